What follows belongs to an exercise in optimizing a design on an open flow for small area, a short achievable clock period and few clock cycles; a production flow would make more cautious choices.
At most, simulation tests tie the RTL to the original design; equivalence was not proved.
The runs stand in the order in which they began. Some may have run side by side, so a run need not build on the results above it, and the first need not be the original design.
Not every run is shown, and edits may drop behaviour that the tests do not exercise.
No functional check of the RTL was part of runs 3 to 6, 8, 11 to 14 and 16 to 20.
No driver is modelled on the clock port, so clock power and skew are understated where the tree is cut down; a real chip needs a root buffer or a tree.
Power is estimated from default activity; no workload was simulated.

File: flow/design.v
`timescale 1ns / 1ps
package tmr_pkg;
    localparam int MAX_MOTIF_CHARS_DEFAULT = 16;
    localparam int MOTIF_REG_CHARS = 16;
    localparam int BASE_W = 8;
    localparam int LEN_W = 5;
    localparam int RUN_W = 8;
    localparam int CFG_IDX_W = 2;
    localparam int CFG_DATA_W = 64;
    localparam logic [CFG_IDX_W-1:0] REG_MOTIF_LOW = 2'd0;
    localparam logic [CFG_IDX_W-1:0] REG_MOTIF_HIGH = 2'd1;
    localparam logic [CFG_IDX_W-1:0] REG_MOTIF_LENGTH = 2'd2;
    localparam logic [CFG_IDX_W-1:0] REG_MIN_REPEATS = 2'd3;
    localparam logic [BASE_W-1:0] CHAR_A = 8'h41;
    localparam logic [BASE_W-1:0] CHAR_C = 8'h43;
    localparam logic [BASE_W-1:0] CHAR_G = 8'h47;
    localparam logic [BASE_W-1:0] CHAR_T = 8'h54;
    typedef struct packed {
        logic [MOTIF_REG_CHARS-1:0][BASE_W-1:0] motif;
        logic [LEN_W-1:0]                       len;
        logic [RUN_W-1:0]                       min_rep;
    } cfg_t;
    typedef struct packed {
        logic advance;
        logic first;
        logic last;
    } step_t;
    function automatic logic [BASE_W-1:0] complement(input logic [BASE_W-1:0] c);
        logic [BASE_W-1:0] r;
        case (c)
            CHAR_A:  r = CHAR_T;
            CHAR_T:  r = CHAR_A;
            CHAR_C:  r = CHAR_G;
            CHAR_G:  r = CHAR_C;
            default: r = c;
        endcase
        complement = r;
    endfunction
endpackage
`timescale 1ns / 1ps
module tmr_cfg_regs (
    input  logic                              aclk,
    input  logic                              aresetn,
    input  logic                              cfg_valid,
    output logic                              cfg_ready,
    input  logic [tmr_pkg::CFG_IDX_W-1:0]     cfg_index,
    input  logic [tmr_pkg::CFG_DATA_W-1:0]    cfg_data,
    output tmr_pkg::cfg_t                     cfg
);
    logic [tmr_pkg::CFG_DATA_W-1:0] motif_low_reg;
    logic [tmr_pkg::CFG_DATA_W-1:0] motif_high_reg;
    logic [tmr_pkg::LEN_W-1:0]      len_reg;
    logic [tmr_pkg::RUN_W-1:0]      min_rep_reg;
    assign cfg_ready = 1'b1;
    always_ff @(posedge aclk) begin
        if (!aresetn) begin
            motif_low_reg  <= '0;
            motif_high_reg <= '0;
            len_reg        <= '0;
            min_rep_reg    <= tmr_pkg::RUN_W'(1);
        end else if (cfg_valid) begin
            case (cfg_index)
                tmr_pkg::REG_MOTIF_LOW:    motif_low_reg  <= cfg_data;
                tmr_pkg::REG_MOTIF_HIGH:   motif_high_reg <= cfg_data;
                tmr_pkg::REG_MOTIF_LENGTH: len_reg        <= cfg_data[tmr_pkg::LEN_W-1:0];
                tmr_pkg::REG_MIN_REPEATS:  min_rep_reg    <= cfg_data[tmr_pkg::RUN_W-1:0];
                default: begin
                end
            endcase
        end
    end
    assign cfg.motif   = {motif_high_reg, motif_low_reg};
    assign cfg.len     = len_reg;
    assign cfg.min_rep = min_rep_reg;
endmodule
`timescale 1ns / 1ps
module tmr_scan_ctr (
    input  logic                          aclk,
    input  logic                          aresetn,
    input  tmr_pkg::step_t                step,
    input  tmr_pkg::cfg_t                 cfg,
    input  logic                          scan_en,
    input  logic                          match,
    output logic                          hit
);
    logic [tmr_pkg::LEN_W-1:0] skip_reg;
    logic [tmr_pkg::LEN_W-1:0] skip_eff;
    logic [tmr_pkg::LEN_W-1:0] skip_next;
    logic [tmr_pkg::RUN_W-1:0] run_reg;
    logic [tmr_pkg::RUN_W-1:0] run_eff;
    logic [tmr_pkg::RUN_W-1:0] run_next;
    always_comb begin
        skip_eff  = step.first ? '0 : skip_reg;
        run_eff   = step.first ? '0 : run_reg;
        skip_next = skip_eff;
        run_next  = run_eff;
        hit       = 1'b0;
        if (scan_en) begin
            if (skip_eff != '0) begin
                skip_next = skip_eff - 1'b1;
            end else if (match) begin
                run_next  = (run_eff == '1) ? run_eff : run_eff + 1'b1;
                skip_next = cfg.len - 1'b1;
                hit       = (run_next >= cfg.min_rep);
            end else begin
                run_next = '0;
            end
        end
    end
    always_ff @(posedge aclk) begin
        if (!aresetn) begin
            skip_reg <= '0;
            run_reg  <= '0;
        end else if (step.advance) begin
            skip_reg <= step.last ? '0 : skip_next;
            run_reg  <= step.last ? '0 : run_next;
        end
    end
endmodule
`timescale 1ns / 1ps
module tmr_window #(
    parameter int MAX_MOTIF_CHARS = tmr_pkg::MAX_MOTIF_CHARS_DEFAULT
) (
    input  logic                          aclk,
    input  logic                          aresetn,
    input  tmr_pkg::step_t                step,
    input  logic [tmr_pkg::BASE_W-1:0]    base,
    input  tmr_pkg::cfg_t                 cfg,
    output logic                          scan_en,
    output logic                          fwd_match,
    output logic                          rev_match
);
    localparam int CS_W = $clog2(MAX_MOTIF_CHARS + 1);
    localparam int LIMIT = (MAX_MOTIF_CHARS < tmr_pkg::MOTIF_REG_CHARS) ?
                           MAX_MOTIF_CHARS : tmr_pkg::MOTIF_REG_CHARS;
    logic [MAX_MOTIF_CHARS-1:0][tmr_pkg::BASE_W-1:0] recent_reg;
    logic [MAX_MOTIF_CHARS-1:0][tmr_pkg::BASE_W-1:0] recent_next;
    logic [CS_W-1:0]                                 seen_reg;
    logic [CS_W-1:0]                                 seen_eff;
    logic [CS_W-1:0]                                 seen_next;
    always_comb begin
        recent_next[0] = base;
        for (int i = 1; i < MAX_MOTIF_CHARS; i++) begin
            recent_next[i] = recent_reg[i-1];
        end
        seen_eff  = step.first ? '0 : seen_reg;
        seen_next = (seen_eff == CS_W'(MAX_MOTIF_CHARS)) ? seen_eff : seen_eff + 1'b1;
    end
    always_ff @(posedge aclk) begin
        if (step.advance) begin
            recent_reg <= recent_next;
        end
    end
    always_ff @(posedge aclk) begin
        if (!aresetn) begin
            seen_reg <= '0;
        end else if (step.advance) begin
            seen_reg <= step.last ? '0 : seen_next;
        end
    end
    always_comb begin
        logic [tmr_pkg::LEN_W-1:0] idx;
        scan_en = (cfg.len != '0) && (cfg.len <= tmr_pkg::LEN_W'(LIMIT)) &&
                  (cfg.min_rep != '0) &&
                  ({{tmr_pkg::LEN_W{1'b0}}, seen_next} >= {{CS_W{1'b0}}, cfg.len});
        fwd_match = 1'b1;
        rev_match = 1'b1;
        for (int j = 0; j < LIMIT; j++) begin
            idx = cfg.len - 5'd1 - tmr_pkg::LEN_W'(j);
            if (tmr_pkg::LEN_W'(j) < cfg.len) begin
                if (recent_next[j] != cfg.motif[idx[3:0]]) begin
                    fwd_match = 1'b0;
                end
                if (recent_next[j] != tmr_pkg::complement(cfg.motif[j])) begin
                    rev_match = 1'b0;
                end
            end
        end
    end
endmodule
`timescale 1ns / 1ps
module tandem_motif_repeat_detector #(
    parameter int MAX_MOTIF_CHARS = tmr_pkg::MAX_MOTIF_CHARS_DEFAULT
) (
    input  logic                              aclk,
    input  logic                              aresetn,
    input  logic                              s_tvalid,
    output logic                              s_tready,
    input  logic [7:0]                        s_tdata,    
    input  logic [1:0]                        s_tuser,    
    input  logic                              s_tlast,    
    output logic                              m_tvalid,
    input  logic                              m_tready,
    output logic [7:0]                        m_tdata,    
    output logic [0:0]                        m_tuser,    
    input  logic                              cfg_valid,
    output logic                              cfg_ready,
    input  logic [tmr_pkg::CFG_IDX_W-1:0]     cfg_index,
    input  logic [tmr_pkg::CFG_DATA_W-1:0]    cfg_data
);
    tmr_pkg::cfg_t  cfg;
    tmr_pkg::step_t step;
    logic                       in_valid_reg;
    logic [tmr_pkg::BASE_W-1:0] base_reg;
    logic                       region_reg;
    logic                       first_reg;
    logic                       last_reg;
    logic                       hit_latched_reg;
    logic                       hit_latched_next;
    logic                       out_valid_reg;
    logic                       out_region_reg;
    logic                       out_found_reg;
    logic                       advance;
    logic                       scan_en;
    logic                       fwd_match;
    logic                       rev_match;
    logic                       fwd_hit;
    logic                       rev_hit;
    tmr_cfg_regs u_cfg (
        .aclk      (aclk),
        .aresetn   (aresetn),
        .cfg_valid (cfg_valid),
        .cfg_ready (cfg_ready),
        .cfg_index (cfg_index),
        .cfg_data  (cfg_data),
        .cfg       (cfg)
    );
    assign advance  = in_valid_reg && (!last_reg || !out_valid_reg || m_tready);
    assign s_tready = !in_valid_reg || advance;
    assign step.advance = advance;
    assign step.first   = first_reg;
    assign step.last    = last_reg;
    always_ff @(posedge aclk) begin
        if (!aresetn) begin
            in_valid_reg <= 1'b0;
        end else if (s_tready) begin
            in_valid_reg <= s_tvalid;
        end
    end
    always_ff @(posedge aclk) begin
        if (s_tready && s_tvalid) begin
            base_reg   <= s_tdata;
            region_reg <= s_tuser[0];
            first_reg  <= s_tuser[1];
            last_reg   <= s_tlast;
        end
    end
    tmr_window #(
        .MAX_MOTIF_CHARS (MAX_MOTIF_CHARS)
    ) u_window (
        .aclk      (aclk),
        .aresetn   (aresetn),
        .step      (step),
        .base      (base_reg),
        .cfg       (cfg),
        .scan_en   (scan_en),
        .fwd_match (fwd_match),
        .rev_match (rev_match)
    );
    tmr_scan_ctr u_fwd_scan (
        .aclk    (aclk),
        .aresetn (aresetn),
        .step    (step),
        .cfg     (cfg),
        .scan_en (scan_en),
        .match   (fwd_match),
        .hit     (fwd_hit)
    );
    tmr_scan_ctr u_rev_scan (
        .aclk    (aclk),
        .aresetn (aresetn),
        .step    (step),
        .cfg     (cfg),
        .scan_en (scan_en),
        .match   (rev_match),
        .hit     (rev_hit)
    );
    assign hit_latched_next = (hit_latched_reg && !first_reg) || fwd_hit || rev_hit;
    always_ff @(posedge aclk) begin
        if (!aresetn) begin
            hit_latched_reg <= 1'b0;
        end else if (advance) begin
            hit_latched_reg <= last_reg ? 1'b0 : hit_latched_next;
        end
    end
    always_ff @(posedge aclk) begin
        if (!aresetn) begin
            out_valid_reg <= 1'b0;
        end else if (advance && last_reg) begin
            out_valid_reg <= 1'b1;
        end else if (m_tready) begin
            out_valid_reg <= 1'b0;
        end
    end
    always_ff @(posedge aclk) begin
        if (advance && last_reg) begin
            out_region_reg <= region_reg;
            out_found_reg  <= hit_latched_next;
        end
    end
    assign m_tvalid   = out_valid_reg;
    assign m_tdata    = {7'd0, out_found_reg};
    assign m_tuser[0] = out_region_reg;
endmodule
File: flow/constraint.sdc
create_clock -name core_clock -period 10.0 [get_ports {aclk}]
set_input_delay 2.0000 -clock core_clock [delete_from_list [all_inputs] [get_ports {aclk}]]
set_output_delay 2.0000 -clock core_clock [all_outputs]
set_load 0.01 [all_outputs]
File: flow/run.sh
#!/bin/bash
# synth_recipe.tcl (not shown) runs the flow's synth.tcl, then flattens the netlist and writes it again
# the make line also repeats each setting of config.mk as NAME=value (left out here)
make -C /OpenROAD-flow-scripts/flow DESIGN_CONFIG=/design/flow/config.mk WORK_HOME=/design/flow/orfs CLKGATE_MAP_FILE= SYNTH_SCRIPT=/design/flow/synth_recipe.tcl finish
File: flow/config.mk
export PLATFORM = sky130hd
export DESIGN_NAME = tandem_motif_repeat_detector
export DESIGN_NICKNAME = tandem_motif_repeat_detector
export VERILOG_FILES = /design/flow/design.v
export SDC_FILE = /design/flow/constraint.sdc
export NUM_CORES = 4
export LEC_CHECK = 0
export CAP_MARGIN = 20
export CORE_MARGIN = 2
export CORE_UTILIZATION = 40
export SLEW_MARGIN = 20
==> results of run 1 <==
[power by group]
group | internal [W] | switching, W | leakage (nW) | total, W
Combinational | 0.000305 | 0.000411 | 5.60 | 0.000715
Sequential | 0.00136 | 0.000120 | 2.67 | 0.00148
Clock | 0.000869 | 0.000600 | 0.651 | 0.00147
[worst max-delay path, delay by kind of cell, from the launching register on]
family / cells / cell delay [ns]
buffers and inverters: 2 / 0.64
xor gates and xnor gates: 2 / 1.15
and+or+nand+nor: 4 / 0.76
adders and majority gates: 3 / 1.50
DFF: 1 / 0.64
AOI/OAI and AO/OA: 2 / 0.81
muxes: 1 / 0.61
[layout make-up]
| cell class | count | area (um^2) | area share |
|---|---|---|---|
| antenna | 2 | 5.00 | 0.000185 |
| clock buffer | 55 | 1170 | 0.0433 |
| clock inverter | 16 | 139 | 0.00514 |
| inverter | 55 | 211 | 0.00782 |
| multi-input combinational | 2017 | 15900 | 0.587 |
| sequential | 308 | 7500 | 0.278 |
| tap | 782 | 978 | 0.0362 |
| timing repair buffer | 123 | 1150 | 0.0425 |
[cells in the mapped netlist, types with 12 or more instances]
cell / n
a21o_1: 13
a21oi_1: 206
a31oi_1: 21
buf_1: 21
buf_2: 29
buf_4: 25
buf_6: 14
clkbuf_1: 133
dfxtp_1: 175
edfxtp_1: 133
ha_1: 35
inv_1: 50
mux2_2: 104
mux2i_1: 154
mux4_2: 148
nand2_1: 407
nand2b_1: 31
nand3_1: 56
nand4_1: 37
nor2_1: 85
nor2b_1: 23
nor3_1: 80
nor4_1: 17
o211ai_1: 17
o21ai_0: 83
o221ai_1: 15
o22ai_1: 18
o31a_1: 26
or3_1: 20
or4b_2: 12
xnor2_1: 118
xor2_1: 115
[logic make-up (layout without fill, tap and decap cells)]
logic type,count (synthesis),in the layout,synth area share
and+or+nand+nor,829,829,0.162
AOI/OAI and AO/OA,495,495,0.125
muxes,408,408,0.247
DFF,308,308,0.305
buffers and inverters,280,249,0.0533
xor gates and xnor gates,241,241,0.0895
adders and majority gates,36,36,0.0182
other,2,10,0.000305
[per-stage QoR]
step,instances,total power [W]
after CTS,3356,0.00366
after global routing,3356,0.00376
after detailed placement,3285,0.00220
final,3358,0.00366
after floorplan,2605,0.00195
after global placement,3285,0.00219
[worst paths after layout]
path	startpoint	end	slack, ns	cells past startpoint
worst min-delay path	region_reg	out_region_reg	0.43	0
worst max-delay path	u_cfg.len_reg[1]	u_fwd_scan.run_reg[7]	3.71	14
worst max register to register	u_cfg.len_reg[1]	u_fwd_scan.run_reg[7]	3.71	14
worst min register to register	region_reg	out_region_reg	0.43	0
[routing by layer]
metal | vias to the layer above | GRT usage
met4 | 2 | 0.178
met3 | 291 | 0.0644
li1 | 9455 | -
met5 | - | 0
met2 | 1449 | 0.493
met1 | 10915 | 0.474
==> flow_summary.html, run 1 <==
<table>
<tr><th>Metric</th><th>Value</th></tr>
<tr><th colspan="2">Setup path</th></tr>
<tr><td>Endpoint class of the critical path</td><td>flip-flop</td></tr>
<tr><td>Max Fanout on Critical Path</td><td>63</td></tr>
<tr><td>Critical Path Max Stage Delay</td><td>0.96 ns</td></tr>
<tr><td>WS Path Type</td><td>reg2reg</td></tr>
<tr><td>Data required time of the critical path</td><td>10.46 ns</td></tr>
<tr><td>Cell repeated most along the worst path</td><td>inv_1</td></tr>
<tr><td>Arrival time reported for the critical path endpoint</td><td>6.75 ns</td></tr>
<tr><td>Cells along the critical path</td><td>inv_1 -&gt; ha_4 -&gt; inv_1 -&gt; ha_1 -&gt; xnor3_1 -&gt; mux4_2 -&gt; xnor2_1 -&gt; nand3_1 -&gt; nor4_2 -&gt; maj3_1 -&gt; nand2_1 -&gt; a21oi_2 -&gt; nand4_4 -&gt; a2111oi_2</td></tr>
<tr><td>Library cell contributing the largest single delay on the critical path</td><td>xnor3_1</td></tr>
<tr><td>Critical path startpoint category</td><td>flip-flop</td></tr>
<tr><th colspan="2">Placed design</th></tr>
<tr><td>Count of buffers inserted at the top-level ports</td><td>85</td></tr>
<tr><td>HPWL Detailed</td><td>83.8 mm</td></tr>
<tr><td>Dpl ws</td><td>3.88 ns</td></tr>
<tr><td>Final estimated routing congestion in global placement</td><td>0.996</td></tr>
<tr><td>Placed instance area</td><td>25700 um^2</td></tr>
<tr><th colspan="2">Detailed routing</th></tr>
<tr><td>DR pass1 iterations</td><td>6</td></tr>
<tr><td>Number of vias after detailed routing</td><td>22112</td></tr>
<tr><td>Top metal layer carrying routed signals</td><td>met5</td></tr>
<tr><td>Met3 wire len</td><td>12.0 mm</td></tr>
<tr><td>M1 WL</td><td>44.5 mm</td></tr>
<tr><td>Initial DRC Count</td><td>3095</td></tr>
<tr><td>Post-detailed-route count of antenna-violating nets</td><td>0</td></tr>
<tr><td>Detailed-route wire length per cell</td><td>32.4 um</td></tr>
<tr><td>Met2 wirelength from detailed routing</td><td>45.6 mm</td></tr>
<tr><td>Total Routed Length</td><td>109 mm</td></tr>
<tr><td>Per-cell via count in the routed design</td><td>6.58</td></tr>
<tr><td>DR DRC count</td><td>0</td></tr>
<tr><th colspan="2">STA</th></tr>
<tr><td>Final number of setup-violating endpoints</td><td>0</td></tr>
<tr><td>Hold Fails Final Rpt</td><td>0</td></tr>
<tr><td>Clock Skew</td><td>0.0194 ns</td></tr>
<tr><td>Min Tclk post-route</td><td>6.29 ns</td></tr>
<tr><td>Part of the cycle the worst path needs</td><td>0.629</td></tr>
<tr><td>Total count of max-transition violations in the final report</td><td>0</td></tr>
<tr><td>Unrepaired setup endpoints after global routing</td><td>false</td></tr>
<tr><td>F_max</td><td>0.159 GHz</td></tr>
<tr><td>Tightest hold margin</td><td>0.433 ns</td></tr>
<tr><td>Slew at the pin with the worst max-slew slack</td><td>1.08 ns</td></tr>
<tr><td>Final setup TNS</td><td>0 ns</td></tr>
<tr><td>Final setup slack of the worst path</td><td>3.71 ns</td></tr>
<tr><td>Worst-case headroom to the max-slew limit</td><td>0.276</td></tr>
<tr><th colspan="2">Die</th></tr>
<tr><td>Number of top-level design ports</td><td>94</td></tr>
<tr><td>Initial core utilization</td><td>0.406</td></tr>
<tr><td>CORE AREA</td><td>60600 um^2</td></tr>
<tr><td>Area of the die</td><td>63500 um^2</td></tr>
<tr><td>Site Rows</td><td>90</td></tr>
<tr><td>Die boundary width</td><td>252 um</td></tr>
<tr><td>Height of the die</td><td>252 um</td></tr>
<tr><th colspan="2">Global routing</th></tr>
<tr><td>Overflow left after global routing</td><td>0</td></tr>
<tr><td>Maximum number of pins on one net before global-route repair</td><td>111</td></tr>
<tr><td>Initial antenna violation count</td><td>14</td></tr>
<tr><td>Vias in the first global route</td><td>20408</td></tr>
<tr><td>Total track usage</td><td>0.338</td></tr>
<tr><td>Global-route wire length before repair</td><td>152 mm</td></tr>
<tr><th colspan="2">Finish</th></tr>
<tr><td>Fraction of final layout cells sized beyond drive strength 1</td><td>0.157</td></tr>
<tr><td>Area growth syn-to-layout</td><td>9.93%</td></tr>
<tr><td>Most common cell after layout, fill and taps aside</td><td>nand2_1</td></tr>
<tr><td>Post-Layout Inst Area</td><td>27000 um^2</td></tr>
<tr><td>Post-layout util</td><td>0.446</td></tr>
<tr><td>Highest-count cells in the layout ignoring fill and taps</td><td>nand2_1 (407), a21oi_1 (206), dfxtp_1 (173)</td></tr>
<tr><td>Number of nets in the final layout</td><td>2661</td></tr>
<tr><td>Fill cell count</td><td>5786</td></tr>
<tr><td>Flip-flop count of the largest register after layout</td><td>120</td></tr>
<tr><th colspan="2">Clock tree</th></tr>
<tr><td>Clock buffers created by TritonCTS</td><td>39</td></tr>
<tr><td>Post-cts gate resize count</td><td>0</td></tr>
<tr><td>Skew-Pair Late Insertion Delay</td><td>0.58 ns</td></tr>
<tr><td>H-tree levels</td><td>2</td></tr>
<tr><td>Longest Clk Path Bufs</td><td>3</td></tr>
<tr><td>TritonCTS clock tree</td><td>built</td></tr>
<tr><td>Root buffer selected by CTS</td><td>clkbuf_16</td></tr>
<tr><td>Hold buffer count at CTS</td><td>0</td></tr>
<tr><td>CTS clk-pin slew, worst paths</td><td>0.07 ns</td></tr>
<tr><td># Post-CTS Setup Buffers</td><td>0</td></tr>
<tr><td>Clock Sinks</td><td>308</td></tr>
<tr><th colspan="2">Logic synthesis</th></tr>
<tr><td>Synth area leader</td><td>edfxtp_1</td></tr>
<tr><td>Number of enable-type register cells in the synthesized netlist</td><td>133</td></tr>
<tr><td>Cell area after synthesis</td><td>24600 um^2</td></tr>
<tr><td>Post-synth top area share</td><td>0.162</td></tr>
<tr><td>Sequential area share after synthesis</td><td>0.305</td></tr>
<tr><td>Mean instance size in the synthesized netlist</td><td>9.46 um^2</td></tr>
<tr><td>Leading cell types by total area after synthesis</td><td>edfxtp_1 (16%), dfxtp_1 (14%), mux4_2 (14%)</td></tr>
<tr><td>Syn Inst Count</td><td>2599</td></tr>
<tr><td>Number of different library cells in the post-synthesis netlist</td><td>88</td></tr>
<tr><td>Async set-or-reset flop fraction in the synthesized netlist</td><td>0</td></tr>
<tr><td>Number of warning messages in the yosys log</td><td>4</td></tr>
<tr><td>#FFs+latches synth</td><td>308</td></tr>
<tr><td>Ys flop type</td><td>dfxtp_1</td></tr>
<tr><th colspan="2">Job</th></tr>
<tr><td>Maximum capacitance violations</td><td>0</td></tr>
<tr><th colspan="2">Power and ir drop</th></tr>
<tr><td>Worst voltage drop across the vdd grid</td><td>0.000111 V</td></tr>
<tr><td>Total power density per cell area</td><td>136 nW/um^2</td></tr>
<tr><td>Lkg Pwr</td><td>8.92 nW</td></tr>
<tr><th colspan="2">Run status</th></tr>
<tr><td>Outcome</td><td>complete, no violations</td></tr>
<tr><th colspan="2">Worst hold path</th></tr>
<tr><td>Classification of the worst-slack hold path</td><td>reg2reg</td></tr>
</table>
Testbench counts, summed over its fixed seeds: cycles 41,639.
==> inputs of run 2 (changes only) <==
==> flow/design.v (replaced) <==
`timescale 1ns / 1ps
package tmr_pkg;
    localparam int MOTIF_CHARS = 16;
    localparam int BASE_W = 8;
    localparam int LEN_W = 5;
    localparam int RUN_W = 8;
    localparam int SKIP_W = 4;
    localparam int CFG_IDX_W = 2;
    localparam int CFG_DATA_W = 64;
    localparam logic [CFG_IDX_W-1:0] REG_MOTIF_LOW = 2'd0;
    localparam logic [CFG_IDX_W-1:0] REG_MOTIF_HIGH = 2'd1;
    localparam logic [CFG_IDX_W-1:0] REG_MOTIF_LENGTH = 2'd2;
    localparam logic [CFG_IDX_W-1:0] REG_MIN_REPEATS = 2'd3;
    localparam logic [BASE_W-1:0] CHAR_A = 8'h41;
    localparam logic [BASE_W-1:0] CHAR_C = 8'h43;
    localparam logic [BASE_W-1:0] CHAR_G = 8'h47;
    localparam logic [BASE_W-1:0] CHAR_T = 8'h54;
endpackage
`timescale 1ns / 1ps
module tmr_cfg_regs (
    input  logic                                                   aclk,
    input  logic                                                   aresetn,
    input  logic                                                   cfg_valid,
    output logic                                                   cfg_ready,
    input  logic [tmr_pkg::CFG_IDX_W-1:0]                          cfg_index,
    input  logic [tmr_pkg::CFG_DATA_W-1:0]                         cfg_data,
    output logic [tmr_pkg::MOTIF_CHARS-1:0][tmr_pkg::BASE_W-1:0]   motif,
    output logic [tmr_pkg::LEN_W-1:0]                              len,
    output logic [tmr_pkg::RUN_W-1:0]                              min_rep,
    output logic                                                   cfg_ok
);
    logic [tmr_pkg::CFG_DATA_W-1:0] motif_low_reg;
    logic [tmr_pkg::CFG_DATA_W-1:0] motif_high_reg;
    logic [tmr_pkg::LEN_W-1:0]      len_reg;
    logic [tmr_pkg::RUN_W-1:0]      min_rep_reg;
    assign cfg_ready = 1'b1;
    always_ff @(posedge aclk) begin
        if (!aresetn) begin
            motif_low_reg  <= '0;
            motif_high_reg <= '0;
            len_reg        <= '0;
            min_rep_reg    <= tmr_pkg::RUN_W'(1);
        end else if (cfg_valid) begin
            case (cfg_index)
                tmr_pkg::REG_MOTIF_LOW:    motif_low_reg  <= cfg_data;
                tmr_pkg::REG_MOTIF_HIGH:   motif_high_reg <= cfg_data;
                tmr_pkg::REG_MOTIF_LENGTH: len_reg        <= cfg_data[tmr_pkg::LEN_W-1:0];
                tmr_pkg::REG_MIN_REPEATS:  min_rep_reg    <= cfg_data[tmr_pkg::RUN_W-1:0];
                default: begin
                end
            endcase
        end
    end
    assign motif   = {motif_high_reg, motif_low_reg};
    assign len     = len_reg;
    assign min_rep = min_rep_reg;
    assign cfg_ok  = (len_reg != '0) && (!len_reg[4] || (len_reg[3:0] == '0)) &&
                     (min_rep_reg != '0);
endmodule
`timescale 1ns / 1ps
module tmr_scan_ctr (
    input  logic                          aclk,
    input  logic                          step,       
    input  logic                          restart,    
    input  logic [tmr_pkg::LEN_W-1:0]     len,
    input  logic [tmr_pkg::RUN_W-1:0]     min_rep,
    input  logic                          match,      
    output logic                          hit
);
    logic [tmr_pkg::SKIP_W-1:0] skip_reg;
    logic [tmr_pkg::SKIP_W-1:0] skip_eff;
    logic [tmr_pkg::SKIP_W-1:0] skip_next;
    logic [tmr_pkg::RUN_W-1:0]  need_reg;
    logic [tmr_pkg::RUN_W-1:0]  need_eff;
    logic [tmr_pkg::RUN_W-1:0]  need_next;
    always_comb begin
        skip_eff  = restart ? '0 : skip_reg;
        need_eff  = restart ? min_rep : need_reg;
        skip_next = skip_eff;
        need_next = need_eff;
        hit       = 1'b0;
        if (skip_eff != '0) begin
            skip_next = skip_eff - 1'b1;
        end else if (match) begin
            need_next = need_eff - 1'b1;
            skip_next = len[tmr_pkg::SKIP_W-1:0] - 1'b1;
            hit       = (need_eff == tmr_pkg::RUN_W'(1));
        end else begin
            need_next = min_rep;
        end
    end
    always_ff @(posedge aclk) begin
        if (step) begin
            skip_reg <= skip_next;
            need_reg <= need_next;
        end
    end
endmodule
`timescale 1ns / 1ps
module tmr_window (
    input  logic                                                   aclk,
    input  logic                                                   accept,
    input  logic                                                   restart,
    input  logic [tmr_pkg::BASE_W-1:0]                             base,
    input  logic [tmr_pkg::MOTIF_CHARS-1:0][tmr_pkg::BASE_W-1:0]   motif,
    input  logic [tmr_pkg::LEN_W-1:0]                              len,
    output logic                                                   fwd_match,
    output logic                                                   rev_match
);
    localparam int N = tmr_pkg::MOTIF_CHARS;
    logic [N-1:0] fwd_reg;
    logic [N-1:0] rev_reg;
    logic [N-1:0] fwd_next;
    logic [N-1:0] rev_next;
    logic [N-1:0] eq;
    logic [N-1:0] eqc;
    logic [N-1:0] rev_start;
    logic         is_at;
    logic         is_nuc;
    logic [3:0]   last_idx;
    assign is_at  = (base == tmr_pkg::CHAR_A) || (base == tmr_pkg::CHAR_T);
    assign is_nuc = is_at || (base == tmr_pkg::CHAR_C) || (base == tmr_pkg::CHAR_G);
    always_comb begin
        logic [tmr_pkg::BASE_W-1:0] d;
        logic                       z;
        for (int k = 0; k < N; k++) begin
            d      = base ^ motif[k];
            z      = !(d[7] || d[6] || d[5] || d[3] || d[1]);
            eq[k]  = z && !d[4] && !d[2] && !d[0];
            eqc[k] = z && (d[4] == is_at) && (d[2] == is_nuc) && (d[0] == is_at);
            rev_start[k] = ({1'b0, len} <= 6'(k + 1));
        end
        for (int k = 0; k < N; k++) begin
            fwd_next[k] = eq[k] && ((k == 0) || (!restart && fwd_reg[(k == 0) ? 0 : k - 1]));
            rev_next[k] = eqc[k] && (rev_start[k] || (!restart && rev_reg[(k == N - 1) ? k : k + 1]));
        end
    end
    always_ff @(posedge aclk) begin
        if (accept) begin
            fwd_reg <= fwd_next;
            rev_reg <= rev_next;
        end
    end
    assign last_idx  = len[3:0] - 4'd1;
    assign fwd_match = fwd_reg[last_idx];
    assign rev_match = rev_reg[0];
endmodule
`timescale 1ns / 1ps
module tandem_motif_repeat_detector (
    input  logic                              aclk,
    input  logic                              aresetn,
    input  logic                              s_tvalid,
    output logic                              s_tready,
    input  logic [7:0]                        s_tdata,    
    input  logic [1:0]                        s_tuser,    
    input  logic                              s_tlast,    
    output logic                              m_tvalid,
    input  logic                              m_tready,
    output logic [7:0]                        m_tdata,    
    output logic [0:0]                        m_tuser,    
    input  logic                              cfg_valid,
    output logic                              cfg_ready,
    input  logic [tmr_pkg::CFG_IDX_W-1:0]     cfg_index,
    input  logic [tmr_pkg::CFG_DATA_W-1:0]    cfg_data
);
    logic [tmr_pkg::MOTIF_CHARS-1:0][tmr_pkg::BASE_W-1:0] motif;
    logic [tmr_pkg::LEN_W-1:0]  len;
    logic [tmr_pkg::RUN_W-1:0]  min_rep;
    logic                       cfg_ok;
    logic accept;
    logic restart;
    logic ready_reg;
    logic after_last_reg;    
    logic fwd_match;
    logic rev_match;
    logic scan_valid_reg;
    logic scan_restart_reg;
    logic scan_last_reg;
    logic scan_region_reg;
    logic found_reg;
    logic found_next;
    logic fwd_hit;
    logic rev_hit;
    logic push;
    logic out_valid_reg;
    logic out_found_reg;
    logic out_region_reg;
    logic spare_valid_reg;
    logic spare_found_reg;
    logic spare_region_reg;
    logic pop;
    logic head_valid;
    logic head_found;
    logic head_region;
    logic [1:0] queued_next;
    tmr_cfg_regs u_cfg (
        .aclk      (aclk),
        .aresetn   (aresetn),
        .cfg_valid (cfg_valid),
        .cfg_ready (cfg_ready),
        .cfg_index (cfg_index),
        .cfg_data  (cfg_data),
        .motif     (motif),
        .len       (len),
        .min_rep   (min_rep),
        .cfg_ok    (cfg_ok)
    );
    assign s_tready = ready_reg;
    assign accept   = s_tvalid && ready_reg;
    assign restart  = s_tuser[1] || after_last_reg;
    always_ff @(posedge aclk) begin
        if (!aresetn) begin
            after_last_reg <= 1'b1;
        end else if (accept) begin
            after_last_reg <= s_tlast;
        end
    end
    tmr_window u_window (
        .aclk      (aclk),
        .accept    (accept),
        .restart   (restart),
        .base      (s_tdata),
        .motif     (motif),
        .len       (len),
        .fwd_match (fwd_match),
        .rev_match (rev_match)
    );
    always_ff @(posedge aclk) begin
        if (!aresetn) begin
            scan_valid_reg <= 1'b0;
        end else begin
            scan_valid_reg <= accept;
        end
    end
    always_ff @(posedge aclk) begin
        if (accept) begin
            scan_restart_reg <= restart;
            scan_last_reg    <= s_tlast;
            scan_region_reg  <= s_tuser[0];
        end
    end
    tmr_scan_ctr u_fwd_scan (
        .aclk    (aclk),
        .step    (scan_valid_reg),
        .restart (scan_restart_reg),
        .len     (len),
        .min_rep (min_rep),
        .match   (fwd_match && cfg_ok),
        .hit     (fwd_hit)
    );
    tmr_scan_ctr u_rev_scan (
        .aclk    (aclk),
        .step    (scan_valid_reg),
        .restart (scan_restart_reg),
        .len     (len),
        .min_rep (min_rep),
        .match   (rev_match && cfg_ok),
        .hit     (rev_hit)
    );
    assign found_next = (found_reg && !scan_restart_reg) || fwd_hit || rev_hit;
    always_ff @(posedge aclk) begin
        if (scan_valid_reg) begin
            found_reg <= found_next;
        end
    end
    assign push = scan_valid_reg && scan_last_reg;
    assign pop         = out_valid_reg && m_tready;
    assign head_valid  = pop ? spare_valid_reg  : out_valid_reg;
    assign head_found  = pop ? spare_found_reg  : out_found_reg;
    assign head_region = pop ? spare_region_reg : out_region_reg;
    always_ff @(posedge aclk) begin
        if (!aresetn) begin
            out_valid_reg   <= 1'b0;
            spare_valid_reg <= 1'b0;
        end else begin
            out_valid_reg   <= head_valid || push;
            spare_valid_reg <= (pop ? 1'b0 : spare_valid_reg) || (push && head_valid);
        end
    end
    always_ff @(posedge aclk) begin
        if (!head_valid) begin
            out_found_reg  <= found_next;
            out_region_reg <= scan_region_reg;
        end else begin
            out_found_reg  <= head_found;
            out_region_reg <= head_region;
        end
        if (push && head_valid) begin
            spare_found_reg  <= found_next;
            spare_region_reg <= scan_region_reg;
        end
    end
    assign queued_next = 2'(head_valid) + 2'(push) + 2'(!pop && spare_valid_reg);
    always_ff @(posedge aclk) begin
        if (!aresetn) begin
            ready_reg <= 1'b1;
        end else begin
            ready_reg <= (queued_next + 2'(accept && s_tlast)) <= 2'd1;
        end
    end
    assign m_tvalid   = out_valid_reg;
    assign m_tdata    = {7'd0, out_found_reg};
    assign m_tuser[0] = out_region_reg;
endmodule
==> run 2 against run 1 <==
Against the previous run: sequential power down 36%; final area is 51% lower; highest routed layer is now met4; combinational power decreased by 64%; die area down 53%; clock-buffer cell count down 23; register-to-register slack improved by 2.8 ns; synthesized cell count fell by 50%; via count decreased by 59%; non-clock buffer count down 18.
==> flow_summary.html, run 2 <==
<table>
<tr><th>Metric</th><th>Value</th></tr>
<tr><th colspan="2">STA</th></tr>
<tr><td>F_max</td><td>0.232 GHz (+46%)</td></tr>
<tr><td>Part of the cycle the worst path needs</td><td>0.430 (-0.198)</td></tr>
<tr><td>Tightest hold margin</td><td>0.472 ns (+0.0390 ns)</td></tr>
<tr><td>Total count of max-transition violations in the final report</td><td>0 (unchanged)</td></tr>
<tr><td>Final setup TNS</td><td>0 ns (unchanged)</td></tr>
<tr><td>Hold Fails Final Rpt</td><td>0 (unchanged)</td></tr>
<tr><td>Worst-case headroom to the max-slew limit</td><td>0.437 (+0.161)</td></tr>
<tr><td>Clock Skew</td><td>0.0236 ns (+0.00415 ns)</td></tr>
<tr><td>Slew at the pin with the worst max-slew slack</td><td>0.845 ns (-0.238 ns)</td></tr>
<tr><td>Final number of setup-violating endpoints</td><td>0 (unchanged)</td></tr>
<tr><td>Unrepaired setup endpoints after global routing</td><td>false</td></tr>
<tr><td>Min Tclk post-route</td><td>4.30 ns (-1.98 ns)</td></tr>
<tr><th colspan="2">Logic synthesis</th></tr>
<tr><td>Syn Inst Count</td><td>1312 (-50%)</td></tr>
<tr><td>Async set-or-reset flop fraction in the synthesized netlist</td><td>0 (unchanged)</td></tr>
<tr><td>Synth area leader</td><td>dfxtp_1</td></tr>
<tr><td>Number of warning messages in the yosys log</td><td>4 (unchanged)</td></tr>
<tr><td>Cell area after synthesis</td><td>11300 um^2 (-54%)</td></tr>
<tr><td>Most numerous cell types in the synthesized netlist</td><td>nand2_1 (316), dfxtp_1 (146), a21boi_0 (137)</td></tr>
<tr><td>Post-synth top area share</td><td>0.258 (+0.0951)</td></tr>
<tr><td>Leading cell types by total area after synthesis</td><td>dfxtp_1 (26%), edfxtp_1 (17%), nand2_1 (10%)</td></tr>
<tr><td>Mean instance size in the synthesized netlist</td><td>8.65 um^2 (-8.6%)</td></tr>
<tr><td>Dominant cell by count in the synthesized netlist</td><td>nand2_1</td></tr>
<tr><td>Number of enable-type register cells in the synthesized netlist</td><td>64 (-52%)</td></tr>
<tr><td>Sequential area share after synthesis</td><td>0.427 (+0.122)</td></tr>
<tr><td>Number of different library cells in the post-synthesis netlist</td><td>71 (-19%)</td></tr>
<tr><td>Ys flop type</td><td>dfxtp_1</td></tr>
<tr><td>#FFs+latches synth</td><td>210 (-32%)</td></tr>
<tr><th colspan="2">Setup path</th></tr>
<tr><td>R2R depth</td><td>7 (-7)</td></tr>
<tr><td>Endpoint class of the critical path</td><td>flip-flop</td></tr>
<tr><td>WS Path Type</td><td>in2reg</td></tr>
<tr><td>Data required time of the critical path</td><td>10.31 ns (-0.15 ns)</td></tr>
<tr><td>Arrival time reported for the critical path endpoint</td><td>4.61 ns (-2.14 ns)</td></tr>
<tr><td>Critical path startpoint category</td><td>input pin</td></tr>
<tr><td>Max Fanout on Critical Path</td><td>20 (-68%)</td></tr>
<tr><th colspan="2">Placed design</th></tr>
<tr><td>Final estimated routing congestion in global placement</td><td>0.830 (-17%)</td></tr>
<tr><td>Count of buffers inserted at the top-level ports</td><td>85 (unchanged)</td></tr>
<tr><td>HPWL Detailed</td><td>18.7 mm (-78%)</td></tr>
<tr><th colspan="2">Worst hold path</th></tr>
<tr><td>Classification of the worst-slack hold path</td><td>reg2reg</td></tr>
<tr><td>Number of cells traversed by the worst hold path</td><td>0 (unchanged)</td></tr>
<tr><th colspan="2">Detailed routing</th></tr>
<tr><td>DR DRC count</td><td>0 (unchanged)</td></tr>
<tr><td>Detailed-route wire length per cell</td><td>16.6 um (-49%)</td></tr>
<tr><td>Initial DRC Count</td><td>646 (-79%)</td></tr>
<tr><td>Total Routed Length</td><td>29.0 mm (-73%)</td></tr>
<tr><td>DR pass1 iterations</td><td>5 (-1)</td></tr>
<tr><td>Number of vias after detailed routing</td><td>9139 (-59%)</td></tr>
<tr><td>Post-detailed-route count of antenna-violating nets</td><td>0 (unchanged)</td></tr>
<tr><td>Per-cell via count in the routed design</td><td>5.24 (-20%)</td></tr>
<tr><th colspan="2">Die</th></tr>
<tr><td>Die boundary width</td><td>172 um (-32%)</td></tr>
<tr><td>Height of the die</td><td>172 um (-32%)</td></tr>
<tr><td>CORE AREA</td><td>27900 um^2 (-54%)</td></tr>
<tr><td>Initial core utilization</td><td>0.407 (+0.00150)</td></tr>
<tr><td>Site Rows</td><td>61 (-32%)</td></tr>
<tr><td>Area of the die</td><td>29700 um^2 (-53%)</td></tr>
<tr><td>Number of top-level design ports</td><td>94 (unchanged)</td></tr>
<tr><th colspan="2">Clock tree</th></tr>
<tr><td>Hold buffer count at CTS</td><td>0 (unchanged)</td></tr>
<tr><td># Post-CTS Setup Buffers</td><td>0 (unchanged)</td></tr>
<tr><td>CTS clk-pin slew, worst paths</td><td>0.06 ns (about the same)</td></tr>
<tr><td>Clock Sinks</td><td>210 (-32%)</td></tr>
<tr><td>Clock buffers created by TritonCTS</td><td>24 (-38%)</td></tr>
<tr><td>Skew-Pair Late Insertion Delay</td><td>0.54 ns (-0.04 ns)</td></tr>
<tr><td>Root buffer selected by CTS</td><td>clkbuf_16</td></tr>
<tr><td>Longest Clk Path Bufs</td><td>3 (unchanged)</td></tr>
<tr><td>TritonCTS clock tree</td><td>built</td></tr>
<tr><td>Post-cts gate resize count</td><td>0 (unchanged)</td></tr>
<tr><td>H-tree levels</td><td>1 (-1)</td></tr>
<tr><th colspan="2">Finish</th></tr>
<tr><td>Post-layout util</td><td>0.473 (+0.0270)</td></tr>
<tr><td>Fraction of final layout cells sized beyond drive strength 1</td><td>0.0673 (-0.0892)</td></tr>
<tr><td>Area growth syn-to-layout</td><td>16.1%</td></tr>
<tr><td>Fill cell count</td><td>2717 (-53%)</td></tr>
<tr><td>Highest-count cells in the layout ignoring fill and taps</td><td>nand2_1 (316), dfxtp_1 (146), a21boi_0 (137)</td></tr>
<tr><td>Number of nets in the final layout</td><td>1441 (-46%)</td></tr>
<tr><td>ANT cells</td><td>0 (-2)</td></tr>
<tr><td>Most common cell after layout, fill and taps aside</td><td>nand2_1</td></tr>
<tr><th colspan="2">Power and ir drop</th></tr>
<tr><td>Fraction of power consumed by combinational cells</td><td>0.126 (-0.069)</td></tr>
<tr><td>Clock network fraction of total power</td><td>0.415 (+0.014)</td></tr>
<tr><td>Internal</td><td>0.00151 W (-40%)</td></tr>
<tr><td>Lkg Pwr</td><td>4.64 nW (-48%)</td></tr>
<tr><td>Overall Power</td><td>0.00205 W (-44%)</td></tr>
<tr><td>Worst voltage drop across the vdd grid</td><td>0.000132 V (+19%)</td></tr>
<tr><td>Net Sw Power</td><td>0.000540 W (-52%)</td></tr>
<tr><td>Seq pwr share</td><td>0.459 (+0.055)</td></tr>
<tr><td>Switching portion of total power</td><td>0.264 (-0.0449)</td></tr>
<tr><td>Total power density per cell area</td><td>155 nW/um^2 (+15%)</td></tr>
<tr><th colspan="2">Global routing</th></tr>
<tr><td>Global-route wire length before repair</td><td>46.7 mm (-69%)</td></tr>
<tr><td>Maximum number of pins on one net before global-route repair</td><td>133 (+20%)</td></tr>
<tr><td>Initial antenna violation count</td><td>0 (-14)</td></tr>
<tr><td>Vias in the first global route</td><td>8688 (-57%)</td></tr>
<tr><td>Total track usage</td><td>0.197 (-0.141)</td></tr>
<tr><td>Overflow left after global routing</td><td>0 (unchanged)</td></tr>
<tr><th colspan="2">Job</th></tr>
<tr><td>Maximum capacitance violations</td><td>0 (unchanged)</td></tr>
<tr><th colspan="2">Run status</th></tr>
<tr><td>Outcome</td><td>complete, no violations</td></tr>
</table>
[run 2: cell count changes after synthesis, moves of 67 or more]
cell,change
nand2_1,-91
a21boi_0,+132
clkbuf_1,-69
mux2_2,-95
mux4_2,-143
o21ai_0,-67
a21oi_1,-154
edfxtp_1,-69
mux2i_1,-137
[run 2: power by group through the flow]
stage	clock, W	sequential [W]	combinational (W)
after CTS	0.000873	0.000939	0.000261
after detailed placement	0	0.000958	0.000260
after global placement	0	0.000957	0.000256
after floorplan	0	0.000948	0.000178
final	0.000851	0.000940	0.000259
after global routing	0.000908	0.000943	0.000287
[run 2: area by class of cell]
class	count	area, um^2	area share
clock buffer	32	681	0.0516
clock inverter	12	88.8	0.00674
inverter	13	48.8	0.00370
multi-input combinational	994	6050	0.459
sequential	210	4840	0.368
tap	378	473	0.0359
timing repair buffer	105	997	0.0757
[run 2: final timing paths]
path,start,end,slack (ns)
hold / removal,scan_region_reg,spare_region_reg,0.47
setup reg to reg,u_cfg.len_reg[0],u_fwd_scan.need_reg[2],6.54
setup / recovery,s_tdata[6],u_window.rev_reg[15],5.70
hold reg to reg,scan_region_reg,spare_region_reg,0.47
[run 2: logic make-up after synthesis]
logic type | count (synthesis) | share of synthesized area
simple gates | 525 | 0.200
other cells | 2 | 0.000662
fa+ha+maj | 11 | 0.0128
buf+inv | 114 | 0.0433
mux | 33 | 0.0358
xor+xnor | 149 | 0.116
flops | 210 | 0.427
compound gates | 268 | 0.165
[run 2: metal layers]
metal	wire [um]	vias up	track usage	part of all wire
li1	-	4545	-	-
met3	1370	37	0.0252	0.047
met4	552	0	0.0471	0.019
met2	13400	231	0.327	0.46
met5	0	-	0	0
met1	13600	4326	0.273	0.47
[run 2: metrics by stage]
step                cells  cell area [um^2]  setup slack [ns]
finish               1744             13200              5.70
detailed placement   1700             12400              4.94
global route         1744             13200              5.46
CTS                  1744             13200              5.51
global placement     1700             12400              5.06
floorplan            1318             11400              5.89
[run 2: critical path, cell delays in order]
cell and delay [ns]:
clkdlybuf4s50_1 0.45, buf_4 0.33, nor4b_2 0.35, nand2b_1 0.14, a21oi_2 0.47, buf_4 0.36
a21oi_1 0.09, a2111oi_0 0.41
Testbench counts for the RTL of run 2, summed over its fixed seeds: cycles 41,639.
==> inputs of run 3 (changes only) <==
--- a/flow/design.v
+++ b/flow/design.v
@@ -25,44 +25,59 @@
     input  logic [tmr_pkg::CFG_IDX_W-1:0]                          cfg_index,
     input  logic [tmr_pkg::CFG_DATA_W-1:0]                         cfg_data,
     output logic [tmr_pkg::MOTIF_CHARS-1:0][tmr_pkg::BASE_W-1:0]   motif,
-    output logic [tmr_pkg::LEN_W-1:0]                              len,
+    output logic [tmr_pkg::SKIP_W-1:0]                             len_m1,
     output logic [tmr_pkg::RUN_W-1:0]                              min_rep,
     output logic                                                   cfg_ok
 );
     logic [tmr_pkg::CFG_DATA_W-1:0] motif_low_reg;
     logic [tmr_pkg::CFG_DATA_W-1:0] motif_high_reg;
-    logic [tmr_pkg::LEN_W-1:0]      len_reg;
+    logic [tmr_pkg::SKIP_W-1:0]     len_m1_reg;    
+    logic                           len_ok_reg;    
     logic [tmr_pkg::RUN_W-1:0]      min_rep_reg;
     assign cfg_ready = 1'b1;
+    logic [tmr_pkg::CFG_DATA_W-1:0] wdata;
+    logic                           we_low;
+    logic                           we_high;
+    assign wdata   = aresetn ? cfg_data : '0;
+    assign we_low  = !aresetn || (cfg_valid && (cfg_index == tmr_pkg::REG_MOTIF_LOW));
+    assign we_high = !aresetn || (cfg_valid && (cfg_index == tmr_pkg::REG_MOTIF_HIGH));
+    always_ff @(posedge aclk) begin
+        if (we_low) begin
+            motif_low_reg <= wdata;
+        end
+        if (we_high) begin
+            motif_high_reg <= wdata;
+        end
+    end
     always_ff @(posedge aclk) begin
         if (!aresetn) begin
-            motif_low_reg  <= '0;
-            motif_high_reg <= '0;
-            len_reg        <= '0;
-            min_rep_reg    <= tmr_pkg::RUN_W'(1);
+            len_m1_reg  <= '1;
+            len_ok_reg  <= 1'b0;
+            min_rep_reg <= tmr_pkg::RUN_W'(1);
         end else if (cfg_valid) begin
             case (cfg_index)
-                tmr_pkg::REG_MOTIF_LOW:    motif_low_reg  <= cfg_data;
-                tmr_pkg::REG_MOTIF_HIGH:   motif_high_reg <= cfg_data;
-                tmr_pkg::REG_MOTIF_LENGTH: len_reg        <= cfg_data[tmr_pkg::LEN_W-1:0];
-                tmr_pkg::REG_MIN_REPEATS:  min_rep_reg    <= cfg_data[tmr_pkg::RUN_W-1:0];
+                tmr_pkg::REG_MOTIF_LENGTH: begin
+                    len_m1_reg <= cfg_data[tmr_pkg::SKIP_W-1:0] - 1'b1;
+                    len_ok_reg <= (cfg_data[tmr_pkg::LEN_W-1:0] != '0) &&
+                                  (cfg_data[tmr_pkg::LEN_W-1:0] <= tmr_pkg::LEN_W'(16));
+                end
+                tmr_pkg::REG_MIN_REPEATS:  min_rep_reg <= cfg_data[tmr_pkg::RUN_W-1:0];
                 default: begin
                 end
             endcase
         end
     end
     assign motif   = {motif_high_reg, motif_low_reg};
-    assign len     = len_reg;
+    assign len_m1  = len_m1_reg;
     assign min_rep = min_rep_reg;
-    assign cfg_ok  = (len_reg != '0) && (!len_reg[4] || (len_reg[3:0] == '0)) &&
-                     (min_rep_reg != '0);
+    assign cfg_ok  = len_ok_reg && (min_rep_reg != '0);
 endmodule
 `timescale 1ns / 1ps
 module tmr_scan_ctr (
     input  logic                          aclk,
     input  logic                          step,       
     input  logic                          restart,    
-    input  logic [tmr_pkg::LEN_W-1:0]     len,
+    input  logic [tmr_pkg::SKIP_W-1:0]    len_m1,
     input  logic [tmr_pkg::RUN_W-1:0]     min_rep,
     input  logic                          match,      
     output logic                          hit
@@ -83,7 +98,7 @@
             skip_next = skip_eff - 1'b1;
         end else if (match) begin
             need_next = need_eff - 1'b1;
-            skip_next = len[tmr_pkg::SKIP_W-1:0] - 1'b1;
+            skip_next = len_m1;
             hit       = (need_eff == tmr_pkg::RUN_W'(1));
         end else begin
             need_next = min_rep;
@@ -103,7 +118,7 @@
     input  logic                                                   restart,
     input  logic [tmr_pkg::BASE_W-1:0]                             base,
     input  logic [tmr_pkg::MOTIF_CHARS-1:0][tmr_pkg::BASE_W-1:0]   motif,
-    input  logic [tmr_pkg::LEN_W-1:0]                              len,
+    input  logic [tmr_pkg::SKIP_W-1:0]                             len_m1,
     output logic                                                   fwd_match,
     output logic                                                   rev_match
 );
@@ -117,7 +132,6 @@
     logic [N-1:0] rev_start;
     logic         is_at;
     logic         is_nuc;
-    logic [3:0]   last_idx;
     assign is_at  = (base == tmr_pkg::CHAR_A) || (base == tmr_pkg::CHAR_T);
     assign is_nuc = is_at || (base == tmr_pkg::CHAR_C) || (base == tmr_pkg::CHAR_G);
     always_comb begin
@@ -128,7 +142,7 @@
             z      = !(d[7] || d[6] || d[5] || d[3] || d[1]);
             eq[k]  = z && !d[4] && !d[2] && !d[0];
             eqc[k] = z && (d[4] == is_at) && (d[2] == is_nuc) && (d[0] == is_at);
-            rev_start[k] = ({1'b0, len} <= 6'(k + 1));
+            rev_start[k] = (len_m1 <= 4'(k));
         end
         for (int k = 0; k < N; k++) begin
             fwd_next[k] = eq[k] && ((k == 0) || (!restart && fwd_reg[(k == 0) ? 0 : k - 1]));
@@ -141,8 +155,7 @@
             rev_reg <= rev_next;
         end
     end
-    assign last_idx  = len[3:0] - 4'd1;
-    assign fwd_match = fwd_reg[last_idx];
+    assign fwd_match = fwd_reg[len_m1];
     assign rev_match = rev_reg[0];
 endmodule
 `timescale 1ns / 1ps
@@ -164,15 +177,20 @@
     input  logic [tmr_pkg::CFG_DATA_W-1:0]    cfg_data
 );
     logic [tmr_pkg::MOTIF_CHARS-1:0][tmr_pkg::BASE_W-1:0] motif;
-    logic [tmr_pkg::LEN_W-1:0]  len;
+    logic [tmr_pkg::SKIP_W-1:0] len_m1;
     logic [tmr_pkg::RUN_W-1:0]  min_rep;
     logic                       cfg_ok;
     logic accept;
-    logic restart;
     logic ready_reg;
-    logic after_last_reg;    
-    logic fwd_match;
-    logic rev_match;
+    logic                       in_valid_reg;
+    logic [tmr_pkg::BASE_W-1:0] in_base_reg;
+    logic                       in_first_reg;
+    logic                       in_last_reg;
+    logic                       in_region_reg;
+    logic                       in_restart;
+    logic                       after_last_reg;    
+    logic                       fwd_match;
+    logic                       rev_match;
     logic scan_valid_reg;
     logic scan_restart_reg;
     logic scan_last_reg;
@@ -201,27 +219,40 @@
         .cfg_index (cfg_index),
         .cfg_data  (cfg_data),
         .motif     (motif),
-        .len       (len),
+        .len_m1    (len_m1),
         .min_rep   (min_rep),
         .cfg_ok    (cfg_ok)
     );
     assign s_tready = ready_reg;
     assign accept   = s_tvalid && ready_reg;
-    assign restart  = s_tuser[1] || after_last_reg;
+    always_ff @(posedge aclk) begin
+        if (!aresetn) begin
+            in_valid_reg <= 1'b0;
+        end else begin
+            in_valid_reg <= accept;
+        end
+    end
+    always_ff @(posedge aclk) begin
+        in_base_reg   <= s_tdata;
+        in_first_reg  <= s_tuser[1];
+        in_last_reg   <= s_tlast;
+        in_region_reg <= s_tuser[0];
+    end
+    assign in_restart = in_first_reg || after_last_reg;
     always_ff @(posedge aclk) begin
         if (!aresetn) begin
             after_last_reg <= 1'b1;
-        end else if (accept) begin
-            after_last_reg <= s_tlast;
+        end else if (in_valid_reg) begin
+            after_last_reg <= in_last_reg;
         end
     end
     tmr_window u_window (
         .aclk      (aclk),
-        .accept    (accept),
-        .restart   (restart),
-        .base      (s_tdata),
+        .accept    (in_valid_reg),
+        .restart   (in_restart),
+        .base      (in_base_reg),
         .motif     (motif),
-        .len       (len),
+        .len_m1    (len_m1),
         .fwd_match (fwd_match),
         .rev_match (rev_match)
     );
@@ -229,21 +260,19 @@
         if (!aresetn) begin
             scan_valid_reg <= 1'b0;
         end else begin
-            scan_valid_reg <= accept;
+            scan_valid_reg <= in_valid_reg;
         end
     end
     always_ff @(posedge aclk) begin
-        if (accept) begin
-            scan_restart_reg <= restart;
-            scan_last_reg    <= s_tlast;
-            scan_region_reg  <= s_tuser[0];
-        end
+        scan_restart_reg <= in_restart;
+        scan_last_reg    <= in_last_reg;
+        scan_region_reg  <= in_region_reg;
     end
     tmr_scan_ctr u_fwd_scan (
         .aclk    (aclk),
         .step    (scan_valid_reg),
         .restart (scan_restart_reg),
-        .len     (len),
+        .len_m1  (len_m1),
         .min_rep (min_rep),
         .match   (fwd_match && cfg_ok),
         .hit     (fwd_hit)
@@ -252,7 +281,7 @@
         .aclk    (aclk),
         .step    (scan_valid_reg),
         .restart (scan_restart_reg),
-        .len     (len),
+        .len_m1  (len_m1),
         .min_rep (min_rep),
         .match   (rev_match && cfg_ok),
         .hit     (rev_hit)
@@ -295,7 +324,8 @@
         if (!aresetn) begin
             ready_reg <= 1'b1;
         end else begin
-            ready_reg <= (queued_next + 2'(accept && s_tlast)) <= 2'd1;
+            ready_reg <= (3'(queued_next) + 3'(accept && s_tlast) +
+                          3'(in_valid_reg && in_last_reg)) <= 3'd1;
         end
     end
     assign m_tvalid   = out_valid_reg;
==> flow/flow/run.sh (new file) <==
#!/bin/bash
# Standard layout (standard.sh: standard synthesis and ORFS steps),
# with repair_timing aiming for setup slack well beyond the clock period's
# needs, so that sizing and buffering shorten the critical paths.
set -euo pipefail
bash standard.sh SETUP_SLACK_MARGIN=6.8 finish > make_finish.log 2>&1
==> flow/standard.sh (new file) <==
#!/bin/bash
# synth_recipe.tcl (not shown) runs the flow's synth.tcl, then flattens the netlist and writes it again
# the make line also repeats each setting of config.mk as NAME=value (left out here)
make -C /OpenROAD-flow-scripts/flow DESIGN_CONFIG=/design/flow/config.mk WORK_HOME=/design/flow/orfs CLKGATE_MAP_FILE= SYNTH_SCRIPT=/design/flow/synth_recipe.tcl "${@:-finish}"
removed: flow/run.sh
==> run 3 against run 2 <==
Against the previous run: synthesized area shrank 2.6%; non-clock buffer count is 4 lower; still clean; global-route usage down 3.4 points; sequential share of layout area up 12 points; critical path depth is 4 lower; highest routed layer unchanged; sequential cell count rose by 12; utilization is 0.88 points higher; fmax up 37%.
==> flow_summary.html, run 3 <==
<table>
<tr><th>Metric</th><th>Value</th></tr>
<tr><th colspan="2">Run status</th></tr>
<tr><td>Outcome</td><td>complete, no violations</td></tr>
<tr><th colspan="2">STA</th></tr>
<tr><td>Hold Fails Final Rpt</td><td>0 (unchanged)</td></tr>
<tr><td>Final setup TNS</td><td>0 ns (unchanged)</td></tr>
<tr><td>Total count of max-transition violations in the final report</td><td>0 (unchanged)</td></tr>
<tr><td>Clock Skew</td><td>0.0134 ns (-0.0101 ns)</td></tr>
<tr><td>Final number of setup-violating endpoints</td><td>0 (unchanged)</td></tr>
<tr><td>Worst-case headroom to the max-slew limit</td><td>0.287 (-0.149)</td></tr>
<tr><td>Slew at the pin with the worst max-slew slack</td><td>1.07 ns (+0.223 ns)</td></tr>
<tr><td>Tightest hold margin</td><td>0.330 ns (-0.142 ns)</td></tr>
<tr><td>Min Tclk post-route</td><td>3.15 ns (-1.15 ns)</td></tr>
<tr><td>F_max</td><td>0.318 GHz (+37%)</td></tr>
<tr><td>Part of the cycle the worst path needs</td><td>0.315 (-0.115)</td></tr>
<tr><td>Unrepaired setup endpoints after global routing</td><td>true</td></tr>
<tr><th colspan="2">Detailed routing</th></tr>
<tr><td>DR pass1 iterations</td><td>5 (unchanged)</td></tr>
<tr><td>Per-cell via count in the routed design</td><td>5.18 (-1.1%)</td></tr>
<tr><td>DR DRC count</td><td>0 (unchanged)</td></tr>
<tr><td>Post-detailed-route count of antenna-violating nets</td><td>0 (unchanged)</td></tr>
<tr><td>Initial DRC Count</td><td>350 (-46%)</td></tr>
<tr><td>Detailed-route wire length per cell</td><td>16.9 um (+1.6%)</td></tr>
<tr><td>Number of vias after detailed routing</td><td>7177 (-21%)</td></tr>
<tr><td>Total Routed Length</td><td>23.4 mm (-19%)</td></tr>
<tr><th colspan="2">Setup path</th></tr>
<tr><td>Arrival time reported for the critical path endpoint</td><td>3.31 ns (-1.30 ns)</td></tr>
<tr><td>Max Fanout on Critical Path</td><td>64 (+220%)</td></tr>
<tr><td>Data required time of the critical path</td><td>10.17 ns (-0.14 ns)</td></tr>
<tr><td>Critical Path Max Stage Delay</td><td>0.57 ns (+0.10 ns)</td></tr>
<tr><td>Endpoint class of the critical path</td><td>flip-flop</td></tr>
<tr><td>Cells along the critical path</td><td>clkdlybuf4s50_1 -&gt; inv_1 -&gt; o21ai_4 -&gt; buf_8</td></tr>
<tr><td>WS Path Type</td><td>in2reg</td></tr>
<tr><td>Library cell contributing the largest single delay on the critical path</td><td>clkdlybuf4s50_1</td></tr>
<tr><td>Critical path startpoint category</td><td>input pin</td></tr>
<tr><th colspan="2">Logic synthesis</th></tr>
<tr><td>#FFs+latches synth</td><td>222 (+5.7%)</td></tr>
<tr><td>Leading cell types by total area after synthesis</td><td>edfxtp_1 (51%), xnor2_1 (6.7%), dfxtp_1 (6.0%)</td></tr>
<tr><td>Most numerous cell types in the synthesized netlist</td><td>edfxtp_1 (189), xnor2_1 (85), nand2_1 (82)</td></tr>
<tr><td>Sequential area share after synthesis</td><td>0.573 (+0.146)</td></tr>
<tr><td>Dominant cell by count in the synthesized netlist</td><td>edfxtp_1</td></tr>
<tr><td>Async set-or-reset flop fraction in the synthesized netlist</td><td>0 (unchanged)</td></tr>
<tr><td>Synth area leader</td><td>edfxtp_1</td></tr>
<tr><td>Number of warning messages in the yosys log</td><td>4 (unchanged)</td></tr>
<tr><td>Post-synth top area share</td><td>0.513 (+0.256)</td></tr>
<tr><td>Syn Inst Count</td><td>958 (-27%)</td></tr>
<tr><td>Mean instance size in the synthesized netlist</td><td>11.5 um^2 (+33%)</td></tr>
<tr><td>Number of enable-type register cells in the synthesized netlist</td><td>189 (+200%)</td></tr>
<tr><td>Cell area after synthesis</td><td>11100 um^2 (-2.6%)</td></tr>
<tr><td>Number of different library cells in the post-synthesis netlist</td><td>67 (-5.6%)</td></tr>
<tr><td>Ys flop type</td><td>edfxtp_1</td></tr>
<tr><th colspan="2">Finish</th></tr>
<tr><td>Most common cell after layout, fill and taps aside</td><td>edfxtp_1</td></tr>
<tr><td>Fraction of final layout cells sized beyond drive strength 1</td><td>0.0795 (+0.0122)</td></tr>
<tr><td>Post-Layout Inst Area</td><td>13000 um^2 (-1.2%)</td></tr>
<tr><td>Number of nets in the final layout</td><td>1117 (-22%)</td></tr>
<tr><td>Area growth syn-to-layout</td><td>17.9%</td></tr>
<tr><td>Highest-count cells in the layout ignoring fill and taps</td><td>edfxtp_1 (189), xnor2_1 (85), nand2_1 (82)</td></tr>
<tr><td>ANT cells</td><td>0 (unchanged)</td></tr>
<tr><th colspan="2">Die</th></tr>
<tr><td>Site Rows</td><td>60 (-1.6%)</td></tr>
<tr><td>Height of the die</td><td>170 um (-1.3%)</td></tr>
<tr><td>Die boundary width</td><td>170 um (-1.3%)</td></tr>
<tr><td>Number of top-level design ports</td><td>94 (unchanged)</td></tr>
<tr><td>Area of the die</td><td>29000 um^2 (-2.6%)</td></tr>
<tr><td>CORE AREA</td><td>27000 um^2 (-3.0%)</td></tr>
<tr><td>Initial core utilization</td><td>0.409 (+0.00157)</td></tr>
<tr><th colspan="2">Clock tree</th></tr>
<tr><td># Post-CTS Setup Buffers</td><td>0 (unchanged)</td></tr>
<tr><td>Clock buffers created by TritonCTS</td><td>25 (+4.2%)</td></tr>
<tr><td>CTS clk-pin slew, worst paths</td><td>0.06 ns (about the same)</td></tr>
<tr><td>TritonCTS clock tree</td><td>built</td></tr>
<tr><td>Longest Clk Path Bufs</td><td>3 (unchanged)</td></tr>
<tr><td>H-tree levels</td><td>1 (unchanged)</td></tr>
<tr><td>Clock Sinks</td><td>222 (+5.7%)</td></tr>
<tr><td>Root buffer selected by CTS</td><td>clkbuf_16</td></tr>
<tr><td>Skew-Pair Late Insertion Delay</td><td>0.54 ns (about the same)</td></tr>
<tr><th colspan="2">Global routing</th></tr>
<tr><td>Maximum number of pins on one net before global-route repair</td><td>86 (-35%)</td></tr>
<tr><td>Initial antenna violation count</td><td>0 (unchanged)</td></tr>
<tr><td>Vias in the first global route</td><td>7052 (-19%)</td></tr>
<tr><td>Global-route wire length before repair</td><td>37.5 mm (-20%)</td></tr>
<tr><td>Total track usage</td><td>0.163 (-0.0338)</td></tr>
<tr><td>Overflow left after global routing</td><td>0 (unchanged)</td></tr>
<tr><th colspan="2">Placed design</th></tr>
<tr><td>Count of buffers inserted at the top-level ports</td><td>85 (unchanged)</td></tr>
<tr><td>Placed instance area</td><td>12200 um^2 (-1.9%)</td></tr>
<tr><td>Final estimated routing congestion in global placement</td><td>0.804 (-3.2%)</td></tr>
<tr><td>HPWL Detailed</td><td>15.7 mm (-16%)</td></tr>
<tr><th colspan="2">Worst hold path</th></tr>
<tr><td>Classification of the worst-slack hold path</td><td>reg2reg</td></tr>
<tr><th colspan="2">Power and ir drop</th></tr>
<tr><td>Worst voltage drop across the vdd grid</td><td>0.000104 V (-21%)</td></tr>
<tr><td>Total power density per cell area</td><td>175 nW/um^2 (+12%)</td></tr>
<tr><td>Lkg Pwr</td><td>4.64 nW (-0.12%)</td></tr>
<tr><th colspan="2">Job</th></tr>
<tr><td>Maximum capacitance violations</td><td>0 (unchanged)</td></tr>
</table>
-- run 3: cell count changes in the layout (fill, tap and decap cells not counted), sizes merged, moves of 6 or more --
| cell | change |
|---|---|
| and2 | +64 |
| nor3 | -17 |
| nand2 | -235 |
| a21oi | -11 |
| a21boi | -127 |
| clkdlybuf4s50 | -6 |
| dfxtp | -113 |
| nand3 | -18 |
| edfxtp | +125 |
| inv | +9 |
-- run 3: power breakdown --
group	total, W	switching [W]	leakage, nW	internal [W]
registers	0.00111	0.0000349	2.12	0.00108
clock network	0.000908	0.000377	0.416	0.000532
logic	0.000253	0.000134	2.10	0.000119
-- run 3: worst max-delay path, delay by kind of cell --
| family | cells | cell delay [ns] |
|---|---|---|
| buffers and inverters | 3 | 1.07 |
| AOI/OAI and AO/OA | 1 | 0.14 |
-- run 3: metal layers --
metal | global-route usage | vias to the layer above | routed length [um]
li1 | - | 3546 | -
met1 | 0.221 | 3412 | 10500
met2 | 0.276 | 182 | 11300
met3 | 0.0247 | 37 | 1120
met4 | 0.0416 | 0 | 514
met5 | 0 | - | 0
-- run 3: through the flow --
stage	total power (W)	worst slack, ns	utilization	std cells
6_report	0.00227	6.85	0.482	1385
5_1_grt	0.00237	6.80	0.482	1385
4_1_cts	0.00230	6.79	0.482	1385
3_5_place_dp	0.00139	6.02	0.450	1339
3_3_place_gp	0.00138	6.05	0.450	1339
2_1_floorplan	0.00130	6.35	-	964
-- run 3: kinds of logic after synthesis --
logic type,Yosys count,share of synthesized area
and+or+nand+nor,315,0.143
DFF,222,0.573
xor gates and xnor gates,149,0.118
AOI/OAI and AO/OA,148,0.0903
buffers and inverters,88,0.0376
muxes,24,0.0247
adders and majority gates,10,0.0120
other,2,0.000679
-- run 3: worst paths after layout --
check | from | to | slack [ns] | depth (start not counted)
worst max-delay path | cfg_index[0] | u_cfg.motif_high_reg[32] | 6.85 | 4
worst min-delay path | in_region_reg | scan_region_reg | 0.33 | 0
worst max register to register | scan_restart_reg | out_found_reg | 7.02 | 9
worst min register to register | in_region_reg | scan_region_reg | 0.33 | 0
-- run 3: cell type report --
class | instances | area, um^2
Clock inverter | 10 | 70.1
Timing Repair Buffer | 101 | 980
Sequential cell | 222 | 6340
Fill cell | 2439 | 14000
Tap cell | 341 | 427
Clock buffer | 36 | 759
Multi-Input combinational cell | 654 | 4370
Inverter | 21 | 78.8
-- run 3: what timing repair did --
action                     4_1_cts  5_1_grt
setup endpoints to repair      136       72
resized for setup               12       10
pin swaps                        3        3
cloned                           0        0
hold buffers                     0        0
==> inputs of run 4 (changes only) <==
==> flow/run.sh (new file) <==
#!/bin/bash
# synth_recipe.tcl (not shown) runs the flow's synth.tcl, then flattens the netlist and writes it again
# the make line also repeats each setting of config.mk as NAME=value (left out here)
make -C /OpenROAD-flow-scripts/flow DESIGN_CONFIG=/design/flow/config.mk WORK_HOME=/design/flow/orfs CLKGATE_MAP_FILE= SYNTH_SCRIPT=/design/flow/synth_recipe.tcl finish
removed: flow/flow/run.sh
removed: flow/standard.sh
==> run 4 against run 3 <==
Against the previous run: largest cell class unchanged; largest power group unchanged; highest routed layer unchanged; still clean on timing, DRC and antenna; combinational power barely moved; synthesized area is the same; hold slack improved by 0.0074 ns.
==> flow_summary.html, run 4 <==
<table>
<tr><th>Metric</th><th>Value</th></tr>
<tr><th colspan="2">Clock tree</th></tr>
<tr><td>H-tree levels</td><td>1 (unchanged)</td></tr>
<tr><td>Clock buffers created by TritonCTS</td><td>26 (+4.0%)</td></tr>
<tr><td>TritonCTS clock tree</td><td>built</td></tr>
<tr><td>Hold buffer count at CTS</td><td>0 (unchanged)</td></tr>
<tr><td># Post-CTS Setup Buffers</td><td>0 (unchanged)</td></tr>
<tr><td>Root buffer selected by CTS</td><td>clkbuf_16</td></tr>
<tr><td>Post-cts gate resize count</td><td>0 (-12)</td></tr>
<tr><td>Clock Sinks</td><td>222 (unchanged)</td></tr>
<tr><td>Longest Clk Path Bufs</td><td>3 (unchanged)</td></tr>
<tr><td>CTS clk-pin slew, worst paths</td><td>0.06 ns (about the same)</td></tr>
<tr><td>Skew-Pair Late Insertion Delay</td><td>0.54 ns (about the same)</td></tr>
<tr><th colspan="2">Finish</th></tr>
<tr><td>ANT cells</td><td>0 (unchanged)</td></tr>
<tr><td>Post-Layout Inst Area</td><td>13100 um^2 (+0.48%)</td></tr>
<tr><td>Highest-count cells in the layout ignoring fill and taps</td><td>edfxtp_1 (189), xnor2_1 (85), clkdlybuf4s50_1 (84)</td></tr>
<tr><td>Area taken by flip-flops and latches</td><td>6340 um^2 (about the same)</td></tr>
<tr><td>Area growth syn-to-layout</td><td>18.4%</td></tr>
<tr><td>Fraction of final layout cells sized beyond drive strength 1</td><td>0.0744 (-0.00515)</td></tr>
<tr><td>Cell Count, Final, Fillers Out</td><td>1390 (+0.36%)</td></tr>
<tr><td>Most common cell after layout, fill and taps aside</td><td>edfxtp_1</td></tr>
<tr><td>Area taken by multi-input logic gates</td><td>4350 um^2 (-0.57%)</td></tr>
<tr><td>Fill cell count</td><td>2491 (+2.1%)</td></tr>
<tr><td>Number of nets in the final layout</td><td>1121 (+0.36%)</td></tr>
<tr><th colspan="2">Die</th></tr>
<tr><td>Site Rows</td><td>60 (unchanged)</td></tr>
<tr><td>Height of the die</td><td>170 um (unchanged)</td></tr>
<tr><td>Die boundary width</td><td>170 um (unchanged)</td></tr>
<tr><td>CORE AREA</td><td>27000 um^2 (unchanged)</td></tr>
<tr><td>Area of the die</td><td>29000 um^2 (unchanged)</td></tr>
<tr><td>Number of top-level design ports</td><td>94 (unchanged)</td></tr>
<tr><td>Initial core utilization</td><td>0.409 (unchanged)</td></tr>
<tr><th colspan="2">Placed design</th></tr>
<tr><td>Final estimated routing congestion in global placement</td><td>0.797 (-0.85%)</td></tr>
<tr><td>Placed cells</td><td>1341 (+0.15%)</td></tr>
<tr><td>Count of buffers inserted at the top-level ports</td><td>85 (unchanged)</td></tr>
<tr><td>HPWL Detailed</td><td>15.8 mm (+0.31%)</td></tr>
<tr><td>Placed instance area</td><td>12200 um^2 (about the same)</td></tr>
<tr><th colspan="2">Logic synthesis</th></tr>
<tr><td>Most numerous cell types in the synthesized netlist</td><td>edfxtp_1 (189), xnor2_1 (85), nand2_1 (82)</td></tr>
<tr><td>Cell area after synthesis</td><td>11100 um^2 (unchanged)</td></tr>
<tr><td>Synth area leader</td><td>edfxtp_1</td></tr>
<tr><td>Mean instance size in the synthesized netlist</td><td>11.5 um^2 (unchanged)</td></tr>
<tr><td>Sequential area share after synthesis</td><td>0.573 (unchanged)</td></tr>
<tr><td>Syn Inst Count</td><td>958 (unchanged)</td></tr>
<tr><td>Post-synth top area share</td><td>0.513 (unchanged)</td></tr>
<tr><td>Async set-or-reset flop fraction in the synthesized netlist</td><td>0 (unchanged)</td></tr>
<tr><td>Number of different library cells in the post-synthesis netlist</td><td>67 (unchanged)</td></tr>
<tr><td>#FFs+latches synth</td><td>222 (unchanged)</td></tr>
<tr><td>Dominant cell by count in the synthesized netlist</td><td>edfxtp_1</td></tr>
<tr><td>Number of enable-type register cells in the synthesized netlist</td><td>189 (unchanged)</td></tr>
<tr><td>Number of warning messages in the yosys log</td><td>4 (unchanged)</td></tr>
<tr><td>Ys flop type</td><td>edfxtp_1</td></tr>
<tr><td>Leading cell types by total area after synthesis</td><td>edfxtp_1 (51%), xnor2_1 (6.7%), dfxtp_1 (6.0%)</td></tr>
<tr><th colspan="2">STA</th></tr>
<tr><td>Total count of max-transition violations in the final report</td><td>0 (unchanged)</td></tr>
<tr><td>Unrepaired setup endpoints after global routing</td><td>false</td></tr>
<tr><td>Hold Fails Final Rpt</td><td>0 (unchanged)</td></tr>
<tr><td>Clock Skew</td><td>0.0224 ns (+0.00900 ns)</td></tr>
<tr><td>F_max</td><td>0.287 GHz (-9.6%)</td></tr>
<tr><td>Final setup TNS</td><td>0 ns (unchanged)</td></tr>
<tr><td>Part of the cycle the worst path needs</td><td>0.348 (+0.0333)</td></tr>
<tr><td>Tightest hold margin</td><td>0.338 ns (+0.00740 ns)</td></tr>
<tr><td>Worst-case headroom to the max-slew limit</td><td>0.383 (+0.0956)</td></tr>
<tr><td>Min Tclk post-route</td><td>3.48 ns (+0.333 ns)</td></tr>
<tr><td>Slew at the pin with the worst max-slew slack</td><td>0.925 ns (-0.142 ns)</td></tr>
<tr><td>Final number of setup-violating endpoints</td><td>0 (unchanged)</td></tr>
<tr><th colspan="2">Power and ir drop</th></tr>
<tr><td>Total power density per cell area</td><td>178 nW/um^2 (+2.2%)</td></tr>
<tr><td>Lkg Pwr</td><td>4.65 nW (+0.24%)</td></tr>
<tr><td>Worst voltage drop across the vdd grid</td><td>0.000116 V (+11%)</td></tr>
<tr><th colspan="2">Global routing</th></tr>
<tr><td>Most used routing layer</td><td>met2</td></tr>
<tr><td>Vias in the first global route</td><td>6991 (-0.87%)</td></tr>
<tr><td>Global-route wire length before repair</td><td>37.4 mm (about the same)</td></tr>
<tr><td>Total track usage</td><td>0.163 (-0.000512)</td></tr>
<tr><td>Met3 global-route usage</td><td>0.0244 (-0.000233)</td></tr>
<tr><td>Met1 demand-to-capacity share in global routing</td><td>0.223 (+0.00223)</td></tr>
<tr><td>Met2 track demand over resource</td><td>0.274 (-0.00230)</td></tr>
<tr><td>Initial antenna violation count</td><td>0 (unchanged)</td></tr>
<tr><td>Overflow left after global routing</td><td>0 (unchanged)</td></tr>
<tr><td>Maximum number of pins on one net before global-route repair</td><td>86 (unchanged)</td></tr>
<tr><th colspan="2">Detailed routing</th></tr>
<tr><td>Detailed-route wire length per cell</td><td>16.9 um (+0.28%)</td></tr>
<tr><td>Number of vias after detailed routing</td><td>7193 (+0.22%)</td></tr>
<tr><td>Initial DRC Count</td><td>398 (+14%)</td></tr>
<tr><td>DR DRC count</td><td>0 (unchanged)</td></tr>
<tr><td>DR pass1 iterations</td><td>5 (unchanged)</td></tr>
<tr><td>Per-cell via count in the routed design</td><td>5.17 (-0.14%)</td></tr>
<tr><td>Total Routed Length</td><td>23.5 mm (+0.64%)</td></tr>
<tr><td>Post-detailed-route count of antenna-violating nets</td><td>0 (unchanged)</td></tr>
<tr><th colspan="2">Run status</th></tr>
<tr><td>Outcome</td><td>complete, no violations</td></tr>
<tr><th colspan="2">Setup path</th></tr>
<tr><td>Endpoint class of the critical path</td><td>flip-flop</td></tr>
<tr><td>Slack of the worst reg-to-reg path</td><td>6.66 ns (-0.36 ns)</td></tr>
<tr><td>Max Fanout on Critical Path</td><td>64 (unchanged)</td></tr>
<tr><td>WS Path Type</td><td>in2reg</td></tr>
<tr><td>Data required time of the critical path</td><td>10.14 ns (-0.03 ns)</td></tr>
<tr><td>Critical path startpoint category</td><td>input pin</td></tr>
<tr><td>Arrival time reported for the critical path endpoint</td><td>3.62 ns (+0.31 ns)</td></tr>
<tr><th colspan="2">Job</th></tr>
<tr><td>Maximum capacitance violations</td><td>0 (unchanged)</td></tr>
<tr><th colspan="2">Worst hold path</th></tr>
<tr><td>Classification of the worst-slack hold path</td><td>reg2reg</td></tr>
</table>
run 4: cell counts after synthesis:
Identical to the previous run, type by type.
run 4: cell families after synthesis:
family | count (synthesis) | share of synthesized area
fa+ha+maj | 10 | 0.0120
buf+inv | 88 | 0.0376
mux | 24 | 0.0247
compound gates | 148 | 0.0903
other cells | 2 | 0.000679
xor+xnor | 149 | 0.118
flops | 222 | 0.573
simple gates | 315 | 0.143
run 4: through the flow:
step	utilization	setup slack, ns	power, W
6_report	0.484	6.52	0.00234
5_1_grt	0.484	6.31	0.00243
4_1_cts	0.484	6.52	0.00236
3_5_place_dp	0.450	5.96	0.00139
3_3_place_gp	0.450	6.01	0.00138
2_1_floorplan	-	2.78	0.00131
run 4: worst max-delay path, stage by stage:
cell and delay [ns]:
clkdlybuf4s50_1 0.46, nand2b_1 0.25, o21ai_4 0.15, buf_4 0.68
run 4: routing by layer:
layer  vias up  wire length, um
met2       178            11200
met4         0              485
met1      3421            10800
met3        34             1020
li1       3560                -
met5         -                0
run 4: layout make-up:
class	count	area share
clock inverters	7	0.00870
inverters	21	0.00602
well taps	341	0.0326
multi-input cells	654	0.332
flip-flops and latches	222	0.484
clock buffers	41	0.0602
repair buffers	104	0.0761
run 4: final timing paths:
| path | end | startpoint | cells after the start |
|---|---|---|---|
| setup / recovery | u_cfg.motif_low_reg[36] | cfg_index[1] | 4 |
| hold / removal | scan_region_reg | in_region_reg | 0 |
| setup reg to reg | out_found_reg | scan_restart_reg | 9 |
| hold reg to reg | scan_region_reg | in_region_reg | 0 |
run 4: power breakdown:
part           switching [W]  internal (W)  total, W
Sequential         0.0000328       0.00108   0.00111
Clock               0.000375      0.000595  0.000970
Combinational       0.000137      0.000119  0.000256
Total               0.000544       0.00179   0.00234
==> inputs of run 5 (changes only) <==
==> flow/flow/run.sh (new file) <==
#!/bin/bash
set -euo pipefail
bash standard.sh SETUP_SLACK_MARGIN=7.0 "BUFFER_PORTS_ARGS=-buffer_cell sky130_fd_sc_hd__buf_1" finish > make_finish.log 2>&1
==> flow/standard.sh (new file) <==
#!/bin/bash
# synth_recipe.tcl (not shown) runs the flow's synth.tcl, then flattens the netlist and writes it again
# the make line also repeats each setting of config.mk as NAME=value (left out here)
make -C /OpenROAD-flow-scripts/flow DESIGN_CONFIG=/design/flow/config.mk WORK_HOME=/design/flow/orfs CLKGATE_MAP_FILE= SYNTH_SCRIPT=/design/flow/synth_recipe.tcl "${@:-finish}"
--- a/flow/config.mk
+++ b/flow/config.mk
@@ -7,5 +7,7 @@
 export LEC_CHECK = 0
 export CAP_MARGIN = 20
 export CORE_MARGIN = 2
-export CORE_UTILIZATION = 40
+export CORE_UTILIZATION = 60
+export CTS_BUF_LIST = sky130_fd_sc_hd__clkbuf_4 sky130_fd_sc_hd__clkbuf_8
+export CTS_CLUSTER_SIZE = 20
 export SLEW_MARGIN = 20
removed: flow/run.sh
==> run 5 against run 4 <==
Against the previous run: via count increased by 2.9%; wire length decreased by 1.8%; final area decreased by 5.0%; hold slack got worse by 0.0075 ns; sequential share of layout area increased by 2.6 points; clock skew increased by 0.00053 ns; total power decreased by 5.2%; critical path type is now reg2out; utilization increased by 21 points; sequential power about the same; non-clock buffer count increased by 1; largest power group unchanged; combinational power decreased by 9.0%; sequential cell count unchanged.
==> flow_summary.html, run 5 <==
<table>
<tr><th>Metric</th><th>Value</th></tr>
<tr><th colspan="2">Logic synthesis</th></tr>
<tr><td>Number of warning messages in the yosys log</td><td>4 (unchanged)</td></tr>
<tr><td>Sequential area share after synthesis</td><td>0.573 (unchanged)</td></tr>
<tr><td>Post-synthesis share of cell area spent on and, or, nand and nor gates</td><td>0.143 (unchanged)</td></tr>
<tr><td>Dominant combinational cell family by area after synthesis</td><td>simple AND/OR/NAND/NOR gates</td></tr>
<tr><td>Most numerous cell types in the synthesized netlist</td><td>edfxtp_1 (189), xnor2_1 (85), nand2_1 (82)</td></tr>
<tr><td>Synth area leader</td><td>edfxtp_1</td></tr>
<tr><td>Async set-or-reset flop fraction in the synthesized netlist</td><td>0 (unchanged)</td></tr>
<tr><td>Fraction of synthesized area in multiplexers</td><td>0.0247 (unchanged)</td></tr>
<tr><td>Compound-cell area share of the yosys netlist</td><td>0.0903 (unchanged)</td></tr>
<tr><td>Number of enable-type register cells in the synthesized netlist</td><td>189 (unchanged)</td></tr>
<tr><td>Xor/xnor cell area share of the yosys netlist</td><td>0.118 (unchanged)</td></tr>
<tr><td>Ys flop type</td><td>edfxtp_1</td></tr>
<tr><td>Leading cell types by total area after synthesis</td><td>edfxtp_1 (51%), xnor2_1 (6.7%), dfxtp_1 (6.0%)</td></tr>
<tr><td>Post-synth top area share</td><td>0.513 (unchanged)</td></tr>
<tr><td>Dominant cell by count in the synthesized netlist</td><td>edfxtp_1</td></tr>
<tr><td>Mean instance size in the synthesized netlist</td><td>11.5 um^2 (unchanged)</td></tr>
<tr><td>Cell area after synthesis</td><td>11100 um^2 (unchanged)</td></tr>
<tr><td>#FFs+latches synth</td><td>222 (unchanged)</td></tr>
<tr><td>Number of different library cells in the post-synthesis netlist</td><td>67 (unchanged)</td></tr>
<tr><td>Adder and majority cell fraction of the synthesized area</td><td>0.0120 (unchanged)</td></tr>
<tr><td>Syn Inst Count</td><td>958 (unchanged)</td></tr>
<tr><th colspan="2">Detailed routing</th></tr>
<tr><td>DR DRC count</td><td>0 (unchanged)</td></tr>
<tr><td>Met2 wirelength from detailed routing</td><td>11.8 mm (+5.0%)</td></tr>
<tr><td>Initial DRC Count</td><td>429 (+7.8%)</td></tr>
<tr><td>Post-detailed-route count of antenna-violating nets</td><td>0 (unchanged)</td></tr>
<tr><td>Met3 wire len</td><td>1.02 mm (+0.39%)</td></tr>
<tr><td>Per-cell via count in the routed design</td><td>5.69 (+9.9%)</td></tr>
<tr><td>Detailed-route wire length per cell</td><td>17.8 um (+4.9%)</td></tr>
<tr><td>M1 WL</td><td>9.80 mm (-9.4%)</td></tr>
<tr><td>DR pass1 iterations</td><td>5 (unchanged)</td></tr>
<tr><td>Top metal layer carrying routed signals</td><td>met4</td></tr>
<tr><td>Total Routed Length</td><td>23.1 mm (-1.8%)</td></tr>
<tr><td>Number of vias after detailed routing</td><td>7402 (+2.9%)</td></tr>
<tr><th colspan="2">Clock tree</th></tr>
<tr><td>H-tree levels</td><td>2 (+1)</td></tr>
<tr><td>CTS clk-pin slew, worst paths</td><td>0.06 ns (about the same)</td></tr>
<tr><td>Skew-Pair Late Insertion Delay</td><td>0.52 ns (-0.02 ns)</td></tr>
<tr><td>TritonCTS clock tree</td><td>built</td></tr>
<tr><td>Hold buffer count at CTS</td><td>0 (unchanged)</td></tr>
<tr><td>Clock buffers created by TritonCTS</td><td>39 (+50%)</td></tr>
<tr><td>Root buffer selected by CTS</td><td>clkbuf_8</td></tr>
<tr><td>Clock Sinks</td><td>222 (unchanged)</td></tr>
<tr><td>Longest Clk Path Bufs</td><td>3 (unchanged)</td></tr>
<tr><th colspan="2">STA</th></tr>
<tr><td>Final setup slack of the worst path</td><td>7.01 ns (+0.486 ns)</td></tr>
<tr><td>Worst-case headroom to the max-slew limit</td><td>0.314 (-0.0688)</td></tr>
<tr><td>F_max</td><td>0.334 GHz (+16%)</td></tr>
<tr><td>Clock Skew</td><td>0.0229 ns (+0.000530 ns)</td></tr>
<tr><td>Total count of max-transition violations in the final report</td><td>0 (unchanged)</td></tr>
<tr><td>Final number of setup-violating endpoints</td><td>0 (unchanged)</td></tr>
<tr><td>Min Tclk post-route</td><td>2.99 ns (-0.486 ns)</td></tr>
<tr><td>Hold Fails Final Rpt</td><td>0 (unchanged)</td></tr>
<tr><td>Final setup TNS</td><td>0 ns (unchanged)</td></tr>
<tr><td>Unrepaired setup endpoints after global routing</td><td>true</td></tr>
<tr><td>Part of the cycle the worst path needs</td><td>0.299 (-0.0486)</td></tr>
<tr><td>Slew at the pin with the worst max-slew slack</td><td>1.03 ns (+0.102 ns)</td></tr>
<tr><th colspan="2">Finish</th></tr>
<tr><td>ANT cells</td><td>0 (unchanged)</td></tr>
<tr><td>Fill cell count</td><td>1372 (-45%)</td></tr>
<tr><td>Highest-count cells in the layout ignoring fill and taps</td><td>edfxtp_1 (189), xnor2_1 (85), nand2_1 (82)</td></tr>
<tr><td>Area growth syn-to-layout</td><td>12.5%</td></tr>
<tr><td>Fraction of final layout cells sized beyond drive strength 1</td><td>0.110 (+0.0357)</td></tr>
<tr><td>Area taken by flip-flops and latches</td><td>6340 um^2 (about the same)</td></tr>
<tr><td>Number of nets in the final layout</td><td>1135 (+1.2%)</td></tr>
<tr><td>Most common cell after layout, fill and taps aside</td><td>edfxtp_1</td></tr>
<tr><td>Area taken by multi-input logic gates</td><td>4380 um^2 (+0.72%)</td></tr>
<tr><th colspan="2">Worst hold path</th></tr>
<tr><td>Classification of the worst-slack hold path</td><td>reg2reg</td></tr>
<tr><th colspan="2">Setup path</th></tr>
<tr><td>Arrival time reported for the critical path endpoint</td><td>0.99 ns (-2.63 ns)</td></tr>
<tr><td>Data required time of the critical path</td><td>8.00 ns (-2.14 ns)</td></tr>
<tr><td>Cells along the critical path</td><td>clkbuf_2</td></tr>
<tr><td>Critical path startpoint category</td><td>flip-flop</td></tr>
<tr><td>Buffer and inverter count on the worst path</td><td>1 (-1)</td></tr>
<tr><td>Library cell contributing the largest single delay on the critical path</td><td>edfxtp_1</td></tr>
<tr><td>Max Fanout on Critical Path</td><td>1 (-98%)</td></tr>
<tr><td>Critical Path Max Stage Delay</td><td>0.36 ns (-0.32 ns)</td></tr>
<tr><td>Dominant delay contributor by cell family on the critical path</td><td>flip-flops</td></tr>
<tr><td>Endpoint class of the critical path</td><td>primary output</td></tr>
<tr><td>WS Path Type</td><td>reg2out</td></tr>
<tr><th colspan="2">Global routing</th></tr>
<tr><td>Global-route wire length before repair</td><td>37.3 mm (-0.42%)</td></tr>
<tr><td>Vias in the first global route</td><td>7457 (+6.7%)</td></tr>
<tr><td>Total track usage</td><td>0.237 (+0.0740)</td></tr>
<tr><td>Overflow left after global routing</td><td>0 (unchanged)</td></tr>
<tr><td>Initial antenna violation count</td><td>0 (unchanged)</td></tr>
<tr><td>Maximum number of pins on one net before global-route repair</td><td>86 (unchanged)</td></tr>
<tr><th colspan="2">Die</th></tr>
<tr><td>Number of top-level design ports</td><td>94 (unchanged)</td></tr>
<tr><td>Area of the die</td><td>19500 um^2 (-33%)</td></tr>
<tr><td>CORE AREA</td><td>18000 um^2 (-33%)</td></tr>
<tr><td>Height of the die</td><td>140 um (-18%)</td></tr>
<tr><td>Initial core utilization</td><td>0.613 (+0.204)</td></tr>
<tr><td>Site Rows</td><td>49 (-18%)</td></tr>
<tr><td>Die boundary width</td><td>140 um (-18%)</td></tr>
<tr><th colspan="2">Power and ir drop</th></tr>
<tr><td>Worst voltage drop across the vdd grid</td><td>0.000120 V (+3.7%)</td></tr>
<tr><td>Lkg Pwr</td><td>4.45 nW (-4.2%)</td></tr>
<tr><td>Total power density per cell area</td><td>178 nW/um^2 (-0.15%)</td></tr>
<tr><th colspan="2">Run status</th></tr>
<tr><td>Outcome</td><td>complete, no violations</td></tr>
<tr><th colspan="2">Job</th></tr>
<tr><td>Maximum capacitance violations</td><td>0 (unchanged)</td></tr>
<tr><th colspan="2">Placed design</th></tr>
<tr><td>HPWL Detailed</td><td>15.5 mm (-1.8%)</td></tr>
<tr><td>Dpl ws</td><td>6.26 ns (+0.299 ns)</td></tr>
<tr><td>Final estimated routing congestion in global placement</td><td>0.877 (+10%)</td></tr>
<tr><td>Count of buffers inserted at the top-level ports</td><td>85 (unchanged)</td></tr>
</table>
-- run 5: timing repair --
| action | 4_1_cts | 5_1_grt |
|---|---|---|
| gates resized for setup | 9 | 9 |
| setup buffers | 1 | 4 |
| setup endpoints to repair | 137 | 70 |
-- run 5: cell families (layout without fill, tap and decap cells) --
kind of cell	count (synthesis)	after routing
compound gates	148	148
xor+xnor	149	149
fa+ha+maj	10	10
buf+inv	88	196
flops	222	222
mux	24	24
other cells	2	8
simple gates	315	315
-- run 5: final timing paths --
| check | endpoint | depth (start not counted) | start | slack (ns) |
|---|---|---|---|---|
| worst max register to register | u_window.rev_reg[8] | 5 | in_base_reg[2] | 7.09 |
| worst min register to register | scan_region_reg | 0 | in_region_reg | 0.33 |
| worst max-delay path | m_tdata[0] | 1 | out_found_reg | 7.01 |
| worst min-delay path | scan_region_reg | 0 | in_region_reg | 0.33 |
-- run 5: report_power, final --
| part | internal, W | total, W | leakage, nW | switching, W |
|---|---|---|---|---|
| Clock | 0.000521 | 0.000866 | 0.448 | 0.000346 |
| Sequential | 0.00108 | 0.00112 | 2.12 | 0.0000377 |
| Combinational | 0.0000997 | 0.000233 | 1.89 | 0.000133 |
| Total | 0.00170 | 0.00221 | 4.45 | 0.000517 |
-- run 5: per-layer routing --
| metal | vias up | global-route usage |
|---|---|---|
| li1 | 3597 | - |
| met1 | 3549 | 0.301 |
| met2 | 210 | 0.411 |
| met3 | 46 | 0.0420 |
| met4 | 0 | 0.0837 |
| met5 | - | 0 |
-- run 5: through the flow --
step                utilization  cells  hold slack, ns  power [W]  area (um^2)
floorplan                     -    964           0.310    0.00130        11100
global placement          0.638   1226           0.311    0.00135        11500
detailed placement        0.638   1226           0.320    0.00137        11500
CTS                       0.686   1297           0.334    0.00224        12400
global route              0.690   1301           0.347    0.00231        12400
finish                    0.690   1301           0.330    0.00221        12400
-- run 5: final cells by class --
cell class / instances / share of cell area
multi-input combinational: 654 / 0.352
sequential: 222 / 0.510
timing repair buffer: 105 / 0.0404
inverter: 21 / 0.00664
clock buffer: 64 / 0.0633
tap: 229 / 0.0230
clock inverter: 6 / 0.00413
==> inputs of run 6 (changes only) <==
--- a/flow/config.mk
+++ b/flow/config.mk
@@ -8,6 +8,4 @@
 export CAP_MARGIN = 20
 export CORE_MARGIN = 2
 export CORE_UTILIZATION = 60
-export CTS_BUF_LIST = sky130_fd_sc_hd__clkbuf_4 sky130_fd_sc_hd__clkbuf_8
-export CTS_CLUSTER_SIZE = 20
 export SLEW_MARGIN = 20
==> run 6 against run 5 <==
Against the previous run: worst setup slack got worse by 0.0050 ns; critical path type unchanged; hold slack about the same; clock skew is 0.0073 ns lower; sequential share of layout area is 0.18 points lower; combinational power is essentially flat; wire length up 0.19%; clock-buffer cell count shrank 29; register-to-register slack improved by 0.06 ns; highest routed layer unchanged; final area grew 0.35%; largest cell class unchanged.
==> flow_summary.html, run 6 <==
<table>
<tr><th>Metric</th><th>Value</th></tr>
<tr><th colspan="2">STA</th></tr>
<tr><td>Slew at the pin with the worst max-slew slack</td><td>1.01 ns (-0.0146 ns)</td></tr>
<tr><td>Hold Fails Final Rpt</td><td>0 (unchanged)</td></tr>
<tr><td>Min Tclk post-route</td><td>3.00 ns (+0.00503 ns)</td></tr>
<tr><td>Final setup TNS</td><td>0 ns (unchanged)</td></tr>
<tr><td>Total count of max-transition violations in the final report</td><td>0 (unchanged)</td></tr>
<tr><td>Tightest hold margin</td><td>0.330 ns (+0.0000890 ns)</td></tr>
<tr><td>Final setup slack of the worst path</td><td>7.00 ns (-0.00503 ns)</td></tr>
<tr><td>F_max</td><td>0.333 GHz (-0.17%)</td></tr>
<tr><td>Unrepaired setup endpoints after global routing</td><td>true</td></tr>
<tr><td>Final number of setup-violating endpoints</td><td>0 (unchanged)</td></tr>
<tr><td>Part of the cycle the worst path needs</td><td>0.300 (+0.000503)</td></tr>
<tr><td>Worst-case headroom to the max-slew limit</td><td>0.324 (+0.00972)</td></tr>
<tr><td>Clock Skew</td><td>0.0156 ns (-0.00730 ns)</td></tr>
<tr><th colspan="2">Global routing</th></tr>
<tr><td>Initial antenna violation count</td><td>0 (unchanged)</td></tr>
<tr><td>Total track usage</td><td>0.235 (-0.00159)</td></tr>
<tr><td>Maximum number of pins on one net before global-route repair</td><td>86 (unchanged)</td></tr>
<tr><td>Vias in the first global route</td><td>7349 (-1.4%)</td></tr>
<tr><td>Global-route wire length before repair</td><td>37.3 mm (about the same)</td></tr>
<tr><td>Overflow left after global routing</td><td>0 (unchanged)</td></tr>
<tr><th colspan="2">Placed design</th></tr>
<tr><td>Count of buffers inserted at the top-level ports</td><td>85 (unchanged)</td></tr>
<tr><td>HPWL Detailed</td><td>15.5 mm (unchanged)</td></tr>
<tr><td>Placed cells</td><td>1226 (unchanged)</td></tr>
<tr><td>Final estimated routing congestion in global placement</td><td>0.877 (unchanged)</td></tr>
<tr><td>Dpl ws</td><td>6.26 ns (unchanged)</td></tr>
<tr><th colspan="2">Logic synthesis</th></tr>
<tr><td>Most numerous cell types in the synthesized netlist</td><td>edfxtp_1 (189), xnor2_1 (85), nand2_1 (82)</td></tr>
<tr><td>#FFs+latches synth</td><td>222 (unchanged)</td></tr>
<tr><td>Cell area after synthesis</td><td>11100 um^2 (unchanged)</td></tr>
<tr><td>Post-synth top area share</td><td>0.513 (unchanged)</td></tr>
<tr><td>Syn Inst Count</td><td>958 (unchanged)</td></tr>
<tr><td>Sequential area share after synthesis</td><td>0.573 (unchanged)</td></tr>
<tr><td>Number of enable-type register cells in the synthesized netlist</td><td>189 (unchanged)</td></tr>
<tr><td>Mean instance size in the synthesized netlist</td><td>11.5 um^2 (unchanged)</td></tr>
<tr><td>Number of different library cells in the post-synthesis netlist</td><td>67 (unchanged)</td></tr>
<tr><td>Synth area leader</td><td>edfxtp_1</td></tr>
<tr><td>Number of warning messages in the yosys log</td><td>4 (unchanged)</td></tr>
<tr><td>Dominant cell by count in the synthesized netlist</td><td>edfxtp_1</td></tr>
<tr><td>Ys flop type</td><td>edfxtp_1</td></tr>
<tr><td>Leading cell types by total area after synthesis</td><td>edfxtp_1 (51%), xnor2_1 (6.7%), dfxtp_1 (6.0%)</td></tr>
<tr><td>Async set-or-reset flop fraction in the synthesized netlist</td><td>0 (unchanged)</td></tr>
<tr><th colspan="2">Setup path</th></tr>
<tr><td>Max Fanout on Critical Path</td><td>1 (unchanged)</td></tr>
<tr><td>Critical register-to-register path startpoint</td><td>scan_restart_reg</td></tr>
<tr><td>R2R depth</td><td>9 (+4)</td></tr>
<tr><td>Buffer and inverter count on the worst path</td><td>1 (unchanged)</td></tr>
<tr><td>Crit. path cell count</td><td>1 (unchanged)</td></tr>
<tr><td>Slack of the worst reg-to-reg path</td><td>7.15 ns (+0.06 ns)</td></tr>
<tr><td>Critical Path Max Stage Delay</td><td>0.36 ns (about the same)</td></tr>
<tr><td>WS Path Type</td><td>reg2out</td></tr>
<tr><td>Dominant delay contributor by cell family on the critical path</td><td>flip-flops</td></tr>
<tr><td>Critical path startpoint category</td><td>flip-flop</td></tr>
<tr><td>Data required time of the critical path</td><td>8.00 ns (about the same)</td></tr>
<tr><td>Endpoint class of the critical path</td><td>primary output</td></tr>
<tr><td>Terminus of the critical flop-to-flop path</td><td>out_found_reg</td></tr>
<tr><td>Cells along the critical path</td><td>clkbuf_2</td></tr>
<tr><td>Library cell contributing the largest single delay on the critical path</td><td>edfxtp_1</td></tr>
<tr><td>Arrival time reported for the critical path endpoint</td><td>1.00 ns (about the same)</td></tr>
<tr><th colspan="2">Clock tree</th></tr>
<tr><td>Hold buffer count at CTS</td><td>0 (unchanged)</td></tr>
<tr><td>Clock buffers created by TritonCTS</td><td>24 (-38%)</td></tr>
<tr><td>TritonCTS clock tree</td><td>built</td></tr>
<tr><td>H-tree levels</td><td>1 (-1)</td></tr>
<tr><td>CTS clk-pin slew, worst paths</td><td>0.06 ns (about the same)</td></tr>
<tr><td>Clock Sinks</td><td>222 (unchanged)</td></tr>
<tr><td>Skew-Pair Late Insertion Delay</td><td>0.51 ns (about the same)</td></tr>
<tr><td>Root buffer selected by CTS</td><td>clkbuf_16</td></tr>
<tr><td>Longest Clk Path Bufs</td><td>3 (unchanged)</td></tr>
<tr><th colspan="2">Worst hold path</th></tr>
<tr><td>Hold Path End</td><td>scan_region_reg</td></tr>
<tr><td>Classification of the worst-slack hold path</td><td>reg2reg</td></tr>
<tr><td>Critical hold path startpoint</td><td>in_region_reg</td></tr>
<tr><td>Number of cells traversed by the worst hold path</td><td>0 (unchanged)</td></tr>
<tr><th colspan="2">Detailed routing</th></tr>
<tr><td>Initial DRC Count</td><td>443 (+3.3%)</td></tr>
<tr><td>Total Routed Length</td><td>23.2 mm (+0.19%)</td></tr>
<tr><td>Per-cell via count in the routed design</td><td>5.80 (+2.0%)</td></tr>
<tr><td>Detailed-route wire length per cell</td><td>18.2 um (+2.6%)</td></tr>
<tr><td>DR pass1 iterations</td><td>5 (unchanged)</td></tr>
<tr><td>Number of vias after detailed routing</td><td>7374 (-0.38%)</td></tr>
<tr><td>DR DRC count</td><td>0 (unchanged)</td></tr>
<tr><td>Post-detailed-route count of antenna-violating nets</td><td>0 (unchanged)</td></tr>
<tr><th colspan="2">Job</th></tr>
<tr><td>Maximum capacitance violations</td><td>0 (unchanged)</td></tr>
<tr><th colspan="2">Power and ir drop</th></tr>
<tr><td>Total power density per cell area</td><td>188 nW/um^2 (+5.2%)</td></tr>
<tr><td>Lkg Pwr</td><td>4.44 nW (-0.16%)</td></tr>
<tr><td>Worst voltage drop across the vdd grid</td><td>0.000164 V (+37%)</td></tr>
<tr><th colspan="2">Finish</th></tr>
<tr><td>Fraction of final layout cells sized beyond drive strength 1</td><td>0.0825 (-0.0275)</td></tr>
<tr><td>Area growth syn-to-layout</td><td>12.9%</td></tr>
<tr><td>ANT cells</td><td>0 (unchanged)</td></tr>
<tr><td>Post-layout util</td><td>0.692 (+0.00243)</td></tr>
<tr><td>Highest-count cells in the layout ignoring fill and taps</td><td>edfxtp_1 (189), xnor2_1 (85), nand2_1 (82)</td></tr>
<tr><td>Number of nets in the final layout</td><td>1116 (-1.7%)</td></tr>
<tr><td>Cell Count, Final, Fillers Out</td><td>1271 (-2.3%)</td></tr>
<tr><td>Most common cell after layout, fill and taps aside</td><td>edfxtp_1</td></tr>
<tr><th colspan="2">Die</th></tr>
<tr><td>CORE AREA</td><td>18000 um^2 (unchanged)</td></tr>
<tr><td>Die boundary width</td><td>140 um (unchanged)</td></tr>
<tr><td>Number of top-level design ports</td><td>94 (unchanged)</td></tr>
<tr><td>Area of the die</td><td>19500 um^2 (unchanged)</td></tr>
<tr><td>Site Rows</td><td>49 (unchanged)</td></tr>
<tr><td>Initial core utilization</td><td>0.613 (unchanged)</td></tr>
<tr><td>Height of the die</td><td>140 um (unchanged)</td></tr>
<tr><th colspan="2">Run status</th></tr>
<tr><td>Outcome</td><td>complete, no violations</td></tr>
</table>
## run 6: cell counts after synthesis
Identical to the previous run, type by type.
## run 6: area by class of cell
cell class / count / area [um^2]
fillers: 1331 / 5550
clock inverters: 9 / 170
well taps: 229 / 287
clock buffers: 35 / 746
inverters: 21 / 78.8
repair buffers: 101 / 472
multi-input cells: 654 / 4380
flip-flops and latches: 222 / 6340
## run 6: worst max path at each step
stage                     slack [ns]                  endpoint        startpoint
after CTS                       6.86             out_found_reg  scan_restart_reg
final                           7.00                m_tdata[0]     out_found_reg
after global placement          6.31  u_cfg.motif_high_reg[24]           aresetn
after floorplan                 6.35   u_cfg.motif_high_reg[0]      cfg_index[1]
after detailed placement        6.26   u_cfg.motif_low_reg[24]           aresetn
after global routing            6.92             out_found_reg  scan_restart_reg
## run 6: where the power goes
group | total, W | internal (W) | switching, W
Combinational | 0.000233 | 0.0000991 | 0.000134
Sequential | 0.00112 | 0.00108 | 0.0000380
Clock | 0.000991 | 0.000645 | 0.000346
Total | 0.00234 | 0.00182 | 0.000518
## run 6: timing repair
action | 4_1_cts | 5_1_grt
hold endpoints to repair | 0 | 0
setup buffers | 1 | 0
endpoints found under the setup margin | 137 | 111
resized for setup | 9 | 8
## run 6: routing by layer
metal,wire length [um],vias up,global-route usage,share of wire
met2,11900,219,0.417,0.52
met1,9680,3563,0.304,0.42
met5,0,-,0,0
met4,469,0,0.0668,0.020
met3,1060,40,0.0320,0.046
li1,-,3552,-,-
## run 6: stage by stage
step,total power [W],instance area [um^2]
after detailed placement,0.00137,11500
after global placement,0.00135,11500
after CTS,0.00236,12400
after floorplan,0.00130,11100
after global routing,0.00243,12500
final,0.00234,12500
## run 6: cells by family after synthesis
group | share of synthesized area
AOI/OAI and AO/OA | 0.0903
xor gates and xnor gates | 0.118
adders and majority gates | 0.0120
buffers and inverters | 0.0376
DFF | 0.573
muxes | 0.0247
other | 0.000679
and+or+nand+nor | 0.143
==> inputs of run 7 (changes only) <==
--- a/flow/design.v
+++ b/flow/design.v
@@ -26,14 +26,15 @@
     input  logic [tmr_pkg::CFG_DATA_W-1:0]                         cfg_data,
     output logic [tmr_pkg::MOTIF_CHARS-1:0][tmr_pkg::BASE_W-1:0]   motif,
     output logic [tmr_pkg::SKIP_W-1:0]                             len_m1,
-    output logic [tmr_pkg::RUN_W-1:0]                              min_rep,
+    output logic [tmr_pkg::RUN_W-1:0]                              min_rep_m1,
+    output logic                                                   min_rep_is1,
     output logic                                                   cfg_ok
 );
     logic [tmr_pkg::CFG_DATA_W-1:0] motif_low_reg;
     logic [tmr_pkg::CFG_DATA_W-1:0] motif_high_reg;
     logic [tmr_pkg::SKIP_W-1:0]     len_m1_reg;    
     logic                           len_ok_reg;    
-    logic [tmr_pkg::RUN_W-1:0]      min_rep_reg;
+    logic [tmr_pkg::RUN_W-1:0]      min_rep_m1_reg;    
     assign cfg_ready = 1'b1;
     logic [tmr_pkg::CFG_DATA_W-1:0] wdata;
     logic                           we_low;
@@ -53,7 +54,7 @@
         if (!aresetn) begin
             len_m1_reg  <= '1;
             len_ok_reg  <= 1'b0;
-            min_rep_reg <= tmr_pkg::RUN_W'(1);
+            min_rep_m1_reg <= '0;
         end else if (cfg_valid) begin
             case (cfg_index)
                 tmr_pkg::REG_MOTIF_LENGTH: begin
@@ -61,7 +62,7 @@
                     len_ok_reg <= (cfg_data[tmr_pkg::LEN_W-1:0] != '0) &&
                                   (cfg_data[tmr_pkg::LEN_W-1:0] <= tmr_pkg::LEN_W'(16));
                 end
-                tmr_pkg::REG_MIN_REPEATS:  min_rep_reg <= cfg_data[tmr_pkg::RUN_W-1:0];
+                tmr_pkg::REG_MIN_REPEATS:  min_rep_m1_reg <= cfg_data[tmr_pkg::RUN_W-1:0] - 1'b1;
                 default: begin
                 end
             endcase
@@ -69,8 +70,9 @@
     end
     assign motif   = {motif_high_reg, motif_low_reg};
     assign len_m1  = len_m1_reg;
-    assign min_rep = min_rep_reg;
-    assign cfg_ok  = len_ok_reg && (min_rep_reg != '0);
+    assign min_rep_m1  = min_rep_m1_reg;
+    assign min_rep_is1 = (min_rep_m1_reg == '0);
+    assign cfg_ok  = len_ok_reg && (min_rep_m1_reg != '1);
 endmodule
 `timescale 1ns / 1ps
 module tmr_scan_ctr (
@@ -78,36 +80,24 @@
     input  logic                          step,       
     input  logic                          restart,    
     input  logic [tmr_pkg::SKIP_W-1:0]    len_m1,
-    input  logic [tmr_pkg::RUN_W-1:0]     min_rep,
+    input  logic [tmr_pkg::RUN_W-1:0]     min_rep_m1,
+    input  logic                          min_rep_is1,
     input  logic                          match,      
     output logic                          hit
 );
     logic [tmr_pkg::SKIP_W-1:0] skip_reg;
-    logic [tmr_pkg::SKIP_W-1:0] skip_eff;
-    logic [tmr_pkg::SKIP_W-1:0] skip_next;
-    logic [tmr_pkg::RUN_W-1:0]  need_reg;
-    logic [tmr_pkg::RUN_W-1:0]  need_eff;
-    logic [tmr_pkg::RUN_W-1:0]  need_next;
-    always_comb begin
-        skip_eff  = restart ? '0 : skip_reg;
-        need_eff  = restart ? min_rep : need_reg;
-        skip_next = skip_eff;
-        need_next = need_eff;
-        hit       = 1'b0;
-        if (skip_eff != '0) begin
-            skip_next = skip_eff - 1'b1;
-        end else if (match) begin
-            need_next = need_eff - 1'b1;
-            skip_next = len_m1;
-            hit       = (need_eff == tmr_pkg::RUN_W'(1));
-        end else begin
-            need_next = min_rep;
-        end
-    end
+    logic [tmr_pkg::RUN_W-1:0]  run_reg;
+    logic                       idle;        
+    assign idle = restart || (skip_reg == '0);
+    assign hit  = idle && match && (restart ? min_rep_is1 : (run_reg == min_rep_m1));
     always_ff @(posedge aclk) begin
         if (step) begin
-            skip_reg <= skip_next;
-            need_reg <= need_next;
+            if (!idle) begin
+                skip_reg <= skip_reg - 1'b1;
+            end else begin
+                skip_reg <= match ? len_m1 : '0;
+                run_reg  <= match ? (restart ? tmr_pkg::RUN_W'(1) : run_reg + 1'b1) : '0;
+            end
         end
     end
 endmodule
@@ -132,8 +122,12 @@
     logic [N-1:0] rev_start;
     logic         is_at;
     logic         is_nuc;
+    logic         is_cg;
+    logic [7:0]   base_c;
     assign is_at  = (base == tmr_pkg::CHAR_A) || (base == tmr_pkg::CHAR_T);
-    assign is_nuc = is_at || (base == tmr_pkg::CHAR_C) || (base == tmr_pkg::CHAR_G);
+    assign is_cg  = (base == tmr_pkg::CHAR_C) || (base == tmr_pkg::CHAR_G);
+    assign is_nuc = is_at || is_cg;
+    assign base_c = base ^ {3'b000, is_at, 1'b0, is_nuc, 1'b0, is_at};
     always_comb begin
         logic [tmr_pkg::BASE_W-1:0] d;
         logic                       z;
@@ -141,7 +135,9 @@
             d      = base ^ motif[k];
             z      = !(d[7] || d[6] || d[5] || d[3] || d[1]);
             eq[k]  = z && !d[4] && !d[2] && !d[0];
-            eqc[k] = z && (d[4] == is_at) && (d[2] == is_nuc) && (d[0] == is_at);
+            eqc[k] = z && ((!d[4] && !d[2] && !d[0] && !is_nuc) ||
+                           (d[4] && d[2] && d[0] && is_at) ||
+                           (!d[4] && d[2] && !d[0] && is_cg));
             rev_start[k] = (len_m1 <= 4'(k));
         end
         for (int k = 0; k < N; k++) begin
@@ -178,7 +174,8 @@
 );
     logic [tmr_pkg::MOTIF_CHARS-1:0][tmr_pkg::BASE_W-1:0] motif;
     logic [tmr_pkg::SKIP_W-1:0] len_m1;
-    logic [tmr_pkg::RUN_W-1:0]  min_rep;
+    logic [tmr_pkg::RUN_W-1:0]  min_rep_m1;
+    logic                       min_rep_is1;
     logic                       cfg_ok;
     logic accept;
     logic ready_reg;
@@ -220,7 +217,8 @@
         .cfg_data  (cfg_data),
         .motif     (motif),
         .len_m1    (len_m1),
-        .min_rep   (min_rep),
+        .min_rep_m1  (min_rep_m1),
+        .min_rep_is1 (min_rep_is1),
         .cfg_ok    (cfg_ok)
     );
     assign s_tready = ready_reg;
@@ -273,7 +271,8 @@
         .step    (scan_valid_reg),
         .restart (scan_restart_reg),
         .len_m1  (len_m1),
-        .min_rep (min_rep),
+        .min_rep_m1  (min_rep_m1),
+        .min_rep_is1 (min_rep_is1),
         .match   (fwd_match && cfg_ok),
         .hit     (fwd_hit)
     );
@@ -282,7 +281,8 @@
         .step    (scan_valid_reg),
         .restart (scan_restart_reg),
         .len_m1  (len_m1),
-        .min_rep (min_rep),
+        .min_rep_m1  (min_rep_m1),
+        .min_rep_is1 (min_rep_is1),
         .match   (rev_match && cfg_ok),
         .hit     (rev_hit)
     );
==> flow/flow/run.sh (replaced) <==
#!/bin/bash
set -euo pipefail
bash standard.sh SETUP_SLACK_MARGIN=7.0 "BUFFER_PORTS_ARGS=-buffer_cell sky130_fd_sc_hd__buf_1" \
  "CTS_ARGS=-sink_clustering_enable -repair_clock_nets -dont_use_dummy_load -root_buf sky130_fd_sc_hd__clkbuf_16 -buf_list sky130_fd_sc_hd__clkbuf_16 -sink_clustering_size 30 -sink_clustering_max_diameter 100" \
  finish > make_finish.log 2>&1
--- a/flow/config.mk
+++ b/flow/config.mk
@@ -7,5 +7,5 @@
 export LEC_CHECK = 0
 export CAP_MARGIN = 20
 export CORE_MARGIN = 2
-export CORE_UTILIZATION = 60
+export CORE_UTILIZATION = 70
 export SLEW_MARGIN = 20
==> run 7 against run 6 <==
Against the previous run: critical endpoint unchanged; final area is 9.4% lower; die area decreased by 18%; largest power group unchanged; global-route usage rose by 2.9 points; still clean; largest cell class unchanged; clock skew rose by 0.027 ns; via count down 9.8%; synthesized cell count down 9.4%; critical path type unchanged; clock-buffer cell count down 24.
==> flow_summary.html, run 7 <==
<table>
<tr><th>Metric</th><th>Value</th></tr>
<tr><th colspan="2">Detailed routing</th></tr>
<tr><td>Met2 wirelength from detailed routing</td><td>10.5 mm (-12%)</td></tr>
<tr><td>Initial DRC Count</td><td>504 (+14%)</td></tr>
<tr><td>Detailed-route wire length per cell</td><td>18.7 um (+2.7%)</td></tr>
<tr><td>Per-cell via count in the routed design</td><td>5.95 (+2.5%)</td></tr>
<tr><td>Top metal layer carrying routed signals</td><td>met4</td></tr>
<tr><td>Number of vias after detailed routing</td><td>6648 (-9.8%)</td></tr>
<tr><td>Total Routed Length</td><td>20.9 mm (-9.7%)</td></tr>
<tr><td>Post-detailed-route count of antenna-violating nets</td><td>0 (unchanged)</td></tr>
<tr><td>Met3 wire len</td><td>1.25 mm (+18%)</td></tr>
<tr><td>DR pass1 iterations</td><td>5 (unchanged)</td></tr>
<tr><td>DR DRC count</td><td>0 (unchanged)</td></tr>
<tr><td>M1 WL</td><td>8.81 mm (-9.0%)</td></tr>
<tr><th colspan="2">Logic synthesis</th></tr>
<tr><td>Syn Inst Count</td><td>868 (-9.4%)</td></tr>
<tr><td>Ys flop type</td><td>edfxtp_1</td></tr>
<tr><td>Sequential area share after synthesis</td><td>0.602 (+0.0288)</td></tr>
<tr><td>Number of warning messages in the yosys log</td><td>4 (unchanged)</td></tr>
<tr><td>#FFs+latches synth</td><td>222 (unchanged)</td></tr>
<tr><td>Leading cell types by total area after synthesis</td><td>edfxtp_1 (54%), xnor2_1 (7.6%), dfxtp_1 (6.3%)</td></tr>
<tr><td>Post-synth top area share</td><td>0.539 (+0.0258)</td></tr>
<tr><td>Cell area after synthesis</td><td>10500 um^2 (-4.8%)</td></tr>
<tr><td>Synth area leader</td><td>edfxtp_1</td></tr>
<tr><td>Most numerous cell types in the synthesized netlist</td><td>edfxtp_1 (189), xnor2_1 (91), xor2_1 (75)</td></tr>
<tr><td>Mean instance size in the synthesized netlist</td><td>12.1 um^2 (+5.1%)</td></tr>
<tr><td>Async set-or-reset flop fraction in the synthesized netlist</td><td>0 (unchanged)</td></tr>
<tr><td>Dominant cell by count in the synthesized netlist</td><td>edfxtp_1</td></tr>
<tr><td>Number of enable-type register cells in the synthesized netlist</td><td>189 (unchanged)</td></tr>
<tr><td>Number of different library cells in the post-synthesis netlist</td><td>51 (-24%)</td></tr>
<tr><th colspan="2">Finish</th></tr>
<tr><td>Fill cell count</td><td>927 (-30%)</td></tr>
<tr><td>ANT cells</td><td>0 (unchanged)</td></tr>
<tr><td>Highest-count cells in the layout ignoring fill and taps</td><td>edfxtp_1 (189), xnor2_1 (91), buf_1 (80)</td></tr>
<tr><td>Fraction of final layout cells sized beyond drive strength 1</td><td>0.0621 (-0.0204)</td></tr>
<tr><td>Area taken by flip-flops and latches</td><td>6340 um^2 (about the same)</td></tr>
<tr><td>Most common cell after layout, fill and taps aside</td><td>edfxtp_1</td></tr>
<tr><td>Number of nets in the final layout</td><td>1025 (-8.2%)</td></tr>
<tr><td>Area taken by multi-input logic gates</td><td>3950 um^2 (-9.8%)</td></tr>
<tr><td>Area growth syn-to-layout</td><td>7.37%</td></tr>
<tr><th colspan="2">Global routing</th></tr>
<tr><td>Global-route wire length before repair</td><td>33.7 mm (-9.6%)</td></tr>
<tr><td>Maximum number of pins on one net before global-route repair</td><td>74 (-14%)</td></tr>
<tr><td>Total track usage</td><td>0.265 (+0.0294)</td></tr>
<tr><td>Overflow left after global routing</td><td>0 (unchanged)</td></tr>
<tr><td>Vias in the first global route</td><td>6804 (-7.4%)</td></tr>
<tr><td>Initial antenna violation count</td><td>0 (unchanged)</td></tr>
<tr><th colspan="2">STA</th></tr>
<tr><td>Slew at the pin with the worst max-slew slack</td><td>1.00 ns (-0.00877 ns)</td></tr>
<tr><td>Final setup TNS</td><td>0 ns (unchanged)</td></tr>
<tr><td>Part of the cycle the worst path needs</td><td>0.297 (-0.00256)</td></tr>
<tr><td>Total count of max-transition violations in the final report</td><td>0 (unchanged)</td></tr>
<tr><td>Unrepaired setup endpoints after global routing</td><td>true</td></tr>
<tr><td>Clock Skew</td><td>0.0426 ns (+0.0269 ns)</td></tr>
<tr><td>F_max</td><td>0.336 GHz (+0.86%)</td></tr>
<tr><td>Hold Fails Final Rpt</td><td>0 (unchanged)</td></tr>
<tr><td>Final number of setup-violating endpoints</td><td>0 (unchanged)</td></tr>
<tr><td>Worst-case headroom to the max-slew limit</td><td>0.328 (+0.00430)</td></tr>
<tr><td>Min Tclk post-route</td><td>2.97 ns (-0.0256 ns)</td></tr>
<tr><th colspan="2">Die</th></tr>
<tr><td>Initial core utilization</td><td>0.721 (+0.108)</td></tr>
<tr><td>Height of the die</td><td>127 um (-9.4%)</td></tr>
<tr><td>Area of the die</td><td>16000 um^2 (-18%)</td></tr>
<tr><td>Site Rows</td><td>44 (-10%)</td></tr>
<tr><td>Number of top-level design ports</td><td>94 (unchanged)</td></tr>
<tr><td>CORE AREA</td><td>14600 um^2 (-19%)</td></tr>
<tr><td>Die boundary width</td><td>127 um (-9.4%)</td></tr>
<tr><th colspan="2">Clock tree</th></tr>
<tr><td>Root buffer selected by CTS</td><td>clkbuf_16</td></tr>
<tr><td>Skew-Pair Late Insertion Delay</td><td>0.46 ns (-0.05 ns)</td></tr>
<tr><td>Hold buffer count at CTS</td><td>0 (unchanged)</td></tr>
<tr><td>CTS clk-pin slew, worst paths</td><td>0.11 ns (+0.05 ns)</td></tr>
<tr><td>Clock Sinks</td><td>222 (unchanged)</td></tr>
<tr><td>TritonCTS clock tree</td><td>built</td></tr>
<tr><td>Clock buffers created by TritonCTS</td><td>11 (-54%)</td></tr>
<tr><td>Longest Clk Path Bufs</td><td>3 (unchanged)</td></tr>
<tr><td>H-tree levels</td><td>1 (unchanged)</td></tr>
<tr><th colspan="2">Power and ir drop</th></tr>
<tr><td>Worst voltage drop across the vdd grid</td><td>0.000138 V (-16%)</td></tr>
<tr><td>Total power density per cell area</td><td>158 nW/um^2 (-16%)</td></tr>
<tr><td>Lkg Pwr</td><td>3.86 nW (-13%)</td></tr>
<tr><td>Overall Power</td><td>0.00178 W (-24%)</td></tr>
<tr><th colspan="2">Setup path</th></tr>
<tr><td>Crit. path cell count</td><td>1 (unchanged)</td></tr>
<tr><td>Cells along the critical path</td><td>clkbuf_2</td></tr>
<tr><td>Max Fanout on Critical Path</td><td>1 (unchanged)</td></tr>
<tr><td>Critical path startpoint category</td><td>flip-flop</td></tr>
<tr><td>Library cell contributing the largest single delay on the critical path</td><td>edfxtp_1</td></tr>
<tr><td>Dominant delay contributor by cell family on the critical path</td><td>flip-flops</td></tr>
<tr><td>WS Path Type</td><td>reg2out</td></tr>
<tr><td>R2R depth</td><td>6 (-3)</td></tr>
<tr><td>Data required time of the critical path</td><td>8.00 ns (about the same)</td></tr>
<tr><td>Critical register-to-register path startpoint</td><td>in_base_reg[6]</td></tr>
<tr><td>Endpoint class of the critical path</td><td>primary output</td></tr>
<tr><td>Slack of the worst reg-to-reg path</td><td>7.25 ns (+0.10 ns)</td></tr>
<tr><td>Terminus of the critical flop-to-flop path</td><td>u_window.rev_reg[9]</td></tr>
<tr><td>Arrival time reported for the critical path endpoint</td><td>0.97 ns (-0.03 ns)</td></tr>
<tr><td>Critical Path Max Stage Delay</td><td>0.38 ns (+0.02 ns)</td></tr>
<tr><td>Worst Setup EP</td><td>m_tdata[0]</td></tr>
<tr><td>Buffer and inverter count on the worst path</td><td>1 (unchanged)</td></tr>
<tr><td>Start point of the critical path</td><td>out_found_reg</td></tr>
<tr><th colspan="2">Placed design</th></tr>
<tr><td>Final estimated routing congestion in global placement</td><td>0.884 (+0.72%)</td></tr>
<tr><td>Count of buffers inserted at the top-level ports</td><td>85 (unchanged)</td></tr>
<tr><td>HPWL Detailed</td><td>14.4 mm (-6.8%)</td></tr>
<tr><th colspan="2">Worst hold path</th></tr>
<tr><td>Classification of the worst-slack hold path</td><td>reg2reg</td></tr>
<tr><th colspan="2">Job</th></tr>
<tr><td>Maximum capacitance violations</td><td>0 (unchanged)</td></tr>
<tr><th colspan="2">Run status</th></tr>
<tr><td>Outcome</td><td>complete, no violations</td></tr>
</table>
[run 7: area by class of cell]
type                       instances  share of cell area
clock buffer                      11              0.0244
tap                              184              0.0204
inverter                          15             0.00498
multi-input combinational        588               0.350
timing repair buffer              98              0.0395
sequential                       222               0.561
[run 7: worst register-to-register path: cells and delay by family, from the launching register on]
kind / cells / cell delay, ns
AOI/OAI and AO/OA: 2 / 0.83
DFF: 1 / 0.34
and+or+nand+nor: 3 / 1.05
buffers and inverters: 1 / 0.30
[run 7: per-layer routing]
layer,GRT usage,vias up
met5,0,-
met4,0.0569,0
met3,0.0413,31
met2,0.462,211
met1,0.356,3191
li1,-,3215
[run 7: kinds of logic after synthesis]
group,after synthesis,synth area share
AND/OR/NAND/NOR,305,0.149
flip-flops,222,0.602
XOR/XNOR,166,0.138
AO/OA/AOI/OAI,92,0.0617
buffers and inverters,64,0.0292
multiplexers,10,0.0105
adder cells (fa/ha/maj),7,0.00903
other,2,0.000714
[run 7: stage by stage]
stage	setup slack (ns)	utilization	cell area [um^2]	cells	hold slack (ns)
after floorplan	6.35	-	10600	874	0.310
after global placement	6.36	0.752	11000	1106	0.311
after detailed placement	6.32	0.752	11000	1106	0.314
after CTS	7.00	0.773	11300	1117	0.339
after global routing	6.98	0.775	11300	1118	0.347
final	7.03	0.775	11300	1118	0.338
[run 7: report_power, final]
| group | internal, W | leakage, nW | switching [W] |
|---|---|---|---|
| Combinational | 0.0000880 | 1.60 | 0.000121 |
| Sequential | 0.00107 | 2.12 | 0.0000376 |
| Clock | 0.000199 | 0.136 | 0.000261 |
[run 7: repair_timing]
action,in CTS,in global routing
setup buffers,0,1
gates resized for setup,6,10
pin swaps,0,0
endpoints found under the setup margin,133,28
[run 7: worst min path at each step]
stage,depth (start not counted),endpoint,slack [ns],startpoint
floorplan,0,scan_region_reg,0.31,in_region_reg
global placement,0,scan_region_reg,0.31,in_region_reg
detailed placement,0,scan_region_reg,0.31,in_region_reg
CTS,0,scan_region_reg,0.34,in_region_reg
global route,0,scan_region_reg,0.35,in_region_reg
finish,0,scan_region_reg,0.34,in_region_reg
Testbench counts for the RTL of run 7, summed over its fixed seeds: cycles 41,687.
==> inputs of run 8 (changes only) <==
--- a/flow/design.v
+++ b/flow/design.v
@@ -179,12 +179,7 @@
     logic                       cfg_ok;
     logic accept;
     logic ready_reg;
-    logic                       in_valid_reg;
-    logic [tmr_pkg::BASE_W-1:0] in_base_reg;
-    logic                       in_first_reg;
-    logic                       in_last_reg;
-    logic                       in_region_reg;
-    logic                       in_restart;
+    logic                       restart;
     logic                       after_last_reg;    
     logic                       fwd_match;
     logic                       rev_match;
@@ -223,32 +218,19 @@
     );
     assign s_tready = ready_reg;
     assign accept   = s_tvalid && ready_reg;
-    always_ff @(posedge aclk) begin
-        if (!aresetn) begin
-            in_valid_reg <= 1'b0;
-        end else begin
-            in_valid_reg <= accept;
-        end
-    end
-    always_ff @(posedge aclk) begin
-        in_base_reg   <= s_tdata;
-        in_first_reg  <= s_tuser[1];
-        in_last_reg   <= s_tlast;
-        in_region_reg <= s_tuser[0];
-    end
-    assign in_restart = in_first_reg || after_last_reg;
+    assign restart = s_tuser[1] || after_last_reg;
     always_ff @(posedge aclk) begin
         if (!aresetn) begin
             after_last_reg <= 1'b1;
-        end else if (in_valid_reg) begin
-            after_last_reg <= in_last_reg;
+        end else if (accept) begin
+            after_last_reg <= s_tlast;
         end
     end
     tmr_window u_window (
         .aclk      (aclk),
-        .accept    (in_valid_reg),
-        .restart   (in_restart),
-        .base      (in_base_reg),
+        .accept    (accept),
+        .restart   (restart),
+        .base      (s_tdata),
         .motif     (motif),
         .len_m1    (len_m1),
         .fwd_match (fwd_match),
@@ -258,13 +240,13 @@
         if (!aresetn) begin
             scan_valid_reg <= 1'b0;
         end else begin
-            scan_valid_reg <= in_valid_reg;
+            scan_valid_reg <= accept;
         end
     end
     always_ff @(posedge aclk) begin
-        scan_restart_reg <= in_restart;
-        scan_last_reg    <= in_last_reg;
-        scan_region_reg  <= in_region_reg;
+        scan_restart_reg <= restart;
+        scan_last_reg    <= s_tlast;
+        scan_region_reg  <= s_tuser[0];
     end
     tmr_scan_ctr u_fwd_scan (
         .aclk    (aclk),
@@ -324,8 +306,7 @@
         if (!aresetn) begin
             ready_reg <= 1'b1;
         end else begin
-            ready_reg <= (3'(queued_next) + 3'(accept && s_tlast) +
-                          3'(in_valid_reg && in_last_reg)) <= 3'd1;
+            ready_reg <= (3'(queued_next) + 3'(accept && s_tlast)) <= 3'd1;
         end
     end
     assign m_tvalid   = out_valid_reg;
==> flow/flow/run.sh (replaced) <==
#!/bin/bash
set -euo pipefail
bash standard.sh SETUP_SLACK_MARGIN=7.0 "BUFFER_PORTS_ARGS=-buffer_cell sky130_fd_sc_hd__buf_1" \
  "CTS_ARGS=-sink_clustering_enable -repair_clock_nets -dont_use_dummy_load -root_buf sky130_fd_sc_hd__clkbuf_16 -buf_list sky130_fd_sc_hd__clkbuf_8 -sink_clustering_size 16 -sink_clustering_max_diameter 60" \
  finish > make_finish.log 2>&1
==> run 8 against run 7 <==
Against the previous run: critical path type is now in2reg; utilization up 4.8 points; die area down 2.2%; worst setup slack worse by 0.56 ns; hold slack better by 0.12 ns; synthesized cell count down 1.8%; sequential cell count down 12; highest routed layer unchanged; register-to-register slack better by 0.09 ns; still clean on timing, DRC and antenna; synthesized area down 2.3%; critical path depth up 6.
==> flow_summary.html, run 8 <==
<table>
<tr><th>Metric</th><th>Value</th></tr>
<tr><th colspan="2">Run status</th></tr>
<tr><td>Outcome</td><td>complete, no violations</td></tr>
<tr><th colspan="2">Finish</th></tr>
<tr><td>Most common cell after layout, fill and taps aside</td><td>edfxtp_1</td></tr>
<tr><td>ANT cells</td><td>0 (unchanged)</td></tr>
<tr><td>Fill cell count</td><td>795 (-14%)</td></tr>
<tr><td>Highest-count cells in the layout ignoring fill and taps</td><td>edfxtp_1 (189), xor2_1 (89), buf_1 (78)</td></tr>
<tr><td>Cell Count, Final, Fillers Out</td><td>1130 (+1.1%)</td></tr>
<tr><td>Number of nets in the final layout</td><td>1037 (+1.2%)</td></tr>
<tr><td>Fraction of final layout cells sized beyond drive strength 1</td><td>0.166 (+0.104)</td></tr>
<tr><td>Area growth syn-to-layout</td><td>15.4%</td></tr>
<tr><th colspan="2">Clock tree</th></tr>
<tr><td>Hold buffer count at CTS</td><td>0 (unchanged)</td></tr>
<tr><td>CTS clk-pin slew, worst paths</td><td>0.11 ns (about the same)</td></tr>
<tr><td>H-tree levels</td><td>1 (unchanged)</td></tr>
<tr><td>Clock Sinks</td><td>210 (-5.4%)</td></tr>
<tr><td>Root buffer selected by CTS</td><td>clkbuf_16</td></tr>
<tr><td>Longest Clk Path Bufs</td><td>3 (unchanged)</td></tr>
<tr><td>Skew-Pair Late Insertion Delay</td><td>0.47 ns (about the same)</td></tr>
<tr><td>Clock buffers created by TritonCTS</td><td>17 (+6)</td></tr>
<tr><td>TritonCTS clock tree</td><td>built</td></tr>
<tr><th colspan="2">Detailed routing</th></tr>
<tr><td>Initial DRC Count</td><td>523 (+3.8%)</td></tr>
<tr><td>Detailed-route wire length per cell</td><td>20.4 um (+9.2%)</td></tr>
<tr><td>Per-cell via count in the routed design</td><td>6.15 (+3.5%)</td></tr>
<tr><td>DR pass1 iterations</td><td>5 (unchanged)</td></tr>
<tr><td>DR DRC count</td><td>0 (unchanged)</td></tr>
<tr><td>Total Routed Length</td><td>23.1 mm (+10%)</td></tr>
<tr><td>Number of vias after detailed routing</td><td>6953 (+4.6%)</td></tr>
<tr><td>Post-detailed-route count of antenna-violating nets</td><td>0 (unchanged)</td></tr>
<tr><th colspan="2">STA</th></tr>
<tr><td>Slew at the pin with the worst max-slew slack</td><td>0.819 ns (-0.185 ns)</td></tr>
<tr><td>Part of the cycle the worst path needs</td><td>0.353 (+0.0555)</td></tr>
<tr><td>Unrepaired setup endpoints after global routing</td><td>true</td></tr>
<tr><td>Worst-case headroom to the max-slew limit</td><td>0.454 (+0.125)</td></tr>
<tr><td>Final setup slack of the worst path</td><td>6.47 ns (-0.555 ns)</td></tr>
<tr><td>Final number of setup-violating endpoints</td><td>0 (unchanged)</td></tr>
<tr><td>Tightest hold margin</td><td>0.455 ns (+0.117 ns)</td></tr>
<tr><td>Min Tclk post-route</td><td>3.53 ns (+0.555 ns)</td></tr>
<tr><td>Final setup TNS</td><td>0 ns (unchanged)</td></tr>
<tr><td>Hold Fails Final Rpt</td><td>0 (unchanged)</td></tr>
<tr><td>F_max</td><td>0.283 GHz (-16%)</td></tr>
<tr><td>Clock Skew</td><td>0.0234 ns (-0.0192 ns)</td></tr>
<tr><td>Total count of max-transition violations in the final report</td><td>0 (unchanged)</td></tr>
<tr><th colspan="2">Setup path</th></tr>
<tr><td>Critical path startpoint category</td><td>input pin</td></tr>
<tr><td>Data required time of the critical path</td><td>10.20 ns (+2.20 ns)</td></tr>
<tr><td>Critical Path Max Stage Delay</td><td>0.57 ns (+0.19 ns)</td></tr>
<tr><td>Terminus of the critical flop-to-flop path</td><td>out_found_reg</td></tr>
<tr><td>Slack of the worst reg-to-reg path</td><td>7.34 ns (+0.09 ns)</td></tr>
<tr><td>Worst Setup EP</td><td>u_window.rev_reg[7]</td></tr>
<tr><td>Start point of the critical path</td><td>s_tdata[3]</td></tr>
<tr><td>Critical register-to-register path startpoint</td><td>u_cfg.len_m1_reg[1]</td></tr>
<tr><td>R2R depth</td><td>5 (-1)</td></tr>
<tr><td>Max Fanout on Critical Path</td><td>8 (+7)</td></tr>
<tr><td>WS Path Type</td><td>in2reg</td></tr>
<tr><td>Endpoint class of the critical path</td><td>flip-flop</td></tr>
<tr><td>Library cell contributing the largest single delay on the critical path</td><td>or4b_4</td></tr>
<tr><td>Arrival time reported for the critical path endpoint</td><td>3.73 ns (+2.76 ns)</td></tr>
<tr><td>Cells along the critical path</td><td>buf_8 -&gt; buf_12 -&gt; or4b_4 -&gt; or3_4 -&gt; and2_4 -&gt; a22oi_2 -&gt; a211oi_2</td></tr>
<tr><th colspan="2">Placed design</th></tr>
<tr><td>Placed cells</td><td>1089 (-1.5%)</td></tr>
<tr><td>HPWL Detailed</td><td>14.7 mm (+1.9%)</td></tr>
<tr><td>Final estimated routing congestion in global placement</td><td>0.887 (+0.40%)</td></tr>
<tr><td>Count of buffers inserted at the top-level ports</td><td>85 (unchanged)</td></tr>
<tr><td>Dpl ws</td><td>5.57 ns (-0.746 ns)</td></tr>
<tr><th colspan="2">Logic synthesis</th></tr>
<tr><td>Leading cell types by total area after synthesis</td><td>edfxtp_1 (55%), xor2_1 (8.0%), xnor2_1 (6.1%)</td></tr>
<tr><td>Ys flop type</td><td>edfxtp_1</td></tr>
<tr><td>Mean instance size in the synthesized netlist</td><td>12.1 um^2 (-0.42%)</td></tr>
<tr><td>Number of different library cells in the post-synthesis netlist</td><td>51 (unchanged)</td></tr>
<tr><td>Number of enable-type register cells in the synthesized netlist</td><td>189 (unchanged)</td></tr>
<tr><td>Most numerous cell types in the synthesized netlist</td><td>edfxtp_1 (189), xor2_1 (94), xnor2_1 (72)</td></tr>
<tr><td>Async set-or-reset flop fraction in the synthesized netlist</td><td>0 (unchanged)</td></tr>
<tr><td>Dominant cell by count in the synthesized netlist</td><td>edfxtp_1</td></tr>
<tr><td>#FFs+latches synth</td><td>210 (-5.4%)</td></tr>
<tr><td>Post-synth top area share</td><td>0.552 (+0.0125)</td></tr>
<tr><td>Syn Inst Count</td><td>852 (-1.8%)</td></tr>
<tr><td>Sequential area share after synthesis</td><td>0.593 (-0.00944)</td></tr>
<tr><td>Cell area after synthesis</td><td>10300 um^2 (-2.3%)</td></tr>
<tr><td>Number of warning messages in the yosys log</td><td>4 (unchanged)</td></tr>
<tr><td>Synth area leader</td><td>edfxtp_1</td></tr>
<tr><th colspan="2">Global routing</th></tr>
<tr><td>Initial antenna violation count</td><td>0 (unchanged)</td></tr>
<tr><td>Met2 track demand over resource</td><td>0.482 (+0.0200)</td></tr>
<tr><td>Overflow left after global routing</td><td>0 (unchanged)</td></tr>
<tr><td>Most used routing layer</td><td>met2</td></tr>
<tr><td>Global-route wire length before repair</td><td>36.4 mm (+7.9%)</td></tr>
<tr><td>Met1 demand-to-capacity share in global routing</td><td>0.391 (+0.0343)</td></tr>
<tr><td>Maximum number of pins on one net before global-route repair</td><td>65 (-12%)</td></tr>
<tr><td>Met3 global-route usage</td><td>0.0603 (+0.0190)</td></tr>
<tr><td>Vias in the first global route</td><td>7099 (+4.3%)</td></tr>
<tr><td>Total track usage</td><td>0.295 (+0.0300)</td></tr>
<tr><th colspan="2">Worst hold path</th></tr>
<tr><td>Classification of the worst-slack hold path</td><td>reg2reg</td></tr>
<tr><td>Number of cells traversed by the worst hold path</td><td>0 (unchanged)</td></tr>
<tr><th colspan="2">Power and ir drop</th></tr>
<tr><td>Total power density per cell area</td><td>150 nW/um^2 (-5.0%)</td></tr>
<tr><td>Overall Power</td><td>0.00178 W (-0.21%)</td></tr>
<tr><td>Worst voltage drop across the vdd grid</td><td>0.000146 V (+5.7%)</td></tr>
<tr><td>Lkg Pwr</td><td>4.10 nW (+6.2%)</td></tr>
<tr><th colspan="2">Die</th></tr>
<tr><td>CORE AREA</td><td>14400 um^2 (-1.1%)</td></tr>
<tr><td>Number of top-level design ports</td><td>94 (unchanged)</td></tr>
<tr><td>Height of the die</td><td>125 um (-1.1%)</td></tr>
<tr><td>Site Rows</td><td>44 (unchanged)</td></tr>
<tr><td>Area of the die</td><td>15700 um^2 (-2.2%)</td></tr>
<tr><td>Die boundary width</td><td>125 um (-1.1%)</td></tr>
<tr><td>Initial core utilization</td><td>0.713 (-0.00822)</td></tr>
<tr><th colspan="2">Job</th></tr>
<tr><td>Maximum capacitance violations</td><td>0 (unchanged)</td></tr>
</table>
run 8: how the worst min path moves through the flow:
stage                    start  slack [ns]               end
2_1_floorplan  scan_region_reg        0.41  spare_region_reg
3_3_place_gp   scan_region_reg        0.42  spare_region_reg
3_5_place_dp   scan_region_reg        0.42  spare_region_reg
4_1_cts        scan_region_reg        0.45  spare_region_reg
5_1_grt        scan_region_reg        0.48  spare_region_reg
6_report       scan_region_reg        0.46  spare_region_reg
run 8: kinds of logic (layout without fill, tap and decap cells):
family          after synthesis  after routing  share of synthesized area
buf+inv                      66            152                     0.0324
simple gates                302            304                      0.149
flops                       210            210                      0.593
other cells                   2              8                   0.000730
mux                           7              7                     0.0129
compound gates               92             92                     0.0617
xor+xnor                    166            166                      0.141
fa+ha+maj                     7              7                    0.00924
run 8: metrics by stage:
| step | utilization | cell area (um^2) |
|---|---|---|
| after floorplan | - | 10600 |
| after global placement | 0.751 | 10800 |
| after detailed placement | 0.751 | 10800 |
| after CTS | 0.804 | 11600 |
| after global routing | 0.823 | 11900 |
| final | 0.823 | 11900 |
run 8: critical path: cells and delay by family:
family	cells	cell delay (ns)
AOI/OAI and AO/OA	2	0.28
and+or+nand+nor	3	1.22
buffers and inverters	2	0.21
run 8: area by class of cell:
cell class | instances | area (um^2) | share of cell area
clock buffer | 17 | 268 | 0.0226
inverter | 16 | 80.1 | 0.00675
multi-input combinational | 584 | 4400 | 0.370
sequential | 210 | 6100 | 0.514
tap | 184 | 230 | 0.0194
timing repair buffer | 119 | 793 | 0.0668
run 8: repair_timing:
item	in CTS	in global routing
endpoints found under the setup margin	166	158
gates resized for setup	73	52
gates cloned	3	0
setup buffers	18	3
pin swaps	15	19
hold endpoints to repair	0	0
run 8: power breakdown:
group          internal (W)  switching (W)  leakage [nW]
Combinational      0.000113       0.000153          1.92
Clock              0.000181       0.000261         0.138
Sequential          0.00103      0.0000417          2.05
run 8: metal layers:
layer | part of all wire | vias to the layer above
met4 | 0.037 | 0
met5 | 0 | -
met1 | 0.40 | 3338
li1 | - | 3207
met3 | 0.077 | 65
met2 | 0.49 | 343
==> inputs of run 9 (changes only) <==
==> flow/design.v: back to that of run 7 <==
==> flow/flow/run.sh (replaced) <==
#!/bin/bash
set -euo pipefail
bash standard.sh SETUP_SLACK_MARGIN=7.3 "BUFFER_PORTS_ARGS=-buffer_cell sky130_fd_sc_hd__buf_1" \
  "CTS_ARGS=-sink_clustering_enable -repair_clock_nets -dont_use_dummy_load -root_buf sky130_fd_sc_hd__clkbuf_16 -buf_list sky130_fd_sc_hd__clkbuf_8 -sink_clustering_size 16 -sink_clustering_max_diameter 60" \
  finish > make_finish.log 2>&1
==> run 9 against run 8 <==
Against the previous run: still clean; non-clock buffer count shrank 9; sequential share of layout area grew 3.3 points; utilization shrank 2.7 points; final cell count grew 0.62%; sequential cell count grew 12; largest power group unchanged.
==> flow_summary.html, run 9 <==
<table>
<tr><th>Metric</th><th>Value</th></tr>
<tr><th colspan="2">STA</th></tr>
<tr><td>Total count of max-transition violations in the final report</td><td>0 (unchanged)</td></tr>
<tr><td>Unrepaired setup endpoints after global routing</td><td>true</td></tr>
<tr><td>Min Tclk post-route</td><td>2.98 ns (-0.544 ns)</td></tr>
<tr><td>F_max</td><td>0.335 GHz (+18%)</td></tr>
<tr><td>Final number of setup-violating endpoints</td><td>0 (unchanged)</td></tr>
<tr><td>Part of the cycle the worst path needs</td><td>0.298 (-0.0544)</td></tr>
<tr><td>Hold Fails Final Rpt</td><td>0 (unchanged)</td></tr>
<tr><td>Worst-case headroom to the max-slew limit</td><td>0.517 (+0.0632)</td></tr>
<tr><td>Slew at the pin with the worst max-slew slack</td><td>0.722 ns (-0.0964 ns)</td></tr>
<tr><td>Final setup TNS</td><td>0 ns (unchanged)</td></tr>
<tr><td>Clock Skew</td><td>0.0371 ns (+0.0137 ns)</td></tr>
<tr><td>Tightest hold margin</td><td>0.325 ns (-0.131 ns)</td></tr>
<tr><th colspan="2">Logic synthesis</th></tr>
<tr><td>Ys flop type</td><td>edfxtp_1</td></tr>
<tr><td>Mean instance size in the synthesized netlist</td><td>12.1 um^2 (+0.42%)</td></tr>
<tr><td>Most numerous cell types in the synthesized netlist</td><td>edfxtp_1 (189), xnor2_1 (91), xor2_1 (75)</td></tr>
<tr><td>Number of different library cells in the post-synthesis netlist</td><td>51 (unchanged)</td></tr>
<tr><td>Syn Inst Count</td><td>868 (+1.9%)</td></tr>
<tr><td>Synth area leader</td><td>edfxtp_1</td></tr>
<tr><td>Post-synth top area share</td><td>0.539 (-0.0125)</td></tr>
<tr><td>Number of warning messages in the yosys log</td><td>4 (unchanged)</td></tr>
<tr><td>Leading cell types by total area after synthesis</td><td>edfxtp_1 (54%), xnor2_1 (7.6%), dfxtp_1 (6.3%)</td></tr>
<tr><td>Cell area after synthesis</td><td>10500 um^2 (+2.3%)</td></tr>
<tr><td>Sequential area share after synthesis</td><td>0.602 (+0.00944)</td></tr>
<tr><td>Async set-or-reset flop fraction in the synthesized netlist</td><td>0 (unchanged)</td></tr>
<tr><td>Dominant cell by count in the synthesized netlist</td><td>edfxtp_1</td></tr>
<tr><td>#FFs+latches synth</td><td>222 (+5.7%)</td></tr>
<tr><td>Number of enable-type register cells in the synthesized netlist</td><td>189 (unchanged)</td></tr>
<tr><th colspan="2">Setup path</th></tr>
<tr><td>Critical register-to-register path startpoint</td><td>in_base_reg[0]</td></tr>
<tr><td>Buffer and inverter count on the worst path</td><td>1 (-1)</td></tr>
<tr><td>Critical path startpoint category</td><td>input pin</td></tr>
<tr><td>Crit. path cell count</td><td>6 (-1)</td></tr>
<tr><td>Arrival time reported for the critical path endpoint</td><td>3.39 ns (-0.34 ns)</td></tr>
<tr><td>R2R depth</td><td>6 (+1)</td></tr>
<tr><td>Start point of the critical path</td><td>m_tready</td></tr>
<tr><td>Worst Setup EP</td><td>ready_reg</td></tr>
<tr><td>Critical Path Max Stage Delay</td><td>0.45 ns (-0.12 ns)</td></tr>
<tr><td>Endpoint class of the critical path</td><td>flip-flop</td></tr>
<tr><td>Library cell contributing the largest single delay on the critical path</td><td>fa_1</td></tr>
<tr><td>Slack of the worst reg-to-reg path</td><td>7.44 ns (+0.10 ns)</td></tr>
<tr><td>Dominant delay contributor by cell family on the critical path</td><td>adder cells</td></tr>
<tr><td>Cells along the critical path</td><td>buf_1 -&gt; a21boi_2 -&gt; fa_1 -&gt; ha_1 -&gt; a311o_1 -&gt; nand2_1</td></tr>
<tr><td>Terminus of the critical flop-to-flop path</td><td>u_window.rev_reg[0]</td></tr>
<tr><td>Data required time of the critical path</td><td>10.41 ns (+0.21 ns)</td></tr>
<tr><td>Max Fanout on Critical Path</td><td>2 (-6)</td></tr>
<tr><td>WS Path Type</td><td>in2reg</td></tr>
<tr><th colspan="2">Placed design</th></tr>
<tr><td>HPWL Detailed</td><td>14.9 mm (+0.94%)</td></tr>
<tr><td>Placed cells</td><td>1106 (+1.6%)</td></tr>
<tr><td>Final estimated routing congestion in global placement</td><td>0.871 (-1.8%)</td></tr>
<tr><td>Count of buffers inserted at the top-level ports</td><td>85 (unchanged)</td></tr>
<tr><th colspan="2">Detailed routing</th></tr>
<tr><td>Number of vias after detailed routing</td><td>7023 (+1.0%)</td></tr>
<tr><td>Post-detailed-route count of antenna-violating nets</td><td>0 (unchanged)</td></tr>
<tr><td>Detailed-route wire length per cell</td><td>20.1 um (-1.7%)</td></tr>
<tr><td>Total Routed Length</td><td>22.8 mm (-1.1%)</td></tr>
<tr><td>Per-cell via count in the routed design</td><td>6.18 (+0.38%)</td></tr>
<tr><td>Initial DRC Count</td><td>621 (+19%)</td></tr>
<tr><td>DR DRC count</td><td>0 (unchanged)</td></tr>
<tr><td>DR pass1 iterations</td><td>7 (+2)</td></tr>
<tr><th colspan="2">Worst hold path</th></tr>
<tr><td>Critical hold path startpoint</td><td>in_region_reg</td></tr>
<tr><td>Classification of the worst-slack hold path</td><td>reg2reg</td></tr>
<tr><th colspan="2">Global routing</th></tr>
<tr><td>Maximum number of pins on one net before global-route repair</td><td>74 (+14%)</td></tr>
<tr><td>Global-route wire length before repair</td><td>36.0 mm (-1.1%)</td></tr>
<tr><td>Initial antenna violation count</td><td>0 (unchanged)</td></tr>
<tr><td>Vias in the first global route</td><td>7139 (+0.56%)</td></tr>
<tr><td>Total track usage</td><td>0.288 (-0.00700)</td></tr>
<tr><td>Overflow left after global routing</td><td>0 (unchanged)</td></tr>
<tr><th colspan="2">Die</th></tr>
<tr><td>Height of the die</td><td>127 um (+1.1%)</td></tr>
<tr><td>CORE AREA</td><td>14600 um^2 (+1.1%)</td></tr>
<tr><td>Initial core utilization</td><td>0.721 (+0.00822)</td></tr>
<tr><td>Site Rows</td><td>44 (unchanged)</td></tr>
<tr><td>Die boundary width</td><td>127 um (+1.1%)</td></tr>
<tr><td>Area of the die</td><td>16000 um^2 (+2.2%)</td></tr>
<tr><td>Number of top-level design ports</td><td>94 (unchanged)</td></tr>
<tr><th colspan="2">Clock tree</th></tr>
<tr><td>TritonCTS clock tree</td><td>built</td></tr>
<tr><td>CTS clk-pin slew, worst paths</td><td>0.10 ns (about the same)</td></tr>
<tr><td>Clock buffers created by TritonCTS</td><td>18 (+1)</td></tr>
<tr><td>Clock Sinks</td><td>222 (+5.7%)</td></tr>
<tr><td>Hold buffer count at CTS</td><td>0 (unchanged)</td></tr>
<tr><td>Longest Clk Path Bufs</td><td>3 (unchanged)</td></tr>
<tr><td>Root buffer selected by CTS</td><td>clkbuf_16</td></tr>
<tr><td>H-tree levels</td><td>1 (unchanged)</td></tr>
<tr><td>Skew-Pair Late Insertion Delay</td><td>0.47 ns (about the same)</td></tr>
<tr><th colspan="2">Finish</th></tr>
<tr><td>Highest-count cells in the layout ignoring fill and taps</td><td>edfxtp_1 (189), xnor2_1 (91), buf_1 (79)</td></tr>
<tr><td>Most common cell after layout, fill and taps aside</td><td>edfxtp_1</td></tr>
<tr><td>ANT cells</td><td>0 (unchanged)</td></tr>
<tr><td>Cell Count, Final, Fillers Out</td><td>1137 (+0.62%)</td></tr>
<tr><td>Number of nets in the final layout</td><td>1044 (+0.68%)</td></tr>
<tr><td>Post-layout util</td><td>0.795 (-0.0273)</td></tr>
<tr><td>Fill cell count</td><td>897 (+13%)</td></tr>
<tr><td>Fraction of final layout cells sized beyond drive strength 1</td><td>0.0976 (-0.0684)</td></tr>
<tr><td>Area growth syn-to-layout</td><td>10.3%</td></tr>
<tr><th colspan="2">Power and ir drop</th></tr>
<tr><td>Worst voltage drop across the vdd grid</td><td>0.000144 V (-0.99%)</td></tr>
<tr><td>Overall Power</td><td>0.00180 W (+1.2%)</td></tr>
<tr><td>Lkg Pwr</td><td>3.99 nW (-2.7%)</td></tr>
<tr><td>Total power density per cell area</td><td>155 nW/um^2 (+3.5%)</td></tr>
<tr><th colspan="2">Run status</th></tr>
<tr><td>Outcome</td><td>complete, no violations</td></tr>
<tr><th colspan="2">Job</th></tr>
<tr><td>Maximum capacitance violations</td><td>0 (unchanged)</td></tr>
</table>
==> run 9: cell count changes after synthesis, moves of 4 or more <==
cell     change
nand3_1      -6
mux4_2       -5
buf_2        +4
xor2_1      -19
xnor2_1     +19
nand4_1      +5
nor2_1       -6
nor3_1       +9
dfxtp_1     +12
mux2_2       +8
==> run 9: metal layers <==
metal	up-vias	GRT usage	wire, um
met2	312	0.493	11300
li1	3246	-	-
met5	-	0	0
met1	3420	0.382	9170
met3	45	0.0523	1810
met4	0	0.0802	550
==> run 9: timing repair <==
action                                  4_1_cts  5_1_grt
setup buffers                                 5        3
gates resized for setup                      24        5
endpoints found under the hold margin         0        0
cloned                                        4        1
endpoints found under the setup margin      159       71
pin swaps                                     1        4
==> run 9: worst min-delay path by stage <==
| stage | end | depth (start not counted) |
|---|---|---|
| 2_1_floorplan | scan_region_reg | 0 |
| 3_3_place_gp | scan_region_reg | 0 |
| 3_5_place_dp | scan_region_reg | 0 |
| 4_1_cts | scan_region_reg | 0 |
| 5_1_grt | scan_region_reg | 0 |
| 6_report | scan_region_reg | 0 |
==> run 9: where the power goes <==
part,internal [W],switching [W],total (W)
Sequential,0.00107,0.0000397,0.00111
Combinational,0.0000994,0.000128,0.000228
Clock,0.000190,0.000268,0.000458
Total,0.00136,0.000436,0.00180
==> run 9: layout make-up <==
type	count	area, um^2	share of cell area
sequential	222	6340	0.547
multi-input combinational	588	4020	0.346
timing repair buffer	110	674	0.0581
clock buffer	18	282	0.0243
tap	184	230	0.0198
inverter	15	56.3	0.00485
==> run 9: cell families after synthesis <==
| family | after synthesis | share of synthesized area |
|---|---|---|
| AOI/OAI and AO/OA | 92 | 0.0617 |
| xor gates and xnor gates | 166 | 0.138 |
| adders and majority gates | 7 | 0.00903 |
| buffers and inverters | 64 | 0.0292 |
| DFF | 222 | 0.602 |
| muxes | 10 | 0.0105 |
| other | 2 | 0.000714 |
| and+or+nand+nor | 305 | 0.149 |
==> run 9: through the flow <==
stage / setup slack (ns) / instance area (um^2)
floorplan: 6.35 / 10700
global placement: 6.34 / 11000
detailed placement: 6.32 / 11000
CTS: 7.02 / 11500
global route: 6.96 / 11600
finish: 7.02 / 11600
Testbench counts for the RTL of run 9, summed over its fixed seeds: cycles 41,687.
==> inputs of run 10 (changes only) <==
==> flow/flow/run.sh (replaced) <==
#!/bin/bash
# Standard layout (standard.sh) with:
#  - repair_timing aiming for a setup slack of 7 ns at the 10 ns clock;
#  - buf_1 as the port buffer (repair upsizes it where timing needs);
#  - CTS with clkbuf_8 leaves of at most 16 sinks and no dummy loads;
#  - the clock tree's root buffer removed after CTS, so the clock port
#    drives the tree's first level (2 clock buffers) directly.
set -euo pipefail
KNOBS=(SETUP_SLACK_MARGIN=7.0
  "BUFFER_PORTS_ARGS=-buffer_cell sky130_fd_sc_hd__buf_1"
  "CTS_ARGS=-sink_clustering_enable -repair_clock_nets -dont_use_dummy_load -root_buf sky130_fd_sc_hd__clkbuf_16 -buf_list sky130_fd_sc_hd__clkbuf_8 -sink_clustering_size 16 -sink_clustering_max_diameter 60")
bash standard.sh "${KNOBS[@]}" cts > make_cts.log 2>&1
RESULTS=$PWD/orfs/results/$FLOW_PLATFORM/tandem_motif_repeat_detector/base \
  openroad -no_init -exit flow/drop_clock_root.tcl > drop_clock_root.log 2>&1
bash standard.sh "${KNOBS[@]}" finish > make_finish.log 2>&1
==> flow/flow/drop_clock_root.tcl (new file) <==
proc drop_clock_root {} {
  set block [ord::get_db_block]
  set clknet [$block findNet aclk]
  set roots {}
  foreach it [$clknet getITerms] { lappend roots [$it getInst] }
  if {[llength $roots] != 1} { puts "drop_clock_root: port drives [llength $roots] pins, nothing done"; return }
  set root [lindex $roots 0]
  if {![string match "*clkbuf*" [[$root getMaster] getName]]} { puts "drop_clock_root: root is not a clock buffer"; return }
  set outnet ""
  foreach it [$root getITerms] { if {[[$it getMTerm] getName] eq "X"} { set outnet [$it getNet] } }
  set loads {}
  foreach it [$outnet getITerms] { if {[$it getInst] ne $root} { lappend loads $it } }
  if {[llength $loads] > 4} { puts "drop_clock_root: root drives [llength $loads] pins, nothing done"; return }
  foreach it $loads { $it disconnect; $it connect $clknet }
  odb::dbInst_destroy $root
  odb::dbNet_destroy $outnet
  puts "drop_clock_root: port now drives [llength $loads] clock buffers"
}

set results $::env(RESULTS)
read_db $results/4_cts.odb
drop_clock_root
write_db $results/4_cts.odb
==> run 10 against run 9 <==
Against the previous run: register-to-register slack got worse by 0.16 ns; still clean on timing, DRC and antenna; final area decreased by 2.9%; clock-buffer cell count decreased by 1; worst setup slack got worse by 0.037 ns; sequential share of layout area increased by 1.6 points.
==> flow_summary.html, run 10 <==
<table>
<tr><th>Metric</th><th>Value</th></tr>
<tr><th colspan="2">Setup path</th></tr>
<tr><td>Slack of the worst reg-to-reg path</td><td>7.28 ns (-0.16 ns)</td></tr>
<tr><td>Max Fanout on Critical Path</td><td>2 (unchanged)</td></tr>
<tr><td>R2R depth</td><td>6 (unchanged)</td></tr>
<tr><td>Critical register-to-register path startpoint</td><td>in_base_reg[6]</td></tr>
<tr><td>Endpoint class of the critical path</td><td>flip-flop</td></tr>
<tr><td>Start point of the critical path</td><td>m_tready</td></tr>
<tr><td>Terminus of the critical flop-to-flop path</td><td>u_window.rev_reg[7]</td></tr>
<tr><td>WS Path Type</td><td>in2reg</td></tr>
<tr><td>Critical path startpoint category</td><td>input pin</td></tr>
<tr><td>Arrival time reported for the critical path endpoint</td><td>3.30 ns (-0.09 ns)</td></tr>
<tr><td>Data required time of the critical path</td><td>10.28 ns (-0.13 ns)</td></tr>
<tr><th colspan="2">Power and ir drop</th></tr>
<tr><td>Fraction of power consumed by combinational cells</td><td>0.118 (-0.009)</td></tr>
<tr><td>Lkg Pwr</td><td>3.85 nW (-3.6%)</td></tr>
<tr><td>Switching portion of total power</td><td>0.237 (-0.00548)</td></tr>
<tr><td>Total power density per cell area</td><td>155 nW/um^2 (about the same)</td></tr>
<tr><td>Internal</td><td>0.00133 W (-2.1%)</td></tr>
<tr><td>Worst voltage drop across the vdd grid</td><td>0.000118 V (-18%)</td></tr>
<tr><td>Net Sw Power</td><td>0.000414 W (-5.0%)</td></tr>
<tr><td>Seq pwr share</td><td>0.636 (+0.017)</td></tr>
<tr><td>Clock network fraction of total power</td><td>0.246 (-0.008)</td></tr>
<tr><th colspan="2">Die</th></tr>
<tr><td>Initial core utilization</td><td>0.721 (unchanged)</td></tr>
<tr><td>Die boundary width</td><td>127 um (unchanged)</td></tr>
<tr><td>Number of top-level design ports</td><td>94 (unchanged)</td></tr>
<tr><td>Area of the die</td><td>16000 um^2 (unchanged)</td></tr>
<tr><td>Site Rows</td><td>44 (unchanged)</td></tr>
<tr><td>CORE AREA</td><td>14600 um^2 (unchanged)</td></tr>
<tr><td>Height of the die</td><td>127 um (unchanged)</td></tr>
<tr><th colspan="2">Detailed routing</th></tr>
<tr><td>Post-detailed-route count of antenna-violating nets</td><td>0 (unchanged)</td></tr>
<tr><td>DR pass1 iterations</td><td>7 (unchanged)</td></tr>
<tr><td>Detailed-route wire length per cell</td><td>18.5 um (-8.0%)</td></tr>
<tr><td>DR DRC count</td><td>0 (unchanged)</td></tr>
<tr><td>Number of vias after detailed routing</td><td>6649 (-5.3%)</td></tr>
<tr><td>Initial DRC Count</td><td>554 (-11%)</td></tr>
<tr><td>Per-cell via count in the routed design</td><td>5.92 (-4.1%)</td></tr>
<tr><td>Total Routed Length</td><td>20.7 mm (-9.2%)</td></tr>
<tr><th colspan="2">Finish</th></tr>
<tr><td>Fraction of final layout cells sized beyond drive strength 1</td><td>0.0618 (-0.0358)</td></tr>
<tr><td>Most common cell after layout, fill and taps aside</td><td>edfxtp_1</td></tr>
<tr><td>ANT cells</td><td>0 (unchanged)</td></tr>
<tr><td>Area growth syn-to-layout</td><td>7.09%</td></tr>
<tr><td>Number of nets in the final layout</td><td>1030 (-1.3%)</td></tr>
<tr><td>Highest-count cells in the layout ignoring fill and taps</td><td>edfxtp_1 (189), xnor2_1 (91), buf_1 (83)</td></tr>
<tr><td>Cell Count, Final, Fillers Out</td><td>1123 (-1.2%)</td></tr>
<tr><th colspan="2">Global routing</th></tr>
<tr><td>Overflow left after global routing</td><td>0 (unchanged)</td></tr>
<tr><td>Global-route wire length before repair</td><td>33.4 mm (-7.2%)</td></tr>
<tr><td>Initial antenna violation count</td><td>0 (unchanged)</td></tr>
<tr><td>Vias in the first global route</td><td>6772 (-5.1%)</td></tr>
<tr><td>Total track usage</td><td>0.262 (-0.0259)</td></tr>
<tr><td>Maximum number of pins on one net before global-route repair</td><td>74 (unchanged)</td></tr>
<tr><th colspan="2">STA</th></tr>
<tr><td>Clock Skew</td><td>0.0294 ns (-0.00779 ns)</td></tr>
<tr><td>Min Tclk post-route</td><td>3.02 ns (+0.0370 ns)</td></tr>
<tr><td>F_max</td><td>0.331 GHz (-1.2%)</td></tr>
<tr><td>Final setup TNS</td><td>0 ns (unchanged)</td></tr>
<tr><td>Total count of max-transition violations in the final report</td><td>0 (unchanged)</td></tr>
<tr><td>Hold Fails Final Rpt</td><td>0 (unchanged)</td></tr>
<tr><td>Worst-case headroom to the max-slew limit</td><td>0.331 (-0.186)</td></tr>
<tr><td>Final setup slack of the worst path</td><td>6.98 ns (-0.0370 ns)</td></tr>
<tr><td>Unrepaired setup endpoints after global routing</td><td>true</td></tr>
<tr><td>Part of the cycle the worst path needs</td><td>0.302 (+0.00370)</td></tr>
<tr><td>Final number of setup-violating endpoints</td><td>0 (unchanged)</td></tr>
<tr><td>Slew at the pin with the worst max-slew slack</td><td>1.00 ns (+0.278 ns)</td></tr>
<tr><th colspan="2">Clock tree</th></tr>
<tr><td>Clock Sinks</td><td>222 (unchanged)</td></tr>
<tr><td>Hold buffer count at CTS</td><td>0 (unchanged)</td></tr>
<tr><td>CTS clk-pin slew, worst paths</td><td>0.10 ns (about the same)</td></tr>
<tr><td>Skew-Pair Late Insertion Delay</td><td>0.34 ns (-0.13 ns)</td></tr>
<tr><th colspan="2">Placed design</th></tr>
<tr><td>HPWL Detailed</td><td>14.4 mm (-2.8%)</td></tr>
<tr><td>Placed cells</td><td>1106 (unchanged)</td></tr>
<tr><td>Final estimated routing congestion in global placement</td><td>0.884 (+1.4%)</td></tr>
<tr><td>Dpl ws</td><td>6.32 ns (+0.00432 ns)</td></tr>
<tr><td>Count of buffers inserted at the top-level ports</td><td>85 (unchanged)</td></tr>
<tr><th colspan="2">Logic synthesis</th></tr>
<tr><td>Async set-or-reset flop fraction in the synthesized netlist</td><td>0 (unchanged)</td></tr>
<tr><td>Number of enable-type register cells in the synthesized netlist</td><td>189 (unchanged)</td></tr>
<tr><td>Post-synth top area share</td><td>0.539 (unchanged)</td></tr>
<tr><td>Syn Inst Count</td><td>868 (unchanged)</td></tr>
<tr><td>#FFs+latches synth</td><td>222 (unchanged)</td></tr>
<tr><td>Dominant cell by count in the synthesized netlist</td><td>edfxtp_1</td></tr>
<tr><td>Leading cell types by total area after synthesis</td><td>edfxtp_1 (54%), xnor2_1 (7.6%), dfxtp_1 (6.3%)</td></tr>
<tr><td>Number of different library cells in the post-synthesis netlist</td><td>51 (unchanged)</td></tr>
<tr><td>Mean instance size in the synthesized netlist</td><td>12.1 um^2 (unchanged)</td></tr>
<tr><td>Ys flop type</td><td>edfxtp_1</td></tr>
<tr><td>Sequential area share after synthesis</td><td>0.602 (unchanged)</td></tr>
<tr><td>Synth area leader</td><td>edfxtp_1</td></tr>
<tr><td>Most numerous cell types in the synthesized netlist</td><td>edfxtp_1 (189), xnor2_1 (91), xor2_1 (75)</td></tr>
<tr><td>Number of warning messages in the yosys log</td><td>4 (unchanged)</td></tr>
<tr><td>Cell area after synthesis</td><td>10500 um^2 (unchanged)</td></tr>
<tr><th colspan="2">Job</th></tr>
<tr><td>Maximum capacitance violations</td><td>0 (unchanged)</td></tr>
<tr><th colspan="2">Worst hold path</th></tr>
<tr><td>Classification of the worst-slack hold path</td><td>reg2reg</td></tr>
<tr><td>Number of cells traversed by the worst hold path</td><td>0 (unchanged)</td></tr>
<tr><td>Critical hold path startpoint</td><td>in_region_reg</td></tr>
<tr><td>Hold Path End</td><td>scan_region_reg</td></tr>
<tr><th colspan="2">Run status</th></tr>
<tr><td>Outcome</td><td>complete, no violations</td></tr>
</table>
==> run 10: cell count changes in the layout (fill, tap and decap cells not counted), moves of 3 or more <==
cell / before / now
buf_4: 16 / 9
a211oi_1: 11 / 15
buf_1: 79 / 83
buf_16: 4 / 0
a211oi_2: 4 / 1
dfxtp_1: 29 / 32
inv_1: 12 / 15
inv_2: 3 / 0
==> run 10: worst max-delay path by stage <==
stage / to / slack [ns] / cells after the start
CTS: s_tready / 7.00 / 1
global route: ready_reg / 6.89 / 7
finish: ready_reg / 6.98 / 6
global placement: u_cfg.motif_high_reg[32] / 6.36 / 4
floorplan: u_cfg.motif_high_reg[0] / 6.35 / 2
detailed placement: u_cfg.motif_low_reg[40] / 6.32 / 4
==> run 10: cell type report <==
type / instances / area [um^2]
Inverter: 15 / 56.3
Multi-Input combinational cell: 588 / 3950
Clock buffer: 17 / 256
Tap cell: 184 / 230
Timing Repair Buffer: 97 / 440
Fill cell: 935 / 3320
Sequential cell: 222 / 6340
==> run 10: routing by layer <==
| metal | global-route usage | vias to the layer above | part of all wire |
|---|---|---|---|
| met5 | 0 | - | 0 |
| li1 | - | 3222 | - |
| met4 | 0.0549 | 0 | 0.020 |
| met3 | 0.0384 | 38 | 0.059 |
| met1 | 0.352 | 3171 | 0.42 |
| met2 | 0.460 | 218 | 0.50 |
==> run 10: critical path, cell delays in order <==
cell and delay, ns:
buf_1 0.09, a21boi_2 0.19, fa_1 0.42, ha_1 0.28, a311o_1 0.26, nand2_1 0.06
==> run 10: power by group through the flow <==
stage	logic (W)	clock network, W	registers (W)
detailed placement	0.000204	0	0.00113
finish	0.000207	0.000430	0.00111
floorplan	0.000158	0	0.00112
global route	0.000230	0.000467	0.00112
CTS	0.000207	0.000464	0.00111
global placement	0.000196	0	0.00113
==> run 10: cells by family (layout without fill, tap and decap cells) <==
logic type                 Yosys count  after routing  share of synthesized area
muxes                               10             10                     0.0105
and+or+nand+nor                    305            305                      0.149
adders and majority gates            7              7                    0.00903
buffers and inverters               64            129                     0.0292
DFF                                222            222                      0.602
other                                2              8                   0.000714
xor gates and xnor gates           166            166                      0.138
AOI/OAI and AO/OA                   92             92                     0.0617
==> run 10: metrics by stage <==
step | instance area, um^2 | hold WS (ns) | total power (W) | utilization
after floorplan | 10600 | 0.310 | 0.00128 | -
after global placement | 11000 | 0.311 | 0.00133 | 0.752
after detailed placement | 11000 | 0.314 | 0.00134 | 0.752
after CTS | 11300 | 0.337 | 0.00178 | 0.773
after global routing | 11300 | 0.346 | 0.00181 | 0.773
final | 11300 | 0.332 | 0.00175 | 0.773
==> run 10: repair_timing <==
action	in CTS	in global routing
hold endpoints to repair	0	0
setup endpoints to repair	134	151
resized for setup	6	5
cloned	0	0
setup buffers	0	0
==> inputs of run 11 (changes only) <==
--- a/flow/design.v
+++ b/flow/design.v
@@ -26,7 +26,7 @@
     input  logic [tmr_pkg::CFG_DATA_W-1:0]                         cfg_data,
     output logic [tmr_pkg::MOTIF_CHARS-1:0][tmr_pkg::BASE_W-1:0]   motif,
     output logic [tmr_pkg::SKIP_W-1:0]                             len_m1,
-    output logic [tmr_pkg::RUN_W-1:0]                              min_rep_m1,
+    output logic [tmr_pkg::RUN_W-1:0]                              min_rep,
     output logic                                                   min_rep_is1,
     output logic                                                   cfg_ok
 );
@@ -34,7 +34,7 @@
     logic [tmr_pkg::CFG_DATA_W-1:0] motif_high_reg;
     logic [tmr_pkg::SKIP_W-1:0]     len_m1_reg;    
     logic                           len_ok_reg;    
-    logic [tmr_pkg::RUN_W-1:0]      min_rep_m1_reg;    
+    logic [tmr_pkg::RUN_W-1:0]      min_rep_reg;
     assign cfg_ready = 1'b1;
     logic [tmr_pkg::CFG_DATA_W-1:0] wdata;
     logic                           we_low;
@@ -54,7 +54,7 @@
         if (!aresetn) begin
             len_m1_reg  <= '1;
             len_ok_reg  <= 1'b0;
-            min_rep_m1_reg <= '0;
+            min_rep_reg <= tmr_pkg::RUN_W'(1);
         end else if (cfg_valid) begin
             case (cfg_index)
                 tmr_pkg::REG_MOTIF_LENGTH: begin
@@ -62,7 +62,7 @@
                     len_ok_reg <= (cfg_data[tmr_pkg::LEN_W-1:0] != '0) &&
                                   (cfg_data[tmr_pkg::LEN_W-1:0] <= tmr_pkg::LEN_W'(16));
                 end
-                tmr_pkg::REG_MIN_REPEATS:  min_rep_m1_reg <= cfg_data[tmr_pkg::RUN_W-1:0] - 1'b1;
+                tmr_pkg::REG_MIN_REPEATS:  min_rep_reg <= cfg_data[tmr_pkg::RUN_W-1:0];
                 default: begin
                 end
             endcase
@@ -70,9 +70,9 @@
     end
     assign motif   = {motif_high_reg, motif_low_reg};
     assign len_m1  = len_m1_reg;
-    assign min_rep_m1  = min_rep_m1_reg;
-    assign min_rep_is1 = (min_rep_m1_reg == '0);
-    assign cfg_ok  = len_ok_reg && (min_rep_m1_reg != '1);
+    assign min_rep     = min_rep_reg;
+    assign min_rep_is1 = (min_rep_reg == tmr_pkg::RUN_W'(1));
+    assign cfg_ok  = len_ok_reg && (min_rep_reg != '0);
 endmodule
 `timescale 1ns / 1ps
 module tmr_scan_ctr (
@@ -80,7 +80,7 @@
     input  logic                          step,       
     input  logic                          restart,    
     input  logic [tmr_pkg::SKIP_W-1:0]    len_m1,
-    input  logic [tmr_pkg::RUN_W-1:0]     min_rep_m1,
+    input  logic [tmr_pkg::RUN_W-1:0]     min_rep,
     input  logic                          min_rep_is1,
     input  logic                          match,      
     output logic                          hit
@@ -88,15 +88,17 @@
     logic [tmr_pkg::SKIP_W-1:0] skip_reg;
     logic [tmr_pkg::RUN_W-1:0]  run_reg;
     logic                       idle;        
+    logic [tmr_pkg::RUN_W-1:0]  run_inc;
     assign idle = restart || (skip_reg == '0);
-    assign hit  = idle && match && (restart ? min_rep_is1 : (run_reg == min_rep_m1));
+    assign run_inc = run_reg + 1'b1;
+    assign hit     = idle && match && (restart ? min_rep_is1 : (run_inc == min_rep));
     always_ff @(posedge aclk) begin
         if (step) begin
             if (!idle) begin
                 skip_reg <= skip_reg - 1'b1;
             end else begin
                 skip_reg <= match ? len_m1 : '0;
-                run_reg  <= match ? (restart ? tmr_pkg::RUN_W'(1) : run_reg + 1'b1) : '0;
+                run_reg  <= match ? (restart ? tmr_pkg::RUN_W'(1) : run_inc) : '0;
             end
         end
     end
@@ -174,7 +176,7 @@
 );
     logic [tmr_pkg::MOTIF_CHARS-1:0][tmr_pkg::BASE_W-1:0] motif;
     logic [tmr_pkg::SKIP_W-1:0] len_m1;
-    logic [tmr_pkg::RUN_W-1:0]  min_rep_m1;
+    logic [tmr_pkg::RUN_W-1:0]  min_rep;
     logic                       min_rep_is1;
     logic                       cfg_ok;
     logic accept;
@@ -207,7 +209,8 @@
     logic head_valid;
     logic head_found;
     logic head_region;
-    logic [1:0] queued_next;
+    logic [2:0] owed;        
+    logic       accept_last;
     tmr_cfg_regs u_cfg (
         .aclk      (aclk),
         .aresetn   (aresetn),
@@ -217,7 +220,7 @@
         .cfg_data  (cfg_data),
         .motif     (motif),
         .len_m1    (len_m1),
-        .min_rep_m1  (min_rep_m1),
+        .min_rep     (min_rep),
         .min_rep_is1 (min_rep_is1),
         .cfg_ok    (cfg_ok)
     );
@@ -271,7 +274,7 @@
         .step    (scan_valid_reg),
         .restart (scan_restart_reg),
         .len_m1  (len_m1),
-        .min_rep_m1  (min_rep_m1),
+        .min_rep     (min_rep),
         .min_rep_is1 (min_rep_is1),
         .match   (fwd_match && cfg_ok),
         .hit     (fwd_hit)
@@ -281,7 +284,7 @@
         .step    (scan_valid_reg),
         .restart (scan_restart_reg),
         .len_m1  (len_m1),
-        .min_rep_m1  (min_rep_m1),
+        .min_rep     (min_rep),
         .min_rep_is1 (min_rep_is1),
         .match   (rev_match && cfg_ok),
         .hit     (rev_hit)
@@ -319,13 +322,16 @@
             spare_region_reg <= scan_region_reg;
         end
     end
-    assign queued_next = 2'(head_valid) + 2'(push) + 2'(!pop && spare_valid_reg);
+    assign owed        = 3'(out_valid_reg) + 3'(spare_valid_reg) + 3'(push) +
+                         3'(in_valid_reg && in_last_reg);
+    assign accept_last = accept && s_tlast;
     always_ff @(posedge aclk) begin
         if (!aresetn) begin
             ready_reg <= 1'b1;
         end else begin
-            ready_reg <= (3'(queued_next) + 3'(accept && s_tlast) +
-                          3'(in_valid_reg && in_last_reg)) <= 3'd1;
+            ready_reg <= (owed == 3'd0) ||
+                         ((owed == 3'd1) && (pop || !accept_last)) ||
+                         ((owed == 3'd2) && pop && !accept_last);
         end
     end
     assign m_tvalid   = out_valid_reg;
==> flow/flow/run.sh (replaced) <==
#!/bin/bash
set -euo pipefail
bash standard.sh SETUP_SLACK_MARGIN=7.0 "BUFFER_PORTS_ARGS=-buffer_cell sky130_fd_sc_hd__buf_1" \
  "CTS_ARGS=-sink_clustering_enable -repair_clock_nets -dont_use_dummy_load -root_buf sky130_fd_sc_hd__clkbuf_16 -buf_list sky130_fd_sc_hd__clkbuf_8 -sink_clustering_size 16 -sink_clustering_max_diameter 60" \
  finish > make_finish.log 2>&1
removed: flow/flow/drop_clock_root.tcl
==> run 11 against run 10 <==
Against the previous run: clock skew rose by 0.023 ns; still clean on timing, DRC and antenna; worst setup slack improved by 0.042 ns; register-to-register slack got worse by 0.12 ns; total power rose by 2.0%; critical path type is now reg2out; highest routed layer unchanged.
==> flow_summary.html, run 11 <==
<table>
<tr><th>Metric</th><th>Value</th></tr>
<tr><th colspan="2">Detailed routing</th></tr>
<tr><td>Number of vias after detailed routing</td><td>6990 (+5.1%)</td></tr>
<tr><td>Per-cell via count in the routed design</td><td>5.99 (+1.2%)</td></tr>
<tr><td>Detailed-route wire length per cell</td><td>18.8 um (+1.6%)</td></tr>
<tr><td>DR pass1 iterations</td><td>5 (-2)</td></tr>
<tr><td>Total Routed Length</td><td>21.9 mm (+5.5%)</td></tr>
<tr><td>Initial DRC Count</td><td>544 (-1.8%)</td></tr>
<tr><td>DR DRC count</td><td>0 (unchanged)</td></tr>
<tr><td>Post-detailed-route count of antenna-violating nets</td><td>0 (unchanged)</td></tr>
<tr><th colspan="2">Placed design</th></tr>
<tr><td>Final estimated routing congestion in global placement</td><td>0.846 (-4.3%)</td></tr>
<tr><td>Placed instance area</td><td>11100 um^2 (+1.6%)</td></tr>
<tr><td>HPWL Detailed</td><td>15.2 mm (+5.0%)</td></tr>
<tr><td>Placed cells</td><td>1147 (+3.7%)</td></tr>
<tr><td>Count of buffers inserted at the top-level ports</td><td>85 (unchanged)</td></tr>
<tr><th colspan="2">STA</th></tr>
<tr><td>Hold Fails Final Rpt</td><td>0 (unchanged)</td></tr>
<tr><td>Part of the cycle the worst path needs</td><td>0.298 (-0.00421)</td></tr>
<tr><td>Min Tclk post-route</td><td>2.98 ns (-0.0421 ns)</td></tr>
<tr><td>Final number of setup-violating endpoints</td><td>0 (unchanged)</td></tr>
<tr><td>Clock Skew</td><td>0.0522 ns (+0.0229 ns)</td></tr>
<tr><td>F_max</td><td>0.336 GHz (+1.4%)</td></tr>
<tr><td>Slew at the pin with the worst max-slew slack</td><td>0.974 ns (-0.0264 ns)</td></tr>
<tr><td>Worst-case headroom to the max-slew limit</td><td>0.342 (+0.0109)</td></tr>
<tr><td>Total count of max-transition violations in the final report</td><td>0 (unchanged)</td></tr>
<tr><td>Unrepaired setup endpoints after global routing</td><td>true</td></tr>
<tr><td>Final setup TNS</td><td>0 ns (unchanged)</td></tr>
<tr><th colspan="2">Worst hold path</th></tr>
<tr><td>Classification of the worst-slack hold path</td><td>reg2reg</td></tr>
<tr><td>Number of cells traversed by the worst hold path</td><td>0 (unchanged)</td></tr>
<tr><th colspan="2">Setup path</th></tr>
<tr><td>Max Fanout on Critical Path</td><td>1 (-1)</td></tr>
<tr><td>WS Path Type</td><td>reg2out</td></tr>
<tr><td>Critical Path Max Stage Delay</td><td>0.37 ns (-0.05 ns)</td></tr>
<tr><td>Start point of the critical path</td><td>out_found_reg</td></tr>
<tr><td>Critical register-to-register path startpoint</td><td>u_rev_scan.skip_reg[0]</td></tr>
<tr><td>R2R depth</td><td>7 (+1)</td></tr>
<tr><td>Endpoint class of the critical path</td><td>primary output</td></tr>
<tr><td>Library cell contributing the largest single delay on the critical path</td><td>edfxtp_1</td></tr>
<tr><td>Worst Setup EP</td><td>m_tdata[0]</td></tr>
<tr><td>Buffer and inverter count on the worst path</td><td>1 (unchanged)</td></tr>
<tr><td>Data required time of the critical path</td><td>8.00 ns (-2.28 ns)</td></tr>
<tr><td>Arrival time reported for the critical path endpoint</td><td>0.98 ns (-2.32 ns)</td></tr>
<tr><td>Cells along the critical path</td><td>clkbuf_2</td></tr>
<tr><td>Crit. path cell count</td><td>1 (-5)</td></tr>
<tr><td>Critical path startpoint category</td><td>flip-flop</td></tr>
<tr><td>Slack of the worst reg-to-reg path</td><td>7.16 ns (-0.12 ns)</td></tr>
<tr><td>Terminus of the critical flop-to-flop path</td><td>out_found_reg</td></tr>
<tr><td>Dominant delay contributor by cell family on the critical path</td><td>flip-flops</td></tr>
<tr><th colspan="2">Clock tree</th></tr>
<tr><td>Longest Clk Path Bufs</td><td>3</td></tr>
<tr><td>H-tree levels</td><td>1</td></tr>
<tr><td>Clock buffers created by TritonCTS</td><td>18</td></tr>
<tr><td>CTS clk-pin slew, worst paths</td><td>0.10 ns (about the same)</td></tr>
<tr><td>Clock Sinks</td><td>222 (unchanged)</td></tr>
<tr><td>TritonCTS clock tree</td><td>built</td></tr>
<tr><td>Hold buffer count at CTS</td><td>0 (unchanged)</td></tr>
<tr><td>Root buffer selected by CTS</td><td>clkbuf_16</td></tr>
<tr><td>Skew-Pair Late Insertion Delay</td><td>0.48 ns (+0.14 ns)</td></tr>
<tr><th colspan="2">Logic synthesis</th></tr>
<tr><td>Most numerous cell types in the synthesized netlist</td><td>edfxtp_1 (189), xnor2_1 (79), xor2_1 (77)</td></tr>
<tr><td>Synth area leader</td><td>edfxtp_1</td></tr>
<tr><td>Async set-or-reset flop fraction in the synthesized netlist</td><td>0 (unchanged)</td></tr>
<tr><td>Number of warning messages in the yosys log</td><td>4 (unchanged)</td></tr>
<tr><td>#FFs+latches synth</td><td>222 (unchanged)</td></tr>
<tr><td>Mean instance size in the synthesized netlist</td><td>11.8 um^2 (-2.7%)</td></tr>
<tr><td>Number of different library cells in the post-synthesis netlist</td><td>62 (+22%)</td></tr>
<tr><td>Cell area after synthesis</td><td>10700 um^2 (+1.8%)</td></tr>
<tr><td>Sequential area share after synthesis</td><td>0.591 (-0.0108)</td></tr>
<tr><td>Ys flop type</td><td>edfxtp_1</td></tr>
<tr><td>Post-synth top area share</td><td>0.530 (-0.00963)</td></tr>
<tr><td>Number of enable-type register cells in the synthesized netlist</td><td>189 (unchanged)</td></tr>
<tr><td>Leading cell types by total area after synthesis</td><td>edfxtp_1 (53%), xnor2_1 (6.5%), xor2_1 (6.3%)</td></tr>
<tr><td>Syn Inst Count</td><td>908 (+4.6%)</td></tr>
<tr><td>Dominant cell by count in the synthesized netlist</td><td>edfxtp_1</td></tr>
<tr><th colspan="2">Power and ir drop</th></tr>
<tr><td>Worst voltage drop across the vdd grid</td><td>0.000166 V (+41%)</td></tr>
<tr><td>Overall Power</td><td>0.00178 W (+2.0%)</td></tr>
<tr><td>Lkg Pwr</td><td>3.99 nW (+3.7%)</td></tr>
<tr><td>Total power density per cell area</td><td>155 nW/um^2 (+0.15%)</td></tr>
<tr><th colspan="2">Die</th></tr>
<tr><td>Height of the die</td><td>128 um (+0.88%)</td></tr>
<tr><td>Die boundary width</td><td>128 um (+0.88%)</td></tr>
<tr><td>Number of top-level design ports</td><td>94 (unchanged)</td></tr>
<tr><td>Site Rows</td><td>45 (+2.3%)</td></tr>
<tr><td>Initial core utilization</td><td>0.710 (-0.0112)</td></tr>
<tr><td>Area of the die</td><td>16300 um^2 (+1.8%)</td></tr>
<tr><td>CORE AREA</td><td>15100 um^2 (+3.4%)</td></tr>
<tr><th colspan="2">Global routing</th></tr>
<tr><td>Maximum number of pins on one net before global-route repair</td><td>86 (+16%)</td></tr>
<tr><td>Overflow left after global routing</td><td>0 (unchanged)</td></tr>
<tr><td>Total track usage</td><td>0.273 (+0.0107)</td></tr>
<tr><td>Initial antenna violation count</td><td>0 (unchanged)</td></tr>
<tr><td>Global-route wire length before repair</td><td>34.8 mm (+4.2%)</td></tr>
<tr><td>Vias in the first global route</td><td>7004 (+3.4%)</td></tr>
<tr><th colspan="2">Finish</th></tr>
<tr><td>Fraction of final layout cells sized beyond drive strength 1</td><td>0.0633 (+0.00156)</td></tr>
<tr><td>Cell Count, Final, Fillers Out</td><td>1167 (+3.9%)</td></tr>
<tr><td>Area growth syn-to-layout</td><td>7.12% (about the same)</td></tr>
<tr><td>Number of nets in the final layout</td><td>1071 (+4.0%)</td></tr>
<tr><td>Highest-count cells in the layout ignoring fill and taps</td><td>edfxtp_1 (189), buf_1 (80), xnor2_1 (79)</td></tr>
<tr><td>Post-Layout Inst Area</td><td>11500 um^2 (+1.9%)</td></tr>
<tr><td>Most common cell after layout, fill and taps aside</td><td>edfxtp_1</td></tr>
<tr><td>Fill cell count</td><td>1002 (+7.2%)</td></tr>
<tr><td>Post-layout util</td><td>0.761 (-0.0118)</td></tr>
<tr><td>ANT cells</td><td>0 (unchanged)</td></tr>
<tr><th colspan="2">Run status</th></tr>
<tr><td>Outcome</td><td>complete, no violations</td></tr>
<tr><th colspan="2">Job</th></tr>
<tr><td>Maximum capacitance violations</td><td>0 (unchanged)</td></tr>
</table>
[run 11: kinds of logic after synthesis]
| group | synth area share |
|---|---|
| adders and majority gates | 0.0100 |
| and+or+nand+nor | 0.156 |
| other | 0.000701 |
| muxes | 0.0114 |
| DFF | 0.591 |
| buffers and inverters | 0.0316 |
| xor gates and xnor gates | 0.132 |
| AOI/OAI and AO/OA | 0.0669 |
[run 11: power breakdown]
group / leakage, nW / switching [W] / internal [W] / total [W]
registers: 2.13 / 0.0000394 / 0.00107 / 0.00111
clock network: 0.145 / 0.000276 / 0.000190 / 0.000466
logic: 1.72 / 0.000118 / 0.0000864 / 0.000205
total: 3.99 / 0.000434 / 0.00135 / 0.00178
[run 11: metal layers]
layer,wire length [um],track usage,vias up
li1,-,-,3335
met3,1390,0.0547,38
met4,387,0.0808,0
met2,10500,0.443,254
met5,0,0,-
met1,9570,0.378,3363
[run 11: area by class of cell]
cell class,instances,area (um^2),share of cell area
multi-input cells,621,4100,0.357
inverters,19,71.3,0.00621
flip-flops and latches,222,6340,0.553
well taps,188,235,0.0205
clock buffers,18,282,0.0245
repair buffers,99,449,0.0391
[run 11: worst min-delay path by stage]
| stage | startpoint | endpoint | slack, ns |
|---|---|---|---|
| 4_1_cts | in_region_reg | scan_region_reg | 0.33 |
| 3_5_place_dp | in_region_reg | scan_region_reg | 0.31 |
| 3_3_place_gp | in_region_reg | scan_region_reg | 0.31 |
| 6_report | in_region_reg | scan_region_reg | 0.33 |
| 5_1_grt | in_region_reg | scan_region_reg | 0.35 |
| 2_1_floorplan | in_region_reg | scan_region_reg | 0.31 |
[run 11: what timing repair did]
| action | in CTS | in global routing |
|---|---|---|
| setup buffers | 1 | 1 |
| pin swaps | 1 | 0 |
| gates resized for setup | 8 | 7 |
| setup endpoints to repair | 143 | 20 |
[run 11: metrics by stage]
stage,worst slack (ns),hold WS [ns]
final,7.02,0.334
after floorplan,6.35,0.310
after CTS,7.00,0.334
after global routing,6.97,0.351
after global placement,6.36,0.312
after detailed placement,6.32,0.312
==> inputs of run 12 (changes only) <==
==> flow/flow/run.sh (replaced) <==
#!/bin/bash
# Standard layout (standard.sh) with:
#  - repair_timing aiming for a setup slack of 7 ns at the 10 ns clock;
#  - buf_1 as the port buffer (repair upsizes it where timing needs);
#  - CTS with clkbuf_8 leaves of at most 16 sinks and no dummy loads;
#  - the clock tree's root buffer removed after CTS, so the clock port
#    drives the tree's first level (2 clock buffers) directly.
set -euo pipefail
KNOBS=(SETUP_SLACK_MARGIN=7.0
  "BUFFER_PORTS_ARGS=-buffer_cell sky130_fd_sc_hd__buf_1"
  "CTS_ARGS=-sink_clustering_enable -repair_clock_nets -dont_use_dummy_load -root_buf sky130_fd_sc_hd__clkbuf_16 -buf_list sky130_fd_sc_hd__clkbuf_8 -sink_clustering_size 16 -sink_clustering_max_diameter 60")
bash standard.sh "${KNOBS[@]}" cts > make_cts.log 2>&1
RESULTS=$PWD/orfs/results/$FLOW_PLATFORM/tandem_motif_repeat_detector/base \
  openroad -no_init -exit flow/drop_clock_root.tcl > drop_clock_root.log 2>&1
bash standard.sh "${KNOBS[@]}" finish > make_finish.log 2>&1
==> flow/flow/drop_clock_root.tcl (new file) <==
proc drop_clock_root {} {
  set block [ord::get_db_block]
  set clknet [$block findNet aclk]
  set roots {}
  foreach it [$clknet getITerms] { lappend roots [$it getInst] }
  if {[llength $roots] != 1} { puts "drop_clock_root: port drives [llength $roots] pins, nothing done"; return }
  set root [lindex $roots 0]
  if {![string match "*clkbuf*" [[$root getMaster] getName]]} { puts "drop_clock_root: root is not a clock buffer"; return }
  set outnet ""
  foreach it [$root getITerms] { if {[[$it getMTerm] getName] eq "X"} { set outnet [$it getNet] } }
  set loads {}
  foreach it [$outnet getITerms] { if {[$it getInst] ne $root} { lappend loads $it } }
  if {[llength $loads] > 4} { puts "drop_clock_root: root drives [llength $loads] pins, nothing done"; return }
  foreach it $loads { $it disconnect; $it connect $clknet }
  odb::dbInst_destroy $root
  odb::dbNet_destroy $outnet
  puts "drop_clock_root: port now drives [llength $loads] clock buffers"
}

set results $::env(RESULTS)
read_db $results/4_cts.odb
drop_clock_root
write_db $results/4_cts.odb
==> run 12 against run 11 <==
Against the previous run: hold slack got worse by 0.00056 ns; sequential share of layout area is 0.12 points higher; worst setup slack better by 0.071 ns; synthesized cell count unchanged; global-route usage shrank 0.22 points.
==> flow_summary.html, run 12 <==
<table>
<tr><th>Metric</th><th>Value</th></tr>
<tr><th colspan="2">Setup path</th></tr>
<tr><td>Terminus of the critical flop-to-flop path</td><td>out_found_reg</td></tr>
<tr><td>Critical path startpoint category</td><td>input pin</td></tr>
<tr><td>Endpoint class of the critical path</td><td>flip-flop</td></tr>
<tr><td>Data required time of the critical path</td><td>9.95 ns (+1.95 ns)</td></tr>
<tr><td>Library cell contributing the largest single delay on the critical path</td><td>buf_12</td></tr>
<tr><td>Dominant delay contributor by cell family on the critical path</td><td>buffers and inverters</td></tr>
<tr><td>Critical Path Max Stage Delay</td><td>0.32 ns (-0.05 ns)</td></tr>
<tr><td>Max Fanout on Critical Path</td><td>64 (+63)</td></tr>
<tr><td>R2R depth</td><td>7 (unchanged)</td></tr>
<tr><td>Buffer and inverter count on the worst path</td><td>3 (+2)</td></tr>
<tr><td>Slack of the worst reg-to-reg path</td><td>7.16 ns (about the same)</td></tr>
<tr><td>WS Path Type</td><td>in2reg</td></tr>
<tr><td>Arrival time reported for the critical path endpoint</td><td>2.86 ns (+1.88 ns)</td></tr>
<tr><td>Crit. path cell count</td><td>4 (+3)</td></tr>
<tr><td>Cells along the critical path</td><td>buf_1 -&gt; inv_1 -&gt; o21ai_4 -&gt; buf_12</td></tr>
<tr><td>Critical register-to-register path startpoint</td><td>u_rev_scan.skip_reg[0]</td></tr>
<tr><th colspan="2">Die</th></tr>
<tr><td>Initial core utilization</td><td>0.710 (unchanged)</td></tr>
<tr><td>Height of the die</td><td>128 um (unchanged)</td></tr>
<tr><td>Die boundary width</td><td>128 um (unchanged)</td></tr>
<tr><td>Site Rows</td><td>45 (unchanged)</td></tr>
<tr><td>Number of top-level design ports</td><td>94 (unchanged)</td></tr>
<tr><td>Area of the die</td><td>16300 um^2 (unchanged)</td></tr>
<tr><td>CORE AREA</td><td>15100 um^2 (unchanged)</td></tr>
<tr><th colspan="2">Global routing</th></tr>
<tr><td>Total track usage</td><td>0.270 (-0.00220)</td></tr>
<tr><td>Global-route wire length before repair</td><td>34.6 mm (-0.49%)</td></tr>
<tr><td>Initial antenna violation count</td><td>0 (unchanged)</td></tr>
<tr><td>Vias in the first global route</td><td>6991 (-0.19%)</td></tr>
<tr><td>Maximum number of pins on one net before global-route repair</td><td>86 (unchanged)</td></tr>
<tr><td>Overflow left after global routing</td><td>0 (unchanged)</td></tr>
<tr><th colspan="2">STA</th></tr>
<tr><td>Min Tclk post-route</td><td>2.91 ns (-0.0709 ns)</td></tr>
<tr><td>Unrepaired setup endpoints after global routing</td><td>false</td></tr>
<tr><td>Final number of setup-violating endpoints</td><td>0 (unchanged)</td></tr>
<tr><td>Total count of max-transition violations in the final report</td><td>0 (unchanged)</td></tr>
<tr><td>F_max</td><td>0.344 GHz (+2.4%)</td></tr>
<tr><td>Worst-case headroom to the max-slew limit</td><td>0.331 (-0.0108)</td></tr>
<tr><td>Slew at the pin with the worst max-slew slack</td><td>0.990 ns (+0.0160 ns)</td></tr>
<tr><td>Clock Skew</td><td>0.0454 ns (-0.00683 ns)</td></tr>
<tr><td>Final setup TNS</td><td>0 ns (unchanged)</td></tr>
<tr><td>Part of the cycle the worst path needs</td><td>0.291 (-0.00709)</td></tr>
<tr><td>Hold Fails Final Rpt</td><td>0 (unchanged)</td></tr>
<tr><th colspan="2">Worst hold path</th></tr>
<tr><td>Number of cells traversed by the worst hold path</td><td>0 (unchanged)</td></tr>
<tr><td>Critical hold path startpoint</td><td>in_region_reg</td></tr>
<tr><td>Hold Path End</td><td>scan_region_reg</td></tr>
<tr><td>Classification of the worst-slack hold path</td><td>reg2reg</td></tr>
<tr><th colspan="2">Detailed routing</th></tr>
<tr><td>Initial DRC Count</td><td>536 (-1.5%)</td></tr>
<tr><td>Post-detailed-route count of antenna-violating nets</td><td>0 (unchanged)</td></tr>
<tr><td>Per-cell via count in the routed design</td><td>5.94 (-0.77%)</td></tr>
<tr><td>DR pass1 iterations</td><td>5 (unchanged)</td></tr>
<tr><td>Detailed-route wire length per cell</td><td>18.7 um (-0.42%)</td></tr>
<tr><td>Number of vias after detailed routing</td><td>6924 (-0.94%)</td></tr>
<tr><td>Total Routed Length</td><td>21.8 mm (-0.59%)</td></tr>
<tr><td>DR DRC count</td><td>0 (unchanged)</td></tr>
<tr><th colspan="2">Placed design</th></tr>
<tr><td>HPWL Detailed</td><td>15.2 mm (unchanged)</td></tr>
<tr><td>Placed cells</td><td>1147 (unchanged)</td></tr>
<tr><td>Final estimated routing congestion in global placement</td><td>0.846 (unchanged)</td></tr>
<tr><td>Count of buffers inserted at the top-level ports</td><td>85 (unchanged)</td></tr>
<tr><th colspan="2">Logic synthesis</th></tr>
<tr><td>Leading cell types by total area after synthesis</td><td>edfxtp_1 (53%), xnor2_1 (6.5%), xor2_1 (6.3%)</td></tr>
<tr><td>Number of enable-type register cells in the synthesized netlist</td><td>189 (unchanged)</td></tr>
<tr><td>Most numerous cell types in the synthesized netlist</td><td>edfxtp_1 (189), xnor2_1 (79), xor2_1 (77)</td></tr>
<tr><td>Async set-or-reset flop fraction in the synthesized netlist</td><td>0 (unchanged)</td></tr>
<tr><td>Ys flop type</td><td>edfxtp_1</td></tr>
<tr><td>Syn Inst Count</td><td>908 (unchanged)</td></tr>
<tr><td>Dominant cell by count in the synthesized netlist</td><td>edfxtp_1</td></tr>
<tr><td>Cell area after synthesis</td><td>10700 um^2 (unchanged)</td></tr>
<tr><td>Synth area leader</td><td>edfxtp_1</td></tr>
<tr><td>Number of different library cells in the post-synthesis netlist</td><td>62 (unchanged)</td></tr>
<tr><td>Number of warning messages in the yosys log</td><td>4 (unchanged)</td></tr>
<tr><td>Mean instance size in the synthesized netlist</td><td>11.8 um^2 (unchanged)</td></tr>
<tr><td>Post-synth top area share</td><td>0.530 (unchanged)</td></tr>
<tr><td>#FFs+latches synth</td><td>222 (unchanged)</td></tr>
<tr><td>Sequential area share after synthesis</td><td>0.591 (unchanged)</td></tr>
<tr><th colspan="2">Power and ir drop</th></tr>
<tr><td>Total power density per cell area</td><td>153 nW/um^2 (-1.4%)</td></tr>
<tr><td>Lkg Pwr</td><td>3.97 nW (-0.55%)</td></tr>
<tr><td>Worst voltage drop across the vdd grid</td><td>0.000166 V (about the same)</td></tr>
<tr><th colspan="2">Finish</th></tr>
<tr><td>Area growth syn-to-layout</td><td>6.86%</td></tr>
<tr><td>Fraction of final layout cells sized beyond drive strength 1</td><td>0.0573 (-0.00601)</td></tr>
<tr><td>ANT cells</td><td>0 (unchanged)</td></tr>
<tr><td>Highest-count cells in the layout ignoring fill and taps</td><td>edfxtp_1 (189), buf_1 (83), xnor2_1 (79)</td></tr>
<tr><td>Cell Count, Final, Fillers Out</td><td>1165 (-0.17%)</td></tr>
<tr><td>Number of nets in the final layout</td><td>1069 (-0.19%)</td></tr>
<tr><td>Most common cell after layout, fill and taps aside</td><td>edfxtp_1</td></tr>
<tr><th colspan="2">Job</th></tr>
<tr><td>Maximum capacitance violations</td><td>0 (unchanged)</td></tr>
<tr><th colspan="2">Run status</th></tr>
<tr><td>Outcome</td><td>complete, no violations</td></tr>
<tr><th colspan="2">Clock tree</th></tr>
<tr><td>Hold buffer count at CTS</td><td>0 (unchanged)</td></tr>
<tr><td>Clock Sinks</td><td>222 (unchanged)</td></tr>
<tr><td>CTS clk-pin slew, worst paths</td><td>0.09 ns (about the same)</td></tr>
<tr><td>Skew-Pair Late Insertion Delay</td><td>0.34 ns (-0.14 ns)</td></tr>
</table>
## run 12: cell counts after synthesis
No cell type changed its count.
## run 12: report_power, final
part / total [W] / internal [W] / switching [W] / leakage (nW)
registers: 0.00111 / 0.00107 / 0.0000394 / 2.13
logic: 0.000205 / 0.0000868 / 0.000118 / 1.71
clock network: 0.000437 / 0.000172 / 0.000265 / 0.132
total: 0.00175 / 0.00133 / 0.000422 / 3.97
## run 12: how the worst max path moves through the flow
stage,start,end,slack [ns]
4_1_cts,out_valid_reg,m_tvalid,7.00
3_5_place_dp,aresetn,u_cfg.motif_high_reg[44],6.32
5_1_grt,m_tready,out_found_reg,7.00
2_1_floorplan,cfg_index[1],u_cfg.motif_high_reg[0],6.35
6_report,cfg_index[0],u_cfg.motif_high_reg[31],7.09
3_3_place_gp,aresetn,u_cfg.motif_low_reg[40],6.36
## run 12: layout make-up
| class | count | area, um^2 |
|---|---|---|
| sequential | 222 | 6340 |
| multi-input combinational | 621 | 4100 |
| fill | 1005 | 3640 |
| timing repair buffer | 98 | 448 |
| clock buffer | 17 | 256 |
| tap | 188 | 235 |
| inverter | 19 | 71.3 |
## run 12: worst reg2reg max path, delay by kind of cell, from the launching register on
| kind | cells | cell delay [ns] |
|---|---|---|
| AOI/OAI and AO/OA | 2 | 0.79 |
| adders and majority gates | 1 | 0.18 |
| and+or+nand+nor | 3 | 1.25 |
| DFF | 1 | 0.43 |
| buffers and inverters | 1 | 0.08 |
## run 12: cell families (layout without fill, tap and decap cells)
| group | after synthesis | in the layout | synth area share |
|---|---|---|---|
| multiplexers | 9 | 9 | 0.0114 |
| AND/OR/NAND/NOR | 325 | 325 | 0.156 |
| AO/OA/AOI/OAI | 113 | 113 | 0.0669 |
| buffers and inverters | 71 | 134 | 0.0316 |
| flip-flops | 222 | 222 | 0.591 |
| adder cells (fa/ha/maj) | 8 | 8 | 0.0100 |
| XOR/XNOR | 158 | 158 | 0.132 |
| other | 2 | 8 | 0.000701 |
## run 12: layer usage
metal	global-route usage	routed length [um]	part of all wire	vias up
met5	0	0	0	-
met4	0.0692	361	0.017	0
met3	0.0626	1580	0.073	36
met2	0.443	10500	0.48	233
met1	0.371	9290	0.43	3326
li1	-	-	-	3329
## run 12: through the flow
step / hold slack (ns) / power [W] / setup slack [ns] / utilization / instance area, um^2
after floorplan: 0.310 / 0.00128 / 6.35 / - / 10800
after global placement: 0.312 / 0.00133 / 6.36 / 0.739 / 11100
after detailed placement: 0.312 / 0.00134 / 6.32 / 0.739 / 11100
after CTS: 0.334 / 0.00179 / 7.00 / 0.759 / 11500
after global routing: 0.352 / 0.00182 / 7.00 / 0.759 / 11500
final: 0.334 / 0.00175 / 7.09 / 0.759 / 11500
## run 12: timing repair
item / 4_1_cts / 5_1_grt
gates cloned: 0 / 0
endpoints found under the setup margin: 143 / 130
setup buffers: 1 / 0
pin swaps: 1 / 0
resized for setup: 8 / 5
==> inputs of run 13 (changes only) <==
--- a/flow/flow/run.sh
+++ b/flow/flow/run.sh
@@ -6,7 +6,7 @@
 #  - the clock tree's root buffer removed after CTS, so the clock port
 #    drives the tree's first level (2 clock buffers) directly.
 set -euo pipefail
-KNOBS=(SETUP_SLACK_MARGIN=7.0
+KNOBS=(SETUP_SLACK_MARGIN=7.2
   "BUFFER_PORTS_ARGS=-buffer_cell sky130_fd_sc_hd__buf_1"
   "CTS_ARGS=-sink_clustering_enable -repair_clock_nets -dont_use_dummy_load -root_buf sky130_fd_sc_hd__clkbuf_16 -buf_list sky130_fd_sc_hd__clkbuf_8 -sink_clustering_size 16 -sink_clustering_max_diameter 60")
 bash standard.sh "${KNOBS[@]}" cts > make_cts.log 2>&1
==> run 13 against run 12 <==
Against the previous run: still clean on timing, DRC and antenna; clock power up 0.9%; clock skew fell by 0.016 ns; via count grew 2.5%; critical path depth fell by 3; sequential share of layout area fell by 0.77 points; synthesized cell count is the same; worst setup slack gained 0.037 ns; utilization grew 1.1 points; synthesized area is the same; global-route usage is essentially flat; total power increased by 0.76%; largest power group unchanged.
==> flow_summary.html, run 13 <==
<table>
<tr><th>Metric</th><th>Value</th></tr>
<tr><th colspan="2">Setup path</th></tr>
<tr><td>Dominant delay contributor by cell family on the critical path</td><td>flip-flops</td></tr>
<tr><td>Buffer and inverter count on the worst path</td><td>1 (-2)</td></tr>
<tr><td>Worst Setup EP</td><td>m_tuser[0]</td></tr>
<tr><td>Critical path startpoint category</td><td>flip-flop</td></tr>
<tr><td>Arrival time reported for the critical path endpoint</td><td>0.87 ns (-1.99 ns)</td></tr>
<tr><td>WS Path Type</td><td>reg2out</td></tr>
<tr><td>Slack of the worst reg-to-reg path</td><td>7.35 ns (+0.19 ns)</td></tr>
<tr><td>Crit. path cell count</td><td>1 (-3)</td></tr>
<tr><td>Terminus of the critical flop-to-flop path</td><td>out_found_reg</td></tr>
<tr><td>Cells along the critical path</td><td>clkbuf_2</td></tr>
<tr><td>Max Fanout on Critical Path</td><td>1 (-98%)</td></tr>
<tr><td>Start point of the critical path</td><td>out_region_reg</td></tr>
<tr><td>R2R depth</td><td>6 (-1)</td></tr>
<tr><td>Critical register-to-register path startpoint</td><td>u_cfg.len_m1_reg[3]</td></tr>
<tr><td>Library cell contributing the largest single delay on the critical path</td><td>edfxtp_1</td></tr>
<tr><td>Endpoint class of the critical path</td><td>primary output</td></tr>
<tr><td>Critical Path Max Stage Delay</td><td>0.40 ns (+0.08 ns)</td></tr>
<tr><td>Data required time of the critical path</td><td>8.00 ns (-1.95 ns)</td></tr>
<tr><th colspan="2">Logic synthesis</th></tr>
<tr><td>Compound-cell area share of the yosys netlist</td><td>0.0669 (unchanged)</td></tr>
<tr><td>Adder and majority cell fraction of the synthesized area</td><td>0.0100 (unchanged)</td></tr>
<tr><td>Fraction of synthesized area in multiplexers</td><td>0.0114 (unchanged)</td></tr>
<tr><td>#FFs+latches synth</td><td>222 (unchanged)</td></tr>
<tr><td>Leading cell types by total area after synthesis</td><td>edfxtp_1 (53%), xnor2_1 (6.5%), xor2_1 (6.3%)</td></tr>
<tr><td>Synth area leader</td><td>edfxtp_1</td></tr>
<tr><td>Number of enable-type register cells in the synthesized netlist</td><td>189 (unchanged)</td></tr>
<tr><td>Number of warning messages in the yosys log</td><td>4 (unchanged)</td></tr>
<tr><td>Cell area after synthesis</td><td>10700 um^2 (unchanged)</td></tr>
<tr><td>Number of different library cells in the post-synthesis netlist</td><td>62 (unchanged)</td></tr>
<tr><td>Syn Inst Count</td><td>908 (unchanged)</td></tr>
<tr><td>Dominant cell by count in the synthesized netlist</td><td>edfxtp_1</td></tr>
<tr><td>Most numerous cell types in the synthesized netlist</td><td>edfxtp_1 (189), xnor2_1 (79), xor2_1 (77)</td></tr>
<tr><td>Post-synthesis share of cell area spent on and, or, nand and nor gates</td><td>0.156 (unchanged)</td></tr>
<tr><td>Xor/xnor cell area share of the yosys netlist</td><td>0.132 (unchanged)</td></tr>
<tr><td>Ys flop type</td><td>edfxtp_1</td></tr>
<tr><td>Post-synth top area share</td><td>0.530 (unchanged)</td></tr>
<tr><td>Mean instance size in the synthesized netlist</td><td>11.8 um^2 (unchanged)</td></tr>
<tr><td>Dominant combinational cell family by area after synthesis</td><td>simple AND/OR/NAND/NOR gates</td></tr>
<tr><td>Sequential area share after synthesis</td><td>0.591 (unchanged)</td></tr>
<tr><td>Async set-or-reset flop fraction in the synthesized netlist</td><td>0 (unchanged)</td></tr>
<tr><th colspan="2">Die</th></tr>
<tr><td>Number of top-level design ports</td><td>94 (unchanged)</td></tr>
<tr><td>CORE AREA</td><td>15100 um^2 (unchanged)</td></tr>
<tr><td>Site Rows</td><td>45 (unchanged)</td></tr>
<tr><td>Initial core utilization</td><td>0.710 (unchanged)</td></tr>
<tr><td>Die boundary width</td><td>128 um (unchanged)</td></tr>
<tr><td>Area of the die</td><td>16300 um^2 (unchanged)</td></tr>
<tr><td>Height of the die</td><td>128 um (unchanged)</td></tr>
<tr><th colspan="2">Detailed routing</th></tr>
<tr><td>DR DRC count</td><td>0 (unchanged)</td></tr>
<tr><td>DR pass1 iterations</td><td>5 (unchanged)</td></tr>
<tr><td>Post-detailed-route count of antenna-violating nets</td><td>0 (unchanged)</td></tr>
<tr><td>Number of vias after detailed routing</td><td>7097 (+2.5%)</td></tr>
<tr><td>Detailed-route wire length per cell</td><td>19.2 um (+3.1%)</td></tr>
<tr><td>Total Routed Length</td><td>22.6 mm (+3.8%)</td></tr>
<tr><td>Initial DRC Count</td><td>556 (+3.7%)</td></tr>
<tr><td>Per-cell via count in the routed design</td><td>6.05 (+1.7%)</td></tr>
<tr><th colspan="2">Finish</th></tr>
<tr><td>Number of nets in the final layout</td><td>1078 (+0.84%)</td></tr>
<tr><td>Area growth syn-to-layout</td><td>8.39%</td></tr>
<tr><td>Area taken by multi-input logic gates</td><td>4120 um^2 (+0.46%)</td></tr>
<tr><td>Most common cell after layout, fill and taps aside</td><td>edfxtp_1</td></tr>
<tr><td>Highest-count cells in the layout ignoring fill and taps</td><td>edfxtp_1 (189), xnor2_1 (79), buf_1 (79)</td></tr>
<tr><td>Fraction of final layout cells sized beyond drive strength 1</td><td>0.0720 (+0.0147)</td></tr>
<tr><td>Area taken by flip-flops and latches</td><td>6340 um^2 (about the same)</td></tr>
<tr><td>ANT cells</td><td>0 (unchanged)</td></tr>
<tr><td>Fill cell count</td><td>997 (-0.80%)</td></tr>
<tr><th colspan="2">Global routing</th></tr>
<tr><td>Met2 track demand over resource</td><td>0.448 (+0.00472)</td></tr>
<tr><td>Met1 demand-to-capacity share in global routing</td><td>0.379 (+0.00766)</td></tr>
<tr><td>Met3 global-route usage</td><td>0.0313 (-0.0313)</td></tr>
<tr><td>Overflow left after global routing</td><td>0 (unchanged)</td></tr>
<tr><td>Total track usage</td><td>0.270 (about the same)</td></tr>
<tr><td>Maximum number of pins on one net before global-route repair</td><td>86 (unchanged)</td></tr>
<tr><td>Vias in the first global route</td><td>7071 (+1.1%)</td></tr>
<tr><td>Initial antenna violation count</td><td>0 (unchanged)</td></tr>
<tr><td>Global-route wire length before repair</td><td>34.6 mm (-0.18%)</td></tr>
<tr><td>Most used routing layer</td><td>met2</td></tr>
<tr><th colspan="2">Placed design</th></tr>
<tr><td>Final estimated routing congestion in global placement</td><td>0.863 (+2.1%)</td></tr>
<tr><td>Count of buffers inserted at the top-level ports</td><td>85 (unchanged)</td></tr>
<tr><td>HPWL Detailed</td><td>15.1 mm (-0.28%)</td></tr>
<tr><td>Dpl ws</td><td>6.33 ns (+0.00948 ns)</td></tr>
<tr><th colspan="2">STA</th></tr>
<tr><td>Min Tclk post-route</td><td>2.87 ns (-0.0368 ns)</td></tr>
<tr><td>Part of the cycle the worst path needs</td><td>0.287 (-0.00368)</td></tr>
<tr><td>Clock Skew</td><td>0.0290 ns (-0.0164 ns)</td></tr>
<tr><td>Total count of max-transition violations in the final report</td><td>0 (unchanged)</td></tr>
<tr><td>Final setup slack of the worst path</td><td>7.13 ns (+0.0368 ns)</td></tr>
<tr><td>Final number of setup-violating endpoints</td><td>0 (unchanged)</td></tr>
<tr><td>Unrepaired setup endpoints after global routing</td><td>true</td></tr>
<tr><td>Hold Fails Final Rpt</td><td>0 (unchanged)</td></tr>
<tr><td>Slew at the pin with the worst max-slew slack</td><td>1.07 ns (+0.0767 ns)</td></tr>
<tr><td>F_max</td><td>0.348 GHz (+1.3%)</td></tr>
<tr><td>Worst-case headroom to the max-slew limit</td><td>0.287 (-0.0445)</td></tr>
<tr><td>Final setup TNS</td><td>0 ns (unchanged)</td></tr>
<tr><th colspan="2">Clock tree</th></tr>
<tr><td>Hold buffer count at CTS</td><td>0 (unchanged)</td></tr>
<tr><td>CTS clk-pin slew, worst paths</td><td>0.09 ns (about the same)</td></tr>
<tr><td>Skew-Pair Late Insertion Delay</td><td>0.34 ns (about the same)</td></tr>
<tr><td>Clock Sinks</td><td>222 (unchanged)</td></tr>
<tr><th colspan="2">Run status</th></tr>
<tr><td>Outcome</td><td>complete, no violations</td></tr>
<tr><th colspan="2">Power and ir drop</th></tr>
<tr><td>Total power density per cell area</td><td>152 nW/um^2 (-0.66%)</td></tr>
<tr><td>Worst voltage drop across the vdd grid</td><td>0.000129 V (-22%)</td></tr>
<tr><td>Lkg Pwr</td><td>4.05 nW (+2.2%)</td></tr>
<tr><th colspan="2">Worst hold path</th></tr>
<tr><td>Classification of the worst-slack hold path</td><td>reg2reg</td></tr>
<tr><th colspan="2">Job</th></tr>
<tr><td>Maximum capacitance violations</td><td>0 (unchanged)</td></tr>
</table>
-- run 13: cell counts after synthesis --
No cell type changed its count.
-- run 13: timing repair --
item | 4_1_cts | 5_1_grt
gates cloned | 0 | 4
gates resized for setup | 16 | 15
endpoints found under the setup margin | 149 | 136
pin swaps | 1 | 2
setup buffers | 2 | 3
-- run 13: worst min path at each step --
| stage | end | startpoint | cells past startpoint |
|---|---|---|---|
| after floorplan | scan_region_reg | in_region_reg | 0 |
| after global placement | scan_region_reg | in_region_reg | 0 |
| after detailed placement | scan_region_reg | in_region_reg | 0 |
| after CTS | scan_region_reg | in_region_reg | 0 |
| after global routing | scan_region_reg | in_region_reg | 0 |
| final | scan_region_reg | in_region_reg | 0 |
-- run 13: final cells by class --
cell class / instances / area share
multi-input combinational: 621 / 0.354
timing repair buffer: 107 / 0.0509
tap: 188 / 0.0202
sequential: 222 / 0.546
clock buffer: 17 / 0.0221
inverter: 19 / 0.00614
-- run 13: metrics by stage --
| stage | util | std cells | area (um^2) | total power (W) | hold WS, ns |
|---|---|---|---|---|---|
| 5_1_grt | 0.770 | 1174 | 11600 | 0.00183 | 0.346 |
| 3_3_place_gp | 0.740 | 1148 | 11200 | 0.00133 | 0.311 |
| 6_report | 0.770 | 1174 | 11600 | 0.00177 | 0.338 |
| 4_1_cts | 0.763 | 1168 | 11500 | 0.00179 | 0.337 |
| 2_1_floorplan | - | 914 | 10800 | 0.00128 | 0.310 |
| 3_5_place_dp | 0.740 | 1148 | 11200 | 0.00134 | 0.315 |
-- run 13: cell families after synthesis --
| group | after synthesis |
|---|---|
| AND/OR/NAND/NOR | 325 |
| flip-flops | 222 |
| XOR/XNOR | 158 |
| AO/OA/AOI/OAI | 113 |
| buffers and inverters | 71 |
| multiplexers | 9 |
| adder cells (fa/ha/maj) | 8 |
| other | 2 |
-- run 13: report_power, final --
part	switching [W]	internal [W]
logic	0.000123	0.0000923
registers	0.0000383	0.00107
clock network	0.000269	0.000172
total	0.000430	0.00134
-- run 13: metal layers --
layer  vias up  wire length, um
met5         -                0
met3        42             1310
met4         0              502
met2       262            10900
met1      3450             9890
li1       3343                -
==> inputs of run 14 (changes only) <==
==> flow/flow/run.sh (replaced) <==
#!/bin/bash
# Standard layout (standard.sh) with:
#  - synthesis as standard.sh's, but ABC maps with an area-oriented script;
#  - repair_timing aiming for a setup slack of 7 ns at the 10 ns clock;
#  - buf_1 as the port buffer (repair upsizes it where timing needs);
#  - CTS with clkbuf_8 leaves of at most 16 sinks and no dummy loads;
#  - the clock tree's root buffer removed after CTS, so the clock port
#    drives the tree's first level (2 clock buffers) directly.
set -euo pipefail
export MY_ABC_SCRIPT=$PWD/flow/abc_area.script
KNOBS=(SETUP_SLACK_MARGIN=7.0
  "BUFFER_PORTS_ARGS=-buffer_cell sky130_fd_sc_hd__buf_1"
  "CTS_ARGS=-sink_clustering_enable -repair_clock_nets -dont_use_dummy_load -root_buf sky130_fd_sc_hd__clkbuf_16 -buf_list sky130_fd_sc_hd__clkbuf_8 -sink_clustering_size 16 -sink_clustering_max_diameter 60"
  SYNTH_SCRIPT=$PWD/flow/synth.tcl)
bash standard.sh "${KNOBS[@]}" cts > make_cts.log 2>&1
RESULTS=$PWD/orfs/results/$FLOW_PLATFORM/tandem_motif_repeat_detector/base \
  openroad -no_init -exit flow/drop_clock_root.tcl > drop_clock_root.log 2>&1
bash standard.sh "${KNOBS[@]}" finish > make_finish.log 2>&1
==> flow/flow/abc_area.script (new file) <==
strash
&get -n
&fraig -x
&put
scorr
dc2
dretime
strash
&get -n
&dch -f
&nf -R 1000
&put
==> flow/flow/synth.tcl (new file) <==
# The standard synthesis script (synth_recipe.tcl), except that ABC maps
# the logic with an area-oriented script (abc_area.script beside this file);
# registers are mapped before ABC, so they are the standard synthesis's.
proc synth {args} { yosys synth -nofsm -noshare {*}$args }
proc abc {args} {
  set i [lsearch -exact $args -script]
  if {$i >= 0} { set args [lreplace $args $i [expr {$i+1}] -script $::env(MY_ABC_SCRIPT)] }
  yosys abc {*}$args
}
source $::env(SCRIPTS_DIR)/synth.tcl
# left out here: clear keep_hierarchy, flatten, clean up, hide names made inside functions, write 1_2_yosys.v
==> run 14 against run 13 <==
Against the previous run: via count decreased by 1.6%; register-to-register slack got worse by 0.21 ns; non-clock buffer count decreased by 2; critical path depth increased by 3; still clean on timing, DRC and antenna; hold slack improved by 0.012 ns; first-iteration DRC count increased by 13%.
==> flow_summary.html, run 14 <==
<table>
<tr><th>Metric</th><th>Value</th></tr>
<tr><th colspan="2">Logic synthesis</th></tr>
<tr><td>Post-synth top area share</td><td>0.554 (+0.0242)</td></tr>
<tr><td>Syn Inst Count</td><td>844 (-7.0%)</td></tr>
<tr><td>Cell area after synthesis</td><td>10200 um^2 (-4.4%)</td></tr>
<tr><td>Mean instance size in the synthesized netlist</td><td>12.1 um^2 (+2.9%)</td></tr>
<tr><td>Number of enable-type register cells in the synthesized netlist</td><td>189 (unchanged)</td></tr>
<tr><td>Leading cell types by total area after synthesis</td><td>edfxtp_1 (55%), xor2_1 (8.2%), dfxtp_1 (6.4%)</td></tr>
<tr><td>#FFs+latches synth</td><td>222 (unchanged)</td></tr>
<tr><td>Async set-or-reset flop fraction in the synthesized netlist</td><td>0 (unchanged)</td></tr>
<tr><td>Number of different library cells in the post-synthesis netlist</td><td>47 (-24%)</td></tr>
<tr><td>Synth area leader</td><td>edfxtp_1</td></tr>
<tr><td>Number of warning messages in the yosys log</td><td>4 (unchanged)</td></tr>
<tr><td>Most numerous cell types in the synthesized netlist</td><td>edfxtp_1 (189), xor2_1 (96), and2_0 (69)</td></tr>
<tr><td>Dominant cell by count in the synthesized netlist</td><td>edfxtp_1</td></tr>
<tr><td>Sequential area share after synthesis</td><td>0.618 (+0.0271)</td></tr>
<tr><td>Ys flop type</td><td>edfxtp_1</td></tr>
<tr><th colspan="2">Setup path</th></tr>
<tr><td>Data required time of the critical path</td><td>9.97 ns (+1.97 ns)</td></tr>
<tr><td>Dominant delay contributor by cell family on the critical path</td><td>buffers and inverters</td></tr>
<tr><td>Cells along the critical path</td><td>buf_1 -&gt; clkinv_1 -&gt; o21ai_4 -&gt; clkbuf_16</td></tr>
<tr><td>Library cell contributing the largest single delay on the critical path</td><td>clkbuf_16</td></tr>
<tr><td>Max Fanout on Critical Path</td><td>32 (+31)</td></tr>
<tr><td>Arrival time reported for the critical path endpoint</td><td>2.97 ns (+2.10 ns)</td></tr>
<tr><td>WS Path Type</td><td>in2reg</td></tr>
<tr><td>Critical path startpoint category</td><td>input pin</td></tr>
<tr><td>Endpoint class of the critical path</td><td>flip-flop</td></tr>
<tr><td>Buffer and inverter count on the worst path</td><td>3 (+2)</td></tr>
<tr><td>Critical Path Max Stage Delay</td><td>0.28 ns (-0.12 ns)</td></tr>
<tr><th colspan="2">Clock tree</th></tr>
<tr><td>Skew-Pair Late Insertion Delay</td><td>0.33 ns (about the same)</td></tr>
<tr><td>Clock Sinks</td><td>222 (unchanged)</td></tr>
<tr><td>CTS clk-pin slew, worst paths</td><td>0.09 ns (about the same)</td></tr>
<tr><th colspan="2">Detailed routing</th></tr>
<tr><td>Initial DRC Count</td><td>628 (+13%)</td></tr>
<tr><td>DR DRC count</td><td>0 (unchanged)</td></tr>
<tr><td>Number of vias after detailed routing</td><td>6983 (-1.6%)</td></tr>
<tr><td>DR pass1 iterations</td><td>5 (unchanged)</td></tr>
<tr><td>Post-detailed-route count of antenna-violating nets</td><td>0 (unchanged)</td></tr>
<tr><td>Per-cell via count in the routed design</td><td>6.09 (+0.71%)</td></tr>
<tr><td>Total Routed Length</td><td>22.1 mm (-2.2%)</td></tr>
<tr><td>Detailed-route wire length per cell</td><td>19.3 um (+0.13%)</td></tr>
<tr><th colspan="2">Job</th></tr>
<tr><td>Maximum capacitance violations</td><td>0 (unchanged)</td></tr>
<tr><th colspan="2">Die</th></tr>
<tr><td>Number of top-level design ports</td><td>94 (unchanged)</td></tr>
<tr><td>Site Rows</td><td>44 (-2.2%)</td></tr>
<tr><td>CORE AREA</td><td>14400 um^2 (-4.4%)</td></tr>
<tr><td>Height of the die</td><td>125 um (-2.1%)</td></tr>
<tr><td>Initial core utilization</td><td>0.710 (about the same)</td></tr>
<tr><td>Area of the die</td><td>15600 um^2 (-4.2%)</td></tr>
<tr><td>Die boundary width</td><td>125 um (-2.1%)</td></tr>
<tr><th colspan="2">STA</th></tr>
<tr><td>Tightest hold margin</td><td>0.350 ns (+0.0117 ns)</td></tr>
<tr><td>Worst-case headroom to the max-slew limit</td><td>0.545 (+0.259)</td></tr>
<tr><td>Final setup TNS</td><td>0 ns (unchanged)</td></tr>
<tr><td>Hold Fails Final Rpt</td><td>0 (unchanged)</td></tr>
<tr><td>Final number of setup-violating endpoints</td><td>0 (unchanged)</td></tr>
<tr><td>Slew at the pin with the worst max-slew slack</td><td>0.681 ns (-0.385 ns)</td></tr>
<tr><td>Total count of max-transition violations in the final report</td><td>0 (unchanged)</td></tr>
<tr><td>Unrepaired setup endpoints after global routing</td><td>true</td></tr>
<tr><td>Min Tclk post-route</td><td>3.00 ns (+0.127 ns)</td></tr>
<tr><td>Clock Skew</td><td>0.0515 ns (+0.0225 ns)</td></tr>
<tr><td>F_max</td><td>0.333 GHz (-4.2%)</td></tr>
<tr><td>Part of the cycle the worst path needs</td><td>0.300 (+0.0127)</td></tr>
<tr><th colspan="2">Global routing</th></tr>
<tr><td>Vias in the first global route</td><td>7059 (-0.17%)</td></tr>
<tr><td>Overflow left after global routing</td><td>0 (unchanged)</td></tr>
<tr><td>Total track usage</td><td>0.276 (+0.00618)</td></tr>
<tr><td>Maximum number of pins on one net before global-route repair</td><td>86 (unchanged)</td></tr>
<tr><td>Initial antenna violation count</td><td>0 (unchanged)</td></tr>
<tr><td>Global-route wire length before repair</td><td>34.9 mm (+0.86%)</td></tr>
<tr><th colspan="2">Finish</th></tr>
<tr><td>Area growth syn-to-layout</td><td>10.1%</td></tr>
<tr><td>Post-Layout Inst Area</td><td>11300 um^2 (-2.9%)</td></tr>
<tr><td>ANT cells</td><td>0 (unchanged)</td></tr>
<tr><td>Highest-count cells in the layout ignoring fill and taps</td><td>edfxtp_1 (189), xor2_1 (96), buf_1 (81)</td></tr>
<tr><td>Most common cell after layout, fill and taps aside</td><td>edfxtp_1</td></tr>
<tr><td>Fill cell count</td><td>916 (-8.1%)</td></tr>
<tr><td>Number of nets in the final layout</td><td>1055 (-2.1%)</td></tr>
<tr><td>Fraction of final layout cells sized beyond drive strength 1</td><td>0.0571 (-0.0149)</td></tr>
<tr><th colspan="2">Placed design</th></tr>
<tr><td>Count of buffers inserted at the top-level ports</td><td>85 (unchanged)</td></tr>
<tr><td>HPWL Detailed</td><td>14.4 mm (-4.6%)</td></tr>
<tr><td>Final estimated routing congestion in global placement</td><td>0.888 (+2.8%)</td></tr>
<tr><td>Placed instance area</td><td>10900 um^2 (-2.5%)</td></tr>
<tr><th colspan="2">Power and ir drop</th></tr>
<tr><td>Lkg Pwr</td><td>3.80 nW (-6.3%)</td></tr>
<tr><td>Overall Power</td><td>0.00175 W (-0.74%)</td></tr>
<tr><td>Worst voltage drop across the vdd grid</td><td>0.000136 V (+5.1%)</td></tr>
<tr><td>Total power density per cell area</td><td>156 nW/um^2 (+2.2%)</td></tr>
<tr><th colspan="2">Worst hold path</th></tr>
<tr><td>Classification of the worst-slack hold path</td><td>reg2reg</td></tr>
<tr><th colspan="2">Run status</th></tr>
<tr><td>Outcome</td><td>complete, no violations</td></tr>
</table>
==> run 14: logic make-up (layout without fill, tap and decap cells) <==
kind of cell | count (synthesis) | after routing | synth area share
xor gates and xnor gates | 142 | 142 | 0.121
adders and majority gates | 8 | 8 | 0.0105
muxes | 2 | 2 | 0.00220
AOI/OAI and AO/OA | 139 | 139 | 0.0856
other | 2 | 8 | 0.000733
buffers and inverters | 40 | 153 | 0.0179
and+or+nand+nor | 289 | 289 | 0.143
DFF | 222 | 222 | 0.618
==> run 14: worst paths after layout <==
| kind | end | depth (start not counted) | from | slack (ns) |
|---|---|---|---|---|
| hold / removal | scan_region_reg | 0 | in_region_reg | 0.35 |
| setup / recovery | u_cfg.motif_high_reg[31] | 4 | cfg_index[0] | 7.00 |
| hold reg to reg | scan_region_reg | 0 | in_region_reg | 0.35 |
| setup reg to reg | out_found_reg | 11 | u_cfg.len_m1_reg[3] | 7.14 |
==> run 14: timing repair <==
item / 4_1_cts / 5_1_grt
pin swaps: 0 / 2
resized for setup: 12 / 15
endpoints found under the setup margin: 143 / 141
cloned: 0 / 2
setup buffers: 0 / 5
hold buffers: 0 / 0
==> run 14: cell type report <==
class	instances	area (um^2)	area share
inverters	31	116	0.0103
repair buffers	105	528	0.0468
multi-input cells	588	3810	0.338
clock buffers	17	256	0.0227
well taps	184	230	0.0204
flip-flops and latches	222	6340	0.562
==> run 14: power breakdown <==
part           total [W]  switching [W]  internal [W]
Clock           0.000431       0.000259      0.000172
Combinational   0.000213       0.000129     0.0000837
Sequential       0.00111      0.0000366       0.00107
Total            0.00175       0.000425       0.00133
==> run 14: per-stage QoR <==
step                worst slack, ns   util  cells
CTS                            7.01  0.777   1141
finish                         7.00  0.782   1147
detailed placement             6.28  0.755   1123
global placement               6.32  0.755   1123
floorplan                      6.35      -    850
global route                   6.95  0.782   1147
==> run 14: per-layer routing <==
layer / wire, um / GRT usage / up-vias / share of wire
met5: 0 / 0 / - / 0
met4: 451 / 0.0712 / 0 / 0.020
met3: 1610 / 0.0377 / 38 / 0.073
met2: 10900 / 0.476 / 301 / 0.49
met1: 9170 / 0.377 / 3369 / 0.41
li1: - / - / 3275 / -
==> inputs of run 15 (changes only) <==
==> flow/design.v: back to that of run 7 <==
==> flow/flow/run.sh (replaced) <==
#!/bin/bash
set -euo pipefail
bash standard.sh SETUP_SLACK_MARGIN=7.0 "BUFFER_PORTS_ARGS=-buffer_cell sky130_fd_sc_hd__buf_1" \
  "CTS_ARGS=-sink_clustering_enable -repair_clock_nets -dont_use_dummy_load -root_buf sky130_fd_sc_hd__clkbuf_16 -buf_list sky130_fd_sc_hd__clkbuf_8 -sink_clustering_size 16 -sink_clustering_max_diameter 60" \
  finish > make_finish.log 2>&1
removed: flow/flow/abc_area.script
removed: flow/flow/drop_clock_root.tcl
removed: flow/flow/synth.tcl
==> run 15 against run 14 <==
Against the previous run: critical path type is now reg2out; via count shrank 4.9%; wire length shrank 6.2%; die area is 2.6% higher; critical path depth down 3; clock power increased by 5.6%.
==> flow_summary.html, run 15 <==
<table>
<tr><th>Metric</th><th>Value</th></tr>
<tr><th colspan="2">Run status</th></tr>
<tr><td>Outcome</td><td>complete, no violations</td></tr>
<tr><th colspan="2">STA</th></tr>
<tr><td>Final setup TNS</td><td>0 ns (unchanged)</td></tr>
<tr><td>Part of the cycle the worst path needs</td><td>0.294 (-0.00604)</td></tr>
<tr><td>Total count of max-transition violations in the final report</td><td>0 (unchanged)</td></tr>
<tr><td>Min Tclk post-route</td><td>2.94 ns (-0.0604 ns)</td></tr>
<tr><td>Worst-case headroom to the max-slew limit</td><td>0.331 (-0.214)</td></tr>
<tr><td>Final number of setup-violating endpoints</td><td>0 (unchanged)</td></tr>
<tr><td>Slew at the pin with the worst max-slew slack</td><td>1.00 ns (+0.318 ns)</td></tr>
<tr><td>F_max</td><td>0.340 GHz (+2.1%)</td></tr>
<tr><td>Hold Fails Final Rpt</td><td>0 (unchanged)</td></tr>
<tr><td>Clock Skew</td><td>0.0358 ns (-0.0157 ns)</td></tr>
<tr><td>Unrepaired setup endpoints after global routing</td><td>false</td></tr>
<tr><th colspan="2">Worst hold path</th></tr>
<tr><td>Classification of the worst-slack hold path</td><td>reg2reg</td></tr>
<tr><th colspan="2">Global routing</th></tr>
<tr><td>Initial antenna violation count</td><td>0 (unchanged)</td></tr>
<tr><td>Global-route wire length before repair</td><td>33.5 mm (-4.0%)</td></tr>
<tr><td>Most used routing layer</td><td>met2</td></tr>
<tr><td>Met3 global-route usage</td><td>0.0434 (+0.00579)</td></tr>
<tr><td>Overflow left after global routing</td><td>0 (unchanged)</td></tr>
<tr><td>Vias in the first global route</td><td>6779 (-4.0%)</td></tr>
<tr><td>Met2 track demand over resource</td><td>0.460 (-0.0161)</td></tr>
<tr><td>Maximum number of pins on one net before global-route repair</td><td>74 (-14%)</td></tr>
<tr><td>Met1 demand-to-capacity share in global routing</td><td>0.352 (-0.0256)</td></tr>
<tr><td>Total track usage</td><td>0.264 (-0.0128)</td></tr>
<tr><th colspan="2">Logic synthesis</th></tr>
<tr><td>Number of warning messages in the yosys log</td><td>4 (unchanged)</td></tr>
<tr><td>Ys flop type</td><td>edfxtp_1</td></tr>
<tr><td>Async set-or-reset flop fraction in the synthesized netlist</td><td>0 (unchanged)</td></tr>
<tr><td>Post-synth top area share</td><td>0.539 (-0.0146)</td></tr>
<tr><td>Mean instance size in the synthesized netlist</td><td>12.1 um^2 (-0.13%)</td></tr>
<tr><td>Number of different library cells in the post-synthesis netlist</td><td>51 (+8.5%)</td></tr>
<tr><td>#FFs+latches synth</td><td>222 (unchanged)</td></tr>
<tr><td>Number of enable-type register cells in the synthesized netlist</td><td>189 (unchanged)</td></tr>
<tr><td>Sequential area share after synthesis</td><td>0.602 (-0.0163)</td></tr>
<tr><td>Syn Inst Count</td><td>868 (+2.8%)</td></tr>
<tr><td>Cell area after synthesis</td><td>10500 um^2 (+2.7%)</td></tr>
<tr><td>Most numerous cell types in the synthesized netlist</td><td>edfxtp_1 (189), xnor2_1 (91), xor2_1 (75)</td></tr>
<tr><td>Leading cell types by total area after synthesis</td><td>edfxtp_1 (54%), xnor2_1 (7.6%), dfxtp_1 (6.3%)</td></tr>
<tr><td>Dominant cell by count in the synthesized netlist</td><td>edfxtp_1</td></tr>
<tr><td>Synth area leader</td><td>edfxtp_1</td></tr>
<tr><th colspan="2">Detailed routing</th></tr>
<tr><td>Total Routed Length</td><td>20.7 mm (-6.2%)</td></tr>
<tr><td>Initial DRC Count</td><td>543 (-14%)</td></tr>
<tr><td>DR DRC count</td><td>0 (unchanged)</td></tr>
<tr><td>Detailed-route wire length per cell</td><td>18.4 um (-4.3%)</td></tr>
<tr><td>Post-detailed-route count of antenna-violating nets</td><td>0 (unchanged)</td></tr>
<tr><td>Number of vias after detailed routing</td><td>6642 (-4.9%)</td></tr>
<tr><td>Per-cell via count in the routed design</td><td>5.91 (-2.9%)</td></tr>
<tr><td>DR pass1 iterations</td><td>5 (unchanged)</td></tr>
<tr><th colspan="2">Placed design</th></tr>
<tr><td>HPWL Detailed</td><td>14.4 mm (+0.19%)</td></tr>
<tr><td>Count of buffers inserted at the top-level ports</td><td>85 (unchanged)</td></tr>
<tr><td>Placed instance area</td><td>11000 um^2 (+0.87%)</td></tr>
<tr><td>Final estimated routing congestion in global placement</td><td>0.884 (-0.51%)</td></tr>
<tr><th colspan="2">Clock tree</th></tr>
<tr><td>H-tree levels</td><td>1</td></tr>
<tr><td>Longest Clk Path Bufs</td><td>3</td></tr>
<tr><td>Skew-Pair Late Insertion Delay</td><td>0.47 ns (+0.14 ns)</td></tr>
<tr><td>Root buffer selected by CTS</td><td>clkbuf_16</td></tr>
<tr><td># Post-CTS Setup Buffers</td><td>0 (unchanged)</td></tr>
<tr><td>Hold buffer count at CTS</td><td>0 (unchanged)</td></tr>
<tr><td>CTS clk-pin slew, worst paths</td><td>0.09 ns (about the same)</td></tr>
<tr><td>Clock Sinks</td><td>222 (unchanged)</td></tr>
<tr><td>Clock buffers created by TritonCTS</td><td>18</td></tr>
<tr><td>TritonCTS clock tree</td><td>built</td></tr>
<tr><th colspan="2">Die</th></tr>
<tr><td>Die boundary width</td><td>127 um (+1.3%)</td></tr>
<tr><td>Site Rows</td><td>44 (unchanged)</td></tr>
<tr><td>CORE AREA</td><td>14600 um^2 (+1.1%)</td></tr>
<tr><td>Initial core utilization</td><td>0.721 (+0.0110)</td></tr>
<tr><td>Area of the die</td><td>16000 um^2 (+2.6%)</td></tr>
<tr><td>Number of top-level design ports</td><td>94 (unchanged)</td></tr>
<tr><td>Height of the die</td><td>127 um (+1.3%)</td></tr>
<tr><th colspan="2">Setup path</th></tr>
<tr><td>Slack of the worst reg-to-reg path</td><td>7.27 ns (+0.13 ns)</td></tr>
<tr><td>Data required time of the critical path</td><td>8.00 ns (-1.97 ns)</td></tr>
<tr><td>Buffer and inverter count on the worst path</td><td>1 (-2)</td></tr>
<tr><td>Critical path startpoint category</td><td>flip-flop</td></tr>
<tr><td>Dominant delay contributor by cell family on the critical path</td><td>flip-flops</td></tr>
<tr><td>Critical Path Max Stage Delay</td><td>0.35 ns (+0.07 ns)</td></tr>
<tr><td>WS Path Type</td><td>reg2out</td></tr>
<tr><td>Cells along the critical path</td><td>clkbuf_2</td></tr>
<tr><td>Library cell contributing the largest single delay on the critical path</td><td>dfxtp_2</td></tr>
<tr><td>Arrival time reported for the critical path endpoint</td><td>0.94 ns (-2.03 ns)</td></tr>
<tr><td>Max Fanout on Critical Path</td><td>3 (-91%)</td></tr>
<tr><td>Endpoint class of the critical path</td><td>primary output</td></tr>
<tr><th colspan="2">Job</th></tr>
<tr><td>Maximum capacitance violations</td><td>0 (unchanged)</td></tr>
<tr><th colspan="2">Power and ir drop</th></tr>
<tr><td>Lkg Pwr</td><td>3.86 nW (+1.6%)</td></tr>
<tr><td>Worst voltage drop across the vdd grid</td><td>0.000117 V (-13%)</td></tr>
<tr><td>Total power density per cell area</td><td>157 nW/um^2 (+0.93%)</td></tr>
<tr><th colspan="2">Finish</th></tr>
<tr><td>ANT cells</td><td>0 (unchanged)</td></tr>
<tr><td>Most common cell after layout, fill and taps aside</td><td>edfxtp_1</td></tr>
<tr><td>Number of nets in the final layout</td><td>1031 (-2.3%)</td></tr>
<tr><td>Area growth syn-to-layout</td><td>7.26%</td></tr>
<tr><td>Highest-count cells in the layout ignoring fill and taps</td><td>edfxtp_1 (189), xnor2_1 (91), buf_1 (82)</td></tr>
<tr><td>Post-Layout Inst Area</td><td>11300 um^2 (about the same)</td></tr>
<tr><td>Fraction of final layout cells sized beyond drive strength 1</td><td>0.0660 (+0.00884)</td></tr>
</table>
run 15: changes by cell type after synthesis, sizes merged, moves of 9 or more:
cell	delta
nor2	-10
xor2	-21
a21oi	-12
inv	+15
nor3	+9
o21ai	-37
clkbuf	+21
buf	+19
clkinv	-31
xnor2	+45
nand2	+10
run 15: worst paths after layout:
path / from / to / depth (start not counted)
max: ready_reg / s_tready / 1
min reg2reg: in_region_reg / scan_region_reg / 0
max reg2reg: in_base_reg[6] / u_window.rev_reg[7] / 6
min: in_region_reg / scan_region_reg / 0
run 15: per-stage QoR:
step                hold slack (ns)   util  total power [W]  worst slack, ns  std cells
global route                  0.346  0.774          0.00184             7.01       1124
floorplan                     0.310      -          0.00128             6.35        874
CTS                           0.337  0.773          0.00178             7.00       1124
finish                        0.332  0.774          0.00177             7.06       1124
global placement              0.311  0.752          0.00133             6.36       1106
detailed placement            0.314  0.752          0.00134             6.32       1106
run 15: power by group:
part	switching (W)	internal [W]
Combinational	0.000119	0.0000874
Sequential	0.0000377	0.00107
Clock	0.000265	0.000190
run 15: layout make-up:
| cell class | instances | area [um^2] |
|---|---|---|
| clock buffers | 18 | 282 |
| fillers | 935 | 3300 |
| inverters | 15 | 56.3 |
| multi-input cells | 588 | 3950 |
| flip-flops and latches | 222 | 6340 |
| well taps | 184 | 230 |
| repair buffers | 97 | 432 |
run 15: cells by family after synthesis:
logic type,synth area share
xor gates and xnor gates,0.138
muxes,0.0105
DFF,0.602
AOI/OAI and AO/OA,0.0617
buffers and inverters,0.0292
other,0.000714
and+or+nand+nor,0.149
adders and majority gates,0.00903
run 15: routing by layer:
metal | up-vias | part of all wire
met3 | 34 | 0.062
met2 | 222 | 0.50
li1 | 3215 | -
met1 | 3171 | 0.42
met5 | - | 0
met4 | 0 | 0.019
run 15: repair_timing:
item                       in CTS  in global routing
setup endpoints to repair     134                 17
cloned                          0                  0
resized for setup               6                  6
Testbench counts for the RTL of run 15, summed over its fixed seeds: cycles 41,687.
==> inputs of run 16 (changes only) <==
--- a/flow/design.v
+++ b/flow/design.v
@@ -25,8 +25,9 @@
     input  logic [tmr_pkg::CFG_IDX_W-1:0]                          cfg_index,
     input  logic [tmr_pkg::CFG_DATA_W-1:0]                         cfg_data,
     output logic [tmr_pkg::MOTIF_CHARS-1:0][tmr_pkg::BASE_W-1:0]   motif,
+    output logic [1:0]                                             motif_written,
     output logic [tmr_pkg::SKIP_W-1:0]                             len_m1,
-    output logic [tmr_pkg::RUN_W-1:0]                              min_rep_m1,
+    output logic [tmr_pkg::RUN_W-1:0]                              min_rep,
     output logic                                                   min_rep_is1,
     output logic                                                   cfg_ok
 );
@@ -34,27 +35,37 @@
     logic [tmr_pkg::CFG_DATA_W-1:0] motif_high_reg;
     logic [tmr_pkg::SKIP_W-1:0]     len_m1_reg;    
     logic                           len_ok_reg;    
-    logic [tmr_pkg::RUN_W-1:0]      min_rep_m1_reg;    
+    logic [tmr_pkg::RUN_W-1:0]      min_rep_reg;
     assign cfg_ready = 1'b1;
-    logic [tmr_pkg::CFG_DATA_W-1:0] wdata;
-    logic                           we_low;
-    logic                           we_high;
-    assign wdata   = aresetn ? cfg_data : '0;
-    assign we_low  = !aresetn || (cfg_valid && (cfg_index == tmr_pkg::REG_MOTIF_LOW));
-    assign we_high = !aresetn || (cfg_valid && (cfg_index == tmr_pkg::REG_MOTIF_HIGH));
+    logic motif_low_written_reg;
+    logic motif_high_written_reg;
     always_ff @(posedge aclk) begin
-        if (we_low) begin
-            motif_low_reg <= wdata;
+        if (cfg_valid && (cfg_index == tmr_pkg::REG_MOTIF_LOW)) begin
+            motif_low_reg <= cfg_data;
         end
-        if (we_high) begin
-            motif_high_reg <= wdata;
+        if (cfg_valid && (cfg_index == tmr_pkg::REG_MOTIF_HIGH)) begin
+            motif_high_reg <= cfg_data;
         end
     end
     always_ff @(posedge aclk) begin
         if (!aresetn) begin
+            motif_low_written_reg  <= 1'b0;
+            motif_high_written_reg <= 1'b0;
+        end else if (cfg_valid) begin
+            if (cfg_index == tmr_pkg::REG_MOTIF_LOW) begin
+                motif_low_written_reg <= 1'b1;
+            end
+            if (cfg_index == tmr_pkg::REG_MOTIF_HIGH) begin
+                motif_high_written_reg <= 1'b1;
+            end
+        end
+    end
+    assign motif_written = {motif_high_written_reg, motif_low_written_reg};
+    always_ff @(posedge aclk) begin
+        if (!aresetn) begin
             len_m1_reg  <= '1;
             len_ok_reg  <= 1'b0;
-            min_rep_m1_reg <= '0;
+            min_rep_reg <= tmr_pkg::RUN_W'(1);
         end else if (cfg_valid) begin
             case (cfg_index)
                 tmr_pkg::REG_MOTIF_LENGTH: begin
@@ -62,7 +73,7 @@
                     len_ok_reg <= (cfg_data[tmr_pkg::LEN_W-1:0] != '0) &&
                                   (cfg_data[tmr_pkg::LEN_W-1:0] <= tmr_pkg::LEN_W'(16));
                 end
-                tmr_pkg::REG_MIN_REPEATS:  min_rep_m1_reg <= cfg_data[tmr_pkg::RUN_W-1:0] - 1'b1;
+                tmr_pkg::REG_MIN_REPEATS:  min_rep_reg <= cfg_data[tmr_pkg::RUN_W-1:0];
                 default: begin
                 end
             endcase
@@ -70,9 +81,9 @@
     end
     assign motif   = {motif_high_reg, motif_low_reg};
     assign len_m1  = len_m1_reg;
-    assign min_rep_m1  = min_rep_m1_reg;
-    assign min_rep_is1 = (min_rep_m1_reg == '0);
-    assign cfg_ok  = len_ok_reg && (min_rep_m1_reg != '1);
+    assign min_rep     = min_rep_reg;
+    assign min_rep_is1 = (min_rep_reg == tmr_pkg::RUN_W'(1));
+    assign cfg_ok  = len_ok_reg && (min_rep_reg != '0);
 endmodule
 `timescale 1ns / 1ps
 module tmr_scan_ctr (
@@ -80,7 +91,7 @@
     input  logic                          step,       
     input  logic                          restart,    
     input  logic [tmr_pkg::SKIP_W-1:0]    len_m1,
-    input  logic [tmr_pkg::RUN_W-1:0]     min_rep_m1,
+    input  logic [tmr_pkg::RUN_W-1:0]     min_rep,
     input  logic                          min_rep_is1,
     input  logic                          match,      
     output logic                          hit
@@ -88,15 +99,17 @@
     logic [tmr_pkg::SKIP_W-1:0] skip_reg;
     logic [tmr_pkg::RUN_W-1:0]  run_reg;
     logic                       idle;        
+    logic [tmr_pkg::RUN_W-1:0]  run_inc;
     assign idle = restart || (skip_reg == '0);
-    assign hit  = idle && match && (restart ? min_rep_is1 : (run_reg == min_rep_m1));
+    assign run_inc = run_reg + 1'b1;
+    assign hit     = idle && match && (restart ? min_rep_is1 : (run_inc == min_rep));
     always_ff @(posedge aclk) begin
         if (step) begin
             if (!idle) begin
                 skip_reg <= skip_reg - 1'b1;
             end else begin
                 skip_reg <= match ? len_m1 : '0;
-                run_reg  <= match ? (restart ? tmr_pkg::RUN_W'(1) : run_reg + 1'b1) : '0;
+                run_reg  <= match ? (restart ? tmr_pkg::RUN_W'(1) : run_inc) : '0;
             end
         end
     end
@@ -108,6 +121,7 @@
     input  logic                                                   restart,
     input  logic [tmr_pkg::BASE_W-1:0]                             base,
     input  logic [tmr_pkg::MOTIF_CHARS-1:0][tmr_pkg::BASE_W-1:0]   motif,
+    input  logic [1:0]                                             motif_written,   
     input  logic [tmr_pkg::SKIP_W-1:0]                             len_m1,
     output logic                                                   fwd_match,
     output logic                                                   rev_match
@@ -123,10 +137,12 @@
     logic         is_at;
     logic         is_nuc;
     logic         is_cg;
+    logic         is_zero;
     logic [7:0]   base_c;
     assign is_at  = (base == tmr_pkg::CHAR_A) || (base == tmr_pkg::CHAR_T);
     assign is_cg  = (base == tmr_pkg::CHAR_C) || (base == tmr_pkg::CHAR_G);
     assign is_nuc = is_at || is_cg;
+    assign is_zero = (base == '0);
     assign base_c = base ^ {3'b000, is_at, 1'b0, is_nuc, 1'b0, is_at};
     always_comb begin
         logic [tmr_pkg::BASE_W-1:0] d;
@@ -138,6 +154,10 @@
             eqc[k] = z && ((!d[4] && !d[2] && !d[0] && !is_nuc) ||
                            (d[4] && d[2] && d[0] && is_at) ||
                            (!d[4] && d[2] && !d[0] && is_cg));
+            if (!motif_written[k / 8]) begin
+                eq[k]  = is_zero;
+                eqc[k] = is_zero;
+            end
             rev_start[k] = (len_m1 <= 4'(k));
         end
         for (int k = 0; k < N; k++) begin
@@ -173,8 +193,9 @@
     input  logic [tmr_pkg::CFG_DATA_W-1:0]    cfg_data
 );
     logic [tmr_pkg::MOTIF_CHARS-1:0][tmr_pkg::BASE_W-1:0] motif;
+    logic [1:0]                 motif_written;
     logic [tmr_pkg::SKIP_W-1:0] len_m1;
-    logic [tmr_pkg::RUN_W-1:0]  min_rep_m1;
+    logic [tmr_pkg::RUN_W-1:0]  min_rep;
     logic                       min_rep_is1;
     logic                       cfg_ok;
     logic accept;
@@ -207,7 +228,8 @@
     logic head_valid;
     logic head_found;
     logic head_region;
-    logic [1:0] queued_next;
+    logic [2:0] owed;        
+    logic       accept_last;
     tmr_cfg_regs u_cfg (
         .aclk      (aclk),
         .aresetn   (aresetn),
@@ -216,8 +238,9 @@
         .cfg_index (cfg_index),
         .cfg_data  (cfg_data),
         .motif     (motif),
+        .motif_written (motif_written),
         .len_m1    (len_m1),
-        .min_rep_m1  (min_rep_m1),
+        .min_rep     (min_rep),
         .min_rep_is1 (min_rep_is1),
         .cfg_ok    (cfg_ok)
     );
@@ -250,6 +273,7 @@
         .restart   (in_restart),
         .base      (in_base_reg),
         .motif     (motif),
+        .motif_written (motif_written),
         .len_m1    (len_m1),
         .fwd_match (fwd_match),
         .rev_match (rev_match)
@@ -271,7 +295,7 @@
         .step    (scan_valid_reg),
         .restart (scan_restart_reg),
         .len_m1  (len_m1),
-        .min_rep_m1  (min_rep_m1),
+        .min_rep     (min_rep),
         .min_rep_is1 (min_rep_is1),
         .match   (fwd_match && cfg_ok),
         .hit     (fwd_hit)
@@ -281,7 +305,7 @@
         .step    (scan_valid_reg),
         .restart (scan_restart_reg),
         .len_m1  (len_m1),
-        .min_rep_m1  (min_rep_m1),
+        .min_rep     (min_rep),
         .min_rep_is1 (min_rep_is1),
         .match   (rev_match && cfg_ok),
         .hit     (rev_hit)
@@ -319,13 +343,16 @@
             spare_region_reg <= scan_region_reg;
         end
     end
-    assign queued_next = 2'(head_valid) + 2'(push) + 2'(!pop && spare_valid_reg);
+    assign owed        = 3'(out_valid_reg) + 3'(spare_valid_reg) + 3'(push) +
+                         3'(in_valid_reg && in_last_reg);
+    assign accept_last = accept && s_tlast;
     always_ff @(posedge aclk) begin
         if (!aresetn) begin
             ready_reg <= 1'b1;
         end else begin
-            ready_reg <= (3'(queued_next) + 3'(accept && s_tlast) +
-                          3'(in_valid_reg && in_last_reg)) <= 3'd1;
+            ready_reg <= (owed == 3'd0) ||
+                         ((owed == 3'd1) && (pop || !accept_last)) ||
+                         ((owed == 3'd2) && pop && !accept_last);
         end
     end
     assign m_tvalid   = out_valid_reg;
==> flow/flow/run.sh (replaced) <==
#!/bin/bash
# Standard layout (standard.sh) with:
#  - repair_timing aiming for a setup slack of 7 ns at the 10 ns clock;
#  - buf_1 as the port buffer (repair upsizes it where timing needs);
#  - CTS with clkbuf_8 leaves of at most 16 sinks and no dummy loads;
#  - the clock tree's root buffer removed after CTS, so the clock port
#    drives the tree's first level (2 clock buffers) directly.
set -euo pipefail
KNOBS=(SETUP_SLACK_MARGIN=7.2
  "BUFFER_PORTS_ARGS=-buffer_cell sky130_fd_sc_hd__buf_1"
  "CTS_ARGS=-sink_clustering_enable -repair_clock_nets -dont_use_dummy_load -root_buf sky130_fd_sc_hd__clkbuf_16 -buf_list sky130_fd_sc_hd__clkbuf_8 -sink_clustering_size 16 -sink_clustering_max_diameter 60")
bash standard.sh "${KNOBS[@]}" cts > make_cts.log 2>&1
RESULTS=$PWD/orfs/results/$FLOW_PLATFORM/tandem_motif_repeat_detector/base \
  openroad -no_init -exit flow/drop_clock_root.tcl > drop_clock_root.log 2>&1
bash standard.sh "${KNOBS[@]}" finish > make_finish.log 2>&1
==> flow/flow/drop_clock_root.tcl (new file) <==
proc drop_clock_root {} {
  set block [ord::get_db_block]
  set clknet [$block findNet aclk]
  set roots {}
  foreach it [$clknet getITerms] { lappend roots [$it getInst] }
  if {[llength $roots] != 1} { puts "drop_clock_root: port drives [llength $roots] pins, nothing done"; return }
  set root [lindex $roots 0]
  if {![string match "*clkbuf*" [[$root getMaster] getName]]} { puts "drop_clock_root: root is not a clock buffer"; return }
  set outnet ""
  foreach it [$root getITerms] { if {[[$it getMTerm] getName] eq "X"} { set outnet [$it getNet] } }
  set loads {}
  foreach it [$outnet getITerms] { if {[$it getInst] ne $root} { lappend loads $it } }
  if {[llength $loads] > 4} { puts "drop_clock_root: root drives [llength $loads] pins, nothing done"; return }
  foreach it $loads { $it disconnect; $it connect $clknet }
  odb::dbInst_destroy $root
  odb::dbNet_destroy $outnet
  puts "drop_clock_root: port now drives [llength $loads] clock buffers"
}

set results $::env(RESULTS)
read_db $results/4_cts.odb
drop_clock_root
write_db $results/4_cts.odb
==> run 16 against run 15 <==
Against the previous run: still clean on timing, DRC and antenna; synthesized area increased by 3.2%; sequential power about the same; fmax increased by 4.1%; sequential share of layout area decreased by 1.8 points; register-to-register slack improved by 0.04 ns; sequential cell count increased by 2; utilization decreased by 0.17 points; final cell count increased by 2.3%; global-route usage increased by 3.0 points; non-clock buffer count increased by 9; largest power group unchanged.
==> flow_summary.html, run 16 <==
<table>
<tr><th>Metric</th><th>Value</th></tr>
<tr><th colspan="2">Global routing</th></tr>
<tr><td>Total track usage</td><td>0.293 (+0.0299)</td></tr>
<tr><td>Maximum number of pins on one net before global-route repair</td><td>38 (-49%)</td></tr>
<tr><td>Vias in the first global route</td><td>7190 (+6.1%)</td></tr>
<tr><td>Global-route wire length before repair</td><td>37.4 mm (+12%)</td></tr>
<tr><td>Overflow left after global routing</td><td>0 (unchanged)</td></tr>
<tr><td>Initial antenna violation count</td><td>0 (unchanged)</td></tr>
<tr><th colspan="2">Setup path</th></tr>
<tr><td>Buffer and inverter count on the worst path</td><td>1 (unchanged)</td></tr>
<tr><td>Terminus of the critical flop-to-flop path</td><td>u_window.fwd_reg[11]</td></tr>
<tr><td>Critical path startpoint category</td><td>flip-flop</td></tr>
<tr><td>Critical register-to-register path startpoint</td><td>in_base_reg[1]</td></tr>
<tr><td>R2R depth</td><td>6 (unchanged)</td></tr>
<tr><td>Critical Path Max Stage Delay</td><td>0.37 ns (+0.02 ns)</td></tr>
<tr><td>Endpoint class of the critical path</td><td>primary output</td></tr>
<tr><td>Max Fanout on Critical Path</td><td>1 (-2)</td></tr>
<tr><td>Arrival time reported for the critical path endpoint</td><td>0.82 ns (-0.12 ns)</td></tr>
<tr><td>Cells along the critical path</td><td>clkbuf_2</td></tr>
<tr><td>Dominant delay contributor by cell family on the critical path</td><td>flip-flops</td></tr>
<tr><td>Data required time of the critical path</td><td>8.00 ns (about the same)</td></tr>
<tr><td>WS Path Type</td><td>reg2out</td></tr>
<tr><td>Slack of the worst reg-to-reg path</td><td>7.31 ns (+0.04 ns)</td></tr>
<tr><td>Library cell contributing the largest single delay on the critical path</td><td>edfxtp_1</td></tr>
<tr><th colspan="2">Logic synthesis</th></tr>
<tr><td>Leading cell types by total area after synthesis</td><td>edfxtp_1 (52%), xnor2_1 (6.7%), dfxtp_1 (6.4%)</td></tr>
<tr><td>Number of warning messages in the yosys log</td><td>4 (unchanged)</td></tr>
<tr><td>Syn Inst Count</td><td>892 (+2.8%)</td></tr>
<tr><td>Async set-or-reset flop fraction in the synthesized netlist</td><td>0 (unchanged)</td></tr>
<tr><td>Number of enable-type register cells in the synthesized netlist</td><td>189 (unchanged)</td></tr>
<tr><td>Most numerous cell types in the synthesized netlist</td><td>edfxtp_1 (189), xnor2_1 (83), xor2_1 (77)</td></tr>
<tr><td>Ys flop type</td><td>edfxtp_1</td></tr>
<tr><td>Cell area after synthesis</td><td>10900 um^2 (+3.2%)</td></tr>
<tr><td>Post-synth top area share</td><td>0.522 (-0.0168)</td></tr>
<tr><td>Sequential area share after synthesis</td><td>0.587 (-0.0151)</td></tr>
<tr><td>Dominant cell by count in the synthesized netlist</td><td>edfxtp_1</td></tr>
<tr><td>Mean instance size in the synthesized netlist</td><td>12.2 um^2 (+0.44%)</td></tr>
<tr><td>Synth area leader</td><td>edfxtp_1</td></tr>
<tr><td>Number of different library cells in the post-synthesis netlist</td><td>63 (+24%)</td></tr>
<tr><td>#FFs+latches synth</td><td>224 (+0.90%)</td></tr>
<tr><th colspan="2">Clock tree</th></tr>
<tr><td>Skew-Pair Late Insertion Delay</td><td>0.36 ns (-0.11 ns)</td></tr>
<tr><td>Clock Sinks</td><td>224 (+0.90%)</td></tr>
<tr><td>Hold buffer count at CTS</td><td>0 (unchanged)</td></tr>
<tr><td>CTS clk-pin slew, worst paths</td><td>0.09 ns (about the same)</td></tr>
<tr><th colspan="2">STA</th></tr>
<tr><td>Final setup slack of the worst path</td><td>7.18 ns (+0.115 ns)</td></tr>
<tr><td>Final number of setup-violating endpoints</td><td>0 (unchanged)</td></tr>
<tr><td>Worst-case headroom to the max-slew limit</td><td>0.465 (+0.134)</td></tr>
<tr><td>Part of the cycle the worst path needs</td><td>0.282 (-0.0115)</td></tr>
<tr><td>Tightest hold margin</td><td>0.325 ns (-0.00636 ns)</td></tr>
<tr><td>Slew at the pin with the worst max-slew slack</td><td>0.802 ns (-0.198 ns)</td></tr>
<tr><td>Unrepaired setup endpoints after global routing</td><td>true</td></tr>
<tr><td>Final setup TNS</td><td>0 ns (unchanged)</td></tr>
<tr><td>Clock Skew</td><td>0.0614 ns (+0.0256 ns)</td></tr>
<tr><td>Total count of max-transition violations in the final report</td><td>0 (unchanged)</td></tr>
<tr><td>Hold Fails Final Rpt</td><td>0 (unchanged)</td></tr>
<tr><td>F_max</td><td>0.354 GHz (+4.1%)</td></tr>
<tr><td>Min Tclk post-route</td><td>2.82 ns (-0.115 ns)</td></tr>
<tr><th colspan="2">Placed design</th></tr>
<tr><td>Dpl ws</td><td>6.37 ns (+0.0454 ns)</td></tr>
<tr><td>Count of buffers inserted at the top-level ports</td><td>85 (unchanged)</td></tr>
<tr><td>HPWL Detailed</td><td>15.5 mm (+7.4%)</td></tr>
<tr><td>Final estimated routing congestion in global placement</td><td>0.971 (+9.9%)</td></tr>
<tr><td>Placed instance area</td><td>11200 um^2 (+2.4%)</td></tr>
<tr><th colspan="2">Die</th></tr>
<tr><td>Area of the die</td><td>16500 um^2 (+3.1%)</td></tr>
<tr><td>Site Rows</td><td>45 (+2.3%)</td></tr>
<tr><td>Number of top-level design ports</td><td>94 (unchanged)</td></tr>
<tr><td>Initial core utilization</td><td>0.715 (-0.00679)</td></tr>
<tr><td>Height of the die</td><td>129 um (+1.5%)</td></tr>
<tr><td>CORE AREA</td><td>15200 um^2 (+4.2%)</td></tr>
<tr><td>Die boundary width</td><td>129 um (+1.5%)</td></tr>
<tr><th colspan="2">Job</th></tr>
<tr><td>Maximum capacitance violations</td><td>0 (unchanged)</td></tr>
<tr><th colspan="2">Detailed routing</th></tr>
<tr><td>Detailed-route wire length per cell</td><td>21.4 um (+16%)</td></tr>
<tr><td>DR pass1 iterations</td><td>5 (unchanged)</td></tr>
<tr><td>Post-detailed-route count of antenna-violating nets</td><td>0 (unchanged)</td></tr>
<tr><td>Total Routed Length</td><td>24.6 mm (+19%)</td></tr>
<tr><td>Per-cell via count in the routed design</td><td>6.43 (+8.9%)</td></tr>
<tr><td>DR DRC count</td><td>0 (unchanged)</td></tr>
<tr><td>Number of vias after detailed routing</td><td>7400 (+11%)</td></tr>
<tr><td>Initial DRC Count</td><td>736 (+36%)</td></tr>
<tr><th colspan="2">Finish</th></tr>
<tr><td>Fill cell count</td><td>968 (+3.5%)</td></tr>
<tr><td>Post-layout util</td><td>0.772 (-0.00166)</td></tr>
<tr><td>Area growth syn-to-layout</td><td>8.05%</td></tr>
<tr><td>ANT cells</td><td>0 (unchanged)</td></tr>
<tr><td>Post-Layout Inst Area</td><td>11700 um^2 (+4.0%)</td></tr>
<tr><td>Most common cell after layout, fill and taps aside</td><td>edfxtp_1</td></tr>
<tr><td>Number of nets in the final layout</td><td>1054 (+2.2%)</td></tr>
<tr><td>Highest-count cells in the layout ignoring fill and taps</td><td>edfxtp_1 (189), xnor2_1 (83), xor2_1 (77), buf_1 (77)</td></tr>
<tr><td>Fraction of final layout cells sized beyond drive strength 1</td><td>0.0811 (+0.0151)</td></tr>
<tr><th colspan="2">Run status</th></tr>
<tr><td>Outcome</td><td>complete, no violations</td></tr>
<tr><th colspan="2">Worst hold path</th></tr>
<tr><td>Number of cells traversed by the worst hold path</td><td>0 (unchanged)</td></tr>
<tr><td>Critical hold path startpoint</td><td>in_region_reg</td></tr>
<tr><td>Classification of the worst-slack hold path</td><td>reg2reg</td></tr>
<tr><td>Hold Path End</td><td>scan_region_reg</td></tr>
<tr><th colspan="2">Power and ir drop</th></tr>
<tr><td>Worst voltage drop across the vdd grid</td><td>0.000135 V (+15%)</td></tr>
<tr><td>Lkg Pwr</td><td>3.98 nW (+3.2%)</td></tr>
<tr><td>Total power density per cell area</td><td>145 nW/um^2 (-7.9%)</td></tr>
</table>
==> run 16: cell types whose count changed after synthesis, moves of 11 or more <==
cell,delta
a32oi_1,+14
and2_1,-61
a21oi_1,+18
o31ai_1,+17
o21ai_0,+15
nor4_1,+11
clkbuf_1,+13
nor3_1,-38
nand2b_1,+11
inv_1,+17
nand3b_1,+15
nor2_1,-28
o32ai_1,+11
==> run 16: worst reg2reg max path, stage by stage (launching register included) <==
cell and delay (ns):
dfxtp_1 0.33, buf_4 0.29, or2_2 0.56, or4_1 0.48, or3_4 0.46, o21ai_0 0.19
and3_1 0.22
==> run 16: timing repair <==
item	in CTS	in global routing
pin swaps	3	0
endpoints found under the setup margin	150	116
gates resized for setup	21	11
cloned	3	3
setup buffers	3	3
==> run 16: worst max path at each step <==
| stage | from | end | slack [ns] | depth (start not counted) |
|---|---|---|---|---|
| after global routing | out_found_reg | m_tdata[0] | 7.14 | 1 |
| final | out_region_reg | m_tuser[0] | 7.18 | 1 |
| after global placement | cfg_index[1] | u_cfg.motif_high_reg[40] | 6.41 | 2 |
| after CTS | out_region_reg | m_tuser[0] | 7.03 | 1 |
| after detailed placement | cfg_index[1] | u_cfg.motif_high_reg[26] | 6.37 | 2 |
| after floorplan | cfg_valid | u_cfg.motif_low_reg[0] | 5.89 | 1 |
==> run 16: layout make-up <==
| type | count | area (um^2) | area share |
|---|---|---|---|
| Timing Repair Buffer | 106 | 581 | 0.0495 |
| Tap cell | 188 | 235 | 0.0200 |
| Inverter | 32 | 120 | 0.0102 |
| Multi-Input combinational cell | 583 | 4160 | 0.355 |
| Sequential cell | 224 | 6380 | 0.544 |
| Clock buffer | 17 | 256 | 0.0219 |
==> run 16: power by group <==
| part | internal, W | switching [W] |
|---|---|---|
| Sequential | 0.00105 | 0.0000305 |
| Clock | 0.000172 | 0.000270 |
| Combinational | 0.0000709 | 0.000102 |
| Total | 0.00130 | 0.000402 |
==> run 16: stage by stage <==
step                power (W)  std cells
floorplan             0.00121        898
global placement      0.00125       1121
detailed placement    0.00126       1121
CTS                   0.00172       1145
global route          0.00175       1150
finish                0.00170       1150
==> run 16: routing by layer <==
layer,GRT usage,wire length (um)
met3,0.0349,1910
met2,0.489,11900
met5,0,0
met1,0.407,10100
met4,0.102,669
==> run 16: kinds of logic (layout without fill, tap and decap cells) <==
family | Yosys count | in the layout | share of synthesized area
AOI/OAI and AO/OA | 163 | 163 | 0.103
DFF | 224 | 224 | 0.587
and+or+nand+nor | 230 | 233 | 0.115
buffers and inverters | 94 | 155 | 0.0396
muxes | 10 | 10 | 0.0141
other | 2 | 8 | 0.000691
adders and majority gates | 8 | 8 | 0.00990
xor gates and xnor gates | 161 | 161 | 0.131
==> inputs of run 17 (changes only) <==
==> flow/flow/run.sh (replaced) <==
#!/bin/bash
# Standard layout (standard.sh) with:
#  - synthesis as standard.sh's, but ABC maps with an area-oriented script;
#  - repair_timing aiming for a setup slack of 7 ns at the 10 ns clock;
#  - buf_1 as the port buffer (repair upsizes it where timing needs);
#  - CTS with clkbuf_8 leaves of at most 16 sinks and no dummy loads;
#  - the clock tree's root buffer removed after CTS, so the clock port
#    drives the tree's first level (2 clock buffers) directly.
set -euo pipefail
export MY_ABC_SCRIPT=$PWD/flow/abc_area.script
KNOBS=(SETUP_SLACK_MARGIN=7.2
  "BUFFER_PORTS_ARGS=-buffer_cell sky130_fd_sc_hd__buf_1"
  "CTS_ARGS=-sink_clustering_enable -repair_clock_nets -dont_use_dummy_load -root_buf sky130_fd_sc_hd__clkbuf_16 -buf_list sky130_fd_sc_hd__clkbuf_8 -sink_clustering_size 16 -sink_clustering_max_diameter 60"
  SYNTH_SCRIPT=$PWD/flow/synth.tcl)
bash standard.sh "${KNOBS[@]}" cts > make_cts.log 2>&1
RESULTS=$PWD/orfs/results/$FLOW_PLATFORM/tandem_motif_repeat_detector/base \
  openroad -no_init -exit flow/drop_clock_root.tcl > drop_clock_root.log 2>&1
bash standard.sh "${KNOBS[@]}" finish > make_finish.log 2>&1
==> flow/flow/abc_area.script (new file) <==
strash
&get -n
&fraig -x
&put
scorr
dc2
dretime
strash
&get -n
&dch -f
&nf -R 1000
&put
==> flow/flow/synth.tcl (new file) <==
# The standard synthesis script (synth_recipe.tcl), except that ABC maps
# the logic with an area-oriented script (abc_area.script beside this file);
# registers are mapped before ABC, so they are the standard synthesis's.
proc synth {args} { yosys synth -nofsm -noshare {*}$args }
proc abc {args} {
  set i [lsearch -exact $args -script]
  if {$i >= 0} { set args [lreplace $args $i [expr {$i+1}] -script $::env(MY_ABC_SCRIPT)] }
  yosys abc {*}$args
}
source $::env(SCRIPTS_DIR)/synth.tcl
# left out here: clear keep_hierarchy, flatten, clean up, hide names made inside functions, write 1_2_yosys.v
==> run 17 against run 16 <==
Against the previous run: largest power group unchanged; hold slack better by 0.027 ns; worst setup slack worse by 0.018 ns; clock power fell by 1%; still clean; critical path type unchanged; fmax fell by 0.63%; first-iteration DRC count increased by 37%; sequential power barely moved; sequential cell count unchanged; utilization rose by 4.2 points; clock skew is 0.028 ns lower; wire length down 1.4%; critical path depth is the same; synthesized area shrank 7.7%.
==> flow_summary.html, run 17 <==
<table>
<tr><th>Metric</th><th>Value</th></tr>
<tr><th colspan="2">Detailed routing</th></tr>
<tr><td>DR pass1 iterations</td><td>8 (+3)</td></tr>
<tr><td>Total Routed Length</td><td>24.3 mm (-1.4%)</td></tr>
<tr><td>Per-cell via count in the routed design</td><td>6.66 (+3.6%)</td></tr>
<tr><td>Initial DRC Count</td><td>1007 (+37%)</td></tr>
<tr><td>Detailed-route wire length per cell</td><td>21.8 um (+2.0%)</td></tr>
<tr><td>Number of vias after detailed routing</td><td>7410 (+0.14%)</td></tr>
<tr><td>DR DRC count</td><td>0 (unchanged)</td></tr>
<tr><td>Post-detailed-route count of antenna-violating nets</td><td>0 (unchanged)</td></tr>
<tr><th colspan="2">Worst hold path</th></tr>
<tr><td>Critical hold path startpoint</td><td>in_last_reg</td></tr>
<tr><td>Classification of the worst-slack hold path</td><td>reg2reg</td></tr>
<tr><td>Hold Path End</td><td>scan_last_reg</td></tr>
<tr><td>Number of cells traversed by the worst hold path</td><td>0 (unchanged)</td></tr>
<tr><th colspan="2">STA</th></tr>
<tr><td>Clock Skew</td><td>0.0333 ns (-0.0281 ns)</td></tr>
<tr><td>Final number of setup-violating endpoints</td><td>0 (unchanged)</td></tr>
<tr><td>Total count of max-transition violations in the final report</td><td>0 (unchanged)</td></tr>
<tr><td>Min Tclk post-route</td><td>2.84 ns (+0.0179 ns)</td></tr>
<tr><td>Hold Fails Final Rpt</td><td>0 (unchanged)</td></tr>
<tr><td>F_max</td><td>0.352 GHz (-0.63%)</td></tr>
<tr><td>Slew at the pin with the worst max-slew slack</td><td>0.717 ns (-0.0855 ns)</td></tr>
<tr><td>Tightest hold margin</td><td>0.352 ns (+0.0265 ns)</td></tr>
<tr><td>Unrepaired setup endpoints after global routing</td><td>true</td></tr>
<tr><td>Part of the cycle the worst path needs</td><td>0.284 (+0.00179)</td></tr>
<tr><td>Worst-case headroom to the max-slew limit</td><td>0.510 (+0.0446)</td></tr>
<tr><td>Final setup TNS</td><td>0 ns (unchanged)</td></tr>
<tr><th colspan="2">Power and ir drop</th></tr>
<tr><td>Worst voltage drop across the vdd grid</td><td>0.000185 V (+37%)</td></tr>
<tr><td>Net Sw Power</td><td>0.000393 W (-2.4%)</td></tr>
<tr><td>Seq pwr share</td><td>0.643 (+0.005)</td></tr>
<tr><td>Lkg Pwr</td><td>3.74 nW (-5.9%)</td></tr>
<tr><td>Clock network fraction of total power</td><td>0.260 (about the same)</td></tr>
<tr><td>Switching portion of total power</td><td>0.234 (-0.00331)</td></tr>
<tr><td>Internal</td><td>0.00129 W (-0.62%)</td></tr>
<tr><td>Fraction of power consumed by combinational cells</td><td>0.097 (-0.005)</td></tr>
<tr><td>Total power density per cell area</td><td>148 nW/um^2 (+2.3%)</td></tr>
<tr><th colspan="2">Setup path</th></tr>
<tr><td>Buffer and inverter count on the worst path</td><td>1 (unchanged)</td></tr>
<tr><td>Max Fanout on Critical Path</td><td>1 (unchanged)</td></tr>
<tr><td>Arrival time reported for the critical path endpoint</td><td>0.84 ns (+0.02 ns)</td></tr>
<tr><td>Terminus of the critical flop-to-flop path</td><td>out_found_reg</td></tr>
<tr><td>Data required time of the critical path</td><td>8.00 ns (about the same)</td></tr>
<tr><td>R2R depth</td><td>11 (+5)</td></tr>
<tr><td>Critical Path Max Stage Delay</td><td>0.38 ns (about the same)</td></tr>
<tr><td>Library cell contributing the largest single delay on the critical path</td><td>edfxtp_1</td></tr>
<tr><td>Critical register-to-register path startpoint</td><td>u_cfg.len_m1_reg[3]</td></tr>
<tr><td>Critical path startpoint category</td><td>flip-flop</td></tr>
<tr><td>Cells along the critical path</td><td>clkbuf_2</td></tr>
<tr><td>Slack of the worst reg-to-reg path</td><td>7.16 ns (-0.15 ns)</td></tr>
<tr><td>Endpoint class of the critical path</td><td>primary output</td></tr>
<tr><td>Dominant delay contributor by cell family on the critical path</td><td>flip-flops</td></tr>
<tr><td>WS Path Type</td><td>reg2out</td></tr>
<tr><th colspan="2">Placed design</th></tr>
<tr><td>Placed instance area</td><td>10700 um^2 (-5.2%)</td></tr>
<tr><td>Count of buffers inserted at the top-level ports</td><td>85 (unchanged)</td></tr>
<tr><td>Final estimated routing congestion in global placement</td><td>0.892 (-8.1%)</td></tr>
<tr><td>HPWL Detailed</td><td>15.2 mm (-1.7%)</td></tr>
<tr><th colspan="2">Finish</th></tr>
<tr><td>Post-layout util</td><td>0.815 (+0.0425)</td></tr>
<tr><td>Fraction of final layout cells sized beyond drive strength 1</td><td>0.0966 (+0.0155)</td></tr>
<tr><td>Number of nets in the final layout</td><td>1024 (-2.8%)</td></tr>
<tr><td>Highest-count cells in the layout ignoring fill and taps</td><td>edfxtp_1 (189), buf_1 (75), nor2_1 (63)</td></tr>
<tr><td>Area growth syn-to-layout</td><td>13.3%</td></tr>
<tr><td>Most common cell after layout, fill and taps aside</td><td>edfxtp_1</td></tr>
<tr><td>ANT cells</td><td>0 (unchanged)</td></tr>
<tr><td>Post-Layout Inst Area</td><td>11400 um^2 (-3.3%)</td></tr>
<tr><th colspan="2">Clock tree</th></tr>
<tr><td>CTS clk-pin slew, worst paths</td><td>0.10 ns (about the same)</td></tr>
<tr><td>Hold buffer count at CTS</td><td>0 (unchanged)</td></tr>
<tr><td>Skew-Pair Late Insertion Delay</td><td>0.33 ns (-0.03 ns)</td></tr>
<tr><td>Clock Sinks</td><td>224 (unchanged)</td></tr>
<tr><th colspan="2">Die</th></tr>
<tr><td>Die boundary width</td><td>124 um (-3.8%)</td></tr>
<tr><td>CORE AREA</td><td>13900 um^2 (-8.3%)</td></tr>
<tr><td>Height of the die</td><td>124 um (-3.8%)</td></tr>
<tr><td>Site Rows</td><td>43 (-4.4%)</td></tr>
<tr><td>Initial core utilization</td><td>0.719 (+0.00466)</td></tr>
<tr><td>Number of top-level design ports</td><td>94 (unchanged)</td></tr>
<tr><td>Area of the die</td><td>15300 um^2 (-7.5%)</td></tr>
<tr><th colspan="2">Logic synthesis</th></tr>
<tr><td>Mean instance size in the synthesized netlist</td><td>12.5 um^2 (+2.4%)</td></tr>
<tr><td>Most numerous cell types in the synthesized netlist</td><td>edfxtp_1 (189), nor2_1 (65), nand2_1 (58)</td></tr>
<tr><td>Dominant cell by count in the synthesized netlist</td><td>edfxtp_1</td></tr>
<tr><td>Compound-cell area share of the yosys netlist</td><td>0.136 (+0.0336)</td></tr>
<tr><td>Xor/xnor cell area share of the yosys netlist</td><td>0.0865 (-0.0447)</td></tr>
<tr><td>Post-synth top area share</td><td>0.566 (+0.0438)</td></tr>
<tr><td>Synth area leader</td><td>edfxtp_1</td></tr>
<tr><td>Number of enable-type register cells in the synthesized netlist</td><td>189 (unchanged)</td></tr>
<tr><td>Async set-or-reset flop fraction in the synthesized netlist</td><td>0 (unchanged)</td></tr>
<tr><td>Cell area after synthesis</td><td>10000 um^2 (-7.7%)</td></tr>
<tr><td>Adder and majority cell fraction of the synthesized area</td><td>0.0107 (+0.000831)</td></tr>
<tr><td>Number of warning messages in the yosys log</td><td>4 (unchanged)</td></tr>
<tr><td>Dominant combinational cell family by area after synthesis</td><td>compound AO/OA/AOI/OAI gates</td></tr>
<tr><td>Post-synthesis share of cell area spent on and, or, nand and nor gates</td><td>0.108 (-0.00710)</td></tr>
<tr><td>Leading cell types by total area after synthesis</td><td>edfxtp_1 (57%), dfxtp_1 (7.0%), xor2_1 (4.5%)</td></tr>
<tr><td>#FFs+latches synth</td><td>224 (unchanged)</td></tr>
<tr><td>Number of different library cells in the post-synthesis netlist</td><td>54 (-14%)</td></tr>
<tr><td>Ys flop type</td><td>edfxtp_1</td></tr>
<tr><td>Fraction of synthesized area in multiplexers</td><td>0.00337 (-0.0107)</td></tr>
<tr><td>Syn Inst Count</td><td>804 (-9.9%)</td></tr>
<tr><td>Sequential area share after synthesis</td><td>0.636 (+0.0492)</td></tr>
<tr><th colspan="2">Global routing</th></tr>
<tr><td>Initial antenna violation count</td><td>0 (unchanged)</td></tr>
<tr><td>Vias in the first global route</td><td>7130 (-0.83%)</td></tr>
<tr><td>Overflow left after global routing</td><td>0 (unchanged)</td></tr>
<tr><td>Global-route wire length before repair</td><td>36.6 mm (-2.2%)</td></tr>
<tr><td>Maximum number of pins on one net before global-route repair</td><td>36 (-5.3%)</td></tr>
<tr><td>Total track usage</td><td>0.316 (+0.0222)</td></tr>
<tr><th colspan="2">Run status</th></tr>
<tr><td>Outcome</td><td>complete, no violations</td></tr>
<tr><th colspan="2">Job</th></tr>
<tr><td>Maximum capacitance violations</td><td>0 (unchanged)</td></tr>
</table>
run 17: layer usage:
layer	vias up	global-route usage	part of all wire
met4	0	0.134	0.046
li1	3311	-	-
met2	512	0.533	0.49
met3	85	0.0394	0.097
met1	3502	0.417	0.36
met5	-	0	0
run 17: kinds of logic after synthesis:
kind of cell | after synthesis
DFF | 224
and+or+nand+nor | 223
AOI/OAI and AO/OA | 205
xor gates and xnor gates | 99
buffers and inverters | 40
adders and majority gates | 8
muxes | 3
other | 2
run 17: cell type report:
class / instances / area (um^2)
tap: 180 / 225
timing repair buffer: 114 / 716
multi-input combinational: 546 / 3640
inverter: 31 / 124
sequential: 224 / 6390
clock buffer: 17 / 256
fill: 837 / 2580
run 17: what timing repair did:
action / CTS / global route
setup endpoints to repair: 162 / 157
pin swaps: 2 / 5
gates resized for setup: 31 / 37
setup buffers: 6 / 6
cloned: 2 / 4
run 17: worst max-delay path by stage:
stage | startpoint | to | slack, ns | depth (start not counted)
final | out_found_reg | m_tdata[0] | 7.16 | 1
after global routing | in_base_reg[1] | u_window.rev_reg[10] | 7.07 | 6
after CTS | out_found_reg | m_tdata[0] | 7.01 | 1
after detailed placement | cfg_valid | u_cfg.motif_low_reg[18] | 6.25 | 3
after global placement | cfg_valid | u_cfg.motif_low_reg[10] | 6.34 | 3
after floorplan | cfg_valid | u_cfg.motif_low_reg[0] | 5.89 | 1
run 17: power by group through the flow:
stage / sequential, W / combinational [W] / clock, W
floorplan: 0.00110 / 0.0000851 / 0
global placement: 0.00110 / 0.000134 / 0
detailed placement: 0.00110 / 0.000142 / 0
CTS: 0.00108 / 0.000150 / 0.000469
global route: 0.00108 / 0.000176 / 0.000475
finish: 0.00108 / 0.000162 / 0.000437
run 17: stage by stage:
step	setup WS, ns	instances	total power, W
after global routing	7.07	1112	0.00174
after floorplan	5.89	810	0.00119
final	7.16	1112	0.00168
after detailed placement	6.25	1077	0.00124
after global placement	6.34	1077	0.00123
after CTS	7.01	1103	0.00170
==> inputs of run 18 (changes only) <==
--- a/flow/flow/run.sh
+++ b/flow/flow/run.sh
@@ -8,7 +8,7 @@
 #    drives the tree's first level (2 clock buffers) directly.
 set -euo pipefail
 export MY_ABC_SCRIPT=$PWD/flow/abc_area.script
-KNOBS=(SETUP_SLACK_MARGIN=7.2
+KNOBS=(SETUP_SLACK_MARGIN=6.9
   "BUFFER_PORTS_ARGS=-buffer_cell sky130_fd_sc_hd__buf_1"
   "CTS_ARGS=-sink_clustering_enable -repair_clock_nets -dont_use_dummy_load -root_buf sky130_fd_sc_hd__clkbuf_16 -buf_list sky130_fd_sc_hd__clkbuf_8 -sink_clustering_size 16 -sink_clustering_max_diameter 60"
   SYNTH_SCRIPT=$PWD/flow/synth.tcl)
==> run 18 against run 17 <==
Against the previous run: sequential power about the same; final area is 3.7% lower; sequential cell count unchanged; die area is the same; critical path type is now in2reg; sequential share of layout area up 2.1 points; clock-buffer cell count did not move; still clean; clock power rose by 1%; hold slack improved by 0.0073 ns; combinational power shrank 14%.
==> flow_summary.html, run 18 <==
<table>
<tr><th>Metric</th><th>Value</th></tr>
<tr><th colspan="2">STA</th></tr>
<tr><td>Worst-case headroom to the max-slew limit</td><td>0.312 (-0.198)</td></tr>
<tr><td>Slew at the pin with the worst max-slew slack</td><td>1.03 ns (+0.311 ns)</td></tr>
<tr><td>Hold Fails Final Rpt</td><td>0 (unchanged)</td></tr>
<tr><td>Total count of max-transition violations in the final report</td><td>0 (unchanged)</td></tr>
<tr><td>Unrepaired setup endpoints after global routing</td><td>true</td></tr>
<tr><td>Final setup TNS</td><td>0 ns (unchanged)</td></tr>
<tr><td>Final number of setup-violating endpoints</td><td>0 (unchanged)</td></tr>
<tr><td>Part of the cycle the worst path needs</td><td>0.306 (+0.0214)</td></tr>
<tr><td>Final setup slack of the worst path</td><td>6.94 ns (-0.214 ns)</td></tr>
<tr><td>F_max</td><td>0.327 GHz (-7.0%)</td></tr>
<tr><td>Min Tclk post-route</td><td>3.06 ns (+0.214 ns)</td></tr>
<tr><td>Clock Skew</td><td>0.0638 ns (+0.0305 ns)</td></tr>
<tr><th colspan="2">Logic synthesis</th></tr>
<tr><td>#FFs+latches synth</td><td>224 (unchanged)</td></tr>
<tr><td>Cell area after synthesis</td><td>10000 um^2 (unchanged)</td></tr>
<tr><td>Most numerous cell types in the synthesized netlist</td><td>edfxtp_1 (189), nor2_1 (65), nand2_1 (58)</td></tr>
<tr><td>Post-synth top area share</td><td>0.566 (unchanged)</td></tr>
<tr><td>Sequential area share after synthesis</td><td>0.636 (unchanged)</td></tr>
<tr><td>Dominant cell by count in the synthesized netlist</td><td>edfxtp_1</td></tr>
<tr><td>Async set-or-reset flop fraction in the synthesized netlist</td><td>0 (unchanged)</td></tr>
<tr><td>Synth area leader</td><td>edfxtp_1</td></tr>
<tr><td>Leading cell types by total area after synthesis</td><td>edfxtp_1 (57%), dfxtp_1 (7.0%), xor2_1 (4.5%)</td></tr>
<tr><td>Number of enable-type register cells in the synthesized netlist</td><td>189 (unchanged)</td></tr>
<tr><td>Syn Inst Count</td><td>804 (unchanged)</td></tr>
<tr><td>Number of different library cells in the post-synthesis netlist</td><td>54 (unchanged)</td></tr>
<tr><td>Ys flop type</td><td>edfxtp_1</td></tr>
<tr><td>Mean instance size in the synthesized netlist</td><td>12.5 um^2 (unchanged)</td></tr>
<tr><td>Number of warning messages in the yosys log</td><td>4 (unchanged)</td></tr>
<tr><th colspan="2">Placed design</th></tr>
<tr><td>HPWL Detailed</td><td>14.7 mm (-3.5%)</td></tr>
<tr><td>Dpl ws</td><td>6.32 ns (+0.0645 ns)</td></tr>
<tr><td>Count of buffers inserted at the top-level ports</td><td>85 (unchanged)</td></tr>
<tr><td>Final estimated routing congestion in global placement</td><td>0.920 (+3.1%)</td></tr>
<tr><th colspan="2">Finish</th></tr>
<tr><td>Area growth syn-to-layout</td><td>9.09%</td></tr>
<tr><td>Fraction of final layout cells sized beyond drive strength 1</td><td>0.0416 (-0.0549)</td></tr>
<tr><td>Highest-count cells in the layout ignoring fill and taps</td><td>edfxtp_1 (189), buf_1 (85), nor2_1 (64)</td></tr>
<tr><td>Number of nets in the final layout</td><td>1005 (-1.9%)</td></tr>
<tr><td>ANT cells</td><td>0 (unchanged)</td></tr>
<tr><td>Most common cell after layout, fill and taps aside</td><td>edfxtp_1</td></tr>
<tr><th colspan="2">Power and ir drop</th></tr>
<tr><td>Fraction of power consumed by combinational cells</td><td>0.084 (-0.013)</td></tr>
<tr><td>Total power density per cell area</td><td>152 nW/um^2 (+2.9%)</td></tr>
<tr><td>Seq pwr share</td><td>0.650 (+0.007)</td></tr>
<tr><td>Net Sw Power</td><td>0.000387 W (-1.5%)</td></tr>
<tr><td>Switching portion of total power</td><td>0.232 (-0.00147)</td></tr>
<tr><td>Clock network fraction of total power</td><td>0.266 (+0.006)</td></tr>
<tr><td>Lkg Pwr</td><td>3.55 nW (-5.2%)</td></tr>
<tr><td>Worst voltage drop across the vdd grid</td><td>0.000174 V (-6.3%)</td></tr>
<tr><td>Internal</td><td>0.00128 W (-0.69%)</td></tr>
<tr><th colspan="2">Setup path</th></tr>
<tr><td>Critical path startpoint category</td><td>input pin</td></tr>
<tr><td>WS Path Type</td><td>in2reg</td></tr>
<tr><td>Library cell contributing the largest single delay on the critical path</td><td>clkbuf_16</td></tr>
<tr><td>Buffer and inverter count on the worst path</td><td>2 (+1)</td></tr>
<tr><td>Endpoint class of the critical path</td><td>flip-flop</td></tr>
<tr><td>Max Fanout on Critical Path</td><td>65 (+64)</td></tr>
<tr><td>Critical Path Max Stage Delay</td><td>0.35 ns (-0.03 ns)</td></tr>
<tr><td>Data required time of the critical path</td><td>9.94 ns (+1.94 ns)</td></tr>
<tr><td>Dominant delay contributor by cell family on the critical path</td><td>buffers and inverters</td></tr>
<tr><td>Cells along the critical path</td><td>buf_1 -&gt; nor3b_4 -&gt; clkbuf_16</td></tr>
<tr><td>Arrival time reported for the critical path endpoint</td><td>3.00 ns (+2.16 ns)</td></tr>
<tr><th colspan="2">Detailed routing</th></tr>
<tr><td>Detailed-route wire length per cell</td><td>20.0 um (-8.1%)</td></tr>
<tr><td>Total Routed Length</td><td>21.9 mm (-9.7%)</td></tr>
<tr><td>Number of vias after detailed routing</td><td>7101 (-4.2%)</td></tr>
<tr><td>DR DRC count</td><td>0 (unchanged)</td></tr>
<tr><td>Initial DRC Count</td><td>683 (-32%)</td></tr>
<tr><td>DR pass1 iterations</td><td>7 (-1)</td></tr>
<tr><td>Post-detailed-route count of antenna-violating nets</td><td>0 (unchanged)</td></tr>
<tr><td>Per-cell via count in the routed design</td><td>6.50 (-2.5%)</td></tr>
<tr><th colspan="2">Clock tree</th></tr>
<tr><td>Clock Sinks</td><td>224 (unchanged)</td></tr>
<tr><td>CTS clk-pin slew, worst paths</td><td>0.10 ns (about the same)</td></tr>
<tr><td>Skew-Pair Late Insertion Delay</td><td>0.34 ns (about the same)</td></tr>
<tr><th colspan="2">Global routing</th></tr>
<tr><td>Overflow left after global routing</td><td>0 (unchanged)</td></tr>
<tr><td>Maximum number of pins on one net before global-route repair</td><td>66 (+83%)</td></tr>
<tr><td>Vias in the first global route</td><td>6713 (-5.8%)</td></tr>
<tr><td>Initial antenna violation count</td><td>0 (unchanged)</td></tr>
<tr><td>Global-route wire length before repair</td><td>33.9 mm (-7.4%)</td></tr>
<tr><td>Total track usage</td><td>0.291 (-0.0243)</td></tr>
<tr><th colspan="2">Die</th></tr>
<tr><td>Initial core utilization</td><td>0.719 (unchanged)</td></tr>
<tr><td>Area of the die</td><td>15300 um^2 (unchanged)</td></tr>
<tr><td>Height of the die</td><td>124 um (unchanged)</td></tr>
<tr><td>Number of top-level design ports</td><td>94 (unchanged)</td></tr>
<tr><td>CORE AREA</td><td>13900 um^2 (unchanged)</td></tr>
<tr><td>Site Rows</td><td>43 (unchanged)</td></tr>
<tr><td>Die boundary width</td><td>124 um (unchanged)</td></tr>
<tr><th colspan="2">Run status</th></tr>
<tr><td>Outcome</td><td>complete, no violations</td></tr>
<tr><th colspan="2">Job</th></tr>
<tr><td>Maximum capacitance violations</td><td>0 (unchanged)</td></tr>
<tr><th colspan="2">Worst hold path</th></tr>
<tr><td>Classification of the worst-slack hold path</td><td>reg2reg</td></tr>
</table>
==> run 18: area by class of cell <==
type / count / area, um^2
Clock buffer: 17 / 256
Fill cell: 878 / 3000
Multi-Input combinational cell: 546 / 3530
Inverter: 31 / 119
Timing Repair Buffer: 95 / 424
Tap cell: 180 / 225
Sequential cell: 224 / 6380
==> run 18: kinds of logic after synthesis <==
group,synth area share
flip-flops,0.636
multiplexers,0.00337
AND/OR/NAND/NOR,0.108
other,0.000749
adder cells (fa/ha/maj),0.0107
buffers and inverters,0.0183
AO/OA/AOI/OAI,0.136
XOR/XNOR,0.0865
==> run 18: worst paths after layout <==
| check | start | to | slack (ns) | cells past startpoint |
|---|---|---|---|---|
| worst max-delay path | cfg_valid | u_cfg.motif_low_reg[54] | 6.94 | 3 |
| worst min-delay path | in_last_reg | scan_last_reg | 0.36 | 0 |
| worst max register to register | in_base_reg[7] | u_window.rev_reg[10] | 7.00 | 9 |
| worst min register to register | in_last_reg | scan_last_reg | 0.36 | 0 |
==> run 18: per-layer routing <==
metal / vias up / share of wire / global-route usage
li1: 3272 / - / -
met2: 407 / 0.48 / 0.485
met3: 54 / 0.093 / 0.0485
met1: 3368 / 0.40 / 0.391
met5: - / 0 / 0
met4: 0 / 0.032 / 0.104
==> run 18: through the flow <==
stage	hold WS [ns]	instance area, um^2	instances	power [W]	utilization
6_report	0.359	10900	1093	0.00167	0.785
5_1_grt	0.369	10900	1093	0.00172	0.785
2_1_floorplan	0.310	10100	810	0.00119	-
3_3_place_gp	0.314	10600	1076	0.00123	0.763
4_1_cts	0.360	10900	1094	0.00169	0.784
3_5_place_dp	0.323	10600	1076	0.00124	0.763
==> run 18: timing repair <==
| item | 4_1_cts | 5_1_grt |
|---|---|---|
| setup endpoints to repair | 135 | 144 |
| resized for setup | 6 | 11 |
| hold buffers | 0 | 0 |
| gates cloned | 0 | 0 |
| setup buffers | 0 | 0 |
==> run 18: power by group through the flow <==
| stage | Sequential [W] | Combinational, W | Clock [W] |
|---|---|---|---|
| 6_report | 0.00108 | 0.000140 | 0.000443 |
| 2_1_floorplan | 0.00110 | 0.0000848 | 0 |
| 3_5_place_dp | 0.00110 | 0.000136 | 0 |
| 4_1_cts | 0.00108 | 0.000138 | 0.000468 |
| 5_1_grt | 0.00109 | 0.000155 | 0.000477 |
| 3_3_place_gp | 0.00110 | 0.000130 | 0 |
==> inputs of run 19 (changes only) <==
==> flow/flow/run.sh (replaced) <==
#!/bin/bash
# Standard layout (standard.sh) with:
#  - repair_timing aiming for a setup slack of 7 ns at the 10 ns clock;
#  - buf_1 as the port buffer (repair upsizes it where timing needs);
#  - CTS with clkbuf_8 leaves of at most 16 sinks and no dummy loads;
#  - the clock tree's root buffer removed after CTS, so the clock port
#    drives the tree's first level (2 clock buffers) directly.
set -euo pipefail
KNOBS=(SETUP_SLACK_MARGIN=7.2 TNS_END_PERCENT=10
  "BUFFER_PORTS_ARGS=-buffer_cell sky130_fd_sc_hd__buf_1"
  "CTS_ARGS=-sink_clustering_enable -repair_clock_nets -dont_use_dummy_load -root_buf sky130_fd_sc_hd__clkbuf_16 -buf_list sky130_fd_sc_hd__clkbuf_8 -sink_clustering_size 16 -sink_clustering_max_diameter 60")
bash standard.sh "${KNOBS[@]}" cts > make_cts.log 2>&1
RESULTS=$PWD/orfs/results/$FLOW_PLATFORM/tandem_motif_repeat_detector/base \
  openroad -no_init -exit flow/drop_clock_root.tcl > drop_clock_root.log 2>&1
bash standard.sh "${KNOBS[@]}" finish > make_finish.log 2>&1
--- a/flow/config.mk
+++ b/flow/config.mk
@@ -7,5 +7,5 @@
 export LEC_CHECK = 0
 export CAP_MARGIN = 20
 export CORE_MARGIN = 2
-export CORE_UTILIZATION = 70
+export CORE_UTILIZATION = 80
 export SLEW_MARGIN = 20
removed: flow/flow/abc_area.script
removed: flow/flow/synth.tcl
==> run 19 against run 18 <==
Against the previous run: sequential share of layout area down 3.3 points; clock-buffer cell count is the same; synthesized cell count grew 11%; via count rose by 11%; sequential cell count did not move; first-iteration DRC count up 78%; sequential power hardly changed; wire length increased by 22%; clock skew grew 0.0026 ns; hold slack better by 0.0094 ns; non-clock buffer count grew 8; final cell count up 3.6%; critical endpoint is now u_cfg.motif_high_reg[11]; largest cell class unchanged.
==> flow_summary.html, run 19 <==
<table>
<tr><th>Metric</th><th>Value</th></tr>
<tr><th colspan="2">Setup path</th></tr>
<tr><td>Terminus of the critical flop-to-flop path</td><td>u_window.rev_reg[1]</td></tr>
<tr><td>Data required time of the critical path</td><td>9.94 ns (about the same)</td></tr>
<tr><td>Library cell contributing the largest single delay on the critical path</td><td>buf_12</td></tr>
<tr><td>Slack of the worst reg-to-reg path</td><td>7.12 ns (+0.12 ns)</td></tr>
<tr><td>Critical register-to-register path startpoint</td><td>in_base_reg[6]</td></tr>
<tr><td>Endpoint class of the critical path</td><td>flip-flop</td></tr>
<tr><td>Cells along the critical path</td><td>buf_1 -&gt; and3b_2 -&gt; buf_12</td></tr>
<tr><td>WS Path Type</td><td>in2reg</td></tr>
<tr><td>Max Fanout on Critical Path</td><td>65 (unchanged)</td></tr>
<tr><td>Arrival time reported for the critical path endpoint</td><td>2.84 ns (-0.16 ns)</td></tr>
<tr><td>Critical path startpoint category</td><td>input pin</td></tr>
<tr><td>R2R depth</td><td>7 (-2)</td></tr>
<tr><td>Critical Path Max Stage Delay</td><td>0.30 ns (-0.05 ns)</td></tr>
<tr><th colspan="2">Logic synthesis</th></tr>
<tr><td>#FFs+latches synth</td><td>224 (unchanged)</td></tr>
<tr><td>Syn Inst Count</td><td>892 (+11%)</td></tr>
<tr><td>Cell area after synthesis</td><td>10900 um^2 (+8.4%)</td></tr>
<tr><td>Leading cell types by total area after synthesis</td><td>edfxtp_1 (52%), xnor2_1 (6.7%), dfxtp_1 (6.4%)</td></tr>
<tr><td>Number of warning messages in the yosys log</td><td>4 (unchanged)</td></tr>
<tr><td>Most numerous cell types in the synthesized netlist</td><td>edfxtp_1 (189), xnor2_1 (83), xor2_1 (77)</td></tr>
<tr><td>Synth area leader</td><td>edfxtp_1</td></tr>
<tr><td>Ys flop type</td><td>edfxtp_1</td></tr>
<tr><td>Dominant cell by count in the synthesized netlist</td><td>edfxtp_1</td></tr>
<tr><td>Number of enable-type register cells in the synthesized netlist</td><td>189 (unchanged)</td></tr>
<tr><td>Post-synth top area share</td><td>0.522 (-0.0438)</td></tr>
<tr><td>Async set-or-reset flop fraction in the synthesized netlist</td><td>0 (unchanged)</td></tr>
<tr><td>Number of different library cells in the post-synthesis netlist</td><td>63 (+17%)</td></tr>
<tr><td>Sequential area share after synthesis</td><td>0.587 (-0.0492)</td></tr>
<tr><td>Mean instance size in the synthesized netlist</td><td>12.2 um^2 (-2.3%)</td></tr>
<tr><th colspan="2">Placed design</th></tr>
<tr><td>HPWL Detailed</td><td>16.4 mm (+12%)</td></tr>
<tr><td>Final estimated routing congestion in global placement</td><td>0.897 (-2.5%)</td></tr>
<tr><td>Count of buffers inserted at the top-level ports</td><td>85 (unchanged)</td></tr>
<tr><th colspan="2">Global routing</th></tr>
<tr><td>Total track usage</td><td>0.348 (+0.0567)</td></tr>
<tr><td>Initial antenna violation count</td><td>0 (unchanged)</td></tr>
<tr><td>Overflow left after global routing</td><td>0 (unchanged)</td></tr>
<tr><td>Vias in the first global route</td><td>7564 (+13%)</td></tr>
<tr><td>Global-route wire length before repair</td><td>38.8 mm (+15%)</td></tr>
<tr><td>Maximum number of pins on one net before global-route repair</td><td>66 (unchanged)</td></tr>
<tr><th colspan="2">Power and ir drop</th></tr>
<tr><td>Internal</td><td>0.00129 W (+1.1%)</td></tr>
<tr><td>Total power density per cell area</td><td>147 nW/um^2 (-3.4%)</td></tr>
<tr><td>Worst voltage drop across the vdd grid</td><td>0.000164 V (-5.7%)</td></tr>
<tr><td>Fraction of power consumed by combinational cells</td><td>0.102 (+0.018)</td></tr>
<tr><td>Clock network fraction of total power</td><td>0.261 (-0.005)</td></tr>
<tr><td>Net Sw Power</td><td>0.000413 W (+6.7%)</td></tr>
<tr><td>Lkg Pwr</td><td>3.91 nW (+10%)</td></tr>
<tr><td>Seq pwr share</td><td>0.637 (-0.013)</td></tr>
<tr><td>Switching portion of total power</td><td>0.242 (+0.00972)</td></tr>
<tr><th colspan="2">Detailed routing</th></tr>
<tr><td>Post-detailed-route count of antenna-violating nets</td><td>0 (unchanged)</td></tr>
<tr><td>Detailed-route wire length per cell</td><td>23.5 um (+17%)</td></tr>
<tr><td>DR DRC count</td><td>0 (unchanged)</td></tr>
<tr><td>Initial DRC Count</td><td>1216 (+78%)</td></tr>
<tr><td>Per-cell via count in the routed design</td><td>6.94 (+6.8%)</td></tr>
<tr><td>Total Routed Length</td><td>26.6 mm (+22%)</td></tr>
<tr><td>DR pass1 iterations</td><td>5 (-2)</td></tr>
<tr><td>Number of vias after detailed routing</td><td>7855 (+11%)</td></tr>
<tr><th colspan="2">Finish</th></tr>
<tr><td>Area growth syn-to-layout</td><td>6.71%</td></tr>
<tr><td>Highest-count cells in the layout ignoring fill and taps</td><td>edfxtp_1 (189), xnor2_1 (83), buf_1 (83)</td></tr>
<tr><td>ANT cells</td><td>0 (unchanged)</td></tr>
<tr><td>Post-layout util</td><td>0.875 (+0.0908)</td></tr>
<tr><td>Number of nets in the final layout</td><td>1048 (+4.3%)</td></tr>
<tr><td>Fill cell count</td><td>595 (-32%)</td></tr>
<tr><td>Most common cell after layout, fill and taps aside</td><td>edfxtp_1</td></tr>
<tr><td>Fraction of final layout cells sized beyond drive strength 1</td><td>0.0649 (+0.0232)</td></tr>
<tr><th colspan="2">STA</th></tr>
<tr><td>Unrepaired setup endpoints after global routing</td><td>true</td></tr>
<tr><td>Worst-case headroom to the max-slew limit</td><td>0.440 (+0.128)</td></tr>
<tr><td>Min Tclk post-route</td><td>2.89 ns (-0.162 ns)</td></tr>
<tr><td>Part of the cycle the worst path needs</td><td>0.289 (-0.0162)</td></tr>
<tr><td>Slew at the pin with the worst max-slew slack</td><td>0.839 ns (-0.188 ns)</td></tr>
<tr><td>Clock Skew</td><td>0.0664 ns (+0.00257 ns)</td></tr>
<tr><td>Final setup TNS</td><td>0 ns (unchanged)</td></tr>
<tr><td>F_max</td><td>0.346 GHz (+5.6%)</td></tr>
<tr><td>Total count of max-transition violations in the final report</td><td>0 (unchanged)</td></tr>
<tr><td>Final number of setup-violating endpoints</td><td>0 (unchanged)</td></tr>
<tr><td>Hold Fails Final Rpt</td><td>0 (unchanged)</td></tr>
<tr><th colspan="2">Die</th></tr>
<tr><td>Area of the die</td><td>14500 um^2 (-5.0%)</td></tr>
<tr><td>Initial core utilization</td><td>0.820 (+0.101)</td></tr>
<tr><td>CORE AREA</td><td>13200 um^2 (-5.0%)</td></tr>
<tr><td>Height of the die</td><td>121 um (-2.5%)</td></tr>
<tr><td>Number of top-level design ports</td><td>94 (unchanged)</td></tr>
<tr><td>Site Rows</td><td>42 (-2.3%)</td></tr>
<tr><td>Die boundary width</td><td>121 um (-2.5%)</td></tr>
<tr><th colspan="2">Worst hold path</th></tr>
<tr><td>Critical hold path startpoint</td><td>in_region_reg</td></tr>
<tr><td>Number of cells traversed by the worst hold path</td><td>0 (unchanged)</td></tr>
<tr><td>Classification of the worst-slack hold path</td><td>reg2reg</td></tr>
<tr><td>Hold Path End</td><td>scan_region_reg</td></tr>
<tr><th colspan="2">Job</th></tr>
<tr><td>Maximum capacitance violations</td><td>0 (unchanged)</td></tr>
<tr><th colspan="2">Clock tree</th></tr>
<tr><td>CTS clk-pin slew, worst paths</td><td>0.08 ns (-0.02 ns)</td></tr>
<tr><td>Skew-Pair Late Insertion Delay</td><td>0.35 ns (about the same)</td></tr>
<tr><td>Clock Sinks</td><td>224 (unchanged)</td></tr>
<tr><th colspan="2">Run status</th></tr>
<tr><td>Outcome</td><td>complete, no violations</td></tr>
</table>
## run 19: cell types whose count changed after synthesis, sizes merged, moves of 25 or more
cell    change
nor2       -41
xor2       +25
xnor2      +36
inv        +32
clkinv     -31
clkbuf     +34
nand3      +29
## run 19: metal layers
metal  GRT usage  up-vias  share of wire
met5           0        -              0
li1            -     3381              -
met2       0.588      651           0.49
met1       0.470     3718           0.35
met4       0.130        0          0.040
met3      0.0429      105           0.12
## run 19: how the worst max path moves through the flow
stage                    from                  endpoint  slack [ns]  cells after the start
2_1_floorplan       cfg_valid    u_cfg.motif_low_reg[0]        5.89                      1
3_3_place_gp     cfg_index[0]  u_cfg.motif_high_reg[49]        6.52                      3
3_5_place_dp     cfg_index[0]  u_cfg.motif_high_reg[34]        6.48                      3
4_1_cts        out_region_reg                m_tuser[0]        7.00                      1
5_1_grt        in_base_reg[6]       u_window.rev_reg[1]        7.05                      7
6_report         cfg_index[0]  u_cfg.motif_high_reg[11]        7.11                      3
## run 19: layout make-up
cell class | count | area, um^2 | area share
timing repair buffer | 103 | 507 | 0.0437
inverter | 32 | 120 | 0.0104
multi-input combinational | 580 | 4110 | 0.354
sequential | 224 | 6380 | 0.550
clock buffer | 17 | 256 | 0.0221
tap | 176 | 220 | 0.0190
## run 19: metrics by stage
stage | total power, W | setup WS (ns) | cell area (um^2) | std cells | hold WS [ns]
6_report | 0.00171 | 7.11 | 11600 | 1132 | 0.369
2_1_floorplan | 0.00121 | 5.89 | 10900 | 898 | 0.310
3_5_place_dp | 0.00127 | 6.48 | 11200 | 1110 | 0.334
4_1_cts | 0.00171 | 7.00 | 11600 | 1129 | 0.354
3_3_place_gp | 0.00125 | 6.52 | 11200 | 1110 | 0.315
5_1_grt | 0.00175 | 7.05 | 11600 | 1132 | 0.362
## run 19: power groups by stage
stage | clock network (W) | registers, W | logic, W
floorplan | 0 | 0.00109 | 0.000120
global placement | 0 | 0.00110 | 0.000151
detailed placement | 0 | 0.00110 | 0.000161
CTS | 0.000463 | 0.00108 | 0.000165
global route | 0.000470 | 0.00109 | 0.000187
finish | 0.000446 | 0.00109 | 0.000174
## run 19: logic make-up (layout without fill, tap and decap cells)
logic type	count (synthesis)	in the layout	synth area share
buf+inv	94	152	0.0396
other cells	2	8	0.000691
fa+ha+maj	8	8	0.00990
simple gates	230	230	0.115
mux	10	10	0.0141
xor+xnor	161	161	0.131
compound gates	163	163	0.103
flops	224	224	0.587
## run 19: worst max-delay path: cells and delay by family
family | cells | cell delay (ns)
buffers and inverters | 2 | 0.51
AND/OR/NAND/NOR | 1 | 0.25
## run 19: what timing repair did
| item | CTS | global route |
|---|---|---|
| endpoints found under the setup margin | 149 | 156 |
| setup buffers | 1 | 2 |
| gates cloned | 0 | 2 |
| hold buffers | 0 | 0 |
| gates resized for setup | 14 | 7 |
==> inputs of run 20 (changes only) <==
--- a/flow/config.mk
+++ b/flow/config.mk
@@ -7,5 +7,5 @@
 export LEC_CHECK = 0
 export CAP_MARGIN = 20
 export CORE_MARGIN = 2
-export CORE_UTILIZATION = 80
+export CORE_UTILIZATION = 70
 export SLEW_MARGIN = 20
==> run 20 against run 19 <==
Against the previous run: total power decreased by 1.4%; fmax increased by 0.57%; first-iteration DRC count decreased by 45%; wire length decreased by 13%; die area increased by 14%; sequential power about the same; critical path depth increased by 1; synthesized cell count unchanged; clock-buffer cell count unchanged; worst setup slack improved by 0.016 ns; clock skew decreased by 0.028 ns; hold slack got worse by 0.030 ns; critical endpoint is now out_region_reg.
==> flow_summary.html, run 20 <==
<table>
<tr><th>Metric</th><th>Value</th></tr>
<tr><th colspan="2">Run status</th></tr>
<tr><td>Outcome</td><td>complete, no violations</td></tr>
<tr><th colspan="2">Logic synthesis</th></tr>
<tr><td>Number of enable-type register cells in the synthesized netlist</td><td>189 (unchanged)</td></tr>
<tr><td>Sequential area share after synthesis</td><td>0.587 (unchanged)</td></tr>
<tr><td>Mean instance size in the synthesized netlist</td><td>12.2 um^2 (unchanged)</td></tr>
<tr><td>Dominant cell by count in the synthesized netlist</td><td>edfxtp_1</td></tr>
<tr><td>Post-synth top area share</td><td>0.522 (unchanged)</td></tr>
<tr><td>Syn Inst Count</td><td>892 (unchanged)</td></tr>
<tr><td>Async set-or-reset flop fraction in the synthesized netlist</td><td>0 (unchanged)</td></tr>
<tr><td>Number of warning messages in the yosys log</td><td>4 (unchanged)</td></tr>
<tr><td>Leading cell types by total area after synthesis</td><td>edfxtp_1 (52%), xnor2_1 (6.7%), dfxtp_1 (6.4%)</td></tr>
<tr><td>Number of different library cells in the post-synthesis netlist</td><td>63 (unchanged)</td></tr>
<tr><td>Cell area after synthesis</td><td>10900 um^2 (unchanged)</td></tr>
<tr><td>#FFs+latches synth</td><td>224 (unchanged)</td></tr>
<tr><td>Synth area leader</td><td>edfxtp_1</td></tr>
<tr><td>Most numerous cell types in the synthesized netlist</td><td>edfxtp_1 (189), xnor2_1 (83), xor2_1 (77)</td></tr>
<tr><td>Ys flop type</td><td>edfxtp_1</td></tr>
<tr><th colspan="2">Setup path</th></tr>
<tr><td>Terminus of the critical flop-to-flop path</td><td>u_window.rev_reg[10]</td></tr>
<tr><td>Critical register-to-register path startpoint</td><td>in_base_reg[6]</td></tr>
<tr><td>R2R depth</td><td>6 (-1)</td></tr>
<tr><td>Endpoint class of the critical path</td><td>flip-flop</td></tr>
<tr><td>Slack of the worst reg-to-reg path</td><td>7.18 ns (+0.06 ns)</td></tr>
<tr><td>Worst Setup EP</td><td>out_region_reg</td></tr>
<tr><td>Critical Path Max Stage Delay</td><td>0.45 ns (+0.15 ns)</td></tr>
<tr><td>WS Path Type</td><td>in2reg</td></tr>
<tr><td>Critical path startpoint category</td><td>input pin</td></tr>
<tr><td>Data required time of the critical path</td><td>10.10 ns (+0.16 ns)</td></tr>
<tr><td>Max Fanout on Critical Path</td><td>5 (-92%)</td></tr>
<tr><td>Library cell contributing the largest single delay on the critical path</td><td>o21ai_0</td></tr>
<tr><td>Start point of the critical path</td><td>m_tready</td></tr>
<tr><td>Cells along the critical path</td><td>buf_1 -&gt; inv_1 -&gt; o21ai_0 -&gt; mux2_2</td></tr>
<tr><td>Arrival time reported for the critical path endpoint</td><td>2.98 ns (+0.14 ns)</td></tr>
<tr><th colspan="2">Power and ir drop</th></tr>
<tr><td>Lkg Pwr</td><td>3.92 nW (+0.32%)</td></tr>
<tr><td>Overall Power</td><td>0.00168 W (-1.4%)</td></tr>
<tr><td>Total power density per cell area</td><td>145 nW/um^2 (-1.6%)</td></tr>
<tr><td>Worst voltage drop across the vdd grid</td><td>0.000163 V (-0.77%)</td></tr>
<tr><th colspan="2">Global routing</th></tr>
<tr><td>Maximum number of pins on one net before global-route repair</td><td>66 (unchanged)</td></tr>
<tr><td>Initial antenna violation count</td><td>0 (unchanged)</td></tr>
<tr><td>Global-route wire length before repair</td><td>35.7 mm (-8.0%)</td></tr>
<tr><td>Vias in the first global route</td><td>6984 (-7.7%)</td></tr>
<tr><td>Overflow left after global routing</td><td>0 (unchanged)</td></tr>
<tr><td>Total track usage</td><td>0.278 (-0.0704)</td></tr>
<tr><th colspan="2">Detailed routing</th></tr>
<tr><td>Number of vias after detailed routing</td><td>7357 (-6.3%)</td></tr>
<tr><td>Post-detailed-route count of antenna-violating nets</td><td>0 (unchanged)</td></tr>
<tr><td>DR DRC count</td><td>0 (unchanged)</td></tr>
<tr><td>Per-cell via count in the routed design</td><td>6.43 (-7.4%)</td></tr>
<tr><td>Initial DRC Count</td><td>672 (-45%)</td></tr>
<tr><td>DR pass1 iterations</td><td>5 (unchanged)</td></tr>
<tr><td>Total Routed Length</td><td>23.3 mm (-13%)</td></tr>
<tr><td>Detailed-route wire length per cell</td><td>20.3 um (-14%)</td></tr>
<tr><th colspan="2">Finish</th></tr>
<tr><td>Area taken by flip-flops and latches</td><td>6380 um^2 (about the same)</td></tr>
<tr><td>Area taken by multi-input logic gates</td><td>4100 um^2 (-0.21%)</td></tr>
<tr><td>Highest-count cells in the layout ignoring fill and taps</td><td>edfxtp_1 (189), xnor2_1 (83), buf_1 (80)</td></tr>
<tr><td>Fraction of final layout cells sized beyond drive strength 1</td><td>0.0658 (+0.000977)</td></tr>
<tr><td>ANT cells</td><td>0 (unchanged)</td></tr>
<tr><td>Most common cell after layout, fill and taps aside</td><td>edfxtp_1</td></tr>
<tr><td>Number of nets in the final layout</td><td>1049 (+0.095%)</td></tr>
<tr><td>Fill cell count</td><td>981 (+65%)</td></tr>
<tr><td>Area growth syn-to-layout</td><td>6.85%</td></tr>
<tr><th colspan="2">STA</th></tr>
<tr><td>Slew at the pin with the worst max-slew slack</td><td>1.02 ns (+0.180 ns)</td></tr>
<tr><td>Total count of max-transition violations in the final report</td><td>0 (unchanged)</td></tr>
<tr><td>Tightest hold margin</td><td>0.339 ns (-0.0301 ns)</td></tr>
<tr><td>Hold Fails Final Rpt</td><td>0 (unchanged)</td></tr>
<tr><td>Final setup slack of the worst path</td><td>7.12 ns (+0.0163 ns)</td></tr>
<tr><td>Min Tclk post-route</td><td>2.88 ns (-0.0163 ns)</td></tr>
<tr><td>Clock Skew</td><td>0.0382 ns (-0.0281 ns)</td></tr>
<tr><td>Final setup TNS</td><td>0 ns (unchanged)</td></tr>
<tr><td>F_max</td><td>0.348 GHz (+0.57%)</td></tr>
<tr><td>Worst-case headroom to the max-slew limit</td><td>0.315 (-0.126)</td></tr>
<tr><td>Part of the cycle the worst path needs</td><td>0.288 (-0.00163)</td></tr>
<tr><td>Final number of setup-violating endpoints</td><td>0 (unchanged)</td></tr>
<tr><td>Unrepaired setup endpoints after global routing</td><td>true</td></tr>
<tr><th colspan="2">Worst hold path</th></tr>
<tr><td>Classification of the worst-slack hold path</td><td>reg2reg</td></tr>
<tr><th colspan="2">Clock tree</th></tr>
<tr><td>CTS clk-pin slew, worst paths</td><td>0.09 ns (about the same)</td></tr>
<tr><td>Clock Sinks</td><td>224 (unchanged)</td></tr>
<tr><td>Skew-Pair Late Insertion Delay</td><td>0.35 ns (about the same)</td></tr>
<tr><th colspan="2">Die</th></tr>
<tr><td>CORE AREA</td><td>15200 um^2 (+15%)</td></tr>
<tr><td>Height of the die</td><td>129 um (+6.7%)</td></tr>
<tr><td>Number of top-level design ports</td><td>94 (unchanged)</td></tr>
<tr><td>Die boundary width</td><td>129 um (+6.7%)</td></tr>
<tr><td>Site Rows</td><td>45 (+7.1%)</td></tr>
<tr><td>Area of the die</td><td>16500 um^2 (+14%)</td></tr>
<tr><td>Initial core utilization</td><td>0.715 (-0.106)</td></tr>
<tr><th colspan="2">Placed design</th></tr>
<tr><td>HPWL Detailed</td><td>15.4 mm (-6.0%)</td></tr>
<tr><td>Dpl ws</td><td>6.45 ns (-0.0286 ns)</td></tr>
<tr><td>Final estimated routing congestion in global placement</td><td>0.970 (+8.1%)</td></tr>
<tr><td>Count of buffers inserted at the top-level ports</td><td>85 (unchanged)</td></tr>
<tr><th colspan="2">Job</th></tr>
<tr><td>Maximum capacitance violations</td><td>0 (unchanged)</td></tr>
</table>
run 20: cell counts after synthesis:
Identical to the previous run, type by type.
run 20: layer usage:
layer / vias to the layer above / track usage / wire (um)
li1: 3388 / - / -
met1: 3567 / 0.379 / 9510
met2: 357 / 0.480 / 11500
met3: 45 / 0.0320 / 1730
met4: 0 / 0.0748 / 543
met5: - / 0 / 0
run 20: how the worst min path moves through the flow:
stage                        startpoint               to  depth (start not counted)
after detailed placement  in_region_reg  scan_region_reg                          0
after CTS                 in_region_reg  scan_region_reg                          0
after global routing      in_region_reg  scan_region_reg                          0
final                     in_region_reg  scan_region_reg                          0
after floorplan           in_region_reg  scan_region_reg                          0
after global placement    in_region_reg  scan_region_reg                          0
run 20: report_power, final:
| part | total [W] | internal [W] | leakage (nW) | switching [W] |
|---|---|---|---|---|
| Combinational | 0.000165 | 0.0000680 | 1.74 | 0.0000974 |
| Clock | 0.000433 | 0.000172 | 0.132 | 0.000261 |
| Sequential | 0.00108 | 0.00105 | 2.06 | 0.0000303 |
run 20: kinds of logic after synthesis:
family          synth area share
simple gates               0.115
flops                      0.587
compound gates             0.103
xor+xnor                   0.131
buf+inv                   0.0396
mux                       0.0141
fa+ha+maj                0.00990
other cells             0.000691
run 20: per-stage QoR:
stage               instances  utilization  cell area (um^2)
global route             1145        0.764             11600
floorplan                 898            -             10900
detailed placement       1122        0.739             11200
global placement         1122        0.739             11200
finish                   1145        0.764             11600
CTS                      1141        0.760             11600
run 20: timing repair:
| item | 4_1_cts | 5_1_grt |
|---|---|---|
| pin swaps | 0 | 1 |
| cloned | 0 | 3 |
| gates resized for setup | 7 | 12 |
| setup endpoints to repair | 148 | 146 |
| setup buffers | 1 | 2 |
| hold buffers | 0 | 0 |
run 20: area by class of cell:
cell class / instances / share of cell area
Clock buffer: 17 / 0.0221
Inverter: 32 / 0.0103
Multi-Input combinational cell: 580 / 0.353
Sequential cell: 224 / 0.549
Tap cell: 188 / 0.0203
Timing Repair Buffer: 104 / 0.0447
run 20: critical path, delay by kind of cell:
family	cells	cell delay [ns]
compound gates	1	0.45
buf+inv	2	0.14
mux	1	0.39
==> inputs of run 21 (changes only) <==
--- a/flow/design.v
+++ b/flow/design.v
@@ -330,14 +330,17 @@
             spare_valid_reg <= (pop ? 1'b0 : spare_valid_reg) || (push && head_valid);
         end
     end
+    logic keep_head;
+    logic take_spare;
+    logic take_new;
+    assign keep_head  = out_valid_reg && !pop;
+    assign take_spare = pop && spare_valid_reg;
+    assign take_new   = !head_valid;
     always_ff @(posedge aclk) begin
-        if (!head_valid) begin
-            out_found_reg  <= found_next;
-            out_region_reg <= scan_region_reg;
-        end else begin
-            out_found_reg  <= head_found;
-            out_region_reg <= head_region;
-        end
+        out_found_reg  <= (keep_head && out_found_reg) || (take_spare && spare_found_reg) ||
+                          (take_new && found_next);
+        out_region_reg <= (keep_head && out_region_reg) || (take_spare && spare_region_reg) ||
+                          (take_new && scan_region_reg);
         if (push && head_valid) begin
             spare_found_reg  <= found_next;
             spare_region_reg <= scan_region_reg;
--- a/flow/flow/run.sh
+++ b/flow/flow/run.sh
@@ -6,7 +6,7 @@
 #  - the clock tree's root buffer removed after CTS, so the clock port
 #    drives the tree's first level (2 clock buffers) directly.
 set -euo pipefail
-KNOBS=(SETUP_SLACK_MARGIN=7.2 TNS_END_PERCENT=10
+KNOBS=(SETUP_SLACK_MARGIN=7.2
   "BUFFER_PORTS_ARGS=-buffer_cell sky130_fd_sc_hd__buf_1"
   "CTS_ARGS=-sink_clustering_enable -repair_clock_nets -dont_use_dummy_load -root_buf sky130_fd_sc_hd__clkbuf_16 -buf_list sky130_fd_sc_hd__clkbuf_8 -sink_clustering_size 16 -sink_clustering_max_diameter 60")
 bash standard.sh "${KNOBS[@]}" cts > make_cts.log 2>&1
==> run 21 against run 20 <==
Against the previous run: synthesized area fell by 2.6%; still clean on timing, DRC and antenna; total power fell by 0.48%; largest cell class unchanged; global-route usage rose by 0.78 points; register-to-register slack improved by 0.23 ns; first-iteration DRC count rose by 13%; final area fell by 1.0%; critical path type is now reg2out; worst setup slack improved by 0.072 ns; hold slack got worse by 0.0086 ns; wire length fell by 0.72%; utilization rose by 2.1 points.
==> flow_summary.html, run 21 <==
<table>
<tr><th>Metric</th><th>Value</th></tr>
<tr><th colspan="2">Run status</th></tr>
<tr><td>Outcome</td><td>complete, no violations</td></tr>
<tr><th colspan="2">Clock tree</th></tr>
<tr><td>Clock Sinks</td><td>224 (unchanged)</td></tr>
<tr><td>Skew-Pair Late Insertion Delay</td><td>0.34 ns (about the same)</td></tr>
<tr><td>Hold buffer count at CTS</td><td>0 (unchanged)</td></tr>
<tr><td>CTS clk-pin slew, worst paths</td><td>0.09 ns (about the same)</td></tr>
<tr><th colspan="2">Placed design</th></tr>
<tr><td>Final estimated routing congestion in global placement</td><td>0.888 (-8.4%)</td></tr>
<tr><td>Placed instance area</td><td>11000 um^2 (-2.5%)</td></tr>
<tr><td>Count of buffers inserted at the top-level ports</td><td>85 (unchanged)</td></tr>
<tr><td>Dpl ws</td><td>6.36 ns (-0.0911 ns)</td></tr>
<tr><td>HPWL Detailed</td><td>15.3 mm (-0.94%)</td></tr>
<tr><th colspan="2">Global routing</th></tr>
<tr><td>Vias in the first global route</td><td>7016 (+0.46%)</td></tr>
<tr><td>Total track usage</td><td>0.285 (+0.00780)</td></tr>
<tr><td>Overflow left after global routing</td><td>0 (unchanged)</td></tr>
<tr><td>Maximum number of pins on one net before global-route repair</td><td>36 (-45%)</td></tr>
<tr><td>Initial antenna violation count</td><td>0 (unchanged)</td></tr>
<tr><td>Global-route wire length before repair</td><td>35.8 mm (+0.31%)</td></tr>
<tr><th colspan="2">Logic synthesis</th></tr>
<tr><td>Most numerous cell types in the synthesized netlist</td><td>edfxtp_1 (187), xor2_1 (113), nand2_1 (78)</td></tr>
<tr><td>Cell area after synthesis</td><td>10600 um^2 (-2.6%)</td></tr>
<tr><td>Post-synth top area share</td><td>0.531 (+0.00835)</td></tr>
<tr><td>Number of enable-type register cells in the synthesized netlist</td><td>187 (-1.1%)</td></tr>
<tr><td>Dominant cell by count in the synthesized netlist</td><td>edfxtp_1</td></tr>
<tr><td>Number of warning messages in the yosys log</td><td>4 (unchanged)</td></tr>
<tr><td>Leading cell types by total area after synthesis</td><td>edfxtp_1 (53%), xor2_1 (9.4%), dfxtp_1 (7.0%)</td></tr>
<tr><td>Ys flop type</td><td>edfxtp_1</td></tr>
<tr><td>Async set-or-reset flop fraction in the synthesized netlist</td><td>0 (unchanged)</td></tr>
<tr><td>Mean instance size in the synthesized netlist</td><td>12.0 um^2 (-1.5%)</td></tr>
<tr><td>Synth area leader</td><td>edfxtp_1</td></tr>
<tr><td>#FFs+latches synth</td><td>224 (unchanged)</td></tr>
<tr><td>Number of different library cells in the post-synthesis netlist</td><td>62 (-1.6%)</td></tr>
<tr><td>Sequential area share after synthesis</td><td>0.601 (+0.0139)</td></tr>
<tr><td>Syn Inst Count</td><td>882 (-1.1%)</td></tr>
<tr><th colspan="2">Setup path</th></tr>
<tr><td>Endpoint class of the critical path</td><td>primary output</td></tr>
<tr><td>Start point of the critical path</td><td>out_valid_reg</td></tr>
<tr><td>Dominant delay contributor by cell family on the critical path</td><td>flip-flops</td></tr>
<tr><td>Critical path startpoint category</td><td>flip-flop</td></tr>
<tr><td>WS Path Type</td><td>reg2out</td></tr>
<tr><td>Critical register-to-register path startpoint</td><td>u_cfg.len_m1_reg[1]</td></tr>
<tr><td>Buffer and inverter count on the worst path</td><td>1 (-1)</td></tr>
<tr><td>Arrival time reported for the critical path endpoint</td><td>0.80 ns (-2.18 ns)</td></tr>
<tr><td>Data required time of the critical path</td><td>8.00 ns (-2.10 ns)</td></tr>
<tr><td>Critical Path Max Stage Delay</td><td>0.36 ns (-0.09 ns)</td></tr>
<tr><td>Library cell contributing the largest single delay on the critical path</td><td>dfxtp_4</td></tr>
<tr><td>Cells along the critical path</td><td>buf_6</td></tr>
<tr><td>Max Fanout on Critical Path</td><td>2 (-3)</td></tr>
<tr><th colspan="2">Finish</th></tr>
<tr><td>Fraction of final layout cells sized beyond drive strength 1</td><td>0.0690 (+0.00321)</td></tr>
<tr><td>Post-Layout Inst Area</td><td>11500 um^2 (-1.0%)</td></tr>
<tr><td>Highest-count cells in the layout ignoring fill and taps</td><td>edfxtp_1 (187), xor2_1 (113), nand2_1 (78)</td></tr>
<tr><td>Most common cell after layout, fill and taps aside</td><td>edfxtp_1</td></tr>
<tr><td>Post-layout util</td><td>0.784 (+0.0208)</td></tr>
<tr><td>Area growth syn-to-layout</td><td>8.57%</td></tr>
<tr><td>ANT cells</td><td>0 (unchanged)</td></tr>
<tr><td>Number of nets in the final layout</td><td>1048 (-0.095%)</td></tr>
<tr><th colspan="2">STA</th></tr>
<tr><td>Hold Fails Final Rpt</td><td>0 (unchanged)</td></tr>
<tr><td>F_max</td><td>0.357 GHz (+2.6%)</td></tr>
<tr><td>Final number of setup-violating endpoints</td><td>0 (unchanged)</td></tr>
<tr><td>Unrepaired setup endpoints after global routing</td><td>true</td></tr>
<tr><td>Final setup TNS</td><td>0 ns (unchanged)</td></tr>
<tr><td>Worst-case headroom to the max-slew limit</td><td>0.438 (+0.123)</td></tr>
<tr><td>Part of the cycle the worst path needs</td><td>0.280 (-0.00723)</td></tr>
<tr><td>Final setup slack of the worst path</td><td>7.20 ns (+0.0723 ns)</td></tr>
<tr><td>Slew at the pin with the worst max-slew slack</td><td>0.843 ns (-0.176 ns)</td></tr>
<tr><td>Min Tclk post-route</td><td>2.80 ns (-0.0723 ns)</td></tr>
<tr><td>Total count of max-transition violations in the final report</td><td>0 (unchanged)</td></tr>
<tr><td>Clock Skew</td><td>0.0288 ns (-0.00947 ns)</td></tr>
<tr><th colspan="2">Power and ir drop</th></tr>
<tr><td>Total power density per cell area</td><td>146 nW/um^2 (+0.57%)</td></tr>
<tr><td>Switching portion of total power</td><td>0.231 (about the same)</td></tr>
<tr><td>Internal</td><td>0.00129 W (-0.49%)</td></tr>
<tr><td>Clock network fraction of total power</td><td>0.260 (+0.002)</td></tr>
<tr><td>Lkg Pwr</td><td>3.97 nW (+1.2%)</td></tr>
<tr><td>Net Sw Power</td><td>0.000386 W (-0.48%)</td></tr>
<tr><td>Fraction of power consumed by combinational cells</td><td>0.089 (-0.009)</td></tr>
<tr><td>Seq pwr share</td><td>0.651 (+0.007)</td></tr>
<tr><td>Worst voltage drop across the vdd grid</td><td>0.000142 V (-13%)</td></tr>
<tr><th colspan="2">Worst hold path</th></tr>
<tr><td>Critical hold path startpoint</td><td>in_region_reg</td></tr>
<tr><td>Classification of the worst-slack hold path</td><td>reg2reg</td></tr>
<tr><th colspan="2">Detailed routing</th></tr>
<tr><td>DR DRC count</td><td>0 (unchanged)</td></tr>
<tr><td>Initial DRC Count</td><td>762 (+13%)</td></tr>
<tr><td>DR pass1 iterations</td><td>5 (unchanged)</td></tr>
<tr><td>Detailed-route wire length per cell</td><td>20.3 um (-0.28%)</td></tr>
<tr><td>Post-detailed-route count of antenna-violating nets</td><td>0 (unchanged)</td></tr>
<tr><td>Total Routed Length</td><td>23.1 mm (-0.72%)</td></tr>
<tr><td>Number of vias after detailed routing</td><td>7081 (-3.8%)</td></tr>
<tr><td>Per-cell via count in the routed design</td><td>6.21 (-3.3%)</td></tr>
<tr><th colspan="2">Die</th></tr>
<tr><td>Height of the die</td><td>127 um (-1.3%)</td></tr>
<tr><td>Area of the die</td><td>16100 um^2 (-2.5%)</td></tr>
<tr><td>Initial core utilization</td><td>0.722 (+0.00784)</td></tr>
<tr><td>CORE AREA</td><td>14600 um^2 (-3.7%)</td></tr>
<tr><td>Die boundary width</td><td>127 um (-1.3%)</td></tr>
<tr><td>Site Rows</td><td>44 (-2.2%)</td></tr>
<tr><td>Number of top-level design ports</td><td>94 (unchanged)</td></tr>
<tr><th colspan="2">Job</th></tr>
<tr><td>Maximum capacitance violations</td><td>0 (unchanged)</td></tr>
</table>
run 21: cell count changes in the layout (fill, tap and decap cells not counted), sizes merged, moves of 16 or more:
| cell | change |
|---|---|
| nand3 | -20 |
| xor2 | +36 |
| nor2 | +16 |
| nand2 | +32 |
| o31ai | -16 |
| xnor2 | -37 |
| nand3b | -16 |
run 21: per-layer routing:
| metal | wire, um | global-route usage |
|---|---|---|
| met1 | 9240 | 0.381 |
| met5 | 0 | 0 |
| met2 | 11400 | 0.485 |
| met4 | 510 | 0.0853 |
| met3 | 2000 | 0.0523 |
run 21: kinds of logic (layout without fill, tap and decap cells):
group                    count (synthesis)  in the layout  share of synthesized area
adder cells (fa/ha/maj)                  8              8                     0.0102
other                                    2              8                   0.000710
buffers and inverters                   70            135                     0.0303
flip-flops                             224            224                      0.601
XOR/XNOR                               162            162                      0.138
multiplexers                             5              5                    0.00603
AO/OA/AOI/OAI                          146            146                     0.0860
AND/OR/NAND/NOR                        265            268                      0.128
run 21: cell type report:
class	count	area, um^2
tap	184	230
clock buffer	17	256
timing repair buffer	99	562
inverter	19	71.3
sequential	224	6370
fill	939	3160
multi-input combinational	597	3990
run 21: worst paths after layout:
kind	end	slack, ns	depth (start not counted)
worst max-delay path	m_tvalid	7.20	1
worst min-delay path	scan_region_reg	0.33	0
worst max register to register	found_reg	7.41	6
worst min register to register	scan_region_reg	0.33	0
run 21: metrics by stage:
stage / hold WS [ns] / total power (W) / std cells
2_1_floorplan: 0.310 / 0.00120 / 888
3_3_place_gp: 0.314 / 0.00124 / 1112
3_5_place_dp: 0.316 / 0.00125 / 1112
4_1_cts: 0.332 / 0.00170 / 1136
5_1_grt: 0.351 / 0.00173 / 1140
6_report: 0.330 / 0.00167 / 1140
run 21: power groups by stage:
| stage | sequential (W) | combinational, W | clock (W) |
|---|---|---|---|
| after CTS | 0.00109 | 0.000143 | 0.000466 |
| after global routing | 0.00109 | 0.000165 | 0.000471 |
| final | 0.00109 | 0.000149 | 0.000435 |
| after detailed placement | 0.00111 | 0.000136 | 0 |
| after global placement | 0.00111 | 0.000128 | 0 |
| after floorplan | 0.00109 | 0.000109 | 0 |
run 21: timing repair:
item                       in CTS  in global routing
pin swaps                       3                  3
gates cloned                    3                  3
setup endpoints to repair     158                166
resized for setup              25                 17
setup buffers                   3                  2
Testbench counts for the RTL of run 21, summed over its fixed seeds: cycles 41,687.
==> inputs of run 22 (changes only) <==
==> flow/flow/run.sh (replaced) <==
#!/bin/bash
# The standard layout (standard.sh: standard synthesis and ORFS steps at
# the design's clock period and SDC), with these changes to how it is made:
#  - repair_timing aims for a setup slack of 7.2 ns at the 10 ns clock, so
#    sizing and buffering shorten the critical paths;
#  - buf_1 as the port buffer of every input and output (repair upsizes it
#    where timing needs);
#  - CTS with clkbuf_8 leaves of at most 16 sinks and no dummy loads;
#  - after CTS, the tree's root buffer is removed so the clock port drives
#    the tree's first level (2 clock buffers) directly.
# Each step's output goes to its own log: make_cts.log, drop_clock_root.log,
# make_finish.log here, and ORFS's per-step logs under orfs/logs/.
set -euo pipefail
KNOBS=(SETUP_SLACK_MARGIN=7.0
  "BUFFER_PORTS_ARGS=-buffer_cell sky130_fd_sc_hd__buf_1"
  "CTS_ARGS=-sink_clustering_enable -repair_clock_nets -dont_use_dummy_load -root_buf sky130_fd_sc_hd__clkbuf_16 -buf_list sky130_fd_sc_hd__clkbuf_8 -sink_clustering_size 16 -sink_clustering_max_diameter 60")
bash standard.sh "${KNOBS[@]}" cts > make_cts.log 2>&1
RESULTS=$PWD/orfs/results/$FLOW_PLATFORM/tandem_motif_repeat_detector/base \
  openroad -no_init -exit flow/drop_clock_root.tcl > drop_clock_root.log 2>&1
bash standard.sh "${KNOBS[@]}" finish > make_finish.log 2>&1
==> run 22 against run 21 <==
Against the previous run: via count shrank 1.9%; synthesized area is the same; hold slack gained 0.0077 ns; clock skew shrank 0.0022 ns; clock power is essentially flat; wire length shrank 3.0%; sequential share of layout area grew 0.87 points; final cell count shrank 0.61%; critical endpoint is now u_cfg.motif_high_reg[13].
==> flow_summary.html, run 22 <==
<table>
<tr><th>Metric</th><th>Value</th></tr>
<tr><th colspan="2">STA</th></tr>
<tr><td>Worst-case headroom to the max-slew limit</td><td>0.278 (-0.160)</td></tr>
<tr><td>Total count of max-transition violations in the final report</td><td>0 (unchanged)</td></tr>
<tr><td>Final setup TNS</td><td>0 ns (unchanged)</td></tr>
<tr><td>F_max</td><td>0.330 GHz (-7.5%)</td></tr>
<tr><td>Final number of setup-violating endpoints</td><td>0 (unchanged)</td></tr>
<tr><td>Hold Fails Final Rpt</td><td>0 (unchanged)</td></tr>
<tr><td>Min Tclk post-route</td><td>3.03 ns (+0.226 ns)</td></tr>
<tr><td>Unrepaired setup endpoints after global routing</td><td>true</td></tr>
<tr><td>Clock Skew</td><td>0.0266 ns (-0.00215 ns)</td></tr>
<tr><td>Part of the cycle the worst path needs</td><td>0.303 (+0.0226)</td></tr>
<tr><td>Slew at the pin with the worst max-slew slack</td><td>1.08 ns (+0.239 ns)</td></tr>
<tr><th colspan="2">Setup path</th></tr>
<tr><td>Data required time of the critical path</td><td>9.95 ns (+1.95 ns)</td></tr>
<tr><td>WS Path Type</td><td>in2reg</td></tr>
<tr><td>Critical Path Max Stage Delay</td><td>0.64 ns (+0.28 ns)</td></tr>
<tr><td>Cells along the critical path</td><td>buf_1 -&gt; and3b_4</td></tr>
<tr><td>Critical path startpoint category</td><td>input pin</td></tr>
<tr><td>Library cell contributing the largest single delay on the critical path</td><td>and3b_4</td></tr>
<tr><td>Crit. path cell count</td><td>2 (+1)</td></tr>
<tr><td>Max Fanout on Critical Path</td><td>33 (+31)</td></tr>
<tr><td>Arrival time reported for the critical path endpoint</td><td>2.98 ns (+2.18 ns)</td></tr>
<tr><td>R2R depth</td><td>6 (unchanged)</td></tr>
<tr><td>Dominant delay contributor by cell family on the critical path</td><td>simple AND/OR/NAND/NOR gates</td></tr>
<tr><td>Endpoint class of the critical path</td><td>flip-flop</td></tr>
<tr><td>Buffer and inverter count on the worst path</td><td>1 (unchanged)</td></tr>
<tr><th colspan="2">Finish</th></tr>
<tr><td>Number of nets in the final layout</td><td>1041 (-0.67%)</td></tr>
<tr><td>Post-Layout Inst Area</td><td>11300 um^2 (-1.7%)</td></tr>
<tr><td>Highest-count cells in the layout ignoring fill and taps</td><td>edfxtp_1 (187), xor2_1 (113), buf_1 (81)</td></tr>
<tr><td>Fraction of final layout cells sized beyond drive strength 1</td><td>0.0474 (-0.0216)</td></tr>
<tr><td>ANT cells</td><td>0 (unchanged)</td></tr>
<tr><td>Most common cell after layout, fill and taps aside</td><td>edfxtp_1</td></tr>
<tr><td>Area growth syn-to-layout</td><td>6.73%</td></tr>
<tr><td>Post-layout util</td><td>0.771 (-0.0133)</td></tr>
<tr><th colspan="2">Logic synthesis</th></tr>
<tr><td>#FFs+latches synth</td><td>224 (unchanged)</td></tr>
<tr><td>Post-synth top area share</td><td>0.531 (unchanged)</td></tr>
<tr><td>Leading cell types by total area after synthesis</td><td>edfxtp_1 (53%), xor2_1 (9.4%), dfxtp_1 (7.0%)</td></tr>
<tr><td>Async set-or-reset flop fraction in the synthesized netlist</td><td>0 (unchanged)</td></tr>
<tr><td>Synth area leader</td><td>edfxtp_1</td></tr>
<tr><td>Ys flop type</td><td>edfxtp_1</td></tr>
<tr><td>Number of enable-type register cells in the synthesized netlist</td><td>187 (unchanged)</td></tr>
<tr><td>Sequential area share after synthesis</td><td>0.601 (unchanged)</td></tr>
<tr><td>Most numerous cell types in the synthesized netlist</td><td>edfxtp_1 (187), xor2_1 (113), nand2_1 (78)</td></tr>
<tr><td>Number of warning messages in the yosys log</td><td>4 (unchanged)</td></tr>
<tr><td>Dominant cell by count in the synthesized netlist</td><td>edfxtp_1</td></tr>
<tr><td>Mean instance size in the synthesized netlist</td><td>12.0 um^2 (unchanged)</td></tr>
<tr><td>Cell area after synthesis</td><td>10600 um^2 (unchanged)</td></tr>
<tr><td>Syn Inst Count</td><td>882 (unchanged)</td></tr>
<tr><td>Number of different library cells in the post-synthesis netlist</td><td>62 (unchanged)</td></tr>
<tr><th colspan="2">Placed design</th></tr>
<tr><td>Placed instance area</td><td>11000 um^2 (about the same)</td></tr>
<tr><td>Final estimated routing congestion in global placement</td><td>0.882 (-0.69%)</td></tr>
<tr><td>Count of buffers inserted at the top-level ports</td><td>85 (unchanged)</td></tr>
<tr><td>HPWL Detailed</td><td>15.3 mm (+0.16%)</td></tr>
<tr><th colspan="2">Die</th></tr>
<tr><td>Initial core utilization</td><td>0.722 (unchanged)</td></tr>
<tr><td>Number of top-level design ports</td><td>94 (unchanged)</td></tr>
<tr><td>Site Rows</td><td>44 (unchanged)</td></tr>
<tr><td>CORE AREA</td><td>14600 um^2 (unchanged)</td></tr>
<tr><td>Area of the die</td><td>16100 um^2 (unchanged)</td></tr>
<tr><td>Height of the die</td><td>127 um (unchanged)</td></tr>
<tr><td>Die boundary width</td><td>127 um (unchanged)</td></tr>
<tr><th colspan="2">Job</th></tr>
<tr><td>Maximum capacitance violations</td><td>0 (unchanged)</td></tr>
<tr><th colspan="2">Detailed routing</th></tr>
<tr><td>DR DRC count</td><td>0 (unchanged)</td></tr>
<tr><td>Number of vias after detailed routing</td><td>6943 (-1.9%)</td></tr>
<tr><td>Detailed-route wire length per cell</td><td>19.8 um (-2.4%)</td></tr>
<tr><td>Total Routed Length</td><td>22.4 mm (-3.0%)</td></tr>
<tr><td>DR pass1 iterations</td><td>5 (unchanged)</td></tr>
<tr><td>Initial DRC Count</td><td>708 (-7.1%)</td></tr>
<tr><td>Post-detailed-route count of antenna-violating nets</td><td>0 (unchanged)</td></tr>
<tr><td>Per-cell via count in the routed design</td><td>6.13 (-1.3%)</td></tr>
<tr><th colspan="2">Clock tree</th></tr>
<tr><td>Hold buffer count at CTS</td><td>0 (unchanged)</td></tr>
<tr><td>Clock Sinks</td><td>224 (unchanged)</td></tr>
<tr><td>CTS clk-pin slew, worst paths</td><td>0.09 ns (about the same)</td></tr>
<tr><td>Skew-Pair Late Insertion Delay</td><td>0.34 ns (about the same)</td></tr>
<tr><th colspan="2">Power and ir drop</th></tr>
<tr><td>Total power density per cell area</td><td>147 nW/um^2 (+1.1%)</td></tr>
<tr><td>Worst voltage drop across the vdd grid</td><td>0.000147 V (+3.7%)</td></tr>
<tr><td>Lkg Pwr</td><td>3.89 nW (-1.9%)</td></tr>
<tr><td>Overall Power</td><td>0.00166 W (-0.63%)</td></tr>
<tr><th colspan="2">Run status</th></tr>
<tr><td>Outcome</td><td>complete, no violations</td></tr>
<tr><th colspan="2">Worst hold path</th></tr>
<tr><td>Number of cells traversed by the worst hold path</td><td>0 (unchanged)</td></tr>
<tr><td>Classification of the worst-slack hold path</td><td>reg2reg</td></tr>
<tr><th colspan="2">Global routing</th></tr>
<tr><td>Overflow left after global routing</td><td>0 (unchanged)</td></tr>
<tr><td>Total track usage</td><td>0.280 (-0.00547)</td></tr>
<tr><td>Vias in the first global route</td><td>6932 (-1.2%)</td></tr>
<tr><td>Initial antenna violation count</td><td>0 (unchanged)</td></tr>
<tr><td>Maximum number of pins on one net before global-route repair</td><td>66 (+83%)</td></tr>
<tr><td>Global-route wire length before repair</td><td>35.3 mm (-1.5%)</td></tr>
</table>
[run 22: layer usage]
metal  up-vias  routed length (um)  GRT usage
met2       267               11100      0.482
li1       3290                   -          -
met1      3343                9300      0.378
met5         -                   0          0
met4         0                 518     0.0756
met3        43                1440     0.0405
[run 22: layout make-up]
cell class	instances	area [um^2]
flip-flops and latches	224	6360
inverters	19	71.3
multi-input cells	595	3960
well taps	184	230
clock buffers	17	256
repair buffers	94	413
fillers	927	3350
[run 22: timing repair]
action	4_1_cts	5_1_grt
cloned	1	1
resized for setup	10	8
pin swaps	0	2
setup buffers	1	0
endpoints found under the setup margin	96	148
[run 22: stage by stage]
stage                     std cells  worst slack [ns]  hold WS [ns]
after floorplan                 888              5.89         0.310
after global placement         1113              6.41         0.315
after detailed placement       1113              6.33         0.322
after CTS                      1133              6.98         0.338
after global routing           1133              6.92         0.357
final                          1133              6.97         0.338
[run 22: cell families after synthesis]
logic type	share of synthesized area
flops	0.601
fa+ha+maj	0.0102
compound gates	0.0860
simple gates	0.128
other cells	0.000710
mux	0.00603
buf+inv	0.0303
xor+xnor	0.138
[run 22: path summary, 6_finish.rpt]
kind / endpoint / slack (ns) / from
max reg2reg: u_window.rev_reg[5] / 7.21 / in_base_reg[3]
max: u_cfg.motif_high_reg[13] / 6.97 / cfg_index[0]
min: scan_region_reg / 0.34 / in_region_reg
min reg2reg: scan_region_reg / 0.34 / in_region_reg
[run 22: power breakdown]
group	internal (W)	leakage, nW	switching, W
Sequential	0.00105	2.05	0.0000361
Clock	0.000172	0.132	0.000262
Combinational	0.0000580	1.71	0.0000828
Total	0.00128	3.89	0.000381
==> inputs of run 23 (changes only) <==
--- a/flow/flow/run.sh
+++ b/flow/flow/run.sh
@@ -11,7 +11,7 @@
 # Each step's output goes to its own log: make_cts.log, drop_clock_root.log,
 # make_finish.log here, and ORFS's per-step logs under orfs/logs/.
 set -euo pipefail
-KNOBS=(SETUP_SLACK_MARGIN=7.0
+KNOBS=(SETUP_SLACK_MARGIN=7.2
   "BUFFER_PORTS_ARGS=-buffer_cell sky130_fd_sc_hd__buf_1"
   "CTS_ARGS=-sink_clustering_enable -repair_clock_nets -dont_use_dummy_load -root_buf sky130_fd_sc_hd__clkbuf_16 -buf_list sky130_fd_sc_hd__clkbuf_8 -sink_clustering_size 16 -sink_clustering_max_diameter 60")
 bash standard.sh "${KNOBS[@]}" cts > make_cts.log 2>&1
==> run 23 against run 22 <==
Against the previous run: still clean on timing, DRC and antenna; wire length grew 3.1%; first-iteration DRC count grew 7.6%; sequential power is essentially flat; die area is the same; sequential cell count is the same; hold slack lost 0.0077 ns; clock-buffer cell count is the same; non-clock buffer count grew 5; utilization grew 1.3 points; synthesized cell count is the same.
==> flow_summary.html, run 23 <==
<table>
<tr><th>Metric</th><th>Value</th></tr>
<tr><th colspan="2">Die</th></tr>
<tr><td>CORE AREA</td><td>14600 um^2 (unchanged)</td></tr>
<tr><td>Number of top-level design ports</td><td>94 (unchanged)</td></tr>
<tr><td>Initial core utilization</td><td>0.722 (unchanged)</td></tr>
<tr><td>Area of the die</td><td>16100 um^2 (unchanged)</td></tr>
<tr><td>Site Rows</td><td>44 (unchanged)</td></tr>
<tr><td>Die boundary width</td><td>127 um (unchanged)</td></tr>
<tr><td>Height of the die</td><td>127 um (unchanged)</td></tr>
<tr><th colspan="2">Clock tree</th></tr>
<tr><td>Clock Sinks</td><td>224 (unchanged)</td></tr>
<tr><td>CTS clk-pin slew, worst paths</td><td>0.09 ns (about the same)</td></tr>
<tr><td>Skew-Pair Late Insertion Delay</td><td>0.34 ns (about the same)</td></tr>
<tr><td>Hold buffer count at CTS</td><td>0 (unchanged)</td></tr>
<tr><th colspan="2">Power and ir drop</th></tr>
<tr><td>Net Sw Power</td><td>0.000386 W (+1.4%)</td></tr>
<tr><td>Switching portion of total power</td><td>0.231 (+0.00174)</td></tr>
<tr><td>Worst voltage drop across the vdd grid</td><td>0.000142 V (-3.5%)</td></tr>
<tr><td>Total power density per cell area</td><td>146 nW/um^2 (-1.1%)</td></tr>
<tr><td>Clock network fraction of total power</td><td>0.260 (about the same)</td></tr>
<tr><td>Internal</td><td>0.00129 W (+0.41%)</td></tr>
<tr><td>Seq pwr share</td><td>0.651 (-0.003)</td></tr>
<tr><td>Fraction of power consumed by combinational cells</td><td>0.089 (+0.004)</td></tr>
<tr><td>Lkg Pwr</td><td>3.97 nW (+2.0%)</td></tr>
<tr><th colspan="2">Global routing</th></tr>
<tr><td>Maximum number of pins on one net before global-route repair</td><td>36 (-45%)</td></tr>
<tr><td>Vias in the first global route</td><td>7016 (+1.2%)</td></tr>
<tr><td>Overflow left after global routing</td><td>0 (unchanged)</td></tr>
<tr><td>Initial antenna violation count</td><td>0 (unchanged)</td></tr>
<tr><td>Global-route wire length before repair</td><td>35.8 mm (+1.6%)</td></tr>
<tr><td>Total track usage</td><td>0.285 (+0.00547)</td></tr>
<tr><th colspan="2">Detailed routing</th></tr>
<tr><td>Detailed-route wire length per cell</td><td>20.3 um (+2.5%)</td></tr>
<tr><td>Number of vias after detailed routing</td><td>7081 (+2.0%)</td></tr>
<tr><td>Post-detailed-route count of antenna-violating nets</td><td>0 (unchanged)</td></tr>
<tr><td>Per-cell via count in the routed design</td><td>6.21 (+1.4%)</td></tr>
<tr><td>DR DRC count</td><td>0 (unchanged)</td></tr>
<tr><td>Total Routed Length</td><td>23.1 mm (+3.1%)</td></tr>
<tr><td>Initial DRC Count</td><td>762 (+7.6%)</td></tr>
<tr><td>DR pass1 iterations</td><td>5 (unchanged)</td></tr>
<tr><th colspan="2">Finish</th></tr>
<tr><td>Number of nets in the final layout</td><td>1048 (+0.67%)</td></tr>
<tr><td>Most common cell after layout, fill and taps aside</td><td>edfxtp_1</td></tr>
<tr><td>Fraction of final layout cells sized beyond drive strength 1</td><td>0.0690 (+0.0216)</td></tr>
<tr><td>ANT cells</td><td>0 (unchanged)</td></tr>
<tr><td>Highest-count cells in the layout ignoring fill and taps</td><td>edfxtp_1 (187), xor2_1 (113), nand2_1 (78)</td></tr>
<tr><td>Area growth syn-to-layout</td><td>8.57%</td></tr>
<tr><th colspan="2">Logic synthesis</th></tr>
<tr><td>Number of enable-type register cells in the synthesized netlist</td><td>187 (unchanged)</td></tr>
<tr><td>Most numerous cell types in the synthesized netlist</td><td>edfxtp_1 (187), xor2_1 (113), nand2_1 (78)</td></tr>
<tr><td>Sequential area share after synthesis</td><td>0.601 (unchanged)</td></tr>
<tr><td>Number of warning messages in the yosys log</td><td>4 (unchanged)</td></tr>
<tr><td>Leading cell types by total area after synthesis</td><td>edfxtp_1 (53%), xor2_1 (9.4%), dfxtp_1 (7.0%)</td></tr>
<tr><td>Cell area after synthesis</td><td>10600 um^2 (unchanged)</td></tr>
<tr><td>Syn Inst Count</td><td>882 (unchanged)</td></tr>
<tr><td>Ys flop type</td><td>edfxtp_1</td></tr>
<tr><td>Number of different library cells in the post-synthesis netlist</td><td>62 (unchanged)</td></tr>
<tr><td>Post-synth top area share</td><td>0.531 (unchanged)</td></tr>
<tr><td>Synth area leader</td><td>edfxtp_1</td></tr>
<tr><td>Dominant cell by count in the synthesized netlist</td><td>edfxtp_1</td></tr>
<tr><td>Mean instance size in the synthesized netlist</td><td>12.0 um^2 (unchanged)</td></tr>
<tr><td>#FFs+latches synth</td><td>224 (unchanged)</td></tr>
<tr><td>Async set-or-reset flop fraction in the synthesized netlist</td><td>0 (unchanged)</td></tr>
<tr><th colspan="2">STA</th></tr>
<tr><td>Final number of setup-violating endpoints</td><td>0 (unchanged)</td></tr>
<tr><td>Unrepaired setup endpoints after global routing</td><td>true</td></tr>
<tr><td>Part of the cycle the worst path needs</td><td>0.280 (-0.0226)</td></tr>
<tr><td>Clock Skew</td><td>0.0288 ns (+0.00215 ns)</td></tr>
<tr><td>Total count of max-transition violations in the final report</td><td>0 (unchanged)</td></tr>
<tr><td>Worst-case headroom to the max-slew limit</td><td>0.438 (+0.160)</td></tr>
<tr><td>F_max</td><td>0.357 GHz (+8.1%)</td></tr>
<tr><td>Hold Fails Final Rpt</td><td>0 (unchanged)</td></tr>
<tr><td>Min Tclk post-route</td><td>2.80 ns (-0.226 ns)</td></tr>
<tr><td>Slew at the pin with the worst max-slew slack</td><td>0.843 ns (-0.239 ns)</td></tr>
<tr><td>Final setup TNS</td><td>0 ns (unchanged)</td></tr>
<tr><td>Tightest hold margin</td><td>0.330 ns (-0.00774 ns)</td></tr>
<tr><th colspan="2">Setup path</th></tr>
<tr><td>Critical Path Max Stage Delay</td><td>0.36 ns (-0.28 ns)</td></tr>
<tr><td>Data required time of the critical path</td><td>8.00 ns (-1.95 ns)</td></tr>
<tr><td>Dominant delay contributor by cell family on the critical path</td><td>flip-flops</td></tr>
<tr><td>WS Path Type</td><td>reg2out</td></tr>
<tr><td>Library cell contributing the largest single delay on the critical path</td><td>dfxtp_4</td></tr>
<tr><td>Cells along the critical path</td><td>buf_6</td></tr>
<tr><td>Buffer and inverter count on the worst path</td><td>1 (unchanged)</td></tr>
<tr><td>Endpoint class of the critical path</td><td>primary output</td></tr>
<tr><td>Arrival time reported for the critical path endpoint</td><td>0.80 ns (-2.18 ns)</td></tr>
<tr><td>Max Fanout on Critical Path</td><td>2 (-94%)</td></tr>
<tr><td>Critical path startpoint category</td><td>flip-flop</td></tr>
<tr><th colspan="2">Placed design</th></tr>
<tr><td>Final estimated routing congestion in global placement</td><td>0.888 (+0.69%)</td></tr>
<tr><td>HPWL Detailed</td><td>15.3 mm (-0.16%)</td></tr>
<tr><td>Count of buffers inserted at the top-level ports</td><td>85 (unchanged)</td></tr>
<tr><th colspan="2">Run status</th></tr>
<tr><td>Outcome</td><td>complete, no violations</td></tr>
<tr><th colspan="2">Worst hold path</th></tr>
<tr><td>Classification of the worst-slack hold path</td><td>reg2reg</td></tr>
<tr><th colspan="2">Job</th></tr>
<tr><td>Maximum capacitance violations</td><td>0 (unchanged)</td></tr>
</table>
## run 23: cell counts after synthesis
No cell type changed its count.
## run 23: power groups by stage
stage                     Combinational [W]  Clock (W)  Sequential [W]
after floorplan                    0.000109          0         0.00109
after global placement             0.000128          0         0.00111
after detailed placement           0.000136          0         0.00111
after CTS                          0.000143   0.000466         0.00109
after global routing               0.000165   0.000471         0.00109
final                              0.000149   0.000435         0.00109
## run 23: final timing paths
kind | from | depth (start not counted) | to | slack [ns]
worst max-delay path | out_valid_reg | 1 | m_tvalid | 7.20
worst min-delay path | in_region_reg | 0 | scan_region_reg | 0.33
worst max register to register | u_cfg.len_m1_reg[1] | 6 | found_reg | 7.41
worst min register to register | in_region_reg | 0 | scan_region_reg | 0.33
## run 23: logic make-up (layout without fill, tap and decap cells)
kind of cell | count (synthesis) | count (layout) | share of synthesized area
other cells | 2 | 8 | 0.000710
buf+inv | 70 | 135 | 0.0303
mux | 5 | 5 | 0.00603
fa+ha+maj | 8 | 8 | 0.0102
compound gates | 146 | 146 | 0.0860
xor+xnor | 162 | 162 | 0.138
flops | 224 | 224 | 0.601
simple gates | 265 | 268 | 0.128
## run 23: final cells by class
type	count	area, um^2
inverters	19	71.3
flip-flops and latches	224	6370
well taps	184	230
clock buffers	17	256
fillers	939	3160
repair buffers	99	562
multi-input cells	597	3990
## run 23: per-stage QoR
stage	utilization	worst slack, ns	instance area [um^2]	std cells	power, W
6_report	0.784	7.20	11500	1140	0.00167
5_1_grt	0.784	7.18	11500	1140	0.00173
4_1_cts	0.778	7.05	11400	1136	0.00170
3_5_place_dp	0.749	6.36	11000	1112	0.00125
3_3_place_gp	0.749	6.41	11000	1112	0.00124
2_1_floorplan	-	5.89	10600	888	0.00120
## run 23: layer usage
metal	vias up	share of wire	wire length, um	GRT usage
li1	3312	-	-	-
met1	3385	0.40	9240	0.381
met2	336	0.49	11400	0.485
met3	48	0.086	2000	0.0523
met4	0	0.022	510	0.0853
met5	-	0	0	0
## run 23: what timing repair did
action	CTS	global route
pin swaps	3	3
setup buffers	3	2
endpoints found under the setup margin	158	166
cloned	3	3
resized for setup	25	17
==> inputs of run 24 (changes only) <==
--- a/flow/flow/run.sh
+++ b/flow/flow/run.sh
@@ -11,7 +11,9 @@
 # Each step's output goes to its own log: make_cts.log, drop_clock_root.log,
 # make_finish.log here, and ORFS's per-step logs under orfs/logs/.
 set -euo pipefail
-KNOBS=(SETUP_SLACK_MARGIN=7.2
+export MY_ABC_SCRIPT=$PWD/flow/abc_area.script
+KNOBS=(SYNTH_SCRIPT=$PWD/flow/synth.tcl
+  SETUP_SLACK_MARGIN=7.2
   "BUFFER_PORTS_ARGS=-buffer_cell sky130_fd_sc_hd__buf_1"
   "CTS_ARGS=-sink_clustering_enable -repair_clock_nets -dont_use_dummy_load -root_buf sky130_fd_sc_hd__clkbuf_16 -buf_list sky130_fd_sc_hd__clkbuf_8 -sink_clustering_size 16 -sink_clustering_max_diameter 60")
 bash standard.sh "${KNOBS[@]}" cts > make_cts.log 2>&1
==> flow/flow/abc_area.script (new file) <==
strash
&get -n
&fraig -x
&put
scorr
dc2
dretime
strash
&get -n
&dch -f
&nf -R 1000
&put
topo
stime -c
buffer -c
upsize -c
dnsize -c
==> flow/flow/synth.tcl (new file) <==
# The standard synthesis script (synth_recipe.tcl), except that ABC maps
# the logic with an area-oriented script (abc_area.script beside this file);
# registers are mapped before ABC, so they are the standard synthesis's.
proc synth {args} { yosys synth -nofsm -noshare {*}$args }
proc abc {args} {
  set i [lsearch -exact $args -script]
  if {$i >= 0} { set args [lreplace $args $i [expr {$i+1}] -script $::env(MY_ABC_SCRIPT)] }
  yosys abc {*}$args
}
source $::env(SCRIPTS_DIR)/synth.tcl
# left out here: clear keep_hierarchy, flatten, clean up, hide names made inside functions, write 1_2_yosys.v
==> run 24 against run 23 <==
Against the previous run: still clean; via count rose by 2.6%; clock-buffer cell count did not move; clock skew increased by 0.021 ns; hold slack better by 0.020 ns; total power is 0.39% lower; critical path type is now in2reg; largest power group unchanged.
==> flow_summary.html, run 24 <==
<table>
<tr><th>Metric</th><th>Value</th></tr>
<tr><th colspan="2">Run status</th></tr>
<tr><td>Outcome</td><td>complete, no violations</td></tr>
<tr><th colspan="2">Setup path</th></tr>
<tr><td>R2R depth</td><td>9 (+3)</td></tr>
<tr><td>Endpoint class of the critical path</td><td>flip-flop</td></tr>
<tr><td>Critical register-to-register path startpoint</td><td>in_base_reg[7]</td></tr>
<tr><td>Slack of the worst reg-to-reg path</td><td>7.26 ns (-0.15 ns)</td></tr>
<tr><td>Terminus of the critical flop-to-flop path</td><td>u_window.rev_reg[6]</td></tr>
<tr><td>Arrival time reported for the critical path endpoint</td><td>2.88 ns (+2.08 ns)</td></tr>
<tr><td>Max Fanout on Critical Path</td><td>32 (+30)</td></tr>
<tr><td>WS Path Type</td><td>in2reg</td></tr>
<tr><td>Data required time of the critical path</td><td>10.06 ns (+2.06 ns)</td></tr>
<tr><td>Critical path startpoint category</td><td>input pin</td></tr>
<tr><th colspan="2">Worst hold path</th></tr>
<tr><td>Hold Path End</td><td>scan_region_reg</td></tr>
<tr><td>Critical hold path startpoint</td><td>in_region_reg</td></tr>
<tr><td>Classification of the worst-slack hold path</td><td>reg2reg</td></tr>
<tr><td>Number of cells traversed by the worst hold path</td><td>0 (unchanged)</td></tr>
<tr><th colspan="2">Clock tree</th></tr>
<tr><td>Clock Sinks</td><td>224 (unchanged)</td></tr>
<tr><td>CTS clk-pin slew, worst paths</td><td>0.10 ns (about the same)</td></tr>
<tr><td>Skew-Pair Late Insertion Delay</td><td>0.36 ns (+0.02 ns)</td></tr>
<tr><th colspan="2">Die</th></tr>
<tr><td>Number of top-level design ports</td><td>94 (unchanged)</td></tr>
<tr><td>CORE AREA</td><td>14000 um^2 (-4.5%)</td></tr>
<tr><td>Area of the die</td><td>15500 um^2 (-4.1%)</td></tr>
<tr><td>Initial core utilization</td><td>0.724 (+0.00193)</td></tr>
<tr><td>Die boundary width</td><td>124 um (-2.1%)</td></tr>
<tr><td>Height of the die</td><td>124 um (-2.1%)</td></tr>
<tr><td>Site Rows</td><td>43 (-2.3%)</td></tr>
<tr><th colspan="2">Placed design</th></tr>
<tr><td>Final estimated routing congestion in global placement</td><td>0.920 (+3.6%)</td></tr>
<tr><td>Count of buffers inserted at the top-level ports</td><td>85 (unchanged)</td></tr>
<tr><td>HPWL Detailed</td><td>15.5 mm (+1.4%)</td></tr>
<tr><td>Dpl ws</td><td>6.30 ns (-0.0625 ns)</td></tr>
<tr><th colspan="2">Detailed routing</th></tr>
<tr><td>Total Routed Length</td><td>23.7 mm (+2.7%)</td></tr>
<tr><td>Met2 wirelength from detailed routing</td><td>11.8 mm (+3.9%)</td></tr>
<tr><td>Post-detailed-route count of antenna-violating nets</td><td>0 (unchanged)</td></tr>
<tr><td>Detailed-route wire length per cell</td><td>21.4 um (+5.7%)</td></tr>
<tr><td>DR pass1 iterations</td><td>8 (+3)</td></tr>
<tr><td>Number of vias after detailed routing</td><td>7264 (+2.6%)</td></tr>
<tr><td>Met3 wire len</td><td>2.10 mm (+5.0%)</td></tr>
<tr><td>M1 WL</td><td>9.03 mm (-2.3%)</td></tr>
<tr><td>Per-cell via count in the routed design</td><td>6.56 (+5.6%)</td></tr>
<tr><td>DR DRC count</td><td>0 (unchanged)</td></tr>
<tr><td>Initial DRC Count</td><td>824 (+8.1%)</td></tr>
<tr><td>Top metal layer carrying routed signals</td><td>met4</td></tr>
<tr><th colspan="2">Logic synthesis</th></tr>
<tr><td>Ys flop type</td><td>edfxtp_1</td></tr>
<tr><td>Async set-or-reset flop fraction in the synthesized netlist</td><td>0 (unchanged)</td></tr>
<tr><td>Number of enable-type register cells in the synthesized netlist</td><td>187 (unchanged)</td></tr>
<tr><td>Number of warning messages in the yosys log</td><td>4 (unchanged)</td></tr>
<tr><td>Syn Inst Count</td><td>848 (-3.9%)</td></tr>
<tr><td>#FFs+latches synth</td><td>224 (unchanged)</td></tr>
<tr><td>Mean instance size in the synthesized netlist</td><td>11.9 um^2 (-0.38%)</td></tr>
<tr><td>Dominant cell by count in the synthesized netlist</td><td>edfxtp_1</td></tr>
<tr><td>Cell area after synthesis</td><td>10100 um^2 (-4.2%)</td></tr>
<tr><td>Synth area leader</td><td>edfxtp_1</td></tr>
<tr><td>Leading cell types by total area after synthesis</td><td>edfxtp_1 (55%), dfxtp_1 (7.3%), xor2_1 (4.7%)</td></tr>
<tr><td>Most numerous cell types in the synthesized netlist</td><td>edfxtp_1 (187), nor2_1 (61), nand2_1 (60)</td></tr>
<tr><td>Sequential area share after synthesis</td><td>0.627 (+0.0265)</td></tr>
<tr><td>Number of different library cells in the post-synthesis netlist</td><td>59 (-4.8%)</td></tr>
<tr><td>Post-synth top area share</td><td>0.554 (+0.0234)</td></tr>
<tr><th colspan="2">STA</th></tr>
<tr><td>Unrepaired setup endpoints after global routing</td><td>true</td></tr>
<tr><td>Worst-case headroom to the max-slew limit</td><td>0.523 (+0.0850)</td></tr>
<tr><td>Clock Skew</td><td>0.0500 ns (+0.0213 ns)</td></tr>
<tr><td>Total count of max-transition violations in the final report</td><td>0 (unchanged)</td></tr>
<tr><td>Final setup slack of the worst path</td><td>7.18 ns (-0.0147 ns)</td></tr>
<tr><td>Part of the cycle the worst path needs</td><td>0.282 (+0.00147)</td></tr>
<tr><td>Min Tclk post-route</td><td>2.82 ns (+0.0147 ns)</td></tr>
<tr><td>Hold Fails Final Rpt</td><td>0 (unchanged)</td></tr>
<tr><td>F_max</td><td>0.355 GHz (-0.52%)</td></tr>
<tr><td>Tightest hold margin</td><td>0.350 ns (+0.0199 ns)</td></tr>
<tr><td>Final setup TNS</td><td>0 ns (unchanged)</td></tr>
<tr><td>Final number of setup-violating endpoints</td><td>0 (unchanged)</td></tr>
<tr><td>Slew at the pin with the worst max-slew slack</td><td>0.711 ns (-0.131 ns)</td></tr>
<tr><th colspan="2">Power and ir drop</th></tr>
<tr><td>Worst voltage drop across the vdd grid</td><td>0.000146 V (+2.8%)</td></tr>
<tr><td>Net Sw Power</td><td>0.000388 W (+0.35%)</td></tr>
<tr><td>Total power density per cell area</td><td>150 nW/um^2 (+3.2%)</td></tr>
<tr><td>Fraction of power consumed by combinational cells</td><td>0.084 (-0.005)</td></tr>
<tr><td>Seq pwr share</td><td>0.653 (+0.002)</td></tr>
<tr><td>Lkg Pwr</td><td>3.70 nW (-6.7%)</td></tr>
<tr><td>Clock network fraction of total power</td><td>0.263 (+0.003)</td></tr>
<tr><td>Internal</td><td>0.00128 W (-0.61%)</td></tr>
<tr><td>Switching portion of total power</td><td>0.233 (+0.00172)</td></tr>
<tr><th colspan="2">Global routing</th></tr>
<tr><td>Total track usage</td><td>0.296 (+0.0102)</td></tr>
<tr><td>Maximum number of pins on one net before global-route repair</td><td>66 (+83%)</td></tr>
<tr><td>Vias in the first global route</td><td>7143 (+1.8%)</td></tr>
<tr><td>Overflow left after global routing</td><td>0 (unchanged)</td></tr>
<tr><td>Global-route wire length before repair</td><td>36.6 mm (+2.2%)</td></tr>
<tr><td>Initial antenna violation count</td><td>0 (unchanged)</td></tr>
<tr><th colspan="2">Finish</th></tr>
<tr><td>Most common cell after layout, fill and taps aside</td><td>edfxtp_1</td></tr>
<tr><td>Number of nets in the final layout</td><td>1019 (-2.8%)</td></tr>
<tr><td>Area growth syn-to-layout</td><td>9.37%</td></tr>
<tr><td>Fraction of final layout cells sized beyond drive strength 1</td><td>0.0852 (+0.0162)</td></tr>
<tr><td>Highest-count cells in the layout ignoring fill and taps</td><td>edfxtp_1 (187), buf_1 (76), nand2_1 (59)</td></tr>
<tr><td>ANT cells</td><td>0 (unchanged)</td></tr>
<tr><th colspan="2">Job</th></tr>
<tr><td>Maximum capacitance violations</td><td>0 (unchanged)</td></tr>
</table>
run 24: changes by cell type after synthesis, sizes merged, moves of 11 or more:
cell,delta
nor2,+21
nor4,-16
or3,-11
a221oi,+12
nand2,-18
nor3,+12
nand2b,-11
o2bb2ai,-12
xor2,-59
a21oi,+16
run 24: final cells by class:
type / count / area (um^2)
repair buffers: 98 / 532
repair inverters: 2 / 10.0
fillers: 903 / 2910
multi-input cells: 557 / 3570
clock buffers: 17 / 256
inverters: 29 / 118
flip-flops and latches: 224 / 6370
well taps: 180 / 225
run 24: power by group through the flow:
stage | Combinational (W) | Clock, W | Sequential (W)
2_1_floorplan | 0.0000969 | 0 | 0.00109
3_3_place_gp | 0.000121 | 0 | 0.00111
3_5_place_dp | 0.000128 | 0 | 0.00111
4_1_cts | 0.000134 | 0.000467 | 0.00109
5_1_grt | 0.000154 | 0.000478 | 0.00109
6_report | 0.000140 | 0.000437 | 0.00109
run 24: stage by stage:
step / std cells / utilization / instance area [um^2] / total power [W]
global placement: 1080 / 0.756 / 10600 / 0.00123
detailed placement: 1080 / 0.756 / 10600 / 0.00124
CTS: 1104 / 0.787 / 11000 / 0.00169
finish: 1107 / 0.792 / 11100 / 0.00167
global route: 1107 / 0.792 / 11100 / 0.00172
floorplan: 854 / - / 10200 / 0.00119
run 24: worst max path at each step:
stage	slack [ns]	to	startpoint	cells past startpoint
after floorplan	5.89	u_cfg.motif_low_reg[0]	cfg_valid	1
after global placement	6.39	u_cfg.motif_low_reg[10]	cfg_valid	3
after detailed placement	6.30	u_cfg.motif_low_reg[18]	cfg_valid	3
after CTS	7.09	m_tuser[0]	out_region_reg	1
after global routing	7.11	u_window.rev_reg[6]	in_base_reg[7]	9
final	7.18	u_cfg.motif_low_reg[17]	cfg_index[1]	4
run 24: what timing repair did:
item                                    CTS  global route
gates cloned                              2             3
setup buffers                             4             1
endpoints found under the setup margin  164            77
gates resized for setup                  30            17
pin swaps                                 0             1
hold buffers                              0             0
run 24: per-layer routing:
metal	track usage	up-vias
li1	-	3292
met1	0.391	3518
met2	0.498	404
met3	0.0460	50
met4	0.114	0
met5	0	-
run 24: kinds of logic (layout without fill, tap and decap cells):
group	after synthesis	count (layout)	share of synthesized area
buffers and inverters	73	146	0.0314
flip-flops	224	224	0.627
AO/OA/AOI/OAI	202	202	0.129
AND/OR/NAND/NOR	243	243	0.118
XOR/XNOR	96	96	0.0830
adder cells (fa/ha/maj)	8	8	0.0106
other	2	8	0.000741
run 24: worst max-delay path: stages:
cell and delay (ns):
buf_1 0.19, nor3b_4 0.22, buf_4 0.22, buf_16 0.23
==> inputs of run 25 (changes only) <==
--- a/flow/flow/run.sh
+++ b/flow/flow/run.sh
@@ -13,7 +13,7 @@
 set -euo pipefail
 export MY_ABC_SCRIPT=$PWD/flow/abc_area.script
 KNOBS=(SYNTH_SCRIPT=$PWD/flow/synth.tcl
-  SETUP_SLACK_MARGIN=7.2
+  SETUP_SLACK_MARGIN=7.35
   "BUFFER_PORTS_ARGS=-buffer_cell sky130_fd_sc_hd__buf_1"
   "CTS_ARGS=-sink_clustering_enable -repair_clock_nets -dont_use_dummy_load -root_buf sky130_fd_sc_hd__clkbuf_16 -buf_list sky130_fd_sc_hd__clkbuf_8 -sink_clustering_size 16 -sink_clustering_max_diameter 60")
 bash standard.sh "${KNOBS[@]}" cts > make_cts.log 2>&1
==> run 25 against run 24 <==
Against the previous run: still clean on timing, DRC and antenna; utilization up 2.8 points; final cell count up 1.5%; synthesized cell count unchanged; first-iteration DRC count up 8.7%; largest cell class unchanged; largest power group unchanged.
==> flow_summary.html, run 25 <==
<table>
<tr><th>Metric</th><th>Value</th></tr>
<tr><th colspan="2">Run status</th></tr>
<tr><td>Outcome</td><td>complete, no violations</td></tr>
<tr><th colspan="2">Global routing</th></tr>
<tr><td>Vias in the first global route</td><td>7161 (+0.25%)</td></tr>
<tr><td>Maximum number of pins on one net before global-route repair</td><td>66 (unchanged)</td></tr>
<tr><td>Total track usage</td><td>0.289 (-0.00695)</td></tr>
<tr><td>Overflow left after global routing</td><td>0 (unchanged)</td></tr>
<tr><td>Global-route wire length before repair</td><td>35.8 mm (-2.2%)</td></tr>
<tr><td>Initial antenna violation count</td><td>0 (unchanged)</td></tr>
<tr><th colspan="2">Placed design</th></tr>
<tr><td>Dpl ws</td><td>6.32 ns (+0.0241 ns)</td></tr>
<tr><td>HPWL Detailed</td><td>15.0 mm (-3.4%)</td></tr>
<tr><td>Final estimated routing congestion in global placement</td><td>0.916 (-0.49%)</td></tr>
<tr><td>Count of buffers inserted at the top-level ports</td><td>85 (unchanged)</td></tr>
<tr><td>Placed instance area</td><td>10600 um^2 (+0.39%)</td></tr>
<tr><th colspan="2">STA</th></tr>
<tr><td>Unrepaired setup endpoints after global routing</td><td>true</td></tr>
<tr><td>Final number of setup-violating endpoints</td><td>0 (unchanged)</td></tr>
<tr><td>Total count of max-transition violations in the final report</td><td>0 (unchanged)</td></tr>
<tr><td>Hold Fails Final Rpt</td><td>0 (unchanged)</td></tr>
<tr><td>F_max</td><td>0.357 GHz (+0.51%)</td></tr>
<tr><td>Clock Skew</td><td>0.0282 ns (-0.0219 ns)</td></tr>
<tr><td>Slew at the pin with the worst max-slew slack</td><td>0.663 ns (-0.0483 ns)</td></tr>
<tr><td>Part of the cycle the worst path needs</td><td>0.280 (-0.00144)</td></tr>
<tr><td>Final setup TNS</td><td>0 ns (unchanged)</td></tr>
<tr><td>Final setup slack of the worst path</td><td>7.20 ns (+0.0144 ns)</td></tr>
<tr><td>Min Tclk post-route</td><td>2.80 ns (-0.0144 ns)</td></tr>
<tr><td>Worst-case headroom to the max-slew limit</td><td>0.553 (+0.0301)</td></tr>
<tr><th colspan="2">Power and ir drop</th></tr>
<tr><td>Overall Power</td><td>0.00168 W (+0.54%)</td></tr>
<tr><td>Total power density per cell area</td><td>146 nW/um^2 (-2.9%)</td></tr>
<tr><td>Fraction of power consumed by combinational cells</td><td>0.092 (+0.008)</td></tr>
<tr><td>Internal</td><td>0.00128 W (+0.13%)</td></tr>
<tr><td>Worst voltage drop across the vdd grid</td><td>0.000166 V (+14%)</td></tr>
<tr><td>Clock network fraction of total power</td><td>0.257 (-0.006)</td></tr>
<tr><td>Lkg Pwr</td><td>3.84 nW (+3.7%)</td></tr>
<tr><td>Seq pwr share</td><td>0.650 (-0.003)</td></tr>
<tr><td>Switching portion of total power</td><td>0.236 (+0.00314)</td></tr>
<tr><td>Net Sw Power</td><td>0.000395 W (+1.9%)</td></tr>
<tr><th colspan="2">Die</th></tr>
<tr><td>CORE AREA</td><td>14000 um^2 (unchanged)</td></tr>
<tr><td>Number of top-level design ports</td><td>94 (unchanged)</td></tr>
<tr><td>Site Rows</td><td>43 (unchanged)</td></tr>
<tr><td>Initial core utilization</td><td>0.724 (unchanged)</td></tr>
<tr><td>Area of the die</td><td>15500 um^2 (unchanged)</td></tr>
<tr><td>Die boundary width</td><td>124 um (unchanged)</td></tr>
<tr><td>Height of the die</td><td>124 um (unchanged)</td></tr>
<tr><th colspan="2">Detailed routing</th></tr>
<tr><td>Number of vias after detailed routing</td><td>7539 (+3.8%)</td></tr>
<tr><td>Total Routed Length</td><td>24.4 mm (+3.0%)</td></tr>
<tr><td>Post-detailed-route count of antenna-violating nets</td><td>0 (unchanged)</td></tr>
<tr><td>Per-cell via count in the routed design</td><td>6.71 (+2.2%)</td></tr>
<tr><td>Detailed-route wire length per cell</td><td>21.7 um (+1.5%)</td></tr>
<tr><td>DR pass1 iterations</td><td>6 (-2)</td></tr>
<tr><td>Initial DRC Count</td><td>896 (+8.7%)</td></tr>
<tr><td>DR DRC count</td><td>0 (unchanged)</td></tr>
<tr><th colspan="2">Setup path</th></tr>
<tr><td>Max Fanout on Critical Path</td><td>2 (-94%)</td></tr>
<tr><td>Data required time of the critical path</td><td>8.00 ns (-2.06 ns)</td></tr>
<tr><td>WS Path Type</td><td>reg2out</td></tr>
<tr><td>Buffer and inverter count on the worst path</td><td>1 (-2)</td></tr>
<tr><td>Arrival time reported for the critical path endpoint</td><td>0.80 ns (-2.08 ns)</td></tr>
<tr><td>Critical path startpoint category</td><td>flip-flop</td></tr>
<tr><td>Dominant delay contributor by cell family on the critical path</td><td>flip-flops</td></tr>
<tr><td>Endpoint class of the critical path</td><td>primary output</td></tr>
<tr><td>Library cell contributing the largest single delay on the critical path</td><td>dfxtp_4</td></tr>
<tr><td>Cells along the critical path</td><td>buf_6</td></tr>
<tr><td>Critical Path Max Stage Delay</td><td>0.36 ns (+0.13 ns)</td></tr>
<tr><th colspan="2">Logic synthesis</th></tr>
<tr><td>Mean instance size in the synthesized netlist</td><td>11.9 um^2 (unchanged)</td></tr>
<tr><td>Leading cell types by total area after synthesis</td><td>edfxtp_1 (55%), dfxtp_1 (7.3%), xor2_1 (4.7%)</td></tr>
<tr><td>Post-synth top area share</td><td>0.554 (unchanged)</td></tr>
<tr><td>Synth area leader</td><td>edfxtp_1</td></tr>
<tr><td>#FFs+latches synth</td><td>224 (unchanged)</td></tr>
<tr><td>Number of different library cells in the post-synthesis netlist</td><td>59 (unchanged)</td></tr>
<tr><td>Cell area after synthesis</td><td>10100 um^2 (unchanged)</td></tr>
<tr><td>Sequential area share after synthesis</td><td>0.627 (unchanged)</td></tr>
<tr><td>Number of enable-type register cells in the synthesized netlist</td><td>187 (unchanged)</td></tr>
<tr><td>Most numerous cell types in the synthesized netlist</td><td>edfxtp_1 (187), nor2_1 (61), nand2_1 (60)</td></tr>
<tr><td>Syn Inst Count</td><td>848 (unchanged)</td></tr>
<tr><td>Ys flop type</td><td>edfxtp_1</td></tr>
<tr><td>Dominant cell by count in the synthesized netlist</td><td>edfxtp_1</td></tr>
<tr><td>Async set-or-reset flop fraction in the synthesized netlist</td><td>0 (unchanged)</td></tr>
<tr><td>Number of warning messages in the yosys log</td><td>4 (unchanged)</td></tr>
<tr><th colspan="2">Job</th></tr>
<tr><td>Maximum capacitance violations</td><td>0 (unchanged)</td></tr>
<tr><th colspan="2">Clock tree</th></tr>
<tr><td>Skew-Pair Late Insertion Delay</td><td>0.34 ns (-0.02 ns)</td></tr>
<tr><td>CTS clk-pin slew, worst paths</td><td>0.10 ns (about the same)</td></tr>
<tr><td>Clock Sinks</td><td>224 (unchanged)</td></tr>
<tr><td>Hold buffer count at CTS</td><td>0 (unchanged)</td></tr>
<tr><th colspan="2">Finish</th></tr>
<tr><td>Fill cell count</td><td>792 (-12%)</td></tr>
<tr><td>Fraction of final layout cells sized beyond drive strength 1</td><td>0.122 (+0.0366)</td></tr>
<tr><td>Area growth syn-to-layout</td><td>13.3%</td></tr>
<tr><td>Post-layout util</td><td>0.821 (+0.0283)</td></tr>
<tr><td>Number of nets in the final layout</td><td>1036 (+1.7%)</td></tr>
<tr><td>Post-Layout Inst Area</td><td>11500 um^2 (+3.6%)</td></tr>
<tr><td>ANT cells</td><td>0 (unchanged)</td></tr>
<tr><td>Most common cell after layout, fill and taps aside</td><td>edfxtp_1</td></tr>
<tr><td>Highest-count cells in the layout ignoring fill and taps</td><td>edfxtp_1 (187), buf_1 (74), nand2_1 (58)</td></tr>
<tr><th colspan="2">Worst hold path</th></tr>
<tr><td>Classification of the worst-slack hold path</td><td>reg2reg</td></tr>
</table>
[run 25: changes by cell type in the layout (fill, tap and decap cells not counted), sizes merged]
cell,change
inv,-1
buf,+16
clkinv,-1
clkinvlp,+2
clkbuf,+1
[run 25: layer usage]
layer,share of wire,GRT usage,vias up,wire [um]
met5,0,0,-,0
li1,-,-,3336,-
met4,0.051,0.130,0,1250
met1,0.36,0.388,3534,8790
met3,0.11,0.0387,99,2590
met2,0.48,0.476,570,11800
[run 25: path summary, 6_finish.rpt]
path,start,to,slack [ns],depth (start not counted)
worst max-delay path,out_valid_reg,m_tvalid,7.20,1
worst min-delay path,in_region_reg,scan_region_reg,0.34,0
worst max register to register,u_rev_scan.run_reg[0],out_found_reg,7.47,10
worst min register to register,in_region_reg,scan_region_reg,0.34,0
[run 25: layout make-up]
class	count	area, um^2	share of cell area
multi-input combinational	557	3670	0.320
sequential	224	6380	0.556
tap	180	225	0.0196
timing repair buffer	116	815	0.0710
inverter	29	129	0.0112
timing repair inverter	2	12.5	0.00109
clock buffer	16	243	0.0211
[run 25: timing repair]
item | in CTS | in global routing
gates resized for setup | 40 | 48
gates cloned | 3 | 7
hold endpoints to repair | 0 | 0
pin swaps | 1 | 4
endpoints found under the setup margin | 166 | 176
setup buffers | 5 | 13
[run 25: power by group through the flow]
stage               clock network, W  registers, W  logic (W)
detailed placement                 0       0.00111   0.000128
finish                      0.000431       0.00109   0.000154
floorplan                          0       0.00109  0.0000972
global placement                   0       0.00111   0.000121
global route                0.000466       0.00109   0.000168
CTS                         0.000458       0.00109   0.000136
[run 25: kinds of logic after synthesis]
| logic type | share of synthesized area |
|---|---|
| AO/OA/AOI/OAI | 0.129 |
| XOR/XNOR | 0.0830 |
| adder cells (fa/ha/maj) | 0.0106 |
| buffers and inverters | 0.0314 |
| flip-flops | 0.627 |
| other | 0.000741 |
| AND/OR/NAND/NOR | 0.118 |
[run 25: metrics by stage]
step                      std cells  hold WS [ns]
after global placement         1080         0.311
after global routing           1124         0.352
after CTS                      1105         0.338
after floorplan                 854         0.310
final                          1124         0.336
after detailed placement       1080         0.315
==> inputs of run 26 (changes only) <==
--- a/flow/flow/run.sh
+++ b/flow/flow/run.sh
@@ -13,7 +13,7 @@
 set -euo pipefail
 export MY_ABC_SCRIPT=$PWD/flow/abc_area.script
 KNOBS=(SYNTH_SCRIPT=$PWD/flow/synth.tcl
-  SETUP_SLACK_MARGIN=7.35
+  SETUP_SLACK_MARGIN=7.2
   "BUFFER_PORTS_ARGS=-buffer_cell sky130_fd_sc_hd__buf_1"
   "CTS_ARGS=-sink_clustering_enable -repair_clock_nets -dont_use_dummy_load -root_buf sky130_fd_sc_hd__clkbuf_16 -buf_list sky130_fd_sc_hd__clkbuf_8 -sink_clustering_size 16 -sink_clustering_max_diameter 60")
 bash standard.sh "${KNOBS[@]}" cts > make_cts.log 2>&1
==> flow/flow/abc_area.script (replaced) <==
strash
&get -n
&fraig -x
&put
scorr
dc2
dretime
strash
&get -n
&dch -f
&nf -R 1000
&put
strash
&get -n
&dch -f
&nf -R 1000
&put
topo
stime -c
buffer -c
upsize -c
dnsize -c
==> run 26 against run 25 <==
Against the previous run: die area rose by 0.37%; utilization fell by 4.4 points; synthesized area rose by 0.38%; critical path depth rose by 3; clock-buffer cell count did not move; sequential power barely moved; wire length fell by 8.4%; non-clock buffer count fell by 10; total power fell by 1.3%; largest power group unchanged; highest routed layer unchanged.
==> flow_summary.html, run 26 <==
<table>
<tr><th>Metric</th><th>Value</th></tr>
<tr><th colspan="2">Die</th></tr>
<tr><td>Die boundary width</td><td>125 um (+0.19%)</td></tr>
<tr><td>Initial core utilization</td><td>0.708 (-0.0165)</td></tr>
<tr><td>Height of the die</td><td>125 um (+0.19%)</td></tr>
<tr><td>Number of top-level design ports</td><td>94 (unchanged)</td></tr>
<tr><td>Area of the die</td><td>15500 um^2 (+0.37%)</td></tr>
<tr><td>Site Rows</td><td>44 (+2.3%)</td></tr>
<tr><td>CORE AREA</td><td>14400 um^2 (+2.7%)</td></tr>
<tr><th colspan="2">Job</th></tr>
<tr><td>Maximum capacitance violations</td><td>0 (unchanged)</td></tr>
<tr><th colspan="2">Run status</th></tr>
<tr><td>Outcome</td><td>complete, no violations</td></tr>
<tr><th colspan="2">Setup path</th></tr>
<tr><td>Start point of the critical path</td><td>cfg_index[1]</td></tr>
<tr><td>R2R depth</td><td>14 (+4)</td></tr>
<tr><td>Library cell contributing the largest single delay on the critical path</td><td>nor3b_4</td></tr>
<tr><td>Endpoint class of the critical path</td><td>flip-flop</td></tr>
<tr><td>Arrival time reported for the critical path endpoint</td><td>2.81 ns (+2.01 ns)</td></tr>
<tr><td>Data required time of the critical path</td><td>10.02 ns (+2.02 ns)</td></tr>
<tr><td>Critical Path Max Stage Delay</td><td>0.26 ns (-0.10 ns)</td></tr>
<tr><td>WS Path Type</td><td>in2reg</td></tr>
<tr><td>Worst Setup EP</td><td>u_cfg.motif_low_reg[40]</td></tr>
<tr><td>Critical path startpoint category</td><td>input pin</td></tr>
<tr><td>Slack of the worst reg-to-reg path</td><td>7.24 ns (-0.23 ns)</td></tr>
<tr><td>Terminus of the critical flop-to-flop path</td><td>out_found_reg</td></tr>
<tr><td>Max Fanout on Critical Path</td><td>33 (+31)</td></tr>
<tr><td>Cells along the critical path</td><td>buf_1 -&gt; nor3b_4 -&gt; buf_4 -&gt; buf_12</td></tr>
<tr><td>Critical register-to-register path startpoint</td><td>u_fwd_scan.run_reg[0]</td></tr>
<tr><th colspan="2">Logic synthesis</th></tr>
<tr><td>Async set-or-reset flop fraction in the synthesized netlist</td><td>0 (unchanged)</td></tr>
<tr><td>Syn Inst Count</td><td>838 (-1.2%)</td></tr>
<tr><td>Fraction of synthesized area in multiplexers</td><td>0.00221 (+0.00221)</td></tr>
<tr><td>Synth area leader</td><td>edfxtp_1</td></tr>
<tr><td>Mean instance size in the synthesized netlist</td><td>12.1 um^2 (+1.6%)</td></tr>
<tr><td>Ys flop type</td><td>edfxtp_1</td></tr>
<tr><td>Sequential area share after synthesis</td><td>0.625 (-0.00239)</td></tr>
<tr><td>Number of enable-type register cells in the synthesized netlist</td><td>187 (unchanged)</td></tr>
<tr><td>Xor/xnor cell area share of the yosys netlist</td><td>0.0886 (+0.00559)</td></tr>
<tr><td>#FFs+latches synth</td><td>224 (unchanged)</td></tr>
<tr><td>Post-synth top area share</td><td>0.552 (-0.00211)</td></tr>
<tr><td>Compound-cell area share of the yosys netlist</td><td>0.125 (-0.00431)</td></tr>
<tr><td>Dominant combinational cell family by area after synthesis</td><td>compound AO/OA/AOI/OAI gates</td></tr>
<tr><td>Adder and majority cell fraction of the synthesized area</td><td>0.0106 (-0.0000405)</td></tr>
<tr><td>Leading cell types by total area after synthesis</td><td>edfxtp_1 (55%), dfxtp_1 (7.3%), xnor2_1 (5.1%)</td></tr>
<tr><td>Number of warning messages in the yosys log</td><td>4 (unchanged)</td></tr>
<tr><td>Cell area after synthesis</td><td>10200 um^2 (+0.38%)</td></tr>
<tr><td>Number of different library cells in the post-synthesis netlist</td><td>69 (+17%)</td></tr>
<tr><td>Post-synthesis share of cell area spent on and, or, nand and nor gates</td><td>0.115 (-0.00217)</td></tr>
<tr><td>Most numerous cell types in the synthesized netlist</td><td>edfxtp_1 (187), nor2_1 (69), nand2_1 (62)</td></tr>
<tr><td>Dominant cell by count in the synthesized netlist</td><td>edfxtp_1</td></tr>
<tr><th colspan="2">Placed design</th></tr>
<tr><td>HPWL Detailed</td><td>15.1 mm (+0.59%)</td></tr>
<tr><td>Final estimated routing congestion in global placement</td><td>0.891 (-2.7%)</td></tr>
<tr><td>Count of buffers inserted at the top-level ports</td><td>85 (unchanged)</td></tr>
<tr><td>Placed cells</td><td>1076 (-0.37%)</td></tr>
<tr><th colspan="2">Power and ir drop</th></tr>
<tr><td>Lkg Pwr</td><td>3.71 nW (-3.5%)</td></tr>
<tr><td>Seq pwr share</td><td>0.655 (+0.005)</td></tr>
<tr><td>Clock network fraction of total power</td><td>0.255 (-0.002)</td></tr>
<tr><td>Fraction of power consumed by combinational cells</td><td>0.090 (-0.002)</td></tr>
<tr><td>Internal</td><td>0.00127 W (-0.49%)</td></tr>
<tr><td>Worst voltage drop across the vdd grid</td><td>0.000144 V (-14%)</td></tr>
<tr><td>Switching portion of total power</td><td>0.229 (-0.00661)</td></tr>
<tr><td>Total power density per cell area</td><td>148 nW/um^2 (+1.5%)</td></tr>
<tr><td>Net Sw Power</td><td>0.000379 W (-4.1%)</td></tr>
<tr><th colspan="2">Detailed routing</th></tr>
<tr><td>Post-detailed-route count of antenna-violating nets</td><td>0 (unchanged)</td></tr>
<tr><td>DR pass1 iterations</td><td>8 (+2)</td></tr>
<tr><td>Detailed-route wire length per cell</td><td>20.3 um (-6.8%)</td></tr>
<tr><td>Per-cell via count in the routed design</td><td>6.34 (-5.4%)</td></tr>
<tr><td>Number of vias after detailed routing</td><td>7011 (-7.0%)</td></tr>
<tr><td>Initial DRC Count</td><td>769 (-14%)</td></tr>
<tr><td>Total Routed Length</td><td>22.4 mm (-8.4%)</td></tr>
<tr><td>DR DRC count</td><td>0 (unchanged)</td></tr>
<tr><th colspan="2">STA</th></tr>
<tr><td>Clock Skew</td><td>0.0108 ns (-0.0174 ns)</td></tr>
<tr><td>F_max</td><td>0.358 GHz (+0.47%)</td></tr>
<tr><td>Unrepaired setup endpoints after global routing</td><td>true</td></tr>
<tr><td>Total count of max-transition violations in the final report</td><td>0 (unchanged)</td></tr>
<tr><td>Slew at the pin with the worst max-slew slack</td><td>0.814 ns (+0.151 ns)</td></tr>
<tr><td>Worst-case headroom to the max-slew limit</td><td>0.453 (-0.101)</td></tr>
<tr><td>Hold Fails Final Rpt</td><td>0 (unchanged)</td></tr>
<tr><td>Final setup TNS</td><td>0 ns (unchanged)</td></tr>
<tr><td>Min Tclk post-route</td><td>2.79 ns (-0.0132 ns)</td></tr>
<tr><td>Part of the cycle the worst path needs</td><td>0.279 (-0.00132)</td></tr>
<tr><td>Final number of setup-violating endpoints</td><td>0 (unchanged)</td></tr>
<tr><th colspan="2">Clock tree</th></tr>
<tr><td>CTS clk-pin slew, worst paths</td><td>0.10 ns (about the same)</td></tr>
<tr><td>Skew-Pair Late Insertion Delay</td><td>0.33 ns (about the same)</td></tr>
<tr><td>Hold buffer count at CTS</td><td>0 (unchanged)</td></tr>
<tr><td>Clock Sinks</td><td>224 (unchanged)</td></tr>
<tr><th colspan="2">Finish</th></tr>
<tr><td>Highest-count cells in the layout ignoring fill and taps</td><td>edfxtp_1 (187), buf_1 (76), nor2_1 (67)</td></tr>
<tr><td>Cell Count, Final, Fillers Out</td><td>1105 (-1.7%)</td></tr>
<tr><td>Most common cell after layout, fill and taps aside</td><td>edfxtp_1</td></tr>
<tr><td>Number of nets in the final layout</td><td>1013 (-2.2%)</td></tr>
<tr><td>ANT cells</td><td>0 (unchanged)</td></tr>
<tr><td>Fill cell count</td><td>943 (+19%)</td></tr>
<tr><td>Area growth syn-to-layout</td><td>9.71%</td></tr>
<tr><td>Fraction of final layout cells sized beyond drive strength 1</td><td>0.0945 (-0.0274)</td></tr>
<tr><th colspan="2">Global routing</th></tr>
<tr><td>Vias in the first global route</td><td>6858 (-4.2%)</td></tr>
<tr><td>Total track usage</td><td>0.282 (-0.00619)</td></tr>
<tr><td>Overflow left after global routing</td><td>0 (unchanged)</td></tr>
<tr><td>Maximum number of pins on one net before global-route repair</td><td>66 (unchanged)</td></tr>
<tr><td>Initial antenna violation count</td><td>0 (unchanged)</td></tr>
<tr><td>Global-route wire length before repair</td><td>34.8 mm (-2.7%)</td></tr>
<tr><th colspan="2">Worst hold path</th></tr>
<tr><td>Classification of the worst-slack hold path</td><td>reg2reg</td></tr>
</table>
run 26: worst min path at each step:
stage / from / endpoint / slack (ns) / depth (start not counted)
2_1_floorplan: in_region_reg / scan_region_reg / 0.31 / 0
3_3_place_gp: in_region_reg / scan_region_reg / 0.31 / 0
3_5_place_dp: in_region_reg / scan_region_reg / 0.32 / 0
4_1_cts: in_region_reg / scan_region_reg / 0.34 / 0
5_1_grt: in_region_reg / scan_region_reg / 0.36 / 0
6_report: in_region_reg / scan_region_reg / 0.34 / 0
run 26: logic make-up (layout without fill, tap and decap cells):
kind of cell | count (synthesis) | count (layout)
compound gates | 184 | 184
buf+inv | 73 | 150
flops | 224 | 224
xor+xnor | 102 | 102
other cells | 2 | 8
fa+ha+maj | 8 | 8
simple gates | 244 | 244
mux | 1 | 1
run 26: repair_timing:
action / CTS / global route
pin swaps: 1 / 7
setup endpoints to repair: 165 / 166
gates cloned: 1 / 1
setup buffers: 3 / 8
gates resized for setup: 28 / 19
run 26: through the flow:
stage          instance area, um^2  setup WS (ns)  utilization  power, W  hold slack (ns)
6_report                     11200           7.21        0.777   0.00165            0.339
5_1_grt                      11200           7.10        0.777   0.00171            0.357
4_1_cts                      11000           7.08        0.768   0.00168            0.339
3_5_place_dp                 10600           6.33        0.740   0.00124            0.316
3_3_place_gp                 10600           6.38        0.740   0.00123            0.310
2_1_floorplan                10200           5.89            -   0.00119            0.310
run 26: final cells by class:
type,count,area (um^2),share of cell area
Clock buffer,16,243,0.0218
Multi-Input combinational cell,547,3630,0.325
Sequential cell,224,6370,0.570
Inverter,28,110,0.00987
Tap cell,184,230,0.0206
Timing Repair Buffer,106,581,0.0520
run 26: per-layer routing:
layer / up-vias / global-route usage / part of all wire
met5: - / 0 / 0
met4: 0 / 0.101 / 0.037
met3: 53 / 0.0309 / 0.078
met2: 357 / 0.483 / 0.49
met1: 3354 / 0.380 / 0.40
li1: 3247 / - / -
run 26: worst max-delay path: cells and delay by family:
| family | cells | cell delay (ns) |
|---|---|---|
| buffers and inverters | 3 | 0.52 |
| AND/OR/NAND/NOR | 1 | 0.26 |
run 26: power by group through the flow:
stage,Combinational (W),Sequential [W],Clock [W]
after detailed placement,0.000138,0.00110,0
final,0.000149,0.00108,0.000421
after global routing,0.000163,0.00109,0.000460
after global placement,0.000130,0.00110,0
after CTS,0.000143,0.00108,0.000453
after floorplan,0.000101,0.00109,0
==> inputs of run 27 (changes only) <==
--- a/flow/flow/run.sh
+++ b/flow/flow/run.sh
@@ -1,6 +1,9 @@
 #!/bin/bash
-# The standard layout (standard.sh: standard synthesis and ORFS steps at
-# the design's clock period and SDC), with these changes to how it is made:
+# The standard layout (standard.sh: ORFS steps at the design's clock
+# period and SDC), with these changes to how it is made:
+#  - synthesis is standard.sh's (synth_recipe.tcl flow, same register
+#    mapping, flattening and renaming), except that ABC maps the logic with
+#    an area-oriented script (flow/synth.tcl, flow/abc_area.script);
 #  - repair_timing aims for a setup slack of 7.2 ns at the 10 ns clock, so
 #    sizing and buffering shorten the critical paths;
 #  - buf_1 as the port buffer of every input and output (repair upsizes it
==> run 27 against run 26 <==
Against the previous run: still clean; clock-buffer cell count is the same; clock power about the same; synthesized area did not move; register-to-register slack is essentially flat; sequential share of layout area did not move; global-route usage unchanged; critical endpoint unchanged; largest cell class unchanged.
==> flow_summary.html, run 27 <==
<table>
<tr><th>Metric</th><th>Value</th></tr>
<tr><th colspan="2">Placed design</th></tr>
<tr><td>Count of buffers inserted at the top-level ports</td><td>85 (unchanged)</td></tr>
<tr><td>Placed cells</td><td>1076 (unchanged)</td></tr>
<tr><td>HPWL Detailed</td><td>15.1 mm (unchanged)</td></tr>
<tr><td>Dpl ws</td><td>6.33 ns (unchanged)</td></tr>
<tr><td>Final estimated routing congestion in global placement</td><td>0.891 (unchanged)</td></tr>
<tr><th colspan="2">Power and ir drop</th></tr>
<tr><td>Clock network fraction of total power</td><td>0.255 (about the same)</td></tr>
<tr><td>Fraction of power consumed by combinational cells</td><td>0.090 (about the same)</td></tr>
<tr><td>Overall Power</td><td>0.00165 W (unchanged)</td></tr>
<tr><td>Switching portion of total power</td><td>0.229 (unchanged)</td></tr>
<tr><td>Worst voltage drop across the vdd grid</td><td>0.000144 V (unchanged)</td></tr>
<tr><td>Internal</td><td>0.00127 W (unchanged)</td></tr>
<tr><td>Total power density per cell area</td><td>148 nW/um^2 (unchanged)</td></tr>
<tr><td>Seq pwr share</td><td>0.655 (about the same)</td></tr>
<tr><td>Lkg Pwr</td><td>3.71 nW (unchanged)</td></tr>
<tr><td>Net Sw Power</td><td>0.000379 W (unchanged)</td></tr>
<tr><th colspan="2">Global routing</th></tr>
<tr><td>Maximum number of pins on one net before global-route repair</td><td>66 (unchanged)</td></tr>
<tr><td>Global-route wire length before repair</td><td>34.8 mm (unchanged)</td></tr>
<tr><td>Initial antenna violation count</td><td>0 (unchanged)</td></tr>
<tr><td>Overflow left after global routing</td><td>0 (unchanged)</td></tr>
<tr><td>Total track usage</td><td>0.282 (unchanged)</td></tr>
<tr><td>Vias in the first global route</td><td>6858 (unchanged)</td></tr>
<tr><th colspan="2">STA</th></tr>
<tr><td>Final setup TNS</td><td>0 ns (unchanged)</td></tr>
<tr><td>Final number of setup-violating endpoints</td><td>0 (unchanged)</td></tr>
<tr><td>Clock Skew</td><td>0.0108 ns (unchanged)</td></tr>
<tr><td>Total count of max-transition violations in the final report</td><td>0 (unchanged)</td></tr>
<tr><td>F_max</td><td>0.358 GHz (unchanged)</td></tr>
<tr><td>Final setup slack of the worst path</td><td>7.21 ns (unchanged)</td></tr>
<tr><td>Worst-case headroom to the max-slew limit</td><td>0.453 (unchanged)</td></tr>
<tr><td>Tightest hold margin</td><td>0.339 ns (unchanged)</td></tr>
<tr><td>Slew at the pin with the worst max-slew slack</td><td>0.814 ns (unchanged)</td></tr>
<tr><td>Min Tclk post-route</td><td>2.79 ns (unchanged)</td></tr>
<tr><td>Unrepaired setup endpoints after global routing</td><td>true</td></tr>
<tr><td>Hold Fails Final Rpt</td><td>0 (unchanged)</td></tr>
<tr><td>Part of the cycle the worst path needs</td><td>0.279 (unchanged)</td></tr>
<tr><th colspan="2">Logic synthesis</th></tr>
<tr><td>Post-synth top area share</td><td>0.552 (unchanged)</td></tr>
<tr><td>Sequential area share after synthesis</td><td>0.625 (unchanged)</td></tr>
<tr><td>Number of warning messages in the yosys log</td><td>4 (unchanged)</td></tr>
<tr><td>Syn Inst Count</td><td>838 (unchanged)</td></tr>
<tr><td>Leading cell types by total area after synthesis</td><td>edfxtp_1 (55%), dfxtp_1 (7.3%), xnor2_1 (5.1%)</td></tr>
<tr><td>Ys flop type</td><td>edfxtp_1</td></tr>
<tr><td>Number of different library cells in the post-synthesis netlist</td><td>69 (unchanged)</td></tr>
<tr><td>Async set-or-reset flop fraction in the synthesized netlist</td><td>0 (unchanged)</td></tr>
<tr><td>#FFs+latches synth</td><td>224 (unchanged)</td></tr>
<tr><td>Number of enable-type register cells in the synthesized netlist</td><td>187 (unchanged)</td></tr>
<tr><td>Mean instance size in the synthesized netlist</td><td>12.1 um^2 (unchanged)</td></tr>
<tr><td>Cell area after synthesis</td><td>10200 um^2 (unchanged)</td></tr>
<tr><td>Dominant cell by count in the synthesized netlist</td><td>edfxtp_1</td></tr>
<tr><td>Most numerous cell types in the synthesized netlist</td><td>edfxtp_1 (187), nor2_1 (69), nand2_1 (62)</td></tr>
<tr><td>Synth area leader</td><td>edfxtp_1</td></tr>
<tr><th colspan="2">Detailed routing</th></tr>
<tr><td>Initial DRC Count</td><td>769 (unchanged)</td></tr>
<tr><td>DR pass1 iterations</td><td>8 (unchanged)</td></tr>
<tr><td>Post-detailed-route count of antenna-violating nets</td><td>0 (unchanged)</td></tr>
<tr><td>Detailed-route wire length per cell</td><td>20.3 um (unchanged)</td></tr>
<tr><td>Number of vias after detailed routing</td><td>7011 (unchanged)</td></tr>
<tr><td>DR DRC count</td><td>0 (unchanged)</td></tr>
<tr><td>Per-cell via count in the routed design</td><td>6.34 (unchanged)</td></tr>
<tr><td>Total Routed Length</td><td>22.4 mm (unchanged)</td></tr>
<tr><th colspan="2">Finish</th></tr>
<tr><td>Cell Count, Final, Fillers Out</td><td>1105 (unchanged)</td></tr>
<tr><td>Area growth syn-to-layout</td><td>9.71% (unchanged)</td></tr>
<tr><td>Highest-count cells in the layout ignoring fill and taps</td><td>edfxtp_1 (187), buf_1 (76), nor2_1 (67)</td></tr>
<tr><td>ANT cells</td><td>0 (unchanged)</td></tr>
<tr><td>Number of nets in the final layout</td><td>1013 (unchanged)</td></tr>
<tr><td>Fraction of final layout cells sized beyond drive strength 1</td><td>0.0945 (unchanged)</td></tr>
<tr><td>Most common cell after layout, fill and taps aside</td><td>edfxtp_1</td></tr>
<tr><th colspan="2">Clock tree</th></tr>
<tr><td>CTS clk-pin slew, worst paths</td><td>0.10 ns (about the same)</td></tr>
<tr><td>Hold buffer count at CTS</td><td>0 (unchanged)</td></tr>
<tr><td>Skew-Pair Late Insertion Delay</td><td>0.33 ns (about the same)</td></tr>
<tr><td>Clock Sinks</td><td>224 (unchanged)</td></tr>
<tr><th colspan="2">Setup path</th></tr>
<tr><td>Endpoint class of the critical path</td><td>flip-flop</td></tr>
<tr><td>Critical path startpoint category</td><td>input pin</td></tr>
<tr><td>Critical register-to-register path startpoint</td><td>u_fwd_scan.run_reg[0]</td></tr>
<tr><td>Data required time of the critical path</td><td>10.02 ns (about the same)</td></tr>
<tr><td>Arrival time reported for the critical path endpoint</td><td>2.81 ns (about the same)</td></tr>
<tr><td>WS Path Type</td><td>in2reg</td></tr>
<tr><td>Max Fanout on Critical Path</td><td>33 (unchanged)</td></tr>
<tr><td>Start point of the critical path</td><td>cfg_index[1]</td></tr>
<tr><th colspan="2">Worst hold path</th></tr>
<tr><td>Classification of the worst-slack hold path</td><td>reg2reg</td></tr>
<tr><td>Critical hold path startpoint</td><td>in_region_reg</td></tr>
<tr><th colspan="2">Die</th></tr>
<tr><td>Number of top-level design ports</td><td>94 (unchanged)</td></tr>
<tr><td>Area of the die</td><td>15500 um^2 (unchanged)</td></tr>
<tr><td>Die boundary width</td><td>125 um (unchanged)</td></tr>
<tr><td>CORE AREA</td><td>14400 um^2 (unchanged)</td></tr>
<tr><td>Site Rows</td><td>44 (unchanged)</td></tr>
<tr><td>Height of the die</td><td>125 um (unchanged)</td></tr>
<tr><td>Initial core utilization</td><td>0.708 (unchanged)</td></tr>
<tr><th colspan="2">Run status</th></tr>
<tr><td>Outcome</td><td>complete, no violations</td></tr>
<tr><th colspan="2">Job</th></tr>
<tr><td>Maximum capacitance violations</td><td>0 (unchanged)</td></tr>
</table>
-- run 27: cell counts after synthesis --
No cell type changed its count.
-- run 27: worst max-delay path, cell delays in order --
cell	delay [ns]
buf_1	0.17
nor3b_4	0.26
buf_4	0.15
buf_12	0.20
-- run 27: repair_timing --
action                     in CTS  in global routing
pin swaps                       1                  7
resized for setup              28                 19
setup buffers                   3                  8
setup endpoints to repair     165                166
gates cloned                    1                  1
-- run 27: power by group through the flow --
stage,Combinational (W),Sequential (W),Clock [W]
final,0.000149,0.00108,0.000421
after global routing,0.000163,0.00109,0.000460
after CTS,0.000143,0.00108,0.000453
after floorplan,0.000101,0.00109,0
after detailed placement,0.000138,0.00110,0
after global placement,0.000130,0.00110,0
-- run 27: cell families after synthesis --
logic type,Yosys count,synth area share
compound gates,184,0.125
flops,224,0.625
fa+ha+maj,8,0.0106
other cells,2,0.000738
simple gates,244,0.115
buf+inv,73,0.0325
mux,1,0.00221
xor+xnor,102,0.0886
-- run 27: stage by stage --
| step | instance area, um^2 | utilization |
|---|---|---|
| 2_1_floorplan | 10200 | - |
| 3_3_place_gp | 10600 | 0.740 |
| 3_5_place_dp | 10600 | 0.740 |
| 4_1_cts | 11000 | 0.768 |
| 5_1_grt | 11200 | 0.777 |
| 6_report | 11200 | 0.777 |
-- run 27: routing by layer --
| metal | global-route usage | part of all wire | routed length, um |
|---|---|---|---|
| met5 | 0 | 0 | 0 |
| met4 | 0.101 | 0.037 | 830 |
| met3 | 0.0309 | 0.078 | 1740 |
| met2 | 0.483 | 0.49 | 11000 |
| met1 | 0.380 | 0.40 | 8850 |
-- run 27: area by class of cell --
class,count,area (um^2)
Inverter,28,110
Clock buffer,16,243
Tap cell,184,230
Sequential cell,224,6370
Fill cell,943,3210
Multi-Input combinational cell,547,3630
Timing Repair Buffer,106,581
-- run 27: worst paths after layout --
path	to	slack, ns	cells past startpoint
setup reg to reg	out_found_reg	7.24	14
hold reg to reg	scan_region_reg	0.34	0
setup / recovery	u_cfg.motif_low_reg[40]	7.21	4
hold / removal	scan_region_reg	0.34	0
==> inputs of run 28 (changes only) <==
--- a/flow/config.mk
+++ b/flow/config.mk
@@ -7,5 +7,5 @@
 export LEC_CHECK = 0
 export CAP_MARGIN = 20
 export CORE_MARGIN = 2
-export CORE_UTILIZATION = 70
+export CORE_UTILIZATION = 60
 export SLEW_MARGIN = 20
==> run 28 against run 27 <==
Against the previous run: first-iteration DRC count fell by 30%; sequential power barely moved; clock skew rose by 0.015 ns; wire length rose by 2.6%; total power rose by 0.75%; synthesized cell count did not move; utilization fell by 9.8 points; worst setup slack improved by 0.0049 ns; combinational power barely moved; via count fell by 0.37%; die area rose by 16%; critical path depth fell by 3; critical endpoint is now s_tready; largest cell class unchanged.
==> flow_summary.html, run 28 <==
<table>
<tr><th>Metric</th><th>Value</th></tr>
<tr><th colspan="2">Setup path</th></tr>
<tr><td>Slack of the worst reg-to-reg path</td><td>7.30 ns (+0.06 ns)</td></tr>
<tr><td>Library cell contributing the largest single delay on the critical path</td><td>dfxtp_2</td></tr>
<tr><td>WS Path Type</td><td>reg2out</td></tr>
<tr><td>Critical register-to-register path startpoint</td><td>u_fwd_scan.run_reg[0]</td></tr>
<tr><td>Worst Setup EP</td><td>s_tready</td></tr>
<tr><td>Terminus of the critical flop-to-flop path</td><td>out_found_reg</td></tr>
<tr><td>Start point of the critical path</td><td>ready_reg</td></tr>
<tr><td>Arrival time reported for the critical path endpoint</td><td>0.79 ns (-2.02 ns)</td></tr>
<tr><td>Critical Path Max Stage Delay</td><td>0.34 ns (+0.08 ns)</td></tr>
<tr><td>Critical path startpoint category</td><td>flip-flop</td></tr>
<tr><td>Max Fanout on Critical Path</td><td>2 (-94%)</td></tr>
<tr><td>Cells along the critical path</td><td>buf_6</td></tr>
<tr><td>Buffer and inverter count on the worst path</td><td>1 (-2)</td></tr>
<tr><td>Endpoint class of the critical path</td><td>primary output</td></tr>
<tr><td>Crit. path cell count</td><td>1 (-3)</td></tr>
<tr><td>R2R depth</td><td>14 (unchanged)</td></tr>
<tr><td>Data required time of the critical path</td><td>8.00 ns (-2.02 ns)</td></tr>
<tr><td>Dominant delay contributor by cell family on the critical path</td><td>flip-flops</td></tr>
<tr><th colspan="2">Logic synthesis</th></tr>
<tr><td>Sequential area share after synthesis</td><td>0.625 (unchanged)</td></tr>
<tr><td>Number of warning messages in the yosys log</td><td>4 (unchanged)</td></tr>
<tr><td>Fraction of synthesized area in multiplexers</td><td>0.00221 (unchanged)</td></tr>
<tr><td>Number of enable-type register cells in the synthesized netlist</td><td>187 (unchanged)</td></tr>
<tr><td>Synth area leader</td><td>edfxtp_1</td></tr>
<tr><td>Mean instance size in the synthesized netlist</td><td>12.1 um^2 (unchanged)</td></tr>
<tr><td>#FFs+latches synth</td><td>224 (unchanged)</td></tr>
<tr><td>Post-synthesis share of cell area spent on and, or, nand and nor gates</td><td>0.115 (unchanged)</td></tr>
<tr><td>Adder and majority cell fraction of the synthesized area</td><td>0.0106 (unchanged)</td></tr>
<tr><td>Dominant cell by count in the synthesized netlist</td><td>edfxtp_1</td></tr>
<tr><td>Most numerous cell types in the synthesized netlist</td><td>edfxtp_1 (187), nor2_1 (69), nand2_1 (62)</td></tr>
<tr><td>Syn Inst Count</td><td>838 (unchanged)</td></tr>
<tr><td>Leading cell types by total area after synthesis</td><td>edfxtp_1 (55%), dfxtp_1 (7.3%), xnor2_1 (5.1%)</td></tr>
<tr><td>Xor/xnor cell area share of the yosys netlist</td><td>0.0886 (unchanged)</td></tr>
<tr><td>Post-synth top area share</td><td>0.552 (unchanged)</td></tr>
<tr><td>Compound-cell area share of the yosys netlist</td><td>0.125 (unchanged)</td></tr>
<tr><td>Cell area after synthesis</td><td>10200 um^2 (unchanged)</td></tr>
<tr><td>Dominant combinational cell family by area after synthesis</td><td>compound AO/OA/AOI/OAI gates</td></tr>
<tr><td>Ys flop type</td><td>edfxtp_1</td></tr>
<tr><td>Async set-or-reset flop fraction in the synthesized netlist</td><td>0 (unchanged)</td></tr>
<tr><td>Number of different library cells in the post-synthesis netlist</td><td>69 (unchanged)</td></tr>
<tr><th colspan="2">Global routing</th></tr>
<tr><td>Total track usage</td><td>0.254 (-0.0282)</td></tr>
<tr><td>Overflow left after global routing</td><td>0 (unchanged)</td></tr>
<tr><td>Global-route wire length before repair</td><td>35.7 mm (+2.7%)</td></tr>
<tr><td>Maximum number of pins on one net before global-route repair</td><td>66 (unchanged)</td></tr>
<tr><td>Initial antenna violation count</td><td>0 (unchanged)</td></tr>
<tr><td>Vias in the first global route</td><td>6886 (+0.41%)</td></tr>
<tr><th colspan="2">Finish</th></tr>
<tr><td>Fraction of final layout cells sized beyond drive strength 1</td><td>0.0930 (-0.00149)</td></tr>
<tr><td>Number of nets in the final layout</td><td>1017 (+0.39%)</td></tr>
<tr><td>Fill cell count</td><td>1251 (+33%)</td></tr>
<tr><td>Most common cell after layout, fill and taps aside</td><td>edfxtp_1</td></tr>
<tr><td>Highest-count cells in the layout ignoring fill and taps</td><td>edfxtp_1 (187), buf_1 (76), nor2_1 (68)</td></tr>
<tr><td>ANT cells</td><td>0 (unchanged)</td></tr>
<tr><td>Post-layout util</td><td>0.679 (-0.0980)</td></tr>
<tr><td>Area growth syn-to-layout</td><td>10.6%</td></tr>
<tr><td>Post-Layout Inst Area</td><td>11300 um^2 (+0.85%)</td></tr>
<tr><th colspan="2">Detailed routing</th></tr>
<tr><td>Post-detailed-route count of antenna-violating nets</td><td>0 (unchanged)</td></tr>
<tr><td>Initial DRC Count</td><td>542 (-30%)</td></tr>
<tr><td>DR DRC count</td><td>0 (unchanged)</td></tr>
<tr><td>DR pass1 iterations</td><td>5 (-3)</td></tr>
<tr><td>Total Routed Length</td><td>23.0 mm (+2.6%)</td></tr>
<tr><td>Detailed-route wire length per cell</td><td>20.1 um (-1.0%)</td></tr>
<tr><td>Per-cell via count in the routed design</td><td>6.10 (-3.9%)</td></tr>
<tr><td>Number of vias after detailed routing</td><td>6985 (-0.37%)</td></tr>
<tr><th colspan="2">Placed design</th></tr>
<tr><td>Final estimated routing congestion in global placement</td><td>0.862 (-3.2%)</td></tr>
<tr><td>HPWL Detailed</td><td>15.2 mm (+1.2%)</td></tr>
<tr><td>Count of buffers inserted at the top-level ports</td><td>85 (unchanged)</td></tr>
<tr><td>Placed instance area</td><td>10700 um^2 (+0.42%)</td></tr>
<tr><th colspan="2">Clock tree</th></tr>
<tr><td>Hold buffer count at CTS</td><td>0 (unchanged)</td></tr>
<tr><td>Clock Sinks</td><td>224 (unchanged)</td></tr>
<tr><td>Skew-Pair Late Insertion Delay</td><td>0.34 ns (about the same)</td></tr>
<tr><td>CTS clk-pin slew, worst paths</td><td>0.09 ns (about the same)</td></tr>
<tr><th colspan="2">STA</th></tr>
<tr><td>Min Tclk post-route</td><td>2.79 ns (-0.00491 ns)</td></tr>
<tr><td>Hold Fails Final Rpt</td><td>0 (unchanged)</td></tr>
<tr><td>Worst-case headroom to the max-slew limit</td><td>0.544 (+0.0919)</td></tr>
<tr><td>Final setup TNS</td><td>0 ns (unchanged)</td></tr>
<tr><td>Unrepaired setup endpoints after global routing</td><td>true</td></tr>
<tr><td>Final number of setup-violating endpoints</td><td>0 (unchanged)</td></tr>
<tr><td>F_max</td><td>0.359 GHz (+0.18%)</td></tr>
<tr><td>Total count of max-transition violations in the final report</td><td>0 (unchanged)</td></tr>
<tr><td>Clock Skew</td><td>0.0259 ns (+0.0151 ns)</td></tr>
<tr><td>Part of the cycle the worst path needs</td><td>0.279 (-0.000491)</td></tr>
<tr><td>Slew at the pin with the worst max-slew slack</td><td>0.681 ns (-0.133 ns)</td></tr>
<tr><th colspan="2">Die</th></tr>
<tr><td>Number of top-level design ports</td><td>94 (unchanged)</td></tr>
<tr><td>CORE AREA</td><td>16600 um^2 (+15%)</td></tr>
<tr><td>Initial core utilization</td><td>0.613 (-0.0945)</td></tr>
<tr><td>Area of the die</td><td>18000 um^2 (+16%)</td></tr>
<tr><td>Site Rows</td><td>47 (+6.8%)</td></tr>
<tr><td>Die boundary width</td><td>134 um (+7.8%)</td></tr>
<tr><td>Height of the die</td><td>134 um (+7.8%)</td></tr>
<tr><th colspan="2">Power and ir drop</th></tr>
<tr><td>Worst voltage drop across the vdd grid</td><td>0.000124 V (-14%)</td></tr>
<tr><td>Total power density per cell area</td><td>148 nW/um^2 (-0.10%)</td></tr>
<tr><td>Overall Power</td><td>0.00167 W (+0.75%)</td></tr>
<tr><td>Lkg Pwr</td><td>3.73 nW (+0.69%)</td></tr>
<tr><th colspan="2">Worst hold path</th></tr>
<tr><td>Number of cells traversed by the worst hold path</td><td>0 (unchanged)</td></tr>
<tr><td>Classification of the worst-slack hold path</td><td>reg2reg</td></tr>
<tr><th colspan="2">Job</th></tr>
<tr><td>Maximum capacitance violations</td><td>0 (unchanged)</td></tr>
<tr><th colspan="2">Run status</th></tr>
<tr><td>Outcome</td><td>complete, no violations</td></tr>
</table>
==> run 28: power by group <==
part / leakage [nW] / switching [W] / internal, W
registers: 2.05 / 0.0000331 / 0.00105
clock network: 0.132 / 0.000261 / 0.000172
logic: 1.55 / 0.0000872 / 0.0000601
==> run 28: repair_timing <==
item	CTS	global route
setup endpoints to repair	160	163
pin swaps	1	3
resized for setup	26	19
setup buffers	3	9
cloned	1	3
==> run 28: cells by family (layout without fill, tap and decap cells) <==
kind of cell / after synthesis / count (layout)
AND/OR/NAND/NOR: 244 / 244
flip-flops: 224 / 224
AO/OA/AOI/OAI: 184 / 184
XOR/XNOR: 102 / 102
buffers and inverters: 73 / 154
adder cells (fa/ha/maj): 8 / 8
other: 2 / 8
multiplexers: 1 / 1
==> run 28: through the flow <==
stage / setup slack [ns] / instances / hold slack [ns]
after floorplan: 5.89 / 844 / 0.310
after global placement: 6.31 / 1112 / 0.311
after detailed placement: 6.27 / 1112 / 0.314
after CTS: 7.06 / 1134 / 0.338
after global routing: 7.19 / 1145 / 0.341
final: 7.21 / 1145 / 0.334
==> run 28: how the worst min path moves through the flow <==
| stage | endpoint | from | slack (ns) |
|---|---|---|---|
| floorplan | scan_region_reg | in_region_reg | 0.31 |
| global placement | scan_region_reg | in_region_reg | 0.31 |
| detailed placement | scan_region_reg | in_region_reg | 0.31 |
| CTS | scan_region_reg | in_region_reg | 0.34 |
| global route | scan_region_reg | in_region_reg | 0.34 |
| finish | scan_region_reg | in_region_reg | 0.33 |
==> run 28: area by class of cell <==
class                   instances  area [um^2]  area share
well taps                     220          275      0.0245
flip-flops and latches        224         6370       0.566
repair buffers                109          648      0.0576
clock buffers                  17          256      0.0228
inverters                      28          114      0.0101
multi-input cells             547         3590       0.319
==> run 28: metal layers <==
layer	part of all wire	track usage
met3	0.066	0.0348
met5	0	0
met1	0.41	0.331
met4	0.043	0.112
met2	0.48	0.429
==> inputs of run 29 (changes only) <==
--- a/flow/flow/run.sh
+++ b/flow/flow/run.sh
@@ -18,7 +18,7 @@
 KNOBS=(SYNTH_SCRIPT=$PWD/flow/synth.tcl
   SETUP_SLACK_MARGIN=7.2
   "BUFFER_PORTS_ARGS=-buffer_cell sky130_fd_sc_hd__buf_1"
-  "CTS_ARGS=-sink_clustering_enable -repair_clock_nets -dont_use_dummy_load -root_buf sky130_fd_sc_hd__clkbuf_16 -buf_list sky130_fd_sc_hd__clkbuf_8 -sink_clustering_size 16 -sink_clustering_max_diameter 60")
+  "CTS_ARGS=-sink_clustering_enable -repair_clock_nets -dont_use_dummy_load -root_buf sky130_fd_sc_hd__clkbuf_16 -buf_list sky130_fd_sc_hd__clkbuf_8 -sink_clustering_size 20 -sink_clustering_max_diameter 80")
 bash standard.sh "${KNOBS[@]}" cts > make_cts.log 2>&1
 RESULTS=$PWD/orfs/results/$FLOW_PLATFORM/tandem_motif_repeat_detector/base \
   openroad -no_init -exit flow/drop_clock_root.tcl > drop_clock_root.log 2>&1
--- a/flow/config.mk
+++ b/flow/config.mk
@@ -7,5 +7,5 @@
 export LEC_CHECK = 0
 export CAP_MARGIN = 20
 export CORE_MARGIN = 2
-export CORE_UTILIZATION = 60
+export CORE_UTILIZATION = 70
 export SLEW_MARGIN = 20
==> run 29 against run 28 <==
Against the previous run: still clean on timing, DRC and antenna; clock-buffer cell count is 3 lower; utilization is 9.8 points higher; sequential power about the same; clock power down 7.4%; die area down 14%; sequential cell count did not move; non-clock buffer count down 3; critical path type is now in2reg.
==> flow_summary.html, run 29 <==
<table>
<tr><th>Metric</th><th>Value</th></tr>
<tr><th colspan="2">Power and ir drop</th></tr>
<tr><td>Internal</td><td>0.00126 W (-2.1%)</td></tr>
<tr><td>Total power density per cell area</td><td>147 nW/um^2 (-0.96%)</td></tr>
<tr><td>Switching portion of total power</td><td>0.231 (+0.00183)</td></tr>
<tr><td>Net Sw Power</td><td>0.000377 W (-1.1%)</td></tr>
<tr><td>Fraction of power consumed by combinational cells</td><td>0.092 (+0.004)</td></tr>
<tr><td>Clock network fraction of total power</td><td>0.246 (-0.014)</td></tr>
<tr><td>Lkg Pwr</td><td>3.70 nW (-0.88%)</td></tr>
<tr><td>Worst voltage drop across the vdd grid</td><td>0.000168 V (+36%)</td></tr>
<tr><td>Seq pwr share</td><td>0.663 (+0.012)</td></tr>
<tr><th colspan="2">STA</th></tr>
<tr><td>Tightest hold margin</td><td>0.343 ns (+0.00894 ns)</td></tr>
<tr><td>Clock Skew</td><td>0.0657 ns (+0.0398 ns)</td></tr>
<tr><td>Slew at the pin with the worst max-slew slack</td><td>0.840 ns (+0.159 ns)</td></tr>
<tr><td>Unrepaired setup endpoints after global routing</td><td>true</td></tr>
<tr><td>F_max</td><td>0.354 GHz (-1.3%)</td></tr>
<tr><td>Final setup TNS</td><td>0 ns (unchanged)</td></tr>
<tr><td>Min Tclk post-route</td><td>2.82 ns (+0.0360 ns)</td></tr>
<tr><td>Total count of max-transition violations in the final report</td><td>0 (unchanged)</td></tr>
<tr><td>Final number of setup-violating endpoints</td><td>0 (unchanged)</td></tr>
<tr><td>Part of the cycle the worst path needs</td><td>0.282 (+0.00360)</td></tr>
<tr><td>Hold Fails Final Rpt</td><td>0 (unchanged)</td></tr>
<tr><td>Worst-case headroom to the max-slew limit</td><td>0.435 (-0.110)</td></tr>
<tr><th colspan="2">Finish</th></tr>
<tr><td>Post-layout util</td><td>0.776 (+0.0975)</td></tr>
<tr><td>Fraction of final layout cells sized beyond drive strength 1</td><td>0.0925 (-0.000481)</td></tr>
<tr><td>Number of nets in the final layout</td><td>1011 (-0.59%)</td></tr>
<tr><td>Post-Layout Inst Area</td><td>11200 um^2 (-0.90%)</td></tr>
<tr><td>Area growth syn-to-layout</td><td>9.64%</td></tr>
<tr><td>Highest-count cells in the layout ignoring fill and taps</td><td>edfxtp_1 (187), buf_1 (76), nor2_1 (67)</td></tr>
<tr><td>Most common cell after layout, fill and taps aside</td><td>edfxtp_1</td></tr>
<tr><td>Cell Count, Final, Fillers Out</td><td>1103 (-3.7%)</td></tr>
<tr><td>ANT cells</td><td>0 (unchanged)</td></tr>
<tr><th colspan="2">Die</th></tr>
<tr><td>Height of the die</td><td>125 um (-7.2%)</td></tr>
<tr><td>Die boundary width</td><td>125 um (-7.2%)</td></tr>
<tr><td>CORE AREA</td><td>14400 um^2 (-13%)</td></tr>
<tr><td>Initial core utilization</td><td>0.708 (+0.0945)</td></tr>
<tr><td>Number of top-level design ports</td><td>94 (unchanged)</td></tr>
<tr><td>Site Rows</td><td>44 (-6.4%)</td></tr>
<tr><td>Area of the die</td><td>15500 um^2 (-14%)</td></tr>
<tr><th colspan="2">Clock tree</th></tr>
<tr><td>CTS clk-pin slew, worst paths</td><td>0.12 ns (+0.03 ns)</td></tr>
<tr><td>Skew-Pair Late Insertion Delay</td><td>0.34 ns (about the same)</td></tr>
<tr><td>Hold buffer count at CTS</td><td>0 (unchanged)</td></tr>
<tr><td>Clock Sinks</td><td>224 (unchanged)</td></tr>
<tr><th colspan="2">Detailed routing</th></tr>
<tr><td>Post-detailed-route count of antenna-violating nets</td><td>0 (unchanged)</td></tr>
<tr><td>Total Routed Length</td><td>22.7 mm (-1.3%)</td></tr>
<tr><td>Number of vias after detailed routing</td><td>6973 (-0.17%)</td></tr>
<tr><td>Initial DRC Count</td><td>762 (+41%)</td></tr>
<tr><td>Per-cell via count in the routed design</td><td>6.32 (+3.6%)</td></tr>
<tr><td>Detailed-route wire length per cell</td><td>20.5 um (+2.4%)</td></tr>
<tr><td>DR pass1 iterations</td><td>7 (+2)</td></tr>
<tr><td>DR DRC count</td><td>0 (unchanged)</td></tr>
<tr><th colspan="2">Placed design</th></tr>
<tr><td>Placed instance area</td><td>10600 um^2 (-0.42%)</td></tr>
<tr><td>Placed cells</td><td>1076 (-3.2%)</td></tr>
<tr><td>HPWL Detailed</td><td>15.1 mm (-1.2%)</td></tr>
<tr><td>Final estimated routing congestion in global placement</td><td>0.891 (+3.3%)</td></tr>
<tr><td>Count of buffers inserted at the top-level ports</td><td>85 (unchanged)</td></tr>
<tr><th colspan="2">Logic synthesis</th></tr>
<tr><td>Synth area leader</td><td>edfxtp_1</td></tr>
<tr><td>Mean instance size in the synthesized netlist</td><td>12.1 um^2 (unchanged)</td></tr>
<tr><td>Ys flop type</td><td>edfxtp_1</td></tr>
<tr><td>Cell area after synthesis</td><td>10200 um^2 (unchanged)</td></tr>
<tr><td>Dominant cell by count in the synthesized netlist</td><td>edfxtp_1</td></tr>
<tr><td>Number of enable-type register cells in the synthesized netlist</td><td>187 (unchanged)</td></tr>
<tr><td>Most numerous cell types in the synthesized netlist</td><td>edfxtp_1 (187), nor2_1 (69), nand2_1 (62)</td></tr>
<tr><td>Post-synth top area share</td><td>0.552 (unchanged)</td></tr>
<tr><td>Async set-or-reset flop fraction in the synthesized netlist</td><td>0 (unchanged)</td></tr>
<tr><td>Number of different library cells in the post-synthesis netlist</td><td>69 (unchanged)</td></tr>
<tr><td>Syn Inst Count</td><td>838 (unchanged)</td></tr>
<tr><td>Number of warning messages in the yosys log</td><td>4 (unchanged)</td></tr>
<tr><td>Leading cell types by total area after synthesis</td><td>edfxtp_1 (55%), dfxtp_1 (7.3%), xnor2_1 (5.1%)</td></tr>
<tr><td>Sequential area share after synthesis</td><td>0.625 (unchanged)</td></tr>
<tr><td>#FFs+latches synth</td><td>224 (unchanged)</td></tr>
<tr><th colspan="2">Setup path</th></tr>
<tr><td>Arrival time reported for the critical path endpoint</td><td>2.89 ns (+2.10 ns)</td></tr>
<tr><td>Critical path startpoint category</td><td>input pin</td></tr>
<tr><td>Critical register-to-register path startpoint</td><td>u_fwd_scan.run_reg[1]</td></tr>
<tr><td>WS Path Type</td><td>in2reg</td></tr>
<tr><td>Slack of the worst reg-to-reg path</td><td>7.34 ns (+0.04 ns)</td></tr>
<tr><td>Endpoint class of the critical path</td><td>flip-flop</td></tr>
<tr><td>Data required time of the critical path</td><td>10.06 ns (+2.06 ns)</td></tr>
<tr><td>Start point of the critical path</td><td>cfg_index[1]</td></tr>
<tr><td>Max Fanout on Critical Path</td><td>16 (+14)</td></tr>
<tr><th colspan="2">Global routing</th></tr>
<tr><td>Total track usage</td><td>0.283 (+0.0291)</td></tr>
<tr><td>Vias in the first global route</td><td>6903 (+0.25%)</td></tr>
<tr><td>Maximum number of pins on one net before global-route repair</td><td>66 (unchanged)</td></tr>
<tr><td>Initial antenna violation count</td><td>0 (unchanged)</td></tr>
<tr><td>Overflow left after global routing</td><td>0 (unchanged)</td></tr>
<tr><td>Global-route wire length before repair</td><td>35.0 mm (-2.1%)</td></tr>
<tr><th colspan="2">Run status</th></tr>
<tr><td>Outcome</td><td>complete, no violations</td></tr>
<tr><th colspan="2">Worst hold path</th></tr>
<tr><td>Critical hold path startpoint</td><td>in_region_reg</td></tr>
<tr><td>Classification of the worst-slack hold path</td><td>reg2reg</td></tr>
<tr><th colspan="2">Job</th></tr>
<tr><td>Maximum capacitance violations</td><td>0 (unchanged)</td></tr>
</table>
[run 29: path summary, 6_finish.rpt]
check / endpoint / cells after the start
worst max-delay path: u_cfg.motif_low_reg[5] / 5
worst min-delay path: scan_region_reg / 0
worst max register to register: out_found_reg / 14
worst min register to register: scan_region_reg / 0
[run 29: power by group through the flow]
stage / Combinational [W] / Sequential, W / Clock, W
after floorplan: 0.000101 / 0.00109 / 0
after global routing: 0.000165 / 0.00109 / 0.000439
final: 0.000150 / 0.00108 / 0.000401
after global placement: 0.000130 / 0.00110 / 0
after detailed placement: 0.000138 / 0.00110 / 0
after CTS: 0.000143 / 0.00108 / 0.000432
[run 29: area by class of cell]
type                       instances  area (um^2)
inverter                          28          110
fill                             947         3220
timing repair buffer             106          606
multi-input combinational        547         3630
tap                              184          230
sequential                       224         6370
clock buffer                      14          215
[run 29: stage by stage]
| step | setup slack (ns) | total power [W] |
|---|---|---|
| final | 7.18 | 0.00163 |
| after CTS | 7.07 | 0.00166 |
| after global placement | 6.38 | 0.00123 |
| after global routing | 7.15 | 0.00169 |
| after detailed placement | 6.33 | 0.00124 |
| after floorplan | 5.89 | 0.00119 |
[run 29: repair_timing]
| item | in CTS | in global routing |
|---|---|---|
| pin swaps | 0 | 4 |
| setup buffers | 4 | 5 |
| resized for setup | 27 | 21 |
| gates cloned | 1 | 3 |
| endpoints found under the setup margin | 165 | 82 |
[run 29: metal layers]
metal | global-route usage | vias to the layer above | routed length [um]
li1 | - | 3248 | -
met1 | 0.376 | 3377 | 9040
met2 | 0.484 | 295 | 11200
met3 | 0.0318 | 53 | 1530
met4 | 0.112 | 0 | 851
met5 | 0 | - | 0
[run 29: kinds of logic (layout without fill, tap and decap cells)]
group / after synthesis / after routing / share of synthesized area
and+or+nand+nor: 244 / 244 / 0.115
DFF: 224 / 224 / 0.625
AOI/OAI and AO/OA: 184 / 184 / 0.125
xor gates and xnor gates: 102 / 102 / 0.0886
buffers and inverters: 73 / 148 / 0.0325
adders and majority gates: 8 / 8 / 0.0106
other: 2 / 8 / 0.000738
muxes: 1 / 1 / 0.00221
[run 29: worst max-delay path, cell delays in order]
cell and delay [ns]:
buf_1 0.17, nor3b_4 0.23, buf_4 0.16, buf_6 0.13
clkbuf_16 0.19
==> inputs of run 30 (changes only) <==
--- a/flow/flow/run.sh
+++ b/flow/flow/run.sh
@@ -16,9 +16,9 @@
 set -euo pipefail
 export MY_ABC_SCRIPT=$PWD/flow/abc_area.script
 KNOBS=(SYNTH_SCRIPT=$PWD/flow/synth.tcl
-  SETUP_SLACK_MARGIN=7.2
+  SETUP_SLACK_MARGIN=7.3
   "BUFFER_PORTS_ARGS=-buffer_cell sky130_fd_sc_hd__buf_1"
-  "CTS_ARGS=-sink_clustering_enable -repair_clock_nets -dont_use_dummy_load -root_buf sky130_fd_sc_hd__clkbuf_16 -buf_list sky130_fd_sc_hd__clkbuf_8 -sink_clustering_size 20 -sink_clustering_max_diameter 80")
+  "CTS_ARGS=-sink_clustering_enable -repair_clock_nets -dont_use_dummy_load -root_buf sky130_fd_sc_hd__clkbuf_16 -buf_list sky130_fd_sc_hd__clkbuf_8 -sink_clustering_size 16 -sink_clustering_max_diameter 60")
 bash standard.sh "${KNOBS[@]}" cts > make_cts.log 2>&1
 RESULTS=$PWD/orfs/results/$FLOW_PLATFORM/tandem_motif_repeat_detector/base \
   openroad -no_init -exit flow/drop_clock_root.tcl > drop_clock_root.log 2>&1
==> run 30 against run 29 <==
Against the previous run: wire length increased by 4.9%; largest power group unchanged; sequential cell count did not move; sequential share of layout area down 1.0 points; fmax rose by 1.2%; synthesized cell count stayed put.
==> flow_summary.html, run 30 <==
<table>
<tr><th>Metric</th><th>Value</th></tr>
<tr><th colspan="2">Detailed routing</th></tr>
<tr><td>Number of vias after detailed routing</td><td>7230 (+3.7%)</td></tr>
<tr><td>Per-cell via count in the routed design</td><td>6.53 (+3.2%)</td></tr>
<tr><td>Initial DRC Count</td><td>1022 (+34%)</td></tr>
<tr><td>Post-detailed-route count of antenna-violating nets</td><td>0 (unchanged)</td></tr>
<tr><td>DR DRC count</td><td>0 (unchanged)</td></tr>
<tr><td>DR pass1 iterations</td><td>6 (-1)</td></tr>
<tr><td>Total Routed Length</td><td>23.8 mm (+4.9%)</td></tr>
<tr><td>Detailed-route wire length per cell</td><td>21.4 um (+4.4%)</td></tr>
<tr><th colspan="2">Finish</th></tr>
<tr><td>Cell Count, Final, Fillers Out</td><td>1108 (+0.45%)</td></tr>
<tr><td>Fraction of final layout cells sized beyond drive strength 1</td><td>0.113 (+0.0201)</td></tr>
<tr><td>Most common cell after layout, fill and taps aside</td><td>edfxtp_1</td></tr>
<tr><td>Post-layout util</td><td>0.791 (+0.0150)</td></tr>
<tr><td>Area growth syn-to-layout</td><td>11.8%</td></tr>
<tr><td>Highest-count cells in the layout ignoring fill and taps</td><td>edfxtp_1 (187), buf_1 (75), nor2_1 (65)</td></tr>
<tr><td>Number of nets in the final layout</td><td>1016 (+0.49%)</td></tr>
<tr><td>ANT cells</td><td>0 (unchanged)</td></tr>
<tr><th colspan="2">STA</th></tr>
<tr><td>Final number of setup-violating endpoints</td><td>0 (unchanged)</td></tr>
<tr><td>Clock Skew</td><td>0.0172 ns (-0.0486 ns)</td></tr>
<tr><td>F_max</td><td>0.359 GHz (+1.2%)</td></tr>
<tr><td>Tightest hold margin</td><td>0.347 ns (+0.00390 ns)</td></tr>
<tr><td>Slew at the pin with the worst max-slew slack</td><td>0.637 ns (-0.204 ns)</td></tr>
<tr><td>Total count of max-transition violations in the final report</td><td>0 (unchanged)</td></tr>
<tr><td>Worst-case headroom to the max-slew limit</td><td>0.575 (+0.140)</td></tr>
<tr><td>Final setup slack of the worst path</td><td>7.21 ns (+0.0346 ns)</td></tr>
<tr><td>Part of the cycle the worst path needs</td><td>0.279 (-0.00346)</td></tr>
<tr><td>Min Tclk post-route</td><td>2.79 ns (-0.0346 ns)</td></tr>
<tr><td>Unrepaired setup endpoints after global routing</td><td>true</td></tr>
<tr><td>Hold Fails Final Rpt</td><td>0 (unchanged)</td></tr>
<tr><td>Final setup TNS</td><td>0 ns (unchanged)</td></tr>
<tr><th colspan="2">Die</th></tr>
<tr><td>Area of the die</td><td>15500 um^2 (unchanged)</td></tr>
<tr><td>Site Rows</td><td>44 (unchanged)</td></tr>
<tr><td>Initial core utilization</td><td>0.708 (unchanged)</td></tr>
<tr><td>Number of top-level design ports</td><td>94 (unchanged)</td></tr>
<tr><td>CORE AREA</td><td>14400 um^2 (unchanged)</td></tr>
<tr><td>Height of the die</td><td>125 um (unchanged)</td></tr>
<tr><td>Die boundary width</td><td>125 um (unchanged)</td></tr>
<tr><th colspan="2">Setup path</th></tr>
<tr><td>Critical Path Max Stage Delay</td><td>0.36 ns (+0.13 ns)</td></tr>
<tr><td>Cells along the critical path</td><td>buf_6</td></tr>
<tr><td>Buffer and inverter count on the worst path</td><td>1 (-3)</td></tr>
<tr><td>Dominant delay contributor by cell family on the critical path</td><td>flip-flops</td></tr>
<tr><td>Data required time of the critical path</td><td>8.00 ns (-2.06 ns)</td></tr>
<tr><td>Max Fanout on Critical Path</td><td>3 (-13)</td></tr>
<tr><td>Arrival time reported for the critical path endpoint</td><td>0.79 ns (-2.10 ns)</td></tr>
<tr><td>WS Path Type</td><td>reg2out</td></tr>
<tr><td>Library cell contributing the largest single delay on the critical path</td><td>dfxtp_2</td></tr>
<tr><td>Endpoint class of the critical path</td><td>primary output</td></tr>
<tr><td>Critical path startpoint category</td><td>flip-flop</td></tr>
<tr><td>Slack of the worst reg-to-reg path</td><td>7.30 ns (-0.04 ns)</td></tr>
<tr><th colspan="2">Logic synthesis</th></tr>
<tr><td>Leading cell types by total area after synthesis</td><td>edfxtp_1 (55%), dfxtp_1 (7.3%), xnor2_1 (5.1%)</td></tr>
<tr><td>Cell area after synthesis</td><td>10200 um^2 (unchanged)</td></tr>
<tr><td>Number of enable-type register cells in the synthesized netlist</td><td>187 (unchanged)</td></tr>
<tr><td>Dominant cell by count in the synthesized netlist</td><td>edfxtp_1</td></tr>
<tr><td>Most numerous cell types in the synthesized netlist</td><td>edfxtp_1 (187), nor2_1 (69), nand2_1 (62)</td></tr>
<tr><td>#FFs+latches synth</td><td>224 (unchanged)</td></tr>
<tr><td>Mean instance size in the synthesized netlist</td><td>12.1 um^2 (unchanged)</td></tr>
<tr><td>Syn Inst Count</td><td>838 (unchanged)</td></tr>
<tr><td>Sequential area share after synthesis</td><td>0.625 (unchanged)</td></tr>
<tr><td>Synth area leader</td><td>edfxtp_1</td></tr>
<tr><td>Async set-or-reset flop fraction in the synthesized netlist</td><td>0 (unchanged)</td></tr>
<tr><td>Number of warning messages in the yosys log</td><td>4 (unchanged)</td></tr>
<tr><td>Ys flop type</td><td>edfxtp_1</td></tr>
<tr><td>Post-synth top area share</td><td>0.552 (unchanged)</td></tr>
<tr><td>Number of different library cells in the post-synthesis netlist</td><td>69 (unchanged)</td></tr>
<tr><th colspan="2">Power and ir drop</th></tr>
<tr><td>Total power density per cell area</td><td>147 nW/um^2 (+0.41%)</td></tr>
<tr><td>Lkg Pwr</td><td>3.77 nW (+1.8%)</td></tr>
<tr><td>Worst voltage drop across the vdd grid</td><td>0.000143 V (-15%)</td></tr>
<tr><th colspan="2">Global routing</th></tr>
<tr><td>Global-route wire length before repair</td><td>36.5 mm (+4.3%)</td></tr>
<tr><td>Initial antenna violation count</td><td>0 (unchanged)</td></tr>
<tr><td>Maximum number of pins on one net before global-route repair</td><td>66 (unchanged)</td></tr>
<tr><td>Vias in the first global route</td><td>7112 (+3.0%)</td></tr>
<tr><td>Overflow left after global routing</td><td>0 (unchanged)</td></tr>
<tr><td>Total track usage</td><td>0.296 (+0.0130)</td></tr>
<tr><th colspan="2">Run status</th></tr>
<tr><td>Outcome</td><td>complete, no violations</td></tr>
<tr><th colspan="2">Placed design</th></tr>
<tr><td>Placed cells</td><td>1074 (-0.19%)</td></tr>
<tr><td>HPWL Detailed</td><td>15.1 mm (about the same)</td></tr>
<tr><td>Final estimated routing congestion in global placement</td><td>0.903 (+1.3%)</td></tr>
<tr><td>Dpl ws</td><td>6.24 ns (-0.0882 ns)</td></tr>
<tr><td>Count of buffers inserted at the top-level ports</td><td>85 (unchanged)</td></tr>
<tr><th colspan="2">Clock tree</th></tr>
<tr><td>Clock Sinks</td><td>224 (unchanged)</td></tr>
<tr><td>CTS clk-pin slew, worst paths</td><td>0.09 ns (-0.03 ns)</td></tr>
<tr><td>Hold buffer count at CTS</td><td>0 (unchanged)</td></tr>
<tr><td>Skew-Pair Late Insertion Delay</td><td>0.34 ns (about the same)</td></tr>
<tr><th colspan="2">Job</th></tr>
<tr><td>Maximum capacitance violations</td><td>0 (unchanged)</td></tr>
<tr><th colspan="2">Worst hold path</th></tr>
<tr><td>Classification of the worst-slack hold path</td><td>reg2reg</td></tr>
</table>
-- run 30: cell count changes in the layout (fill, tap and decap cells not counted), moves of 3 or more --
cell     change
dfxtp_1      -4
buf_6        +3
dfxtp_2      +3
inv_1        -3
-- run 30: layout make-up --
| type | count | area, um^2 |
|---|---|---|
| Sequential cell | 224 | 6370 |
| Inverter | 28 | 119 |
| Clock buffer | 16 | 243 |
| Fill cell | 907 | 3000 |
| Tap cell | 184 | 230 |
| Multi-Input combinational cell | 547 | 3680 |
| Timing Repair Buffer | 109 | 723 |
-- run 30: worst paths after layout --
path | cells past startpoint | start | endpoint
max | 1 | ready_reg | s_tready
min | 0 | in_region_reg | scan_region_reg
max reg2reg | 14 | u_fwd_scan.run_reg[0] | out_found_reg
min reg2reg | 0 | in_region_reg | scan_region_reg
-- run 30: metal layers --
layer,vias up,wire length (um),GRT usage
li1,3253,-,-
met1,3427,9000,0.400
met2,457,11300,0.483
met3,93,2220,0.0425
met4,0,1220,0.137
met5,-,0,0
-- run 30: what timing repair did --
action | 4_1_cts | 5_1_grt
setup endpoints to repair | 169 | 163
pin swaps | 2 | 5
setup buffers | 5 | 5
cloned | 2 | 6
gates resized for setup | 39 | 33
-- run 30: logic make-up (layout without fill, tap and decap cells) --
kind of cell             Yosys count  in the layout  synth area share
flip-flops                       224            224             0.625
multiplexers                       1              1           0.00221
adder cells (fa/ha/maj)            8              8            0.0106
AO/OA/AOI/OAI                    184            184             0.125
AND/OR/NAND/NOR                  244            244             0.115
other                              2              8          0.000738
XOR/XNOR                         102            102            0.0886
buffers and inverters             73            153            0.0325
-- run 30: stage by stage --
stage	power [W]	area [um^2]
2_1_floorplan	0.00119	10300
3_3_place_gp	0.00123	10600
3_5_place_dp	0.00124	10600
4_1_cts	0.00169	11100
5_1_grt	0.00173	11400
6_report	0.00167	11400
-- run 30: report_power, final --
part / switching, W / internal [W] / leakage (nW)
combinational: 0.0000902 / 0.0000636 / 1.59
clock: 0.000267 / 0.000164 / 0.125
sequential: 0.0000362 / 0.00105 / 2.05
==> inputs of run 31 (changes only) <==
--- a/flow/flow/run.sh
+++ b/flow/flow/run.sh
@@ -16,7 +16,7 @@
 set -euo pipefail
 export MY_ABC_SCRIPT=$PWD/flow/abc_area.script
 KNOBS=(SYNTH_SCRIPT=$PWD/flow/synth.tcl
-  SETUP_SLACK_MARGIN=7.3
+  SETUP_SLACK_MARGIN=7.1
   "BUFFER_PORTS_ARGS=-buffer_cell sky130_fd_sc_hd__buf_1"
   "CTS_ARGS=-sink_clustering_enable -repair_clock_nets -dont_use_dummy_load -root_buf sky130_fd_sc_hd__clkbuf_16 -buf_list sky130_fd_sc_hd__clkbuf_8 -sink_clustering_size 16 -sink_clustering_max_diameter 60")
 bash standard.sh "${KNOBS[@]}" cts > make_cts.log 2>&1
==> run 31 against run 30 <==
Against the previous run: still clean on timing, DRC and antenna; die area did not move; sequential cell count did not move; non-clock buffer count fell by 9; final area fell by 3.0%; fmax fell by 4.0%.
==> flow_summary.html, run 31 <==
<table>
<tr><th>Metric</th><th>Value</th></tr>
<tr><th colspan="2">Global routing</th></tr>
<tr><td>Total track usage</td><td>0.286 (-0.0104)</td></tr>
<tr><td>Vias in the first global route</td><td>6882 (-3.2%)</td></tr>
<tr><td>Global-route wire length before repair</td><td>35.4 mm (-3.1%)</td></tr>
<tr><td>Maximum number of pins on one net before global-route repair</td><td>66 (unchanged)</td></tr>
<tr><td>Initial antenna violation count</td><td>0 (unchanged)</td></tr>
<tr><td>Overflow left after global routing</td><td>0 (unchanged)</td></tr>
<tr><th colspan="2">Die</th></tr>
<tr><td>Height of the die</td><td>125 um (unchanged)</td></tr>
<tr><td>Site Rows</td><td>44 (unchanged)</td></tr>
<tr><td>Die boundary width</td><td>125 um (unchanged)</td></tr>
<tr><td>Number of top-level design ports</td><td>94 (unchanged)</td></tr>
<tr><td>CORE AREA</td><td>14400 um^2 (unchanged)</td></tr>
<tr><td>Initial core utilization</td><td>0.708 (unchanged)</td></tr>
<tr><td>Area of the die</td><td>15500 um^2 (unchanged)</td></tr>
<tr><th colspan="2">Power and ir drop</th></tr>
<tr><td>Clock network fraction of total power</td><td>0.258 (about the same)</td></tr>
<tr><td>Internal</td><td>0.00127 W (-0.58%)</td></tr>
<tr><td>Fraction of power consumed by combinational cells</td><td>0.088 (-0.004)</td></tr>
<tr><td>Net Sw Power</td><td>0.000383 W (-2.5%)</td></tr>
<tr><td>Seq pwr share</td><td>0.654 (+0.004)</td></tr>
<tr><td>Total power density per cell area</td><td>150 nW/um^2 (+2.0%)</td></tr>
<tr><td>Worst voltage drop across the vdd grid</td><td>0.000128 V (-11%)</td></tr>
<tr><td>Lkg Pwr</td><td>3.67 nW (-2.7%)</td></tr>
<tr><td>Switching portion of total power</td><td>0.232 (-0.00358)</td></tr>
<tr><th colspan="2">Placed design</th></tr>
<tr><td>Placed instance area</td><td>10600 um^2 (-0.12%)</td></tr>
<tr><td>HPWL Detailed</td><td>15.2 mm (+0.65%)</td></tr>
<tr><td>Count of buffers inserted at the top-level ports</td><td>85 (unchanged)</td></tr>
<tr><td>Final estimated routing congestion in global placement</td><td>0.901 (-0.21%)</td></tr>
<tr><th colspan="2">Logic synthesis</th></tr>
<tr><td>Number of warning messages in the yosys log</td><td>4 (unchanged)</td></tr>
<tr><td>Number of enable-type register cells in the synthesized netlist</td><td>187 (unchanged)</td></tr>
<tr><td>Sequential area share after synthesis</td><td>0.625 (unchanged)</td></tr>
<tr><td>Ys flop type</td><td>edfxtp_1</td></tr>
<tr><td>Leading cell types by total area after synthesis</td><td>edfxtp_1 (55%), dfxtp_1 (7.3%), xnor2_1 (5.1%)</td></tr>
<tr><td>#FFs+latches synth</td><td>224 (unchanged)</td></tr>
<tr><td>Synth area leader</td><td>edfxtp_1</td></tr>
<tr><td>Mean instance size in the synthesized netlist</td><td>12.1 um^2 (unchanged)</td></tr>
<tr><td>Cell area after synthesis</td><td>10200 um^2 (unchanged)</td></tr>
<tr><td>Most numerous cell types in the synthesized netlist</td><td>edfxtp_1 (187), nor2_1 (69), nand2_1 (62)</td></tr>
<tr><td>Post-synth top area share</td><td>0.552 (unchanged)</td></tr>
<tr><td>Dominant cell by count in the synthesized netlist</td><td>edfxtp_1</td></tr>
<tr><td>Syn Inst Count</td><td>838 (unchanged)</td></tr>
<tr><td>Number of different library cells in the post-synthesis netlist</td><td>69 (unchanged)</td></tr>
<tr><td>Async set-or-reset flop fraction in the synthesized netlist</td><td>0 (unchanged)</td></tr>
<tr><th colspan="2">Detailed routing</th></tr>
<tr><td>DR pass1 iterations</td><td>7 (+1)</td></tr>
<tr><td>Per-cell via count in the routed design</td><td>6.40 (-1.9%)</td></tr>
<tr><td>Detailed-route wire length per cell</td><td>20.5 um (-4.6%)</td></tr>
<tr><td>DR DRC count</td><td>0 (unchanged)</td></tr>
<tr><td>Number of vias after detailed routing</td><td>7036 (-2.7%)</td></tr>
<tr><td>Total Routed Length</td><td>22.5 mm (-5.3%)</td></tr>
<tr><td>Initial DRC Count</td><td>816 (-20%)</td></tr>
<tr><td>Post-detailed-route count of antenna-violating nets</td><td>0 (unchanged)</td></tr>
<tr><th colspan="2">Setup path</th></tr>
<tr><td>Start point of the critical path</td><td>cfg_valid</td></tr>
<tr><td>Critical Path Max Stage Delay</td><td>0.39 ns (+0.03 ns)</td></tr>
<tr><td>Cells along the critical path</td><td>clkbuf_2 -&gt; nor3b_4 -&gt; clkbuf_16</td></tr>
<tr><td>Max Fanout on Critical Path</td><td>33 (+30)</td></tr>
<tr><td>Critical path startpoint category</td><td>input pin</td></tr>
<tr><td>R2R depth</td><td>7 (-7)</td></tr>
<tr><td>Slack of the worst reg-to-reg path</td><td>7.22 ns (-0.08 ns)</td></tr>
<tr><td>WS Path Type</td><td>in2reg</td></tr>
<tr><td>Terminus of the critical flop-to-flop path</td><td>u_window.rev_reg[5]</td></tr>
<tr><td>Library cell contributing the largest single delay on the critical path</td><td>nor3b_4</td></tr>
<tr><td>Worst Setup EP</td><td>u_cfg.motif_low_reg[26]</td></tr>
<tr><td>Arrival time reported for the critical path endpoint</td><td>2.93 ns (+2.14 ns)</td></tr>
<tr><td>Critical register-to-register path startpoint</td><td>in_base_reg[6]</td></tr>
<tr><td>Endpoint class of the critical path</td><td>flip-flop</td></tr>
<tr><td>Data required time of the critical path</td><td>10.02 ns (+2.02 ns)</td></tr>
<tr><th colspan="2">Finish</th></tr>
<tr><td>Highest-count cells in the layout ignoring fill and taps</td><td>edfxtp_1 (187), buf_1 (77), nor2_1 (68)</td></tr>
<tr><td>Fill cell count</td><td>949 (+4.6%)</td></tr>
<tr><td>Number of nets in the final layout</td><td>1007 (-0.89%)</td></tr>
<tr><td>Area growth syn-to-layout</td><td>8.44%</td></tr>
<tr><td>Post-Layout Inst Area</td><td>11000 um^2 (-3.0%)</td></tr>
<tr><td>Most common cell after layout, fill and taps aside</td><td>edfxtp_1</td></tr>
<tr><td>ANT cells</td><td>0 (unchanged)</td></tr>
<tr><td>Fraction of final layout cells sized beyond drive strength 1</td><td>0.0798 (-0.0328)</td></tr>
<tr><th colspan="2">STA</th></tr>
<tr><td>Final number of setup-violating endpoints</td><td>0 (unchanged)</td></tr>
<tr><td>Unrepaired setup endpoints after global routing</td><td>true</td></tr>
<tr><td>Clock Skew</td><td>0.0173 ns (+0.000147 ns)</td></tr>
<tr><td>Slew at the pin with the worst max-slew slack</td><td>0.873 ns (+0.236 ns)</td></tr>
<tr><td>Min Tclk post-route</td><td>2.90 ns (+0.116 ns)</td></tr>
<tr><td>Hold Fails Final Rpt</td><td>0 (unchanged)</td></tr>
<tr><td>Total count of max-transition violations in the final report</td><td>0 (unchanged)</td></tr>
<tr><td>Part of the cycle the worst path needs</td><td>0.290 (+0.0116)</td></tr>
<tr><td>Worst-case headroom to the max-slew limit</td><td>0.418 (-0.157)</td></tr>
<tr><td>Final setup TNS</td><td>0 ns (unchanged)</td></tr>
<tr><td>Tightest hold margin</td><td>0.352 ns (+0.00558 ns)</td></tr>
<tr><td>F_max</td><td>0.344 GHz (-4.0%)</td></tr>
<tr><th colspan="2">Worst hold path</th></tr>
<tr><td>Classification of the worst-slack hold path</td><td>reg2reg</td></tr>
<tr><th colspan="2">Run status</th></tr>
<tr><td>Outcome</td><td>complete, no violations</td></tr>
<tr><th colspan="2">Job</th></tr>
<tr><td>Maximum capacitance violations</td><td>0 (unchanged)</td></tr>
<tr><th colspan="2">Clock tree</th></tr>
<tr><td>Clock Sinks</td><td>224 (unchanged)</td></tr>
<tr><td>Skew-Pair Late Insertion Delay</td><td>0.34 ns (about the same)</td></tr>
<tr><td>CTS clk-pin slew, worst paths</td><td>0.10 ns (about the same)</td></tr>
<tr><td>Hold buffer count at CTS</td><td>0 (unchanged)</td></tr>
</table>
[run 31: changes by cell type in the layout (fill, tap and decap cells not counted), sizes merged]
cell / delta
buf: -6
clkbuf: -3
clkinvlp: -1
clkinv: -1
inv: +2
[run 31: final cells by class]
type / instances / area [um^2] / area share
Multi-Input combinational cell: 547 / 3580 / 0.324
Tap cell: 184 / 230 / 0.0209
Timing Repair Buffer: 100 / 509 / 0.0462
Clock buffer: 16 / 243 / 0.0220
Inverter: 28 / 108 / 0.00975
Sequential cell: 224 / 6360 / 0.577
[run 31: what timing repair did]
action,4_1_cts,5_1_grt
pin swaps,0,2
cloned,0,1
endpoints found under the setup margin,150,150
setup buffers,2,3
resized for setup,19,18
[run 31: worst min path at each step]
| stage | startpoint | end | slack, ns | cells after the start |
|---|---|---|---|---|
| 3_5_place_dp | in_region_reg | scan_region_reg | 0.32 | 0 |
| 4_1_cts | in_region_reg | scan_region_reg | 0.35 | 0 |
| 5_1_grt | in_region_reg | scan_region_reg | 0.36 | 0 |
| 3_3_place_gp | in_region_reg | scan_region_reg | 0.31 | 0 |
| 6_report | in_region_reg | scan_region_reg | 0.35 | 0 |
| 2_1_floorplan | in_region_reg | scan_region_reg | 0.31 | 0 |
[run 31: per-stage QoR]
| stage | power [W] | instances | setup WS [ns] | util |
|---|---|---|---|---|
| after global routing | 0.00171 | 1099 | 7.04 | 0.768 |
| after detailed placement | 0.00124 | 1077 | 6.27 | 0.740 |
| after floorplan | 0.00119 | 844 | 5.89 | - |
| after global placement | 0.00123 | 1077 | 6.33 | 0.740 |
| final | 0.00166 | 1099 | 7.10 | 0.768 |
| after CTS | 0.00168 | 1096 | 7.08 | 0.763 |
[run 31: kinds of logic after synthesis]
group | Yosys count | share of synthesized area
mux | 1 | 0.00221
other cells | 2 | 0.000738
simple gates | 244 | 0.115
compound gates | 184 | 0.125
fa+ha+maj | 8 | 0.0106
buf+inv | 73 | 0.0325
xor+xnor | 102 | 0.0886
flops | 224 | 0.625
[run 31: power by group through the flow]
stage	combinational (W)	clock, W	sequential, W
final	0.000145	0.000427	0.00108
after global routing	0.000159	0.000466	0.00109
after CTS	0.000141	0.000458	0.00108
after detailed placement	0.000138	0	0.00110
after global placement	0.000131	0	0.00110
after floorplan	0.000101	0	0.00109
[run 31: critical path, delay by kind of cell]
kind	cells	cell delay, ns
and+or+nand+nor	1	0.39
buffers and inverters	2	0.50
[run 31: per-layer routing]
metal | global-route usage | vias to the layer above | share of wire
met4 | 0.124 | 0 | 0.044
met3 | 0.0309 | 58 | 0.065
met5 | 0 | - | 0
li1 | - | 3241 | -
met2 | 0.474 | 337 | 0.49
met1 | 0.388 | 3400 | 0.40

==> static timing again, ports no longer ideal <==
The results above use ideal ports. As a check the final layouts listed here were re-extracted and re-timed, cells and wires unchanged.
Step 1, drivers: a clkbuf_16 drives aclk and a buf_2 each remaining input, both assumed.
Step 2 moves the port delays by t, midway between the first and last clock arrival at a register: inputs arrive t later, outputs are due t later. That takes back most of the time a late clock gives input paths.
Three values: no drivers, after step 1, after step 2; two values: the first two.
run	t, ns	slack for setup (ns)	worst slew at a driven data input, ns
run 1	0.633	3.713 / 3.713 / 3.713	0.08
run 2	0.579	5.698 / 5.724 / 5.145	0.05
run 3	0.581	6.853 / 6.827 / 6.291	0.04
run 4	0.581	6.519 / 6.519 / 5.959	0.04
run 5	0.551	7.006 / 6.964 / 6.591	0.05
run 6	0.547	7.001 / 6.956 / 6.579	0.05
run 7	0.481	7.026 / 6.988 / 6.649	0.04
run 8	0.504	6.471 / 6.476 / 5.973	0.05
run 9	0.495	7.015 / 6.992 / 6.538	0.04
run 10	0.376	6.978 / 7.012 / 6.636	0.04
run 11	0.499	7.020 / 6.975 / 6.644	0.04
run 12	0.371	7.091 / 7.093 / 6.752	0.04
run 13	0.387	7.128 / 7.070 / 6.809	0.04
run 14	0.370	7.001 / 7.039 / 6.669	0.04
run 15	0.499	7.061 / 7.018 / 6.623	0.04
run 16	0.387	7.176 / 7.121 / 6.854	0.04
run 17	0.376	7.158 / 7.100 / 6.849	0.04
run 18	0.367	6.945 / 6.955 / 6.588	0.05
run 19	0.379	7.107 / 7.071 / 6.744	0.05
run 20	0.383	7.123 / 7.069 / 6.774	0.04
run 21	0.388	7.196 / 7.137 / 6.860	0.04
run 22	0.383	6.970 / 7.007 / 6.624	0.04
run 23	0.388	7.196 / 7.137 / 6.860	0.04
run 24	0.384	7.181 / 7.177 / 6.832	0.04
run 25	0.381	7.195 / 7.139 / 6.955	0.07
run 26	0.382	7.209 / 7.166 / 6.859	0.05
run 27	0.382	7.209 / 7.166 / 6.859	0.05
run 28	0.384	7.214 / 7.155 / 6.867	0.04
run 29	0.362	7.177 / 7.152 / 6.844	0.05
run 30	0.387	7.212 / 7.155 / 6.874	0.06
run 31	0.385	7.096 / 7.130 / 6.745	0.04
After both steps every run listed still meets setup and hold. For run 3, which loses most, drivers alone change the setup slack by -0.026 ns; drivers and shift together by -0.562 ns.
